Context: an optimization exercise on an open-source flow, tuned for small area, a short achievable clock period and few clock cycles per item. The choices shown serve that exercise and are no tape-out recipe.
At most, simulation tests tie the RTL to the original design; equivalence was not proved.
The runs stand in the order in which they began. Some may have run side by side, so a run need not build on the results above it, and the first need not be the original design.
Not every run is shown, and edits may drop behaviour that the tests do not exercise.
For runs 2, 8, 9, 11 to 14, 17, 18, 21 and 22, only the layout was checked, not whether the RTL still works.
Power figures rest on the tool's default switching activity, not on a simulated workload.

--- run.sh ---
#!/bin/bash
# synth_recipe.tcl (not shown) runs the flow's synth.tcl, then flattens the netlist and writes it again
# the make line also repeats each setting of config.mk as NAME=value (left out here)
make -C /OpenROAD-flow-scripts/flow DESIGN_CONFIG=/design/flow/config.mk WORK_HOME=/design/flow/orfs CLKGATE_MAP_FILE= SYNTH_SCRIPT=/design/flow/synth_recipe.tcl finish
--- config.mk ---
export PLATFORM = sky130hd
export DESIGN_NAME = oxygen_cell_calibrate_and_mod
export DESIGN_NICKNAME = oxygen_cell_calibrate_and_mod
export VERILOG_FILES = /design/flow/design.v
export SDC_FILE = /design/flow/constraint.sdc
export NUM_CORES = 4
export LEC_CHECK = 0
export CAP_MARGIN = 20
export CORE_MARGIN = 2
export CORE_UTILIZATION = 40
export SLEW_MARGIN = 20
--- constraint.sdc ---
create_clock -name core_clock -period 6.0 [get_ports {clk}]
set_input_delay 1.2000 -clock core_clock [delete_from_list [all_inputs] [get_ports {clk}]]
set_output_delay 1.2000 -clock core_clock [all_outputs]
set_load 0.01 [all_outputs]
--- design.v ---
`timescale 1ns / 1ps
`default_nettype none
package ocm_pkg;
    localparam int SAMPLE_W    = 16;
    localparam int CFG_W       = 8;
    localparam int CFG_IDX_W   = 2;
    localparam int O2_W        = 10;
    localparam int DEPTH_W     = 15;
    localparam int ACC_W       = 20;
    localparam int REF_W       = ACC_W - 1;
    localparam int PROD_W      = CFG_W + SAMPLE_W - 1;
    localparam logic OP_MEAS = 1'b0;
    localparam logic OP_CAL  = 1'b1;
    typedef enum logic [CFG_IDX_W-1:0] {
        REG_AIR_O2       = 2'd0,
        REG_LIMIT_NORMAL = 2'd1,
        REG_LIMIT_TECH   = 2'd2
    } cfg_reg_t;
    localparam logic [CFG_W-1:0] AIR_O2_RESET       = 8'd209;
    localparam logic [CFG_W-1:0] LIMIT_NORMAL_RESET = 8'd140;
    localparam logic [CFG_W-1:0] LIMIT_TECH_RESET   = 8'd160;
    localparam int O2_MIN       = 10;
    localparam int O2_MAX       = 1000;
    localparam int MOD_SCALE    = 1000;
    localparam int DEPTH_OFFSET = 100;
    localparam int DEPTH_MAX    = 32767;
endpackage
`default_nettype wire
`timescale 1ns / 1ps
`default_nettype none
module ocm_div #(
    parameter int NUM_W = 27,
    parameter int DEN_W = 19
) (
    input  logic             clk,
    input  logic             rst_n,
    input  logic             start,
    input  logic [NUM_W-1:0] numer,
    input  logic [DEN_W-1:0] denom,
    output logic             done,
    output logic [NUM_W-1:0] quot
);
    localparam int CNT_W = $clog2(NUM_W);
    logic             busy_reg, busy_next;
    logic             done_reg, done_next;
    logic [CNT_W-1:0] cnt_reg, cnt_next;
    logic [DEN_W-1:0] rem_reg, rem_next;
    logic [NUM_W-1:0] qn_reg, qn_next;
    logic [DEN_W-1:0] den_reg, den_next;
    logic [DEN_W:0] trial;
    logic [DEN_W:0] diff;
    logic           ge;
    assign trial = {rem_reg, qn_reg[NUM_W-1]};
    assign diff  = trial - {1'b0, den_reg};
    assign ge    = (trial >= {1'b0, den_reg});
    always_comb
    begin
        busy_next = busy_reg;
        done_next = 1'b0;
        cnt_next  = cnt_reg;
        rem_next  = rem_reg;
        qn_next   = qn_reg;
        den_next  = den_reg;
        if (start)
        begin
            busy_next = 1'b1;
            cnt_next  = CNT_W'(NUM_W - 1);
            rem_next  = '0;
            qn_next   = numer;
            den_next  = denom;
        end
        else if (busy_reg)
        begin
            rem_next = ge ? diff[DEN_W-1:0] : trial[DEN_W-1:0];
            qn_next  = {qn_reg[NUM_W-2:0], ge};
            if (cnt_reg == '0)
            begin
                busy_next = 1'b0;
                done_next = 1'b1;
            end
            else
            begin
                cnt_next = cnt_reg - 1'b1;
            end
        end
    end
    always_ff @(posedge clk or negedge rst_n)
    begin
        if (!rst_n)
        begin
            busy_reg <= 1'b0;
            done_reg <= 1'b0;
            cnt_reg  <= '0;
        end
        else
        begin
            busy_reg <= busy_next;
            done_reg <= done_next;
            cnt_reg  <= cnt_next;
        end
    end
    always_ff @(posedge clk)
    begin
        rem_reg <= rem_next;
        qn_reg  <= qn_next;
        den_reg <= den_next;
    end
    assign done = done_reg;
    assign quot = qn_reg;
endmodule
`default_nettype wire
`timescale 1ns / 1ps
`default_nettype none
import ocm_pkg::*;
module oxygen_cell_calibrate_and_mod #(
    parameter int CAL_SAMPLES = 10
) (
    input  logic                                  clk,
    input  logic                                  rst_n,
    input  logic                                  in_valid,
    output logic                                  in_stall,
    input  logic                                  opcode,
    input  logic signed [ocm_pkg::SAMPLE_W-1:0]   sample,
    output logic                                  out_valid,
    input  logic                                  out_stall,
    output logic [ocm_pkg::O2_W-1:0]              o2_tenths,
    output logic [ocm_pkg::DEPTH_W-1:0]           depth_normal_tenths,
    output logic [ocm_pkg::DEPTH_W-1:0]           depth_tech_tenths,
    output logic                                  calibration_done,
    output logic                                  not_calibrated,
    input  logic                                  cfg_valid,
    output logic                                  cfg_ready,
    input  logic [ocm_pkg::CFG_IDX_W-1:0]         cfg_index,
    input  logic [ocm_pkg::CFG_W-1:0]             cfg_data
);
    localparam int CNT_W   = (CAL_SAMPLES > 1) ? $clog2(CAL_SAMPLES) : 1;
    localparam int NUM_W   = PROD_W + $clog2(CAL_SAMPLES + 1);
    localparam int MCNT_W  = $clog2(CFG_W);
    typedef enum logic [4:0] {
        S_IDLE   = 5'b00001,
        S_MUL    = 5'b00010,
        S_DIV_O2 = 5'b00100,
        S_DEPTH  = 5'b01000,
        S_OUT    = 5'b10000
    } state_t;
    function automatic logic [DEPTH_W-1:0] depth_of(input logic [NUM_W-1:0] q);
        logic [NUM_W-1:0] d;
        d = q - NUM_W'(DEPTH_OFFSET);
        if (q < NUM_W'(DEPTH_OFFSET))
            depth_of = '0;
        else if (d > NUM_W'(DEPTH_MAX))
            depth_of = DEPTH_W'(DEPTH_MAX);
        else
            depth_of = d[DEPTH_W-1:0];
    endfunction
    state_t state_reg, state_next;
    logic [CFG_W-1:0] air_reg, limit_n_reg, limit_t_reg;
    logic [ACC_W-1:0] acc_reg, acc_next;
    logic [CNT_W-1:0] cnt_reg, cnt_next;
    logic [REF_W-1:0] ref_reg, ref_next;
    logic             ref_valid_reg, ref_valid_next;
    logic             start_a_reg, start_a_next;
    logic             start_b_reg, start_b_next;
    logic             out_valid_reg, out_valid_next;
    logic [CFG_W-1:0]  mul_a_reg, mul_a_next;
    logic [PROD_W-1:0] mul_b_reg, mul_b_next;
    logic [PROD_W-1:0] mul_acc_reg, mul_acc_next;
    logic [MCNT_W-1:0] mul_cnt_reg, mul_cnt_next;
    logic [O2_W-1:0]    o2_reg, o2_next;
    logic [DEPTH_W-1:0] dn_reg, dn_next;
    logic [DEPTH_W-1:0] dt_reg, dt_next;
    logic               done_reg, done_next;
    logic               nc_reg, nc_next;
    logic [O2_W-1:0]    o2_out_reg, o2_out_next;
    logic [DEPTH_W-1:0] dn_out_reg, dn_out_next;
    logic [DEPTH_W-1:0] dt_out_reg, dt_out_next;
    logic               done_out_reg, done_out_next;
    logic               nc_out_reg, nc_out_next;
    logic [ACC_W-1:0] acc_sum;
    logic             acc_pos;
    logic [NUM_W-1:0] numer_a, numer_b;
    logic [REF_W-1:0] denom_a, denom_b;
    logic [NUM_W-1:0] quot_a, quot_b;
    logic             done_a, done_b;
    assign acc_sum = acc_reg + {{(ACC_W-SAMPLE_W){sample[SAMPLE_W-1]}}, sample};
    assign acc_pos = !acc_sum[ACC_W-1] && (acc_sum != '0);
    assign numer_a = (state_reg == S_DIV_O2)
                   ? NUM_W'(mul_acc_reg) * NUM_W'(CAL_SAMPLES)
                   : NUM_W'(limit_n_reg) * NUM_W'(MOD_SCALE);
    assign denom_a = (state_reg == S_DIV_O2) ? ref_reg : REF_W'(o2_reg);
    assign numer_b = NUM_W'(limit_t_reg) * NUM_W'(MOD_SCALE);
    assign denom_b = REF_W'(o2_reg);
    ocm_div #(.NUM_W(NUM_W), .DEN_W(REF_W)) u_div_a (
        .clk   (clk),
        .rst_n (rst_n),
        .start (start_a_reg),
        .numer (numer_a),
        .denom (denom_a),
        .done  (done_a),
        .quot  (quot_a)
    );
    ocm_div #(.NUM_W(NUM_W), .DEN_W(REF_W)) u_div_b (
        .clk   (clk),
        .rst_n (rst_n),
        .start (start_b_reg),
        .numer (numer_b),
        .denom (denom_b),
        .done  (done_b),
        .quot  (quot_b)
    );
    always_comb
    begin
        state_next     = state_reg;
        acc_next       = acc_reg;
        cnt_next       = cnt_reg;
        ref_next       = ref_reg;
        ref_valid_next = ref_valid_reg;
        start_a_next   = 1'b0;
        start_b_next   = 1'b0;
        out_valid_next = out_valid_reg && out_stall;
        mul_a_next     = mul_a_reg;
        mul_b_next     = mul_b_reg;
        mul_acc_next   = mul_acc_reg;
        mul_cnt_next   = mul_cnt_reg;
        o2_next        = o2_reg;
        dn_next        = dn_reg;
        dt_next        = dt_reg;
        done_next      = done_reg;
        nc_next        = nc_reg;
        o2_out_next    = o2_out_reg;
        dn_out_next    = dn_out_reg;
        dt_out_next    = dt_out_reg;
        done_out_next  = done_out_reg;
        nc_out_next    = nc_out_reg;
        case (state_reg)
            S_IDLE:
            begin
                if (in_valid)
                begin
                    if (opcode == OP_CAL)
                    begin
                        acc_next  = acc_sum;
                        cnt_next  = cnt_reg + 1'b1;
                        done_next = 1'b0;
                        nc_next   = !ref_valid_reg;
                        if (cnt_reg == CNT_W'(CAL_SAMPLES - 1))
                        begin
                            ref_next       = acc_sum[REF_W-1:0];
                            ref_valid_next = acc_pos;
                            acc_next       = '0;
                            cnt_next       = '0;
                            done_next      = 1'b1;
                            nc_next        = !acc_pos;
                        end
                        o2_next    = '0;
                        dn_next    = '0;
                        dt_next    = '0;
                        state_next = S_OUT;
                    end
                    else
                    begin
                        done_next = 1'b0;
                        nc_next   = !ref_valid_reg;
                        if (!ref_valid_reg)
                        begin
                            o2_next      = O2_W'(O2_MAX);
                            start_a_next = 1'b1;
                            start_b_next = 1'b1;
                            state_next   = S_DEPTH;
                        end
                        else if (sample[SAMPLE_W-1] || (sample == '0))
                        begin
                            o2_next      = O2_W'(O2_MIN);
                            start_a_next = 1'b1;
                            start_b_next = 1'b1;
                            state_next   = S_DEPTH;
                        end
                        else
                        begin
                            mul_a_next   = air_reg;
                            mul_b_next   = PROD_W'(sample[SAMPLE_W-2:0]);
                            mul_acc_next = '0;
                            mul_cnt_next = '0;
                            state_next   = S_MUL;
                        end
                    end
                end
            end
            S_MUL:
            begin
                if (mul_a_reg[0])
                    mul_acc_next = mul_acc_reg + mul_b_reg;
                mul_a_next   = mul_a_reg >> 1;
                mul_b_next   = mul_b_reg << 1;
                mul_cnt_next = mul_cnt_reg + 1'b1;
                if (mul_cnt_reg == '1)
                begin
                    start_a_next = 1'b1;
                    state_next   = S_DIV_O2;
                end
            end
            S_DIV_O2:
            begin
                if (done_a)
                begin
                    if (quot_a > NUM_W'(O2_MAX))
                        o2_next = O2_W'(O2_MAX);
                    else if (quot_a < NUM_W'(O2_MIN))
                        o2_next = O2_W'(O2_MIN);
                    else
                        o2_next = quot_a[O2_W-1:0];
                    start_a_next = 1'b1;
                    start_b_next = 1'b1;
                    state_next   = S_DEPTH;
                end
            end
            S_DEPTH:
            begin
                if (done_a && done_b)
                begin
                    dn_next    = depth_of(quot_a);
                    dt_next    = depth_of(quot_b);
                    state_next = S_OUT;
                end
            end
            S_OUT:
            begin
                if (!out_valid_reg || !out_stall)
                begin
                    out_valid_next = 1'b1;
                    o2_out_next    = o2_reg;
                    dn_out_next    = dn_reg;
                    dt_out_next    = dt_reg;
                    done_out_next  = done_reg;
                    nc_out_next    = nc_reg;
                    state_next     = S_IDLE;
                end
            end
            default:
            begin
                state_next = S_IDLE;
            end
        endcase
    end
    always_ff @(posedge clk or negedge rst_n)
    begin
        if (!rst_n)
        begin
            state_reg     <= S_IDLE;
            air_reg       <= AIR_O2_RESET;
            limit_n_reg   <= LIMIT_NORMAL_RESET;
            limit_t_reg   <= LIMIT_TECH_RESET;
            acc_reg       <= '0;
            cnt_reg       <= '0;
            ref_reg       <= '0;
            ref_valid_reg <= 1'b0;
            start_a_reg   <= 1'b0;
            start_b_reg   <= 1'b0;
            out_valid_reg <= 1'b0;
        end
        else
        begin
            state_reg     <= state_next;
            acc_reg       <= acc_next;
            cnt_reg       <= cnt_next;
            ref_reg       <= ref_next;
            ref_valid_reg <= ref_valid_next;
            start_a_reg   <= start_a_next;
            start_b_reg   <= start_b_next;
            out_valid_reg <= out_valid_next;
            if (cfg_valid)
            begin
                case (cfg_index)
                    REG_AIR_O2:       air_reg     <= cfg_data;
                    REG_LIMIT_NORMAL: limit_n_reg <= cfg_data;
                    REG_LIMIT_TECH:   limit_t_reg <= cfg_data;
                    default:          ;
                endcase
            end
        end
    end
    always_ff @(posedge clk)
    begin
        mul_a_reg    <= mul_a_next;
        mul_b_reg    <= mul_b_next;
        mul_acc_reg  <= mul_acc_next;
        mul_cnt_reg  <= mul_cnt_next;
        o2_reg       <= o2_next;
        dn_reg       <= dn_next;
        dt_reg       <= dt_next;
        done_reg     <= done_next;
        nc_reg       <= nc_next;
        o2_out_reg   <= o2_out_next;
        dn_out_reg   <= dn_out_next;
        dt_out_reg   <= dt_out_next;
        done_out_reg <= done_out_next;
        nc_out_reg   <= nc_out_next;
    end
    assign in_stall            = (state_reg != S_IDLE);
    assign cfg_ready           = 1'b1;
    assign out_valid           = out_valid_reg;
    assign o2_tenths           = o2_out_reg;
    assign depth_normal_tenths = dn_out_reg;
    assign depth_tech_tenths   = dt_out_reg;
    assign calibration_done    = done_out_reg;
    assign not_calibrated      = nc_out_reg;
endmodule
`default_nettype wire
==> flow_metrics.env, run 1 <==
export IMPL_worstReg2RegEnd="u_div_a.qn_reg[16]"
export IMPL_leakage_nw=10.67
export IMPL_io_buffers=75
export IMPL_drc=0
export IMPL_endpoint_kind="flop"
export IMPL_ys_ff_latch=352
export IMPL_postCtsHoldBufs=0
export IMPL_die_w_um=241.2
export IMPL_grt_usage_pct=18.01
export IMPL_cts_buffers=40
export IMPL_routed_wl_um=51510
export IMPL_seq_area_frac_synth_pct=43.18
export IMPL_post_dp_hpwl_um=38390
export IMPL_cts_tree="done"
export IMPL_ioPinCount=77
export IMPL_rows=86
export IMPL_antenna_left=0
export IMPL_gp_congestion=0.8680
export IMPL_ys_warn_count=2
export IMPL_min_to="dn_out_reg[13]"
export IMPL_stdcell_count=3084
export IMPL_drt_iter0_markers=1174
export IMPL_vias=16530
export IMPL_antenna_found_initial=0
export IMPL_post_route_min_period_ns=4.698
export IMPL_min_from="dn_reg[13]"
export IMPL_period_share_pct=78.30
export IMPL_viasPerCell=5.360
export IMPL_dpl_cell_count=3009
export IMPL_routedWlPerCell_um=16.70
export IMPL_fmax_mhz=212.9
export IMPL_initial_utilization_pct=40.63
export IMPL_yosysUniqueCellTypes=92
export IMPL_whs_path_depth=0
export IMPL_async_flop_share_pct=25.57
export IMPL_tightest_slew_ns=0.9748
export IMPL_drv_cap=0
export IMPL_clk_pin_slew_ns=0.06
export IMPL_rsz0062_at_grt="false"
export IMPL_dr_pass1_iters=5
export IMPL_die_height_um=241.2
export IMPL_crit_required_ns=6.28
export IMPL_r2r_start="limit_n_reg[2]"
export IMPL_insertion_delay_ns=0.56
export IMPL_critical_path_arrival_ns=4.97
export IMPL_dieArea_um2=58200
export IMPL_cts_root_buf="clkbuf_16"
export IMPL_synth_ff_type="edfxtp_1"
export IMPL_grt_max_degree=63
export IMPL_critPathLaunchType="flop"
export IMPL_overflow=0
export IMPL_grt_pass1_vias=16180
export IMPL_antennaDiodeCount=0
export IMPL_cts_resized=0
export IMPL_syn_inst=2235
export IMPL_synth_edf_count=221
export IMPL_drv_slew=0
export IMPL_finalClockSkew_ns=0.01604
export IMPL_criticalPathCategory="flop to flop"
export IMPL_hold_viol=0
export IMPL_finalSetupViolCount=0
export IMPL_layout_drive_gt1_share_pct=6.978
export IMPL_pwr_density_cell_nw_per_um2=563.8
export IMPL_cts_setup_buffers=0
export IMPL_htree_levels=2
export IMPL_r2r_slack_ns=1.30
export IMPL_tns_ns=0
export IMPL_synth_area_per_cell_um2=10.07
export IMPL_cts_sinks=352
export IMPL_ir_drop_mv=0.3984
export IMPL_grt_pass1_wl_um=84370
export IMPL_reg2reg_depth=15
export IMPL_syn_nets=2514
export IMPL_area_delta_synth_final_pct=12.89
export IMPL_nets=2583
export IMPL_worstHoldPathType="flop to flop"
export IMPL_status="no timing/DRC/antenna violations"
export IMPL_slew_limit_headroom_pct=34.78
export IMPL_cp_max_fo=7
export IMPL_clk_path_buf_depth=3
export IMPL_core_area_um2=55420
export IMPL_netlist_area_um2=22510
per-layer routing:
layer	routed length [µm]	up-vias	GRT usage [%]
li1	-	8201	-
met5	0	-	0
met4	1193	0	5.312
met3	2021	73	2.268
met2	23240	330	29.17
met1	25050	7927	25.29
worst max-delay path, stage by stage, from the launching register on:
cell and delay, ns:
dfstp_2 0.62, fa_1 0.49, xor2_1 0.18, ha_1 0.28
inv_1 0.05, fa_1 0.48, fa_1 0.51, inv_1 0.04
ha_1 0.31, a21oi_1 0.20, o21ai_0 0.16, o41ai_1 0.43
o21ai_0 0.19, xor2_1 0.16, mux2i_1 0.20, a21oi_1 0.10
synthesized netlist by cell type, types with 10 or more instances:
cell type	instances	share of area (%)
dfrtp_1	80	8.9
xnor2_1	63	2.5
clkbuf_1	59	0.98
nand2b_1	26	0.72
a21o_1	43	1.4
dfxtp_1	41	3.6
o21a_1	20	0.67
a311oi_1	19	0.74
o21bai_1	11	0.37
nand3_1	54	1.2
nor3_1	67	1.5
dfstp_2	10	1.2
a21oi_1	121	2.7
nor2_1	154	2.6
nand4_1	11	0.31
ha_1	199	11
o211ai_1	17	0.57
nand2_1	271	4.5
a31oi_1	18	0.50
and3_1	16	0.44
and2_1	44	1.2
nor2b_1	23	0.64
a211oi_1	31	1.0
a21oi_2	11	0.43
mux2i_1	14	0.62
or3_1	16	0.44
o21ai_0	90	2.0
mux2_2	29	1.5
xor2_1	48	1.9
inv_1	158	2.6
nor4_1	15	0.42
a22o_1	19	0.74
edfxtp_1	221	29
fa_1	48	4.3
nand3b_1	11	0.37
nor3b_1	11	0.37
cell families after synthesis:
logic type               synth area share (%)
AO/OA/AOI/OAI                           14.74
buffers and inverters                   3.962
adder cells (fa/ha/maj)                 15.33
flip-flops                              43.18
XOR/XNOR                                4.418
other                                 0.01666
AND/OR/NAND/NOR                         16.28
multiplexers                            2.073
layout by cell type (no fill, tap or decap), types with 17 or more instances in the layout:
cell type / count
clkdlybuf4s50_1: 74
a21oi_1: 120
nand2b_1: 26
clkbuf_16: 43
a31oi_1: 18
a22o_1: 19
dfxtp_1: 41
o21ai_0: 88
nor3_1: 67
a211oi_1: 31
fa_1: 48
nor2b_1: 23
nand2_1: 271
o21a_1: 20
and2_1: 44
mux2_2: 29
inv_1: 158
nand3_1: 54
a21o_1: 43
buf_4: 20
xnor2_1: 63
o211ai_1: 17
nor2_1: 154
dfrtp_1: 79
a311oi_1: 19
xor2_1: 48
ha_1: 199
edfxtp_1: 221
final cells by class:
class	count	area [µm²]
clock buffer	62	1207
clock inverter	12	100.1
fill	5172	30000
inverter	159	596.8
multi-input combinational	1656	11950
sequential	352	9723
tap	748	935.9
timing repair buffer	95	905.9
report_power, final:
part           internal [mW]  switching (mW)  total, mW
clock                   1.44           0.993       2.43
sequential              3.48           0.686       4.17
combinational           3.35            4.38       7.73
stage by stage:
stage	setup slack (ns)	hold slack, ns	util (%)	cell area (µm²)	total power [mW]
after floorplan	0.7035	0.4003	-	22510	10.02
after global placement	1.231	0.4048	43.48	24090	11.67
after detailed placement	1.176	0.4045	43.48	24090	11.87
after CTS	1.316	0.4184	45.84	25400	14.39
after global routing	1.049	0.4215	45.86	25420	15.65
final	1.302	0.4176	45.86	25420	14.33
how the worst max path moves through the flow:
| stage | slack [ns] | endpoint | depth (start not counted) | startpoint |
|---|---|---|---|---|
| floorplan | 0.70 | mul_acc_reg[0] | 5 | sample[15] |
| global placement | 1.23 | ref_valid_reg | 12 | sample[0] |
| detailed placement | 1.18 | ref_valid_reg | 12 | sample[0] |
| CTS | 1.32 | u_div_a.qn_reg[16] | 15 | limit_n_reg[2] |
| global route | 1.05 | u_div_a.qn_reg[16] | 15 | limit_n_reg[2] |
| finish | 1.30 | u_div_a.qn_reg[16] | 15 | limit_n_reg[2] |
Testbench counts, summed over its fixed seeds: cycles 81,768, items 1,280.
==> inputs of run 2 (changes only) <==
==> design.v (replaced) <==
`timescale 1ns / 1ps
`default_nettype none
package ocm_pkg;
    localparam int SAMPLE_W    = 16;
    localparam int CFG_W       = 8;
    localparam int CFG_IDX_W   = 2;
    localparam int O2_W        = 10;
    localparam int DEPTH_W     = 15;
    localparam int ACC_W       = 20;
    localparam int REF_W       = ACC_W - 1;
    localparam int PROD_W      = CFG_W + SAMPLE_W - 1;
    localparam logic OP_MEAS = 1'b0;
    localparam logic OP_CAL  = 1'b1;
    typedef enum logic [CFG_IDX_W-1:0] {
        REG_AIR_O2       = 2'd0,
        REG_LIMIT_NORMAL = 2'd1,
        REG_LIMIT_TECH   = 2'd2
    } cfg_reg_t;
    localparam logic [CFG_W-1:0] AIR_O2_RESET       = 8'd209;
    localparam logic [CFG_W-1:0] LIMIT_NORMAL_RESET = 8'd140;
    localparam logic [CFG_W-1:0] LIMIT_TECH_RESET   = 8'd160;
    localparam int O2_MIN       = 10;
    localparam int O2_MAX       = 1000;
    localparam int MOD_SCALE    = 1000;
    localparam int DEPTH_OFFSET = 100;
    localparam int DEPTH_MAX    = 32767;
endpackage
`default_nettype wire
`timescale 1ns / 1ps
`default_nettype none
import ocm_pkg::*;
module oxygen_cell_calibrate_and_mod #(
    parameter int CAL_SAMPLES = 10
) (
    input  logic                                  clk,
    input  logic                                  rst_n,
    input  logic                                  in_valid,
    output logic                                  in_stall,
    input  logic                                  opcode,
    input  logic signed [ocm_pkg::SAMPLE_W-1:0]   sample,
    output logic                                  out_valid,
    input  logic                                  out_stall,
    output logic [ocm_pkg::O2_W-1:0]              o2_tenths,
    output logic [ocm_pkg::DEPTH_W-1:0]           depth_normal_tenths,
    output logic [ocm_pkg::DEPTH_W-1:0]           depth_tech_tenths,
    output logic                                  calibration_done,
    output logic                                  not_calibrated,
    input  logic                                  cfg_valid,
    output logic                                  cfg_ready,
    input  logic [ocm_pkg::CFG_IDX_W-1:0]         cfg_index,
    input  logic [ocm_pkg::CFG_W-1:0]             cfg_data
);
    logic [10:0] air5_reg;
    logic [14:0] ln_reg, lt_reg;
    logic [19:0] acc_reg;
    logic [3:0]  cnt_reg;
    logic [18:0] ref_reg;
    logic        ref_ok_reg;
    logic        en, accept, cal_stall;
    logic [19:0] cal_sum;
    logic        cal_pos;
    logic v_s1, cal_s1, last_s1;
    logic [15:0] smp_s1;
    logic v_s2;
    logic [0:0] cal_s2;
    logic [0:0] nc_s2;
    logic [0:0] x_s2;
    logic [25:0] p5_s2;
    logic v_s3;
    logic [0:0] cal_s3;
    logic [0:0] nc_s3;
    logic [0:0] x_s3;
    logic [0:0] ovf_s3;
    logic [16:0] rem_s3;
    logic [8:0] nl_s3;
    logic v_s4;
    logic [0:0] cal_s4;
    logic [0:0] nc_s4;
    logic [0:0] x_s4;
    logic [0:0] ovf_s4;
    logic [17:0] rem_s4;
    logic [7:0] nl_s4;
    logic [0:0] q_s4;
    logic v_s5;
    logic [0:0] cal_s5;
    logic [0:0] nc_s5;
    logic [0:0] x_s5;
    logic [0:0] ovf_s5;
    logic [18:0] rem_s5;
    logic [6:0] nl_s5;
    logic [1:0] q_s5;
    logic v_s6;
    logic [0:0] cal_s6;
    logic [0:0] nc_s6;
    logic [0:0] x_s6;
    logic [0:0] ovf_s6;
    logic [18:0] rem_s6;
    logic [5:0] nl_s6;
    logic [2:0] q_s6;
    logic v_s7;
    logic [0:0] cal_s7;
    logic [0:0] nc_s7;
    logic [0:0] x_s7;
    logic [0:0] ovf_s7;
    logic [18:0] rem_s7;
    logic [4:0] nl_s7;
    logic [3:0] q_s7;
    logic v_s8;
    logic [0:0] cal_s8;
    logic [0:0] nc_s8;
    logic [0:0] x_s8;
    logic [0:0] ovf_s8;
    logic [18:0] rem_s8;
    logic [3:0] nl_s8;
    logic [4:0] q_s8;
    logic v_s9;
    logic [0:0] cal_s9;
    logic [0:0] nc_s9;
    logic [0:0] x_s9;
    logic [0:0] ovf_s9;
    logic [18:0] rem_s9;
    logic [2:0] nl_s9;
    logic [5:0] q_s9;
    logic v_s10;
    logic [0:0] cal_s10;
    logic [0:0] nc_s10;
    logic [0:0] x_s10;
    logic [0:0] ovf_s10;
    logic [18:0] rem_s10;
    logic [1:0] nl_s10;
    logic [6:0] q_s10;
    logic v_s11;
    logic [0:0] cal_s11;
    logic [0:0] nc_s11;
    logic [0:0] x_s11;
    logic [0:0] ovf_s11;
    logic [18:0] rem_s11;
    logic [0:0] nl_s11;
    logic [7:0] q_s11;
    logic v_s12;
    logic [0:0] cal_s12;
    logic [0:0] nc_s12;
    logic [0:0] x_s12;
    logic [0:0] ovf_s12;
    logic [18:0] rem_s12;
    logic [8:0] q_s12;
    logic v_s13;
    logic [0:0] cal_s13;
    logic [0:0] nc_s13;
    logic [0:0] x_s13;
    logic [0:0] ovf_s13;
    logic [18:0] rem_s13;
    logic [9:0] q_s13;
    logic v_s14;
    logic [0:0] cal_s14;
    logic [0:0] nc_s14;
    logic [0:0] x_s14;
    logic [9:0] o2_s14;
    logic [4:0] rn_s14;
    logic [4:0] rt_s14;
    logic [1:0] qn_s14;
    logic [1:0] qt_s14;
    logic v_s15;
    logic [0:0] cal_s15;
    logic [0:0] nc_s15;
    logic [0:0] x_s15;
    logic [9:0] o2_s15;
    logic [6:0] rn_s15;
    logic [6:0] rt_s15;
    logic [3:0] qn_s15;
    logic [3:0] qt_s15;
    logic v_s16;
    logic [0:0] cal_s16;
    logic [0:0] nc_s16;
    logic [0:0] x_s16;
    logic [9:0] o2_s16;
    logic [8:0] rn_s16;
    logic [8:0] rt_s16;
    logic [5:0] qn_s16;
    logic [5:0] qt_s16;
    logic v_s17;
    logic [0:0] cal_s17;
    logic [0:0] nc_s17;
    logic [0:0] x_s17;
    logic [9:0] o2_s17;
    logic [9:0] rn_s17;
    logic [9:0] rt_s17;
    logic [7:0] qn_s17;
    logic [7:0] qt_s17;
    logic v_s18;
    logic [0:0] cal_s18;
    logic [0:0] nc_s18;
    logic [0:0] x_s18;
    logic [9:0] o2_s18;
    logic [9:0] rn_s18;
    logic [9:0] rt_s18;
    logic [9:0] qn_s18;
    logic [9:0] qt_s18;
    logic v_s19;
    logic [0:0] cal_s19;
    logic [0:0] nc_s19;
    logic [0:0] x_s19;
    logic [9:0] o2_s19;
    logic [9:0] rn_s19;
    logic [9:0] rt_s19;
    logic [11:0] qn_s19;
    logic [11:0] qt_s19;
    logic v_s20;
    logic [0:0] cal_s20;
    logic [0:0] nc_s20;
    logic [0:0] x_s20;
    logic [9:0] o2_s20;
    logic [9:0] rn_s20;
    logic [9:0] rt_s20;
    logic [13:0] qn_s20;
    logic [13:0] qt_s20;
    logic v_s21;
    logic [9:0] o2_s21;
    logic [14:0] dn_s21;
    logic [14:0] dt_s21;
    logic [0:0] done_s21;
    logic [0:0] nc_s21;
    logic [19:0] sum_1;
    assign sum_1 = acc_reg + {{4{smp_s1[15]}}, smp_s1};
    logic [0:0] pos_2;
    assign pos_2 = !sum_1[19] && (sum_1 != 20'd0);
    logic [0:0] nc_3;
    assign nc_3 = (cal_s1 && last_s1) ? !pos_2 : !ref_ok_reg;
    logic [0:0] x_4;
    assign x_4 = cal_s1 ? last_s1 : (smp_s1[15] || (smp_s1 == 16'd0));
    assign cal_sum = sum_1;
    assign cal_pos = pos_2;
    logic [14:0] s15_5;
    assign s15_5 = smp_s1[14:0];
    logic [25:0] p5_6;
    assign p5_6 = 26'(s15_5) * 26'(air5_reg);
    logic [0:0] ovf_7;
    assign ovf_7 = ({2'b00, p5_s2[25:9]} >= ref_reg);
    logic [16:0] rem_8;
    assign rem_8 = p5_s2[25:9];
    logic [8:0] nl_9;
    assign nl_9 = p5_s2[8:0];
    logic [17:0] tr_10;
    assign tr_10 = {rem_s3, nl_s3[8]};
    logic [19:0] df_11;
    assign df_11 = 20'(tr_10) - 20'(ref_reg);
    logic [17:0] rem_12;
    assign rem_12 = df_11[19] ? tr_10[17:0] : df_11[17:0];
    logic [0:0] q_13;
    assign q_13 = !df_11[19];
    logic [7:0] nl_14;
    assign nl_14 = nl_s3[7:0];
    logic [18:0] tr_15;
    assign tr_15 = {rem_s4, nl_s4[7]};
    logic [19:0] df_16;
    assign df_16 = 20'(tr_15) - 20'(ref_reg);
    logic [18:0] rem_17;
    assign rem_17 = df_16[19] ? tr_15[18:0] : df_16[18:0];
    logic [1:0] q_18;
    assign q_18 = {q_s4, !df_16[19]};
    logic [6:0] nl_19;
    assign nl_19 = nl_s4[6:0];
    logic [19:0] tr_20;
    assign tr_20 = {rem_s5, nl_s5[6]};
    logic [20:0] df_21;
    assign df_21 = 21'(tr_20) - 21'(ref_reg);
    logic [18:0] rem_22;
    assign rem_22 = df_21[20] ? tr_20[18:0] : df_21[18:0];
    logic [2:0] q_23;
    assign q_23 = {q_s5, !df_21[20]};
    logic [5:0] nl_24;
    assign nl_24 = nl_s5[5:0];
    logic [19:0] tr_25;
    assign tr_25 = {rem_s6, nl_s6[5]};
    logic [20:0] df_26;
    assign df_26 = 21'(tr_25) - 21'(ref_reg);
    logic [18:0] rem_27;
    assign rem_27 = df_26[20] ? tr_25[18:0] : df_26[18:0];
    logic [3:0] q_28;
    assign q_28 = {q_s6, !df_26[20]};
    logic [4:0] nl_29;
    assign nl_29 = nl_s6[4:0];
    logic [19:0] tr_30;
    assign tr_30 = {rem_s7, nl_s7[4]};
    logic [20:0] df_31;
    assign df_31 = 21'(tr_30) - 21'(ref_reg);
    logic [18:0] rem_32;
    assign rem_32 = df_31[20] ? tr_30[18:0] : df_31[18:0];
    logic [4:0] q_33;
    assign q_33 = {q_s7, !df_31[20]};
    logic [3:0] nl_34;
    assign nl_34 = nl_s7[3:0];
    logic [19:0] tr_35;
    assign tr_35 = {rem_s8, nl_s8[3]};
    logic [20:0] df_36;
    assign df_36 = 21'(tr_35) - 21'(ref_reg);
    logic [18:0] rem_37;
    assign rem_37 = df_36[20] ? tr_35[18:0] : df_36[18:0];
    logic [5:0] q_38;
    assign q_38 = {q_s8, !df_36[20]};
    logic [2:0] nl_39;
    assign nl_39 = nl_s8[2:0];
    logic [19:0] tr_40;
    assign tr_40 = {rem_s9, nl_s9[2]};
    logic [20:0] df_41;
    assign df_41 = 21'(tr_40) - 21'(ref_reg);
    logic [18:0] rem_42;
    assign rem_42 = df_41[20] ? tr_40[18:0] : df_41[18:0];
    logic [6:0] q_43;
    assign q_43 = {q_s9, !df_41[20]};
    logic [1:0] nl_44;
    assign nl_44 = nl_s9[1:0];
    logic [19:0] tr_45;
    assign tr_45 = {rem_s10, nl_s10[1]};
    logic [20:0] df_46;
    assign df_46 = 21'(tr_45) - 21'(ref_reg);
    logic [18:0] rem_47;
    assign rem_47 = df_46[20] ? tr_45[18:0] : df_46[18:0];
    logic [7:0] q_48;
    assign q_48 = {q_s10, !df_46[20]};
    logic [0:0] nl_49;
    assign nl_49 = nl_s10[0:0];
    logic [19:0] tr_50;
    assign tr_50 = {rem_s11, nl_s11[0]};
    logic [20:0] df_51;
    assign df_51 = 21'(tr_50) - 21'(ref_reg);
    logic [18:0] rem_52;
    assign rem_52 = df_51[20] ? tr_50[18:0] : df_51[18:0];
    logic [8:0] q_53;
    assign q_53 = {q_s11, !df_51[20]};
    logic [19:0] tr_54;
    assign tr_54 = {rem_s12, 1'b0};
    logic [20:0] df_55;
    assign df_55 = 21'(tr_54) - 21'(ref_reg);
    logic [18:0] rem_56;
    assign rem_56 = df_55[20] ? tr_54[18:0] : df_55[18:0];
    logic [9:0] q_57;
    assign q_57 = {q_s12, !df_55[20]};
    logic [9:0] o2_58;
    assign o2_58 = cal_s13 ? 10'd0 : nc_s13 ? 10'd1000 : x_s13 ? 10'd10 : ovf_s13 ? 10'd1000 : (q_s13 > 10'd1000) ? 10'd1000 : (q_s13 < 10'd10) ? 10'd10 : q_s13;
    logic [2:0] rn_59;
    assign rn_59 = ln_reg[14:12];
    logic [2:0] rt_60;
    assign rt_60 = lt_reg[14:12];
    logic [3:0] trn_61;
    assign trn_61 = {rn_59, ln_reg[11]};
    logic [10:0] dfn_62;
    assign dfn_62 = 11'(trn_61) - 11'(o2_58);
    logic [3:0] remn_63;
    assign remn_63 = dfn_62[10] ? trn_61[3:0] : dfn_62[3:0];
    logic [0:0] qn_64;
    assign qn_64 = !dfn_62[10];
    logic [3:0] trt_65;
    assign trt_65 = {rt_60, lt_reg[11]};
    logic [10:0] dft_66;
    assign dft_66 = 11'(trt_65) - 11'(o2_58);
    logic [3:0] remt_67;
    assign remt_67 = dft_66[10] ? trt_65[3:0] : dft_66[3:0];
    logic [0:0] qt_68;
    assign qt_68 = !dft_66[10];
    logic [4:0] trn_69;
    assign trn_69 = {remn_63, ln_reg[10]};
    logic [10:0] dfn_70;
    assign dfn_70 = 11'(trn_69) - 11'(o2_58);
    logic [4:0] remn_71;
    assign remn_71 = dfn_70[10] ? trn_69[4:0] : dfn_70[4:0];
    logic [1:0] qn_72;
    assign qn_72 = {qn_64, !dfn_70[10]};
    logic [4:0] trt_73;
    assign trt_73 = {remt_67, lt_reg[10]};
    logic [10:0] dft_74;
    assign dft_74 = 11'(trt_73) - 11'(o2_58);
    logic [4:0] remt_75;
    assign remt_75 = dft_74[10] ? trt_73[4:0] : dft_74[4:0];
    logic [1:0] qt_76;
    assign qt_76 = {qt_68, !dft_74[10]};
    logic [5:0] trn_77;
    assign trn_77 = {rn_s14, ln_reg[9]};
    logic [10:0] dfn_78;
    assign dfn_78 = 11'(trn_77) - 11'(o2_s14);
    logic [5:0] remn_79;
    assign remn_79 = dfn_78[10] ? trn_77[5:0] : dfn_78[5:0];
    logic [2:0] qn_80;
    assign qn_80 = {qn_s14, !dfn_78[10]};
    logic [5:0] trt_81;
    assign trt_81 = {rt_s14, lt_reg[9]};
    logic [10:0] dft_82;
    assign dft_82 = 11'(trt_81) - 11'(o2_s14);
    logic [5:0] remt_83;
    assign remt_83 = dft_82[10] ? trt_81[5:0] : dft_82[5:0];
    logic [2:0] qt_84;
    assign qt_84 = {qt_s14, !dft_82[10]};
    logic [6:0] trn_85;
    assign trn_85 = {remn_79, ln_reg[8]};
    logic [10:0] dfn_86;
    assign dfn_86 = 11'(trn_85) - 11'(o2_s14);
    logic [6:0] remn_87;
    assign remn_87 = dfn_86[10] ? trn_85[6:0] : dfn_86[6:0];
    logic [3:0] qn_88;
    assign qn_88 = {qn_80, !dfn_86[10]};
    logic [6:0] trt_89;
    assign trt_89 = {remt_83, lt_reg[8]};
    logic [10:0] dft_90;
    assign dft_90 = 11'(trt_89) - 11'(o2_s14);
    logic [6:0] remt_91;
    assign remt_91 = dft_90[10] ? trt_89[6:0] : dft_90[6:0];
    logic [3:0] qt_92;
    assign qt_92 = {qt_84, !dft_90[10]};
    logic [7:0] trn_93;
    assign trn_93 = {rn_s15, ln_reg[7]};
    logic [10:0] dfn_94;
    assign dfn_94 = 11'(trn_93) - 11'(o2_s15);
    logic [7:0] remn_95;
    assign remn_95 = dfn_94[10] ? trn_93[7:0] : dfn_94[7:0];
    logic [4:0] qn_96;
    assign qn_96 = {qn_s15, !dfn_94[10]};
    logic [7:0] trt_97;
    assign trt_97 = {rt_s15, lt_reg[7]};
    logic [10:0] dft_98;
    assign dft_98 = 11'(trt_97) - 11'(o2_s15);
    logic [7:0] remt_99;
    assign remt_99 = dft_98[10] ? trt_97[7:0] : dft_98[7:0];
    logic [4:0] qt_100;
    assign qt_100 = {qt_s15, !dft_98[10]};
    logic [8:0] trn_101;
    assign trn_101 = {remn_95, ln_reg[6]};
    logic [10:0] dfn_102;
    assign dfn_102 = 11'(trn_101) - 11'(o2_s15);
    logic [8:0] remn_103;
    assign remn_103 = dfn_102[10] ? trn_101[8:0] : dfn_102[8:0];
    logic [5:0] qn_104;
    assign qn_104 = {qn_96, !dfn_102[10]};
    logic [8:0] trt_105;
    assign trt_105 = {remt_99, lt_reg[6]};
    logic [10:0] dft_106;
    assign dft_106 = 11'(trt_105) - 11'(o2_s15);
    logic [8:0] remt_107;
    assign remt_107 = dft_106[10] ? trt_105[8:0] : dft_106[8:0];
    logic [5:0] qt_108;
    assign qt_108 = {qt_100, !dft_106[10]};
    logic [9:0] trn_109;
    assign trn_109 = {rn_s16, ln_reg[5]};
    logic [10:0] dfn_110;
    assign dfn_110 = 11'(trn_109) - 11'(o2_s16);
    logic [9:0] remn_111;
    assign remn_111 = dfn_110[10] ? trn_109[9:0] : dfn_110[9:0];
    logic [6:0] qn_112;
    assign qn_112 = {qn_s16, !dfn_110[10]};
    logic [9:0] trt_113;
    assign trt_113 = {rt_s16, lt_reg[5]};
    logic [10:0] dft_114;
    assign dft_114 = 11'(trt_113) - 11'(o2_s16);
    logic [9:0] remt_115;
    assign remt_115 = dft_114[10] ? trt_113[9:0] : dft_114[9:0];
    logic [6:0] qt_116;
    assign qt_116 = {qt_s16, !dft_114[10]};
    logic [10:0] trn_117;
    assign trn_117 = {remn_111, ln_reg[4]};
    logic [11:0] dfn_118;
    assign dfn_118 = 12'(trn_117) - 12'(o2_s16);
    logic [9:0] remn_119;
    assign remn_119 = dfn_118[11] ? trn_117[9:0] : dfn_118[9:0];
    logic [7:0] qn_120;
    assign qn_120 = {qn_112, !dfn_118[11]};
    logic [10:0] trt_121;
    assign trt_121 = {remt_115, lt_reg[4]};
    logic [11:0] dft_122;
    assign dft_122 = 12'(trt_121) - 12'(o2_s16);
    logic [9:0] remt_123;
    assign remt_123 = dft_122[11] ? trt_121[9:0] : dft_122[9:0];
    logic [7:0] qt_124;
    assign qt_124 = {qt_116, !dft_122[11]};
    logic [10:0] trn_125;
    assign trn_125 = {rn_s17, ln_reg[3]};
    logic [11:0] dfn_126;
    assign dfn_126 = 12'(trn_125) - 12'(o2_s17);
    logic [9:0] remn_127;
    assign remn_127 = dfn_126[11] ? trn_125[9:0] : dfn_126[9:0];
    logic [8:0] qn_128;
    assign qn_128 = {qn_s17, !dfn_126[11]};
    logic [10:0] trt_129;
    assign trt_129 = {rt_s17, lt_reg[3]};
    logic [11:0] dft_130;
    assign dft_130 = 12'(trt_129) - 12'(o2_s17);
    logic [9:0] remt_131;
    assign remt_131 = dft_130[11] ? trt_129[9:0] : dft_130[9:0];
    logic [8:0] qt_132;
    assign qt_132 = {qt_s17, !dft_130[11]};
    logic [10:0] trn_133;
    assign trn_133 = {remn_127, ln_reg[2]};
    logic [11:0] dfn_134;
    assign dfn_134 = 12'(trn_133) - 12'(o2_s17);
    logic [9:0] remn_135;
    assign remn_135 = dfn_134[11] ? trn_133[9:0] : dfn_134[9:0];
    logic [9:0] qn_136;
    assign qn_136 = {qn_128, !dfn_134[11]};
    logic [10:0] trt_137;
    assign trt_137 = {remt_131, lt_reg[2]};
    logic [11:0] dft_138;
    assign dft_138 = 12'(trt_137) - 12'(o2_s17);
    logic [9:0] remt_139;
    assign remt_139 = dft_138[11] ? trt_137[9:0] : dft_138[9:0];
    logic [9:0] qt_140;
    assign qt_140 = {qt_132, !dft_138[11]};
    logic [10:0] trn_141;
    assign trn_141 = {rn_s18, ln_reg[1]};
    logic [11:0] dfn_142;
    assign dfn_142 = 12'(trn_141) - 12'(o2_s18);
    logic [9:0] remn_143;
    assign remn_143 = dfn_142[11] ? trn_141[9:0] : dfn_142[9:0];
    logic [10:0] qn_144;
    assign qn_144 = {qn_s18, !dfn_142[11]};
    logic [10:0] trt_145;
    assign trt_145 = {rt_s18, lt_reg[1]};
    logic [11:0] dft_146;
    assign dft_146 = 12'(trt_145) - 12'(o2_s18);
    logic [9:0] remt_147;
    assign remt_147 = dft_146[11] ? trt_145[9:0] : dft_146[9:0];
    logic [10:0] qt_148;
    assign qt_148 = {qt_s18, !dft_146[11]};
    logic [10:0] trn_149;
    assign trn_149 = {remn_143, ln_reg[0]};
    logic [11:0] dfn_150;
    assign dfn_150 = 12'(trn_149) - 12'(o2_s18);
    logic [9:0] remn_151;
    assign remn_151 = dfn_150[11] ? trn_149[9:0] : dfn_150[9:0];
    logic [11:0] qn_152;
    assign qn_152 = {qn_144, !dfn_150[11]};
    logic [10:0] trt_153;
    assign trt_153 = {remt_147, lt_reg[0]};
    logic [11:0] dft_154;
    assign dft_154 = 12'(trt_153) - 12'(o2_s18);
    logic [9:0] remt_155;
    assign remt_155 = dft_154[11] ? trt_153[9:0] : dft_154[9:0];
    logic [11:0] qt_156;
    assign qt_156 = {qt_148, !dft_154[11]};
    logic [10:0] trn_157;
    assign trn_157 = {rn_s19, 1'b0};
    logic [11:0] dfn_158;
    assign dfn_158 = 12'(trn_157) - 12'(o2_s19);
    logic [9:0] remn_159;
    assign remn_159 = dfn_158[11] ? trn_157[9:0] : dfn_158[9:0];
    logic [12:0] qn_160;
    assign qn_160 = {qn_s19, !dfn_158[11]};
    logic [10:0] trt_161;
    assign trt_161 = {rt_s19, 1'b0};
    logic [11:0] dft_162;
    assign dft_162 = 12'(trt_161) - 12'(o2_s19);
    logic [9:0] remt_163;
    assign remt_163 = dft_162[11] ? trt_161[9:0] : dft_162[9:0];
    logic [12:0] qt_164;
    assign qt_164 = {qt_s19, !dft_162[11]};
    logic [10:0] trn_165;
    assign trn_165 = {remn_159, 1'b0};
    logic [11:0] dfn_166;
    assign dfn_166 = 12'(trn_165) - 12'(o2_s19);
    logic [9:0] remn_167;
    assign remn_167 = dfn_166[11] ? trn_165[9:0] : dfn_166[9:0];
    logic [13:0] qn_168;
    assign qn_168 = {qn_160, !dfn_166[11]};
    logic [10:0] trt_169;
    assign trt_169 = {remt_163, 1'b0};
    logic [11:0] dft_170;
    assign dft_170 = 12'(trt_169) - 12'(o2_s19);
    logic [9:0] remt_171;
    assign remt_171 = dft_170[11] ? trt_169[9:0] : dft_170[9:0];
    logic [13:0] qt_172;
    assign qt_172 = {qt_164, !dft_170[11]};
    logic [10:0] trn_173;
    assign trn_173 = {rn_s20, 1'b0};
    logic [11:0] dfn_174;
    assign dfn_174 = 12'(trn_173) - 12'(o2_s20);
    logic [9:0] remn_175;
    assign remn_175 = dfn_174[11] ? trn_173[9:0] : dfn_174[9:0];
    logic [14:0] qn_176;
    assign qn_176 = {qn_s20, !dfn_174[11]};
    logic [10:0] trt_177;
    assign trt_177 = {rt_s20, 1'b0};
    logic [11:0] dft_178;
    assign dft_178 = 12'(trt_177) - 12'(o2_s20);
    logic [9:0] remt_179;
    assign remt_179 = dft_178[11] ? trt_177[9:0] : dft_178[9:0];
    logic [14:0] qt_180;
    assign qt_180 = {qt_s20, !dft_178[11]};
    logic [14:0] depn_181;
    assign depn_181 = (cal_s20 || (qn_176 < 15'd100)) ? 15'd0 : (qn_176 - 15'd100);
    logic [14:0] dept_182;
    assign dept_182 = (cal_s20 || (qt_180 < 15'd100)) ? 15'd0 : (qt_180 - 15'd100);
    logic [0:0] done_183;
    assign done_183 = cal_s20 && x_s20;
    assign en        = !(v_s21 && out_stall);
    assign cal_stall = (cnt_reg == 4'd9) && ((v_s1 && !cal_s1) || (v_s2 && !cal_s2) || (v_s3 && !cal_s3) || (v_s4 && !cal_s4) || (v_s5 && !cal_s5) || (v_s6 && !cal_s6) || (v_s7 && !cal_s7) || (v_s8 && !cal_s8) || (v_s9 && !cal_s9) || (v_s10 && !cal_s10) || (v_s11 && !cal_s11) || (v_s12 && !cal_s12));
    assign in_stall  = !en || cal_stall;
    assign accept    = in_valid && !in_stall;
    always_ff @(posedge clk or negedge rst_n)
    begin
        if (!rst_n)
        begin
            air5_reg   <= 11'd1045;
            ln_reg     <= 15'd17500;
            lt_reg     <= 15'd20000;
            acc_reg    <= '0;
            cnt_reg    <= '0;
            ref_reg    <= '0;
            ref_ok_reg <= 1'b0;
            v_s1       <= 1'b0;
            v_s2 <= 1'b0;
            v_s3 <= 1'b0;
            v_s4 <= 1'b0;
            v_s5 <= 1'b0;
            v_s6 <= 1'b0;
            v_s7 <= 1'b0;
            v_s8 <= 1'b0;
            v_s9 <= 1'b0;
            v_s10 <= 1'b0;
            v_s11 <= 1'b0;
            v_s12 <= 1'b0;
            v_s13 <= 1'b0;
            v_s14 <= 1'b0;
            v_s15 <= 1'b0;
            v_s16 <= 1'b0;
            v_s17 <= 1'b0;
            v_s18 <= 1'b0;
            v_s19 <= 1'b0;
            v_s20 <= 1'b0;
            v_s21 <= 1'b0;
        end
        else
        begin
            if (cfg_valid)
            begin
                case (cfg_index)
                    2'd0: air5_reg <= 11'(cfg_data) + {1'b0, cfg_data, 2'b00};
                    2'd1: ln_reg   <= {cfg_data, 7'd0} - 15'(cfg_data) - {6'd0, cfg_data, 1'b0};
                    2'd2: lt_reg   <= {cfg_data, 7'd0} - 15'(cfg_data) - {6'd0, cfg_data, 1'b0};
                    default: ;
                endcase
            end
            if (accept && opcode)
                cnt_reg <= (cnt_reg == 4'd9) ? 4'd0 : cnt_reg + 4'd1;
            if (en)
            begin
                v_s1 <= accept;
                v_s2 <= v_s1;
                v_s3 <= v_s2;
                v_s4 <= v_s3;
                v_s5 <= v_s4;
                v_s6 <= v_s5;
                v_s7 <= v_s6;
                v_s8 <= v_s7;
                v_s9 <= v_s8;
                v_s10 <= v_s9;
                v_s11 <= v_s10;
                v_s12 <= v_s11;
                v_s13 <= v_s12;
                v_s14 <= v_s13;
                v_s15 <= v_s14;
                v_s16 <= v_s15;
                v_s17 <= v_s16;
                v_s18 <= v_s17;
                v_s19 <= v_s18;
                v_s20 <= v_s19;
                v_s21 <= v_s20;
                if (v_s1 && cal_s1)
                begin
                    if (last_s1)
                    begin
                        ref_reg    <= cal_sum[18:0];
                        ref_ok_reg <= cal_pos;
                        acc_reg    <= '0;
                    end
                    else
                        acc_reg <= cal_sum;
                end
            end
        end
    end
    always_ff @(posedge clk)
    begin
        if (en)
        begin
            cal_s1  <= opcode;
            last_s1 <= (cnt_reg == 4'd9);
            smp_s1  <= sample;
            cal_s2 <= cal_s1;
            nc_s2 <= nc_3;
            x_s2 <= x_4;
            p5_s2 <= p5_6;
            cal_s3 <= cal_s2;
            nc_s3 <= nc_s2;
            x_s3 <= x_s2;
            ovf_s3 <= ovf_7;
            rem_s3 <= rem_8;
            nl_s3 <= nl_9;
            cal_s4 <= cal_s3;
            nc_s4 <= nc_s3;
            x_s4 <= x_s3;
            ovf_s4 <= ovf_s3;
            rem_s4 <= rem_12;
            nl_s4 <= nl_14;
            q_s4 <= q_13;
            cal_s5 <= cal_s4;
            nc_s5 <= nc_s4;
            x_s5 <= x_s4;
            ovf_s5 <= ovf_s4;
            rem_s5 <= rem_17;
            nl_s5 <= nl_19;
            q_s5 <= q_18;
            cal_s6 <= cal_s5;
            nc_s6 <= nc_s5;
            x_s6 <= x_s5;
            ovf_s6 <= ovf_s5;
            rem_s6 <= rem_22;
            nl_s6 <= nl_24;
            q_s6 <= q_23;
            cal_s7 <= cal_s6;
            nc_s7 <= nc_s6;
            x_s7 <= x_s6;
            ovf_s7 <= ovf_s6;
            rem_s7 <= rem_27;
            nl_s7 <= nl_29;
            q_s7 <= q_28;
            cal_s8 <= cal_s7;
            nc_s8 <= nc_s7;
            x_s8 <= x_s7;
            ovf_s8 <= ovf_s7;
            rem_s8 <= rem_32;
            nl_s8 <= nl_34;
            q_s8 <= q_33;
            cal_s9 <= cal_s8;
            nc_s9 <= nc_s8;
            x_s9 <= x_s8;
            ovf_s9 <= ovf_s8;
            rem_s9 <= rem_37;
            nl_s9 <= nl_39;
            q_s9 <= q_38;
            cal_s10 <= cal_s9;
            nc_s10 <= nc_s9;
            x_s10 <= x_s9;
            ovf_s10 <= ovf_s9;
            rem_s10 <= rem_42;
            nl_s10 <= nl_44;
            q_s10 <= q_43;
            cal_s11 <= cal_s10;
            nc_s11 <= nc_s10;
            x_s11 <= x_s10;
            ovf_s11 <= ovf_s10;
            rem_s11 <= rem_47;
            nl_s11 <= nl_49;
            q_s11 <= q_48;
            cal_s12 <= cal_s11;
            nc_s12 <= nc_s11;
            x_s12 <= x_s11;
            ovf_s12 <= ovf_s11;
            rem_s12 <= rem_52;
            q_s12 <= q_53;
            cal_s13 <= cal_s12;
            nc_s13 <= nc_s12;
            x_s13 <= x_s12;
            ovf_s13 <= ovf_s12;
            rem_s13 <= rem_56;
            q_s13 <= q_57;
            cal_s14 <= cal_s13;
            nc_s14 <= nc_s13;
            x_s14 <= x_s13;
            o2_s14 <= o2_58;
            rn_s14 <= remn_71;
            rt_s14 <= remt_75;
            qn_s14 <= qn_72;
            qt_s14 <= qt_76;
            cal_s15 <= cal_s14;
            nc_s15 <= nc_s14;
            x_s15 <= x_s14;
            o2_s15 <= o2_s14;
            rn_s15 <= remn_87;
            rt_s15 <= remt_91;
            qn_s15 <= qn_88;
            qt_s15 <= qt_92;
            cal_s16 <= cal_s15;
            nc_s16 <= nc_s15;
            x_s16 <= x_s15;
            o2_s16 <= o2_s15;
            rn_s16 <= remn_103;
            rt_s16 <= remt_107;
            qn_s16 <= qn_104;
            qt_s16 <= qt_108;
            cal_s17 <= cal_s16;
            nc_s17 <= nc_s16;
            x_s17 <= x_s16;
            o2_s17 <= o2_s16;
            rn_s17 <= remn_119;
            rt_s17 <= remt_123;
            qn_s17 <= qn_120;
            qt_s17 <= qt_124;
            cal_s18 <= cal_s17;
            nc_s18 <= nc_s17;
            x_s18 <= x_s17;
            o2_s18 <= o2_s17;
            rn_s18 <= remn_135;
            rt_s18 <= remt_139;
            qn_s18 <= qn_136;
            qt_s18 <= qt_140;
            cal_s19 <= cal_s18;
            nc_s19 <= nc_s18;
            x_s19 <= x_s18;
            o2_s19 <= o2_s18;
            rn_s19 <= remn_151;
            rt_s19 <= remt_155;
            qn_s19 <= qn_152;
            qt_s19 <= qt_156;
            cal_s20 <= cal_s19;
            nc_s20 <= nc_s19;
            x_s20 <= x_s19;
            o2_s20 <= o2_s19;
            rn_s20 <= remn_167;
            rt_s20 <= remt_171;
            qn_s20 <= qn_168;
            qt_s20 <= qt_172;
            o2_s21 <= o2_s20;
            dn_s21 <= depn_181;
            dt_s21 <= dept_182;
            done_s21 <= done_183;
            nc_s21 <= nc_s20;
        end
    end
    assign cfg_ready           = 1'b1;
    assign out_valid           = v_s21;
    assign o2_tenths           = o2_s21;
    assign depth_normal_tenths = dn_s21;
    assign depth_tech_tenths   = dt_s21;
    assign calibration_done    = done_s21;
    assign not_calibrated      = nc_s21;
endmodule
`default_nettype wire
==> flow_metrics.env, run 2 <==
export IMPL_status="no timing/DRC/antenna violations"
export IMPL_synth_ff_type="edfxtp_1"
export IMPL_critical_path_arrival_ns=6.23
export IMPL_syn_inst=4918
export IMPL_layout_drive_gt1_share_pct=12.22
export IMPL_synth_area_per_cell_um2=11.25
export IMPL_synthAdderAreaFrac_pct=18.35
export IMPL_area_delta_synth_final_pct=13.24
export IMPL_rows=136
export IMPL_criticalPathCategory="flop to flop"
export IMPL_antenna_left=0
export IMPL_fmax_mhz=173.1
export IMPL_synthTopCellsByCount="745 x edfxtp_1, 565 x ha_1, 395 x inv_1"
export IMPL_final_area_um2=62640
export IMPL_die_w_um=375.9
export IMPL_period_share_pct=96.28
export IMPL_drv_cap=0
export IMPL_core_area_um2=137300
export IMPL_placed_area_um2=59030
export IMPL_cts_sinks=851
export IMPL_viasPerCell=5.172
export IMPL_slew_limit_headroom_pct=32.16
export IMPL_ioPinCount=77
export IMPL_clk_path_buf_depth=3
export IMPL_tightest_slew_ns=1.018
export IMPL_fillers=12540
export IMPL_seq_area_frac_synth_pct=45.27
export IMPL_synth_comb_area_leader="adder cells"
export IMPL_ys_warn_count=1
export IMPL_synth_compound_area_share_pct=11.60
export IMPL_io_buffers=75
export IMPL_final_cell_mix="745 x edfxtp_1, 564 x ha_1, 395 x inv_1"
export IMPL_dr_pass1_iters=5
export IMPL_drv_slew=0
export IMPL_worstHoldPathType="flop to flop"
export IMPL_cts_root_buf="clkbuf_16"
export IMPL_finalSetupViolCount=0
export IMPL_grt_max_degree=155
export IMPL_dieArea_um2=141300
export IMPL_grt_pass1_wl_um=196500
export IMPL_ys_ff_latch=851
export IMPL_synthXorXnorAreaFrac_pct=5.764
export IMPL_insertion_delay_ns=0.74
export IMPL_final_common_cell="edfxtp_1"
export IMPL_yosysMostFrequentCell="edfxtp_1"
export IMPL_vias=36330
export IMPL_synthSimpleGateAreaFrac_pct=9.969
export IMPL_whs_ns=0.3810
export IMPL_initial_utilization_pct=40.28
export IMPL_rsz0062_at_grt="true"
export IMPL_antenna_found_initial=1
export IMPL_yosysUniqueCellTypes=81
export IMPL_die_height_um=375.9
export IMPL_clk_pin_slew_ns=0.06
export IMPL_drt_iter0_markers=1883
export IMPL_cp_max_fo=6
export IMPL_post_dp_hpwl_um=93130
export IMPL_cts_buffers=98
export IMPL_critPathLaunchType="flop"
export IMPL_postCtsHoldBufs=0
export IMPL_gp_congestion=0.8376
export IMPL_routedWlPerCell_um=17.13
export IMPL_syn_nets=5669
export IMPL_synth_edf_count=745
export IMPL_routed_wl_um=120400
export IMPL_hold_viol=0
export IMPL_finalClockSkew_ns=0.07492
export IMPL_overflow=0
export IMPL_synthTopCellsByArea="edfxtp_1 40%, ha_1 13%, fa_1 5.6%, mux2_2 5.3%, dfrtp_1 4.1%"
export IMPL_drc=0
export IMPL_grt_pass1_vias=37160
export IMPL_netlist_area_um2=55310
export IMPL_largest_register_ffs=26
export IMPL_nets=5899
export IMPL_grt_usage_pct=17.27
export IMPL_post_synth_top_area_fraction_pct=40.45
export IMPL_netlist_top_cell_by_area="edfxtp_1"
export IMPL_endpoint_kind="flop"
export IMPL_htree_levels=3
export IMPL_post_route_min_period_ns=5.777
export IMPL_crit_required_ns=6.46
export IMPL_async_flop_share_pct=12.46
export IMPL_cts_tree="done"
export IMPL_synth_mux_area_share_pct=5.632
[run 2: changes by cell type after synthesis, moves of 47 or more]
cell	previous run	this run
a21o_1	43	149
a21oi_1	121	325
and2_1	44	91
edfxtp_1	221	745
fa_1	48	154
ha_1	199	565
inv_1	158	395
mux2_2	29	258
nor2_1	154	367
nor2b_1	23	103
o21ai_0	90	265
xnor2_1	63	227
xor2_1	48	137
[run 2: final timing paths]
path	from	to	slack, ns	cells after the start
max	air5_reg[2]	p5_s2[25]	0.22	21
min	x_s11	x_s12	0.38	0
max reg2reg	air5_reg[2]	p5_s2[25]	0.22	21
min reg2reg	x_s11	x_s12	0.38	0
max in group asynchronous	rst_n	air5_reg[7]	4.16	2
min in group asynchronous	rst_n	ln_reg[8]	0.60	1
[run 2: cells by family after synthesis]
| kind of cell | after synthesis |
|---|---|
| simple gates | 1169 |
| fa+ha+maj | 719 |
| other cells | 1 |
| buf+inv | 497 |
| compound gates | 1038 |
| mux | 279 |
| flops | 851 |
| xor+xnor | 364 |
[run 2: routing by layer]
metal	global-route usage, %	part of all wire [%]	wire [µm]
met3	2.861	3.5	4179
met1	22.07	45	54260
met4	5.585	3.1	3756
met5	0	0.011	13
met2	29.75	48	58140
[run 2: layout make-up]
| type | count | area (µm²) | area share, % |
|---|---|---|---|
| repair buffers | 229 | 1962 | 3.132 |
| well taps | 1794 | 2245 | 3.583 |
| clock inverters | 54 | 718.2 | 1.147 |
| inverters | 398 | 1494 | 2.385 |
| multi-input cells | 3570 | 28550 | 45.59 |
| clock buffers | 128 | 2615 | 4.175 |
| diodes | 1 | 2.502 | 0.003995 |
| flip-flops and latches | 851 | 25050 | 39.99 |
[run 2: repair_timing]
action | in CTS | in global routing
setup buffers | 1 | 20
setup endpoints to repair | 2 | 40
pin swaps | 0 | 12
resized for setup | 2 | 33
[run 2: worst max-delay path, cell delays in order, from the launching register on]
cell and delay [ns]:
dfstp_2 0.61, buf_4 0.14, nand2_1 0.06, fa_1 0.47
fa_1 0.56, inv_1 0.06, fa_1 0.46, fa_1 0.54
inv_1 0.05, fa_1 0.53, inv_1 0.04, ha_1 0.31
o21a_1 0.22, a21oi_4 0.09, buf_4 0.14, nand4b_1 0.20
a31oi_2 0.21, o41ai_2 0.09, buf_4 0.15, o21ai_2 0.18
nor4_2 0.07, a311o_1 0.32
[run 2: per-stage QoR]
step           setup WS, ns  utilization, %  cells   TNS [ns]
2_1_floorplan       0.07430               -   4918          0
3_5_place_dp       -0.01284           42.98   6821   -0.02460
3_3_place_gp      -0.007471           42.97   6820  -0.007471
4_1_cts             0.02100           45.42   7004          0
5_1_grt            -0.05590           45.61   7024   -0.05590
6_report             0.2234           45.61   7025          0
Power of run 2 is not shown: default switching activity piles up to over one toggle a cycle in this logic, so the estimate is an artifact.
==> inputs of run 3 (changes only) <==
==> design.v (replaced) <==
`timescale 1ns / 1ps
`default_nettype none
package ocm_pkg;
    localparam int SAMPLE_W    = 16;
    localparam int CFG_W       = 8;
    localparam int CFG_IDX_W   = 2;
    localparam int O2_W        = 10;
    localparam int DEPTH_W     = 15;
    localparam int ACC_W       = 20;
    localparam int REF_W       = ACC_W - 1;
    localparam int PROD_W      = CFG_W + SAMPLE_W - 1;
    localparam logic OP_MEAS = 1'b0;
    localparam logic OP_CAL  = 1'b1;
    typedef enum logic [CFG_IDX_W-1:0] {
        REG_AIR_O2       = 2'd0,
        REG_LIMIT_NORMAL = 2'd1,
        REG_LIMIT_TECH   = 2'd2
    } cfg_reg_t;
    localparam logic [CFG_W-1:0] AIR_O2_RESET       = 8'd209;
    localparam logic [CFG_W-1:0] LIMIT_NORMAL_RESET = 8'd140;
    localparam logic [CFG_W-1:0] LIMIT_TECH_RESET   = 8'd160;
    localparam int O2_MIN       = 10;
    localparam int O2_MAX       = 1000;
    localparam int MOD_SCALE    = 1000;
    localparam int DEPTH_OFFSET = 100;
    localparam int DEPTH_MAX    = 32767;
endpackage
`default_nettype wire
`timescale 1ns / 1ps
`default_nettype none
import ocm_pkg::*;
module oxygen_cell_calibrate_and_mod #(
    parameter int CAL_SAMPLES = 10
) (
    input  logic                                  clk,
    input  logic                                  rst_n,
    input  logic                                  in_valid,
    output logic                                  in_stall,
    input  logic                                  opcode,
    input  logic signed [ocm_pkg::SAMPLE_W-1:0]   sample,
    output logic                                  out_valid,
    input  logic                                  out_stall,
    output logic [ocm_pkg::O2_W-1:0]              o2_tenths,
    output logic [ocm_pkg::DEPTH_W-1:0]           depth_normal_tenths,
    output logic [ocm_pkg::DEPTH_W-1:0]           depth_tech_tenths,
    output logic                                  calibration_done,
    output logic                                  not_calibrated,
    input  logic                                  cfg_valid,
    output logic                                  cfg_ready,
    input  logic [ocm_pkg::CFG_IDX_W-1:0]         cfg_index,
    input  logic [ocm_pkg::CFG_W-1:0]             cfg_data
);
    logic [10:0] air5_reg;
    logic [14:0] ln_reg, lt_reg;
    logic [19:0] acc_reg;
    logic [3:0]  cnt_reg;
    logic [18:0] ref_reg;
    logic        ref_ok_reg;
    logic        en, accept, cal_stall;
    logic [19:0] cal_sum;
    logic        cal_pos;
    logic v_s1, cal_s1, last_s1;
    logic [15:0] smp_s1;
    logic v_s2;
    logic [0:0] cal_s2;
    logic [0:0] nc_s2;
    logic [0:0] x_s2;
    logic [25:0] p5_s2;
    logic v_s3;
    logic [0:0] cal_s3;
    logic [0:0] nc_s3;
    logic [0:0] x_s3;
    logic [0:0] ovf_s3;
    logic [18:0] rem_s3;
    logic [6:0] nl_s3;
    logic [1:0] q_s3;
    logic v_s4;
    logic [0:0] cal_s4;
    logic [0:0] nc_s4;
    logic [0:0] x_s4;
    logic [0:0] ovf_s4;
    logic [18:0] rem_s4;
    logic [4:0] nl_s4;
    logic [3:0] q_s4;
    logic v_s5;
    logic [0:0] cal_s5;
    logic [0:0] nc_s5;
    logic [0:0] x_s5;
    logic [0:0] ovf_s5;
    logic [18:0] rem_s5;
    logic [2:0] nl_s5;
    logic [5:0] q_s5;
    logic v_s6;
    logic [0:0] cal_s6;
    logic [0:0] nc_s6;
    logic [0:0] x_s6;
    logic [0:0] ovf_s6;
    logic [18:0] rem_s6;
    logic [0:0] nl_s6;
    logic [7:0] q_s6;
    logic v_s7;
    logic [0:0] cal_s7;
    logic [0:0] nc_s7;
    logic [0:0] x_s7;
    logic [0:0] ovf_s7;
    logic [18:0] rem_s7;
    logic [9:0] q_s7;
    logic v_s8;
    logic [0:0] cal_s8;
    logic [0:0] nc_s8;
    logic [0:0] x_s8;
    logic [9:0] o2_s8;
    logic [5:0] rn_s8;
    logic [5:0] rt_s8;
    logic [2:0] qn_s8;
    logic [2:0] qt_s8;
    logic v_s9;
    logic [0:0] cal_s9;
    logic [0:0] nc_s9;
    logic [0:0] x_s9;
    logic [9:0] o2_s9;
    logic [7:0] rn_s9;
    logic [7:0] rt_s9;
    logic [4:0] qn_s9;
    logic [4:0] qt_s9;
    logic v_s10;
    logic [0:0] cal_s10;
    logic [0:0] nc_s10;
    logic [0:0] x_s10;
    logic [9:0] o2_s10;
    logic [9:0] rn_s10;
    logic [9:0] rt_s10;
    logic [6:0] qn_s10;
    logic [6:0] qt_s10;
    logic v_s11;
    logic [0:0] cal_s11;
    logic [0:0] nc_s11;
    logic [0:0] x_s11;
    logic [9:0] o2_s11;
    logic [9:0] rn_s11;
    logic [9:0] rt_s11;
    logic [8:0] qn_s11;
    logic [8:0] qt_s11;
    logic v_s12;
    logic [0:0] cal_s12;
    logic [0:0] nc_s12;
    logic [0:0] x_s12;
    logic [9:0] o2_s12;
    logic [9:0] rn_s12;
    logic [9:0] rt_s12;
    logic [10:0] qn_s12;
    logic [10:0] qt_s12;
    logic v_s13;
    logic [0:0] cal_s13;
    logic [0:0] nc_s13;
    logic [0:0] x_s13;
    logic [9:0] o2_s13;
    logic [9:0] rn_s13;
    logic [9:0] rt_s13;
    logic [12:0] qn_s13;
    logic [12:0] qt_s13;
    logic v_s14;
    logic [9:0] o2_s14;
    logic [14:0] dn_s14;
    logic [14:0] dt_s14;
    logic [0:0] done_s14;
    logic [0:0] nc_s14;
    logic [19:0] sum_1;
    assign sum_1 = acc_reg + {{4{smp_s1[15]}}, smp_s1};
    logic [0:0] pos_2;
    assign pos_2 = !sum_1[19] && (sum_1 != 20'd0);
    logic [0:0] nc_3;
    assign nc_3 = (cal_s1 && last_s1) ? !pos_2 : !ref_ok_reg;
    logic [0:0] x_4;
    assign x_4 = cal_s1 ? last_s1 : (smp_s1[15] || (smp_s1 == 16'd0));
    assign cal_sum = sum_1;
    assign cal_pos = pos_2;
    logic [14:0] s15_5;
    assign s15_5 = smp_s1[14:0];
    logic [25:0] p5_6;
    assign p5_6 = 26'(s15_5) * 26'(air5_reg);
    logic [0:0] ovf_7;
    assign ovf_7 = ({2'b00, p5_s2[25:9]} >= ref_reg);
    logic [16:0] rem_8;
    assign rem_8 = p5_s2[25:9];
    logic [8:0] nl_9;
    assign nl_9 = p5_s2[8:0];
    logic [17:0] tr_10;
    assign tr_10 = {rem_8, nl_9[8]};
    logic [19:0] df_11;
    assign df_11 = 20'(tr_10) - 20'(ref_reg);
    logic [17:0] rem_12;
    assign rem_12 = df_11[19] ? tr_10[17:0] : df_11[17:0];
    logic [0:0] q_13;
    assign q_13 = !df_11[19];
    logic [7:0] nl_14;
    assign nl_14 = nl_9[7:0];
    logic [18:0] tr_15;
    assign tr_15 = {rem_12, nl_14[7]};
    logic [19:0] df_16;
    assign df_16 = 20'(tr_15) - 20'(ref_reg);
    logic [18:0] rem_17;
    assign rem_17 = df_16[19] ? tr_15[18:0] : df_16[18:0];
    logic [1:0] q_18;
    assign q_18 = {q_13, !df_16[19]};
    logic [6:0] nl_19;
    assign nl_19 = nl_14[6:0];
    logic [19:0] tr_20;
    assign tr_20 = {rem_s3, nl_s3[6]};
    logic [20:0] df_21;
    assign df_21 = 21'(tr_20) - 21'(ref_reg);
    logic [18:0] rem_22;
    assign rem_22 = df_21[20] ? tr_20[18:0] : df_21[18:0];
    logic [2:0] q_23;
    assign q_23 = {q_s3, !df_21[20]};
    logic [5:0] nl_24;
    assign nl_24 = nl_s3[5:0];
    logic [19:0] tr_25;
    assign tr_25 = {rem_22, nl_24[5]};
    logic [20:0] df_26;
    assign df_26 = 21'(tr_25) - 21'(ref_reg);
    logic [18:0] rem_27;
    assign rem_27 = df_26[20] ? tr_25[18:0] : df_26[18:0];
    logic [3:0] q_28;
    assign q_28 = {q_23, !df_26[20]};
    logic [4:0] nl_29;
    assign nl_29 = nl_24[4:0];
    logic [19:0] tr_30;
    assign tr_30 = {rem_s4, nl_s4[4]};
    logic [20:0] df_31;
    assign df_31 = 21'(tr_30) - 21'(ref_reg);
    logic [18:0] rem_32;
    assign rem_32 = df_31[20] ? tr_30[18:0] : df_31[18:0];
    logic [4:0] q_33;
    assign q_33 = {q_s4, !df_31[20]};
    logic [3:0] nl_34;
    assign nl_34 = nl_s4[3:0];
    logic [19:0] tr_35;
    assign tr_35 = {rem_32, nl_34[3]};
    logic [20:0] df_36;
    assign df_36 = 21'(tr_35) - 21'(ref_reg);
    logic [18:0] rem_37;
    assign rem_37 = df_36[20] ? tr_35[18:0] : df_36[18:0];
    logic [5:0] q_38;
    assign q_38 = {q_33, !df_36[20]};
    logic [2:0] nl_39;
    assign nl_39 = nl_34[2:0];
    logic [19:0] tr_40;
    assign tr_40 = {rem_s5, nl_s5[2]};
    logic [20:0] df_41;
    assign df_41 = 21'(tr_40) - 21'(ref_reg);
    logic [18:0] rem_42;
    assign rem_42 = df_41[20] ? tr_40[18:0] : df_41[18:0];
    logic [6:0] q_43;
    assign q_43 = {q_s5, !df_41[20]};
    logic [1:0] nl_44;
    assign nl_44 = nl_s5[1:0];
    logic [19:0] tr_45;
    assign tr_45 = {rem_42, nl_44[1]};
    logic [20:0] df_46;
    assign df_46 = 21'(tr_45) - 21'(ref_reg);
    logic [18:0] rem_47;
    assign rem_47 = df_46[20] ? tr_45[18:0] : df_46[18:0];
    logic [7:0] q_48;
    assign q_48 = {q_43, !df_46[20]};
    logic [0:0] nl_49;
    assign nl_49 = nl_44[0:0];
    logic [19:0] tr_50;
    assign tr_50 = {rem_s6, nl_s6[0]};
    logic [20:0] df_51;
    assign df_51 = 21'(tr_50) - 21'(ref_reg);
    logic [18:0] rem_52;
    assign rem_52 = df_51[20] ? tr_50[18:0] : df_51[18:0];
    logic [8:0] q_53;
    assign q_53 = {q_s6, !df_51[20]};
    logic [19:0] tr_54;
    assign tr_54 = {rem_52, 1'b0};
    logic [20:0] df_55;
    assign df_55 = 21'(tr_54) - 21'(ref_reg);
    logic [18:0] rem_56;
    assign rem_56 = df_55[20] ? tr_54[18:0] : df_55[18:0];
    logic [9:0] q_57;
    assign q_57 = {q_53, !df_55[20]};
    logic [9:0] o2_58;
    assign o2_58 = cal_s7 ? 10'd0 : nc_s7 ? 10'd1000 : x_s7 ? 10'd10 : ovf_s7 ? 10'd1000 : (q_s7 > 10'd1000) ? 10'd1000 : (q_s7 < 10'd10) ? 10'd10 : q_s7;
    logic [2:0] rn_59;
    assign rn_59 = ln_reg[14:12];
    logic [2:0] rt_60;
    assign rt_60 = lt_reg[14:12];
    logic [3:0] trn_61;
    assign trn_61 = {rn_59, ln_reg[11]};
    logic [10:0] dfn_62;
    assign dfn_62 = 11'(trn_61) - 11'(o2_58);
    logic [3:0] remn_63;
    assign remn_63 = dfn_62[10] ? trn_61[3:0] : dfn_62[3:0];
    logic [0:0] qn_64;
    assign qn_64 = !dfn_62[10];
    logic [3:0] trt_65;
    assign trt_65 = {rt_60, lt_reg[11]};
    logic [10:0] dft_66;
    assign dft_66 = 11'(trt_65) - 11'(o2_58);
    logic [3:0] remt_67;
    assign remt_67 = dft_66[10] ? trt_65[3:0] : dft_66[3:0];
    logic [0:0] qt_68;
    assign qt_68 = !dft_66[10];
    logic [4:0] trn_69;
    assign trn_69 = {remn_63, ln_reg[10]};
    logic [10:0] dfn_70;
    assign dfn_70 = 11'(trn_69) - 11'(o2_58);
    logic [4:0] remn_71;
    assign remn_71 = dfn_70[10] ? trn_69[4:0] : dfn_70[4:0];
    logic [1:0] qn_72;
    assign qn_72 = {qn_64, !dfn_70[10]};
    logic [4:0] trt_73;
    assign trt_73 = {remt_67, lt_reg[10]};
    logic [10:0] dft_74;
    assign dft_74 = 11'(trt_73) - 11'(o2_58);
    logic [4:0] remt_75;
    assign remt_75 = dft_74[10] ? trt_73[4:0] : dft_74[4:0];
    logic [1:0] qt_76;
    assign qt_76 = {qt_68, !dft_74[10]};
    logic [5:0] trn_77;
    assign trn_77 = {remn_71, ln_reg[9]};
    logic [10:0] dfn_78;
    assign dfn_78 = 11'(trn_77) - 11'(o2_58);
    logic [5:0] remn_79;
    assign remn_79 = dfn_78[10] ? trn_77[5:0] : dfn_78[5:0];
    logic [2:0] qn_80;
    assign qn_80 = {qn_72, !dfn_78[10]};
    logic [5:0] trt_81;
    assign trt_81 = {remt_75, lt_reg[9]};
    logic [10:0] dft_82;
    assign dft_82 = 11'(trt_81) - 11'(o2_58);
    logic [5:0] remt_83;
    assign remt_83 = dft_82[10] ? trt_81[5:0] : dft_82[5:0];
    logic [2:0] qt_84;
    assign qt_84 = {qt_76, !dft_82[10]};
    logic [6:0] trn_85;
    assign trn_85 = {rn_s8, ln_reg[8]};
    logic [10:0] dfn_86;
    assign dfn_86 = 11'(trn_85) - 11'(o2_s8);
    logic [6:0] remn_87;
    assign remn_87 = dfn_86[10] ? trn_85[6:0] : dfn_86[6:0];
    logic [3:0] qn_88;
    assign qn_88 = {qn_s8, !dfn_86[10]};
    logic [6:0] trt_89;
    assign trt_89 = {rt_s8, lt_reg[8]};
    logic [10:0] dft_90;
    assign dft_90 = 11'(trt_89) - 11'(o2_s8);
    logic [6:0] remt_91;
    assign remt_91 = dft_90[10] ? trt_89[6:0] : dft_90[6:0];
    logic [3:0] qt_92;
    assign qt_92 = {qt_s8, !dft_90[10]};
    logic [7:0] trn_93;
    assign trn_93 = {remn_87, ln_reg[7]};
    logic [10:0] dfn_94;
    assign dfn_94 = 11'(trn_93) - 11'(o2_s8);
    logic [7:0] remn_95;
    assign remn_95 = dfn_94[10] ? trn_93[7:0] : dfn_94[7:0];
    logic [4:0] qn_96;
    assign qn_96 = {qn_88, !dfn_94[10]};
    logic [7:0] trt_97;
    assign trt_97 = {remt_91, lt_reg[7]};
    logic [10:0] dft_98;
    assign dft_98 = 11'(trt_97) - 11'(o2_s8);
    logic [7:0] remt_99;
    assign remt_99 = dft_98[10] ? trt_97[7:0] : dft_98[7:0];
    logic [4:0] qt_100;
    assign qt_100 = {qt_92, !dft_98[10]};
    logic [8:0] trn_101;
    assign trn_101 = {rn_s9, ln_reg[6]};
    logic [10:0] dfn_102;
    assign dfn_102 = 11'(trn_101) - 11'(o2_s9);
    logic [8:0] remn_103;
    assign remn_103 = dfn_102[10] ? trn_101[8:0] : dfn_102[8:0];
    logic [5:0] qn_104;
    assign qn_104 = {qn_s9, !dfn_102[10]};
    logic [8:0] trt_105;
    assign trt_105 = {rt_s9, lt_reg[6]};
    logic [10:0] dft_106;
    assign dft_106 = 11'(trt_105) - 11'(o2_s9);
    logic [8:0] remt_107;
    assign remt_107 = dft_106[10] ? trt_105[8:0] : dft_106[8:0];
    logic [5:0] qt_108;
    assign qt_108 = {qt_s9, !dft_106[10]};
    logic [9:0] trn_109;
    assign trn_109 = {remn_103, ln_reg[5]};
    logic [10:0] dfn_110;
    assign dfn_110 = 11'(trn_109) - 11'(o2_s9);
    logic [9:0] remn_111;
    assign remn_111 = dfn_110[10] ? trn_109[9:0] : dfn_110[9:0];
    logic [6:0] qn_112;
    assign qn_112 = {qn_104, !dfn_110[10]};
    logic [9:0] trt_113;
    assign trt_113 = {remt_107, lt_reg[5]};
    logic [10:0] dft_114;
    assign dft_114 = 11'(trt_113) - 11'(o2_s9);
    logic [9:0] remt_115;
    assign remt_115 = dft_114[10] ? trt_113[9:0] : dft_114[9:0];
    logic [6:0] qt_116;
    assign qt_116 = {qt_108, !dft_114[10]};
    logic [10:0] trn_117;
    assign trn_117 = {rn_s10, ln_reg[4]};
    logic [11:0] dfn_118;
    assign dfn_118 = 12'(trn_117) - 12'(o2_s10);
    logic [9:0] remn_119;
    assign remn_119 = dfn_118[11] ? trn_117[9:0] : dfn_118[9:0];
    logic [7:0] qn_120;
    assign qn_120 = {qn_s10, !dfn_118[11]};
    logic [10:0] trt_121;
    assign trt_121 = {rt_s10, lt_reg[4]};
    logic [11:0] dft_122;
    assign dft_122 = 12'(trt_121) - 12'(o2_s10);
    logic [9:0] remt_123;
    assign remt_123 = dft_122[11] ? trt_121[9:0] : dft_122[9:0];
    logic [7:0] qt_124;
    assign qt_124 = {qt_s10, !dft_122[11]};
    logic [10:0] trn_125;
    assign trn_125 = {remn_119, ln_reg[3]};
    logic [11:0] dfn_126;
    assign dfn_126 = 12'(trn_125) - 12'(o2_s10);
    logic [9:0] remn_127;
    assign remn_127 = dfn_126[11] ? trn_125[9:0] : dfn_126[9:0];
    logic [8:0] qn_128;
    assign qn_128 = {qn_120, !dfn_126[11]};
    logic [10:0] trt_129;
    assign trt_129 = {remt_123, lt_reg[3]};
    logic [11:0] dft_130;
    assign dft_130 = 12'(trt_129) - 12'(o2_s10);
    logic [9:0] remt_131;
    assign remt_131 = dft_130[11] ? trt_129[9:0] : dft_130[9:0];
    logic [8:0] qt_132;
    assign qt_132 = {qt_124, !dft_130[11]};
    logic [10:0] trn_133;
    assign trn_133 = {rn_s11, ln_reg[2]};
    logic [11:0] dfn_134;
    assign dfn_134 = 12'(trn_133) - 12'(o2_s11);
    logic [9:0] remn_135;
    assign remn_135 = dfn_134[11] ? trn_133[9:0] : dfn_134[9:0];
    logic [9:0] qn_136;
    assign qn_136 = {qn_s11, !dfn_134[11]};
    logic [10:0] trt_137;
    assign trt_137 = {rt_s11, lt_reg[2]};
    logic [11:0] dft_138;
    assign dft_138 = 12'(trt_137) - 12'(o2_s11);
    logic [9:0] remt_139;
    assign remt_139 = dft_138[11] ? trt_137[9:0] : dft_138[9:0];
    logic [9:0] qt_140;
    assign qt_140 = {qt_s11, !dft_138[11]};
    logic [10:0] trn_141;
    assign trn_141 = {remn_135, ln_reg[1]};
    logic [11:0] dfn_142;
    assign dfn_142 = 12'(trn_141) - 12'(o2_s11);
    logic [9:0] remn_143;
    assign remn_143 = dfn_142[11] ? trn_141[9:0] : dfn_142[9:0];
    logic [10:0] qn_144;
    assign qn_144 = {qn_136, !dfn_142[11]};
    logic [10:0] trt_145;
    assign trt_145 = {remt_139, lt_reg[1]};
    logic [11:0] dft_146;
    assign dft_146 = 12'(trt_145) - 12'(o2_s11);
    logic [9:0] remt_147;
    assign remt_147 = dft_146[11] ? trt_145[9:0] : dft_146[9:0];
    logic [10:0] qt_148;
    assign qt_148 = {qt_140, !dft_146[11]};
    logic [10:0] trn_149;
    assign trn_149 = {rn_s12, ln_reg[0]};
    logic [11:0] dfn_150;
    assign dfn_150 = 12'(trn_149) - 12'(o2_s12);
    logic [9:0] remn_151;
    assign remn_151 = dfn_150[11] ? trn_149[9:0] : dfn_150[9:0];
    logic [11:0] qn_152;
    assign qn_152 = {qn_s12, !dfn_150[11]};
    logic [10:0] trt_153;
    assign trt_153 = {rt_s12, lt_reg[0]};
    logic [11:0] dft_154;
    assign dft_154 = 12'(trt_153) - 12'(o2_s12);
    logic [9:0] remt_155;
    assign remt_155 = dft_154[11] ? trt_153[9:0] : dft_154[9:0];
    logic [11:0] qt_156;
    assign qt_156 = {qt_s12, !dft_154[11]};
    logic [10:0] trn_157;
    assign trn_157 = {remn_151, 1'b0};
    logic [11:0] dfn_158;
    assign dfn_158 = 12'(trn_157) - 12'(o2_s12);
    logic [9:0] remn_159;
    assign remn_159 = dfn_158[11] ? trn_157[9:0] : dfn_158[9:0];
    logic [12:0] qn_160;
    assign qn_160 = {qn_152, !dfn_158[11]};
    logic [10:0] trt_161;
    assign trt_161 = {remt_155, 1'b0};
    logic [11:0] dft_162;
    assign dft_162 = 12'(trt_161) - 12'(o2_s12);
    logic [9:0] remt_163;
    assign remt_163 = dft_162[11] ? trt_161[9:0] : dft_162[9:0];
    logic [12:0] qt_164;
    assign qt_164 = {qt_156, !dft_162[11]};
    logic [10:0] trn_165;
    assign trn_165 = {rn_s13, 1'b0};
    logic [11:0] dfn_166;
    assign dfn_166 = 12'(trn_165) - 12'(o2_s13);
    logic [9:0] remn_167;
    assign remn_167 = dfn_166[11] ? trn_165[9:0] : dfn_166[9:0];
    logic [13:0] qn_168;
    assign qn_168 = {qn_s13, !dfn_166[11]};
    logic [10:0] trt_169;
    assign trt_169 = {rt_s13, 1'b0};
    logic [11:0] dft_170;
    assign dft_170 = 12'(trt_169) - 12'(o2_s13);
    logic [9:0] remt_171;
    assign remt_171 = dft_170[11] ? trt_169[9:0] : dft_170[9:0];
    logic [13:0] qt_172;
    assign qt_172 = {qt_s13, !dft_170[11]};
    logic [10:0] trn_173;
    assign trn_173 = {remn_167, 1'b0};
    logic [11:0] dfn_174;
    assign dfn_174 = 12'(trn_173) - 12'(o2_s13);
    logic [9:0] remn_175;
    assign remn_175 = dfn_174[11] ? trn_173[9:0] : dfn_174[9:0];
    logic [14:0] qn_176;
    assign qn_176 = {qn_168, !dfn_174[11]};
    logic [10:0] trt_177;
    assign trt_177 = {remt_171, 1'b0};
    logic [11:0] dft_178;
    assign dft_178 = 12'(trt_177) - 12'(o2_s13);
    logic [9:0] remt_179;
    assign remt_179 = dft_178[11] ? trt_177[9:0] : dft_178[9:0];
    logic [14:0] qt_180;
    assign qt_180 = {qt_172, !dft_178[11]};
    logic [14:0] depn_181;
    assign depn_181 = (cal_s13 || (qn_176 < 15'd100)) ? 15'd0 : (qn_176 - 15'd100);
    logic [14:0] dept_182;
    assign dept_182 = (cal_s13 || (qt_180 < 15'd100)) ? 15'd0 : (qt_180 - 15'd100);
    logic [0:0] done_183;
    assign done_183 = cal_s13 && x_s13;
    assign en        = !(v_s14 && out_stall);
    assign cal_stall = (cnt_reg == 4'd9) && ((v_s1 && !cal_s1) || (v_s2 && !cal_s2) || (v_s3 && !cal_s3) || (v_s4 && !cal_s4) || (v_s5 && !cal_s5) || (v_s6 && !cal_s6));
    assign in_stall  = !en || cal_stall;
    assign accept    = in_valid && !in_stall;
    always_ff @(posedge clk or negedge rst_n)
    begin
        if (!rst_n)
        begin
            air5_reg   <= 11'd1045;
            ln_reg     <= 15'd17500;
            lt_reg     <= 15'd20000;
            acc_reg    <= '0;
            cnt_reg    <= '0;
            ref_reg    <= '0;
            ref_ok_reg <= 1'b0;
            v_s1       <= 1'b0;
            v_s2 <= 1'b0;
            v_s3 <= 1'b0;
            v_s4 <= 1'b0;
            v_s5 <= 1'b0;
            v_s6 <= 1'b0;
            v_s7 <= 1'b0;
            v_s8 <= 1'b0;
            v_s9 <= 1'b0;
            v_s10 <= 1'b0;
            v_s11 <= 1'b0;
            v_s12 <= 1'b0;
            v_s13 <= 1'b0;
            v_s14 <= 1'b0;
        end
        else
        begin
            if (cfg_valid)
            begin
                case (cfg_index)
                    2'd0: air5_reg <= 11'(cfg_data) + {1'b0, cfg_data, 2'b00};
                    2'd1: ln_reg   <= {cfg_data, 7'd0} - 15'(cfg_data) - {6'd0, cfg_data, 1'b0};
                    2'd2: lt_reg   <= {cfg_data, 7'd0} - 15'(cfg_data) - {6'd0, cfg_data, 1'b0};
                    default: ;
                endcase
            end
            if (accept && opcode)
                cnt_reg <= (cnt_reg == 4'd9) ? 4'd0 : cnt_reg + 4'd1;
            if (en)
            begin
                v_s1 <= accept;
                v_s2 <= v_s1;
                v_s3 <= v_s2;
                v_s4 <= v_s3;
                v_s5 <= v_s4;
                v_s6 <= v_s5;
                v_s7 <= v_s6;
                v_s8 <= v_s7;
                v_s9 <= v_s8;
                v_s10 <= v_s9;
                v_s11 <= v_s10;
                v_s12 <= v_s11;
                v_s13 <= v_s12;
                v_s14 <= v_s13;
                if (v_s1 && cal_s1)
                begin
                    if (last_s1)
                    begin
                        ref_reg    <= cal_sum[18:0];
                        ref_ok_reg <= cal_pos;
                        acc_reg    <= '0;
                    end
                    else
                        acc_reg <= cal_sum;
                end
            end
        end
    end
    always_ff @(posedge clk)
    begin
        if (en)
        begin
            cal_s1  <= opcode;
            last_s1 <= (cnt_reg == 4'd9);
            smp_s1  <= sample;
            cal_s2 <= cal_s1;
            nc_s2 <= nc_3;
            x_s2 <= x_4;
            p5_s2 <= p5_6;
            cal_s3 <= cal_s2;
            nc_s3 <= nc_s2;
            x_s3 <= x_s2;
            ovf_s3 <= ovf_7;
            rem_s3 <= rem_17;
            nl_s3 <= nl_19;
            q_s3 <= q_18;
            cal_s4 <= cal_s3;
            nc_s4 <= nc_s3;
            x_s4 <= x_s3;
            ovf_s4 <= ovf_s3;
            rem_s4 <= rem_27;
            nl_s4 <= nl_29;
            q_s4 <= q_28;
            cal_s5 <= cal_s4;
            nc_s5 <= nc_s4;
            x_s5 <= x_s4;
            ovf_s5 <= ovf_s4;
            rem_s5 <= rem_37;
            nl_s5 <= nl_39;
            q_s5 <= q_38;
            cal_s6 <= cal_s5;
            nc_s6 <= nc_s5;
            x_s6 <= x_s5;
            ovf_s6 <= ovf_s5;
            rem_s6 <= rem_47;
            nl_s6 <= nl_49;
            q_s6 <= q_48;
            cal_s7 <= cal_s6;
            nc_s7 <= nc_s6;
            x_s7 <= x_s6;
            ovf_s7 <= ovf_s6;
            rem_s7 <= rem_56;
            q_s7 <= q_57;
            cal_s8 <= cal_s7;
            nc_s8 <= nc_s7;
            x_s8 <= x_s7;
            o2_s8 <= o2_58;
            rn_s8 <= remn_79;
            rt_s8 <= remt_83;
            qn_s8 <= qn_80;
            qt_s8 <= qt_84;
            cal_s9 <= cal_s8;
            nc_s9 <= nc_s8;
            x_s9 <= x_s8;
            o2_s9 <= o2_s8;
            rn_s9 <= remn_95;
            rt_s9 <= remt_99;
            qn_s9 <= qn_96;
            qt_s9 <= qt_100;
            cal_s10 <= cal_s9;
            nc_s10 <= nc_s9;
            x_s10 <= x_s9;
            o2_s10 <= o2_s9;
            rn_s10 <= remn_111;
            rt_s10 <= remt_115;
            qn_s10 <= qn_112;
            qt_s10 <= qt_116;
            cal_s11 <= cal_s10;
            nc_s11 <= nc_s10;
            x_s11 <= x_s10;
            o2_s11 <= o2_s10;
            rn_s11 <= remn_127;
            rt_s11 <= remt_131;
            qn_s11 <= qn_128;
            qt_s11 <= qt_132;
            cal_s12 <= cal_s11;
            nc_s12 <= nc_s11;
            x_s12 <= x_s11;
            o2_s12 <= o2_s11;
            rn_s12 <= remn_143;
            rt_s12 <= remt_147;
            qn_s12 <= qn_144;
            qt_s12 <= qt_148;
            cal_s13 <= cal_s12;
            nc_s13 <= nc_s12;
            x_s13 <= x_s12;
            o2_s13 <= o2_s12;
            rn_s13 <= remn_159;
            rt_s13 <= remt_163;
            qn_s13 <= qn_160;
            qt_s13 <= qt_164;
            o2_s14 <= o2_s13;
            dn_s14 <= depn_181;
            dt_s14 <= dept_182;
            done_s14 <= done_183;
            nc_s14 <= nc_s13;
        end
    end
    assign cfg_ready           = 1'b1;
    assign out_valid           = v_s14;
    assign o2_tenths           = o2_s14;
    assign depth_normal_tenths = dn_s14;
    assign depth_tech_tenths   = dt_s14;
    assign calibration_done    = done_s14;
    assign not_calibrated      = nc_s14;
endmodule
`default_nettype wire
==> flow_metrics.env, run 3 <==
export IMPL_synth_edf_count=513
export IMPL_synth_mux_area_share_pct=7.085
export IMPL_crit_cells=21
export IMPL_post_dp_hpwl_um=87640
export IMPL_netlist_area_um2=48670
export IMPL_cp_slowest_cell="a2111o_2"
export IMPL_core_area_um2=120300
export IMPL_r2r_slack_ns=0.17
export IMPL_area_delta_synth_final_pct=13.80
export IMPL_synth_ff_type="edfxtp_1"
export IMPL_dr_pass1_iters=5
export IMPL_grt_usage_pct=17.88
export IMPL_seq_area_um2=17910
export IMPL_io_buffers=75
export IMPL_die_w_um=352.8
export IMPL_period_share_pct=97.09
export IMPL_netlist_top_cell_by_area="edfxtp_1"
export IMPL_async_flop_share_pct=16.18
export IMPL_grt_pass1_wl_um=180900
export IMPL_placed_area_um2=52280
export IMPL_die_height_um=352.8
export IMPL_synth_comb_area_leader="adder cells"
export IMPL_grt_max_degree=189
export IMPL_drv_cap=0
export IMPL_criticalPathCategory="flop to flop"
export IMPL_initial_utilization_pct=40.46
export IMPL_max_stage_delay_ns=0.58
export IMPL_vias=34540
export IMPL_r2r_start="ref_reg[2]"
export IMPL_grt_pass1_vias=34240
export IMPL_htree_levels=3
export IMPL_drc=0
export IMPL_synth_compound_area_share_pct=13.80
export IMPL_critical_path_arrival_ns=6.25
export IMPL_post_route_min_period_ns=5.825
export IMPL_worstReg2RegEnd="rem_s5[17]"
export IMPL_synthXorXnorAreaFrac_pct=5.525
export IMPL_cp_endpoint="rem_s5[17]"
export IMPL_insertion_delay_ns=0.68
export IMPL_routedWlPerCell_um=16.97
export IMPL_stdcell_count=6627
export IMPL_ioPinCount=77
export IMPL_antenna_left=0
export IMPL_status="no timing/DRC/antenna violations"
export IMPL_routed_wl_um=112500
export IMPL_critical_path_top_delay_family="compound AO/OA/AOI/OAI gates"
export IMPL_cts_root_buf="clkbuf_16"
export IMPL_ys_warn_count=1
export IMPL_synthTopCellsByCount="565 x ha_1, 513 x edfxtp_1, 423 x inv_1"
export IMPL_final_cell_mix="558 x ha_1, 513 x edfxtp_1, 416 x inv_1"
export IMPL_dpl_cell_count=6460
export IMPL_finalSetupViolCount=0
export IMPL_drv_slew=0
export IMPL_cp_startpoint="ref_reg[2]"
export IMPL_tightest_slew_ns=1.105
export IMPL_cp_max_fo=6
export IMPL_layout_drive_gt1_share_pct=14.02
export IMPL_largest_register_ffs=26
export IMPL_yosysMostFrequentCell="ha_1"
export IMPL_reg2reg_depth=21
export IMPL_nets=5705
export IMPL_drt_iter0_markers=1956
export IMPL_yosysUniqueCellTypes=97
export IMPL_hold_viol=0
export IMPL_crit_required_ns=6.42
export IMPL_postCtsHoldBufs=0
export IMPL_final_common_cell="ha_1"
export IMPL_post_synth_top_area_fraction_pct=31.65
export IMPL_synthAdderAreaFrac_pct=20.94
export IMPL_fmax_mhz=171.7
export IMPL_cts_buffers=75
export IMPL_syn_inst=4711
export IMPL_cts_tree="done"
export IMPL_multiInputGateArea_um2=29150
export IMPL_antenna_found_initial=5
export IMPL_slew_limit_headroom_pct=26.36
export IMPL_cts_sinks=612
export IMPL_crit_path_cell_trace="clkinvlp_4 > ha_1 > a211oi_2 > o211ai_1 > and3b_1 > o21ai_2 > a21oi_2 > a2111o_2 > mux2_2 > ha_1 > buf_4 > o21a_1 > o31a_1 > o221ai_1 > a211oi_1 > a2111oi_0 > buf_4 > o31ai_1 > a21oi_1 > xnor2_1 > mux2_4"
export IMPL_worst_path_buf_inv=3
export IMPL_gp_congestion=0.8577
export IMPL_endpoint_kind="flop"
export IMPL_seq_area_frac_synth_pct=36.78
export IMPL_clk_pin_slew_ns=0.06
export IMPL_rows=127
export IMPL_final_area_um2=55380
export IMPL_critPathLaunchType="flop"
export IMPL_syn_nets=5464
export IMPL_clk_path_buf_depth=3
export IMPL_overflow=0
export IMPL_ys_ff_latch=612
export IMPL_whs_path_depth=0
export IMPL_fillers=11280
export IMPL_finalClockSkew_ns=0.03451
export IMPL_worstHoldPathType="flop to flop"
export IMPL_synthSimpleGateAreaFrac_pct=11.83
export IMPL_viasPerCell=5.212
export IMPL_synth_area_per_cell_um2=10.33
export IMPL_dieArea_um2=124500
export IMPL_synthTopCellsByArea="edfxtp_1 32%, ha_1 15%, fa_1 6.4%, mux2_2 6.1%, dfrtp_1 4.3%"
export IMPL_fin_util_pct=46.04
[run 3: what timing repair did]
action,in CTS,in global routing
pin swaps,0,15
gates resized for setup,3,82
setup buffers,1,25
gates cloned,0,1
endpoints found under the setup margin,11,124
[run 3: stage by stage]
stage	hold WS (ns)	setup slack [ns]	TNS, ns
finish	0.4107	0.1748	0
global route	0.4221	-0.02211	-0.09458
CTS	0.4041	0.03491	0
detailed placement	0.4045	-0.08176	-0.5746
global placement	0.4005	-0.08617	-0.4294
floorplan	0.4003	0.06531	0
[run 3: cells by family after synthesis]
family | Yosys count
xor+xnor | 307
mux | 308
fa+ha+maj | 721
compound gates | 1049
simple gates | 1204
other cells | 1
buf+inv | 509
flops | 612
[run 3: layout make-up]
cell class	instances	area share, %
multi-input cells	3591	52.63
diodes	1	0.004518
repair buffers	243	3.854
clock inverters	43	0.8856
well taps	1612	3.642
flip-flops and latches	612	32.34
clock buffers	96	3.716
inverters	429	2.935
[run 3: worst reg2reg max path, stage by stage, from the launching register on]
cell	delay, ns
dfrtp_1	0.39
clkinvlp_4	0.24
ha_1	0.44
a211oi_2	0.29
o211ai_1	0.18
and3b_1	0.23
o21ai_2	0.17
a21oi_2	0.11
a2111o_2	0.58
mux2_2	0.33
ha_1	0.29
buf_4	0.15
o21a_1	0.18
o31a_1	0.14
o221ai_1	0.37
a211oi_1	0.17
a2111oi_0	0.48
buf_4	0.20
o31ai_1	0.08
a21oi_1	0.21
xnor2_1	0.10
mux2_4	0.26
[run 3: layer usage]
layer	vias up	GRT usage, %	share of wire (%)	wire length (µm)
li1	17410	-	-	-
met1	16440	24.53	48	54520
met2	530	29.48	46	51430
met3	154	2.222	3.3	3691
met4	0	5.410	2.5	2811
met5	-	0	0	0
[run 3: how the worst min path moves through the flow]
stage	start	end	slack (ns)
floorplan	cal_s9	cal_s10	0.40
global placement	x_s10	x_s11	0.40
detailed placement	cal_s12	cal_s13	0.40
CTS	ovf_s3	ovf_s4	0.40
global route	cal_s12	cal_s13	0.42
finish	qt_s11[1]	qt_s12[3]	0.41
Testbench counts for the RTL of run 3, summed over its fixed seeds: cycles 1,392, items 1,280.
Power of run 3 is left out for the same reason.
==> inputs of run 4 (changes only) <==
==> design.v (replaced) <==
`timescale 1ns / 1ps
`default_nettype none
package ocm_pkg;
    localparam int SAMPLE_W    = 16;
    localparam int CFG_W       = 8;
    localparam int CFG_IDX_W   = 2;
    localparam int O2_W        = 10;
    localparam int DEPTH_W     = 15;
    localparam int ACC_W       = 20;
    localparam int REF_W       = ACC_W - 1;
    localparam int PROD_W      = CFG_W + SAMPLE_W - 1;
    localparam logic OP_MEAS = 1'b0;
    localparam logic OP_CAL  = 1'b1;
    typedef enum logic [CFG_IDX_W-1:0] {
        REG_AIR_O2       = 2'd0,
        REG_LIMIT_NORMAL = 2'd1,
        REG_LIMIT_TECH   = 2'd2
    } cfg_reg_t;
    localparam logic [CFG_W-1:0] AIR_O2_RESET       = 8'd209;
    localparam logic [CFG_W-1:0] LIMIT_NORMAL_RESET = 8'd140;
    localparam logic [CFG_W-1:0] LIMIT_TECH_RESET   = 8'd160;
    localparam int O2_MIN       = 10;
    localparam int O2_MAX       = 1000;
    localparam int MOD_SCALE    = 1000;
    localparam int DEPTH_OFFSET = 100;
    localparam int DEPTH_MAX    = 32767;
endpackage
`default_nettype wire
`timescale 1ns / 1ps
`default_nettype none
module ocm_div #(
    parameter int WIDTH = 8,
    parameter int ARCH  = 0
) (
    input  logic [WIDTH-1:0] a,
    input  logic [WIDTH-1:0] b,
    output logic [WIDTH-1:0] diff,
    output logic             ge
);
    localparam int LG = (WIDTH > 1) ? $clog2(WIDTH) : 1;
    logic [WIDTH-1:0] pp, gg;
    logic [WIDTH-1:0] p, g;
    assign pp = a ^ ~b;
    assign gg = a & ~b;
    always_comb
    begin
        p = pp;
        g = gg;
        g[0] = gg[0] | pp[0];
        if (ARCH == 0)
        begin
            for (int i = 1; i <= LG; i = i + 1)
                for (int j = 2**i - 1; j < WIDTH; j = j + 2**i)
                begin
                    g[j] = g[j] | (p[j] & g[j - 2**(i-1)]);
                    p[j] = p[j] & p[j - 2**(i-1)];
                end
            for (int i = LG; i > 0; i = i - 1)
                for (int j = 2**i + 2**(i-1) - 1; j < WIDTH; j = j + 2**i)
                begin
                    g[j] = g[j] | (p[j] & g[j - 2**(i-1)]);
                    p[j] = p[j] & p[j - 2**(i-1)];
                end
        end
        else if (ARCH == 1)
        begin
            for (int j = WIDTH - 1; j >= 1; j = j - 1)
                if (j % 2 == 1)
                begin
                    g[j] = g[j] | (p[j] & g[j - 1]);
                    p[j] = p[j] & p[j - 1];
                end
            for (int i = 1; i < LG; i = i + 1)
                for (int j = WIDTH - 1; j >= 2**i; j = j - 1)
                    if (j % 2 == 1)
                    begin
                        g[j] = g[j] | (p[j] & g[j - 2**i]);
                        p[j] = p[j] & p[j - 2**i];
                    end
            for (int j = WIDTH - 1; j >= 2; j = j - 1)
                if (j % 2 == 0)
                begin
                    g[j] = g[j] | (p[j] & g[j - 1]);
                    p[j] = p[j] & p[j - 1];
                end
        end
        else
        begin
            for (int i = 0; i < LG; i = i + 1)
                for (int j = WIDTH - 1; j >= 2**i; j = j - 1)
                begin
                    g[j] = g[j] | (p[j] & g[j - 2**i]);
                    p[j] = p[j] & p[j - 2**i];
                end
        end
    end
    assign diff = pp ^ {g[WIDTH-2:0], 1'b1};
    assign ge   = g[WIDTH-1];
endmodule
`default_nettype wire
`timescale 1ns / 1ps
`default_nettype none
import ocm_pkg::*;
module oxygen_cell_calibrate_and_mod #(
    parameter int CAL_SAMPLES = 10
) (
    input  logic                                  clk,
    input  logic                                  rst_n,
    input  logic                                  in_valid,
    output logic                                  in_stall,
    input  logic                                  opcode,
    input  logic signed [ocm_pkg::SAMPLE_W-1:0]   sample,
    output logic                                  out_valid,
    input  logic                                  out_stall,
    output logic [ocm_pkg::O2_W-1:0]              o2_tenths,
    output logic [ocm_pkg::DEPTH_W-1:0]           depth_normal_tenths,
    output logic [ocm_pkg::DEPTH_W-1:0]           depth_tech_tenths,
    output logic                                  calibration_done,
    output logic                                  not_calibrated,
    input  logic                                  cfg_valid,
    output logic                                  cfg_ready,
    input  logic [ocm_pkg::CFG_IDX_W-1:0]         cfg_index,
    input  logic [ocm_pkg::CFG_W-1:0]             cfg_data
);
    logic [7:0]  air_reg;
    logic [14:0] ln_reg, lt_reg;
    logic [19:0] acc_reg;
    logic [3:0]  cnt_reg;
    logic [18:0] ref_reg;
    logic [20:0] ref3_reg;
    logic [7:0]  lnr_reg, ltr_reg;
    logic        ref_ok_reg;
    logic        en, accept, cal_stall;
    logic [19:0] cal_sum;
    logic        cal_pos;
    logic v_s1, cal_s1, last_s1;
    logic [15:0] smp_s1;
    logic v_s2;
    logic [0:0] cal_s2;
    logic [0:0] nc_s2;
    logic [0:0] x_s2;
    logic [18:0] pl_s2;
    logic [18:0] ph_s2;
    logic v_s3;
    logic [0:0] cal_s3;
    logic [0:0] nc_s3;
    logic [0:0] x_s3;
    logic [25:0] p5_s3;
    logic v_s4;
    logic [0:0] cal_s4;
    logic [0:0] nc_s4;
    logic [0:0] x_s4;
    logic [0:0] ovf_s4;
    logic [18:0] rem_s4;
    logic [6:0] nl_s4;
    logic [1:0] q_s4;
    logic v_s5;
    logic [0:0] cal_s5;
    logic [0:0] nc_s5;
    logic [0:0] x_s5;
    logic [0:0] ovf_s5;
    logic [18:0] rem_s5;
    logic [4:0] nl_s5;
    logic [3:0] q_s5;
    logic v_s6;
    logic [0:0] cal_s6;
    logic [0:0] nc_s6;
    logic [0:0] x_s6;
    logic [0:0] ovf_s6;
    logic [18:0] rem_s6;
    logic [2:0] nl_s6;
    logic [5:0] q_s6;
    logic v_s7;
    logic [0:0] cal_s7;
    logic [0:0] nc_s7;
    logic [0:0] x_s7;
    logic [0:0] ovf_s7;
    logic [18:0] rem_s7;
    logic [0:0] nl_s7;
    logic [7:0] q_s7;
    logic v_s8;
    logic [0:0] cal_s8;
    logic [0:0] nc_s8;
    logic [0:0] x_s8;
    logic [0:0] ovf_s8;
    logic [18:0] rem_s8;
    logic [9:0] q_s8;
    logic v_s9;
    logic [0:0] cal_s9;
    logic [0:0] nc_s9;
    logic [0:0] x_s9;
    logic [9:0] o2_s9;
    logic [4:0] rn_s9;
    logic [4:0] rt_s9;
    logic [1:0] qn_s9;
    logic [1:0] qt_s9;
    logic v_s10;
    logic [0:0] cal_s10;
    logic [0:0] nc_s10;
    logic [0:0] x_s10;
    logic [9:0] o2_s10;
    logic [6:0] rn_s10;
    logic [6:0] rt_s10;
    logic [3:0] qn_s10;
    logic [3:0] qt_s10;
    logic v_s11;
    logic [0:0] cal_s11;
    logic [0:0] nc_s11;
    logic [0:0] x_s11;
    logic [9:0] o2_s11;
    logic [8:0] rn_s11;
    logic [8:0] rt_s11;
    logic [5:0] qn_s11;
    logic [5:0] qt_s11;
    logic v_s12;
    logic [0:0] cal_s12;
    logic [0:0] nc_s12;
    logic [0:0] x_s12;
    logic [9:0] o2_s12;
    logic [9:0] rn_s12;
    logic [9:0] rt_s12;
    logic [7:0] qn_s12;
    logic [7:0] qt_s12;
    logic v_s13;
    logic [0:0] cal_s13;
    logic [0:0] nc_s13;
    logic [0:0] x_s13;
    logic [9:0] o2_s13;
    logic [9:0] rn_s13;
    logic [9:0] rt_s13;
    logic [9:0] qn_s13;
    logic [9:0] qt_s13;
    logic v_s14;
    logic [0:0] cal_s14;
    logic [0:0] nc_s14;
    logic [0:0] x_s14;
    logic [9:0] o2_s14;
    logic [9:0] rn_s14;
    logic [9:0] rt_s14;
    logic [11:0] qn_s14;
    logic [11:0] qt_s14;
    logic v_s15;
    logic [0:0] cal_s15;
    logic [0:0] nc_s15;
    logic [0:0] x_s15;
    logic [9:0] o2_s15;
    logic [9:0] rn_s15;
    logic [9:0] rt_s15;
    logic [13:0] qn_s15;
    logic [13:0] qt_s15;
    logic v_s16;
    logic [9:0] o2_s16;
    logic [14:0] dn_s16;
    logic [14:0] dt_s16;
    logic [0:0] done_s16;
    logic [0:0] nc_s16;
    logic [19:0] sum_1;
    assign sum_1 = acc_reg + {{4{smp_s1[15]}}, smp_s1};
    logic [0:0] pos_2;
    assign pos_2 = !sum_1[19] && (sum_1 != 20'd0);
    logic [0:0] nc_3;
    assign nc_3 = (cal_s1 && last_s1) ? !pos_2 : !ref_ok_reg;
    logic [0:0] x_4;
    assign x_4 = cal_s1 ? last_s1 : (smp_s1[15] || (smp_s1 == 16'd0));
    assign cal_sum = sum_1;
    assign cal_pos = pos_2;
    logic [14:0] s15_5;
    assign s15_5 = smp_s1[14:0];
    logic [18:0] pl_6;
    assign pl_6 = 19'(s15_5) * 19'(air_reg[3:0]);
    logic [18:0] ph_7;
    assign ph_7 = 19'(s15_5) * 19'(air_reg[7:4]);
    logic [25:0] p5_8;
    assign p5_8 = 26'(pl_s2) + 26'({pl_s2, 2'd0}) + 26'({ph_s2, 4'd0}) + 26'({ph_s2, 6'd0});
    logic [0:0] ovf_9;
    assign ovf_9 = ({2'b00, p5_s3[25:9]} >= ref_reg);
    logic [16:0] rem_10;
    assign rem_10 = p5_s3[25:9];
    logic [8:0] nl_11;
    assign nl_11 = p5_s3[8:0];
    logic [18:0] tr_12;
    assign tr_12 = {rem_10, nl_11[8], nl_11[7]};
    logic [20:0] df_13;
    logic [0:0] ge_14;
    ocm_div #(.WIDTH(21), .ARCH(0)) u_df_13 (.a(21'(tr_12)), .b(21'(ref_reg)), .diff(df_13), .ge(ge_14));
    logic [20:0] df_15;
    logic [0:0] ge_16;
    ocm_div #(.WIDTH(21), .ARCH(0)) u_df_15 (.a(21'(tr_12)), .b(21'({ref_reg, 1'b0})), .diff(df_15), .ge(ge_16));
    logic [20:0] df_17;
    logic [0:0] ge_18;
    ocm_div #(.WIDTH(21), .ARCH(0)) u_df_17 (.a(21'(tr_12)), .b(21'(ref3_reg)), .diff(df_17), .ge(ge_18));
    logic [18:0] rem_19;
    assign rem_19 = ge_18 ? df_17[18:0] : ge_16 ? df_15[18:0] : ge_14 ? df_13[18:0] : tr_12[18:0];
    logic [1:0] q_20;
    assign q_20 = {ge_16, (ge_18 || (ge_14 && !ge_16))};
    logic [6:0] nl_21;
    assign nl_21 = nl_11[6:0];
    logic [20:0] tr_22;
    assign tr_22 = {rem_s4, nl_s4[6], nl_s4[5]};
    logic [20:0] df_23;
    logic [0:0] ge_24;
    ocm_div #(.WIDTH(21), .ARCH(0)) u_df_23 (.a(21'(tr_22)), .b(21'(ref_reg)), .diff(df_23), .ge(ge_24));
    logic [20:0] df_25;
    logic [0:0] ge_26;
    ocm_div #(.WIDTH(21), .ARCH(0)) u_df_25 (.a(21'(tr_22)), .b(21'({ref_reg, 1'b0})), .diff(df_25), .ge(ge_26));
    logic [20:0] df_27;
    logic [0:0] ge_28;
    ocm_div #(.WIDTH(21), .ARCH(0)) u_df_27 (.a(21'(tr_22)), .b(21'(ref3_reg)), .diff(df_27), .ge(ge_28));
    logic [18:0] rem_29;
    assign rem_29 = ge_28 ? df_27[18:0] : ge_26 ? df_25[18:0] : ge_24 ? df_23[18:0] : tr_22[18:0];
    logic [3:0] q_30;
    assign q_30 = {q_s4, ge_26, (ge_28 || (ge_24 && !ge_26))};
    logic [4:0] nl_31;
    assign nl_31 = nl_s4[4:0];
    logic [20:0] tr_32;
    assign tr_32 = {rem_s5, nl_s5[4], nl_s5[3]};
    logic [20:0] df_33;
    logic [0:0] ge_34;
    ocm_div #(.WIDTH(21), .ARCH(0)) u_df_33 (.a(21'(tr_32)), .b(21'(ref_reg)), .diff(df_33), .ge(ge_34));
    logic [20:0] df_35;
    logic [0:0] ge_36;
    ocm_div #(.WIDTH(21), .ARCH(0)) u_df_35 (.a(21'(tr_32)), .b(21'({ref_reg, 1'b0})), .diff(df_35), .ge(ge_36));
    logic [20:0] df_37;
    logic [0:0] ge_38;
    ocm_div #(.WIDTH(21), .ARCH(0)) u_df_37 (.a(21'(tr_32)), .b(21'(ref3_reg)), .diff(df_37), .ge(ge_38));
    logic [18:0] rem_39;
    assign rem_39 = ge_38 ? df_37[18:0] : ge_36 ? df_35[18:0] : ge_34 ? df_33[18:0] : tr_32[18:0];
    logic [5:0] q_40;
    assign q_40 = {q_s5, ge_36, (ge_38 || (ge_34 && !ge_36))};
    logic [2:0] nl_41;
    assign nl_41 = nl_s5[2:0];
    logic [20:0] tr_42;
    assign tr_42 = {rem_s6, nl_s6[2], nl_s6[1]};
    logic [20:0] df_43;
    logic [0:0] ge_44;
    ocm_div #(.WIDTH(21), .ARCH(0)) u_df_43 (.a(21'(tr_42)), .b(21'(ref_reg)), .diff(df_43), .ge(ge_44));
    logic [20:0] df_45;
    logic [0:0] ge_46;
    ocm_div #(.WIDTH(21), .ARCH(0)) u_df_45 (.a(21'(tr_42)), .b(21'({ref_reg, 1'b0})), .diff(df_45), .ge(ge_46));
    logic [20:0] df_47;
    logic [0:0] ge_48;
    ocm_div #(.WIDTH(21), .ARCH(0)) u_df_47 (.a(21'(tr_42)), .b(21'(ref3_reg)), .diff(df_47), .ge(ge_48));
    logic [18:0] rem_49;
    assign rem_49 = ge_48 ? df_47[18:0] : ge_46 ? df_45[18:0] : ge_44 ? df_43[18:0] : tr_42[18:0];
    logic [7:0] q_50;
    assign q_50 = {q_s6, ge_46, (ge_48 || (ge_44 && !ge_46))};
    logic [0:0] nl_51;
    assign nl_51 = nl_s6[0:0];
    logic [20:0] tr_52;
    assign tr_52 = {rem_s7, nl_s7[0], 1'b0};
    logic [20:0] df_53;
    logic [0:0] ge_54;
    ocm_div #(.WIDTH(21), .ARCH(0)) u_df_53 (.a(21'(tr_52)), .b(21'(ref_reg)), .diff(df_53), .ge(ge_54));
    logic [20:0] df_55;
    logic [0:0] ge_56;
    ocm_div #(.WIDTH(21), .ARCH(0)) u_df_55 (.a(21'(tr_52)), .b(21'({ref_reg, 1'b0})), .diff(df_55), .ge(ge_56));
    logic [20:0] df_57;
    logic [0:0] ge_58;
    ocm_div #(.WIDTH(21), .ARCH(0)) u_df_57 (.a(21'(tr_52)), .b(21'(ref3_reg)), .diff(df_57), .ge(ge_58));
    logic [18:0] rem_59;
    assign rem_59 = ge_58 ? df_57[18:0] : ge_56 ? df_55[18:0] : ge_54 ? df_53[18:0] : tr_52[18:0];
    logic [9:0] q_60;
    assign q_60 = {q_s7, ge_56, (ge_58 || (ge_54 && !ge_56))};
    logic [9:0] o2_61;
    assign o2_61 = cal_s8 ? 10'd0 : nc_s8 ? 10'd1000 : x_s8 ? 10'd10 : ovf_s8 ? 10'd1000 : (q_s8 > 10'd1000) ? 10'd1000 : (q_s8 < 10'd10) ? 10'd10 : q_s8;
    logic [2:0] rn_62;
    assign rn_62 = ln_reg[14:12];
    logic [2:0] rt_63;
    assign rt_63 = lt_reg[14:12];
    logic [3:0] trn_64;
    assign trn_64 = {rn_62, ln_reg[11]};
    logic [9:0] df_65;
    logic [0:0] ge_66;
    ocm_div #(.WIDTH(10), .ARCH(0)) u_df_65 (.a(10'(trn_64)), .b(10'(o2_61)), .diff(df_65), .ge(ge_66));
    logic [3:0] remn_67;
    assign remn_67 = ge_66 ? df_65[3:0] : trn_64[3:0];
    logic [0:0] qn_68;
    assign qn_68 = ge_66;
    logic [3:0] trt_69;
    assign trt_69 = {rt_63, lt_reg[11]};
    logic [9:0] df_70;
    logic [0:0] ge_71;
    ocm_div #(.WIDTH(10), .ARCH(0)) u_df_70 (.a(10'(trt_69)), .b(10'(o2_61)), .diff(df_70), .ge(ge_71));
    logic [3:0] remt_72;
    assign remt_72 = ge_71 ? df_70[3:0] : trt_69[3:0];
    logic [0:0] qt_73;
    assign qt_73 = ge_71;
    logic [4:0] trn_74;
    assign trn_74 = {remn_67, ln_reg[10]};
    logic [9:0] df_75;
    logic [0:0] ge_76;
    ocm_div #(.WIDTH(10), .ARCH(0)) u_df_75 (.a(10'(trn_74)), .b(10'(o2_61)), .diff(df_75), .ge(ge_76));
    logic [4:0] remn_77;
    assign remn_77 = ge_76 ? df_75[4:0] : trn_74[4:0];
    logic [1:0] qn_78;
    assign qn_78 = {qn_68, ge_76};
    logic [4:0] trt_79;
    assign trt_79 = {remt_72, lt_reg[10]};
    logic [9:0] df_80;
    logic [0:0] ge_81;
    ocm_div #(.WIDTH(10), .ARCH(0)) u_df_80 (.a(10'(trt_79)), .b(10'(o2_61)), .diff(df_80), .ge(ge_81));
    logic [4:0] remt_82;
    assign remt_82 = ge_81 ? df_80[4:0] : trt_79[4:0];
    logic [1:0] qt_83;
    assign qt_83 = {qt_73, ge_81};
    logic [5:0] trn_84;
    assign trn_84 = {rn_s9, ln_reg[9]};
    logic [9:0] df_85;
    logic [0:0] ge_86;
    ocm_div #(.WIDTH(10), .ARCH(0)) u_df_85 (.a(10'(trn_84)), .b(10'(o2_s9)), .diff(df_85), .ge(ge_86));
    logic [5:0] remn_87;
    assign remn_87 = ge_86 ? df_85[5:0] : trn_84[5:0];
    logic [2:0] qn_88;
    assign qn_88 = {qn_s9, ge_86};
    logic [5:0] trt_89;
    assign trt_89 = {rt_s9, lt_reg[9]};
    logic [9:0] df_90;
    logic [0:0] ge_91;
    ocm_div #(.WIDTH(10), .ARCH(0)) u_df_90 (.a(10'(trt_89)), .b(10'(o2_s9)), .diff(df_90), .ge(ge_91));
    logic [5:0] remt_92;
    assign remt_92 = ge_91 ? df_90[5:0] : trt_89[5:0];
    logic [2:0] qt_93;
    assign qt_93 = {qt_s9, ge_91};
    logic [6:0] trn_94;
    assign trn_94 = {remn_87, ln_reg[8]};
    logic [9:0] df_95;
    logic [0:0] ge_96;
    ocm_div #(.WIDTH(10), .ARCH(0)) u_df_95 (.a(10'(trn_94)), .b(10'(o2_s9)), .diff(df_95), .ge(ge_96));
    logic [6:0] remn_97;
    assign remn_97 = ge_96 ? df_95[6:0] : trn_94[6:0];
    logic [3:0] qn_98;
    assign qn_98 = {qn_88, ge_96};
    logic [6:0] trt_99;
    assign trt_99 = {remt_92, lt_reg[8]};
    logic [9:0] df_100;
    logic [0:0] ge_101;
    ocm_div #(.WIDTH(10), .ARCH(0)) u_df_100 (.a(10'(trt_99)), .b(10'(o2_s9)), .diff(df_100), .ge(ge_101));
    logic [6:0] remt_102;
    assign remt_102 = ge_101 ? df_100[6:0] : trt_99[6:0];
    logic [3:0] qt_103;
    assign qt_103 = {qt_93, ge_101};
    logic [7:0] trn_104;
    assign trn_104 = {rn_s10, ln_reg[7]};
    logic [9:0] df_105;
    logic [0:0] ge_106;
    ocm_div #(.WIDTH(10), .ARCH(0)) u_df_105 (.a(10'(trn_104)), .b(10'(o2_s10)), .diff(df_105), .ge(ge_106));
    logic [7:0] remn_107;
    assign remn_107 = ge_106 ? df_105[7:0] : trn_104[7:0];
    logic [4:0] qn_108;
    assign qn_108 = {qn_s10, ge_106};
    logic [7:0] trt_109;
    assign trt_109 = {rt_s10, lt_reg[7]};
    logic [9:0] df_110;
    logic [0:0] ge_111;
    ocm_div #(.WIDTH(10), .ARCH(0)) u_df_110 (.a(10'(trt_109)), .b(10'(o2_s10)), .diff(df_110), .ge(ge_111));
    logic [7:0] remt_112;
    assign remt_112 = ge_111 ? df_110[7:0] : trt_109[7:0];
    logic [4:0] qt_113;
    assign qt_113 = {qt_s10, ge_111};
    logic [8:0] trn_114;
    assign trn_114 = {remn_107, ln_reg[6]};
    logic [9:0] df_115;
    logic [0:0] ge_116;
    ocm_div #(.WIDTH(10), .ARCH(0)) u_df_115 (.a(10'(trn_114)), .b(10'(o2_s10)), .diff(df_115), .ge(ge_116));
    logic [8:0] remn_117;
    assign remn_117 = ge_116 ? df_115[8:0] : trn_114[8:0];
    logic [5:0] qn_118;
    assign qn_118 = {qn_108, ge_116};
    logic [8:0] trt_119;
    assign trt_119 = {remt_112, lt_reg[6]};
    logic [9:0] df_120;
    logic [0:0] ge_121;
    ocm_div #(.WIDTH(10), .ARCH(0)) u_df_120 (.a(10'(trt_119)), .b(10'(o2_s10)), .diff(df_120), .ge(ge_121));
    logic [8:0] remt_122;
    assign remt_122 = ge_121 ? df_120[8:0] : trt_119[8:0];
    logic [5:0] qt_123;
    assign qt_123 = {qt_113, ge_121};
    logic [9:0] trn_124;
    assign trn_124 = {rn_s11, ln_reg[5]};
    logic [9:0] df_125;
    logic [0:0] ge_126;
    ocm_div #(.WIDTH(10), .ARCH(0)) u_df_125 (.a(10'(trn_124)), .b(10'(o2_s11)), .diff(df_125), .ge(ge_126));
    logic [9:0] remn_127;
    assign remn_127 = ge_126 ? df_125[9:0] : trn_124[9:0];
    logic [6:0] qn_128;
    assign qn_128 = {qn_s11, ge_126};
    logic [9:0] trt_129;
    assign trt_129 = {rt_s11, lt_reg[5]};
    logic [9:0] df_130;
    logic [0:0] ge_131;
    ocm_div #(.WIDTH(10), .ARCH(0)) u_df_130 (.a(10'(trt_129)), .b(10'(o2_s11)), .diff(df_130), .ge(ge_131));
    logic [9:0] remt_132;
    assign remt_132 = ge_131 ? df_130[9:0] : trt_129[9:0];
    logic [6:0] qt_133;
    assign qt_133 = {qt_s11, ge_131};
    logic [10:0] trn_134;
    assign trn_134 = {remn_127, ln_reg[4]};
    logic [10:0] df_135;
    logic [0:0] ge_136;
    ocm_div #(.WIDTH(11), .ARCH(0)) u_df_135 (.a(11'(trn_134)), .b(11'(o2_s11)), .diff(df_135), .ge(ge_136));
    logic [9:0] remn_137;
    assign remn_137 = ge_136 ? df_135[9:0] : trn_134[9:0];
    logic [7:0] qn_138;
    assign qn_138 = {qn_128, ge_136};
    logic [10:0] trt_139;
    assign trt_139 = {remt_132, lt_reg[4]};
    logic [10:0] df_140;
    logic [0:0] ge_141;
    ocm_div #(.WIDTH(11), .ARCH(0)) u_df_140 (.a(11'(trt_139)), .b(11'(o2_s11)), .diff(df_140), .ge(ge_141));
    logic [9:0] remt_142;
    assign remt_142 = ge_141 ? df_140[9:0] : trt_139[9:0];
    logic [7:0] qt_143;
    assign qt_143 = {qt_133, ge_141};
    logic [10:0] trn_144;
    assign trn_144 = {rn_s12, ln_reg[3]};
    logic [10:0] df_145;
    logic [0:0] ge_146;
    ocm_div #(.WIDTH(11), .ARCH(0)) u_df_145 (.a(11'(trn_144)), .b(11'(o2_s12)), .diff(df_145), .ge(ge_146));
    logic [9:0] remn_147;
    assign remn_147 = ge_146 ? df_145[9:0] : trn_144[9:0];
    logic [8:0] qn_148;
    assign qn_148 = {qn_s12, ge_146};
    logic [10:0] trt_149;
    assign trt_149 = {rt_s12, lt_reg[3]};
    logic [10:0] df_150;
    logic [0:0] ge_151;
    ocm_div #(.WIDTH(11), .ARCH(0)) u_df_150 (.a(11'(trt_149)), .b(11'(o2_s12)), .diff(df_150), .ge(ge_151));
    logic [9:0] remt_152;
    assign remt_152 = ge_151 ? df_150[9:0] : trt_149[9:0];
    logic [8:0] qt_153;
    assign qt_153 = {qt_s12, ge_151};
    logic [10:0] trn_154;
    assign trn_154 = {remn_147, ln_reg[2]};
    logic [10:0] df_155;
    logic [0:0] ge_156;
    ocm_div #(.WIDTH(11), .ARCH(0)) u_df_155 (.a(11'(trn_154)), .b(11'(o2_s12)), .diff(df_155), .ge(ge_156));
    logic [9:0] remn_157;
    assign remn_157 = ge_156 ? df_155[9:0] : trn_154[9:0];
    logic [9:0] qn_158;
    assign qn_158 = {qn_148, ge_156};
    logic [10:0] trt_159;
    assign trt_159 = {remt_152, lt_reg[2]};
    logic [10:0] df_160;
    logic [0:0] ge_161;
    ocm_div #(.WIDTH(11), .ARCH(0)) u_df_160 (.a(11'(trt_159)), .b(11'(o2_s12)), .diff(df_160), .ge(ge_161));
    logic [9:0] remt_162;
    assign remt_162 = ge_161 ? df_160[9:0] : trt_159[9:0];
    logic [9:0] qt_163;
    assign qt_163 = {qt_153, ge_161};
    logic [10:0] trn_164;
    assign trn_164 = {rn_s13, ln_reg[1]};
    logic [10:0] df_165;
    logic [0:0] ge_166;
    ocm_div #(.WIDTH(11), .ARCH(0)) u_df_165 (.a(11'(trn_164)), .b(11'(o2_s13)), .diff(df_165), .ge(ge_166));
    logic [9:0] remn_167;
    assign remn_167 = ge_166 ? df_165[9:0] : trn_164[9:0];
    logic [10:0] qn_168;
    assign qn_168 = {qn_s13, ge_166};
    logic [10:0] trt_169;
    assign trt_169 = {rt_s13, lt_reg[1]};
    logic [10:0] df_170;
    logic [0:0] ge_171;
    ocm_div #(.WIDTH(11), .ARCH(0)) u_df_170 (.a(11'(trt_169)), .b(11'(o2_s13)), .diff(df_170), .ge(ge_171));
    logic [9:0] remt_172;
    assign remt_172 = ge_171 ? df_170[9:0] : trt_169[9:0];
    logic [10:0] qt_173;
    assign qt_173 = {qt_s13, ge_171};
    logic [10:0] trn_174;
    assign trn_174 = {remn_167, ln_reg[0]};
    logic [10:0] df_175;
    logic [0:0] ge_176;
    ocm_div #(.WIDTH(11), .ARCH(0)) u_df_175 (.a(11'(trn_174)), .b(11'(o2_s13)), .diff(df_175), .ge(ge_176));
    logic [9:0] remn_177;
    assign remn_177 = ge_176 ? df_175[9:0] : trn_174[9:0];
    logic [11:0] qn_178;
    assign qn_178 = {qn_168, ge_176};
    logic [10:0] trt_179;
    assign trt_179 = {remt_172, lt_reg[0]};
    logic [10:0] df_180;
    logic [0:0] ge_181;
    ocm_div #(.WIDTH(11), .ARCH(0)) u_df_180 (.a(11'(trt_179)), .b(11'(o2_s13)), .diff(df_180), .ge(ge_181));
    logic [9:0] remt_182;
    assign remt_182 = ge_181 ? df_180[9:0] : trt_179[9:0];
    logic [11:0] qt_183;
    assign qt_183 = {qt_173, ge_181};
    logic [10:0] trn_184;
    assign trn_184 = {rn_s14, 1'b0};
    logic [10:0] df_185;
    logic [0:0] ge_186;
    ocm_div #(.WIDTH(11), .ARCH(0)) u_df_185 (.a(11'(trn_184)), .b(11'(o2_s14)), .diff(df_185), .ge(ge_186));
    logic [9:0] remn_187;
    assign remn_187 = ge_186 ? df_185[9:0] : trn_184[9:0];
    logic [12:0] qn_188;
    assign qn_188 = {qn_s14, ge_186};
    logic [10:0] trt_189;
    assign trt_189 = {rt_s14, 1'b0};
    logic [10:0] df_190;
    logic [0:0] ge_191;
    ocm_div #(.WIDTH(11), .ARCH(0)) u_df_190 (.a(11'(trt_189)), .b(11'(o2_s14)), .diff(df_190), .ge(ge_191));
    logic [9:0] remt_192;
    assign remt_192 = ge_191 ? df_190[9:0] : trt_189[9:0];
    logic [12:0] qt_193;
    assign qt_193 = {qt_s14, ge_191};
    logic [10:0] trn_194;
    assign trn_194 = {remn_187, 1'b0};
    logic [10:0] df_195;
    logic [0:0] ge_196;
    ocm_div #(.WIDTH(11), .ARCH(0)) u_df_195 (.a(11'(trn_194)), .b(11'(o2_s14)), .diff(df_195), .ge(ge_196));
    logic [9:0] remn_197;
    assign remn_197 = ge_196 ? df_195[9:0] : trn_194[9:0];
    logic [13:0] qn_198;
    assign qn_198 = {qn_188, ge_196};
    logic [10:0] trt_199;
    assign trt_199 = {remt_192, 1'b0};
    logic [10:0] df_200;
    logic [0:0] ge_201;
    ocm_div #(.WIDTH(11), .ARCH(0)) u_df_200 (.a(11'(trt_199)), .b(11'(o2_s14)), .diff(df_200), .ge(ge_201));
    logic [9:0] remt_202;
    assign remt_202 = ge_201 ? df_200[9:0] : trt_199[9:0];
    logic [13:0] qt_203;
    assign qt_203 = {qt_193, ge_201};
    logic [10:0] trn_204;
    assign trn_204 = {rn_s15, 1'b0};
    logic [10:0] df_205;
    logic [0:0] ge_206;
    ocm_div #(.WIDTH(11), .ARCH(0)) u_df_205 (.a(11'(trn_204)), .b(11'(o2_s15)), .diff(df_205), .ge(ge_206));
    logic [9:0] remn_207;
    assign remn_207 = ge_206 ? df_205[9:0] : trn_204[9:0];
    logic [14:0] qn_208;
    assign qn_208 = {qn_s15, ge_206};
    logic [10:0] trt_209;
    assign trt_209 = {rt_s15, 1'b0};
    logic [10:0] df_210;
    logic [0:0] ge_211;
    ocm_div #(.WIDTH(11), .ARCH(0)) u_df_210 (.a(11'(trt_209)), .b(11'(o2_s15)), .diff(df_210), .ge(ge_211));
    logic [9:0] remt_212;
    assign remt_212 = ge_211 ? df_210[9:0] : trt_209[9:0];
    logic [14:0] qt_213;
    assign qt_213 = {qt_s15, ge_211};
    logic [14:0] depn_214;
    assign depn_214 = (cal_s15 || (qn_208 < 15'd100)) ? 15'd0 : (qn_208 - 15'd100);
    logic [14:0] dept_215;
    assign dept_215 = (cal_s15 || (qt_213 < 15'd100)) ? 15'd0 : (qt_213 - 15'd100);
    logic [0:0] done_216;
    assign done_216 = cal_s15 && x_s15;
    assign en        = !(v_s16 && out_stall);
    assign cal_stall = (cnt_reg == 4'd9) && ((v_s1 && !cal_s1) || (v_s2 && !cal_s2) || (v_s3 && !cal_s3) || (v_s4 && !cal_s4) || (v_s5 && !cal_s5) || (v_s6 && !cal_s6) || (v_s7 && !cal_s7));
    assign in_stall  = !en || cal_stall;
    assign accept    = in_valid && !in_stall;
    always_ff @(posedge clk or negedge rst_n)
    begin
        if (!rst_n)
        begin
            air_reg    <= 8'd209;
            ln_reg     <= 15'd17500;
            lt_reg     <= 15'd20000;
            acc_reg    <= '0;
            cnt_reg    <= '0;
            ref_reg    <= '0;
            ref_ok_reg <= 1'b0;
            v_s1       <= 1'b0;
            v_s2 <= 1'b0;
            v_s3 <= 1'b0;
            v_s4 <= 1'b0;
            v_s5 <= 1'b0;
            v_s6 <= 1'b0;
            v_s7 <= 1'b0;
            v_s8 <= 1'b0;
            v_s9 <= 1'b0;
            v_s10 <= 1'b0;
            v_s11 <= 1'b0;
            v_s12 <= 1'b0;
            v_s13 <= 1'b0;
            v_s14 <= 1'b0;
            v_s15 <= 1'b0;
            v_s16 <= 1'b0;
        end
        else
        begin
            if (cfg_valid)
            begin
                case (cfg_index)
                    2'd0: air_reg  <= cfg_data;
                    2'd1: ln_reg   <= {cfg_data, 7'd0} - 15'(cfg_data) - {6'd0, cfg_data, 1'b0};
                    2'd2: lt_reg   <= {cfg_data, 7'd0} - 15'(cfg_data) - {6'd0, cfg_data, 1'b0};
                    default: ;
                endcase
            end
            if (accept && opcode)
                cnt_reg <= (cnt_reg == 4'd9) ? 4'd0 : cnt_reg + 4'd1;
            if (en)
            begin
                v_s1 <= accept;
                v_s2 <= v_s1;
                v_s3 <= v_s2;
                v_s4 <= v_s3;
                v_s5 <= v_s4;
                v_s6 <= v_s5;
                v_s7 <= v_s6;
                v_s8 <= v_s7;
                v_s9 <= v_s8;
                v_s10 <= v_s9;
                v_s11 <= v_s10;
                v_s12 <= v_s11;
                v_s13 <= v_s12;
                v_s14 <= v_s13;
                v_s15 <= v_s14;
                v_s16 <= v_s15;
                if (v_s1 && cal_s1)
                begin
                    if (last_s1)
                    begin
                        ref_reg    <= cal_sum[18:0];
                        ref_ok_reg <= cal_pos;
                        acc_reg    <= '0;
                    end
                    else
                        acc_reg <= cal_sum;
                end
            end
        end
    end
    always_ff @(posedge clk)
    begin
        ref3_reg <= 21'(ref_reg) + {1'b0, ref_reg, 1'b0};
        if (en)
        begin
            cal_s1  <= opcode;
            last_s1 <= (cnt_reg == 4'd9);
            smp_s1  <= sample;
            cal_s2 <= cal_s1;
            nc_s2 <= nc_3;
            x_s2 <= x_4;
            pl_s2 <= pl_6;
            ph_s2 <= ph_7;
            cal_s3 <= cal_s2;
            nc_s3 <= nc_s2;
            x_s3 <= x_s2;
            p5_s3 <= p5_8;
            cal_s4 <= cal_s3;
            nc_s4 <= nc_s3;
            x_s4 <= x_s3;
            ovf_s4 <= ovf_9;
            rem_s4 <= rem_19;
            nl_s4 <= nl_21;
            q_s4 <= q_20;
            cal_s5 <= cal_s4;
            nc_s5 <= nc_s4;
            x_s5 <= x_s4;
            ovf_s5 <= ovf_s4;
            rem_s5 <= rem_29;
            nl_s5 <= nl_31;
            q_s5 <= q_30;
            cal_s6 <= cal_s5;
            nc_s6 <= nc_s5;
            x_s6 <= x_s5;
            ovf_s6 <= ovf_s5;
            rem_s6 <= rem_39;
            nl_s6 <= nl_41;
            q_s6 <= q_40;
            cal_s7 <= cal_s6;
            nc_s7 <= nc_s6;
            x_s7 <= x_s6;
            ovf_s7 <= ovf_s6;
            rem_s7 <= rem_49;
            nl_s7 <= nl_51;
            q_s7 <= q_50;
            cal_s8 <= cal_s7;
            nc_s8 <= nc_s7;
            x_s8 <= x_s7;
            ovf_s8 <= ovf_s7;
            rem_s8 <= rem_59;
            q_s8 <= q_60;
            cal_s9 <= cal_s8;
            nc_s9 <= nc_s8;
            x_s9 <= x_s8;
            o2_s9 <= o2_61;
            rn_s9 <= remn_77;
            rt_s9 <= remt_82;
            qn_s9 <= qn_78;
            qt_s9 <= qt_83;
            cal_s10 <= cal_s9;
            nc_s10 <= nc_s9;
            x_s10 <= x_s9;
            o2_s10 <= o2_s9;
            rn_s10 <= remn_97;
            rt_s10 <= remt_102;
            qn_s10 <= qn_98;
            qt_s10 <= qt_103;
            cal_s11 <= cal_s10;
            nc_s11 <= nc_s10;
            x_s11 <= x_s10;
            o2_s11 <= o2_s10;
            rn_s11 <= remn_117;
            rt_s11 <= remt_122;
            qn_s11 <= qn_118;
            qt_s11 <= qt_123;
            cal_s12 <= cal_s11;
            nc_s12 <= nc_s11;
            x_s12 <= x_s11;
            o2_s12 <= o2_s11;
            rn_s12 <= remn_137;
            rt_s12 <= remt_142;
            qn_s12 <= qn_138;
            qt_s12 <= qt_143;
            cal_s13 <= cal_s12;
            nc_s13 <= nc_s12;
            x_s13 <= x_s12;
            o2_s13 <= o2_s12;
            rn_s13 <= remn_157;
            rt_s13 <= remt_162;
            qn_s13 <= qn_158;
            qt_s13 <= qt_163;
            cal_s14 <= cal_s13;
            nc_s14 <= nc_s13;
            x_s14 <= x_s13;
            o2_s14 <= o2_s13;
            rn_s14 <= remn_177;
            rt_s14 <= remt_182;
            qn_s14 <= qn_178;
            qt_s14 <= qt_183;
            cal_s15 <= cal_s14;
            nc_s15 <= nc_s14;
            x_s15 <= x_s14;
            o2_s15 <= o2_s14;
            rn_s15 <= remn_197;
            rt_s15 <= remt_202;
            qn_s15 <= qn_198;
            qt_s15 <= qt_203;
            o2_s16 <= o2_s15;
            dn_s16 <= depn_214;
            dt_s16 <= dept_215;
            done_s16 <= done_216;
            nc_s16 <= nc_s15;
        end
    end
    assign cfg_ready           = 1'b1;
    assign out_valid           = v_s16;
    assign o2_tenths           = o2_s16;
    assign depth_normal_tenths = dn_s16;
    assign depth_tech_tenths   = dt_s16;
    assign calibration_done    = done_s16;
    assign not_calibrated      = nc_s16;
endmodule
`default_nettype wire
--- a/config.mk
+++ b/config.mk
@@ -9,3 +9,4 @@
 export CORE_MARGIN = 2
 export CORE_UTILIZATION = 40
+export SETUP_SLACK_MARGIN = 1.5
 export SLEW_MARGIN = 20
==> flow_metrics.env, run 4 <==
export IMPL_status="no timing/DRC/antenna violations"
export IMPL_async_flop_share_pct=13.69
export IMPL_io_buffers=75
export IMPL_cts_root_buf="clkbuf_16"
export IMPL_cts_tree="done"
export IMPL_synthAdderAreaFrac_pct=26.63
export IMPL_postCtsHoldBufs=0
export IMPL_final_cell_mix="638 x ha_1, 597 x edfxtp_1, 345 x inv_1"
export IMPL_area_delta_synth_final_pct=18.40
export IMPL_endpoint_kind="flop"
export IMPL_grt_pass1_wl_um=211900
export IMPL_whs_path_depth=0
export IMPL_critPathLaunchType="flop"
export IMPL_viasPerCell=5.362
export IMPL_synthTopCellsByCount="661 x ha_1, 597 x edfxtp_1, 374 x inv_1"
export IMPL_synthXorXnorAreaFrac_pct=4.954
export IMPL_antenna_left=0
export IMPL_criticalPathCategory="flop to flop"
export IMPL_grt_pass1_vias=37960
export IMPL_nets=6160
export IMPL_cp_max_fo=5
export IMPL_ioPinCount=77
export IMPL_drt_iter0_markers=2179
export IMPL_grt_usage_pct=19.71
export IMPL_synth_area_per_cell_um2=11.30
export IMPL_die_w_um=371.2
export IMPL_drv_cap=0
export IMPL_dieArea_um2=137800
export IMPL_crit_required_ns=6.44
export IMPL_finalSetupViolCount=0
export IMPL_tightest_slew_ns=1.234
export IMPL_initial_utilization_pct=40.35
export IMPL_routedWlPerCell_um=19.44
export IMPL_synth_mux_area_share_pct=4.771
export IMPL_overflow=0
export IMPL_synthTopCellsByArea="edfxtp_1 33%, ha_1 15%, fa_1 11%, mux2_2 4.0%, dfrtp_1 3.9%"
export IMPL_netlist_top_cell_by_area="edfxtp_1"
export IMPL_largest_register_ffs=26
export IMPL_yosysUniqueCellTypes=85
export IMPL_final_common_cell="ha_1"
export IMPL_dr_pass1_iters=5
export IMPL_drc=0
export IMPL_grt_max_degree=150
export IMPL_insertion_delay_ns=0.72
export IMPL_cts_sinks=716
export IMPL_netlist_area_um2=53920
export IMPL_post_synth_top_area_fraction_pct=33.25
export IMPL_core_area_um2=133600
export IMPL_post_route_min_period_ns=4.769
export IMPL_gp_congestion=0.8843
export IMPL_synth_ff_type="edfxtp_1"
export IMPL_htree_levels=3
export IMPL_ys_warn_count=4
export IMPL_synth_comb_area_leader="adder cells"
export IMPL_layout_drive_gt1_share_pct=17.99
export IMPL_fmax_mhz=209.7
export IMPL_syn_nets=5767
export IMPL_fillers=11850
export IMPL_die_height_um=371.2
export IMPL_synth_edf_count=597
export IMPL_clk_path_buf_depth=3
export IMPL_finalClockSkew_ns=0.05398
export IMPL_syn_inst=4770
export IMPL_synthSimpleGateAreaFrac_pct=9.048
export IMPL_hold_viol=0
export IMPL_clk_pin_slew_ns=0.06
export IMPL_antenna_found_initial=3
export IMPL_drv_slew=0
export IMPL_worstHoldPathType="flop to flop"
export IMPL_seq_area_frac_synth_pct=38.61
export IMPL_rsz0062_at_grt="true"
export IMPL_vias=37540
export IMPL_synth_compound_area_share_pct=12.51
export IMPL_yosysMostFrequentCell="ha_1"
export IMPL_tns_ns=0
export IMPL_ys_ff_latch=716
export IMPL_cts_buffers=85
export IMPL_r2r_slack_ns=1.23
export IMPL_reg2reg_depth=22
export IMPL_critical_path_arrival_ns=5.21
export IMPL_post_dp_hpwl_um=99320
export IMPL_period_share_pct=79.49
export IMPL_slew_limit_headroom_pct=16.83
export IMPL_rows=134
export IMPL_routed_wl_um=136100
-- run 4: cell count changes after synthesis, sizes merged, moves of 47 or more --
cell | previous run | this run
xnor2 | 210 | 161
inv | 429 | 375
ha | 565 | 661
nand2 | 390 | 335
and2 | 98 | 50
o22ai | 7 | 56
fa | 156 | 304
a21o | 91 | 160
edfxtp | 513 | 597
mux2 | 271 | 192
xor2 | 97 | 144
o21ai | 304 | 194
-- run 4: metal layers --
metal / share of wire (%) / track usage [%] / vias up
met5: 0.011 / 0 / -
met4: 3.2 / 6.268 / 2
met3: 4.5 / 3.242 / 247
met2: 49 / 33.65 / 720
met1: 44 / 25.46 / 18490
li1: - / - / 18080
-- run 4: logic make-up after synthesis --
| kind of cell | count (synthesis) |
|---|---|
| and+or+nand+nor | 1038 |
| AOI/OAI and AO/OA | 1034 |
| adders and majority gates | 965 |
| DFF | 716 |
| buffers and inverters | 478 |
| xor gates and xnor gates | 305 |
| muxes | 233 |
| other | 1 |
-- run 4: stage by stage --
stage	cells	hold WS, ns	utilization (%)	worst slack, ns	instance area (µm²)
floorplan	4770	0.4003	-	1.399	54250
global placement	6566	0.4004	42.82	0.8883	57210
detailed placement	6566	0.4045	42.82	0.8565	57220
CTS	6925	0.3603	47.02	1.244	62830
global route	7000	0.3705	47.77	1.030	63840
finish	7001	0.3741	47.77	1.231	63840
-- run 4: final cells by class --
class	count	area [µm²]	area share (%)
Multi-Input combinational cell	3578	32850	51.46
Sequential cell	716	20830	32.63
Timing Repair Buffer	407	3581	5.609
Clock buffer	115	2382	3.732
Tap cell	1768	2212	3.465
Inverter	375	1440	2.256
Clock inverter	41	536.8	0.8408
Antenna cell	1	2.502	0.003920
-- run 4: repair_timing --
item                                    in CTS  in global routing
gates cloned                                 8                  0
resized for setup                          297                112
endpoints found under the setup margin     134                147
setup buffers                              195                 75
pin swaps                                  113                 84
-- run 4: worst paths after layout --
path                                     to      start
worst max register to register    rt_s15[9]  o2_s14[1]
worst min-delay path                q_s8[4]    q_s7[2]
worst min register to register      q_s8[4]    q_s7[2]
max in group asynchronous       ref_reg[14]      rst_n
worst max-delay path              rt_s15[9]  o2_s14[1]
min in group asynchronous         lt_reg[7]      rst_n
-- run 4: worst max-delay path, stage by stage, from the launching register on --
cell and delay [ns]:
edfxtp_1 0.38, inv_2 0.06, buf_6 0.12, fa_2 0.36, a21o_1 0.19, a21o_1 0.17
a21oi_2 0.17, o21ai_2 0.09, nand3_2 0.09, a21boi_2 0.07, nor3_4 0.34, mux2_4 0.36
ha_4 0.21, a21o_1 0.16, a21o_1 0.17, a21o_1 0.15, a21o_1 0.19, a21oi_2 0.16
nor2b_2 0.07, or2_4 0.23, fa_2 0.33, xor2_1 0.15, mux2_4 0.26
Testbench counts for the RTL of run 4, summed over its fixed seeds: cycles 1,408, items 1,280.
Power of run 4 is left out for the same reason.
==> inputs of run 5 (changes only) <==
--- a/config.mk
+++ b/config.mk
@@ -8,5 +8,5 @@
 export CAP_MARGIN = 20
 export CORE_MARGIN = 2
-export CORE_UTILIZATION = 40
+export CORE_UTILIZATION = 60
 export SETUP_SLACK_MARGIN = 1.5
 export SLEW_MARGIN = 20
==> flow_metrics.env, run 5 <==
export IMPL_viasPerCell=5.870
export IMPL_max_stage_delay_ns=0.37
export IMPL_initial_utilization_pct=60.73
export IMPL_ioPinCount=77
export IMPL_synth_mux_area_share_pct=4.771
export IMPL_multiInputGateArea_um2=32760
export IMPL_criticalPathCategory="flop to flop"
export IMPL_htree_levels=3
export IMPL_routedWlPerCell_um=20.10
export IMPL_netlist_area_um2=53920
export IMPL_antenna_left=0
export IMPL_endpoint_kind="flop"
export IMPL_clk_pin_slew_ns=0.06
export IMPL_largest_register_ffs=26
export IMPL_critical_path_arrival_ns=5.08
export IMPL_cts_tree="done"
export IMPL_crit_required_ns=6.42
export IMPL_rows=109
export IMPL_cp_slowest_cell="edfxtp_1"
export IMPL_cts_root_buf="clkbuf_16"
export IMPL_post_dp_hpwl_um=93480
export IMPL_insertion_delay_ns=0.67
export IMPL_critical_path_top_delay_family="compound AO/OA/AOI/OAI gates"
export IMPL_synthXorXnorAreaFrac_pct=4.954
export IMPL_routed_wl_um=127100
export IMPL_synth_area_per_cell_um2=11.30
export IMPL_seq_area_um2=20830
export IMPL_dr_pass1_iters=5
export IMPL_pre_cts_ws_ns=0.8537
export IMPL_drc=0
export IMPL_fillers=6548
export IMPL_area_delta_synth_final_pct=15.42
export IMPL_drv_slew=0
export IMPL_critPathLaunchType="flop"
export IMPL_layout_drive_gt1_share_pct=16.38
export IMPL_status="no timing/DRC/antenna violations"
export IMPL_netlist_top_cell_by_area="edfxtp_1"
export IMPL_synthSimpleGateAreaFrac_pct=9.048
export IMPL_rsz0062_at_grt="true"
export IMPL_finalSetupViolCount=0
export IMPL_overflow=0
export IMPL_tns_ns=0
export IMPL_ys_warn_count=4
export IMPL_fin_util_pct=70.09
export IMPL_core_area_um2=88780
export IMPL_cp_max_fo=4
export IMPL_cts_buffers=84
export IMPL_cts_sinks=716
export IMPL_tightest_slew_ns=0.9993
export IMPL_setup_ws_ns=1.332
export IMPL_grt_pass1_wl_um=201500
export IMPL_worstHoldPathType="flop to flop"
export IMPL_synth_ff_type="edfxtp_1"
export IMPL_yosysMostFrequentCell="ha_1"
export IMPL_synthTopCellsByCount="661 x ha_1, 597 x edfxtp_1, 374 x inv_1"
export IMPL_antenna_found_initial=1
export IMPL_clk_path_buf_depth=3
export IMPL_fmax_mhz=214.2
export IMPL_hold_viol=0
export IMPL_crit_path_cell_trace="buf_6 > ha_4 > inv_2 > fa_2 > a21o_1 > a21oi_2 > o21bai_1 > a21o_1 > a21o_1 > a21oi_2 > nor3_4 > mux2_4 > ha_4 > a21o_1 > a21o_1 > a21o_1 > a21o_1 > a21o_1 > a21oi_4 > buf_6 > o22ai_4 > mux2_4"
export IMPL_period_share_pct=77.80
export IMPL_yosysUniqueCellTypes=85
export IMPL_seq_area_frac_synth_pct=38.61
export IMPL_worst_path_buf_inv=3
export IMPL_die_height_um=303.8
export IMPL_io_buffers=75
export IMPL_syn_nets=5767
export IMPL_dieArea_um2=92280
export IMPL_nets=6086
export IMPL_gp_congestion=0.8583
export IMPL_slew_limit_headroom_pct=33.38
export IMPL_final_cell_mix="634 x ha_1, 597 x edfxtp_1, 346 x inv_1"
export IMPL_grt_max_degree=178
export IMPL_crit_top_cell="a21o_1"
export IMPL_drt_iter0_markers=2251
export IMPL_drv_cap=0
export IMPL_antennaDiodeCount=0
export IMPL_post_route_min_period_ns=4.668
export IMPL_final_common_cell="ha_1"
export IMPL_synthAdderAreaFrac_pct=26.63
export IMPL_grt_pass1_vias=36950
export IMPL_grt_usage_pct=27.38
export IMPL_synth_edf_count=597
export IMPL_synthTopCellsByArea="edfxtp_1 33%, ha_1 15%, fa_1 11%, mux2_2 4.0%, dfrtp_1 3.9%"
export IMPL_post_synth_top_area_fraction_pct=33.25
export IMPL_async_flop_share_pct=13.69
export IMPL_syn_inst=4770
export IMPL_die_w_um=303.8
export IMPL_vias=37120
export IMPL_ys_ff_latch=716
export IMPL_synth_compound_area_share_pct=12.51
export IMPL_synth_comb_area_leader="adder cells"
export IMPL_finalClockSkew_ns=0.02500
==> run 5: cell families (layout without fill, tap and decap cells) <==
logic type	Yosys count	after routing
and+or+nand+nor	1038	1038
adders and majority gates	965	965
xor gates and xnor gates	305	305
buffers and inverters	478	865
muxes	233	233
other	1	1
AOI/OAI and AO/OA	1034	1036
DFF	716	716
==> run 5: repair_timing <==
| action | CTS | global route |
|---|---|---|
| pin swaps | 103 | 131 |
| gates resized for setup | 195 | 159 |
| endpoints found under the hold margin | 0 | 0 |
| cloned | 8 | 2 |
| setup buffers | 129 | 71 |
| hold buffers | 0 | 0 |
| setup endpoints to repair | 120 | 148 |
==> run 5: per-stage QoR <==
stage | area [µm²] | instances | hold WS [ns]
after global placement | 56390 | 5958 | 0.4005
after floorplan | 54250 | 4770 | 0.4003
after CTS | 61020 | 6251 | 0.4036
after global routing | 62230 | 6324 | 0.4169
after detailed placement | 56390 | 5958 | 0.4045
final | 62230 | 6324 | 0.4100
==> run 5: cell type report <==
class | instances | share of cell area [%]
clock inverters | 56 | 0.9530
multi-input cells | 3578 | 52.63
inverters | 375 | 2.308
flip-flops and latches | 716 | 33.47
repair buffers | 334 | 4.703
clock buffers | 100 | 3.591
well taps | 1165 | 2.342
==> run 5: worst paths after layout <==
check                               start          to  slack [ns]  cells after the start
worst max-delay path            o2_s10[0]   rt_s11[3]        1.33                     22
worst min-delay path              q_s4[1]     q_s5[3]        0.41                      0
worst max register to register  o2_s10[0]   rt_s11[3]        1.33                     22
worst min register to register    q_s4[1]     q_s5[3]        0.41                      0
max in group asynchronous           rst_n  ref_reg[8]        4.24                      2
min in group asynchronous           rst_n       v_s14        0.58                      1
==> run 5: per-layer routing <==
layer	GRT usage [%]	part of all wire, %	vias up	routed length [µm]
met5	0	0	-	0
met4	7.625	2.9	0	3720
met3	3.350	3.3	218	4167
met2	47.80	50	661	63660
met1	36.11	44	18280	55540
li1	-	-	17960	-
Power of run 5 is left out for the same reason.
==> inputs of run 6 (changes only) <==
--- a/config.mk
+++ b/config.mk
@@ -9,4 +9,6 @@
 export CORE_MARGIN = 2
 export CORE_UTILIZATION = 60
+export CTS_BUF_LIST = sky130_fd_sc_hd__clkbuf_4 sky130_fd_sc_hd__clkbuf_8
+export CTS_CLUSTER_SIZE = 30
 export SETUP_SLACK_MARGIN = 1.5
 export SLEW_MARGIN = 20
==> flow_metrics.env, run 6 <==
export IMPL_netlist_area_um2=53920
export IMPL_dr_pass1_iters=6
export IMPL_drt_iter0_markers=2227
export IMPL_io_buffers=75
export IMPL_cts_tree="done"
export IMPL_tightest_slew_ns=1.070
export IMPL_layout_drive_gt1_share_pct=17.69
export IMPL_crit_top_cell="a21o_1"
export IMPL_post_route_min_period_ns=4.686
export IMPL_post_synth_top_area_fraction_pct=33.25
export IMPL_seq_area_frac_synth_pct=38.61
export IMPL_nets=6130
export IMPL_synthXorXnorAreaFrac_pct=4.954
export IMPL_fillers=6603
export IMPL_crit_path_cell_trace="buf_6 > ha_4 > inv_2 > fa_2 > a21o_1 > a21o_1 > a21o_1 > a21o_1 > a31oi_4 > o21ai_4 > buf_4 > o21ai_2 > fa_2 > nor2b_4 > o21ai_4 > a21boi_2 > o211ai_1 > a21bo_2 > nand2b_1 > fa_1 > xor2_1 > mux2_4"
export IMPL_synth_ff_type="edfxtp_1"
export IMPL_antenna_found_initial=3
export IMPL_grt_pass1_vias=37440
export IMPL_largest_register_ffs=26
export IMPL_area_delta_synth_final_pct=14.99
export IMPL_grt_pass1_wl_um=201700
export IMPL_drc=0
export IMPL_synthTopCellsByCount="661 x ha_1, 597 x edfxtp_1, 374 x inv_1"
export IMPL_synthTopCellsByArea="edfxtp_1 33%, ha_1 15%, fa_1 11%, mux2_2 4.0%, dfrtp_1 3.9%"
export IMPL_synth_comb_area_leader="adder cells"
export IMPL_post_dp_hpwl_um=93480
export IMPL_yosysUniqueCellTypes=85
export IMPL_grt_usage_pct=27.56
export IMPL_synth_mux_area_share_pct=4.771
export IMPL_synth_compound_area_share_pct=12.51
export IMPL_initial_utilization_pct=60.73
export IMPL_crit_required_ns=6.58
export IMPL_async_flop_share_pct=13.69
export IMPL_overflow=0
export IMPL_ys_ff_latch=716
export IMPL_final_common_cell="ha_1"
export IMPL_fmax_mhz=213.4
export IMPL_criticalPathCategory="flop to flop"
export IMPL_routedWlPerCell_um=20.01
export IMPL_synthSimpleGateAreaFrac_pct=9.048
export IMPL_slew_limit_headroom_pct=28.66
export IMPL_rows=109
export IMPL_cts_root_buf="clkbuf_8"
export IMPL_final_cell_mix="635 x ha_1, 597 x edfxtp_1, 346 x inv_1"
export IMPL_rsz0062_at_grt="true"
export IMPL_die_w_um=303.8
export IMPL_viasPerCell=5.822
export IMPL_synthAdderAreaFrac_pct=26.63
export IMPL_clk_path_buf_depth=3
export IMPL_syn_nets=5767
export IMPL_ys_warn_count=4
export IMPL_antenna_left=0
export IMPL_routed_wl_um=128200
export IMPL_endpoint_kind="flop"
export IMPL_die_height_um=303.8
export IMPL_tns_ns=0
export IMPL_hold_viol=0
export IMPL_drv_cap=0
export IMPL_critical_path_arrival_ns=5.27
export IMPL_cts_sinks=716
export IMPL_cts_buffers=132
export IMPL_vias=37280
export IMPL_finalSetupViolCount=0
export IMPL_postCtsHoldBufs=0
export IMPL_dieArea_um2=92280
export IMPL_cp_slowest_cell="fa_1"
export IMPL_syn_inst=4770
export IMPL_cp_max_fo=5
export IMPL_status="no timing/DRC/antenna violations"
export IMPL_finalClockSkew_ns=0.03723
export IMPL_clk_pin_slew_ns=0.07
export IMPL_drv_slew=0
export IMPL_yosysMostFrequentCell="ha_1"
export IMPL_synth_area_per_cell_um2=11.30
export IMPL_gp_congestion=0.8583
export IMPL_netlist_top_cell_by_area="edfxtp_1"
export IMPL_period_share_pct=78.10
export IMPL_worstHoldPathType="flop to flop"
export IMPL_htree_levels=4
export IMPL_max_stage_delay_ns=0.42
export IMPL_ioPinCount=77
export IMPL_grt_max_degree=178
export IMPL_synth_edf_count=597
export IMPL_critPathLaunchType="flop"
export IMPL_core_area_um2=88780
export IMPL_insertion_delay_ns=0.84
==> run 6: cell counts after synthesis <==
Identical to the previous run, type by type.
==> run 6: worst paths after layout <==
| kind | from | to | slack [ns] | cells past startpoint |
|---|---|---|---|---|
| setup / recovery | o2_s11[0] | rt_s12[9] | 1.31 | 22 |
| hold / removal | qt_s14[10] | qt_s15[12] | 0.41 | 0 |
| setup reg to reg | o2_s11[0] | rt_s12[9] | 1.31 | 22 |
| hold reg to reg | qt_s14[10] | qt_s15[12] | 0.41 | 0 |
| max in group asynchronous | rst_n | ref_reg[16] | 4.41 | 2 |
| min in group asynchronous | rst_n | v_s16 | 0.42 | 1 |
==> run 6: what timing repair did <==
item | 4_1_cts | 5_1_grt
pin swaps | 89 | 127
setup buffers | 126 | 69
cloned | 8 | 3
endpoints found under the setup margin | 120 | 150
resized for setup | 167 | 179
==> run 6: kinds of logic after synthesis <==
logic type	count (synthesis)
adder cells (fa/ha/maj)	965
AND/OR/NAND/NOR	1038
flip-flops	716
buffers and inverters	478
other	1
AO/OA/AOI/OAI	1034
XOR/XNOR	305
multiplexers	233
==> run 6: routing by layer <==
layer  routed length [µm]  track usage (%)
met2                63500            47.06
met1                55140            35.57
met4                 4262            10.08
met5                   13                0
met3                 5232            4.450
==> run 6: critical path, delay by kind of cell (launching register included) <==
kind | cells | cell delay (ns)
AOI/OAI and AO/OA | 11 | 1.91
xor gates and xnor gates | 1 | 0.18
adders and majority gates | 4 | 1.18
buffers and inverters | 3 | 0.33
DFF | 1 | 0.41
muxes | 1 | 0.26
and+or+nand+nor | 2 | 0.14
==> run 6: final cells by class <==
type                    instances  area [µm²]  share of cell area [%]
repair buffers                330        2859                   4.611
multi-input cells            3578       32720                   52.77
well taps                    1165        1458                   2.351
clock inverters                53       387.9                  0.6256
flip-flops and latches        716       20830                   33.59
diodes                          2       5.005                0.008072
inverters                     375        1436                   2.317
clock buffers                 184        2307                   3.721
==> run 6: through the flow <==
step / std cells / utilization [%] / cell area [µm²] / setup WS, ns / hold slack (ns)
finish: 6403 / 69.84 / 62000 / 1.314 / 0.4060
global route: 6403 / 69.84 / 62000 / 1.162 / 0.4099
CTS: 6329 / 68.39 / 60720 / 1.306 / 0.3775
detailed placement: 5958 / 63.52 / 56390 / 0.8537 / 0.4045
global placement: 5958 / 63.52 / 56390 / 1.027 / 0.4005
floorplan: 4770 / - / 54250 / 1.399 / 0.4003
Power of run 6 is left out for the same reason.
==> inputs of run 7 (changes only) <==
--- a/config.mk
+++ b/config.mk
@@ -6,9 +6,7 @@
 export NUM_CORES = 4
 export LEC_CHECK = 0
-export CAP_MARGIN = 20
+export CAP_MARGIN = 5
 export CORE_MARGIN = 2
 export CORE_UTILIZATION = 60
-export CTS_BUF_LIST = sky130_fd_sc_hd__clkbuf_4 sky130_fd_sc_hd__clkbuf_8
-export CTS_CLUSTER_SIZE = 30
 export SETUP_SLACK_MARGIN = 1.5
-export SLEW_MARGIN = 20
+export SLEW_MARGIN = 5
==> flow_metrics.env, run 7 <==
export IMPL_gp_congestion=0.8583
export IMPL_worst_path_buf_inv=3
export IMPL_max_stage_delay_ns=0.37
export IMPL_fmax_mhz=214.2
export IMPL_tightest_slew_ns=0.9993
export IMPL_ys_warn_count=4
export IMPL_postCtsHoldBufs=0
export IMPL_antenna_left=0
export IMPL_ys_ff_latch=716
export IMPL_viasPerCell=5.870
export IMPL_core_area_um2=88780
export IMPL_synth_ff_type="edfxtp_1"
export IMPL_period_share_pct=77.80
export IMPL_post_synth_top_area_fraction_pct=33.25
export IMPL_seq_area_frac_synth_pct=38.61
export IMPL_drc=0
export IMPL_final_common_cell="ha_1"
export IMPL_cp_slowest_cell="edfxtp_1"
export IMPL_worstHoldPathType="flop to flop"
export IMPL_clk_pin_slew_ns=0.06
export IMPL_nets=6086
export IMPL_die_w_um=303.8
export IMPL_yosysUniqueCellTypes=85
export IMPL_endpoint_kind="flop"
export IMPL_final_cell_mix="634 x ha_1, 597 x edfxtp_1, 346 x inv_1"
export IMPL_io_buffers=75
export IMPL_cts_sinks=716
export IMPL_grt_pass1_wl_um=201500
export IMPL_area_delta_synth_final_pct=15.42
export IMPL_synthTopCellsByArea="edfxtp_1 33%, ha_1 15%, fa_1 11%, mux2_2 4.0%, dfrtp_1 3.9%"
export IMPL_layout_drive_gt1_share_pct=16.38
export IMPL_crit_required_ns=6.42
export IMPL_drv_cap=0
export IMPL_insertion_delay_ns=0.67
export IMPL_synth_edf_count=597
export IMPL_crit_path_cell_trace="buf_6 > ha_4 > inv_2 > fa_2 > a21o_1 > a21oi_2 > o21bai_1 > a21o_1 > a21o_1 > a21oi_2 > nor3_4 > mux2_4 > ha_4 > a21o_1 > a21o_1 > a21o_1 > a21o_1 > a21o_1 > a21oi_4 > buf_6 > o22ai_4 > mux2_4"
export IMPL_htree_levels=3
export IMPL_post_dp_hpwl_um=93480
export IMPL_cp_max_fo=4
export IMPL_dieArea_um2=92280
export IMPL_cts_tree="done"
export IMPL_netlist_top_cell_by_area="edfxtp_1"
export IMPL_clk_path_buf_depth=3
export IMPL_hold_viol=0
export IMPL_criticalPathCategory="flop to flop"
export IMPL_crit_top_cell="a21o_1"
export IMPL_critPathLaunchType="flop"
export IMPL_routedWlPerCell_um=20.10
export IMPL_synthTopCellsByCount="661 x ha_1, 597 x edfxtp_1, 374 x inv_1"
export IMPL_finalClockSkew_ns=0.02500
export IMPL_drv_slew=0
export IMPL_cts_root_buf="clkbuf_16"
export IMPL_tns_ns=0
export IMPL_dr_pass1_iters=5
export IMPL_rows=109
export IMPL_initial_utilization_pct=60.73
export IMPL_vias=37120
export IMPL_yosysMostFrequentCell="ha_1"
export IMPL_fillers=6548
export IMPL_largest_register_ffs=26
export IMPL_cts_buffers=84
export IMPL_routed_wl_um=127100
export IMPL_drt_iter0_markers=2251
export IMPL_antennaDiodeCount=0
export IMPL_async_flop_share_pct=13.69
export IMPL_netlist_area_um2=53920
export IMPL_synth_area_per_cell_um2=11.30
export IMPL_syn_nets=5767
export IMPL_slew_limit_headroom_pct=33.38
export IMPL_critical_path_arrival_ns=5.08
export IMPL_post_route_min_period_ns=4.668
export IMPL_finalSetupViolCount=0
export IMPL_overflow=0
export IMPL_grt_pass1_vias=36950
export IMPL_grt_usage_pct=27.38
export IMPL_ioPinCount=77
export IMPL_die_height_um=303.8
export IMPL_antenna_found_initial=1
export IMPL_grt_max_degree=178
export IMPL_status="no timing/DRC/antenna violations"
export IMPL_rsz0062_at_grt="true"
export IMPL_critical_path_top_delay_family="compound AO/OA/AOI/OAI gates"
export IMPL_syn_inst=4770
run 7: changes by cell type in the layout (fill, tap and decap cells not counted), sizes merged:
cell / before / now
diode: 2 / 0
clkinv: 36 / 37
clkbuf: 184 / 100
buf: 255 / 259
inv: 376 / 373
bufinv: 3 / 8
run 7: final cells by class:
| type | instances | area, µm² | share of cell area, % |
|---|---|---|---|
| tap | 1165 | 1458 | 2.342 |
| multi-input combinational | 3578 | 32760 | 52.63 |
| sequential | 716 | 20830 | 33.47 |
| clock buffer | 100 | 2235 | 3.591 |
| clock inverter | 56 | 593.1 | 0.9530 |
| inverter | 375 | 1436 | 2.308 |
| timing repair buffer | 334 | 2927 | 4.703 |
run 7: metrics by stage:
stage	cell area (µm²)	hold slack [ns]	setup WS [ns]	instances	utilization, %
after floorplan	54250	0.4003	1.399	4770	-
after global placement	56390	0.4005	1.027	5958	63.52
after detailed placement	56390	0.4045	0.8537	5958	63.52
after CTS	61020	0.4036	1.346	6251	68.72
after global routing	62230	0.4169	1.171	6324	70.09
final	62230	0.4100	1.332	6324	70.09
run 7: what timing repair did:
action | CTS | global route
setup endpoints to repair | 120 | 148
pin swaps | 103 | 131
gates resized for setup | 195 | 159
setup buffers | 129 | 71
gates cloned | 8 | 2
endpoints found under the hold margin | 0 | 0
run 7: routing by layer:
metal / global-route usage [%] / vias to the layer above / routed length, µm / share of wire (%)
li1: - / 17960 / - / -
met3: 3.350 / 218 / 4167 / 3.3
met2: 47.80 / 661 / 63660 / 50
met1: 36.11 / 18280 / 55540 / 44
met5: 0 / - / 0 / 0
met4: 7.625 / 0 / 3720 / 2.9
run 7: worst paths after layout:
| check | start | end | slack, ns | cells after the start |
|---|---|---|---|---|
| max reg2reg | o2_s10[0] | rt_s11[3] | 1.33 | 22 |
| max in group asynchronous | rst_n | ref_reg[8] | 4.24 | 2 |
| max | o2_s10[0] | rt_s11[3] | 1.33 | 22 |
| min reg2reg | q_s4[1] | q_s5[3] | 0.41 | 0 |
| min | q_s4[1] | q_s5[3] | 0.41 | 0 |
| min in group asynchronous | rst_n | v_s14 | 0.58 | 1 |
run 7: cells by family after synthesis:
logic type / synth area share, %
DFF: 38.61
muxes: 4.771
buffers and inverters: 3.474
adders and majority gates: 26.63
and+or+nand+nor: 9.048
xor gates and xnor gates: 4.954
AOI/OAI and AO/OA: 12.51
other: 0.006955
run 7: worst register-to-register path: cells and delay by family (launching register included):
| kind | cells | cell delay, ns |
|---|---|---|
| adders and majority gates | 3 | 0.67 |
| buffers and inverters | 3 | 0.28 |
| and+or+nand+nor | 1 | 0.09 |
| DFF | 1 | 0.37 |
| muxes | 2 | 0.70 |
| AOI/OAI and AO/OA | 13 | 2.31 |
Power of run 7 is left out for the same reason.
==> inputs of run 8 (changes only) <==
--- a/design.v
+++ b/design.v
@@ -134,6 +134,6 @@
     logic [19:0] cal_sum;
     logic        cal_pos;
-    logic v_s1, cal_s1, last_s1;
-    logic [15:0] smp_s1;
+    logic last_in;
+    assign last_in = (cnt_reg == 4'd9);
     logic v_s2;
     logic [0:0] cal_s2;
@@ -256,15 +256,15 @@
     logic [0:0] nc_s16;
     logic [19:0] sum_1;
-    assign sum_1 = acc_reg + {{4{smp_s1[15]}}, smp_s1};
+    assign sum_1 = acc_reg + {{4{sample[15]}}, sample};
     logic [0:0] pos_2;
     assign pos_2 = !sum_1[19] && (sum_1 != 20'd0);
     logic [0:0] nc_3;
-    assign nc_3 = (cal_s1 && last_s1) ? !pos_2 : !ref_ok_reg;
+    assign nc_3 = (opcode && last_in) ? !pos_2 : !ref_ok_reg;
     logic [0:0] x_4;
-    assign x_4 = cal_s1 ? last_s1 : (smp_s1[15] || (smp_s1 == 16'd0));
+    assign x_4 = opcode ? last_in : (sample[15] || (sample == 16'd0));
     assign cal_sum = sum_1;
     assign cal_pos = pos_2;
     logic [14:0] s15_5;
-    assign s15_5 = smp_s1[14:0];
+    assign s15_5 = sample[14:0];
     logic [18:0] pl_6;
     assign pl_6 = 19'(s15_5) * 19'(air_reg[3:0]);
@@ -645,5 +645,5 @@
     assign done_216 = cal_s15 && x_s15;
     assign en        = !(v_s16 && out_stall);
-    assign cal_stall = (cnt_reg == 4'd9) && ((v_s1 && !cal_s1) || (v_s2 && !cal_s2) || (v_s3 && !cal_s3) || (v_s4 && !cal_s4) || (v_s5 && !cal_s5) || (v_s6 && !cal_s6) || (v_s7 && !cal_s7));
+    assign cal_stall = (cnt_reg == 4'd9) && ((v_s2 && !cal_s2) || (v_s3 && !cal_s3) || (v_s4 && !cal_s4) || (v_s5 && !cal_s5) || (v_s6 && !cal_s6) || (v_s7 && !cal_s7));
     assign in_stall  = !en || cal_stall;
     assign accept    = in_valid && !in_stall;
@@ -659,5 +659,4 @@
             ref_reg    <= '0;
             ref_ok_reg <= 1'b0;
-            v_s1       <= 1'b0;
             v_s2 <= 1'b0;
             v_s3 <= 1'b0;
@@ -691,6 +690,5 @@
             if (en)
             begin
-                v_s1 <= accept;
-                v_s2 <= v_s1;
+                v_s2 <= accept;
                 v_s3 <= v_s2;
                 v_s4 <= v_s3;
@@ -707,7 +705,7 @@
                 v_s15 <= v_s14;
                 v_s16 <= v_s15;
-                if (v_s1 && cal_s1)
+                if (accept && opcode)
                 begin
-                    if (last_s1)
+                    if (last_in)
                     begin
                         ref_reg    <= cal_sum[18:0];
@@ -726,8 +724,5 @@
         if (en)
         begin
-            cal_s1  <= opcode;
-            last_s1 <= (cnt_reg == 4'd9);
-            smp_s1  <= sample;
-            cal_s2 <= cal_s1;
+            cal_s2 <= opcode;
             nc_s2 <= nc_3;
             x_s2 <= x_4;
--- a/config.mk
+++ b/config.mk
@@ -6,7 +6,7 @@
 export NUM_CORES = 4
 export LEC_CHECK = 0
-export CAP_MARGIN = 5
+export CAP_MARGIN = 20
 export CORE_MARGIN = 2
 export CORE_UTILIZATION = 60
 export SETUP_SLACK_MARGIN = 1.5
-export SLEW_MARGIN = 5
+export SLEW_MARGIN = 20
==> flow_metrics.env, run 8 <==
export IMPL_tightest_slew_ns=1.207
export IMPL_tns_ns=0
export IMPL_post_synth_top_area_fraction_pct=32.17
export IMPL_drv_slew=0
export IMPL_io_buffers=75
export IMPL_yosysMostFrequentCell="ha_1"
export IMPL_slew_limit_headroom_pct=19.54
export IMPL_finalClockSkew_ns=0.05460
export IMPL_routedWlPerCell_um=21.19
export IMPL_dpl_cell_count=5980
export IMPL_syn_nets=5749
export IMPL_fmax_mhz=198.2
export IMPL_r2r_slack_ns=0.96
export IMPL_cp_max_fo=5
export IMPL_synth_area_per_cell_um2=11.37
export IMPL_overflow=0
export IMPL_die_w_um=304.1
export IMPL_vias=37020
export IMPL_final_cell_mix="625 x ha_1, 579 x edfxtp_1, 347 x inv_1"
export IMPL_grt_pass1_vias=37410
export IMPL_drt_iter0_markers=2178
export IMPL_criticalPathCategory="flop to flop"
export IMPL_cts_tree="done"
export IMPL_antenna_found_initial=0
export IMPL_core_area_um2=89600
export IMPL_netlist_top_cell_by_area="edfxtp_1"
export IMPL_synthTopCellsByArea="edfxtp_1 32%, ha_1 15%, fa_1 11%, mux2_2 4.0%, dfrtp_1 3.8%"
export IMPL_seq_area_frac_synth_pct=37.47
export IMPL_post_dp_hpwl_um=101700
export IMPL_clk_path_buf_depth=3
export IMPL_syn_inst=4752
export IMPL_antenna_left=0
export IMPL_cts_root_buf="clkbuf_16"
export IMPL_post_route_min_period_ns=5.045
export IMPL_crit_required_ns=6.42
export IMPL_pre_cts_ws_ns=0.2831
export IMPL_initial_utilization_pct=60.32
export IMPL_gp_congestion=0.8854
export IMPL_ys_warn_count=4
export IMPL_synthTopCellsByCount="661 x ha_1, 579 x edfxtp_1, 386 x inv_1"
export IMPL_final_common_cell="ha_1"
export IMPL_viasPerCell=5.816
export IMPL_area_delta_synth_final_pct=15.97
export IMPL_drv_cap=0
export IMPL_async_flop_share_pct=13.92
export IMPL_insertion_delay_ns=0.69
export IMPL_stdcell_count=6365
export IMPL_antennaDiodeCount=0
export IMPL_clk_pin_slew_ns=0.06
export IMPL_netlist_area_um2=54050
export IMPL_cts_buffers=80
export IMPL_critPathLaunchType="flop"
export IMPL_ys_ff_latch=697
export IMPL_hold_viol=0
export IMPL_drc=0
export IMPL_dieArea_um2=92490
export IMPL_htree_levels=3
export IMPL_largest_register_ffs=26
export IMPL_nets=6118
export IMPL_dr_pass1_iters=8
export IMPL_cts_sinks=697
export IMPL_routed_wl_um=134900
export IMPL_endpoint_kind="flop"
export IMPL_grt_max_degree=196
export IMPL_rsz0062_at_grt="true"
export IMPL_layout_drive_gt1_share_pct=18.02
export IMPL_setup_ws_ns=0.9554
export IMPL_status="no timing/DRC/antenna violations"
export IMPL_rows=110
export IMPL_die_height_um=304.1
export IMPL_yosysUniqueCellTypes=94
export IMPL_grt_usage_pct=29.14
export IMPL_worstHoldPathType="flop to flop"
export IMPL_critical_path_arrival_ns=5.47
export IMPL_ioPinCount=77
export IMPL_grt_pass1_wl_um=209700
export IMPL_finalSetupViolCount=0
export IMPL_synth_ff_type="edfxtp_1"
export IMPL_synth_edf_count=579
export IMPL_period_share_pct=84.08
## run 8: cell count changes in the layout (fill, tap and decap cells not counted), sizes merged, moves of 34 or more
cell / delta
a211oi: -38
a21oi: -46
buf: +50
mux2i: +114
nor2: -34
o22ai: -50
o31ai: +34
## run 8: per-layer routing
layer	GRT usage, %	up-vias	part of all wire [%]
li1	-	17900	-
met1	34.06	18110	39
met2	52.20	726	51
met3	3.580	279	3.6
met4	15.78	0	5.8
met5	0	-	0
## run 8: cells by family after synthesis
family	count (synthesis)	synth area share, %
buffers and inverters	486	3.514
adder cells (fa/ha/maj)	965	26.56
other	1	0.006939
multiplexers	360	7.149
flip-flops	697	37.47
XOR/XNOR	292	4.732
AO/OA/AOI/OAI	942	11.71
AND/OR/NAND/NOR	1009	8.855
## run 8: worst max-delay path: stages (launching register included)
cell	delay, ns
edfxtp_1	0.46
or3_4	0.41
a21oi_2	0.16
nor2_2	0.06
or4b_4	0.49
or3_4	0.35
inv_2	0.07
and2_4	0.22
buf_6	0.13
ha_4	0.12
fa_2	0.22
inv_2	0.03
a21o_1	0.15
a21oi_2	0.18
nor2_4	0.09
mux2_4	0.35
inv_4	0.06
ha_4	0.18
a21o_1	0.18
a21oi_2	0.17
nor2b_1	0.07
o21ai_2	0.21
buf_6	0.14
mux2_4	0.32
## run 8: cell type report
| cell class | instances | area (µm²) |
|---|---|---|
| clock buffers | 107 | 2203 |
| clock inverters | 43 | 593.1 |
| fillers | 6595 | 26920 |
| inverters | 386 | 1475 |
| multi-input cells | 3573 | 33350 |
| flip-flops and latches | 697 | 20250 |
| well taps | 1176 | 1471 |
| repair buffers | 383 | 3329 |
## run 8: per-stage QoR
step	util [%]	instance area [µm²]	hold WS [ns]
floorplan	-	54470	0.4003
global placement	63.37	56780	0.4006
detailed placement	63.37	56780	0.4045
CTS	68.96	61790	0.3755
global route	69.95	62680	0.3948
finish	69.95	62680	0.3827
## run 8: worst paths after layout
| kind | from | endpoint | cells past startpoint |
|---|---|---|---|
| worst max-delay path | q_s8[2] | rt_s9[1] | 23 |
| worst min register to register | ovf_s4 | ovf_s5 | 0 |
| min in group asynchronous | rst_n | v_s16 | 1 |
| worst min-delay path | ovf_s4 | ovf_s5 | 0 |
| worst max register to register | q_s8[2] | rt_s9[1] | 23 |
| max in group asynchronous | rst_n | ln_reg[8] | 2 |
## run 8: repair_timing
item                       in CTS  in global routing
setup endpoints to repair     138                147
resized for setup             237                 94
setup buffers                 163                 66
pin swaps                     142                115
hold buffers                    0                  0
cloned                          5                  0
Power of run 8 is left out for the same reason.
==> inputs of run 9 (changes only) <==
--- a/design.v
+++ b/design.v
@@ -134,6 +134,6 @@
     logic [19:0] cal_sum;
     logic        cal_pos;
-    logic last_in;
-    assign last_in = (cnt_reg == 4'd9);
+    logic v_s1, cal_s1, last_s1;
+    logic [15:0] smp_s1;
     logic v_s2;
     logic [0:0] cal_s2;
@@ -256,15 +256,15 @@
     logic [0:0] nc_s16;
     logic [19:0] sum_1;
-    assign sum_1 = acc_reg + {{4{sample[15]}}, sample};
+    assign sum_1 = acc_reg + {{4{smp_s1[15]}}, smp_s1};
     logic [0:0] pos_2;
     assign pos_2 = !sum_1[19] && (sum_1 != 20'd0);
     logic [0:0] nc_3;
-    assign nc_3 = (opcode && last_in) ? !pos_2 : !ref_ok_reg;
+    assign nc_3 = (cal_s1 && last_s1) ? !pos_2 : !ref_ok_reg;
     logic [0:0] x_4;
-    assign x_4 = opcode ? last_in : (sample[15] || (sample == 16'd0));
+    assign x_4 = cal_s1 ? last_s1 : (smp_s1[15] || (smp_s1 == 16'd0));
     assign cal_sum = sum_1;
     assign cal_pos = pos_2;
     logic [14:0] s15_5;
-    assign s15_5 = sample[14:0];
+    assign s15_5 = smp_s1[14:0];
     logic [18:0] pl_6;
     assign pl_6 = 19'(s15_5) * 19'(air_reg[3:0]);
@@ -372,5 +372,5 @@
     logic [9:0] df_65;
     logic [0:0] ge_66;
-    ocm_div #(.WIDTH(10), .ARCH(0)) u_df_65 (.a(10'(trn_64)), .b(10'(o2_61)), .diff(df_65), .ge(ge_66));
+    ocm_div #(.WIDTH(10), .ARCH(2)) u_df_65 (.a(10'(trn_64)), .b(10'(o2_61)), .diff(df_65), .ge(ge_66));
     logic [3:0] remn_67;
     assign remn_67 = ge_66 ? df_65[3:0] : trn_64[3:0];
@@ -381,5 +381,5 @@
     logic [9:0] df_70;
     logic [0:0] ge_71;
-    ocm_div #(.WIDTH(10), .ARCH(0)) u_df_70 (.a(10'(trt_69)), .b(10'(o2_61)), .diff(df_70), .ge(ge_71));
+    ocm_div #(.WIDTH(10), .ARCH(2)) u_df_70 (.a(10'(trt_69)), .b(10'(o2_61)), .diff(df_70), .ge(ge_71));
     logic [3:0] remt_72;
     assign remt_72 = ge_71 ? df_70[3:0] : trt_69[3:0];
@@ -390,5 +390,5 @@
     logic [9:0] df_75;
     logic [0:0] ge_76;
-    ocm_div #(.WIDTH(10), .ARCH(0)) u_df_75 (.a(10'(trn_74)), .b(10'(o2_61)), .diff(df_75), .ge(ge_76));
+    ocm_div #(.WIDTH(10), .ARCH(2)) u_df_75 (.a(10'(trn_74)), .b(10'(o2_61)), .diff(df_75), .ge(ge_76));
     logic [4:0] remn_77;
     assign remn_77 = ge_76 ? df_75[4:0] : trn_74[4:0];
@@ -399,5 +399,5 @@
     logic [9:0] df_80;
     logic [0:0] ge_81;
-    ocm_div #(.WIDTH(10), .ARCH(0)) u_df_80 (.a(10'(trt_79)), .b(10'(o2_61)), .diff(df_80), .ge(ge_81));
+    ocm_div #(.WIDTH(10), .ARCH(2)) u_df_80 (.a(10'(trt_79)), .b(10'(o2_61)), .diff(df_80), .ge(ge_81));
     logic [4:0] remt_82;
     assign remt_82 = ge_81 ? df_80[4:0] : trt_79[4:0];
@@ -408,5 +408,5 @@
     logic [9:0] df_85;
     logic [0:0] ge_86;
-    ocm_div #(.WIDTH(10), .ARCH(0)) u_df_85 (.a(10'(trn_84)), .b(10'(o2_s9)), .diff(df_85), .ge(ge_86));
+    ocm_div #(.WIDTH(10), .ARCH(2)) u_df_85 (.a(10'(trn_84)), .b(10'(o2_s9)), .diff(df_85), .ge(ge_86));
     logic [5:0] remn_87;
     assign remn_87 = ge_86 ? df_85[5:0] : trn_84[5:0];
@@ -417,5 +417,5 @@
     logic [9:0] df_90;
     logic [0:0] ge_91;
-    ocm_div #(.WIDTH(10), .ARCH(0)) u_df_90 (.a(10'(trt_89)), .b(10'(o2_s9)), .diff(df_90), .ge(ge_91));
+    ocm_div #(.WIDTH(10), .ARCH(2)) u_df_90 (.a(10'(trt_89)), .b(10'(o2_s9)), .diff(df_90), .ge(ge_91));
     logic [5:0] remt_92;
     assign remt_92 = ge_91 ? df_90[5:0] : trt_89[5:0];
@@ -426,5 +426,5 @@
     logic [9:0] df_95;
     logic [0:0] ge_96;
-    ocm_div #(.WIDTH(10), .ARCH(0)) u_df_95 (.a(10'(trn_94)), .b(10'(o2_s9)), .diff(df_95), .ge(ge_96));
+    ocm_div #(.WIDTH(10), .ARCH(2)) u_df_95 (.a(10'(trn_94)), .b(10'(o2_s9)), .diff(df_95), .ge(ge_96));
     logic [6:0] remn_97;
     assign remn_97 = ge_96 ? df_95[6:0] : trn_94[6:0];
@@ -435,5 +435,5 @@
     logic [9:0] df_100;
     logic [0:0] ge_101;
-    ocm_div #(.WIDTH(10), .ARCH(0)) u_df_100 (.a(10'(trt_99)), .b(10'(o2_s9)), .diff(df_100), .ge(ge_101));
+    ocm_div #(.WIDTH(10), .ARCH(2)) u_df_100 (.a(10'(trt_99)), .b(10'(o2_s9)), .diff(df_100), .ge(ge_101));
     logic [6:0] remt_102;
     assign remt_102 = ge_101 ? df_100[6:0] : trt_99[6:0];
@@ -444,5 +444,5 @@
     logic [9:0] df_105;
     logic [0:0] ge_106;
-    ocm_div #(.WIDTH(10), .ARCH(0)) u_df_105 (.a(10'(trn_104)), .b(10'(o2_s10)), .diff(df_105), .ge(ge_106));
+    ocm_div #(.WIDTH(10), .ARCH(2)) u_df_105 (.a(10'(trn_104)), .b(10'(o2_s10)), .diff(df_105), .ge(ge_106));
     logic [7:0] remn_107;
     assign remn_107 = ge_106 ? df_105[7:0] : trn_104[7:0];
@@ -453,5 +453,5 @@
     logic [9:0] df_110;
     logic [0:0] ge_111;
-    ocm_div #(.WIDTH(10), .ARCH(0)) u_df_110 (.a(10'(trt_109)), .b(10'(o2_s10)), .diff(df_110), .ge(ge_111));
+    ocm_div #(.WIDTH(10), .ARCH(2)) u_df_110 (.a(10'(trt_109)), .b(10'(o2_s10)), .diff(df_110), .ge(ge_111));
     logic [7:0] remt_112;
     assign remt_112 = ge_111 ? df_110[7:0] : trt_109[7:0];
@@ -462,5 +462,5 @@
     logic [9:0] df_115;
     logic [0:0] ge_116;
-    ocm_div #(.WIDTH(10), .ARCH(0)) u_df_115 (.a(10'(trn_114)), .b(10'(o2_s10)), .diff(df_115), .ge(ge_116));
+    ocm_div #(.WIDTH(10), .ARCH(2)) u_df_115 (.a(10'(trn_114)), .b(10'(o2_s10)), .diff(df_115), .ge(ge_116));
     logic [8:0] remn_117;
     assign remn_117 = ge_116 ? df_115[8:0] : trn_114[8:0];
@@ -471,5 +471,5 @@
     logic [9:0] df_120;
     logic [0:0] ge_121;
-    ocm_div #(.WIDTH(10), .ARCH(0)) u_df_120 (.a(10'(trt_119)), .b(10'(o2_s10)), .diff(df_120), .ge(ge_121));
+    ocm_div #(.WIDTH(10), .ARCH(2)) u_df_120 (.a(10'(trt_119)), .b(10'(o2_s10)), .diff(df_120), .ge(ge_121));
     logic [8:0] remt_122;
     assign remt_122 = ge_121 ? df_120[8:0] : trt_119[8:0];
@@ -480,5 +480,5 @@
     logic [9:0] df_125;
     logic [0:0] ge_126;
-    ocm_div #(.WIDTH(10), .ARCH(0)) u_df_125 (.a(10'(trn_124)), .b(10'(o2_s11)), .diff(df_125), .ge(ge_126));
+    ocm_div #(.WIDTH(10), .ARCH(2)) u_df_125 (.a(10'(trn_124)), .b(10'(o2_s11)), .diff(df_125), .ge(ge_126));
     logic [9:0] remn_127;
     assign remn_127 = ge_126 ? df_125[9:0] : trn_124[9:0];
@@ -489,5 +489,5 @@
     logic [9:0] df_130;
     logic [0:0] ge_131;
-    ocm_div #(.WIDTH(10), .ARCH(0)) u_df_130 (.a(10'(trt_129)), .b(10'(o2_s11)), .diff(df_130), .ge(ge_131));
+    ocm_div #(.WIDTH(10), .ARCH(2)) u_df_130 (.a(10'(trt_129)), .b(10'(o2_s11)), .diff(df_130), .ge(ge_131));
     logic [9:0] remt_132;
     assign remt_132 = ge_131 ? df_130[9:0] : trt_129[9:0];
@@ -498,5 +498,5 @@
     logic [10:0] df_135;
     logic [0:0] ge_136;
-    ocm_div #(.WIDTH(11), .ARCH(0)) u_df_135 (.a(11'(trn_134)), .b(11'(o2_s11)), .diff(df_135), .ge(ge_136));
+    ocm_div #(.WIDTH(11), .ARCH(2)) u_df_135 (.a(11'(trn_134)), .b(11'(o2_s11)), .diff(df_135), .ge(ge_136));
     logic [9:0] remn_137;
     assign remn_137 = ge_136 ? df_135[9:0] : trn_134[9:0];
@@ -507,5 +507,5 @@
     logic [10:0] df_140;
     logic [0:0] ge_141;
-    ocm_div #(.WIDTH(11), .ARCH(0)) u_df_140 (.a(11'(trt_139)), .b(11'(o2_s11)), .diff(df_140), .ge(ge_141));
+    ocm_div #(.WIDTH(11), .ARCH(2)) u_df_140 (.a(11'(trt_139)), .b(11'(o2_s11)), .diff(df_140), .ge(ge_141));
     logic [9:0] remt_142;
     assign remt_142 = ge_141 ? df_140[9:0] : trt_139[9:0];
@@ -516,5 +516,5 @@
     logic [10:0] df_145;
     logic [0:0] ge_146;
-    ocm_div #(.WIDTH(11), .ARCH(0)) u_df_145 (.a(11'(trn_144)), .b(11'(o2_s12)), .diff(df_145), .ge(ge_146));
+    ocm_div #(.WIDTH(11), .ARCH(2)) u_df_145 (.a(11'(trn_144)), .b(11'(o2_s12)), .diff(df_145), .ge(ge_146));
     logic [9:0] remn_147;
     assign remn_147 = ge_146 ? df_145[9:0] : trn_144[9:0];
@@ -525,5 +525,5 @@
     logic [10:0] df_150;
     logic [0:0] ge_151;
-    ocm_div #(.WIDTH(11), .ARCH(0)) u_df_150 (.a(11'(trt_149)), .b(11'(o2_s12)), .diff(df_150), .ge(ge_151));
+    ocm_div #(.WIDTH(11), .ARCH(2)) u_df_150 (.a(11'(trt_149)), .b(11'(o2_s12)), .diff(df_150), .ge(ge_151));
     logic [9:0] remt_152;
     assign remt_152 = ge_151 ? df_150[9:0] : trt_149[9:0];
@@ -534,5 +534,5 @@
     logic [10:0] df_155;
     logic [0:0] ge_156;
-    ocm_div #(.WIDTH(11), .ARCH(0)) u_df_155 (.a(11'(trn_154)), .b(11'(o2_s12)), .diff(df_155), .ge(ge_156));
+    ocm_div #(.WIDTH(11), .ARCH(2)) u_df_155 (.a(11'(trn_154)), .b(11'(o2_s12)), .diff(df_155), .ge(ge_156));
     logic [9:0] remn_157;
     assign remn_157 = ge_156 ? df_155[9:0] : trn_154[9:0];
@@ -543,5 +543,5 @@
     logic [10:0] df_160;
     logic [0:0] ge_161;
-    ocm_div #(.WIDTH(11), .ARCH(0)) u_df_160 (.a(11'(trt_159)), .b(11'(o2_s12)), .diff(df_160), .ge(ge_161));
+    ocm_div #(.WIDTH(11), .ARCH(2)) u_df_160 (.a(11'(trt_159)), .b(11'(o2_s12)), .diff(df_160), .ge(ge_161));
     logic [9:0] remt_162;
     assign remt_162 = ge_161 ? df_160[9:0] : trt_159[9:0];
@@ -552,5 +552,5 @@
     logic [10:0] df_165;
     logic [0:0] ge_166;
-    ocm_div #(.WIDTH(11), .ARCH(0)) u_df_165 (.a(11'(trn_164)), .b(11'(o2_s13)), .diff(df_165), .ge(ge_166));
+    ocm_div #(.WIDTH(11), .ARCH(2)) u_df_165 (.a(11'(trn_164)), .b(11'(o2_s13)), .diff(df_165), .ge(ge_166));
     logic [9:0] remn_167;
     assign remn_167 = ge_166 ? df_165[9:0] : trn_164[9:0];
@@ -561,5 +561,5 @@
     logic [10:0] df_170;
     logic [0:0] ge_171;
-    ocm_div #(.WIDTH(11), .ARCH(0)) u_df_170 (.a(11'(trt_169)), .b(11'(o2_s13)), .diff(df_170), .ge(ge_171));
+    ocm_div #(.WIDTH(11), .ARCH(2)) u_df_170 (.a(11'(trt_169)), .b(11'(o2_s13)), .diff(df_170), .ge(ge_171));
     logic [9:0] remt_172;
     assign remt_172 = ge_171 ? df_170[9:0] : trt_169[9:0];
@@ -570,5 +570,5 @@
     logic [10:0] df_175;
     logic [0:0] ge_176;
-    ocm_div #(.WIDTH(11), .ARCH(0)) u_df_175 (.a(11'(trn_174)), .b(11'(o2_s13)), .diff(df_175), .ge(ge_176));
+    ocm_div #(.WIDTH(11), .ARCH(2)) u_df_175 (.a(11'(trn_174)), .b(11'(o2_s13)), .diff(df_175), .ge(ge_176));
     logic [9:0] remn_177;
     assign remn_177 = ge_176 ? df_175[9:0] : trn_174[9:0];
@@ -579,5 +579,5 @@
     logic [10:0] df_180;
     logic [0:0] ge_181;
-    ocm_div #(.WIDTH(11), .ARCH(0)) u_df_180 (.a(11'(trt_179)), .b(11'(o2_s13)), .diff(df_180), .ge(ge_181));
+    ocm_div #(.WIDTH(11), .ARCH(2)) u_df_180 (.a(11'(trt_179)), .b(11'(o2_s13)), .diff(df_180), .ge(ge_181));
     logic [9:0] remt_182;
     assign remt_182 = ge_181 ? df_180[9:0] : trt_179[9:0];
@@ -588,5 +588,5 @@
     logic [10:0] df_185;
     logic [0:0] ge_186;
-    ocm_div #(.WIDTH(11), .ARCH(0)) u_df_185 (.a(11'(trn_184)), .b(11'(o2_s14)), .diff(df_185), .ge(ge_186));
+    ocm_div #(.WIDTH(11), .ARCH(2)) u_df_185 (.a(11'(trn_184)), .b(11'(o2_s14)), .diff(df_185), .ge(ge_186));
     logic [9:0] remn_187;
     assign remn_187 = ge_186 ? df_185[9:0] : trn_184[9:0];
@@ -597,5 +597,5 @@
     logic [10:0] df_190;
     logic [0:0] ge_191;
-    ocm_div #(.WIDTH(11), .ARCH(0)) u_df_190 (.a(11'(trt_189)), .b(11'(o2_s14)), .diff(df_190), .ge(ge_191));
+    ocm_div #(.WIDTH(11), .ARCH(2)) u_df_190 (.a(11'(trt_189)), .b(11'(o2_s14)), .diff(df_190), .ge(ge_191));
     logic [9:0] remt_192;
     assign remt_192 = ge_191 ? df_190[9:0] : trt_189[9:0];
@@ -606,5 +606,5 @@
     logic [10:0] df_195;
     logic [0:0] ge_196;
-    ocm_div #(.WIDTH(11), .ARCH(0)) u_df_195 (.a(11'(trn_194)), .b(11'(o2_s14)), .diff(df_195), .ge(ge_196));
+    ocm_div #(.WIDTH(11), .ARCH(2)) u_df_195 (.a(11'(trn_194)), .b(11'(o2_s14)), .diff(df_195), .ge(ge_196));
     logic [9:0] remn_197;
     assign remn_197 = ge_196 ? df_195[9:0] : trn_194[9:0];
@@ -615,5 +615,5 @@
     logic [10:0] df_200;
     logic [0:0] ge_201;
-    ocm_div #(.WIDTH(11), .ARCH(0)) u_df_200 (.a(11'(trt_199)), .b(11'(o2_s14)), .diff(df_200), .ge(ge_201));
+    ocm_div #(.WIDTH(11), .ARCH(2)) u_df_200 (.a(11'(trt_199)), .b(11'(o2_s14)), .diff(df_200), .ge(ge_201));
     logic [9:0] remt_202;
     assign remt_202 = ge_201 ? df_200[9:0] : trt_199[9:0];
@@ -624,5 +624,5 @@
     logic [10:0] df_205;
     logic [0:0] ge_206;
-    ocm_div #(.WIDTH(11), .ARCH(0)) u_df_205 (.a(11'(trn_204)), .b(11'(o2_s15)), .diff(df_205), .ge(ge_206));
+    ocm_div #(.WIDTH(11), .ARCH(2)) u_df_205 (.a(11'(trn_204)), .b(11'(o2_s15)), .diff(df_205), .ge(ge_206));
     logic [9:0] remn_207;
     assign remn_207 = ge_206 ? df_205[9:0] : trn_204[9:0];
@@ -633,5 +633,5 @@
     logic [10:0] df_210;
     logic [0:0] ge_211;
-    ocm_div #(.WIDTH(11), .ARCH(0)) u_df_210 (.a(11'(trt_209)), .b(11'(o2_s15)), .diff(df_210), .ge(ge_211));
+    ocm_div #(.WIDTH(11), .ARCH(2)) u_df_210 (.a(11'(trt_209)), .b(11'(o2_s15)), .diff(df_210), .ge(ge_211));
     logic [9:0] remt_212;
     assign remt_212 = ge_211 ? df_210[9:0] : trt_209[9:0];
@@ -645,5 +645,5 @@
     assign done_216 = cal_s15 && x_s15;
     assign en        = !(v_s16 && out_stall);
-    assign cal_stall = (cnt_reg == 4'd9) && ((v_s2 && !cal_s2) || (v_s3 && !cal_s3) || (v_s4 && !cal_s4) || (v_s5 && !cal_s5) || (v_s6 && !cal_s6) || (v_s7 && !cal_s7));
+    assign cal_stall = (cnt_reg == 4'd9) && ((v_s1 && !cal_s1) || (v_s2 && !cal_s2) || (v_s3 && !cal_s3) || (v_s4 && !cal_s4) || (v_s5 && !cal_s5) || (v_s6 && !cal_s6) || (v_s7 && !cal_s7));
     assign in_stall  = !en || cal_stall;
     assign accept    = in_valid && !in_stall;
@@ -659,4 +659,5 @@
             ref_reg    <= '0;
             ref_ok_reg <= 1'b0;
+            v_s1       <= 1'b0;
             v_s2 <= 1'b0;
             v_s3 <= 1'b0;
@@ -690,5 +691,6 @@
             if (en)
             begin
-                v_s2 <= accept;
+                v_s1 <= accept;
+                v_s2 <= v_s1;
                 v_s3 <= v_s2;
                 v_s4 <= v_s3;
@@ -705,7 +707,7 @@
                 v_s15 <= v_s14;
                 v_s16 <= v_s15;
-                if (accept && opcode)
+                if (v_s1 && cal_s1)
                 begin
-                    if (last_in)
+                    if (last_s1)
                     begin
                         ref_reg    <= cal_sum[18:0];
@@ -724,5 +726,8 @@
         if (en)
         begin
-            cal_s2 <= opcode;
+            cal_s1  <= opcode;
+            last_s1 <= (cnt_reg == 4'd9);
+            smp_s1  <= sample;
+            cal_s2 <= cal_s1;
             nc_s2 <= nc_3;
             x_s2 <= x_4;
==> flow_metrics.env, run 9 <==
export IMPL_crit_required_ns=6.43
export IMPL_rsz0062_at_grt="true"
export IMPL_synthTopCellsByCount="687 x ha_1, 597 x edfxtp_1, 386 x inv_1"
export IMPL_grt_max_degree=177
export IMPL_syn_inst=4966
export IMPL_drv_slew=0
export IMPL_gr_usage_met1_pct=36.67
export IMPL_grt_pass1_wl_um=204600
export IMPL_final_common_cell="ha_1"
export IMPL_ys_warn_count=4
export IMPL_ioPinCount=77
export IMPL_post_route_min_period_ns=4.611
export IMPL_ys_ff_latch=716
export IMPL_grt_util_met3_pct=2.855
export IMPL_fmax_mhz=216.9
export IMPL_period_share_pct=76.85
export IMPL_gp_congestion=0.8789
export IMPL_endpoint_kind="flop"
export IMPL_cts_root_buf="clkbuf_16"
export IMPL_grt_pass1_vias=37990
export IMPL_viasPerCell=5.810
export IMPL_postCtsHoldBufs=0
export IMPL_die_height_um=304.0
export IMPL_grt_usage_pct=27.74
export IMPL_overflow=0
export IMPL_critPathLaunchType="flop"
export IMPL_antenna_found_initial=0
export IMPL_finalSetupViolCount=0
export IMPL_critical_path_arrival_ns=5.04
export IMPL_hold_viol=0
export IMPL_tns_ns=0
export IMPL_cp_slowest_cell="edfxtp_1"
export IMPL_netlist_area_um2=54010
export IMPL_crit_top_cell="buf_6"
export IMPL_synthTopCellsByArea="edfxtp_1 33%, ha_1 16%, fa_1 8.0%, mux2_2 3.9%, dfrtp_1 3.8%"
export IMPL_status="no timing/DRC/antenna violations"
export IMPL_layout_drive_gt1_share_pct=17.57
export IMPL_yosysUniqueCellTypes=78
export IMPL_routedWlPerCell_um=19.85
export IMPL_insertion_delay_ns=0.68
export IMPL_drv_cap=0
export IMPL_drc=0
export IMPL_worstHoldPathType="flop to flop"
export IMPL_nets=6308
export IMPL_grt_busiest_layer="met2"
export IMPL_antenna_left=0
export IMPL_cts_sinks=716
export IMPL_htree_levels=3
export IMPL_antennaDiodeCount=0
export IMPL_cts_buffers=83
export IMPL_criticalPathCategory="flop to flop"
export IMPL_clk_path_buf_depth=3
export IMPL_post_dp_hpwl_um=94520
export IMPL_yosysMostFrequentCell="ha_1"
export IMPL_synth_edf_count=597
export IMPL_clk_pin_slew_ns=0.06
export IMPL_synth_area_per_cell_um2=10.88
export IMPL_core_area_um2=89600
export IMPL_area_delta_synth_final_pct=17.14
export IMPL_dieArea_um2=92430
export IMPL_syn_nets=5901
export IMPL_cts_tree="done"
export IMPL_max_stage_delay_ns=0.44
export IMPL_largest_register_ffs=26
export IMPL_rows=110
export IMPL_drt_iter0_markers=2193
export IMPL_tightest_slew_ns=1.153
export IMPL_routed_wl_um=131400
export IMPL_final_cell_mix="655 x ha_1, 597 x edfxtp_1, 355 x inv_1"
export IMPL_async_flop_share_pct=13.69
export IMPL_die_w_um=304.0
export IMPL_netlist_top_cell_by_area="edfxtp_1"
export IMPL_vias=38450
export IMPL_use_met2_pct=47.67
export IMPL_synth_ff_type="edfxtp_1"
export IMPL_slew_limit_headroom_pct=23.16
export IMPL_seq_area_frac_synth_pct=38.55
export IMPL_finalClockSkew_ns=0.02906
export IMPL_initial_utilization_pct=60.28
export IMPL_r2r_slack_ns=1.39
export IMPL_dr_pass1_iters=6
export IMPL_cp_max_fo=3
export IMPL_io_buffers=75
export IMPL_post_synth_top_area_fraction_pct=33.20
[run 9: cell type report]
class	count	area (µm²)
well taps	1176	1471
repair buffers	385	3318
inverters	387	1471
multi-input cells	3800	33300
clock buffers	109	2310
clock inverters	45	555.5
flip-flops and latches	716	20830
fillers	6565	26340
[run 9: critical path, delay by kind of cell, from the launching register on]
| family | cells | cell delay [ns] |
|---|---|---|
| flip-flops | 1 | 0.44 |
| adder cells (fa/ha/maj) | 3 | 0.76 |
| AND/OR/NAND/NOR | 5 | 0.38 |
| AO/OA/AOI/OAI | 9 | 1.26 |
| multiplexers | 2 | 0.57 |
| buffers and inverters | 10 | 0.98 |
[run 9: stage by stage]
step                      setup slack (ns)  hold slack (ns)  std cells  utilization, %  cell area (µm²)
after floorplan                      1.500           0.4003       4966               -            54260
after global placement              0.9067           0.4004       6199           63.19            56620
after detailed placement            0.8019           0.4045       6199           63.19            56620
after CTS                            1.409           0.4091       6505           68.17            61080
after global routing                 1.202           0.4217       6618           70.61            63260
final                                1.389           0.4114       6618           70.61            63260
[run 9: timing repair]
item	CTS	global route
setup buffers	145	113
cloned	7	0
pin swaps	77	167
resized for setup	121	320
setup endpoints to repair	170	182
[run 9: routing by layer]
metal / share of wire (%) / wire (µm)
met4: 3.1 / 4058
met2: 50 / 65140
met5: 0 / 0
met3: 3.2 / 4259
met1: 44 / 57900
[run 9: cells by family after synthesis]
family | count (synthesis) | share of synthesized area [%]
buffers and inverters | 456 | 3.204
other | 1 | 0.006944
AND/OR/NAND/NOR | 1187 | 10.52
AO/OA/AOI/OAI | 1122 | 13.36
XOR/XNOR | 333 | 5.400
adder cells (fa/ha/maj) | 903 | 23.92
flip-flops | 716 | 38.55
multiplexers | 248 | 5.032
[run 9: final timing paths]
check	startpoint	endpoint	cells past startpoint
max	o2_s10[0]	rt_s11[6]	29
min	nl_s6[0]	nl_s7	0
max reg2reg	o2_s10[0]	rt_s11[6]	29
min reg2reg	nl_s6[0]	nl_s7	0
max in group asynchronous	rst_n	air_reg[3]	2
min in group asynchronous	rst_n	v_s16	1
Power of run 9 is left out for the same reason.
==> inputs of run 10 (changes only) <==
==> design.v: back to that of run 4 <==
--- a/config.mk
+++ b/config.mk
@@ -9,4 +9,4 @@
 export CORE_MARGIN = 2
 export CORE_UTILIZATION = 60
-export SETUP_SLACK_MARGIN = 1.5
+export SETUP_SLACK_MARGIN = 1.7
 export SLEW_MARGIN = 20
==> flow_metrics.env, run 10 <==
export IMPL_synthTopCellsByArea="edfxtp_1 33%, ha_1 15%, fa_1 11%, mux2_2 4.0%, dfrtp_1 3.9%"
export IMPL_largest_register_ffs=26
export IMPL_synth_compound_area_share_pct=12.51
export IMPL_worstHoldPathType="flop to flop"
export IMPL_cts_buffers=81
export IMPL_die_height_um=303.8
export IMPL_overflow=0
export IMPL_synthTopCellsByCount="661 x ha_1, 597 x edfxtp_1, 374 x inv_1"
export IMPL_dr_pass1_iters=5
export IMPL_post_route_min_period_ns=4.814
export IMPL_ioPinCount=77
export IMPL_htree_levels=3
export IMPL_final_cell_mix="638 x ha_1, 597 x edfxtp_1, 342 x inv_1"
export IMPL_area_delta_synth_final_pct=17.26
export IMPL_slew_limit_headroom_pct=24.77
export IMPL_min_from="q_s7[0]"
export IMPL_viasPerCell=5.879
export IMPL_io_buffers=75
export IMPL_synthAdderAreaFrac_pct=26.63
export IMPL_r2r_start="o2_s14[1]"
export IMPL_cts_tree="done"
export IMPL_nets=6177
export IMPL_criticalPathCategory="flop to flop"
export IMPL_critPathLaunchType="flop"
export IMPL_multiInputGateArea_um2=32890
export IMPL_status="no timing/DRC/antenna violations"
export IMPL_syn_inst=4770
export IMPL_synth_ff_type="edfxtp_1"
export IMPL_rows=109
export IMPL_period_share_pct=80.23
export IMPL_grt_pass1_wl_um=209300
export IMPL_routedWlPerCell_um=20.71
export IMPL_drc=0
export IMPL_drv_slew=0
export IMPL_netlist_area_um2=53920
export IMPL_synth_comb_area_leader="adder cells"
export IMPL_finalClockSkew_ns=0.05111
export IMPL_synth_edf_count=597
export IMPL_vias=37710
export IMPL_dieArea_um2=92280
export IMPL_tns_ns=0
export IMPL_ys_warn_count=4
export IMPL_post_dp_hpwl_um=96440
export IMPL_seq_area_um2=20830
export IMPL_netlist_top_cell_by_area="edfxtp_1"
export IMPL_clk_path_buf_depth=3
export IMPL_ys_ff_latch=716
export IMPL_fillers=6286
export IMPL_seq_area_frac_synth_pct=38.61
export IMPL_synth_mux_area_share_pct=4.771
export IMPL_gp_congestion=0.8755
export IMPL_hold_viol=0
export IMPL_post_synth_top_area_fraction_pct=33.25
export IMPL_core_area_um2=88780
export IMPL_antenna_found_initial=1
export IMPL_drt_iter0_markers=2157
export IMPL_cts_sinks=716
export IMPL_antenna_left=0
export IMPL_critical_path_arrival_ns=5.20
export IMPL_layout_drive_gt1_share_pct=18.45
export IMPL_grt_usage_pct=28.64
export IMPL_reg2reg_depth=23
export IMPL_cts_root_buf="clkbuf_16"
export IMPL_cp_max_fo=6
export IMPL_die_w_um=303.8
export IMPL_synthXorXnorAreaFrac_pct=4.954
export IMPL_rsz0062_at_grt="true"
export IMPL_insertion_delay_ns=0.69
export IMPL_final_common_cell="ha_1"
export IMPL_whs_path_depth=0
export IMPL_endpoint_kind="flop"
export IMPL_finalSetupViolCount=0
export IMPL_crit_required_ns=6.39
export IMPL_cp_startpoint="o2_s14[1]"
export IMPL_fmax_mhz=207.7
export IMPL_initial_utilization_pct=60.73
export IMPL_grt_max_degree=155
export IMPL_tightest_slew_ns=1.128
export IMPL_drv_cap=0
export IMPL_grt_pass1_vias=38480
export IMPL_synthSimpleGateAreaFrac_pct=9.048
export IMPL_clk_pin_slew_ns=0.06
export IMPL_synth_area_per_cell_um2=11.30
export IMPL_routed_wl_um=132800
export IMPL_syn_nets=5767
export IMPL_yosysUniqueCellTypes=85
export IMPL_async_flop_share_pct=13.69
export IMPL_yosysMostFrequentCell="ha_1"
run 10: cell type report:
class	count	share of cell area [%]
multi-input cells	3578	52.02
flip-flops and latches	716	32.94
repair buffers	428	5.963
clock buffers	105	3.544
well taps	1165	2.306
inverters	375	2.272
clock inverters	46	0.9420
diodes	1	0.003958
run 10: kinds of logic (layout without fill, tap and decap cells):
group | after synthesis | count (layout)
other | 1 | 2
adders and majority gates | 965 | 965
DFF | 716 | 716
xor gates and xnor gates | 305 | 305
muxes | 233 | 233
buffers and inverters | 478 | 954
and+or+nand+nor | 1038 | 1038
AOI/OAI and AO/OA | 1034 | 1036
run 10: routing by layer:
metal / share of wire [%] / GRT usage (%) / up-vias / wire length (µm)
met5: 0.0098 / 0 / - / 13
met4: 3.7 / 10.92 / 2 / 4915
met3: 3.7 / 2.953 / 242 / 4906
met2: 51 / 50.90 / 781 / 67670
met1: 42 / 36.13 / 18570 / 55330
li1: - / - / 18110 / -
run 10: worst max-delay path, stage by stage, from the launching register on:
cell and delay [ns]:
edfxtp_1 0.38, inv_2 0.07, buf_6 0.12, fa_2 0.39, a21o_1 0.17, a21o_1 0.19
a21oi_2 0.18, o21ai_2 0.08, nand3_2 0.10, a21boi_2 0.08, nor3_4 0.20, buf_12 0.15
mux2_4 0.32, ha_4 0.21, a21o_1 0.15, a21o_1 0.19, a21o_1 0.16, a21o_1 0.21
a21oi_2 0.18, nor2b_2 0.07, or2_4 0.23, fa_2 0.33, xor2_1 0.14, mux2_4 0.26
run 10: repair_timing:
item	CTS	global route
gates resized for setup	194	134
hold buffers	0	0
pin swaps	85	121
setup buffers	190	95
gates cloned	9	2
setup endpoints to repair	137	153
run 10: worst paths after layout:
path,to,slack [ns]
min in group asynchronous,v_s11,0.58
worst min-delay path,q_s8[2],0.41
worst max register to register,rt_s15[9],1.19
max in group asynchronous,air_reg[5],4.13
worst max-delay path,rt_s15[9],1.19
worst min register to register,q_s8[2],0.41
run 10: per-stage QoR:
| stage | cell area (µm²) | worst slack [ns] | std cells | hold WS [ns] | util [%] |
|---|---|---|---|---|---|
| floorplan | 54520 | 1.420 | 4770 | 0.4003 | - |
| global placement | 56730 | 1.026 | 5966 | 0.4003 | 63.90 |
| detailed placement | 56730 | 0.8771 | 5966 | 0.4045 | 63.90 |
| CTS | 61880 | 1.306 | 6316 | 0.4108 | 69.70 |
| global route | 63220 | 1.036 | 6413 | 0.4166 | 71.21 |
| finish | 63220 | 1.186 | 6414 | 0.4123 | 71.21 |
Testbench counts for the RTL of run 10, summed over its fixed seeds: cycles 1,408, items 1,280.
Power of run 10 is left out for the same reason.
==> inputs of run 11 (changes only) <==
--- a/design.v
+++ b/design.v
@@ -183,7 +183,7 @@
     logic [0:0] nc_s8;
     logic [0:0] x_s8;
-    logic [0:0] ovf_s8;
-    logic [18:0] rem_s8;
-    logic [9:0] q_s8;
+    logic [9:0] o2_s8;
+    logic [2:0] rn_s8;
+    logic [2:0] rt_s8;
     logic v_s9;
     logic [0:0] cal_s9;
@@ -191,8 +191,8 @@
     logic [0:0] x_s9;
     logic [9:0] o2_s9;
-    logic [4:0] rn_s9;
-    logic [4:0] rt_s9;
-    logic [1:0] qn_s9;
-    logic [1:0] qt_s9;
+    logic [5:0] rn_s9;
+    logic [5:0] rt_s9;
+    logic [2:0] qn_s9;
+    logic [2:0] qt_s9;
     logic v_s10;
     logic [0:0] cal_s10;
@@ -200,8 +200,8 @@
     logic [0:0] x_s10;
     logic [9:0] o2_s10;
-    logic [6:0] rn_s10;
-    logic [6:0] rt_s10;
-    logic [3:0] qn_s10;
-    logic [3:0] qt_s10;
+    logic [7:0] rn_s10;
+    logic [7:0] rt_s10;
+    logic [4:0] qn_s10;
+    logic [4:0] qt_s10;
     logic v_s11;
     logic [0:0] cal_s11;
@@ -209,8 +209,8 @@
     logic [0:0] x_s11;
     logic [9:0] o2_s11;
-    logic [8:0] rn_s11;
-    logic [8:0] rt_s11;
-    logic [5:0] qn_s11;
-    logic [5:0] qt_s11;
+    logic [9:0] rn_s11;
+    logic [9:0] rt_s11;
+    logic [6:0] qn_s11;
+    logic [6:0] qt_s11;
     logic v_s12;
     logic [0:0] cal_s12;
@@ -220,6 +220,6 @@
     logic [9:0] rn_s12;
     logic [9:0] rt_s12;
-    logic [7:0] qn_s12;
-    logic [7:0] qt_s12;
+    logic [8:0] qn_s12;
+    logic [8:0] qt_s12;
     logic v_s13;
     logic [0:0] cal_s13;
@@ -229,6 +229,6 @@
     logic [9:0] rn_s13;
     logic [9:0] rt_s13;
-    logic [9:0] qn_s13;
-    logic [9:0] qt_s13;
+    logic [10:0] qn_s13;
+    logic [10:0] qt_s13;
     logic v_s14;
     logic [0:0] cal_s14;
@@ -238,6 +238,6 @@
     logic [9:0] rn_s14;
     logic [9:0] rt_s14;
-    logic [11:0] qn_s14;
-    logic [11:0] qt_s14;
+    logic [12:0] qn_s14;
+    logic [12:0] qt_s14;
     logic v_s15;
     logic [0:0] cal_s15;
@@ -245,14 +245,6 @@
     logic [0:0] x_s15;
     logic [9:0] o2_s15;
-    logic [9:0] rn_s15;
-    logic [9:0] rt_s15;
-    logic [13:0] qn_s15;
-    logic [13:0] qt_s15;
-    logic v_s16;
-    logic [9:0] o2_s16;
-    logic [14:0] dn_s16;
-    logic [14:0] dt_s16;
-    logic [0:0] done_s16;
-    logic [0:0] nc_s16;
+    logic [14:0] qn_s15;
+    logic [14:0] qt_s15;
     logic [19:0] sum_1;
     assign sum_1 = acc_reg + {{4{smp_s1[15]}}, smp_s1};
@@ -363,5 +355,5 @@
     assign q_60 = {q_s7, ge_56, (ge_58 || (ge_54 && !ge_56))};
     logic [9:0] o2_61;
-    assign o2_61 = cal_s8 ? 10'd0 : nc_s8 ? 10'd1000 : x_s8 ? 10'd10 : ovf_s8 ? 10'd1000 : (q_s8 > 10'd1000) ? 10'd1000 : (q_s8 < 10'd10) ? 10'd10 : q_s8;
+    assign o2_61 = cal_s7 ? 10'd0 : nc_s7 ? 10'd1000 : x_s7 ? 10'd10 : ovf_s7 ? 10'd1000 : (q_60 > 10'd1000) ? 10'd1000 : (q_60 < 10'd10) ? 10'd10 : q_60;
     logic [2:0] rn_62;
     assign rn_62 = ln_reg[14:12];
@@ -369,8 +361,8 @@
     assign rt_63 = lt_reg[14:12];
     logic [3:0] trn_64;
-    assign trn_64 = {rn_62, ln_reg[11]};
+    assign trn_64 = {rn_s8, ln_reg[11]};
     logic [9:0] df_65;
     logic [0:0] ge_66;
-    ocm_div #(.WIDTH(10), .ARCH(0)) u_df_65 (.a(10'(trn_64)), .b(10'(o2_61)), .diff(df_65), .ge(ge_66));
+    ocm_div #(.WIDTH(10), .ARCH(0)) u_df_65 (.a(10'(trn_64)), .b(10'(o2_s8)), .diff(df_65), .ge(ge_66));
     logic [3:0] remn_67;
     assign remn_67 = ge_66 ? df_65[3:0] : trn_64[3:0];
@@ -378,8 +370,8 @@
     assign qn_68 = ge_66;
     logic [3:0] trt_69;
-    assign trt_69 = {rt_63, lt_reg[11]};
+    assign trt_69 = {rt_s8, lt_reg[11]};
     logic [9:0] df_70;
     logic [0:0] ge_71;
-    ocm_div #(.WIDTH(10), .ARCH(0)) u_df_70 (.a(10'(trt_69)), .b(10'(o2_61)), .diff(df_70), .ge(ge_71));
+    ocm_div #(.WIDTH(10), .ARCH(0)) u_df_70 (.a(10'(trt_69)), .b(10'(o2_s8)), .diff(df_70), .ge(ge_71));
     logic [3:0] remt_72;
     assign remt_72 = ge_71 ? df_70[3:0] : trt_69[3:0];
@@ -390,5 +382,5 @@
     logic [9:0] df_75;
     logic [0:0] ge_76;
-    ocm_div #(.WIDTH(10), .ARCH(0)) u_df_75 (.a(10'(trn_74)), .b(10'(o2_61)), .diff(df_75), .ge(ge_76));
+    ocm_div #(.WIDTH(10), .ARCH(0)) u_df_75 (.a(10'(trn_74)), .b(10'(o2_s8)), .diff(df_75), .ge(ge_76));
     logic [4:0] remn_77;
     assign remn_77 = ge_76 ? df_75[4:0] : trn_74[4:0];
@@ -399,5 +391,5 @@
     logic [9:0] df_80;
     logic [0:0] ge_81;
-    ocm_div #(.WIDTH(10), .ARCH(0)) u_df_80 (.a(10'(trt_79)), .b(10'(o2_61)), .diff(df_80), .ge(ge_81));
+    ocm_div #(.WIDTH(10), .ARCH(0)) u_df_80 (.a(10'(trt_79)), .b(10'(o2_s8)), .diff(df_80), .ge(ge_81));
     logic [4:0] remt_82;
     assign remt_82 = ge_81 ? df_80[4:0] : trt_79[4:0];
@@ -405,23 +397,23 @@
     assign qt_83 = {qt_73, ge_81};
     logic [5:0] trn_84;
-    assign trn_84 = {rn_s9, ln_reg[9]};
+    assign trn_84 = {remn_77, ln_reg[9]};
     logic [9:0] df_85;
     logic [0:0] ge_86;
-    ocm_div #(.WIDTH(10), .ARCH(0)) u_df_85 (.a(10'(trn_84)), .b(10'(o2_s9)), .diff(df_85), .ge(ge_86));
+    ocm_div #(.WIDTH(10), .ARCH(0)) u_df_85 (.a(10'(trn_84)), .b(10'(o2_s8)), .diff(df_85), .ge(ge_86));
     logic [5:0] remn_87;
     assign remn_87 = ge_86 ? df_85[5:0] : trn_84[5:0];
     logic [2:0] qn_88;
-    assign qn_88 = {qn_s9, ge_86};
+    assign qn_88 = {qn_78, ge_86};
     logic [5:0] trt_89;
-    assign trt_89 = {rt_s9, lt_reg[9]};
+    assign trt_89 = {remt_82, lt_reg[9]};
     logic [9:0] df_90;
     logic [0:0] ge_91;
-    ocm_div #(.WIDTH(10), .ARCH(0)) u_df_90 (.a(10'(trt_89)), .b(10'(o2_s9)), .diff(df_90), .ge(ge_91));
+    ocm_div #(.WIDTH(10), .ARCH(0)) u_df_90 (.a(10'(trt_89)), .b(10'(o2_s8)), .diff(df_90), .ge(ge_91));
     logic [5:0] remt_92;
     assign remt_92 = ge_91 ? df_90[5:0] : trt_89[5:0];
     logic [2:0] qt_93;
-    assign qt_93 = {qt_s9, ge_91};
+    assign qt_93 = {qt_83, ge_91};
     logic [6:0] trn_94;
-    assign trn_94 = {remn_87, ln_reg[8]};
+    assign trn_94 = {rn_s9, ln_reg[8]};
     logic [9:0] df_95;
     logic [0:0] ge_96;
@@ -430,7 +422,7 @@
     assign remn_97 = ge_96 ? df_95[6:0] : trn_94[6:0];
     logic [3:0] qn_98;
-    assign qn_98 = {qn_88, ge_96};
+    assign qn_98 = {qn_s9, ge_96};
     logic [6:0] trt_99;
-    assign trt_99 = {remt_92, lt_reg[8]};
+    assign trt_99 = {rt_s9, lt_reg[8]};
     logic [9:0] df_100;
     logic [0:0] ge_101;
@@ -439,25 +431,25 @@
     assign remt_102 = ge_101 ? df_100[6:0] : trt_99[6:0];
     logic [3:0] qt_103;
-    assign qt_103 = {qt_93, ge_101};
+    assign qt_103 = {qt_s9, ge_101};
     logic [7:0] trn_104;
-    assign trn_104 = {rn_s10, ln_reg[7]};
+    assign trn_104 = {remn_97, ln_reg[7]};
     logic [9:0] df_105;
     logic [0:0] ge_106;
-    ocm_div #(.WIDTH(10), .ARCH(0)) u_df_105 (.a(10'(trn_104)), .b(10'(o2_s10)), .diff(df_105), .ge(ge_106));
+    ocm_div #(.WIDTH(10), .ARCH(0)) u_df_105 (.a(10'(trn_104)), .b(10'(o2_s9)), .diff(df_105), .ge(ge_106));
     logic [7:0] remn_107;
     assign remn_107 = ge_106 ? df_105[7:0] : trn_104[7:0];
     logic [4:0] qn_108;
-    assign qn_108 = {qn_s10, ge_106};
+    assign qn_108 = {qn_98, ge_106};
     logic [7:0] trt_109;
-    assign trt_109 = {rt_s10, lt_reg[7]};
+    assign trt_109 = {remt_102, lt_reg[7]};
     logic [9:0] df_110;
     logic [0:0] ge_111;
-    ocm_div #(.WIDTH(10), .ARCH(0)) u_df_110 (.a(10'(trt_109)), .b(10'(o2_s10)), .diff(df_110), .ge(ge_111));
+    ocm_div #(.WIDTH(10), .ARCH(0)) u_df_110 (.a(10'(trt_109)), .b(10'(o2_s9)), .diff(df_110), .ge(ge_111));
     logic [7:0] remt_112;
     assign remt_112 = ge_111 ? df_110[7:0] : trt_109[7:0];
     logic [4:0] qt_113;
-    assign qt_113 = {qt_s10, ge_111};
+    assign qt_113 = {qt_103, ge_111};
     logic [8:0] trn_114;
-    assign trn_114 = {remn_107, ln_reg[6]};
+    assign trn_114 = {rn_s10, ln_reg[6]};
     logic [9:0] df_115;
     logic [0:0] ge_116;
@@ -466,7 +458,7 @@
     assign remn_117 = ge_116 ? df_115[8:0] : trn_114[8:0];
     logic [5:0] qn_118;
-    assign qn_118 = {qn_108, ge_116};
+    assign qn_118 = {qn_s10, ge_116};
     logic [8:0] trt_119;
-    assign trt_119 = {remt_112, lt_reg[6]};
+    assign trt_119 = {rt_s10, lt_reg[6]};
     logic [9:0] df_120;
     logic [0:0] ge_121;
@@ -475,25 +467,25 @@
     assign remt_122 = ge_121 ? df_120[8:0] : trt_119[8:0];
     logic [5:0] qt_123;
-    assign qt_123 = {qt_113, ge_121};
+    assign qt_123 = {qt_s10, ge_121};
     logic [9:0] trn_124;
-    assign trn_124 = {rn_s11, ln_reg[5]};
+    assign trn_124 = {remn_117, ln_reg[5]};
     logic [9:0] df_125;
     logic [0:0] ge_126;
-    ocm_div #(.WIDTH(10), .ARCH(0)) u_df_125 (.a(10'(trn_124)), .b(10'(o2_s11)), .diff(df_125), .ge(ge_126));
+    ocm_div #(.WIDTH(10), .ARCH(0)) u_df_125 (.a(10'(trn_124)), .b(10'(o2_s10)), .diff(df_125), .ge(ge_126));
     logic [9:0] remn_127;
     assign remn_127 = ge_126 ? df_125[9:0] : trn_124[9:0];
     logic [6:0] qn_128;
-    assign qn_128 = {qn_s11, ge_126};
+    assign qn_128 = {qn_118, ge_126};
     logic [9:0] trt_129;
-    assign trt_129 = {rt_s11, lt_reg[5]};
+    assign trt_129 = {remt_122, lt_reg[5]};
     logic [9:0] df_130;
     logic [0:0] ge_131;
-    ocm_div #(.WIDTH(10), .ARCH(0)) u_df_130 (.a(10'(trt_129)), .b(10'(o2_s11)), .diff(df_130), .ge(ge_131));
+    ocm_div #(.WIDTH(10), .ARCH(0)) u_df_130 (.a(10'(trt_129)), .b(10'(o2_s10)), .diff(df_130), .ge(ge_131));
     logic [9:0] remt_132;
     assign remt_132 = ge_131 ? df_130[9:0] : trt_129[9:0];
     logic [6:0] qt_133;
-    assign qt_133 = {qt_s11, ge_131};
+    assign qt_133 = {qt_123, ge_131};
     logic [10:0] trn_134;
-    assign trn_134 = {remn_127, ln_reg[4]};
+    assign trn_134 = {rn_s11, ln_reg[4]};
     logic [10:0] df_135;
     logic [0:0] ge_136;
@@ -502,7 +494,7 @@
     assign remn_137 = ge_136 ? df_135[9:0] : trn_134[9:0];
     logic [7:0] qn_138;
-    assign qn_138 = {qn_128, ge_136};
+    assign qn_138 = {qn_s11, ge_136};
     logic [10:0] trt_139;
-    assign trt_139 = {remt_132, lt_reg[4]};
+    assign trt_139 = {rt_s11, lt_reg[4]};
     logic [10:0] df_140;
     logic [0:0] ge_141;
@@ -511,25 +503,25 @@
     assign remt_142 = ge_141 ? df_140[9:0] : trt_139[9:0];
     logic [7:0] qt_143;
-    assign qt_143 = {qt_133, ge_141};
+    assign qt_143 = {qt_s11, ge_141};
     logic [10:0] trn_144;
-    assign trn_144 = {rn_s12, ln_reg[3]};
+    assign trn_144 = {remn_137, ln_reg[3]};
     logic [10:0] df_145;
     logic [0:0] ge_146;
-    ocm_div #(.WIDTH(11), .ARCH(0)) u_df_145 (.a(11'(trn_144)), .b(11'(o2_s12)), .diff(df_145), .ge(ge_146));
+    ocm_div #(.WIDTH(11), .ARCH(0)) u_df_145 (.a(11'(trn_144)), .b(11'(o2_s11)), .diff(df_145), .ge(ge_146));
     logic [9:0] remn_147;
     assign remn_147 = ge_146 ? df_145[9:0] : trn_144[9:0];
     logic [8:0] qn_148;
-    assign qn_148 = {qn_s12, ge_146};
+    assign qn_148 = {qn_138, ge_146};
     logic [10:0] trt_149;
-    assign trt_149 = {rt_s12, lt_reg[3]};
+    assign trt_149 = {remt_142, lt_reg[3]};
     logic [10:0] df_150;
     logic [0:0] ge_151;
-    ocm_div #(.WIDTH(11), .ARCH(0)) u_df_150 (.a(11'(trt_149)), .b(11'(o2_s12)), .diff(df_150), .ge(ge_151));
+    ocm_div #(.WIDTH(11), .ARCH(0)) u_df_150 (.a(11'(trt_149)), .b(11'(o2_s11)), .diff(df_150), .ge(ge_151));
     logic [9:0] remt_152;
     assign remt_152 = ge_151 ? df_150[9:0] : trt_149[9:0];
     logic [8:0] qt_153;
-    assign qt_153 = {qt_s12, ge_151};
+    assign qt_153 = {qt_143, ge_151};
     logic [10:0] trn_154;
-    assign trn_154 = {remn_147, ln_reg[2]};
+    assign trn_154 = {rn_s12, ln_reg[2]};
     logic [10:0] df_155;
     logic [0:0] ge_156;
@@ -538,7 +530,7 @@
     assign remn_157 = ge_156 ? df_155[9:0] : trn_154[9:0];
     logic [9:0] qn_158;
-    assign qn_158 = {qn_148, ge_156};
+    assign qn_158 = {qn_s12, ge_156};
     logic [10:0] trt_159;
-    assign trt_159 = {remt_152, lt_reg[2]};
+    assign trt_159 = {rt_s12, lt_reg[2]};
     logic [10:0] df_160;
     logic [0:0] ge_161;
@@ -547,25 +539,25 @@
     assign remt_162 = ge_161 ? df_160[9:0] : trt_159[9:0];
     logic [9:0] qt_163;
-    assign qt_163 = {qt_153, ge_161};
+    assign qt_163 = {qt_s12, ge_161};
     logic [10:0] trn_164;
-    assign trn_164 = {rn_s13, ln_reg[1]};
+    assign trn_164 = {remn_157, ln_reg[1]};
     logic [10:0] df_165;
     logic [0:0] ge_166;
-    ocm_div #(.WIDTH(11), .ARCH(0)) u_df_165 (.a(11'(trn_164)), .b(11'(o2_s13)), .diff(df_165), .ge(ge_166));
+    ocm_div #(.WIDTH(11), .ARCH(0)) u_df_165 (.a(11'(trn_164)), .b(11'(o2_s12)), .diff(df_165), .ge(ge_166));
     logic [9:0] remn_167;
     assign remn_167 = ge_166 ? df_165[9:0] : trn_164[9:0];
     logic [10:0] qn_168;
-    assign qn_168 = {qn_s13, ge_166};
+    assign qn_168 = {qn_158, ge_166};
     logic [10:0] trt_169;
-    assign trt_169 = {rt_s13, lt_reg[1]};
+    assign trt_169 = {remt_162, lt_reg[1]};
     logic [10:0] df_170;
     logic [0:0] ge_171;
-    ocm_div #(.WIDTH(11), .ARCH(0)) u_df_170 (.a(11'(trt_169)), .b(11'(o2_s13)), .diff(df_170), .ge(ge_171));
+    ocm_div #(.WIDTH(11), .ARCH(0)) u_df_170 (.a(11'(trt_169)), .b(11'(o2_s12)), .diff(df_170), .ge(ge_171));
     logic [9:0] remt_172;
     assign remt_172 = ge_171 ? df_170[9:0] : trt_169[9:0];
     logic [10:0] qt_173;
-    assign qt_173 = {qt_s13, ge_171};
+    assign qt_173 = {qt_163, ge_171};
     logic [10:0] trn_174;
-    assign trn_174 = {remn_167, ln_reg[0]};
+    assign trn_174 = {rn_s13, ln_reg[0]};
     logic [10:0] df_175;
     logic [0:0] ge_176;
@@ -574,7 +566,7 @@
     assign remn_177 = ge_176 ? df_175[9:0] : trn_174[9:0];
     logic [11:0] qn_178;
-    assign qn_178 = {qn_168, ge_176};
+    assign qn_178 = {qn_s13, ge_176};
     logic [10:0] trt_179;
-    assign trt_179 = {remt_172, lt_reg[0]};
+    assign trt_179 = {rt_s13, lt_reg[0]};
     logic [10:0] df_180;
     logic [0:0] ge_181;
@@ -583,25 +575,25 @@
     assign remt_182 = ge_181 ? df_180[9:0] : trt_179[9:0];
     logic [11:0] qt_183;
-    assign qt_183 = {qt_173, ge_181};
+    assign qt_183 = {qt_s13, ge_181};
     logic [10:0] trn_184;
-    assign trn_184 = {rn_s14, 1'b0};
+    assign trn_184 = {remn_177, 1'b0};
     logic [10:0] df_185;
     logic [0:0] ge_186;
-    ocm_div #(.WIDTH(11), .ARCH(0)) u_df_185 (.a(11'(trn_184)), .b(11'(o2_s14)), .diff(df_185), .ge(ge_186));
+    ocm_div #(.WIDTH(11), .ARCH(0)) u_df_185 (.a(11'(trn_184)), .b(11'(o2_s13)), .diff(df_185), .ge(ge_186));
     logic [9:0] remn_187;
     assign remn_187 = ge_186 ? df_185[9:0] : trn_184[9:0];
     logic [12:0] qn_188;
-    assign qn_188 = {qn_s14, ge_186};
+    assign qn_188 = {qn_178, ge_186};
     logic [10:0] trt_189;
-    assign trt_189 = {rt_s14, 1'b0};
+    assign trt_189 = {remt_182, 1'b0};
     logic [10:0] df_190;
     logic [0:0] ge_191;
-    ocm_div #(.WIDTH(11), .ARCH(0)) u_df_190 (.a(11'(trt_189)), .b(11'(o2_s14)), .diff(df_190), .ge(ge_191));
+    ocm_div #(.WIDTH(11), .ARCH(0)) u_df_190 (.a(11'(trt_189)), .b(11'(o2_s13)), .diff(df_190), .ge(ge_191));
     logic [9:0] remt_192;
     assign remt_192 = ge_191 ? df_190[9:0] : trt_189[9:0];
     logic [12:0] qt_193;
-    assign qt_193 = {qt_s14, ge_191};
+    assign qt_193 = {qt_183, ge_191};
     logic [10:0] trn_194;
-    assign trn_194 = {remn_187, 1'b0};
+    assign trn_194 = {rn_s14, 1'b0};
     logic [10:0] df_195;
     logic [0:0] ge_196;
@@ -610,7 +602,7 @@
     assign remn_197 = ge_196 ? df_195[9:0] : trn_194[9:0];
     logic [13:0] qn_198;
-    assign qn_198 = {qn_188, ge_196};
+    assign qn_198 = {qn_s14, ge_196};
     logic [10:0] trt_199;
-    assign trt_199 = {remt_192, 1'b0};
+    assign trt_199 = {rt_s14, 1'b0};
     logic [10:0] df_200;
     logic [0:0] ge_201;
@@ -619,30 +611,30 @@
     assign remt_202 = ge_201 ? df_200[9:0] : trt_199[9:0];
     logic [13:0] qt_203;
-    assign qt_203 = {qt_193, ge_201};
+    assign qt_203 = {qt_s14, ge_201};
     logic [10:0] trn_204;
-    assign trn_204 = {rn_s15, 1'b0};
+    assign trn_204 = {remn_197, 1'b0};
     logic [10:0] df_205;
     logic [0:0] ge_206;
-    ocm_div #(.WIDTH(11), .ARCH(0)) u_df_205 (.a(11'(trn_204)), .b(11'(o2_s15)), .diff(df_205), .ge(ge_206));
+    ocm_div #(.WIDTH(11), .ARCH(0)) u_df_205 (.a(11'(trn_204)), .b(11'(o2_s14)), .diff(df_205), .ge(ge_206));
     logic [9:0] remn_207;
     assign remn_207 = ge_206 ? df_205[9:0] : trn_204[9:0];
     logic [14:0] qn_208;
-    assign qn_208 = {qn_s15, ge_206};
+    assign qn_208 = {qn_198, ge_206};
     logic [10:0] trt_209;
-    assign trt_209 = {rt_s15, 1'b0};
+    assign trt_209 = {remt_202, 1'b0};
     logic [10:0] df_210;
     logic [0:0] ge_211;
-    ocm_div #(.WIDTH(11), .ARCH(0)) u_df_210 (.a(11'(trt_209)), .b(11'(o2_s15)), .diff(df_210), .ge(ge_211));
+    ocm_div #(.WIDTH(11), .ARCH(0)) u_df_210 (.a(11'(trt_209)), .b(11'(o2_s14)), .diff(df_210), .ge(ge_211));
     logic [9:0] remt_212;
     assign remt_212 = ge_211 ? df_210[9:0] : trt_209[9:0];
     logic [14:0] qt_213;
-    assign qt_213 = {qt_s15, ge_211};
+    assign qt_213 = {qt_203, ge_211};
     logic [14:0] depn_214;
-    assign depn_214 = (cal_s15 || (qn_208 < 15'd100)) ? 15'd0 : (qn_208 - 15'd100);
+    assign depn_214 = (cal_s15 || (qn_s15 < 15'd100)) ? 15'd0 : (qn_s15 - 15'd100);
     logic [14:0] dept_215;
-    assign dept_215 = (cal_s15 || (qt_213 < 15'd100)) ? 15'd0 : (qt_213 - 15'd100);
+    assign dept_215 = (cal_s15 || (qt_s15 < 15'd100)) ? 15'd0 : (qt_s15 - 15'd100);
     logic [0:0] done_216;
     assign done_216 = cal_s15 && x_s15;
-    assign en        = !(v_s16 && out_stall);
+    assign en        = !(v_s15 && out_stall);
     assign cal_stall = (cnt_reg == 4'd9) && ((v_s1 && !cal_s1) || (v_s2 && !cal_s2) || (v_s3 && !cal_s3) || (v_s4 && !cal_s4) || (v_s5 && !cal_s5) || (v_s6 && !cal_s6) || (v_s7 && !cal_s7));
     assign in_stall  = !en || cal_stall;
@@ -674,5 +666,4 @@
             v_s14 <= 1'b0;
             v_s15 <= 1'b0;
-            v_s16 <= 1'b0;
         end
         else
@@ -706,5 +697,4 @@
                 v_s14 <= v_s13;
                 v_s15 <= v_s14;
-                v_s16 <= v_s15;
                 if (v_s1 && cal_s1)
                 begin
@@ -769,77 +759,70 @@
             nc_s8 <= nc_s7;
             x_s8 <= x_s7;
-            ovf_s8 <= ovf_s7;
-            rem_s8 <= rem_59;
-            q_s8 <= q_60;
+            o2_s8 <= o2_61;
+            rn_s8 <= rn_62;
+            rt_s8 <= rt_63;
             cal_s9 <= cal_s8;
             nc_s9 <= nc_s8;
             x_s9 <= x_s8;
-            o2_s9 <= o2_61;
-            rn_s9 <= remn_77;
-            rt_s9 <= remt_82;
-            qn_s9 <= qn_78;
-            qt_s9 <= qt_83;
+            o2_s9 <= o2_s8;
+            rn_s9 <= remn_87;
+            rt_s9 <= remt_92;
+            qn_s9 <= qn_88;
+            qt_s9 <= qt_93;
             cal_s10 <= cal_s9;
             nc_s10 <= nc_s9;
             x_s10 <= x_s9;
             o2_s10 <= o2_s9;
-            rn_s10 <= remn_97;
-            rt_s10 <= remt_102;
-            qn_s10 <= qn_98;
-            qt_s10 <= qt_103;
+            rn_s10 <= remn_107;
+            rt_s10 <= remt_112;
+            qn_s10 <= qn_108;
+            qt_s10 <= qt_113;
             cal_s11 <= cal_s10;
             nc_s11 <= nc_s10;
             x_s11 <= x_s10;
             o2_s11 <= o2_s10;
-            rn_s11 <= remn_117;
-            rt_s11 <= remt_122;
-            qn_s11 <= qn_118;
-            qt_s11 <= qt_123;
+            rn_s11 <= remn_127;
+            rt_s11 <= remt_132;
+            qn_s11 <= qn_128;
+            qt_s11 <= qt_133;
             cal_s12 <= cal_s11;
             nc_s12 <= nc_s11;
             x_s12 <= x_s11;
             o2_s12 <= o2_s11;
-            rn_s12 <= remn_137;
-            rt_s12 <= remt_142;
-            qn_s12 <= qn_138;
-            qt_s12 <= qt_143;
+            rn_s12 <= remn_147;
+            rt_s12 <= remt_152;
+            qn_s12 <= qn_148;
+            qt_s12 <= qt_153;
             cal_s13 <= cal_s12;
             nc_s13 <= nc_s12;
             x_s13 <= x_s12;
             o2_s13 <= o2_s12;
-            rn_s13 <= remn_157;
-            rt_s13 <= remt_162;
-            qn_s13 <= qn_158;
-            qt_s13 <= qt_163;
+            rn_s13 <= remn_167;
+            rt_s13 <= remt_172;
+            qn_s13 <= qn_168;
+            qt_s13 <= qt_173;
             cal_s14 <= cal_s13;
             nc_s14 <= nc_s13;
             x_s14 <= x_s13;
             o2_s14 <= o2_s13;
-            rn_s14 <= remn_177;
-            rt_s14 <= remt_182;
-            qn_s14 <= qn_178;
-            qt_s14 <= qt_183;
+            rn_s14 <= remn_187;
+            rt_s14 <= remt_192;
+            qn_s14 <= qn_188;
+            qt_s14 <= qt_193;
             cal_s15 <= cal_s14;
             nc_s15 <= nc_s14;
             x_s15 <= x_s14;
             o2_s15 <= o2_s14;
-            rn_s15 <= remn_197;
-            rt_s15 <= remt_202;
-            qn_s15 <= qn_198;
-            qt_s15 <= qt_203;
-            o2_s16 <= o2_s15;
-            dn_s16 <= depn_214;
-            dt_s16 <= dept_215;
-            done_s16 <= done_216;
-            nc_s16 <= nc_s15;
+            qn_s15 <= qn_208;
+            qt_s15 <= qt_213;
         end
     end
     assign cfg_ready           = 1'b1;
-    assign out_valid           = v_s16;
-    assign o2_tenths           = o2_s16;
-    assign depth_normal_tenths = dn_s16;
-    assign depth_tech_tenths   = dt_s16;
-    assign calibration_done    = done_s16;
-    assign not_calibrated      = nc_s16;
+    assign out_valid           = v_s15;
+    assign o2_tenths           = o2_s15;
+    assign depth_normal_tenths = depn_214;
+    assign depth_tech_tenths   = dept_215;
+    assign calibration_done    = done_216;
+    assign not_calibrated      = nc_s15;
 endmodule
 `default_nettype wire
--- a/config.mk
+++ b/config.mk
@@ -9,4 +9,4 @@
 export CORE_MARGIN = 2
 export CORE_UTILIZATION = 60
-export SETUP_SLACK_MARGIN = 1.7
+export SETUP_SLACK_MARGIN = 1.5
 export SLEW_MARGIN = 20
==> flow_metrics.env, run 11 <==
export IMPL_status="no timing/DRC/antenna violations"
export IMPL_endpoint_kind="flop"
export IMPL_grt_pass1_wl_um=200600
export IMPL_finalSetupViolCount=0
export IMPL_cts_sinks=678
export IMPL_synthTopCellsByArea="edfxtp_1 32%, ha_1 16%, fa_1 12%, dfrtp_1 3.9%, mux2_2 2.8%"
export IMPL_criticalPathCategory="flop to flop"
export IMPL_placed_area_um2=55490
export IMPL_crit_top_cell="a21o_1"
export IMPL_critical_path_top_delay_family="compound AO/OA/AOI/OAI gates"
export IMPL_insertion_delay_ns=0.66
export IMPL_vias=36920
export IMPL_core_area_um2=86890
export IMPL_rows=108
export IMPL_cts_buffers=77
export IMPL_htree_levels=3
export IMPL_worstReg2RegEnd="rt_s13[3]"
export IMPL_min_to="qt_s12[3]"
export IMPL_post_synth_top_area_fraction_pct=31.91
export IMPL_routedWlPerCell_um=19.97
export IMPL_antenna_found_initial=0
export IMPL_whs_path_depth=0
export IMPL_tightest_slew_ns=1.185
export IMPL_r2r_slack_ns=0.94
export IMPL_critical_path_arrival_ns=5.46
export IMPL_drv_cap=0
export IMPL_antennaDiodeCount=0
export IMPL_final_common_cell="ha_1"
export IMPL_reg2reg_depth=21
export IMPL_dr_pass1_iters=5
export IMPL_yosysMostFrequentCell="ha_1"
export IMPL_io_buffers=75
export IMPL_finalClockSkew_ns=0.03021
export IMPL_layout_drive_gt1_share_pct=17.41
export IMPL_final_area_um2=61010
export IMPL_slew_limit_headroom_pct=20.35
export IMPL_synthTopCellsByCount="657 x ha_1, 560 x edfxtp_1, 375 x inv_1"
export IMPL_netlist_area_um2=52700
export IMPL_worst_path_buf_inv=3
export IMPL_async_flop_share_pct=14.31
export IMPL_grt_pass1_vias=36930
export IMPL_synth_edf_count=560
export IMPL_hold_viol=0
export IMPL_grt_max_degree=170
export IMPL_post_dp_hpwl_um=92430
export IMPL_antenna_left=0
export IMPL_fmax_mhz=197.6
export IMPL_r2r_start="o2_s12[1]"
export IMPL_period_share_pct=84.33
export IMPL_cp_max_fo=6
export IMPL_drv_slew=0
export IMPL_cp_slowest_cell="edfxtp_1"
export IMPL_synth_ff_type="edfxtp_1"
export IMPL_ys_warn_count=4
export IMPL_overflow=0
export IMPL_tns_ns=0
export IMPL_netlist_top_cell_by_area="edfxtp_1"
export IMPL_seq_area_frac_synth_pct=37.35
export IMPL_initial_utilization_pct=60.65
export IMPL_nets=6070
export IMPL_syn_nets=5690
export IMPL_dieArea_um2=90220
export IMPL_worstHoldPathType="flop to flop"
export IMPL_crit_path_cell_trace="clkinvlp_4 > buf_6 > fa_2 > a21o_1 > a21o_1 > a21oi_2 > o21ai_2 > a31o_1 > a211o_4 > mux2_4 > ha_4 > a21o_1 > a21o_1 > a21o_1 > a21o_1 > a21o_1 > a21o_1 > a21o_1 > a211oi_4 > buf_6 > mux2_4"
export IMPL_rsz0062_at_grt="true"
export IMPL_gp_congestion=0.8635
export IMPL_ys_ff_latch=678
export IMPL_crit_required_ns=6.40
export IMPL_fillers=6400
export IMPL_die_w_um=300.4
export IMPL_dpl_cell_count=5883
export IMPL_cts_root_buf="clkbuf_16"
export IMPL_stdcell_count=6290
export IMPL_die_height_um=300.4
export IMPL_largest_register_ffs=26
export IMPL_clk_pin_slew_ns=0.06
export IMPL_ioPinCount=77
export IMPL_grt_usage_pct=28.19
export IMPL_viasPerCell=5.870
export IMPL_drc=0
export IMPL_synth_area_per_cell_um2=11.23
export IMPL_syn_inst=4695
export IMPL_drt_iter0_markers=2668
export IMPL_routed_wl_um=125600
export IMPL_clk_path_buf_depth=3
export IMPL_min_from="qt_s11[1]"
export IMPL_final_cell_mix="631 x ha_1, 560 x edfxtp_1, 332 x inv_1"
export IMPL_cts_tree="done"
export IMPL_post_route_min_period_ns=5.060
export IMPL_max_stage_delay_ns=0.40
export IMPL_yosysUniqueCellTypes=90
export IMPL_critPathLaunchType="flop"
export IMPL_area_delta_synth_final_pct=15.77
## run 11: changes by cell type after synthesis, sizes merged, moves of 12 or more
cell	delta
nor3	-12
nand2b	-18
o22ai	-20
a21o	+20
a211o	+12
nor2	+40
and3	-15
a31o	+21
edfxtp	-37
a22oi	-13
a21oi	-20
nand2	-53
o21ai	+19
## run 11: kinds of logic after synthesis
kind of cell	synth area share, %
xor+xnor	4.903
flops	37.35
mux	4.691
compound gates	13.49
buf+inv	3.661
other cells	0.007116
simple gates	8.677
fa+ha+maj	27.22
## run 11: worst register-to-register path, stage by stage (launching register included)
cell and delay, ns:
edfxtp_1 0.40, clkinvlp_4 0.19, buf_6 0.16, fa_2 0.37, a21o_1 0.16, a21o_1 0.17, a21oi_2 0.16, o21ai_2 0.08
a31o_1 0.20, a211o_4 0.38, mux2_4 0.35, ha_4 0.21, a21o_1 0.17, a21o_1 0.18, a21o_1 0.15, a21o_1 0.17
a21o_1 0.16, a21o_1 0.19, a21o_1 0.19, a211oi_4 0.28, buf_6 0.19, mux2_4 0.31
## run 11: area by class of cell
cell class	instances	area (µm²)	share of cell area [%]
clock buffers	99	2103	3.447
clock inverters	40	392.9	0.6439
inverters	379	1458	2.389
multi-input cells	3530	32340	53.00
flip-flops and latches	678	19700	32.29
well taps	1155	1445	2.369
repair buffers	408	3570	5.850
repair inverters	1	5.005	0.008203
## run 11: what timing repair did
action,4_1_cts,5_1_grt
setup buffers,181,76
hold buffers,0,0
pin swaps,98,103
gates resized for setup,151,105
endpoints found under the setup margin,163,171
gates cloned,9,2
## run 11: per-layer routing
| layer | track usage, % | vias up | wire (µm) |
|---|---|---|---|
| li1 | - | 17790 | - |
| met1 | 41.44 | 18110 | 59770 |
| met2 | 44.87 | 832 | 57100 |
| met3 | 3.211 | 197 | 5734 |
| met4 | 6.976 | 0 | 3004 |
| met5 | 0 | - | 0 |
## run 11: worst max-delay path by stage
stage / from / endpoint / depth (start not counted)
after floorplan: ln_reg[0] / rn_s14[1] / 25
after global placement: ln_reg[0] / rn_s14[9] / 21
after detailed placement: ln_reg[0] / rn_s14[9] / 21
after CTS: o2_s12[0] / rt_s13[6] / 22
after global routing: o2_s12[1] / rt_s13[9] / 22
final: o2_s12[1] / rt_s13[3] / 21
## run 11: stage by stage
stage	utilization, %	worst slack [ns]	hold slack (ns)
5_1_grt	70.22	0.7699	0.4170
6_report	70.22	0.9402	0.4146
3_5_place_dp	63.86	0.5167	0.4045
2_1_floorplan	-	1.126	0.4003
4_1_cts	69.04	0.9585	0.4137
3_3_place_gp	63.86	0.5368	0.4005
Power of run 11 is left out for the same reason.
==> inputs of run 12 (changes only) <==
--- a/config.mk
+++ b/config.mk
@@ -9,4 +9,4 @@
 export CORE_MARGIN = 2
 export CORE_UTILIZATION = 60
-export SETUP_SLACK_MARGIN = 1.5
+export SETUP_SLACK_MARGIN = 1.2
 export SLEW_MARGIN = 20
==> flow_metrics.env, run 12 <==
export IMPL_postCtsHoldBufs=0
export IMPL_clk_pin_slew_ns=0.06
export IMPL_synthTopCellsByCount="657 x ha_1, 560 x edfxtp_1, 375 x inv_1"
export IMPL_fmax_mhz=196.6
export IMPL_hold_viol=0
export IMPL_clk_path_buf_depth=3
export IMPL_cts_sinks=678
export IMPL_fin_util_pct=70.03
export IMPL_antenna_found_initial=3
export IMPL_core_area_um2=86890
export IMPL_period_share_pct=84.79
export IMPL_viasPerCell=5.871
export IMPL_overflow=0
export IMPL_post_synth_top_area_fraction_pct=31.91
export IMPL_grt_max_degree=167
export IMPL_io_buffers=75
export IMPL_drv_cap=0
export IMPL_dpl_cell_count=5885
export IMPL_crit_required_ns=6.39
export IMPL_endpoint_kind="flop"
export IMPL_gp_congestion=0.8709
export IMPL_slew_limit_headroom_pct=28.85
export IMPL_whs_path_depth=0
export IMPL_syn_inst=4695
export IMPL_rows=108
export IMPL_worstReg2RegEnd="rn_s13[2]"
export IMPL_finalClockSkew_ns=0.02461
export IMPL_critPathLaunchType="flop"
export IMPL_rsz0062_at_grt="true"
export IMPL_ys_ff_latch=678
export IMPL_min_from="p5_s3[6]"
export IMPL_stdcell_count=6273
export IMPL_netlist_top_cell_by_area="edfxtp_1"
export IMPL_synth_edf_count=560
export IMPL_cts_tree="done"
export IMPL_grt_usage_pct=27.66
export IMPL_layout_drive_gt1_share_pct=16.61
export IMPL_final_common_cell="ha_1"
export IMPL_synthTopCellsByArea="edfxtp_1 32%, ha_1 16%, fa_1 12%, dfrtp_1 3.9%, mux2_2 2.8%"
export IMPL_yosysMostFrequentCell="ha_1"
export IMPL_final_area_um2=60850
export IMPL_ys_warn_count=4
export IMPL_htree_levels=3
export IMPL_drv_slew=0
export IMPL_dieArea_um2=90220
export IMPL_status="no timing/DRC/antenna violations"
export IMPL_finalSetupViolCount=0
export IMPL_die_height_um=300.4
export IMPL_grt_pass1_vias=36580
export IMPL_die_w_um=300.4
export IMPL_cts_buffers=78
export IMPL_insertion_delay_ns=0.65
export IMPL_antenna_left=0
export IMPL_reg2reg_depth=26
export IMPL_post_route_min_period_ns=5.088
export IMPL_worstHoldPathType="flop to flop"
export IMPL_dr_pass1_iters=7
export IMPL_r2r_slack_ns=0.91
export IMPL_placed_area_um2=55330
export IMPL_grt_pass1_wl_um=197200
export IMPL_ioPinCount=77
export IMPL_area_delta_synth_final_pct=15.46
export IMPL_r2r_start="o2_s12[1]"
export IMPL_synth_area_per_cell_um2=11.23
export IMPL_netlist_area_um2=52700
export IMPL_syn_nets=5690
export IMPL_async_flop_share_pct=14.31
export IMPL_min_to="nl_s4[6]"
export IMPL_seq_area_frac_synth_pct=37.35
export IMPL_nets=6048
export IMPL_vias=36830
export IMPL_yosysUniqueCellTypes=90
export IMPL_tns_ns=0
export IMPL_critical_path_arrival_ns=5.48
export IMPL_routedWlPerCell_um=19.72
export IMPL_tightest_slew_ns=1.060
export IMPL_synth_ff_type="edfxtp_1"
export IMPL_post_dp_hpwl_um=91790
export IMPL_cp_max_fo=6
export IMPL_drc=0
export IMPL_final_cell_mix="633 x ha_1, 560 x edfxtp_1, 341 x inv_1"
export IMPL_routed_wl_um=123700
export IMPL_drt_iter0_markers=2768
export IMPL_cts_root_buf="clkbuf_16"
export IMPL_initial_utilization_pct=60.65
export IMPL_largest_register_ffs=26
export IMPL_criticalPathCategory="flop to flop"
-- run 12: cell counts after synthesis --
No cell type changed its count.
-- run 12: logic make-up after synthesis --
| logic type | Yosys count | share of synthesized area [%] |
|---|---|---|
| xor+xnor | 295 | 4.903 |
| fa+ha+maj | 963 | 27.22 |
| flops | 678 | 37.35 |
| mux | 222 | 4.691 |
| simple gates | 983 | 8.677 |
| buf+inv | 488 | 3.661 |
| compound gates | 1065 | 13.49 |
| other cells | 1 | 0.007116 |
-- run 12: worst max-delay path by stage --
stage | end | slack [ns] | startpoint | cells past startpoint
floorplan | rt_s9[5] | 1.09 | lt_reg[11] | 24
global placement | rn_s14[9] | 0.56 | ln_reg[0] | 21
detailed placement | rn_s14[9] | 0.54 | ln_reg[0] | 21
CTS | rn_s12[4] | 0.96 | o2_s11[0] | 21
global route | rt_s13[2] | 0.79 | lt_reg[2] | 23
finish | rn_s13[2] | 0.91 | o2_s12[1] | 26
-- run 12: layer usage --
layer | GRT usage [%] | up-vias | part of all wire, %
li1 | - | 17750 | -
met1 | 40.60 | 18050 | 48
met2 | 43.59 | 845 | 45
met3 | 3.405 | 182 | 4.9
met4 | 7.488 | 0 | 2.2
met5 | 0 | - | 0
-- run 12: area by class of cell --
| class | count | area [µm²] |
|---|---|---|
| clock inverter | 51 | 550.5 |
| multi-input combinational | 3530 | 32250 |
| clock buffer | 93 | 2058 |
| tap | 1155 | 1445 |
| inverter | 379 | 1458 |
| fill | 6306 | 26040 |
| antenna | 1 | 2.502 |
| timing repair buffer | 386 | 3396 |
| sequential | 678 | 19680 |
-- run 12: worst max-delay path, cell delays in order, from the launching register on --
cell and delay, ns:
edfxtp_1 0.42, clkinvlp_4 0.16, buf_6 0.14, fa_2 0.36, a21o_1 0.19, a21o_1 0.17, a21oi_2 0.17, o21ai_2 0.09
buf_4 0.16, buf_6 0.10, buf_4 0.12, buf_4 0.12, buf_6 0.10, buf_6 0.10, buf_6 0.10, buf_6 0.10
buf_6 0.10, buf_6 0.10, buf_6 0.10, buf_6 0.11, nand2_4 0.05, fa_1 0.45, a21oi_2 0.24, ha_4 0.25
a211oi_4 0.31, buf_6 0.19, mux2_4 0.30
-- run 12: stage by stage --
step                      worst slack, ns  hold slack [ns]
after floorplan                     1.091           0.4003
after global placement             0.5603           0.4001
after detailed placement           0.5370           0.4045
after CTS                          0.9626           0.4050
after global routing               0.7936           0.4178
final                              0.9125           0.4115
-- run 12: timing repair --
item	in CTS	in global routing
pin swaps	94	126
setup buffers	162	73
setup endpoints to repair	115	135
cloned	5	3
resized for setup	117	155
Power of run 12 is left out for the same reason.
==> inputs of run 13 (changes only) <==
--- a/design.v
+++ b/design.v
@@ -183,68 +183,62 @@
     logic [0:0] nc_s8;
     logic [0:0] x_s8;
-    logic [9:0] o2_s8;
-    logic [2:0] rn_s8;
-    logic [2:0] rt_s8;
+    logic [0:0] ovf_s8;
+    logic [18:0] rem_s8;
+    logic [9:0] q_s8;
     logic v_s9;
-    logic [0:0] cal_s9;
     logic [0:0] nc_s9;
-    logic [0:0] x_s9;
     logic [9:0] o2_s9;
-    logic [5:0] rn_s9;
-    logic [5:0] rt_s9;
-    logic [2:0] qn_s9;
-    logic [2:0] qt_s9;
+    logic [4:0] rn_s9;
+    logic [4:0] rt_s9;
+    logic [1:0] qn_s9;
+    logic [1:0] qt_s9;
     logic v_s10;
-    logic [0:0] cal_s10;
     logic [0:0] nc_s10;
-    logic [0:0] x_s10;
     logic [9:0] o2_s10;
-    logic [7:0] rn_s10;
-    logic [7:0] rt_s10;
-    logic [4:0] qn_s10;
-    logic [4:0] qt_s10;
+    logic [6:0] rn_s10;
+    logic [6:0] rt_s10;
+    logic [3:0] qn_s10;
+    logic [3:0] qt_s10;
     logic v_s11;
-    logic [0:0] cal_s11;
     logic [0:0] nc_s11;
-    logic [0:0] x_s11;
     logic [9:0] o2_s11;
-    logic [9:0] rn_s11;
-    logic [9:0] rt_s11;
-    logic [6:0] qn_s11;
-    logic [6:0] qt_s11;
+    logic [8:0] rn_s11;
+    logic [8:0] rt_s11;
+    logic [5:0] qn_s11;
+    logic [5:0] qt_s11;
     logic v_s12;
-    logic [0:0] cal_s12;
     logic [0:0] nc_s12;
-    logic [0:0] x_s12;
     logic [9:0] o2_s12;
     logic [9:0] rn_s12;
     logic [9:0] rt_s12;
-    logic [8:0] qn_s12;
-    logic [8:0] qt_s12;
+    logic [7:0] qn_s12;
+    logic [7:0] qt_s12;
     logic v_s13;
-    logic [0:0] cal_s13;
     logic [0:0] nc_s13;
-    logic [0:0] x_s13;
     logic [9:0] o2_s13;
     logic [9:0] rn_s13;
     logic [9:0] rt_s13;
-    logic [10:0] qn_s13;
-    logic [10:0] qt_s13;
+    logic [9:0] qn_s13;
+    logic [9:0] qt_s13;
     logic v_s14;
-    logic [0:0] cal_s14;
     logic [0:0] nc_s14;
-    logic [0:0] x_s14;
     logic [9:0] o2_s14;
     logic [9:0] rn_s14;
     logic [9:0] rt_s14;
-    logic [12:0] qn_s14;
-    logic [12:0] qt_s14;
+    logic [11:0] qn_s14;
+    logic [11:0] qt_s14;
     logic v_s15;
-    logic [0:0] cal_s15;
     logic [0:0] nc_s15;
-    logic [0:0] x_s15;
     logic [9:0] o2_s15;
-    logic [14:0] qn_s15;
-    logic [14:0] qt_s15;
+    logic [9:0] rn_s15;
+    logic [9:0] rt_s15;
+    logic [13:0] qn_s15;
+    logic [13:0] qt_s15;
+    logic v_s16;
+    logic [9:0] o2_s16;
+    logic [14:0] dn_s16;
+    logic [14:0] dt_s16;
+    logic [0:0] done_s16;
+    logic [0:0] nc_s16;
     logic [19:0] sum_1;
     assign sum_1 = acc_reg + {{4{smp_s1[15]}}, smp_s1};
@@ -355,5 +349,5 @@
     assign q_60 = {q_s7, ge_56, (ge_58 || (ge_54 && !ge_56))};
     logic [9:0] o2_61;
-    assign o2_61 = cal_s7 ? 10'd0 : nc_s7 ? 10'd1000 : x_s7 ? 10'd10 : ovf_s7 ? 10'd1000 : (q_60 > 10'd1000) ? 10'd1000 : (q_60 < 10'd10) ? 10'd10 : q_60;
+    assign o2_61 = cal_s8 ? 10'(x_s8) : nc_s8 ? 10'd1000 : x_s8 ? 10'd10 : ovf_s8 ? 10'd1000 : (q_s8 > 10'd1000) ? 10'd1000 : (q_s8 < 10'd10) ? 10'd10 : q_s8;
     logic [2:0] rn_62;
     assign rn_62 = ln_reg[14:12];
@@ -361,8 +355,8 @@
     assign rt_63 = lt_reg[14:12];
     logic [3:0] trn_64;
-    assign trn_64 = {rn_s8, ln_reg[11]};
+    assign trn_64 = {rn_62, ln_reg[11]};
     logic [9:0] df_65;
     logic [0:0] ge_66;
-    ocm_div #(.WIDTH(10), .ARCH(0)) u_df_65 (.a(10'(trn_64)), .b(10'(o2_s8)), .diff(df_65), .ge(ge_66));
+    ocm_div #(.WIDTH(10), .ARCH(0)) u_df_65 (.a(10'(trn_64)), .b(10'(o2_61)), .diff(df_65), .ge(ge_66));
     logic [3:0] remn_67;
     assign remn_67 = ge_66 ? df_65[3:0] : trn_64[3:0];
@@ -370,8 +364,8 @@
     assign qn_68 = ge_66;
     logic [3:0] trt_69;
-    assign trt_69 = {rt_s8, lt_reg[11]};
+    assign trt_69 = {rt_63, lt_reg[11]};
     logic [9:0] df_70;
     logic [0:0] ge_71;
-    ocm_div #(.WIDTH(10), .ARCH(0)) u_df_70 (.a(10'(trt_69)), .b(10'(o2_s8)), .diff(df_70), .ge(ge_71));
+    ocm_div #(.WIDTH(10), .ARCH(0)) u_df_70 (.a(10'(trt_69)), .b(10'(o2_61)), .diff(df_70), .ge(ge_71));
     logic [3:0] remt_72;
     assign remt_72 = ge_71 ? df_70[3:0] : trt_69[3:0];
@@ -382,5 +376,5 @@
     logic [9:0] df_75;
     logic [0:0] ge_76;
-    ocm_div #(.WIDTH(10), .ARCH(0)) u_df_75 (.a(10'(trn_74)), .b(10'(o2_s8)), .diff(df_75), .ge(ge_76));
+    ocm_div #(.WIDTH(10), .ARCH(0)) u_df_75 (.a(10'(trn_74)), .b(10'(o2_61)), .diff(df_75), .ge(ge_76));
     logic [4:0] remn_77;
     assign remn_77 = ge_76 ? df_75[4:0] : trn_74[4:0];
@@ -391,5 +385,5 @@
     logic [9:0] df_80;
     logic [0:0] ge_81;
-    ocm_div #(.WIDTH(10), .ARCH(0)) u_df_80 (.a(10'(trt_79)), .b(10'(o2_s8)), .diff(df_80), .ge(ge_81));
+    ocm_div #(.WIDTH(10), .ARCH(0)) u_df_80 (.a(10'(trt_79)), .b(10'(o2_61)), .diff(df_80), .ge(ge_81));
     logic [4:0] remt_82;
     assign remt_82 = ge_81 ? df_80[4:0] : trt_79[4:0];
@@ -397,23 +391,23 @@
     assign qt_83 = {qt_73, ge_81};
     logic [5:0] trn_84;
-    assign trn_84 = {remn_77, ln_reg[9]};
+    assign trn_84 = {rn_s9, ln_reg[9]};
     logic [9:0] df_85;
     logic [0:0] ge_86;
-    ocm_div #(.WIDTH(10), .ARCH(0)) u_df_85 (.a(10'(trn_84)), .b(10'(o2_s8)), .diff(df_85), .ge(ge_86));
+    ocm_div #(.WIDTH(10), .ARCH(0)) u_df_85 (.a(10'(trn_84)), .b(10'(o2_s9)), .diff(df_85), .ge(ge_86));
     logic [5:0] remn_87;
     assign remn_87 = ge_86 ? df_85[5:0] : trn_84[5:0];
     logic [2:0] qn_88;
-    assign qn_88 = {qn_78, ge_86};
+    assign qn_88 = {qn_s9, ge_86};
     logic [5:0] trt_89;
-    assign trt_89 = {remt_82, lt_reg[9]};
+    assign trt_89 = {rt_s9, lt_reg[9]};
     logic [9:0] df_90;
     logic [0:0] ge_91;
-    ocm_div #(.WIDTH(10), .ARCH(0)) u_df_90 (.a(10'(trt_89)), .b(10'(o2_s8)), .diff(df_90), .ge(ge_91));
+    ocm_div #(.WIDTH(10), .ARCH(0)) u_df_90 (.a(10'(trt_89)), .b(10'(o2_s9)), .diff(df_90), .ge(ge_91));
     logic [5:0] remt_92;
     assign remt_92 = ge_91 ? df_90[5:0] : trt_89[5:0];
     logic [2:0] qt_93;
-    assign qt_93 = {qt_83, ge_91};
+    assign qt_93 = {qt_s9, ge_91};
     logic [6:0] trn_94;
-    assign trn_94 = {rn_s9, ln_reg[8]};
+    assign trn_94 = {remn_87, ln_reg[8]};
     logic [9:0] df_95;
     logic [0:0] ge_96;
@@ -422,7 +416,7 @@
     assign remn_97 = ge_96 ? df_95[6:0] : trn_94[6:0];
     logic [3:0] qn_98;
-    assign qn_98 = {qn_s9, ge_96};
+    assign qn_98 = {qn_88, ge_96};
     logic [6:0] trt_99;
-    assign trt_99 = {rt_s9, lt_reg[8]};
+    assign trt_99 = {remt_92, lt_reg[8]};
     logic [9:0] df_100;
     logic [0:0] ge_101;
@@ -431,25 +425,25 @@
     assign remt_102 = ge_101 ? df_100[6:0] : trt_99[6:0];
     logic [3:0] qt_103;
-    assign qt_103 = {qt_s9, ge_101};
+    assign qt_103 = {qt_93, ge_101};
     logic [7:0] trn_104;
-    assign trn_104 = {remn_97, ln_reg[7]};
+    assign trn_104 = {rn_s10, ln_reg[7]};
     logic [9:0] df_105;
     logic [0:0] ge_106;
-    ocm_div #(.WIDTH(10), .ARCH(0)) u_df_105 (.a(10'(trn_104)), .b(10'(o2_s9)), .diff(df_105), .ge(ge_106));
+    ocm_div #(.WIDTH(10), .ARCH(0)) u_df_105 (.a(10'(trn_104)), .b(10'(o2_s10)), .diff(df_105), .ge(ge_106));
     logic [7:0] remn_107;
     assign remn_107 = ge_106 ? df_105[7:0] : trn_104[7:0];
     logic [4:0] qn_108;
-    assign qn_108 = {qn_98, ge_106};
+    assign qn_108 = {qn_s10, ge_106};
     logic [7:0] trt_109;
-    assign trt_109 = {remt_102, lt_reg[7]};
+    assign trt_109 = {rt_s10, lt_reg[7]};
     logic [9:0] df_110;
     logic [0:0] ge_111;
-    ocm_div #(.WIDTH(10), .ARCH(0)) u_df_110 (.a(10'(trt_109)), .b(10'(o2_s9)), .diff(df_110), .ge(ge_111));
+    ocm_div #(.WIDTH(10), .ARCH(0)) u_df_110 (.a(10'(trt_109)), .b(10'(o2_s10)), .diff(df_110), .ge(ge_111));
     logic [7:0] remt_112;
     assign remt_112 = ge_111 ? df_110[7:0] : trt_109[7:0];
     logic [4:0] qt_113;
-    assign qt_113 = {qt_103, ge_111};
+    assign qt_113 = {qt_s10, ge_111};
     logic [8:0] trn_114;
-    assign trn_114 = {rn_s10, ln_reg[6]};
+    assign trn_114 = {remn_107, ln_reg[6]};
     logic [9:0] df_115;
     logic [0:0] ge_116;
@@ -458,7 +452,7 @@
     assign remn_117 = ge_116 ? df_115[8:0] : trn_114[8:0];
     logic [5:0] qn_118;
-    assign qn_118 = {qn_s10, ge_116};
+    assign qn_118 = {qn_108, ge_116};
     logic [8:0] trt_119;
-    assign trt_119 = {rt_s10, lt_reg[6]};
+    assign trt_119 = {remt_112, lt_reg[6]};
     logic [9:0] df_120;
     logic [0:0] ge_121;
@@ -467,25 +461,25 @@
     assign remt_122 = ge_121 ? df_120[8:0] : trt_119[8:0];
     logic [5:0] qt_123;
-    assign qt_123 = {qt_s10, ge_121};
+    assign qt_123 = {qt_113, ge_121};
     logic [9:0] trn_124;
-    assign trn_124 = {remn_117, ln_reg[5]};
+    assign trn_124 = {rn_s11, ln_reg[5]};
     logic [9:0] df_125;
     logic [0:0] ge_126;
-    ocm_div #(.WIDTH(10), .ARCH(0)) u_df_125 (.a(10'(trn_124)), .b(10'(o2_s10)), .diff(df_125), .ge(ge_126));
+    ocm_div #(.WIDTH(10), .ARCH(0)) u_df_125 (.a(10'(trn_124)), .b(10'(o2_s11)), .diff(df_125), .ge(ge_126));
     logic [9:0] remn_127;
     assign remn_127 = ge_126 ? df_125[9:0] : trn_124[9:0];
     logic [6:0] qn_128;
-    assign qn_128 = {qn_118, ge_126};
+    assign qn_128 = {qn_s11, ge_126};
     logic [9:0] trt_129;
-    assign trt_129 = {remt_122, lt_reg[5]};
+    assign trt_129 = {rt_s11, lt_reg[5]};
     logic [9:0] df_130;
     logic [0:0] ge_131;
-    ocm_div #(.WIDTH(10), .ARCH(0)) u_df_130 (.a(10'(trt_129)), .b(10'(o2_s10)), .diff(df_130), .ge(ge_131));
+    ocm_div #(.WIDTH(10), .ARCH(0)) u_df_130 (.a(10'(trt_129)), .b(10'(o2_s11)), .diff(df_130), .ge(ge_131));
     logic [9:0] remt_132;
     assign remt_132 = ge_131 ? df_130[9:0] : trt_129[9:0];
     logic [6:0] qt_133;
-    assign qt_133 = {qt_123, ge_131};
+    assign qt_133 = {qt_s11, ge_131};
     logic [10:0] trn_134;
-    assign trn_134 = {rn_s11, ln_reg[4]};
+    assign trn_134 = {remn_127, ln_reg[4]};
     logic [10:0] df_135;
     logic [0:0] ge_136;
@@ -494,7 +488,7 @@
     assign remn_137 = ge_136 ? df_135[9:0] : trn_134[9:0];
     logic [7:0] qn_138;
-    assign qn_138 = {qn_s11, ge_136};
+    assign qn_138 = {qn_128, ge_136};
     logic [10:0] trt_139;
-    assign trt_139 = {rt_s11, lt_reg[4]};
+    assign trt_139 = {remt_132, lt_reg[4]};
     logic [10:0] df_140;
     logic [0:0] ge_141;
@@ -503,25 +497,25 @@
     assign remt_142 = ge_141 ? df_140[9:0] : trt_139[9:0];
     logic [7:0] qt_143;
-    assign qt_143 = {qt_s11, ge_141};
+    assign qt_143 = {qt_133, ge_141};
     logic [10:0] trn_144;
-    assign trn_144 = {remn_137, ln_reg[3]};
+    assign trn_144 = {rn_s12, ln_reg[3]};
     logic [10:0] df_145;
     logic [0:0] ge_146;
-    ocm_div #(.WIDTH(11), .ARCH(0)) u_df_145 (.a(11'(trn_144)), .b(11'(o2_s11)), .diff(df_145), .ge(ge_146));
+    ocm_div #(.WIDTH(11), .ARCH(0)) u_df_145 (.a(11'(trn_144)), .b(11'(o2_s12)), .diff(df_145), .ge(ge_146));
     logic [9:0] remn_147;
     assign remn_147 = ge_146 ? df_145[9:0] : trn_144[9:0];
     logic [8:0] qn_148;
-    assign qn_148 = {qn_138, ge_146};
+    assign qn_148 = {qn_s12, ge_146};
     logic [10:0] trt_149;
-    assign trt_149 = {remt_142, lt_reg[3]};
+    assign trt_149 = {rt_s12, lt_reg[3]};
     logic [10:0] df_150;
     logic [0:0] ge_151;
-    ocm_div #(.WIDTH(11), .ARCH(0)) u_df_150 (.a(11'(trt_149)), .b(11'(o2_s11)), .diff(df_150), .ge(ge_151));
+    ocm_div #(.WIDTH(11), .ARCH(0)) u_df_150 (.a(11'(trt_149)), .b(11'(o2_s12)), .diff(df_150), .ge(ge_151));
     logic [9:0] remt_152;
     assign remt_152 = ge_151 ? df_150[9:0] : trt_149[9:0];
     logic [8:0] qt_153;
-    assign qt_153 = {qt_143, ge_151};
+    assign qt_153 = {qt_s12, ge_151};
     logic [10:0] trn_154;
-    assign trn_154 = {rn_s12, ln_reg[2]};
+    assign trn_154 = {remn_147, ln_reg[2]};
     logic [10:0] df_155;
     logic [0:0] ge_156;
@@ -530,7 +524,7 @@
     assign remn_157 = ge_156 ? df_155[9:0] : trn_154[9:0];
     logic [9:0] qn_158;
-    assign qn_158 = {qn_s12, ge_156};
+    assign qn_158 = {qn_148, ge_156};
     logic [10:0] trt_159;
-    assign trt_159 = {rt_s12, lt_reg[2]};
+    assign trt_159 = {remt_152, lt_reg[2]};
     logic [10:0] df_160;
     logic [0:0] ge_161;
@@ -539,25 +533,25 @@
     assign remt_162 = ge_161 ? df_160[9:0] : trt_159[9:0];
     logic [9:0] qt_163;
-    assign qt_163 = {qt_s12, ge_161};
+    assign qt_163 = {qt_153, ge_161};
     logic [10:0] trn_164;
-    assign trn_164 = {remn_157, ln_reg[1]};
+    assign trn_164 = {rn_s13, ln_reg[1]};
     logic [10:0] df_165;
     logic [0:0] ge_166;
-    ocm_div #(.WIDTH(11), .ARCH(0)) u_df_165 (.a(11'(trn_164)), .b(11'(o2_s12)), .diff(df_165), .ge(ge_166));
+    ocm_div #(.WIDTH(11), .ARCH(0)) u_df_165 (.a(11'(trn_164)), .b(11'(o2_s13)), .diff(df_165), .ge(ge_166));
     logic [9:0] remn_167;
     assign remn_167 = ge_166 ? df_165[9:0] : trn_164[9:0];
     logic [10:0] qn_168;
-    assign qn_168 = {qn_158, ge_166};
+    assign qn_168 = {qn_s13, ge_166};
     logic [10:0] trt_169;
-    assign trt_169 = {remt_162, lt_reg[1]};
+    assign trt_169 = {rt_s13, lt_reg[1]};
     logic [10:0] df_170;
     logic [0:0] ge_171;
-    ocm_div #(.WIDTH(11), .ARCH(0)) u_df_170 (.a(11'(trt_169)), .b(11'(o2_s12)), .diff(df_170), .ge(ge_171));
+    ocm_div #(.WIDTH(11), .ARCH(0)) u_df_170 (.a(11'(trt_169)), .b(11'(o2_s13)), .diff(df_170), .ge(ge_171));
     logic [9:0] remt_172;
     assign remt_172 = ge_171 ? df_170[9:0] : trt_169[9:0];
     logic [10:0] qt_173;
-    assign qt_173 = {qt_163, ge_171};
+    assign qt_173 = {qt_s13, ge_171};
     logic [10:0] trn_174;
-    assign trn_174 = {rn_s13, ln_reg[0]};
+    assign trn_174 = {remn_167, ln_reg[0]};
     logic [10:0] df_175;
     logic [0:0] ge_176;
@@ -566,7 +560,7 @@
     assign remn_177 = ge_176 ? df_175[9:0] : trn_174[9:0];
     logic [11:0] qn_178;
-    assign qn_178 = {qn_s13, ge_176};
+    assign qn_178 = {qn_168, ge_176};
     logic [10:0] trt_179;
-    assign trt_179 = {rt_s13, lt_reg[0]};
+    assign trt_179 = {remt_172, lt_reg[0]};
     logic [10:0] df_180;
     logic [0:0] ge_181;
@@ -575,25 +569,25 @@
     assign remt_182 = ge_181 ? df_180[9:0] : trt_179[9:0];
     logic [11:0] qt_183;
-    assign qt_183 = {qt_s13, ge_181};
+    assign qt_183 = {qt_173, ge_181};
     logic [10:0] trn_184;
-    assign trn_184 = {remn_177, 1'b0};
+    assign trn_184 = {rn_s14, 1'b0};
     logic [10:0] df_185;
     logic [0:0] ge_186;
-    ocm_div #(.WIDTH(11), .ARCH(0)) u_df_185 (.a(11'(trn_184)), .b(11'(o2_s13)), .diff(df_185), .ge(ge_186));
+    ocm_div #(.WIDTH(11), .ARCH(0)) u_df_185 (.a(11'(trn_184)), .b(11'(o2_s14)), .diff(df_185), .ge(ge_186));
     logic [9:0] remn_187;
     assign remn_187 = ge_186 ? df_185[9:0] : trn_184[9:0];
     logic [12:0] qn_188;
-    assign qn_188 = {qn_178, ge_186};
+    assign qn_188 = {qn_s14, ge_186};
     logic [10:0] trt_189;
-    assign trt_189 = {remt_182, 1'b0};
+    assign trt_189 = {rt_s14, 1'b0};
     logic [10:0] df_190;
     logic [0:0] ge_191;
-    ocm_div #(.WIDTH(11), .ARCH(0)) u_df_190 (.a(11'(trt_189)), .b(11'(o2_s13)), .diff(df_190), .ge(ge_191));
+    ocm_div #(.WIDTH(11), .ARCH(0)) u_df_190 (.a(11'(trt_189)), .b(11'(o2_s14)), .diff(df_190), .ge(ge_191));
     logic [9:0] remt_192;
     assign remt_192 = ge_191 ? df_190[9:0] : trt_189[9:0];
     logic [12:0] qt_193;
-    assign qt_193 = {qt_183, ge_191};
+    assign qt_193 = {qt_s14, ge_191};
     logic [10:0] trn_194;
-    assign trn_194 = {rn_s14, 1'b0};
+    assign trn_194 = {remn_187, 1'b0};
     logic [10:0] df_195;
     logic [0:0] ge_196;
@@ -602,7 +596,7 @@
     assign remn_197 = ge_196 ? df_195[9:0] : trn_194[9:0];
     logic [13:0] qn_198;
-    assign qn_198 = {qn_s14, ge_196};
+    assign qn_198 = {qn_188, ge_196};
     logic [10:0] trt_199;
-    assign trt_199 = {rt_s14, 1'b0};
+    assign trt_199 = {remt_192, 1'b0};
     logic [10:0] df_200;
     logic [0:0] ge_201;
@@ -611,30 +605,34 @@
     assign remt_202 = ge_201 ? df_200[9:0] : trt_199[9:0];
     logic [13:0] qt_203;
-    assign qt_203 = {qt_s14, ge_201};
+    assign qt_203 = {qt_193, ge_201};
     logic [10:0] trn_204;
-    assign trn_204 = {remn_197, 1'b0};
+    assign trn_204 = {rn_s15, 1'b0};
     logic [10:0] df_205;
     logic [0:0] ge_206;
-    ocm_div #(.WIDTH(11), .ARCH(0)) u_df_205 (.a(11'(trn_204)), .b(11'(o2_s14)), .diff(df_205), .ge(ge_206));
+    ocm_div #(.WIDTH(11), .ARCH(0)) u_df_205 (.a(11'(trn_204)), .b(11'(o2_s15)), .diff(df_205), .ge(ge_206));
     logic [9:0] remn_207;
     assign remn_207 = ge_206 ? df_205[9:0] : trn_204[9:0];
     logic [14:0] qn_208;
-    assign qn_208 = {qn_198, ge_206};
+    assign qn_208 = {qn_s15, ge_206};
     logic [10:0] trt_209;
-    assign trt_209 = {remt_202, 1'b0};
+    assign trt_209 = {rt_s15, 1'b0};
     logic [10:0] df_210;
     logic [0:0] ge_211;
-    ocm_div #(.WIDTH(11), .ARCH(0)) u_df_210 (.a(11'(trt_209)), .b(11'(o2_s14)), .diff(df_210), .ge(ge_211));
+    ocm_div #(.WIDTH(11), .ARCH(0)) u_df_210 (.a(11'(trt_209)), .b(11'(o2_s15)), .diff(df_210), .ge(ge_211));
     logic [9:0] remt_212;
     assign remt_212 = ge_211 ? df_210[9:0] : trt_209[9:0];
     logic [14:0] qt_213;
-    assign qt_213 = {qt_203, ge_211};
-    logic [14:0] depn_214;
-    assign depn_214 = (cal_s15 || (qn_s15 < 15'd100)) ? 15'd0 : (qn_s15 - 15'd100);
-    logic [14:0] dept_215;
-    assign dept_215 = (cal_s15 || (qt_s15 < 15'd100)) ? 15'd0 : (qt_s15 - 15'd100);
-    logic [0:0] done_216;
-    assign done_216 = cal_s15 && x_s15;
-    assign en        = !(v_s15 && out_stall);
+    assign qt_213 = {qt_s15, ge_211};
+    logic [0:0] cal_214;
+    assign cal_214 = (o2_s15[9:1] == 9'd0);
+    logic [9:0] o2o_215;
+    assign o2o_215 = {o2_s15[9:1], o2_s15[0] && !cal_214};
+    logic [14:0] depn_216;
+    assign depn_216 = (cal_214 || (qn_208 < 15'd100)) ? 15'd0 : (qn_208 - 15'd100);
+    logic [14:0] dept_217;
+    assign dept_217 = (cal_214 || (qt_213 < 15'd100)) ? 15'd0 : (qt_213 - 15'd100);
+    logic [0:0] done_218;
+    assign done_218 = cal_214 && o2_s15[0];
+    assign en        = !(v_s16 && out_stall);
     assign cal_stall = (cnt_reg == 4'd9) && ((v_s1 && !cal_s1) || (v_s2 && !cal_s2) || (v_s3 && !cal_s3) || (v_s4 && !cal_s4) || (v_s5 && !cal_s5) || (v_s6 && !cal_s6) || (v_s7 && !cal_s7));
     assign in_stall  = !en || cal_stall;
@@ -666,4 +664,5 @@
             v_s14 <= 1'b0;
             v_s15 <= 1'b0;
+            v_s16 <= 1'b0;
         end
         else
@@ -697,4 +696,5 @@
                 v_s14 <= v_s13;
                 v_s15 <= v_s14;
+                v_s16 <= v_s15;
                 if (v_s1 && cal_s1)
                 begin
@@ -759,70 +759,63 @@
             nc_s8 <= nc_s7;
             x_s8 <= x_s7;
-            o2_s8 <= o2_61;
-            rn_s8 <= rn_62;
-            rt_s8 <= rt_63;
-            cal_s9 <= cal_s8;
+            ovf_s8 <= ovf_s7;
+            rem_s8 <= rem_59;
+            q_s8 <= q_60;
             nc_s9 <= nc_s8;
-            x_s9 <= x_s8;
-            o2_s9 <= o2_s8;
-            rn_s9 <= remn_87;
-            rt_s9 <= remt_92;
-            qn_s9 <= qn_88;
-            qt_s9 <= qt_93;
-            cal_s10 <= cal_s9;
+            o2_s9 <= o2_61;
+            rn_s9 <= remn_77;
+            rt_s9 <= remt_82;
+            qn_s9 <= qn_78;
+            qt_s9 <= qt_83;
             nc_s10 <= nc_s9;
-            x_s10 <= x_s9;
             o2_s10 <= o2_s9;
-            rn_s10 <= remn_107;
-            rt_s10 <= remt_112;
-            qn_s10 <= qn_108;
-            qt_s10 <= qt_113;
-            cal_s11 <= cal_s10;
+            rn_s10 <= remn_97;
+            rt_s10 <= remt_102;
+            qn_s10 <= qn_98;
+            qt_s10 <= qt_103;
             nc_s11 <= nc_s10;
-            x_s11 <= x_s10;
             o2_s11 <= o2_s10;
-            rn_s11 <= remn_127;
-            rt_s11 <= remt_132;
-            qn_s11 <= qn_128;
-            qt_s11 <= qt_133;
-            cal_s12 <= cal_s11;
+            rn_s11 <= remn_117;
+            rt_s11 <= remt_122;
+            qn_s11 <= qn_118;
+            qt_s11 <= qt_123;
             nc_s12 <= nc_s11;
-            x_s12 <= x_s11;
             o2_s12 <= o2_s11;
-            rn_s12 <= remn_147;
-            rt_s12 <= remt_152;
-            qn_s12 <= qn_148;
-            qt_s12 <= qt_153;
-            cal_s13 <= cal_s12;
+            rn_s12 <= remn_137;
+            rt_s12 <= remt_142;
+            qn_s12 <= qn_138;
+            qt_s12 <= qt_143;
             nc_s13 <= nc_s12;
-            x_s13 <= x_s12;
             o2_s13 <= o2_s12;
-            rn_s13 <= remn_167;
-            rt_s13 <= remt_172;
-            qn_s13 <= qn_168;
-            qt_s13 <= qt_173;
-            cal_s14 <= cal_s13;
+            rn_s13 <= remn_157;
+            rt_s13 <= remt_162;
+            qn_s13 <= qn_158;
+            qt_s13 <= qt_163;
             nc_s14 <= nc_s13;
-            x_s14 <= x_s13;
             o2_s14 <= o2_s13;
-            rn_s14 <= remn_187;
-            rt_s14 <= remt_192;
-            qn_s14 <= qn_188;
-            qt_s14 <= qt_193;
-            cal_s15 <= cal_s14;
+            rn_s14 <= remn_177;
+            rt_s14 <= remt_182;
+            qn_s14 <= qn_178;
+            qt_s14 <= qt_183;
             nc_s15 <= nc_s14;
-            x_s15 <= x_s14;
             o2_s15 <= o2_s14;
-            qn_s15 <= qn_208;
-            qt_s15 <= qt_213;
+            rn_s15 <= remn_197;
+            rt_s15 <= remt_202;
+            qn_s15 <= qn_198;
+            qt_s15 <= qt_203;
+            o2_s16 <= o2o_215;
+            dn_s16 <= depn_216;
+            dt_s16 <= dept_217;
+            done_s16 <= done_218;
+            nc_s16 <= nc_s15;
         end
     end
     assign cfg_ready           = 1'b1;
-    assign out_valid           = v_s15;
-    assign o2_tenths           = o2_s15;
-    assign depth_normal_tenths = depn_214;
-    assign depth_tech_tenths   = dept_215;
-    assign calibration_done    = done_216;
-    assign not_calibrated      = nc_s15;
+    assign out_valid           = v_s16;
+    assign o2_tenths           = o2_s16;
+    assign depth_normal_tenths = dn_s16;
+    assign depth_tech_tenths   = dt_s16;
+    assign calibration_done    = done_s16;
+    assign not_calibrated      = nc_s16;
 endmodule
 `default_nettype wire
--- a/config.mk
+++ b/config.mk
@@ -9,4 +9,4 @@
 export CORE_MARGIN = 2
 export CORE_UTILIZATION = 60
-export SETUP_SLACK_MARGIN = 1.2
+export SETUP_SLACK_MARGIN = 1.5
 export SLEW_MARGIN = 20
==> flow_metrics.env, run 13 <==
export IMPL_worstHoldPathType="flop to flop"
export IMPL_grt_max_degree=180
export IMPL_ys_ff_latch=702
export IMPL_gp_congestion=0.8816
export IMPL_reg2reg_depth=21
export IMPL_finalSetupViolCount=0
export IMPL_drc=0
export IMPL_seq_area_um2=20420
export IMPL_post_synth_top_area_fraction_pct=32.72
export IMPL_area_delta_synth_final_pct=15.58
export IMPL_cts_buffers=81
export IMPL_final_cell_mix="631 x ha_1, 583 x edfxtp_1, 355 x inv_1"
export IMPL_grt_pass1_wl_um=205200
export IMPL_core_area_um2=88370
export IMPL_nets=6074
export IMPL_whs_path_depth=0
export IMPL_netlist_top_cell_by_area="edfxtp_1"
export IMPL_tns_ns=0
export IMPL_critical_path_arrival_ns=5.20
export IMPL_dr_pass1_iters=5
export IMPL_dieArea_um2=91580
export IMPL_slew_limit_headroom_pct=25.64
export IMPL_htree_levels=3
export IMPL_initial_utilization_pct=60.54
export IMPL_multiInputGateArea_um2=32570
export IMPL_async_flop_share_pct=13.96
export IMPL_cts_tree="done"
export IMPL_tightest_slew_ns=1.115
export IMPL_final_common_cell="ha_1"
export IMPL_vias=37230
export IMPL_yosysMostFrequentCell="ha_1"
export IMPL_clk_path_buf_depth=3
export IMPL_layout_drive_gt1_share_pct=17.12
export IMPL_viasPerCell=5.899
export IMPL_routed_wl_um=131800
export IMPL_antenna_found_initial=3
export IMPL_endpoint_kind="flop"
export IMPL_critPathLaunchType="flop"
export IMPL_period_share_pct=79.70
export IMPL_drv_cap=0
export IMPL_criticalPathCategory="flop to flop"
export IMPL_hold_viol=0
export IMPL_post_dp_hpwl_um=97780
export IMPL_die_height_um=302.6
export IMPL_status="no timing/DRC/antenna violations"
export IMPL_seq_area_frac_synth_pct=38.13
export IMPL_cts_sinks=702
export IMPL_rsz0062_at_grt="true"
export IMPL_overflow=0
export IMPL_use_met2_pct=49.65
export IMPL_synth_area_per_cell_um2=11.28
export IMPL_drv_slew=0
export IMPL_die_w_um=302.6
export IMPL_cts_root_buf="clkbuf_16"
export IMPL_drt_iter0_markers=2353
export IMPL_clk_pin_slew_ns=0.06
export IMPL_syn_inst=4742
export IMPL_synth_edf_count=583
export IMPL_synthTopCellsByArea="edfxtp_1 33%, ha_1 15%, fa_1 11%, mux2_2 3.9%, dfrtp_1 3.9%"
export IMPL_rows=109
export IMPL_grt_util_met3_pct=4.003
export IMPL_grt_busiest_layer="met2"
export IMPL_ioPinCount=77
export IMPL_yosysUniqueCellTypes=74
export IMPL_netlist_area_um2=53500
export IMPL_syn_nets=5739
export IMPL_grt_pass1_vias=37460
export IMPL_grt_usage_pct=28.80
export IMPL_fmax_mhz=209.1
export IMPL_io_buffers=75
export IMPL_synth_ff_type="edfxtp_1"
export IMPL_antenna_left=0
export IMPL_finalClockSkew_ns=0.02755
export IMPL_gr_usage_met1_pct=36.71
export IMPL_insertion_delay_ns=0.67
export IMPL_post_route_min_period_ns=4.782
export IMPL_synthTopCellsByCount="661 x ha_1, 583 x edfxtp_1, 390 x inv_1"
export IMPL_fillers=6497
export IMPL_largest_register_ffs=26
export IMPL_routedWlPerCell_um=20.88
export IMPL_crit_required_ns=6.42
export IMPL_cp_max_fo=6
export IMPL_ys_warn_count=4
## run 13: final cells by class
type                            instances  share of cell area (%)
Inverter                              394                   2.471
Sequential cell                       702                   33.02
Antenna cell                            1                0.004047
Tap cell                             1165                   2.357
Clock inverter                         52                   1.046
Clock buffer                           99                   3.436
Multi-Input combinational cell       3537                   52.67
Timing Repair Buffer                  361                   4.996
## run 13: repair_timing
item | 4_1_cts | 5_1_grt
resized for setup | 133 | 156
endpoints found under the setup margin | 170 | 175
pin swaps | 121 | 128
gates cloned | 8 | 0
hold buffers | 0 | 0
setup buffers | 140 | 85
## run 13: cell families after synthesis
group | share of synthesized area [%]
compound gates | 12.89
xor+xnor | 4.878
fa+ha+maj | 26.83
buf+inv | 3.597
flops | 38.13
mux | 5.096
other cells | 0.007009
simple gates | 8.578
## run 13: metal layers
layer | wire length [µm] | vias to the layer above | share of wire (%)
li1 | - | 17910 | -
met1 | 55490 | 18240 | 42
met2 | 65430 | 812 | 50
met3 | 5477 | 262 | 4.2
met4 | 5373 | 2 | 4.1
met5 | 10 | - | 0.0076
## run 13: final timing paths
| check | start | end | slack (ns) |
|---|---|---|---|
| setup / recovery | lt_reg[1] | rt_s14[8] | 1.22 |
| hold reg to reg | q_s7[6] | q_s8[8] | 0.41 |
| max in group asynchronous | rst_n | ref_reg[2] | 4.04 |
| min in group asynchronous | rst_n | air_reg[3] | 0.57 |
| setup reg to reg | lt_reg[1] | rt_s14[8] | 1.22 |
| hold / removal | q_s7[6] | q_s8[8] | 0.41 |
## run 13: critical path: stages (launching register included)
cell and delay [ns]:
dfrtp_1 0.38, inv_1 0.06, ha_2 0.16, inv_2 0.04, fa_2 0.33, a21o_1 0.18, a21o_1 0.17, a21oi_2 0.17
o21ai_2 0.09, a31o_2 0.21, a211o_4 0.36, mux2_4 0.33, ha_4 0.21, a21o_1 0.17, a21o_1 0.17, a21o_1 0.16
a21o_1 0.19, a21o_1 0.20, buf_4 0.14, a211oi_4 0.32, nand2_4 0.16, mux2_4 0.34
## run 13: per-stage QoR
step | worst slack (ns) | instances | util (%) | instance area, µm² | hold slack (ns)
after floorplan | 1.277 | 4742 | - | 54090 | 0.4003
after global placement | 0.9228 | 5926 | 63.57 | 56180 | 0.4003
after detailed placement | 0.8435 | 5926 | 63.57 | 56180 | 0.4045
after CTS | 1.171 | 6225 | 68.48 | 60520 | 0.4096
after global routing | 1.078 | 6310 | 69.97 | 61840 | 0.4242
final | 1.218 | 6311 | 69.97 | 61840 | 0.4054
Power of run 13 is left out for the same reason.
==> inputs of run 14 (changes only) <==
--- a/config.mk
+++ b/config.mk
@@ -8,5 +8,5 @@
 export CAP_MARGIN = 20
 export CORE_MARGIN = 2
-export CORE_UTILIZATION = 60
+export CORE_UTILIZATION = 50
 export SETUP_SLACK_MARGIN = 1.5
 export SLEW_MARGIN = 20
==> flow_metrics.env, run 14 <==
export IMPL_status="no timing/DRC/antenna violations"
export IMPL_grt_busiest_layer="met2"
export IMPL_synth_ff_type="edfxtp_1"
export IMPL_drc=0
export IMPL_dieArea_um2=109600
export IMPL_nets=6102
export IMPL_grt_pass1_vias=36450
export IMPL_crit_required_ns=6.41
export IMPL_worstHoldPathType="flop to flop"
export IMPL_gr_usage_met1_pct=32.46
export IMPL_synth_area_per_cell_um2=11.28
export IMPL_antenna_found_initial=1
export IMPL_clk_pin_slew_ns=0.06
export IMPL_clk_path_buf_depth=3
export IMPL_ys_warn_count=4
export IMPL_drv_slew=0
export IMPL_fmax_mhz=207.4
export IMPL_finalSetupViolCount=0
export IMPL_io_buffers=75
export IMPL_htree_levels=3
export IMPL_seq_area_frac_synth_pct=38.13
export IMPL_netlist_area_um2=53500
export IMPL_critical_path_arrival_ns=5.23
export IMPL_synthTopCellsByArea="edfxtp_1 33%, ha_1 15%, fa_1 11%, mux2_2 3.9%, dfrtp_1 3.9%"
export IMPL_postCtsHoldBufs=0
export IMPL_grt_pass1_wl_um=205800
export IMPL_endpoint_kind="flop"
export IMPL_area_delta_synth_final_pct=16.26
export IMPL_yosysUniqueCellTypes=74
export IMPL_async_flop_share_pct=13.96
export IMPL_rows=119
export IMPL_synth_edf_count=583
export IMPL_vias=36950
export IMPL_insertion_delay_ns=0.67
export IMPL_rsz0062_at_grt="true"
export IMPL_dr_pass1_iters=6
export IMPL_grt_util_met3_pct=2.467
export IMPL_critPathLaunchType="flop"
export IMPL_period_share_pct=80.34
export IMPL_cts_root_buf="clkbuf_16"
export IMPL_largest_register_ffs=26
export IMPL_criticalPathCategory="flop to flop"
export IMPL_viasPerCell=5.628
export IMPL_slew_limit_headroom_pct=23.55
export IMPL_post_route_min_period_ns=4.820
export IMPL_final_common_cell="ha_1"
export IMPL_synthTopCellsByCount="661 x ha_1, 583 x edfxtp_1, 390 x inv_1"
export IMPL_netlist_top_cell_by_area="edfxtp_1"
export IMPL_post_synth_top_area_fraction_pct=32.72
export IMPL_drt_iter0_markers=2146
export IMPL_gp_congestion=0.8924
export IMPL_antennaDiodeCount=0
export IMPL_final_cell_mix="637 x ha_1, 583 x edfxtp_1, 356 x inv_1"
export IMPL_ys_ff_latch=702
export IMPL_die_w_um=331.1
export IMPL_cts_sinks=702
export IMPL_overflow=0
export IMPL_cp_max_fo=5
export IMPL_grt_usage_pct=24.00
export IMPL_use_met2_pct=40.92
export IMPL_post_dp_hpwl_um=98480
export IMPL_die_height_um=331.1
export IMPL_drv_cap=0
export IMPL_syn_nets=5739
export IMPL_fillers=8862
export IMPL_stdcell_count=6564
export IMPL_routedWlPerCell_um=20.05
export IMPL_initial_utilization_pct=50.61
export IMPL_dpl_cell_count=6159
export IMPL_yosysMostFrequentCell="ha_1"
export IMPL_layout_drive_gt1_share_pct=17.30
export IMPL_syn_inst=4742
export IMPL_cts_tree="done"
export IMPL_hold_viol=0
export IMPL_routed_wl_um=131600
export IMPL_core_area_um2=105700
export IMPL_grt_max_degree=186
export IMPL_tightest_slew_ns=1.147
export IMPL_antenna_left=0
export IMPL_cts_buffers=85
export IMPL_finalClockSkew_ns=0.03681
export IMPL_tns_ns=0
export IMPL_ioPinCount=77
## run 14: logic make-up (layout without fill, tap and decap cells)
family	Yosys count	after routing	share of synthesized area, %
adder cells (fa/ha/maj)	965	965	26.83
flip-flops	702	702	38.13
buffers and inverters	511	935	3.597
XOR/XNOR	298	298	4.878
AND/OR/NAND/NOR	979	986	8.578
multiplexers	249	249	5.096
AO/OA/AOI/OAI	1037	1037	12.89
other	1	1	0.007009
## run 14: worst max-delay path, stage by stage (launching register included)
cell	delay [ns]
dfrtp_1	0.38
inv_1	0.10
ha_4	0.13
inv_2	0.03
fa_2	0.34
a21o_1	0.17
a21o_1	0.17
a21oi_2	0.18
o21ai_2	0.08
a31o_2	0.25
a211o_4	0.37
mux2_4	0.33
ha_4	0.21
a21o_1	0.18
a21o_1	0.18
a21o_1	0.19
a21o_1	0.16
a21o_1	0.19
a21o_1	0.17
fa_2	0.35
xor2_1	0.14
mux2_4	0.25
## run 14: what timing repair did
action / CTS / global route
gates cloned: 8 / 2
endpoints found under the setup margin: 160 / 209
pin swaps: 125 / 122
setup buffers: 157 / 83
resized for setup: 134 / 121
## run 14: metrics by stage
stage          area [µm²]  setup WS, ns  utilization [%]  hold slack, ns
3_5_place_dp        56520        0.8327            53.46          0.4045
2_1_floorplan       54090         1.277                -          0.4003
6_report            62200         1.180            58.84          0.4087
3_3_place_gp        56500        0.8497            53.45          0.4005
4_1_cts             61050         1.160            57.75          0.4084
5_1_grt             62200         1.037            58.84          0.4166
## run 14: final cells by class
class / instances / area (µm²) / area share, %
inverter: 394 / 1529 / 2.458
sequential: 702 / 20420 / 32.83
tap: 1391 / 1740 / 2.798
clock buffer: 109 / 2396 / 3.852
timing repair buffer: 385 / 3251 / 5.226
multi-input combinational: 3536 / 32410 / 52.11
timing repair inverter: 1 / 7.507 / 0.01207
clock inverter: 46 / 440.4 / 0.7081
## run 14: final timing paths
| check | startpoint | endpoint | slack, ns | cells after the start |
|---|---|---|---|---|
| min | x_s6 | x_s7 | 0.41 | 0 |
| min in group asynchronous | rst_n | acc_reg[4] | 0.67 | 1 |
| max | lt_reg[3] | rt_s13[9] | 1.18 | 21 |
| min reg2reg | x_s6 | x_s7 | 0.41 | 0 |
| max reg2reg | lt_reg[3] | rt_s13[9] | 1.18 | 21 |
| max in group asynchronous | rst_n | air_reg[2] | 4.12 | 2 |
## run 14: routing by layer
metal	part of all wire, %	vias to the layer above
met3	3.6	170
met5	0	-
met2	49	694
met4	2.5	0
met1	45	18100
li1	-	17980
Power of run 14 is left out for the same reason.
==> inputs of run 15 (changes only) <==
==> design.v: back to that of run 4 <==
--- a/config.mk
+++ b/config.mk
@@ -8,5 +8,6 @@
 export CAP_MARGIN = 20
 export CORE_MARGIN = 2
-export CORE_UTILIZATION = 50
+export CORE_UTILIZATION = 60
+export PLACE_DENSITY = 0.75
 export SETUP_SLACK_MARGIN = 1.5
 export SLEW_MARGIN = 20
==> flow_metrics.env, run 15 <==
export IMPL_core_area_um2=88780
export IMPL_finalSetupViolCount=0
export IMPL_nets=6146
export IMPL_netlist_top_cell_by_area="edfxtp_1"
export IMPL_slew_limit_headroom_pct=23.43
export IMPL_critical_path_arrival_ns=5.25
export IMPL_yosysUniqueCellTypes=85
export IMPL_highest_layer="met4"
export IMPL_critPathLaunchType="flop"
export IMPL_drv_cap=0
export IMPL_reg2reg_depth=27
export IMPL_rows=109
export IMPL_endpoint_kind="flop"
export IMPL_cts_sinks=716
export IMPL_m1WireLength_um=53410
export IMPL_syn_nets=5767
export IMPL_status="no timing/DRC/antenna violations"
export IMPL_finalClockSkew_ns=0.04419
export IMPL_wl_met2_um=71060
export IMPL_cts_buffers=81
export IMPL_crit_cells=27
export IMPL_criticalPathCategory="flop to flop"
export IMPL_htree_levels=3
export IMPL_grt_max_degree=198
export IMPL_overflow=0
export IMPL_largest_register_ffs=26
export IMPL_ioPinCount=77
export IMPL_final_common_cell="ha_1"
export IMPL_critical_path_top_delay_family="buffers and inverters"
export IMPL_synth_edf_count=597
export IMPL_area_delta_synth_final_pct=16.28
export IMPL_period_share_pct=80.84
export IMPL_yosysMostFrequentCell="ha_1"
export IMPL_synth_area_per_cell_um2=11.30
export IMPL_grt_pass1_vias=39780
export IMPL_synth_ff_type="edfxtp_1"
export IMPL_whs_ns=0.3771
export IMPL_clk_pin_slew_ns=0.07
export IMPL_dr_pass1_iters=6
export IMPL_drc=0
export IMPL_gp_congestion=0.8975
export IMPL_viasPerCell=6.119
export IMPL_grt_pass1_wl_um=211800
export IMPL_async_flop_share_pct=13.69
export IMPL_insertion_delay_ns=0.67
export IMPL_cts_root_buf="clkbuf_16"
export IMPL_final_cell_mix="634 x ha_1, 597 x edfxtp_1, 339 x inv_1"
export IMPL_tns_ns=0
export IMPL_dpl_cell_count=5965
export IMPL_clk_path_buf_depth=3
export IMPL_max_stage_delay_ns=0.36
export IMPL_worstHoldPathType="flop to flop"
export IMPL_crit_required_ns=6.40
export IMPL_tightest_slew_ns=1.149
export IMPL_stdcell_count=6384
export IMPL_fmax_mhz=206.2
export IMPL_cp_max_fo=5
export IMPL_layout_drive_gt1_share_pct=17.67
export IMPL_antenna_left=0
export IMPL_synthTopCellsByArea="edfxtp_1 33%, ha_1 15%, fa_1 11%, mux2_2 4.0%, dfrtp_1 3.9%"
export IMPL_grt_usage_pct=28.91
export IMPL_netlist_area_um2=53920
export IMPL_vias=39060
export IMPL_whs_path_depth=0
export IMPL_drv_slew=0
export IMPL_synthTopCellsByCount="661 x ha_1, 597 x edfxtp_1, 374 x inv_1"
export IMPL_crit_top_cell="buf_4"
export IMPL_seq_area_frac_synth_pct=38.61
export IMPL_die_w_um=303.8
export IMPL_drt_iter0_markers=2966
export IMPL_dieArea_um2=92280
export IMPL_met3_length_um=6602
export IMPL_cp_slowest_cell="dfrtp_1"
export IMPL_initial_utilization_pct=60.73
export IMPL_die_height_um=303.8
export IMPL_worst_path_buf_inv=17
export IMPL_hold_viol=0
export IMPL_routed_wl_um=138700
export IMPL_post_dp_hpwl_um=95120
export IMPL_cts_tree="done"
export IMPL_rsz0062_at_grt="true"
export IMPL_io_buffers=75
export IMPL_ys_warn_count=4
export IMPL_post_synth_top_area_fraction_pct=33.25
export IMPL_syn_inst=4770
export IMPL_routedWlPerCell_um=21.72
export IMPL_post_route_min_period_ns=4.850
export IMPL_ys_ff_latch=716
export IMPL_antenna_found_initial=2
export IMPL_postCtsHoldBufs=0
[run 15: cell families (layout without fill, tap and decap cells)]
| logic type | after synthesis | count (layout) | synth area share [%] |
|---|---|---|---|
| AND/OR/NAND/NOR | 1038 | 1038 | 9.048 |
| flip-flops | 716 | 716 | 38.61 |
| multiplexers | 233 | 233 | 4.771 |
| adder cells (fa/ha/maj) | 965 | 965 | 26.63 |
| other | 1 | 3 | 0.006955 |
| XOR/XNOR | 305 | 305 | 4.954 |
| buffers and inverters | 478 | 923 | 3.474 |
| AO/OA/AOI/OAI | 1034 | 1036 | 12.51 |
[run 15: layout make-up]
cell class / instances / area [µm²]
Multi-Input combinational cell: 3578 / 32850
Fill cell: 6004 / 26090
Sequential cell: 716 / 20830
Timing Repair Buffer: 397 / 3393
Clock buffer: 108 / 2240
Tap cell: 1165 / 1458
Inverter: 375 / 1448
Clock inverter: 43 / 474.2
Antenna cell: 2 / 5.005
[run 15: path summary, 6_finish.rpt]
path | slack (ns) | start | to
min in group asynchronous | 0.59 | rst_n | cnt_reg[0]
worst min-delay path | 0.38 | q_s6[4] | q_s7[6]
worst max register to register | 1.15 | ln_reg[7] | rn_s11[7]
worst max-delay path | 1.15 | ln_reg[7] | rn_s11[7]
max in group asynchronous | 4.28 | rst_n | air_reg[3]
worst min register to register | 0.38 | q_s6[4] | q_s7[6]
[run 15: timing repair]
action,CTS,global route
endpoints found under the setup margin,124,140
cloned,9,0
pin swaps,133,119
setup buffers,170,87
gates resized for setup,257,131
[run 15: metrics by stage]
stage | worst slack [ns] | area, µm² | utilization [%]
6_report | 1.150 | 62700 | 70.62
2_1_floorplan | 1.399 | 54250 | -
3_5_place_dp | 0.9225 | 56430 | 63.56
4_1_cts | 1.293 | 61470 | 69.23
3_3_place_gp | 0.9818 | 56430 | 63.56
5_1_grt | 1.031 | 62700 | 70.62
[run 15: worst reg2reg max path, stage by stage (launching register included)]
cell,delay (ns)
dfrtp_1,0.36
inv_2,0.06
buf_4,0.13
buf_4,0.12
buf_4,0.13
buf_4,0.13
buf_4,0.13
buf_4,0.13
buf_4,0.13
buf_4,0.13
buf_4,0.12
buf_4,0.13
buf_4,0.13
buf_4,0.12
buf_4,0.12
buf_4,0.12
buf_4,0.12
mux2_4,0.28
fa_2,0.34
inv_2,0.08
a21o_1,0.14
a21o_1,0.18
a21o_1,0.16
a21o_1,0.15
a21o_1,0.19
a21oi_4,0.11
o22ai_4,0.28
mux2_4,0.35
[run 15: metal layers]
metal	global-route usage, %	vias up
li1	-	18050
met1	34.50	19260
met2	52.31	1306
met3	3.419	442
met4	13.14	0
met5	0	-
Testbench counts for the RTL of run 15, summed over its fixed seeds: cycles 1,408, items 1,280.
Power of run 15 is left out for the same reason.
==> inputs of run 16 (changes only) <==
--- a/config.mk
+++ b/config.mk
@@ -8,6 +8,5 @@
 export CAP_MARGIN = 20
 export CORE_MARGIN = 2
-export CORE_UTILIZATION = 60
-export PLACE_DENSITY = 0.75
+export CORE_UTILIZATION = 66
 export SETUP_SLACK_MARGIN = 1.5
 export SLEW_MARGIN = 20
==> flow_metrics.env, run 16 <==
export IMPL_tightest_slew_ns=1.130
export IMPL_vias=38620
export IMPL_m1WireLength_um=56300
export IMPL_cp_max_fo=7
export IMPL_period_share_pct=81.64
export IMPL_ys_warn_count=4
export IMPL_synth_area_per_cell_um2=11.30
export IMPL_ioPinCount=77
export IMPL_drv_cap=0
export IMPL_cp_startpoint="o2_s12[0]"
export IMPL_slew_limit_headroom_pct=24.68
export IMPL_netlist_top_cell_by_area="edfxtp_1"
export IMPL_syn_nets=5767
export IMPL_finalSetupViolCount=0
export IMPL_fmax_mhz=204.2
export IMPL_dr_pass1_iters=7
export IMPL_drc=0
export IMPL_met3_length_um=6003
export IMPL_drv_slew=0
export IMPL_insertion_delay_ns=0.66
export IMPL_postCtsHoldBufs=0
export IMPL_dieArea_um2=84000
export IMPL_wl_met2_um=68330
export IMPL_final_common_cell="ha_1"
export IMPL_cts_root_buf="clkbuf_16"
export IMPL_synthTopCellsByCount="661 x ha_1, 597 x edfxtp_1, 374 x inv_1"
export IMPL_layout_drive_gt1_share_pct=17.34
export IMPL_yosysMostFrequentCell="ha_1"
export IMPL_critical_path_arrival_ns=5.30
export IMPL_fillers=5092
export IMPL_crit_required_ns=6.40
export IMPL_worstReg2RegEnd="rt_s13[5]"
export IMPL_routed_wl_um=136400
export IMPL_async_flop_share_pct=13.69
export IMPL_clk_path_buf_depth=3
export IMPL_viasPerCell=6.146
export IMPL_core_area_um2=80680
export IMPL_overflow=0
export IMPL_cp_endpoint="rt_s13[5]"
export IMPL_netlist_area_um2=53920
export IMPL_area_delta_synth_final_pct=15.84
export IMPL_hold_viol=0
export IMPL_critPathLaunchType="flop"
export IMPL_worstHoldPathType="flop to flop"
export IMPL_endpoint_kind="flop"
export IMPL_cts_tree="done"
export IMPL_reg2reg_depth=20
export IMPL_syn_inst=4770
export IMPL_final_cell_mix="635 x ha_1, 597 x edfxtp_1, 344 x inv_1"
export IMPL_io_buffers=75
export IMPL_yosysUniqueCellTypes=85
export IMPL_nets=6155
export IMPL_ys_ff_latch=716
export IMPL_placed_area_um2=56300
export IMPL_antenna_left=0
export IMPL_die_height_um=289.8
export IMPL_cts_buffers=80
export IMPL_finalClockSkew_ns=0.04723
export IMPL_routedWlPerCell_um=21.71
export IMPL_seq_area_frac_synth_pct=38.61
export IMPL_r2r_slack_ns=1.10
export IMPL_tns_ns=0
export IMPL_synth_edf_count=597
export IMPL_synth_ff_type="edfxtp_1"
export IMPL_antenna_found_initial=0
export IMPL_synthTopCellsByArea="edfxtp_1 33%, ha_1 15%, fa_1 11%, mux2_2 4.0%, dfrtp_1 3.9%"
export IMPL_grt_pass1_wl_um=206000
export IMPL_grt_pass1_vias=38110
export IMPL_die_w_um=289.8
export IMPL_post_dp_hpwl_um=93080
export IMPL_final_area_um2=62460
export IMPL_criticalPathCategory="flop to flop"
export IMPL_highest_layer="met4"
export IMPL_grt_max_degree=170
export IMPL_post_route_min_period_ns=4.898
export IMPL_post_synth_top_area_fraction_pct=33.25
export IMPL_grt_usage_pct=30.87
export IMPL_antennaDiodeCount=0
export IMPL_r2r_start="o2_s12[0]"
export IMPL_cts_sinks=716
export IMPL_htree_levels=3
export IMPL_initial_utilization_pct=66.83
export IMPL_status="no timing/DRC/antenna violations"
export IMPL_gp_congestion=0.8835
export IMPL_drt_iter0_markers=2463
export IMPL_clk_pin_slew_ns=0.06
export IMPL_rsz0062_at_grt="true"
export IMPL_rows=104
export IMPL_largest_register_ffs=26
-- run 16: cell counts after synthesis --
No cell type changed its count.
-- run 16: critical path: stages, from the launching register on --
cell and delay (ns):
edfxtp_1 0.39, buf_6 0.11, buf_6 0.09, ha_4 0.12, inv_2 0.04, fa_2 0.39, a21o_1 0.18, a21o_1 0.17
a21o_1 0.16, a21o_1 0.21, buf_4 0.15, fa_1 0.39, xnor2_1 0.16, a21oi_1 0.40, ha_1 0.33, o21ai_0 0.36
a21oi_4 0.08, nor4_2 0.30, a21oi_2 0.11, buf_6 0.18, mux2_4 0.30
-- run 16: layer usage --
layer	GRT usage (%)	vias to the layer above
met5	0	-
met4	11.18	0
met3	3.807	351
met2	54.16	1152
met1	39.49	19020
li1	-	18100
-- run 16: final cells by class --
| cell class | instances | area [µm²] | share of cell area (%) |
|---|---|---|---|
| inverters | 375 | 1436 | 2.300 |
| clock buffers | 102 | 2168 | 3.472 |
| clock inverters | 46 | 481.7 | 0.7713 |
| flip-flops and latches | 716 | 20820 | 33.34 |
| repair buffers | 407 | 3480 | 5.571 |
| well taps | 1060 | 1326 | 2.123 |
| multi-input cells | 3578 | 32740 | 52.42 |
-- run 16: repair_timing --
action | CTS | global route
endpoints found under the setup margin | 139 | 143
pin swaps | 123 | 138
resized for setup | 215 | 140
gates cloned | 8 | 1
setup buffers | 166 | 101
-- run 16: worst min path at each step --
stage,from,endpoint,slack [ns],depth (start not counted)
after floorplan,cal_s9,cal_s10,0.40,0
after global placement,qn_s13[8],qn_s14[10],0.40,0
after detailed placement,nc_s5,nc_s6,0.40,0
after CTS,q_s5[0],q_s6[2],0.41,0
after global routing,q_s5[0],q_s6[2],0.41,0
final,x_s7,x_s8,0.39,0
-- run 16: cell families (layout without fill, tap and decap cells) --
kind of cell / Yosys count / after routing / synth area share [%]
buffers and inverters: 478 / 930 / 3.474
multiplexers: 233 / 233 / 4.771
AND/OR/NAND/NOR: 1038 / 1038 / 9.048
XOR/XNOR: 305 / 305 / 4.954
adder cells (fa/ha/maj): 965 / 965 / 26.63
other: 1 / 1 / 0.006955
AO/OA/AOI/OAI: 1034 / 1036 / 12.51
flip-flops: 716 / 716 / 38.61
-- run 16: through the flow --
| step | utilization [%] | cells | setup slack, ns | hold WS (ns) |
|---|---|---|---|---|
| final | 77.42 | 6284 | 1.102 | 0.3947 |
| after global routing | 77.42 | 6284 | 0.8994 | 0.4060 |
| after CTS | 75.71 | 6182 | 1.322 | 0.4055 |
| after detailed placement | 69.79 | 5860 | 0.8879 | 0.4045 |
| after global placement | 69.79 | 5860 | 0.9459 | 0.4004 |
| after floorplan | - | 4770 | 1.399 | 0.4003 |
Power of run 16 is left out for the same reason.
==> inputs of run 17 (changes only) <==
==> design.v (replaced) <==
`timescale 1ns / 1ps
`default_nettype none
package ocm_pkg;
    localparam int SAMPLE_W    = 16;
    localparam int CFG_W       = 8;
    localparam int CFG_IDX_W   = 2;
    localparam int O2_W        = 10;
    localparam int DEPTH_W     = 15;
    localparam int ACC_W       = 20;
    localparam int REF_W       = ACC_W - 1;
    localparam int PROD_W      = CFG_W + SAMPLE_W - 1;
    localparam logic OP_MEAS = 1'b0;
    localparam logic OP_CAL  = 1'b1;
    typedef enum logic [CFG_IDX_W-1:0] {
        REG_AIR_O2       = 2'd0,
        REG_LIMIT_NORMAL = 2'd1,
        REG_LIMIT_TECH   = 2'd2
    } cfg_reg_t;
    localparam logic [CFG_W-1:0] AIR_O2_RESET       = 8'd209;
    localparam logic [CFG_W-1:0] LIMIT_NORMAL_RESET = 8'd140;
    localparam logic [CFG_W-1:0] LIMIT_TECH_RESET   = 8'd160;
    localparam int O2_MIN       = 10;
    localparam int O2_MAX       = 1000;
    localparam int MOD_SCALE    = 1000;
    localparam int DEPTH_OFFSET = 100;
    localparam int DEPTH_MAX    = 32767;
endpackage
`default_nettype wire
`timescale 1ns / 1ps
`default_nettype none
module ocm_div #(
    parameter int WIDTH = 8,
    parameter int ARCH  = 0
) (
    input  logic [WIDTH-1:0] a,
    input  logic [WIDTH-1:0] b,
    output logic [WIDTH-1:0] diff,
    output logic             ge
);
    localparam int LG = (WIDTH > 1) ? $clog2(WIDTH) : 1;
    logic [WIDTH-1:0] pp, gg;
    logic [WIDTH-1:0] p, g;
    assign pp = a ^ ~b;
    assign gg = a & ~b;
    always_comb
    begin
        p = pp;
        g = gg;
        g[0] = gg[0] | pp[0];
        if (ARCH == 0)
        begin
            for (int i = 1; i <= LG; i = i + 1)
                for (int j = 2**i - 1; j < WIDTH; j = j + 2**i)
                begin
                    g[j] = g[j] | (p[j] & g[j - 2**(i-1)]);
                    p[j] = p[j] & p[j - 2**(i-1)];
                end
            for (int i = LG; i > 0; i = i - 1)
                for (int j = 2**i + 2**(i-1) - 1; j < WIDTH; j = j + 2**i)
                begin
                    g[j] = g[j] | (p[j] & g[j - 2**(i-1)]);
                    p[j] = p[j] & p[j - 2**(i-1)];
                end
        end
        else if (ARCH == 1)
        begin
            for (int j = WIDTH - 1; j >= 1; j = j - 1)
                if (j % 2 == 1)
                begin
                    g[j] = g[j] | (p[j] & g[j - 1]);
                    p[j] = p[j] & p[j - 1];
                end
            for (int i = 1; i < LG; i = i + 1)
                for (int j = WIDTH - 1; j >= 2**i; j = j - 1)
                    if (j % 2 == 1)
                    begin
                        g[j] = g[j] | (p[j] & g[j - 2**i]);
                        p[j] = p[j] & p[j - 2**i];
                    end
            for (int j = WIDTH - 1; j >= 2; j = j - 1)
                if (j % 2 == 0)
                begin
                    g[j] = g[j] | (p[j] & g[j - 1]);
                    p[j] = p[j] & p[j - 1];
                end
        end
        else
        begin
            for (int i = 0; i < LG; i = i + 1)
                for (int j = WIDTH - 1; j >= 2**i; j = j - 1)
                begin
                    g[j] = g[j] | (p[j] & g[j - 2**i]);
                    p[j] = p[j] & p[j - 2**i];
                end
        end
    end
    assign diff = pp ^ {g[WIDTH-2:0], 1'b1};
    assign ge   = g[WIDTH-1];
endmodule
`default_nettype wire
`timescale 1ns / 1ps
`default_nettype none
import ocm_pkg::*;
module oxygen_cell_calibrate_and_mod #(
    parameter int CAL_SAMPLES = 10
) (
    input  logic                                  clk,
    input  logic                                  rst_n,
    input  logic                                  in_valid,
    output logic                                  in_stall,
    input  logic                                  opcode,
    input  logic signed [ocm_pkg::SAMPLE_W-1:0]   sample,
    output logic                                  out_valid,
    input  logic                                  out_stall,
    output logic [ocm_pkg::O2_W-1:0]              o2_tenths,
    output logic [ocm_pkg::DEPTH_W-1:0]           depth_normal_tenths,
    output logic [ocm_pkg::DEPTH_W-1:0]           depth_tech_tenths,
    output logic                                  calibration_done,
    output logic                                  not_calibrated,
    input  logic                                  cfg_valid,
    output logic                                  cfg_ready,
    input  logic [ocm_pkg::CFG_IDX_W-1:0]         cfg_index,
    input  logic [ocm_pkg::CFG_W-1:0]             cfg_data
);
    logic [7:0]  air_reg;
    logic [14:0] ln_reg, lt_reg;
    logic [19:0] acc_reg;
    logic [3:0]  cnt_reg;
    logic [18:0] ref_reg;
    logic [20:0] ref3_reg;
    logic [7:0]  lnr_reg, ltr_reg;
    logic        ref_ok_reg;
    logic        en, accept, cal_stall;
    logic [19:0] cal_sum;
    logic        cal_pos;
    logic v_s1, cal_s1, last_s1;
    logic [15:0] smp_s1;
    logic v_s2;
    logic [0:0] cal_s2;
    logic [0:0] nc_s2;
    logic [0:0] x_s2;
    logic [18:0] pl_s2;
    logic [18:0] ph_s2;
    logic v_s3;
    logic [0:0] cal_s3;
    logic [0:0] nc_s3;
    logic [0:0] x_s3;
    logic [25:0] p5_s3;
    logic v_s4;
    logic [0:0] cal_s4;
    logic [0:0] nc_s4;
    logic [0:0] x_s4;
    logic [0:0] ovf_s4;
    logic [18:0] rem_s4;
    logic [6:0] nl_s4;
    logic [1:0] q_s4;
    logic v_s5;
    logic [0:0] cal_s5;
    logic [0:0] nc_s5;
    logic [0:0] x_s5;
    logic [0:0] ovf_s5;
    logic [18:0] rem_s5;
    logic [4:0] nl_s5;
    logic [3:0] q_s5;
    logic v_s6;
    logic [0:0] cal_s6;
    logic [0:0] nc_s6;
    logic [0:0] x_s6;
    logic [0:0] ovf_s6;
    logic [18:0] rem_s6;
    logic [2:0] nl_s6;
    logic [5:0] q_s6;
    logic v_s7;
    logic [0:0] cal_s7;
    logic [0:0] nc_s7;
    logic [0:0] x_s7;
    logic [0:0] ovf_s7;
    logic [18:0] rem_s7;
    logic [0:0] nl_s7;
    logic [7:0] q_s7;
    logic v_s8;
    logic [0:0] cal_s8;
    logic [0:0] nc_s8;
    logic [0:0] x_s8;
    logic [0:0] ovf_s8;
    logic [18:0] rem_s8;
    logic [9:0] q_s8;
    logic v_s9;
    logic [0:0] cal_s9;
    logic [0:0] nc_s9;
    logic [0:0] x_s9;
    logic [11:0] o3_s9;
    logic [9:0] o2_s9;
    logic [5:0] rn_s9;
    logic [5:0] rt_s9;
    logic [2:0] qn_s9;
    logic [2:0] qt_s9;
    logic v_s10;
    logic [0:0] cal_s10;
    logic [0:0] nc_s10;
    logic [0:0] x_s10;
    logic [11:0] o3_s10;
    logic [9:0] o2_s10;
    logic [9:0] rn_s10;
    logic [9:0] rt_s10;
    logic [6:0] qn_s10;
    logic [6:0] qt_s10;
    logic v_s11;
    logic [0:0] cal_s11;
    logic [0:0] nc_s11;
    logic [0:0] x_s11;
    logic [11:0] o3_s11;
    logic [9:0] o2_s11;
    logic [9:0] rn_s11;
    logic [9:0] rt_s11;
    logic [10:0] qn_s11;
    logic [10:0] qt_s11;
    logic v_s12;
    logic [0:0] cal_s12;
    logic [0:0] nc_s12;
    logic [0:0] x_s12;
    logic [9:0] o2_s12;
    logic [14:0] qn_s12;
    logic [14:0] qt_s12;
    logic [19:0] sum_1;
    assign sum_1 = acc_reg + {{4{smp_s1[15]}}, smp_s1};
    logic [0:0] pos_2;
    assign pos_2 = !sum_1[19] && (sum_1 != 20'd0);
    logic [0:0] nc_3;
    assign nc_3 = (cal_s1 && last_s1) ? !pos_2 : !ref_ok_reg;
    logic [0:0] x_4;
    assign x_4 = cal_s1 ? last_s1 : (smp_s1[15] || (smp_s1 == 16'd0));
    assign cal_sum = sum_1;
    assign cal_pos = pos_2;
    logic [14:0] s15_5;
    assign s15_5 = smp_s1[14:0];
    logic [18:0] pl_6;
    assign pl_6 = 19'(s15_5) * 19'(air_reg[3:0]);
    logic [18:0] ph_7;
    assign ph_7 = 19'(s15_5) * 19'(air_reg[7:4]);
    logic [25:0] p5_8;
    assign p5_8 = 26'(pl_s2) + 26'({pl_s2, 2'd0}) + 26'({ph_s2, 4'd0}) + 26'({ph_s2, 6'd0});
    logic [0:0] ovf_9;
    assign ovf_9 = ({2'b00, p5_s3[25:9]} >= ref_reg);
    logic [16:0] rem_10;
    assign rem_10 = p5_s3[25:9];
    logic [8:0] nl_11;
    assign nl_11 = p5_s3[8:0];
    logic [18:0] tr_12;
    assign tr_12 = {rem_10, nl_11[8], nl_11[7]};
    logic [20:0] df_13;
    logic [0:0] ge_14;
    ocm_div #(.WIDTH(21), .ARCH(0)) u_df_13 (.a(21'(tr_12)), .b(21'(ref_reg)), .diff(df_13), .ge(ge_14));
    logic [20:0] df_15;
    logic [0:0] ge_16;
    ocm_div #(.WIDTH(21), .ARCH(0)) u_df_15 (.a(21'(tr_12)), .b(21'({ref_reg, 1'b0})), .diff(df_15), .ge(ge_16));
    logic [20:0] df_17;
    logic [0:0] ge_18;
    ocm_div #(.WIDTH(21), .ARCH(0)) u_df_17 (.a(21'(tr_12)), .b(21'(ref3_reg)), .diff(df_17), .ge(ge_18));
    logic [18:0] rem_19;
    assign rem_19 = ge_18 ? df_17[18:0] : ge_16 ? df_15[18:0] : ge_14 ? df_13[18:0] : tr_12[18:0];
    logic [1:0] q_20;
    assign q_20 = {ge_16, (ge_18 || (ge_14 && !ge_16))};
    logic [6:0] nl_21;
    assign nl_21 = nl_11[6:0];
    logic [20:0] tr_22;
    assign tr_22 = {rem_s4, nl_s4[6], nl_s4[5]};
    logic [20:0] df_23;
    logic [0:0] ge_24;
    ocm_div #(.WIDTH(21), .ARCH(0)) u_df_23 (.a(21'(tr_22)), .b(21'(ref_reg)), .diff(df_23), .ge(ge_24));
    logic [20:0] df_25;
    logic [0:0] ge_26;
    ocm_div #(.WIDTH(21), .ARCH(0)) u_df_25 (.a(21'(tr_22)), .b(21'({ref_reg, 1'b0})), .diff(df_25), .ge(ge_26));
    logic [20:0] df_27;
    logic [0:0] ge_28;
    ocm_div #(.WIDTH(21), .ARCH(0)) u_df_27 (.a(21'(tr_22)), .b(21'(ref3_reg)), .diff(df_27), .ge(ge_28));
    logic [18:0] rem_29;
    assign rem_29 = ge_28 ? df_27[18:0] : ge_26 ? df_25[18:0] : ge_24 ? df_23[18:0] : tr_22[18:0];
    logic [3:0] q_30;
    assign q_30 = {q_s4, ge_26, (ge_28 || (ge_24 && !ge_26))};
    logic [4:0] nl_31;
    assign nl_31 = nl_s4[4:0];
    logic [20:0] tr_32;
    assign tr_32 = {rem_s5, nl_s5[4], nl_s5[3]};
    logic [20:0] df_33;
    logic [0:0] ge_34;
    ocm_div #(.WIDTH(21), .ARCH(0)) u_df_33 (.a(21'(tr_32)), .b(21'(ref_reg)), .diff(df_33), .ge(ge_34));
    logic [20:0] df_35;
    logic [0:0] ge_36;
    ocm_div #(.WIDTH(21), .ARCH(0)) u_df_35 (.a(21'(tr_32)), .b(21'({ref_reg, 1'b0})), .diff(df_35), .ge(ge_36));
    logic [20:0] df_37;
    logic [0:0] ge_38;
    ocm_div #(.WIDTH(21), .ARCH(0)) u_df_37 (.a(21'(tr_32)), .b(21'(ref3_reg)), .diff(df_37), .ge(ge_38));
    logic [18:0] rem_39;
    assign rem_39 = ge_38 ? df_37[18:0] : ge_36 ? df_35[18:0] : ge_34 ? df_33[18:0] : tr_32[18:0];
    logic [5:0] q_40;
    assign q_40 = {q_s5, ge_36, (ge_38 || (ge_34 && !ge_36))};
    logic [2:0] nl_41;
    assign nl_41 = nl_s5[2:0];
    logic [20:0] tr_42;
    assign tr_42 = {rem_s6, nl_s6[2], nl_s6[1]};
    logic [20:0] df_43;
    logic [0:0] ge_44;
    ocm_div #(.WIDTH(21), .ARCH(0)) u_df_43 (.a(21'(tr_42)), .b(21'(ref_reg)), .diff(df_43), .ge(ge_44));
    logic [20:0] df_45;
    logic [0:0] ge_46;
    ocm_div #(.WIDTH(21), .ARCH(0)) u_df_45 (.a(21'(tr_42)), .b(21'({ref_reg, 1'b0})), .diff(df_45), .ge(ge_46));
    logic [20:0] df_47;
    logic [0:0] ge_48;
    ocm_div #(.WIDTH(21), .ARCH(0)) u_df_47 (.a(21'(tr_42)), .b(21'(ref3_reg)), .diff(df_47), .ge(ge_48));
    logic [18:0] rem_49;
    assign rem_49 = ge_48 ? df_47[18:0] : ge_46 ? df_45[18:0] : ge_44 ? df_43[18:0] : tr_42[18:0];
    logic [7:0] q_50;
    assign q_50 = {q_s6, ge_46, (ge_48 || (ge_44 && !ge_46))};
    logic [0:0] nl_51;
    assign nl_51 = nl_s6[0:0];
    logic [20:0] tr_52;
    assign tr_52 = {rem_s7, nl_s7[0], 1'b0};
    logic [20:0] df_53;
    logic [0:0] ge_54;
    ocm_div #(.WIDTH(21), .ARCH(0)) u_df_53 (.a(21'(tr_52)), .b(21'(ref_reg)), .diff(df_53), .ge(ge_54));
    logic [20:0] df_55;
    logic [0:0] ge_56;
    ocm_div #(.WIDTH(21), .ARCH(0)) u_df_55 (.a(21'(tr_52)), .b(21'({ref_reg, 1'b0})), .diff(df_55), .ge(ge_56));
    logic [20:0] df_57;
    logic [0:0] ge_58;
    ocm_div #(.WIDTH(21), .ARCH(0)) u_df_57 (.a(21'(tr_52)), .b(21'(ref3_reg)), .diff(df_57), .ge(ge_58));
    logic [18:0] rem_59;
    assign rem_59 = ge_58 ? df_57[18:0] : ge_56 ? df_55[18:0] : ge_54 ? df_53[18:0] : tr_52[18:0];
    logic [9:0] q_60;
    assign q_60 = {q_s7, ge_56, (ge_58 || (ge_54 && !ge_56))};
    logic [9:0] o2_61;
    assign o2_61 = cal_s8 ? 10'd0 : nc_s8 ? 10'd1000 : x_s8 ? 10'd10 : ovf_s8 ? 10'd1000 : (q_s8 > 10'd1000) ? 10'd1000 : (q_s8 < 10'd10) ? 10'd10 : q_s8;
    logic [11:0] q3_62;
    assign q3_62 = 12'(q_s8) + {1'b0, q_s8, 1'b0};
    logic [11:0] o3_63;
    assign o3_63 = cal_s8 ? 12'd0 : nc_s8 ? 12'd3000 : x_s8 ? 12'd30 : ovf_s8 ? 12'd3000 : (q_s8 > 10'd1000) ? 12'd3000 : (q_s8 < 10'd10) ? 12'd30 : q3_62;
    logic [2:0] rn_64;
    assign rn_64 = ln_reg[14:12];
    logic [2:0] rt_65;
    assign rt_65 = lt_reg[14:12];
    logic [3:0] trn_66;
    assign trn_66 = {rn_64, ln_reg[11]};
    logic [9:0] df_67;
    logic [0:0] ge_68;
    ocm_div #(.WIDTH(10), .ARCH(0)) u_df_67 (.a(10'(trn_66)), .b(10'(o2_61)), .diff(df_67), .ge(ge_68));
    logic [3:0] remn_69;
    assign remn_69 = ge_68 ? df_67[3:0] : trn_66[3:0];
    logic [0:0] qn_70;
    assign qn_70 = ge_68;
    logic [3:0] trt_71;
    assign trt_71 = {rt_65, lt_reg[11]};
    logic [9:0] df_72;
    logic [0:0] ge_73;
    ocm_div #(.WIDTH(10), .ARCH(0)) u_df_72 (.a(10'(trt_71)), .b(10'(o2_61)), .diff(df_72), .ge(ge_73));
    logic [3:0] remt_74;
    assign remt_74 = ge_73 ? df_72[3:0] : trt_71[3:0];
    logic [0:0] qt_75;
    assign qt_75 = ge_73;
    logic [5:0] trn_76;
    assign trn_76 = {remn_69, ln_reg[10], ln_reg[9]};
    logic [11:0] df_77;
    logic [0:0] ge_78;
    ocm_div #(.WIDTH(12), .ARCH(0)) u_df_77 (.a(12'(trn_76)), .b(12'(o2_61)), .diff(df_77), .ge(ge_78));
    logic [11:0] df_79;
    logic [0:0] ge_80;
    ocm_div #(.WIDTH(12), .ARCH(0)) u_df_79 (.a(12'(trn_76)), .b(12'({o2_61, 1'b0})), .diff(df_79), .ge(ge_80));
    logic [11:0] df_81;
    logic [0:0] ge_82;
    ocm_div #(.WIDTH(12), .ARCH(0)) u_df_81 (.a(12'(trn_76)), .b(12'(o3_63)), .diff(df_81), .ge(ge_82));
    logic [5:0] remn_83;
    assign remn_83 = ge_82 ? df_81[5:0] : ge_80 ? df_79[5:0] : ge_78 ? df_77[5:0] : trn_76[5:0];
    logic [2:0] qn_84;
    assign qn_84 = {qn_70, ge_80, (ge_82 || (ge_78 && !ge_80))};
    logic [5:0] trt_85;
    assign trt_85 = {remt_74, lt_reg[10], lt_reg[9]};
    logic [11:0] df_86;
    logic [0:0] ge_87;
    ocm_div #(.WIDTH(12), .ARCH(0)) u_df_86 (.a(12'(trt_85)), .b(12'(o2_61)), .diff(df_86), .ge(ge_87));
    logic [11:0] df_88;
    logic [0:0] ge_89;
    ocm_div #(.WIDTH(12), .ARCH(0)) u_df_88 (.a(12'(trt_85)), .b(12'({o2_61, 1'b0})), .diff(df_88), .ge(ge_89));
    logic [11:0] df_90;
    logic [0:0] ge_91;
    ocm_div #(.WIDTH(12), .ARCH(0)) u_df_90 (.a(12'(trt_85)), .b(12'(o3_63)), .diff(df_90), .ge(ge_91));
    logic [5:0] remt_92;
    assign remt_92 = ge_91 ? df_90[5:0] : ge_89 ? df_88[5:0] : ge_87 ? df_86[5:0] : trt_85[5:0];
    logic [2:0] qt_93;
    assign qt_93 = {qt_75, ge_89, (ge_91 || (ge_87 && !ge_89))};
    logic [7:0] trn_94;
    assign trn_94 = {rn_s9, ln_reg[8], ln_reg[7]};
    logic [11:0] df_95;
    logic [0:0] ge_96;
    ocm_div #(.WIDTH(12), .ARCH(0)) u_df_95 (.a(12'(trn_94)), .b(12'(o2_s9)), .diff(df_95), .ge(ge_96));
    logic [11:0] df_97;
    logic [0:0] ge_98;
    ocm_div #(.WIDTH(12), .ARCH(0)) u_df_97 (.a(12'(trn_94)), .b(12'({o2_s9, 1'b0})), .diff(df_97), .ge(ge_98));
    logic [11:0] df_99;
    logic [0:0] ge_100;
    ocm_div #(.WIDTH(12), .ARCH(0)) u_df_99 (.a(12'(trn_94)), .b(12'(o3_s9)), .diff(df_99), .ge(ge_100));
    logic [7:0] remn_101;
    assign remn_101 = ge_100 ? df_99[7:0] : ge_98 ? df_97[7:0] : ge_96 ? df_95[7:0] : trn_94[7:0];
    logic [4:0] qn_102;
    assign qn_102 = {qn_s9, ge_98, (ge_100 || (ge_96 && !ge_98))};
    logic [7:0] trt_103;
    assign trt_103 = {rt_s9, lt_reg[8], lt_reg[7]};
    logic [11:0] df_104;
    logic [0:0] ge_105;
    ocm_div #(.WIDTH(12), .ARCH(0)) u_df_104 (.a(12'(trt_103)), .b(12'(o2_s9)), .diff(df_104), .ge(ge_105));
    logic [11:0] df_106;
    logic [0:0] ge_107;
    ocm_div #(.WIDTH(12), .ARCH(0)) u_df_106 (.a(12'(trt_103)), .b(12'({o2_s9, 1'b0})), .diff(df_106), .ge(ge_107));
    logic [11:0] df_108;
    logic [0:0] ge_109;
    ocm_div #(.WIDTH(12), .ARCH(0)) u_df_108 (.a(12'(trt_103)), .b(12'(o3_s9)), .diff(df_108), .ge(ge_109));
    logic [7:0] remt_110;
    assign remt_110 = ge_109 ? df_108[7:0] : ge_107 ? df_106[7:0] : ge_105 ? df_104[7:0] : trt_103[7:0];
    logic [4:0] qt_111;
    assign qt_111 = {qt_s9, ge_107, (ge_109 || (ge_105 && !ge_107))};
    logic [9:0] trn_112;
    assign trn_112 = {remn_101, ln_reg[6], ln_reg[5]};
    logic [11:0] df_113;
    logic [0:0] ge_114;
    ocm_div #(.WIDTH(12), .ARCH(0)) u_df_113 (.a(12'(trn_112)), .b(12'(o2_s9)), .diff(df_113), .ge(ge_114));
    logic [11:0] df_115;
    logic [0:0] ge_116;
    ocm_div #(.WIDTH(12), .ARCH(0)) u_df_115 (.a(12'(trn_112)), .b(12'({o2_s9, 1'b0})), .diff(df_115), .ge(ge_116));
    logic [11:0] df_117;
    logic [0:0] ge_118;
    ocm_div #(.WIDTH(12), .ARCH(0)) u_df_117 (.a(12'(trn_112)), .b(12'(o3_s9)), .diff(df_117), .ge(ge_118));
    logic [9:0] remn_119;
    assign remn_119 = ge_118 ? df_117[9:0] : ge_116 ? df_115[9:0] : ge_114 ? df_113[9:0] : trn_112[9:0];
    logic [6:0] qn_120;
    assign qn_120 = {qn_102, ge_116, (ge_118 || (ge_114 && !ge_116))};
    logic [9:0] trt_121;
    assign trt_121 = {remt_110, lt_reg[6], lt_reg[5]};
    logic [11:0] df_122;
    logic [0:0] ge_123;
    ocm_div #(.WIDTH(12), .ARCH(0)) u_df_122 (.a(12'(trt_121)), .b(12'(o2_s9)), .diff(df_122), .ge(ge_123));
    logic [11:0] df_124;
    logic [0:0] ge_125;
    ocm_div #(.WIDTH(12), .ARCH(0)) u_df_124 (.a(12'(trt_121)), .b(12'({o2_s9, 1'b0})), .diff(df_124), .ge(ge_125));
    logic [11:0] df_126;
    logic [0:0] ge_127;
    ocm_div #(.WIDTH(12), .ARCH(0)) u_df_126 (.a(12'(trt_121)), .b(12'(o3_s9)), .diff(df_126), .ge(ge_127));
    logic [9:0] remt_128;
    assign remt_128 = ge_127 ? df_126[9:0] : ge_125 ? df_124[9:0] : ge_123 ? df_122[9:0] : trt_121[9:0];
    logic [6:0] qt_129;
    assign qt_129 = {qt_111, ge_125, (ge_127 || (ge_123 && !ge_125))};
    logic [11:0] trn_130;
    assign trn_130 = {rn_s10, ln_reg[4], ln_reg[3]};
    logic [11:0] df_131;
    logic [0:0] ge_132;
    ocm_div #(.WIDTH(12), .ARCH(0)) u_df_131 (.a(12'(trn_130)), .b(12'(o2_s10)), .diff(df_131), .ge(ge_132));
    logic [11:0] df_133;
    logic [0:0] ge_134;
    ocm_div #(.WIDTH(12), .ARCH(0)) u_df_133 (.a(12'(trn_130)), .b(12'({o2_s10, 1'b0})), .diff(df_133), .ge(ge_134));
    logic [11:0] df_135;
    logic [0:0] ge_136;
    ocm_div #(.WIDTH(12), .ARCH(0)) u_df_135 (.a(12'(trn_130)), .b(12'(o3_s10)), .diff(df_135), .ge(ge_136));
    logic [9:0] remn_137;
    assign remn_137 = ge_136 ? df_135[9:0] : ge_134 ? df_133[9:0] : ge_132 ? df_131[9:0] : trn_130[9:0];
    logic [8:0] qn_138;
    assign qn_138 = {qn_s10, ge_134, (ge_136 || (ge_132 && !ge_134))};
    logic [11:0] trt_139;
    assign trt_139 = {rt_s10, lt_reg[4], lt_reg[3]};
    logic [11:0] df_140;
    logic [0:0] ge_141;
    ocm_div #(.WIDTH(12), .ARCH(0)) u_df_140 (.a(12'(trt_139)), .b(12'(o2_s10)), .diff(df_140), .ge(ge_141));
    logic [11:0] df_142;
    logic [0:0] ge_143;
    ocm_div #(.WIDTH(12), .ARCH(0)) u_df_142 (.a(12'(trt_139)), .b(12'({o2_s10, 1'b0})), .diff(df_142), .ge(ge_143));
    logic [11:0] df_144;
    logic [0:0] ge_145;
    ocm_div #(.WIDTH(12), .ARCH(0)) u_df_144 (.a(12'(trt_139)), .b(12'(o3_s10)), .diff(df_144), .ge(ge_145));
    logic [9:0] remt_146;
    assign remt_146 = ge_145 ? df_144[9:0] : ge_143 ? df_142[9:0] : ge_141 ? df_140[9:0] : trt_139[9:0];
    logic [8:0] qt_147;
    assign qt_147 = {qt_s10, ge_143, (ge_145 || (ge_141 && !ge_143))};
    logic [11:0] trn_148;
    assign trn_148 = {remn_137, ln_reg[2], ln_reg[1]};
    logic [11:0] df_149;
    logic [0:0] ge_150;
    ocm_div #(.WIDTH(12), .ARCH(0)) u_df_149 (.a(12'(trn_148)), .b(12'(o2_s10)), .diff(df_149), .ge(ge_150));
    logic [11:0] df_151;
    logic [0:0] ge_152;
    ocm_div #(.WIDTH(12), .ARCH(0)) u_df_151 (.a(12'(trn_148)), .b(12'({o2_s10, 1'b0})), .diff(df_151), .ge(ge_152));
    logic [11:0] df_153;
    logic [0:0] ge_154;
    ocm_div #(.WIDTH(12), .ARCH(0)) u_df_153 (.a(12'(trn_148)), .b(12'(o3_s10)), .diff(df_153), .ge(ge_154));
    logic [9:0] remn_155;
    assign remn_155 = ge_154 ? df_153[9:0] : ge_152 ? df_151[9:0] : ge_150 ? df_149[9:0] : trn_148[9:0];
    logic [10:0] qn_156;
    assign qn_156 = {qn_138, ge_152, (ge_154 || (ge_150 && !ge_152))};
    logic [11:0] trt_157;
    assign trt_157 = {remt_146, lt_reg[2], lt_reg[1]};
    logic [11:0] df_158;
    logic [0:0] ge_159;
    ocm_div #(.WIDTH(12), .ARCH(0)) u_df_158 (.a(12'(trt_157)), .b(12'(o2_s10)), .diff(df_158), .ge(ge_159));
    logic [11:0] df_160;
    logic [0:0] ge_161;
    ocm_div #(.WIDTH(12), .ARCH(0)) u_df_160 (.a(12'(trt_157)), .b(12'({o2_s10, 1'b0})), .diff(df_160), .ge(ge_161));
    logic [11:0] df_162;
    logic [0:0] ge_163;
    ocm_div #(.WIDTH(12), .ARCH(0)) u_df_162 (.a(12'(trt_157)), .b(12'(o3_s10)), .diff(df_162), .ge(ge_163));
    logic [9:0] remt_164;
    assign remt_164 = ge_163 ? df_162[9:0] : ge_161 ? df_160[9:0] : ge_159 ? df_158[9:0] : trt_157[9:0];
    logic [10:0] qt_165;
    assign qt_165 = {qt_147, ge_161, (ge_163 || (ge_159 && !ge_161))};
    logic [11:0] trn_166;
    assign trn_166 = {rn_s11, ln_reg[0], 1'b0};
    logic [11:0] df_167;
    logic [0:0] ge_168;
    ocm_div #(.WIDTH(12), .ARCH(0)) u_df_167 (.a(12'(trn_166)), .b(12'(o2_s11)), .diff(df_167), .ge(ge_168));
    logic [11:0] df_169;
    logic [0:0] ge_170;
    ocm_div #(.WIDTH(12), .ARCH(0)) u_df_169 (.a(12'(trn_166)), .b(12'({o2_s11, 1'b0})), .diff(df_169), .ge(ge_170));
    logic [11:0] df_171;
    logic [0:0] ge_172;
    ocm_div #(.WIDTH(12), .ARCH(0)) u_df_171 (.a(12'(trn_166)), .b(12'(o3_s11)), .diff(df_171), .ge(ge_172));
    logic [9:0] remn_173;
    assign remn_173 = ge_172 ? df_171[9:0] : ge_170 ? df_169[9:0] : ge_168 ? df_167[9:0] : trn_166[9:0];
    logic [12:0] qn_174;
    assign qn_174 = {qn_s11, ge_170, (ge_172 || (ge_168 && !ge_170))};
    logic [11:0] trt_175;
    assign trt_175 = {rt_s11, lt_reg[0], 1'b0};
    logic [11:0] df_176;
    logic [0:0] ge_177;
    ocm_div #(.WIDTH(12), .ARCH(0)) u_df_176 (.a(12'(trt_175)), .b(12'(o2_s11)), .diff(df_176), .ge(ge_177));
    logic [11:0] df_178;
    logic [0:0] ge_179;
    ocm_div #(.WIDTH(12), .ARCH(0)) u_df_178 (.a(12'(trt_175)), .b(12'({o2_s11, 1'b0})), .diff(df_178), .ge(ge_179));
    logic [11:0] df_180;
    logic [0:0] ge_181;
    ocm_div #(.WIDTH(12), .ARCH(0)) u_df_180 (.a(12'(trt_175)), .b(12'(o3_s11)), .diff(df_180), .ge(ge_181));
    logic [9:0] remt_182;
    assign remt_182 = ge_181 ? df_180[9:0] : ge_179 ? df_178[9:0] : ge_177 ? df_176[9:0] : trt_175[9:0];
    logic [12:0] qt_183;
    assign qt_183 = {qt_s11, ge_179, (ge_181 || (ge_177 && !ge_179))};
    logic [11:0] trn_184;
    assign trn_184 = {remn_173, 1'b0, 1'b0};
    logic [11:0] df_185;
    logic [0:0] ge_186;
    ocm_div #(.WIDTH(12), .ARCH(0)) u_df_185 (.a(12'(trn_184)), .b(12'(o2_s11)), .diff(df_185), .ge(ge_186));
    logic [11:0] df_187;
    logic [0:0] ge_188;
    ocm_div #(.WIDTH(12), .ARCH(0)) u_df_187 (.a(12'(trn_184)), .b(12'({o2_s11, 1'b0})), .diff(df_187), .ge(ge_188));
    logic [11:0] df_189;
    logic [0:0] ge_190;
    ocm_div #(.WIDTH(12), .ARCH(0)) u_df_189 (.a(12'(trn_184)), .b(12'(o3_s11)), .diff(df_189), .ge(ge_190));
    logic [9:0] remn_191;
    assign remn_191 = ge_190 ? df_189[9:0] : ge_188 ? df_187[9:0] : ge_186 ? df_185[9:0] : trn_184[9:0];
    logic [14:0] qn_192;
    assign qn_192 = {qn_174, ge_188, (ge_190 || (ge_186 && !ge_188))};
    logic [11:0] trt_193;
    assign trt_193 = {remt_182, 1'b0, 1'b0};
    logic [11:0] df_194;
    logic [0:0] ge_195;
    ocm_div #(.WIDTH(12), .ARCH(0)) u_df_194 (.a(12'(trt_193)), .b(12'(o2_s11)), .diff(df_194), .ge(ge_195));
    logic [11:0] df_196;
    logic [0:0] ge_197;
    ocm_div #(.WIDTH(12), .ARCH(0)) u_df_196 (.a(12'(trt_193)), .b(12'({o2_s11, 1'b0})), .diff(df_196), .ge(ge_197));
    logic [11:0] df_198;
    logic [0:0] ge_199;
    ocm_div #(.WIDTH(12), .ARCH(0)) u_df_198 (.a(12'(trt_193)), .b(12'(o3_s11)), .diff(df_198), .ge(ge_199));
    logic [9:0] remt_200;
    assign remt_200 = ge_199 ? df_198[9:0] : ge_197 ? df_196[9:0] : ge_195 ? df_194[9:0] : trt_193[9:0];
    logic [14:0] qt_201;
    assign qt_201 = {qt_183, ge_197, (ge_199 || (ge_195 && !ge_197))};
    logic [14:0] depn_202;
    assign depn_202 = (cal_s12 || (qn_s12 < 15'd100)) ? 15'd0 : (qn_s12 - 15'd100);
    logic [14:0] dept_203;
    assign dept_203 = (cal_s12 || (qt_s12 < 15'd100)) ? 15'd0 : (qt_s12 - 15'd100);
    logic [0:0] done_204;
    assign done_204 = cal_s12 && x_s12;
    assign en        = !(v_s12 && out_stall);
    assign cal_stall = (cnt_reg == 4'd9) && ((v_s1 && !cal_s1) || (v_s2 && !cal_s2) || (v_s3 && !cal_s3) || (v_s4 && !cal_s4) || (v_s5 && !cal_s5) || (v_s6 && !cal_s6) || (v_s7 && !cal_s7));
    assign in_stall  = !en || cal_stall;
    assign accept    = in_valid && !in_stall;
    always_ff @(posedge clk or negedge rst_n)
    begin
        if (!rst_n)
        begin
            air_reg    <= 8'd209;
            ln_reg     <= 15'd17500;
            lt_reg     <= 15'd20000;
            acc_reg    <= '0;
            cnt_reg    <= '0;
            ref_reg    <= '0;
            ref_ok_reg <= 1'b0;
            v_s1       <= 1'b0;
            v_s2 <= 1'b0;
            v_s3 <= 1'b0;
            v_s4 <= 1'b0;
            v_s5 <= 1'b0;
            v_s6 <= 1'b0;
            v_s7 <= 1'b0;
            v_s8 <= 1'b0;
            v_s9 <= 1'b0;
            v_s10 <= 1'b0;
            v_s11 <= 1'b0;
            v_s12 <= 1'b0;
        end
        else
        begin
            if (cfg_valid)
            begin
                case (cfg_index)
                    2'd0: air_reg  <= cfg_data;
                    2'd1: ln_reg   <= {cfg_data, 7'd0} - 15'(cfg_data) - {6'd0, cfg_data, 1'b0};
                    2'd2: lt_reg   <= {cfg_data, 7'd0} - 15'(cfg_data) - {6'd0, cfg_data, 1'b0};
                    default: ;
                endcase
            end
            if (accept && opcode)
                cnt_reg <= (cnt_reg == 4'd9) ? 4'd0 : cnt_reg + 4'd1;
            if (en)
            begin
                v_s1 <= accept;
                v_s2 <= v_s1;
                v_s3 <= v_s2;
                v_s4 <= v_s3;
                v_s5 <= v_s4;
                v_s6 <= v_s5;
                v_s7 <= v_s6;
                v_s8 <= v_s7;
                v_s9 <= v_s8;
                v_s10 <= v_s9;
                v_s11 <= v_s10;
                v_s12 <= v_s11;
                if (v_s1 && cal_s1)
                begin
                    if (last_s1)
                    begin
                        ref_reg    <= cal_sum[18:0];
                        ref_ok_reg <= cal_pos;
                        acc_reg    <= '0;
                    end
                    else
                        acc_reg <= cal_sum;
                end
            end
        end
    end
    always_ff @(posedge clk)
    begin
        ref3_reg <= 21'(ref_reg) + {1'b0, ref_reg, 1'b0};
        if (en)
        begin
            cal_s1  <= opcode;
            last_s1 <= (cnt_reg == 4'd9);
            smp_s1  <= sample;
            cal_s2 <= cal_s1;
            nc_s2 <= nc_3;
            x_s2 <= x_4;
            pl_s2 <= pl_6;
            ph_s2 <= ph_7;
            cal_s3 <= cal_s2;
            nc_s3 <= nc_s2;
            x_s3 <= x_s2;
            p5_s3 <= p5_8;
            cal_s4 <= cal_s3;
            nc_s4 <= nc_s3;
            x_s4 <= x_s3;
            ovf_s4 <= ovf_9;
            rem_s4 <= rem_19;
            nl_s4 <= nl_21;
            q_s4 <= q_20;
            cal_s5 <= cal_s4;
            nc_s5 <= nc_s4;
            x_s5 <= x_s4;
            ovf_s5 <= ovf_s4;
            rem_s5 <= rem_29;
            nl_s5 <= nl_31;
            q_s5 <= q_30;
            cal_s6 <= cal_s5;
            nc_s6 <= nc_s5;
            x_s6 <= x_s5;
            ovf_s6 <= ovf_s5;
            rem_s6 <= rem_39;
            nl_s6 <= nl_41;
            q_s6 <= q_40;
            cal_s7 <= cal_s6;
            nc_s7 <= nc_s6;
            x_s7 <= x_s6;
            ovf_s7 <= ovf_s6;
            rem_s7 <= rem_49;
            nl_s7 <= nl_51;
            q_s7 <= q_50;
            cal_s8 <= cal_s7;
            nc_s8 <= nc_s7;
            x_s8 <= x_s7;
            ovf_s8 <= ovf_s7;
            rem_s8 <= rem_59;
            q_s8 <= q_60;
            cal_s9 <= cal_s8;
            nc_s9 <= nc_s8;
            x_s9 <= x_s8;
            o3_s9 <= o3_63;
            o2_s9 <= o2_61;
            rn_s9 <= remn_83;
            rt_s9 <= remt_92;
            qn_s9 <= qn_84;
            qt_s9 <= qt_93;
            cal_s10 <= cal_s9;
            nc_s10 <= nc_s9;
            x_s10 <= x_s9;
            o3_s10 <= o3_s9;
            o2_s10 <= o2_s9;
            rn_s10 <= remn_119;
            rt_s10 <= remt_128;
            qn_s10 <= qn_120;
            qt_s10 <= qt_129;
            cal_s11 <= cal_s10;
            nc_s11 <= nc_s10;
            x_s11 <= x_s10;
            o3_s11 <= o3_s10;
            o2_s11 <= o2_s10;
            rn_s11 <= remn_155;
            rt_s11 <= remt_164;
            qn_s11 <= qn_156;
            qt_s11 <= qt_165;
            cal_s12 <= cal_s11;
            nc_s12 <= nc_s11;
            x_s12 <= x_s11;
            o2_s12 <= o2_s11;
            qn_s12 <= qn_192;
            qt_s12 <= qt_201;
        end
    end
    assign cfg_ready           = 1'b1;
    assign out_valid           = v_s12;
    assign o2_tenths           = o2_s12;
    assign depth_normal_tenths = depn_202;
    assign depth_tech_tenths   = dept_203;
    assign calibration_done    = done_204;
    assign not_calibrated      = nc_s12;
endmodule
`default_nettype wire
--- a/config.mk
+++ b/config.mk
@@ -8,5 +8,5 @@
 export CAP_MARGIN = 20
 export CORE_MARGIN = 2
-export CORE_UTILIZATION = 66
+export CORE_UTILIZATION = 60
 export SETUP_SLACK_MARGIN = 1.5
 export SLEW_MARGIN = 20
==> flow_metrics.env, run 17 <==
export IMPL_critical_path_arrival_ns=5.56
export IMPL_drc=0
export IMPL_antenna_left=0
export IMPL_slew_limit_headroom_pct=25.20
export IMPL_cp_max_fo=5
export IMPL_fmax_mhz=193.6
export IMPL_nets=6941
export IMPL_clk_path_buf_depth=3
export IMPL_core_area_um2=88650
export IMPL_synth_edf_count=439
export IMPL_overflow=0
export IMPL_ys_warn_count=4
export IMPL_htree_levels=3
export IMPL_largest_register_ffs=26
export IMPL_synth_ff_type="edfxtp_1"
export IMPL_post_dp_hpwl_um=114700
export IMPL_crit_required_ns=6.40
export IMPL_cts_buffers=66
export IMPL_layout_drive_gt1_share_pct=19.54
export IMPL_insertion_delay_ns=0.66
export IMPL_die_w_um=303.6
export IMPL_rsz0062_at_grt="true"
export IMPL_synth_area_per_cell_um2=10.30
export IMPL_netlist_area_um2=53870
export IMPL_finalClockSkew_ns=0.02668
export IMPL_async_flop_share_pct=16.97
export IMPL_final_common_cell="ha_1"
export IMPL_synthTopCellsByCount="806 x ha_1, 439 x edfxtp_1, 420 x nand2_1"
export IMPL_status="no timing/DRC/antenna violations"
export IMPL_routedWlPerCell_um=22.64
export IMPL_drt_iter0_markers=2870
export IMPL_initial_utilization_pct=60.76
export IMPL_ys_ff_latch=554
export IMPL_yosysUniqueCellTypes=109
export IMPL_grt_pass1_wl_um=241500
export IMPL_cts_root_buf="clkbuf_16"
export IMPL_postCtsHoldBufs=0
export IMPL_syn_nets=6415
export IMPL_final_cell_mix="749 x ha_1, 439 x edfxtp_1, 399 x nand2_1"
export IMPL_worstHoldPathType="flop to flop"
export IMPL_area_delta_synth_final_pct=19.99
export IMPL_cts_sinks=554
export IMPL_grt_max_degree=143
export IMPL_vias=42810
export IMPL_routed_wl_um=157900
export IMPL_die_height_um=303.6
export IMPL_clk_pin_slew_ns=0.06
export IMPL_post_route_min_period_ns=5.166
export IMPL_criticalPathCategory="flop to flop"
export IMPL_seq_area_frac_synth_pct=29.65
export IMPL_ioPinCount=77
export IMPL_dieArea_um2=92190
export IMPL_yosysMostFrequentCell="ha_1"
export IMPL_tightest_slew_ns=1.110
export IMPL_finalSetupViolCount=0
export IMPL_drv_cap=0
export IMPL_cts_tree="done"
export IMPL_antenna_found_initial=1
export IMPL_rows=109
export IMPL_dr_pass1_iters=8
export IMPL_tns_ns=0
export IMPL_period_share_pct=86.10
export IMPL_critPathLaunchType="flop"
export IMPL_hold_viol=0
export IMPL_viasPerCell=6.138
export IMPL_gp_congestion=0.9316
export IMPL_syn_inst=5232
export IMPL_antennaDiodeCount=0
export IMPL_post_synth_top_area_fraction_pct=24.47
export IMPL_netlist_top_cell_by_area="edfxtp_1"
export IMPL_io_buffers=75
export IMPL_drv_slew=0
export IMPL_grt_usage_pct=33.49
export IMPL_grt_pass1_vias=42620
export IMPL_synthTopCellsByArea="edfxtp_1 24%, ha_1 19%, fa_1 13%, dfrtp_1 3.7%, xnor2_1 3.2%"
export IMPL_endpoint_kind="flop"
-- run 17: changes by cell type after synthesis, sizes merged, moves of 33 or more --
| cell | change |
|---|---|
| a21oi | +57 |
| edfxtp | -158 |
| fa | +41 |
| ha | +145 |
| inv | +39 |
| mux2 | -136 |
| mux2i | +39 |
| nand2 | +86 |
| o211ai | +33 |
| o21ai | +117 |
| xnor2 | +36 |
-- run 17: kinds of logic after synthesis --
logic type,count (synthesis),synth area share [%]
multiplexers,136,2.664
buffers and inverters,520,3.696
other,1,0.006962
XOR/XNOR,342,5.575
AO/OA/AOI/OAI,1343,16.52
flip-flops,554,29.65
AND/OR/NAND/NOR,1185,10.34
adder cells (fa/ha/maj),1151,31.54
-- run 17: final timing paths --
path | startpoint | endpoint | slack [ns] | cells past startpoint
min in group asynchronous | rst_n | ln_reg[12] | 0.48 | 1
setup reg to reg | o2_s10[1] | rt_s11[2] | 0.83 | 23
max in group asynchronous | rst_n | ref_reg[0] | 4.27 | 2
hold / removal | nl_s6[0] | nl_s7 | 0.42 | 0
setup / recovery | o2_s10[1] | rt_s11[2] | 0.83 | 23
hold reg to reg | nl_s6[0] | nl_s7 | 0.42 | 0
-- run 17: per-layer routing --
layer	up-vias	global-route usage, %	share of wire (%)
met4	0	14.82	4.8
met1	20970	42.46	40
met2	1431	57.78	49
met3	403	3.979	5.7
li1	20010	-	-
met5	-	0	0
-- run 17: stage by stage --
step	hold WS, ns	utilization [%]	std cells	worst slack [ns]	cell area (µm²)
after floorplan	0.4003	-	5232	0.7364	54390
after global placement	0.4005	64.19	6464	0.3998	56900
after detailed placement	0.4045	64.19	6464	0.2452	56900
after CTS	0.4159	70.77	6855	0.9530	62730
after global routing	0.4186	72.91	6975	0.6842	64640
final	0.4175	72.91	6975	0.8338	64640
-- run 17: layout make-up --
cell class | count | area (µm²)
tap | 1165 | 1458
clock buffer | 75 | 1685
sequential | 554 | 15990
inverter | 415 | 1615
timing repair buffer | 560 | 4831
multi-input combinational | 4161 | 38490
clock inverter | 45 | 573.1
fill | 6382 | 24010
-- run 17: repair_timing --
action / CTS / global route
gates resized for setup: 334 / 199
setup buffers: 267 / 118
cloned: 4 / 1
endpoints found under the setup margin: 78 / 136
pin swaps: 223 / 230
-- run 17: worst max-delay path, stage by stage, from the launching register on --
cell and delay, ns:
edfxtp_1 0.39, clkinvlp_4 0.13, buf_12 0.14, buf_4 0.14, buf_4 0.15, ha_1 0.29, a21o_1 0.21, a21oi_4 0.20
o21bai_1 0.08, a21o_1 0.21, a21o_1 0.18, a21o_1 0.18, fa_1 0.38, xor2_1 0.19, nand2_1 0.09, a31oi_1 0.25
ha_1 0.31, a2111oi_0 0.60, o21ai_2 0.14, o21ai_2 0.13, buf_4 0.19, nand3b_1 0.13, o21ai_0 0.14, a21oi_2 0.06
Power of run 17 is left out for the same reason.
==> inputs of run 18 (changes only) <==
--- a/design.v
+++ b/design.v
@@ -344,5 +344,5 @@
     logic [9:0] df_67;
     logic [0:0] ge_68;
-    ocm_div #(.WIDTH(10), .ARCH(0)) u_df_67 (.a(10'(trn_66)), .b(10'(o2_61)), .diff(df_67), .ge(ge_68));
+    ocm_div #(.WIDTH(10), .ARCH(1)) u_df_67 (.a(10'(trn_66)), .b(10'(o2_61)), .diff(df_67), .ge(ge_68));
     logic [3:0] remn_69;
     assign remn_69 = ge_68 ? df_67[3:0] : trn_66[3:0];
@@ -353,5 +353,5 @@
     logic [9:0] df_72;
     logic [0:0] ge_73;
-    ocm_div #(.WIDTH(10), .ARCH(0)) u_df_72 (.a(10'(trt_71)), .b(10'(o2_61)), .diff(df_72), .ge(ge_73));
+    ocm_div #(.WIDTH(10), .ARCH(1)) u_df_72 (.a(10'(trt_71)), .b(10'(o2_61)), .diff(df_72), .ge(ge_73));
     logic [3:0] remt_74;
     assign remt_74 = ge_73 ? df_72[3:0] : trt_71[3:0];
@@ -362,11 +362,11 @@
     logic [11:0] df_77;
     logic [0:0] ge_78;
-    ocm_div #(.WIDTH(12), .ARCH(0)) u_df_77 (.a(12'(trn_76)), .b(12'(o2_61)), .diff(df_77), .ge(ge_78));
+    ocm_div #(.WIDTH(12), .ARCH(1)) u_df_77 (.a(12'(trn_76)), .b(12'(o2_61)), .diff(df_77), .ge(ge_78));
     logic [11:0] df_79;
     logic [0:0] ge_80;
-    ocm_div #(.WIDTH(12), .ARCH(0)) u_df_79 (.a(12'(trn_76)), .b(12'({o2_61, 1'b0})), .diff(df_79), .ge(ge_80));
+    ocm_div #(.WIDTH(12), .ARCH(1)) u_df_79 (.a(12'(trn_76)), .b(12'({o2_61, 1'b0})), .diff(df_79), .ge(ge_80));
     logic [11:0] df_81;
     logic [0:0] ge_82;
-    ocm_div #(.WIDTH(12), .ARCH(0)) u_df_81 (.a(12'(trn_76)), .b(12'(o3_63)), .diff(df_81), .ge(ge_82));
+    ocm_div #(.WIDTH(12), .ARCH(1)) u_df_81 (.a(12'(trn_76)), .b(12'(o3_63)), .diff(df_81), .ge(ge_82));
     logic [5:0] remn_83;
     assign remn_83 = ge_82 ? df_81[5:0] : ge_80 ? df_79[5:0] : ge_78 ? df_77[5:0] : trn_76[5:0];
@@ -377,11 +377,11 @@
     logic [11:0] df_86;
     logic [0:0] ge_87;
-    ocm_div #(.WIDTH(12), .ARCH(0)) u_df_86 (.a(12'(trt_85)), .b(12'(o2_61)), .diff(df_86), .ge(ge_87));
+    ocm_div #(.WIDTH(12), .ARCH(1)) u_df_86 (.a(12'(trt_85)), .b(12'(o2_61)), .diff(df_86), .ge(ge_87));
     logic [11:0] df_88;
     logic [0:0] ge_89;
-    ocm_div #(.WIDTH(12), .ARCH(0)) u_df_88 (.a(12'(trt_85)), .b(12'({o2_61, 1'b0})), .diff(df_88), .ge(ge_89));
+    ocm_div #(.WIDTH(12), .ARCH(1)) u_df_88 (.a(12'(trt_85)), .b(12'({o2_61, 1'b0})), .diff(df_88), .ge(ge_89));
     logic [11:0] df_90;
     logic [0:0] ge_91;
-    ocm_div #(.WIDTH(12), .ARCH(0)) u_df_90 (.a(12'(trt_85)), .b(12'(o3_63)), .diff(df_90), .ge(ge_91));
+    ocm_div #(.WIDTH(12), .ARCH(1)) u_df_90 (.a(12'(trt_85)), .b(12'(o3_63)), .diff(df_90), .ge(ge_91));
     logic [5:0] remt_92;
     assign remt_92 = ge_91 ? df_90[5:0] : ge_89 ? df_88[5:0] : ge_87 ? df_86[5:0] : trt_85[5:0];
@@ -392,11 +392,11 @@
     logic [11:0] df_95;
     logic [0:0] ge_96;
-    ocm_div #(.WIDTH(12), .ARCH(0)) u_df_95 (.a(12'(trn_94)), .b(12'(o2_s9)), .diff(df_95), .ge(ge_96));
+    ocm_div #(.WIDTH(12), .ARCH(1)) u_df_95 (.a(12'(trn_94)), .b(12'(o2_s9)), .diff(df_95), .ge(ge_96));
     logic [11:0] df_97;
     logic [0:0] ge_98;
-    ocm_div #(.WIDTH(12), .ARCH(0)) u_df_97 (.a(12'(trn_94)), .b(12'({o2_s9, 1'b0})), .diff(df_97), .ge(ge_98));
+    ocm_div #(.WIDTH(12), .ARCH(1)) u_df_97 (.a(12'(trn_94)), .b(12'({o2_s9, 1'b0})), .diff(df_97), .ge(ge_98));
     logic [11:0] df_99;
     logic [0:0] ge_100;
-    ocm_div #(.WIDTH(12), .ARCH(0)) u_df_99 (.a(12'(trn_94)), .b(12'(o3_s9)), .diff(df_99), .ge(ge_100));
+    ocm_div #(.WIDTH(12), .ARCH(1)) u_df_99 (.a(12'(trn_94)), .b(12'(o3_s9)), .diff(df_99), .ge(ge_100));
     logic [7:0] remn_101;
     assign remn_101 = ge_100 ? df_99[7:0] : ge_98 ? df_97[7:0] : ge_96 ? df_95[7:0] : trn_94[7:0];
@@ -407,11 +407,11 @@
     logic [11:0] df_104;
     logic [0:0] ge_105;
-    ocm_div #(.WIDTH(12), .ARCH(0)) u_df_104 (.a(12'(trt_103)), .b(12'(o2_s9)), .diff(df_104), .ge(ge_105));
+    ocm_div #(.WIDTH(12), .ARCH(1)) u_df_104 (.a(12'(trt_103)), .b(12'(o2_s9)), .diff(df_104), .ge(ge_105));
     logic [11:0] df_106;
     logic [0:0] ge_107;
-    ocm_div #(.WIDTH(12), .ARCH(0)) u_df_106 (.a(12'(trt_103)), .b(12'({o2_s9, 1'b0})), .diff(df_106), .ge(ge_107));
+    ocm_div #(.WIDTH(12), .ARCH(1)) u_df_106 (.a(12'(trt_103)), .b(12'({o2_s9, 1'b0})), .diff(df_106), .ge(ge_107));
     logic [11:0] df_108;
     logic [0:0] ge_109;
-    ocm_div #(.WIDTH(12), .ARCH(0)) u_df_108 (.a(12'(trt_103)), .b(12'(o3_s9)), .diff(df_108), .ge(ge_109));
+    ocm_div #(.WIDTH(12), .ARCH(1)) u_df_108 (.a(12'(trt_103)), .b(12'(o3_s9)), .diff(df_108), .ge(ge_109));
     logic [7:0] remt_110;
     assign remt_110 = ge_109 ? df_108[7:0] : ge_107 ? df_106[7:0] : ge_105 ? df_104[7:0] : trt_103[7:0];
@@ -422,11 +422,11 @@
     logic [11:0] df_113;
     logic [0:0] ge_114;
-    ocm_div #(.WIDTH(12), .ARCH(0)) u_df_113 (.a(12'(trn_112)), .b(12'(o2_s9)), .diff(df_113), .ge(ge_114));
+    ocm_div #(.WIDTH(12), .ARCH(1)) u_df_113 (.a(12'(trn_112)), .b(12'(o2_s9)), .diff(df_113), .ge(ge_114));
     logic [11:0] df_115;
     logic [0:0] ge_116;
-    ocm_div #(.WIDTH(12), .ARCH(0)) u_df_115 (.a(12'(trn_112)), .b(12'({o2_s9, 1'b0})), .diff(df_115), .ge(ge_116));
+    ocm_div #(.WIDTH(12), .ARCH(1)) u_df_115 (.a(12'(trn_112)), .b(12'({o2_s9, 1'b0})), .diff(df_115), .ge(ge_116));
     logic [11:0] df_117;
     logic [0:0] ge_118;
-    ocm_div #(.WIDTH(12), .ARCH(0)) u_df_117 (.a(12'(trn_112)), .b(12'(o3_s9)), .diff(df_117), .ge(ge_118));
+    ocm_div #(.WIDTH(12), .ARCH(1)) u_df_117 (.a(12'(trn_112)), .b(12'(o3_s9)), .diff(df_117), .ge(ge_118));
     logic [9:0] remn_119;
     assign remn_119 = ge_118 ? df_117[9:0] : ge_116 ? df_115[9:0] : ge_114 ? df_113[9:0] : trn_112[9:0];
@@ -437,11 +437,11 @@
     logic [11:0] df_122;
     logic [0:0] ge_123;
-    ocm_div #(.WIDTH(12), .ARCH(0)) u_df_122 (.a(12'(trt_121)), .b(12'(o2_s9)), .diff(df_122), .ge(ge_123));
+    ocm_div #(.WIDTH(12), .ARCH(1)) u_df_122 (.a(12'(trt_121)), .b(12'(o2_s9)), .diff(df_122), .ge(ge_123));
     logic [11:0] df_124;
     logic [0:0] ge_125;
-    ocm_div #(.WIDTH(12), .ARCH(0)) u_df_124 (.a(12'(trt_121)), .b(12'({o2_s9, 1'b0})), .diff(df_124), .ge(ge_125));
+    ocm_div #(.WIDTH(12), .ARCH(1)) u_df_124 (.a(12'(trt_121)), .b(12'({o2_s9, 1'b0})), .diff(df_124), .ge(ge_125));
     logic [11:0] df_126;
     logic [0:0] ge_127;
-    ocm_div #(.WIDTH(12), .ARCH(0)) u_df_126 (.a(12'(trt_121)), .b(12'(o3_s9)), .diff(df_126), .ge(ge_127));
+    ocm_div #(.WIDTH(12), .ARCH(1)) u_df_126 (.a(12'(trt_121)), .b(12'(o3_s9)), .diff(df_126), .ge(ge_127));
     logic [9:0] remt_128;
     assign remt_128 = ge_127 ? df_126[9:0] : ge_125 ? df_124[9:0] : ge_123 ? df_122[9:0] : trt_121[9:0];
@@ -452,11 +452,11 @@
     logic [11:0] df_131;
     logic [0:0] ge_132;
-    ocm_div #(.WIDTH(12), .ARCH(0)) u_df_131 (.a(12'(trn_130)), .b(12'(o2_s10)), .diff(df_131), .ge(ge_132));
+    ocm_div #(.WIDTH(12), .ARCH(1)) u_df_131 (.a(12'(trn_130)), .b(12'(o2_s10)), .diff(df_131), .ge(ge_132));
     logic [11:0] df_133;
     logic [0:0] ge_134;
-    ocm_div #(.WIDTH(12), .ARCH(0)) u_df_133 (.a(12'(trn_130)), .b(12'({o2_s10, 1'b0})), .diff(df_133), .ge(ge_134));
+    ocm_div #(.WIDTH(12), .ARCH(1)) u_df_133 (.a(12'(trn_130)), .b(12'({o2_s10, 1'b0})), .diff(df_133), .ge(ge_134));
     logic [11:0] df_135;
     logic [0:0] ge_136;
-    ocm_div #(.WIDTH(12), .ARCH(0)) u_df_135 (.a(12'(trn_130)), .b(12'(o3_s10)), .diff(df_135), .ge(ge_136));
+    ocm_div #(.WIDTH(12), .ARCH(1)) u_df_135 (.a(12'(trn_130)), .b(12'(o3_s10)), .diff(df_135), .ge(ge_136));
     logic [9:0] remn_137;
     assign remn_137 = ge_136 ? df_135[9:0] : ge_134 ? df_133[9:0] : ge_132 ? df_131[9:0] : trn_130[9:0];
@@ -467,11 +467,11 @@
     logic [11:0] df_140;
     logic [0:0] ge_141;
-    ocm_div #(.WIDTH(12), .ARCH(0)) u_df_140 (.a(12'(trt_139)), .b(12'(o2_s10)), .diff(df_140), .ge(ge_141));
+    ocm_div #(.WIDTH(12), .ARCH(1)) u_df_140 (.a(12'(trt_139)), .b(12'(o2_s10)), .diff(df_140), .ge(ge_141));
     logic [11:0] df_142;
     logic [0:0] ge_143;
-    ocm_div #(.WIDTH(12), .ARCH(0)) u_df_142 (.a(12'(trt_139)), .b(12'({o2_s10, 1'b0})), .diff(df_142), .ge(ge_143));
+    ocm_div #(.WIDTH(12), .ARCH(1)) u_df_142 (.a(12'(trt_139)), .b(12'({o2_s10, 1'b0})), .diff(df_142), .ge(ge_143));
     logic [11:0] df_144;
     logic [0:0] ge_145;
-    ocm_div #(.WIDTH(12), .ARCH(0)) u_df_144 (.a(12'(trt_139)), .b(12'(o3_s10)), .diff(df_144), .ge(ge_145));
+    ocm_div #(.WIDTH(12), .ARCH(1)) u_df_144 (.a(12'(trt_139)), .b(12'(o3_s10)), .diff(df_144), .ge(ge_145));
     logic [9:0] remt_146;
     assign remt_146 = ge_145 ? df_144[9:0] : ge_143 ? df_142[9:0] : ge_141 ? df_140[9:0] : trt_139[9:0];
@@ -482,11 +482,11 @@
     logic [11:0] df_149;
     logic [0:0] ge_150;
-    ocm_div #(.WIDTH(12), .ARCH(0)) u_df_149 (.a(12'(trn_148)), .b(12'(o2_s10)), .diff(df_149), .ge(ge_150));
+    ocm_div #(.WIDTH(12), .ARCH(1)) u_df_149 (.a(12'(trn_148)), .b(12'(o2_s10)), .diff(df_149), .ge(ge_150));
     logic [11:0] df_151;
     logic [0:0] ge_152;
-    ocm_div #(.WIDTH(12), .ARCH(0)) u_df_151 (.a(12'(trn_148)), .b(12'({o2_s10, 1'b0})), .diff(df_151), .ge(ge_152));
+    ocm_div #(.WIDTH(12), .ARCH(1)) u_df_151 (.a(12'(trn_148)), .b(12'({o2_s10, 1'b0})), .diff(df_151), .ge(ge_152));
     logic [11:0] df_153;
     logic [0:0] ge_154;
-    ocm_div #(.WIDTH(12), .ARCH(0)) u_df_153 (.a(12'(trn_148)), .b(12'(o3_s10)), .diff(df_153), .ge(ge_154));
+    ocm_div #(.WIDTH(12), .ARCH(1)) u_df_153 (.a(12'(trn_148)), .b(12'(o3_s10)), .diff(df_153), .ge(ge_154));
     logic [9:0] remn_155;
     assign remn_155 = ge_154 ? df_153[9:0] : ge_152 ? df_151[9:0] : ge_150 ? df_149[9:0] : trn_148[9:0];
@@ -497,11 +497,11 @@
     logic [11:0] df_158;
     logic [0:0] ge_159;
-    ocm_div #(.WIDTH(12), .ARCH(0)) u_df_158 (.a(12'(trt_157)), .b(12'(o2_s10)), .diff(df_158), .ge(ge_159));
+    ocm_div #(.WIDTH(12), .ARCH(1)) u_df_158 (.a(12'(trt_157)), .b(12'(o2_s10)), .diff(df_158), .ge(ge_159));
     logic [11:0] df_160;
     logic [0:0] ge_161;
-    ocm_div #(.WIDTH(12), .ARCH(0)) u_df_160 (.a(12'(trt_157)), .b(12'({o2_s10, 1'b0})), .diff(df_160), .ge(ge_161));
+    ocm_div #(.WIDTH(12), .ARCH(1)) u_df_160 (.a(12'(trt_157)), .b(12'({o2_s10, 1'b0})), .diff(df_160), .ge(ge_161));
     logic [11:0] df_162;
     logic [0:0] ge_163;
-    ocm_div #(.WIDTH(12), .ARCH(0)) u_df_162 (.a(12'(trt_157)), .b(12'(o3_s10)), .diff(df_162), .ge(ge_163));
+    ocm_div #(.WIDTH(12), .ARCH(1)) u_df_162 (.a(12'(trt_157)), .b(12'(o3_s10)), .diff(df_162), .ge(ge_163));
     logic [9:0] remt_164;
     assign remt_164 = ge_163 ? df_162[9:0] : ge_161 ? df_160[9:0] : ge_159 ? df_158[9:0] : trt_157[9:0];
@@ -512,11 +512,11 @@
     logic [11:0] df_167;
     logic [0:0] ge_168;
-    ocm_div #(.WIDTH(12), .ARCH(0)) u_df_167 (.a(12'(trn_166)), .b(12'(o2_s11)), .diff(df_167), .ge(ge_168));
+    ocm_div #(.WIDTH(12), .ARCH(1)) u_df_167 (.a(12'(trn_166)), .b(12'(o2_s11)), .diff(df_167), .ge(ge_168));
     logic [11:0] df_169;
     logic [0:0] ge_170;
-    ocm_div #(.WIDTH(12), .ARCH(0)) u_df_169 (.a(12'(trn_166)), .b(12'({o2_s11, 1'b0})), .diff(df_169), .ge(ge_170));
+    ocm_div #(.WIDTH(12), .ARCH(1)) u_df_169 (.a(12'(trn_166)), .b(12'({o2_s11, 1'b0})), .diff(df_169), .ge(ge_170));
     logic [11:0] df_171;
     logic [0:0] ge_172;
-    ocm_div #(.WIDTH(12), .ARCH(0)) u_df_171 (.a(12'(trn_166)), .b(12'(o3_s11)), .diff(df_171), .ge(ge_172));
+    ocm_div #(.WIDTH(12), .ARCH(1)) u_df_171 (.a(12'(trn_166)), .b(12'(o3_s11)), .diff(df_171), .ge(ge_172));
     logic [9:0] remn_173;
     assign remn_173 = ge_172 ? df_171[9:0] : ge_170 ? df_169[9:0] : ge_168 ? df_167[9:0] : trn_166[9:0];
@@ -527,11 +527,11 @@
     logic [11:0] df_176;
     logic [0:0] ge_177;
-    ocm_div #(.WIDTH(12), .ARCH(0)) u_df_176 (.a(12'(trt_175)), .b(12'(o2_s11)), .diff(df_176), .ge(ge_177));
+    ocm_div #(.WIDTH(12), .ARCH(1)) u_df_176 (.a(12'(trt_175)), .b(12'(o2_s11)), .diff(df_176), .ge(ge_177));
     logic [11:0] df_178;
     logic [0:0] ge_179;
-    ocm_div #(.WIDTH(12), .ARCH(0)) u_df_178 (.a(12'(trt_175)), .b(12'({o2_s11, 1'b0})), .diff(df_178), .ge(ge_179));
+    ocm_div #(.WIDTH(12), .ARCH(1)) u_df_178 (.a(12'(trt_175)), .b(12'({o2_s11, 1'b0})), .diff(df_178), .ge(ge_179));
     logic [11:0] df_180;
     logic [0:0] ge_181;
-    ocm_div #(.WIDTH(12), .ARCH(0)) u_df_180 (.a(12'(trt_175)), .b(12'(o3_s11)), .diff(df_180), .ge(ge_181));
+    ocm_div #(.WIDTH(12), .ARCH(1)) u_df_180 (.a(12'(trt_175)), .b(12'(o3_s11)), .diff(df_180), .ge(ge_181));
     logic [9:0] remt_182;
     assign remt_182 = ge_181 ? df_180[9:0] : ge_179 ? df_178[9:0] : ge_177 ? df_176[9:0] : trt_175[9:0];
@@ -542,11 +542,11 @@
     logic [11:0] df_185;
     logic [0:0] ge_186;
-    ocm_div #(.WIDTH(12), .ARCH(0)) u_df_185 (.a(12'(trn_184)), .b(12'(o2_s11)), .diff(df_185), .ge(ge_186));
+    ocm_div #(.WIDTH(12), .ARCH(1)) u_df_185 (.a(12'(trn_184)), .b(12'(o2_s11)), .diff(df_185), .ge(ge_186));
     logic [11:0] df_187;
     logic [0:0] ge_188;
-    ocm_div #(.WIDTH(12), .ARCH(0)) u_df_187 (.a(12'(trn_184)), .b(12'({o2_s11, 1'b0})), .diff(df_187), .ge(ge_188));
+    ocm_div #(.WIDTH(12), .ARCH(1)) u_df_187 (.a(12'(trn_184)), .b(12'({o2_s11, 1'b0})), .diff(df_187), .ge(ge_188));
     logic [11:0] df_189;
     logic [0:0] ge_190;
-    ocm_div #(.WIDTH(12), .ARCH(0)) u_df_189 (.a(12'(trn_184)), .b(12'(o3_s11)), .diff(df_189), .ge(ge_190));
+    ocm_div #(.WIDTH(12), .ARCH(1)) u_df_189 (.a(12'(trn_184)), .b(12'(o3_s11)), .diff(df_189), .ge(ge_190));
     logic [9:0] remn_191;
     assign remn_191 = ge_190 ? df_189[9:0] : ge_188 ? df_187[9:0] : ge_186 ? df_185[9:0] : trn_184[9:0];
@@ -557,11 +557,11 @@
     logic [11:0] df_194;
     logic [0:0] ge_195;
-    ocm_div #(.WIDTH(12), .ARCH(0)) u_df_194 (.a(12'(trt_193)), .b(12'(o2_s11)), .diff(df_194), .ge(ge_195));
+    ocm_div #(.WIDTH(12), .ARCH(1)) u_df_194 (.a(12'(trt_193)), .b(12'(o2_s11)), .diff(df_194), .ge(ge_195));
     logic [11:0] df_196;
     logic [0:0] ge_197;
-    ocm_div #(.WIDTH(12), .ARCH(0)) u_df_196 (.a(12'(trt_193)), .b(12'({o2_s11, 1'b0})), .diff(df_196), .ge(ge_197));
+    ocm_div #(.WIDTH(12), .ARCH(1)) u_df_196 (.a(12'(trt_193)), .b(12'({o2_s11, 1'b0})), .diff(df_196), .ge(ge_197));
     logic [11:0] df_198;
     logic [0:0] ge_199;
-    ocm_div #(.WIDTH(12), .ARCH(0)) u_df_198 (.a(12'(trt_193)), .b(12'(o3_s11)), .diff(df_198), .ge(ge_199));
+    ocm_div #(.WIDTH(12), .ARCH(1)) u_df_198 (.a(12'(trt_193)), .b(12'(o3_s11)), .diff(df_198), .ge(ge_199));
     logic [9:0] remt_200;
     assign remt_200 = ge_199 ? df_198[9:0] : ge_197 ? df_196[9:0] : ge_195 ? df_194[9:0] : trt_193[9:0];
==> flow_metrics.env, run 18 <==
export IMPL_status="no timing/DRC/antenna violations"
export IMPL_synth_edf_count=439
export IMPL_routedWlPerCell_um=21.59
export IMPL_clk_path_buf_depth=3
export IMPL_syn_inst=5152
export IMPL_yosysMostFrequentCell="ha_1"
export IMPL_cts_buffers=69
export IMPL_finalSetupViolCount=0
export IMPL_area_delta_synth_final_pct=19.14
export IMPL_synth_area_per_cell_um2=10.45
export IMPL_critical_path_arrival_ns=5.53
export IMPL_drv_cap=0
export IMPL_final_cell_mix="761 x ha_1, 439 x edfxtp_1, 368 x inv_1"
export IMPL_htree_levels=3
export IMPL_drt_iter0_markers=2629
export IMPL_critPathLaunchType="flop"
export IMPL_syn_nets=6335
export IMPL_initial_utilization_pct=60.75
export IMPL_cp_max_fo=5
export IMPL_postCtsHoldBufs=0
export IMPL_gp_congestion=0.9184
export IMPL_slew_limit_headroom_pct=25.05
export IMPL_io_buffers=75
export IMPL_crit_required_ns=6.40
export IMPL_finalClockSkew_ns=0.01924
export IMPL_fmax_mhz=194.9
export IMPL_viasPerCell=6.021
export IMPL_grt_usage_pct=31.46
export IMPL_antenna_found_initial=1
export IMPL_synth_ff_type="edfxtp_1"
export IMPL_ioPinCount=77
export IMPL_ys_ff_latch=554
export IMPL_drc=0
export IMPL_period_share_pct=85.51
export IMPL_rsz0062_at_grt="true"
export IMPL_ys_warn_count=4
export IMPL_post_route_min_period_ns=5.131
export IMPL_post_synth_top_area_fraction_pct=24.48
export IMPL_drv_slew=0
export IMPL_die_w_um=303.6
export IMPL_cts_tree="done"
export IMPL_rows=109
export IMPL_tightest_slew_ns=1.113
export IMPL_hold_viol=0
export IMPL_endpoint_kind="flop"
export IMPL_overflow=0
export IMPL_final_common_cell="ha_1"
export IMPL_worstHoldPathType="flop to flop"
export IMPL_synthTopCellsByArea="edfxtp_1 24%, ha_1 19%, fa_1 13%, dfrtp_1 3.7%, xnor2_1 3.3%"
export IMPL_core_area_um2=88650
export IMPL_clk_pin_slew_ns=0.06
export IMPL_dieArea_um2=92160
export IMPL_tns_ns=0
export IMPL_yosysUniqueCellTypes=98
export IMPL_criticalPathCategory="flop to flop"
export IMPL_die_height_um=303.6
export IMPL_r2r_slack_ns=0.87
export IMPL_largest_register_ffs=26
export IMPL_layout_drive_gt1_share_pct=18.73
export IMPL_synthTopCellsByCount="806 x ha_1, 439 x edfxtp_1, 415 x inv_1"
export IMPL_seq_area_frac_synth_pct=29.66
export IMPL_netlist_top_cell_by_area="edfxtp_1"
export IMPL_async_flop_share_pct=16.97
export IMPL_routed_wl_um=148300
export IMPL_vias=41380
export IMPL_post_dp_hpwl_um=109600
export IMPL_grt_pass1_vias=40160
export IMPL_antenna_left=0
export IMPL_antennaDiodeCount=0
export IMPL_cts_sinks=554
export IMPL_grt_pass1_wl_um=224900
export IMPL_insertion_delay_ns=0.65
export IMPL_netlist_area_um2=53850
export IMPL_grt_max_degree=147
export IMPL_cts_root_buf="clkbuf_16"
export IMPL_nets=6834
export IMPL_dr_pass1_iters=6
==> run 18: cell types whose count changed after synthesis, moves of 20 or more <==
| cell | before | now |
|---|---|---|
| a21oi_1 | 323 | 287 |
| nor3_1 | 76 | 97 |
| o21ai_1 | 40 | 8 |
| o21bai_1 | 52 | 30 |
| nand3_1 | 80 | 46 |
| and2_1 | 56 | 78 |
| o211ai_1 | 61 | 41 |
| mux2i_1 | 79 | 145 |
| nand2_1 | 420 | 344 |
| nor2_1 | 290 | 319 |
| mux2_2 | 54 | 79 |
==> run 18: logic make-up (layout without fill, tap and decap cells) <==
kind of cell	Yosys count	in the layout	synth area share, %
AOI/OAI and AO/OA	1228	1230	15.16
xor gates and xnor gates	339	339	5.542
adders and majority gates	1151	1151	31.55
buffers and inverters	515	1065	3.650
DFF	554	554	29.66
muxes	231	231	4.536
other	1	1	0.006964
and+or+nand+nor	1133	1136	9.889
==> run 18: stage by stage <==
| step | utilization [%] | cell area (µm²) | hold slack, ns | worst slack [ns] | instances |
|---|---|---|---|---|---|
| floorplan | - | 54630 | 0.4003 | 0.8486 | 5152 |
| global placement | 64.50 | 57180 | 0.4002 | 0.4875 | 6404 |
| detailed placement | 64.50 | 57180 | 0.4045 | 0.3892 | 6404 |
| CTS | 70.06 | 62110 | 0.4151 | 0.9464 | 6740 |
| global route | 72.37 | 64160 | 0.4136 | 0.7485 | 6872 |
| finish | 72.37 | 64160 | 0.4166 | 0.8691 | 6872 |
==> run 18: layout make-up <==
cell class / instances / area, µm²
inverter: 415 / 1632
clock buffer: 89 / 1873
timing repair buffer: 522 / 4497
multi-input combinational: 4088 / 38290
sequential: 554 / 15990
timing repair inverter: 1 / 7.507
tap: 1165 / 1458
fill: 6432 / 24490
clock inverter: 38 / 415.4
==> run 18: timing repair <==
item                                    4_1_cts  5_1_grt
resized for setup                           240      210
hold endpoints to repair                      0        0
setup buffers                               203      125
pin swaps                                   130      182
cloned                                        6        6
endpoints found under the setup margin       80      135
==> run 18: layer usage <==
metal	wire length, µm	share of wire [%]	vias up	global-route usage (%)
li1	-	-	19720	-
met1	61380	41	20190	39.92
met2	74030	50	1137	54.94
met3	6597	4.4	322	3.712
met4	6306	4.3	2	12.23
met5	12	0.0081	-	0
==> run 18: worst max-delay path, stage by stage, from the launching register on <==
cell	delay, ns
edfxtp_1	0.42
clkinvlp_4	0.14
buf_6	0.13
fa_2	0.33
a21o_1	0.19
a21o_1	0.20
a2111oi_4	0.37
nor3_2	0.11
a31oi_4	0.20
buf_6	0.15
mux2_4	0.29
mux2_2	0.27
mux2_4	0.33
ha_4	0.23
a21o_1	0.17
a21o_1	0.20
a31o_4	0.25
a41oi_4	0.34
nand2_4	0.12
buf_6	0.15
nor3_4	0.16
nor3_2	0.09
==> run 18: final timing paths <==
path	start	end	depth (start not counted)
worst max register to register	o2_s9[1]	rn_s10[5]	21
worst max-delay path	o2_s9[1]	rn_s10[5]	21
worst min-delay path	qt_s11[9]	qt_s12[13]	0
worst min register to register	qt_s11[9]	qt_s12[13]	0
max in group asynchronous	rst_n	air_reg[1]	2
min in group asynchronous	rst_n	v_s12	1
Power of run 18 is left out for the same reason.
==> inputs of run 19 (changes only) <==
==> design.v: back to that of run 4 <==
--- a/config.mk
+++ b/config.mk
@@ -11,2 +11,3 @@
 export SETUP_SLACK_MARGIN = 1.5
 export SLEW_MARGIN = 20
+export TNS_END_PERCENT = 20
==> flow_metrics.env, run 19 <==
export IMPL_status="no timing/DRC/antenna violations"
export IMPL_syn_nets=5767
export IMPL_cp_slowest_cell="edfxtp_1"
export IMPL_worstReg2RegEnd="rn_s15[9]"
export IMPL_fin_util_pct=68.93
export IMPL_finalClockSkew_ns=0.03703
export IMPL_syn_inst=4770
export IMPL_post_route_min_period_ns=4.794
export IMPL_criticalPathCategory="flop to flop"
export IMPL_drt_iter0_markers=2411
export IMPL_fmax_mhz=208.6
export IMPL_grt_pass1_vias=36690
export IMPL_hold_viol=0
export IMPL_synthTopCellsByArea="edfxtp_1 33%, ha_1 15%, fa_1 11%, mux2_2 4.0%, dfrtp_1 3.9%"
export IMPL_yosysMostFrequentCell="ha_1"
export IMPL_ys_ff_latch=716
export IMPL_clk_path_buf_depth=3
export IMPL_postCtsHoldBufs=0
export IMPL_cts_root_buf="clkbuf_16"
export IMPL_vias=36890
export IMPL_rows=109
export IMPL_slew_limit_headroom_pct=26.48
export IMPL_tns_ns=0
export IMPL_final_common_cell="ha_1"
export IMPL_crit_required_ns=6.41
export IMPL_die_height_um=303.8
export IMPL_post_dp_hpwl_um=94900
export IMPL_ioPinCount=77
export IMPL_netlist_top_cell_by_area="edfxtp_1"
export IMPL_worstHoldPathType="flop to flop"
export IMPL_synth_ff_type="edfxtp_1"
export IMPL_synth_edf_count=597
export IMPL_reg2reg_depth=23
export IMPL_grt_pass1_wl_um=202300
export IMPL_dr_pass1_iters=5
export IMPL_antenna_left=0
export IMPL_overflow=0
export IMPL_r2r_slack_ns=1.21
export IMPL_tightest_slew_ns=1.103
export IMPL_drv_slew=0
export IMPL_min_from="q_s7[7]"
export IMPL_cts_sinks=716
export IMPL_largest_register_ffs=26
export IMPL_area_delta_synth_final_pct=13.50
export IMPL_crit_top_cell="a21o_1"
export IMPL_endpoint_kind="flop"
export IMPL_routedWlPerCell_um=20.50
export IMPL_cp_max_fo=6
export IMPL_grt_max_degree=171
export IMPL_clk_pin_slew_ns=0.06
export IMPL_r2r_start="o2_s14[1]"
export IMPL_async_flop_share_pct=13.69
export IMPL_viasPerCell=5.869
export IMPL_htree_levels=3
export IMPL_ys_warn_count=4
export IMPL_seq_area_frac_synth_pct=38.61
export IMPL_fillers=6521
export IMPL_antenna_found_initial=3
export IMPL_final_cell_mix="648 x ha_1, 597 x edfxtp_1, 362 x inv_1"
export IMPL_worst_path_buf_inv=5
export IMPL_critical_path_top_delay_family="compound AO/OA/AOI/OAI gates"
export IMPL_cts_buffers=82
export IMPL_gp_congestion=0.8713
export IMPL_yosysUniqueCellTypes=85
export IMPL_routed_wl_um=128900
export IMPL_synth_area_per_cell_um2=11.30
export IMPL_nets=6048
export IMPL_drv_cap=0
export IMPL_max_stage_delay_ns=0.39
export IMPL_min_to="q_s8[9]"
export IMPL_insertion_delay_ns=0.68
export IMPL_whs_ns=0.3945
export IMPL_core_area_um2=88780
export IMPL_whs_path_depth=0
export IMPL_synthTopCellsByCount="661 x ha_1, 597 x edfxtp_1, 374 x inv_1"
export IMPL_critPathLaunchType="flop"
export IMPL_rsz0062_at_grt="true"
export IMPL_netlist_area_um2=53920
export IMPL_dieArea_um2=92280
export IMPL_initial_utilization_pct=60.73
export IMPL_cts_tree="done"
export IMPL_multiInputGateArea_um2=32100
export IMPL_finalSetupViolCount=0
export IMPL_die_w_um=303.8
export IMPL_period_share_pct=79.91
export IMPL_drc=0
export IMPL_layout_drive_gt1_share_pct=14.32
export IMPL_grt_usage_pct=27.75
export IMPL_post_synth_top_area_fraction_pct=33.25
export IMPL_critical_path_arrival_ns=5.21
export IMPL_io_buffers=75
export IMPL_crit_path_cell_trace="inv_2 > buf_6 > fa_2 > a21o_1 > a21o_1 > a21oi_2 > o21ai_2 > nand3_2 > a21boi_2 > nor3_4 > buf_6 > mux2_4 > ha_4 > a21o_1 > a21o_1 > a21o_1 > a21o_1 > a21oi_2 > nor2b_2 > buf_6 > a311oi_4 > buf_6 > mux2_4"
export IMPL_seq_area_um2=20820
run 19: cell families after synthesis:
group                      count (synthesis)  synth area share, %
other                                      1             0.006955
muxes                                    233                4.771
and+or+nand+nor                         1038                9.048
AOI/OAI and AO/OA                       1034                12.51
buffers and inverters                    478                3.474
xor gates and xnor gates                 305                4.954
adders and majority gates                965                26.63
DFF                                      716                38.61
run 19: cell type report:
class | count | share of cell area, %
diodes | 1 | 0.004089
clock buffers | 95 | 3.535
clock inverters | 58 | 1.112
inverters | 375 | 2.335
multi-input cells | 3580 | 52.45
flip-flops and latches | 716 | 34.02
well taps | 1165 | 2.382
repair buffers | 296 | 4.159
run 19: worst max path at each step:
stage / start / to / slack [ns] / cells after the start
final: o2_s14[1] / rn_s15[9] / 1.21 / 23
after global routing: o2_s14[1] / rn_s15[8] / 1.07 / 23
after CTS: q_s8[2] / rn_s9[1] / 1.15 / 18
after detailed placement: o2_s14[0] / rt_s15[9] / 0.76 / 21
after global placement: o2_s14[0] / rt_s15[9] / 0.90 / 21
after floorplan: o2_s14[0] / rn_s15[9] / 1.24 / 21
run 19: routing by layer:
metal	wire length [µm]	track usage (%)	vias to the layer above	part of all wire [%]
li1	-	-	17910	-
met1	55390	35.77	17970	43
met2	63610	47.75	748	49
met3	5252	4.011	260	4.1
met4	4577	10.23	6	3.6
met5	30	0	-	0.023
run 19: through the flow:
stage          setup WS [ns]  area (µm²)  instances
4_1_cts                1.152       60150       6210
2_1_floorplan          1.237       53970       4770
3_5_place_dp          0.7636       56200       5963
6_report               1.206       61200       6286
5_1_grt                1.069       61190       6285
3_3_place_gp          0.9010       56200       5963
run 19: what timing repair did:
| action | in CTS | in global routing |
|---|---|---|
| resized for setup | 96 | 124 |
| setup buffers | 88 | 68 |
| pin swaps | 49 | 75 |
| gates cloned | 6 | 6 |
| setup endpoints to repair | 131 | 141 |
Testbench counts for the RTL of run 19, summed over its fixed seeds: cycles 1,408, items 1,280.
Power of run 19 is left out for the same reason.
==> inputs of run 20 (changes only) <==
--- a/config.mk
+++ b/config.mk
@@ -11,3 +11,3 @@
 export SETUP_SLACK_MARGIN = 1.5
 export SLEW_MARGIN = 20
-export TNS_END_PERCENT = 20
+export TNS_END_PERCENT = 50
==> flow_metrics.env, run 20 <==
export IMPL_die_height_um=303.8
export IMPL_cp_startpoint="o2_s14[0]"
export IMPL_final_common_cell="ha_1"
export IMPL_r2r_start="o2_s14[0]"
export IMPL_routed_wl_um=129900
export IMPL_synth_comb_area_leader="adder cells"
export IMPL_vias=37090
export IMPL_grt_pass1_vias=36870
export IMPL_die_w_um=303.8
export IMPL_post_dp_hpwl_um=94900
export IMPL_netlist_area_um2=53920
export IMPL_syn_inst=4770
export IMPL_cp_max_fo=6
export IMPL_synthXorXnorAreaFrac_pct=4.954
export IMPL_ys_ff_latch=716
export IMPL_critical_path_arrival_ns=5.15
export IMPL_postCtsHoldBufs=0
export IMPL_tightest_slew_ns=1.095
export IMPL_viasPerCell=5.865
export IMPL_layout_drive_gt1_share_pct=15.70
export IMPL_fillers=6427
export IMPL_clk_path_buf_depth=3
export IMPL_synth_edf_count=597
export IMPL_grt_usage_pct=27.90
export IMPL_drc=0
export IMPL_post_synth_top_area_fraction_pct=33.25
export IMPL_crit_top_cell="a21o_1"
export IMPL_fmax_mhz=211.2
export IMPL_finalSetupViolCount=0
export IMPL_antenna_found_initial=3
export IMPL_seq_area_frac_synth_pct=38.61
export IMPL_criticalPathCategory="flop to flop"
export IMPL_worstHoldPathType="flop to flop"
export IMPL_dr_pass1_iters=5
export IMPL_dieArea_um2=92280
export IMPL_finalClockSkew_ns=0.03511
export IMPL_core_area_um2=88780
export IMPL_crit_path_cell_trace="inv_2 > buf_6 > fa_2 > a21o_1 > a21o_1 > a21oi_2 > o21ai_2 > nand3_2 > a21boi_2 > nor3_4 > buf_6 > mux2_4 > ha_4 > a21o_1 > a21o_1 > a21o_1 > a21o_1 > a21oi_2 > nor2b_2 > buf_6 > a311oi_4 > buf_6 > mux2_4"
export IMPL_drv_slew=0
export IMPL_overflow=0
export IMPL_endpoint_kind="flop"
export IMPL_max_stage_delay_ns=0.40
export IMPL_htree_levels=3
export IMPL_yosysUniqueCellTypes=85
export IMPL_initial_utilization_pct=60.73
export IMPL_final_area_um2=61870
export IMPL_rsz0062_at_grt="true"
export IMPL_placed_area_um2=56200
export IMPL_synth_area_per_cell_um2=11.30
export IMPL_area_delta_synth_final_pct=14.75
export IMPL_insertion_delay_ns=0.68
export IMPL_crit_required_ns=6.41
export IMPL_gp_congestion=0.8713
export IMPL_synth_mux_area_share_pct=4.771
export IMPL_cp_slowest_cell="edfxtp_1"
export IMPL_routedWlPerCell_um=20.54
export IMPL_syn_nets=5767
export IMPL_nets=6086
export IMPL_dpl_cell_count=5963
export IMPL_synthAdderAreaFrac_pct=26.63
export IMPL_worst_path_buf_inv=5
export IMPL_synthTopCellsByArea="edfxtp_1 33%, ha_1 15%, fa_1 11%, mux2_2 4.0%, dfrtp_1 3.9%"
export IMPL_rows=109
export IMPL_drt_iter0_markers=2324
export IMPL_hold_viol=0
export IMPL_ys_warn_count=4
export IMPL_cts_tree="done"
export IMPL_synth_compound_area_share_pct=12.51
export IMPL_tns_ns=0
export IMPL_synth_ff_type="edfxtp_1"
export IMPL_cts_root_buf="clkbuf_16"
export IMPL_stdcell_count=6325
export IMPL_netlist_top_cell_by_area="edfxtp_1"
export IMPL_min_from="q_s7[7]"
export IMPL_io_buffers=75
export IMPL_setup_ws_ns=1.266
export IMPL_clk_pin_slew_ns=0.06
export IMPL_cts_sinks=716
export IMPL_critical_path_top_delay_family="compound AO/OA/AOI/OAI gates"
export IMPL_cts_buffers=82
export IMPL_largest_register_ffs=26
export IMPL_async_flop_share_pct=13.69
export IMPL_drv_cap=0
export IMPL_yosysMostFrequentCell="ha_1"
export IMPL_final_cell_mix="643 x ha_1, 597 x edfxtp_1, 354 x inv_1"
export IMPL_grt_max_degree=171
export IMPL_critPathLaunchType="flop"
export IMPL_synthSimpleGateAreaFrac_pct=9.048
export IMPL_period_share_pct=78.90
export IMPL_pre_cts_ws_ns=0.7636
export IMPL_grt_pass1_wl_um=203500
export IMPL_synthTopCellsByCount="661 x ha_1, 597 x edfxtp_1, 374 x inv_1"
export IMPL_antenna_left=0
export IMPL_ioPinCount=77
export IMPL_status="no timing/DRC/antenna violations"
export IMPL_post_route_min_period_ns=4.734
export IMPL_slew_limit_headroom_pct=26.25
-- run 20: cell counts after synthesis --
Identical to the previous run, type by type.
-- run 20: area by class of cell --
class                      count  area (µm²)  share of cell area (%)
multi-input combinational   3577       32380                   52.33
sequential                   716       20830                   33.66
timing repair buffer         337        2919                   4.718
clock buffer                  95        2163                   3.496
tap                         1165        1458                   2.356
inverter                     375        1444                   2.334
clock inverter                58       680.7                   1.100
antenna                        2       5.005                0.008089
-- run 20: path summary, 6_finish.rpt --
kind	endpoint	slack, ns	cells after the start
worst max-delay path	rn_s15[9]	1.27	23
worst min-delay path	q_s8[9]	0.39	0
worst max register to register	rn_s15[9]	1.27	23
worst min register to register	q_s8[9]	0.39	0
max in group asynchronous	ref_reg[3]	4.12	2
min in group asynchronous	air_reg[2]	0.59	1
-- run 20: per-stage QoR --
| step | hold slack, ns | utilization [%] |
|---|---|---|
| after floorplan | 0.4003 | - |
| after global placement | 0.4006 | 63.30 |
| after detailed placement | 0.4045 | 63.30 |
| after CTS | 0.4020 | 68.25 |
| after global routing | 0.4197 | 69.68 |
| final | 0.3945 | 69.69 |
-- run 20: repair_timing --
action | CTS | global route
endpoints found under the setup margin | 131 | 139
pin swaps | 89 | 84
setup buffers | 118 | 79
gates resized for setup | 158 | 156
gates cloned | 9 | 0
-- run 20: layer usage --
layer	vias up	track usage, %	share of wire, %
met1	18140	36.09	43
met5	-	0	0.020
met2	724	48.15	49
li1	17980	-	-
met3	251	3.893	4.1
met4	6	9.881	3.6
-- run 20: cell families (layout without fill, tap and decap cells) --
family / Yosys count / after routing
XOR/XNOR: 305 / 305
flip-flops: 716 / 716
adder cells (fa/ha/maj): 965 / 965
AO/OA/AOI/OAI: 1034 / 1035
multiplexers: 233 / 233
other: 1 / 3
AND/OR/NAND/NOR: 1038 / 1038
buffers and inverters: 478 / 865
-- run 20: worst register-to-register path, stage by stage, from the launching register on --
cell	delay [ns]
edfxtp_1	0.40
inv_2	0.08
buf_6	0.12
fa_2	0.33
a21o_1	0.18
a21o_1	0.19
a21oi_2	0.16
o21ai_2	0.09
nand3_2	0.11
a21boi_2	0.08
nor3_4	0.15
buf_6	0.14
mux2_4	0.32
ha_4	0.21
a21o_1	0.15
a21o_1	0.18
a21o_1	0.16
a21o_1	0.18
a21oi_2	0.15
nor2b_2	0.07
buf_6	0.12
a311oi_4	0.37
buf_6	0.21
mux2_4	0.31
Power of run 20 is left out for the same reason.
==> inputs of run 21 (changes only) <==
==> design.v: back to that of run 13 <==
--- a/config.mk
+++ b/config.mk
@@ -11,3 +11,3 @@
 export SETUP_SLACK_MARGIN = 1.5
 export SLEW_MARGIN = 20
-export TNS_END_PERCENT = 50
+export TNS_END_PERCENT = 20
==> flow_metrics.env, run 21 <==
export IMPL_endpoint_kind="flop"
export IMPL_drt_iter0_markers=2255
export IMPL_grt_usage_pct=27.99
export IMPL_routed_wl_um=127700
export IMPL_drc=0
export IMPL_largest_register_ffs=26
export IMPL_rsz0062_at_grt="true"
export IMPL_ioPinCount=77
export IMPL_dr_pass1_iters=6
export IMPL_fmax_mhz=204.9
export IMPL_hold_viol=0
export IMPL_gp_congestion=0.8634
export IMPL_die_height_um=302.6
export IMPL_cts_root_buf="clkbuf_16"
export IMPL_final_common_cell="ha_1"
export IMPL_worstHoldPathType="flop to flop"
export IMPL_multiInputGateArea_um2=32190
export IMPL_period_share_pct=81.35
export IMPL_layout_drive_gt1_share_pct=14.83
export IMPL_finalClockSkew_ns=0.03909
export IMPL_htree_levels=3
export IMPL_critPathLaunchType="flop"
export IMPL_stdcell_count=6230
export IMPL_clk_path_buf_depth=3
export IMPL_grt_pass1_vias=36280
export IMPL_tightest_slew_ns=0.9245
export IMPL_crit_path_cell_trace="ha_2 > inv_2 > fa_2 > a21o_1 > a21o_1 > a21oi_2 > o21ai_2 > a31o_2 > a211o_4 > mux2_4 > ha_4 > a21o_1 > a21o_1 > a21o_1 > a21o_1 > a21o_1 > a21o_1 > fa_2 > xor2_1 > mux2_4"
export IMPL_area_delta_synth_final_pct=13.27
export IMPL_drv_slew=0
export IMPL_critical_path_arrival_ns=5.30
export IMPL_die_w_um=302.6
export IMPL_seq_area_um2=20400
export IMPL_insertion_delay_ns=0.68
export IMPL_netlist_area_um2=53500
export IMPL_cp_slowest_cell="edfxtp_1"
export IMPL_core_area_um2=88370
export IMPL_drv_cap=0
export IMPL_cts_sinks=702
export IMPL_async_flop_share_pct=13.96
export IMPL_clk_pin_slew_ns=0.06
export IMPL_vias=36570
export IMPL_dpl_cell_count=5931
export IMPL_synthTopCellsByCount="661 x ha_1, 583 x edfxtp_1, 390 x inv_1"
export IMPL_synth_edf_count=583
export IMPL_cp_max_fo=6
export IMPL_placed_area_um2=56040
export IMPL_status="no timing/DRC/antenna violations"
export IMPL_seq_area_frac_synth_pct=38.13
export IMPL_rows=109
export IMPL_grt_pass1_wl_um=200300
export IMPL_max_stage_delay_ns=0.42
export IMPL_post_route_min_period_ns=4.881
export IMPL_routedWlPerCell_um=20.49
export IMPL_r2r_slack_ns=1.12
export IMPL_crit_top_cell="a21o_1"
export IMPL_finalSetupViolCount=0
export IMPL_fillers=6649
export IMPL_overflow=0
export IMPL_yosysUniqueCellTypes=74
export IMPL_yosysMostFrequentCell="ha_1"
export IMPL_netlist_top_cell_by_area="edfxtp_1"
export IMPL_antenna_found_initial=1
export IMPL_criticalPathCategory="flop to flop"
export IMPL_ys_ff_latch=702
export IMPL_worst_path_buf_inv=1
export IMPL_final_area_um2=60600
export IMPL_synth_area_per_cell_um2=11.28
export IMPL_final_cell_mix="633 x ha_1, 583 x edfxtp_1, 364 x inv_1"
export IMPL_critical_path_top_delay_family="compound AO/OA/AOI/OAI gates"
export IMPL_cts_tree="done"
export IMPL_slew_limit_headroom_pct=38.37
export IMPL_post_dp_hpwl_um=96220
export IMPL_initial_utilization_pct=60.54
export IMPL_synth_ff_type="edfxtp_1"
export IMPL_whs_ns=0.3926
export IMPL_tns_ns=0
export IMPL_io_buffers=75
export IMPL_cts_buffers=80
export IMPL_crit_required_ns=6.42
export IMPL_nets=5993
export IMPL_grt_max_degree=144
export IMPL_synthTopCellsByArea="edfxtp_1 33%, ha_1 15%, fa_1 11%, mux2_2 3.9%, dfrtp_1 3.9%"
export IMPL_syn_nets=5739
export IMPL_antenna_left=0
export IMPL_post_synth_top_area_fraction_pct=32.72
export IMPL_ys_warn_count=4
export IMPL_dieArea_um2=91580
export IMPL_viasPerCell=5.871
export IMPL_syn_inst=4742
[run 21: cell types whose count changed in the layout (fill, tap and decap cells not counted), moves of 23 or more]
cell      change
nor2_1       -29
mux2_2       +30
a211oi_1     +36
o211ai_1     +29
mux2_4       -35
xor2_1       -23
a21oi_1      -43
mux2i_1      +23
buf_4        -27
[run 21: metrics by stage]
stage | setup slack [ns] | util (%)
2_1_floorplan | 1.256 | -
3_3_place_gp | 0.7994 | 63.42
3_5_place_dp | 0.7585 | 63.42
4_1_cts | 1.106 | 67.35
5_1_grt | 0.9474 | 68.57
6_report | 1.119 | 68.57
[run 21: final cells by class]
| type | instances | share of cell area [%] |
|---|---|---|
| Inverter | 394 | 2.465 |
| Clock inverter | 43 | 0.7144 |
| Sequential cell | 702 | 33.66 |
| Clock buffer | 106 | 3.613 |
| Antenna cell | 2 | 0.008259 |
| Timing Repair Buffer | 286 | 4.014 |
| Multi-Input combinational cell | 3532 | 53.12 |
| Tap cell | 1165 | 2.405 |
[run 21: worst paths after layout]
| path | start | depth (start not counted) | to |
|---|---|---|---|
| worst max-delay path | o2_s12[0] | 20 | rn_s13[9] |
| worst min-delay path | x_s6 | 0 | x_s7 |
| worst max register to register | o2_s12[0] | 20 | rn_s13[9] |
| worst min register to register | x_s6 | 0 | x_s7 |
| max in group asynchronous | rst_n | 2 | air_reg[6] |
| min in group asynchronous | rst_n | 1 | ref_reg[0] |
[run 21: worst reg2reg max path, cell delays in order (launching register included)]
cell and delay, ns:
edfxtp_1 0.42, ha_2 0.21, inv_2 0.04, fa_2 0.38
a21o_1 0.16, a21o_1 0.20, a21oi_2 0.17, o21ai_2 0.08
a31o_2 0.25, a211o_4 0.37, mux2_4 0.34, ha_4 0.21
a21o_1 0.15, a21o_1 0.18, a21o_1 0.15, a21o_1 0.20
a21o_1 0.19, a21o_1 0.19, fa_2 0.33, xor2_1 0.17
mux2_4 0.26
[run 21: logic make-up (layout without fill, tap and decap cells)]
logic type      Yosys count  count (layout)  share of synthesized area [%]
flops                   702             702                          38.13
simple gates            979             982                          8.578
mux                     249             249                          5.096
fa+ha+maj               965             965                          26.83
compound gates         1037            1037                          12.89
xor+xnor                298             298                          4.878
buf+inv                 511             829                          3.597
other cells               1               3                       0.007009
[run 21: layer usage]
layer / track usage, % / vias to the layer above / wire length, µm
met3: 3.516 / 217 / 4870
li1: - / 17740 / -
met5: 0 / - / 0
met2: 47.61 / 745 / 63070
met4: 9.735 / 0 / 4596
met1: 37.13 / 17870 / 55140
[run 21: what timing repair did]
action,CTS,global route
resized for setup,70,138
hold buffers,0,0
endpoints found under the hold margin,0,0
pin swaps,65,119
setup buffers,73,70
gates cloned,3,2
setup endpoints to repair,149,202
Power of run 21 is left out for the same reason.
==> inputs of run 22 (changes only) <==
--- a/config.mk
+++ b/config.mk
@@ -11,3 +11,3 @@
 export SETUP_SLACK_MARGIN = 1.5
 export SLEW_MARGIN = 20
-export TNS_END_PERCENT = 20
+export TNS_END_PERCENT = 50
==> flow_metrics.env, run 22 <==
export IMPL_finalSetupViolCount=0
export IMPL_status="no timing/DRC/antenna violations"
export IMPL_rsz0062_at_grt="true"
export IMPL_ioPinCount=77
export IMPL_grt_pass1_wl_um=202700
export IMPL_tns_ns=0
export IMPL_tightest_slew_ns=0.9252
export IMPL_largest_register_ffs=26
export IMPL_criticalPathCategory="flop to flop"
export IMPL_initial_utilization_pct=60.54
export IMPL_clk_pin_slew_ns=0.06
export IMPL_critical_path_arrival_ns=5.24
export IMPL_ys_warn_count=4
export IMPL_async_flop_share_pct=13.96
export IMPL_die_w_um=302.6
export IMPL_drt_iter0_markers=2423
export IMPL_hold_viol=0
export IMPL_syn_nets=5739
export IMPL_post_synth_top_area_fraction_pct=32.72
export IMPL_yosysMostFrequentCell="ha_1"
export IMPL_crit_required_ns=6.42
export IMPL_post_dp_hpwl_um=96220
export IMPL_netlist_area_um2=53500
export IMPL_endpoint_kind="flop"
export IMPL_cp_max_fo=3
export IMPL_drv_cap=0
export IMPL_cts_buffers=80
export IMPL_postCtsHoldBufs=0
export IMPL_insertion_delay_ns=0.68
export IMPL_layout_drive_gt1_share_pct=16.18
export IMPL_final_area_um2=61280
export IMPL_overflow=0
export IMPL_grt_usage_pct=28.35
export IMPL_synthTopCellsByArea="edfxtp_1 33%, ha_1 15%, fa_1 11%, mux2_2 3.9%, dfrtp_1 3.9%"
export IMPL_die_height_um=302.6
export IMPL_worstHoldPathType="flop to flop"
export IMPL_cts_sinks=702
export IMPL_yosysUniqueCellTypes=74
export IMPL_clk_path_buf_depth=3
export IMPL_synth_area_per_cell_um2=11.28
export IMPL_placed_area_um2=56040
export IMPL_routedWlPerCell_um=20.52
export IMPL_critPathLaunchType="flop"
export IMPL_slew_limit_headroom_pct=38.32
export IMPL_post_route_min_period_ns=4.820
export IMPL_gp_congestion=0.8634
export IMPL_area_delta_synth_final_pct=14.53
export IMPL_htree_levels=3
export IMPL_vias=36950
export IMPL_antenna_found_initial=1
export IMPL_ys_ff_latch=702
export IMPL_synth_edf_count=583
export IMPL_fillers=6587
export IMPL_finalClockSkew_ns=0.03918
export IMPL_dieArea_um2=91580
export IMPL_core_area_um2=88370
export IMPL_final_common_cell="ha_1"
export IMPL_grt_max_degree=144
export IMPL_grt_pass1_vias=36690
export IMPL_nets=6053
export IMPL_synthTopCellsByCount="661 x ha_1, 583 x edfxtp_1, 390 x inv_1"
export IMPL_routed_wl_um=129100
export IMPL_netlist_top_cell_by_area="edfxtp_1"
export IMPL_final_cell_mix="633 x ha_1, 583 x edfxtp_1, 365 x inv_1"
export IMPL_dr_pass1_iters=5
export IMPL_viasPerCell=5.874
export IMPL_cts_root_buf="clkbuf_16"
export IMPL_antenna_left=0
export IMPL_synth_ff_type="edfxtp_1"
export IMPL_fmax_mhz=207.5
export IMPL_drv_slew=0
export IMPL_period_share_pct=80.34
export IMPL_io_buffers=75
export IMPL_drc=0
export IMPL_syn_inst=4742
export IMPL_rows=109
export IMPL_whs_ns=0.3904
export IMPL_cts_tree="done"
export IMPL_seq_area_frac_synth_pct=38.13
-- run 22: logic make-up (layout without fill, tap and decap cells) --
group	count (synthesis)	count (layout)	synth area share, %
mux	249	249	5.096
xor+xnor	298	298	4.878
compound gates	1037	1037	12.89
buf+inv	511	886	3.597
fa+ha+maj	965	965	26.83
other cells	1	3	0.007009
flops	702	702	38.13
simple gates	979	985	8.578
-- run 22: repair_timing --
action | CTS | global route
resized for setup | 145 | 118
pin swaps | 136 | 105
cloned | 7 | 0
endpoints found under the setup margin | 149 | 201
setup buffers | 135 | 66
-- run 22: per-layer routing --
layer | track usage (%) | share of wire [%]
met5 | 0 | 0
met4 | 9.852 | 3.7
met3 | 3.595 | 4.2
met2 | 48.45 | 49
met1 | 37.39 | 43
-- run 22: worst paths after layout --
path                           start         end  slack, ns  depth (start not counted)
hold reg to reg                 x_s6        x_s7       0.39                          0
hold / removal                  x_s6        x_s7       0.39                          0
setup / recovery           o2_s11[0]   rt_s12[9]       1.18                         22
setup reg to reg           o2_s11[0]   rt_s12[9]       1.18                         22
min in group asynchronous      rst_n  acc_reg[1]       0.65                          1
max in group asynchronous      rst_n  ln_reg[11]       4.20                          2
-- run 22: area by class of cell --
cell class | count | area, µm² | share of cell area [%]
antenna | 2 | 5.005 | 0.008167
clock buffer | 106 | 2190 | 3.573
clock inverter | 43 | 432.9 | 0.7065
inverter | 394 | 1501 | 2.450
multi-input combinational | 3535 | 32360 | 52.81
sequential | 702 | 20400 | 33.29
tap | 1165 | 1458 | 2.379
timing repair buffer | 343 | 2928 | 4.778
-- run 22: critical path, cell delays in order (launching register included) --
cell and delay [ns]:
edfxtp_1 0.39, buf_4 0.13, buf_6 0.09, ha_4 0.13
inv_2 0.03, fa_2 0.35, a21o_1 0.17, a21o_1 0.20
a21oi_2 0.17, o21ai_2 0.09, a31o_2 0.21, a21o_4 0.22
mux2_4 0.32, ha_4 0.21, a21o_1 0.17, a21o_1 0.17
a21o_1 0.16, a21o_1 0.17, a21o_1 0.20, a21o_1 0.20
fa_2 0.37, xor2_1 0.15, mux2_2 0.26
-- run 22: stage by stage --
stage	util [%]	setup WS [ns]	cells
after CTS	68.21	1.107	6222
final	69.34	1.180	6290
after floorplan	-	1.256	4742
after global placement	63.42	0.7994	5931
after global routing	69.33	1.028	6288
after detailed placement	63.42	0.7585	5931
Power of run 22 is left out for the same reason.

-- what the ideal ports hide --
In the flow no input, the clock included, has a driving cell. The finished layouts below were timed again as built, in two steps. Step 1 sets driving cells, clkbuf_16 on the clock port and buf_2 on the other inputs (assumed; they add their load-dependent delay and slew). Step 2, shift: input delay + t, output delay - t, t = (earliest + latest rising clock arrival at the registers) / 2. This alone moves slack from input paths to output paths. a / b / c = ideal / step 1 / step 2; a / b = the first two.
run	shift t [ns]	setup slack, ns	latest minus earliest clock arrival (ns)	worst slew at a driven data input, ns
run 1	0.615	1.302 / 1.302 / 1.154	0.018 / 0.017	0.04
run 2	0.777	0.223 / 0.223 / 0.223	0.078 / 0.078	0.06
run 3	0.737	0.175 / 0.175 / 0.175	0.038 / 0.038	0.06
run 4	0.764	1.231 / 1.231 / 1.231	0.057 / 0.057	0.07
run 5	0.720	1.332 / 1.332 / 1.332	0.025 / 0.025	0.05
run 6	0.887	1.314 / 1.314 / 1.314	0.040 / 0.041	0.05
run 7	0.720	1.332 / 1.332 / 1.332	0.025 / 0.025	0.05
run 8	0.736	0.955 / 0.955 / 0.955	0.059 / 0.060	0.07
run 9	0.735	1.389 / 1.389 / 1.316	0.033 / 0.032	0.04
run 10	0.730	1.186 / 1.186 / 1.186	0.056 / 0.056	0.04
run 11	0.712	0.940 / 0.940 / 0.940	0.031 / 0.031	0.04
run 12	0.706	0.912 / 0.912 / 0.912	0.026 / 0.026	0.04
run 13	0.730	1.218 / 1.218 / 1.218	0.034 / 0.033	0.10
run 14	0.717	1.180 / 1.180 / 1.180	0.038 / 0.038	0.04
run 15	0.719	1.150 / 1.150 / 1.150	0.048 / 0.048	0.08
run 16	0.713	1.102 / 1.102 / 1.102	0.052 / 0.052	0.04
run 17	0.718	0.834 / 0.834 / 0.834	0.027 / 0.027	0.06
run 18	0.710	0.869 / 0.869 / 0.869	0.019 / 0.019	0.05
run 19	0.734	1.206 / 1.206 / 1.206	0.041 / 0.041	0.05
run 20	0.734	1.266 / 1.266 / 1.266	0.039 / 0.039	0.05
run 21	0.725	1.119 / 1.119 / 1.119	0.039 / 0.040	0.04
run 22	0.724	1.180 / 1.180 / 1.180	0.041 / 0.041	0.04
After both steps setup and hold are still met in every run listed. The setup slack of run 1, which loses most, moves by 0.000 ns with the drivers and by -0.148 ns with both steps.
